This design comes from an exercise in tuning for small area, a short achievable clock period and few clock cycles per item on the open sky130 flow, not from production work.
In this exercise RTL edits were held to simulation tests only and were not proved equivalent to the original.
Order is by start time. A run may have started before the one above it ended, and the first run may already hold edits.
Not every run is shown, and edits may drop behaviour that the tests do not exercise.
Power and IR drop assume default switching activity.

===== flow/design.v =====
module conv_requant_packer #(
  parameter int DATA_WIDTH = 8,
  parameter int ACC_WIDTH  = 32,
  parameter int BUS_WIDTH  = 128,
  parameter int ADDR_WIDTH = 18
) (
  input  logic                  clk,
  input  logic                  rst,
  input  logic                  start,
  input  logic [ADDR_WIDTH-1:0] cfg_base_addr,
  input  logic [15:0]           cfg_scale,
  input  logic [4:0]            cfg_shift,
  input  logic [1:0]            cfg_act_mode,
  input  logic [DATA_WIDTH-1:0] cfg_clip_max,
  output logic                  busy,
  output logic                  done,
  input  logic                  in_valid,
  output logic                  in_ready,
  input  logic [ACC_WIDTH-1:0]  in_acc,
  input  logic [ACC_WIDTH-1:0]  in_bias,
  input  logic                  in_last,
  output logic                  out_valid,
  input  logic                  out_ready,
  output logic [ADDR_WIDTH-1:0] out_addr,
  output logic [BUS_WIDTH-1:0]  out_data,
  output logic                  out_last,
  output logic [15:0]           sat_count
);
  localparam int LANES  = BUS_WIDTH / DATA_WIDTH;
  localparam int IDX_W  = $clog2(LANES);
  localparam int PROD_W = ACC_WIDTH + 16;
  localparam logic signed [PROD_W-1:0] Q_MAX = PROD_W'((1 << (DATA_WIDTH - 1)) - 1);
  localparam logic signed [PROD_W-1:0] Q_MIN = ~Q_MAX;
  typedef enum logic [1:0] {ST_IDLE, ST_RUN, ST_FLUSH, ST_DONE} state_t;
  state_t state_q, state_d;
  logic [15:0]                  cfg_scale_q, cfg_scale_d;
  logic [4:0]                   cfg_shift_q, cfg_shift_d;
  logic [1:0]                   cfg_mode_q, cfg_mode_d;
  logic signed [DATA_WIDTH-1:0] cfg_clip_q, cfg_clip_d;
  logic [ADDR_WIDTH-1:0]        addr_q, addr_d;
  logic                     s1_valid_q, s1_valid_d;
  logic [ACC_WIDTH-1:0]     s1_b_q, s1_b_d;
  logic                     s1_last_q, s1_last_d;
  logic                     s2_valid_q, s2_valid_d;
  logic signed [PROD_W-1:0] s2_p_q, s2_p_d;
  logic                     s2_last_q, s2_last_d;
  logic                     s3_valid_q, s3_valid_d;
  logic [DATA_WIDTH-1:0]    s3_byte_q, s3_byte_d;
  logic                     s3_last_q, s3_last_d;
  logic [BUS_WIDTH-1:0]  pack_q, pack_d;
  logic [IDX_W-1:0]      idx_q, idx_d;
  logic                  out_valid_q, out_valid_d;
  logic [ADDR_WIDTH-1:0] out_addr_q, out_addr_d;
  logic [BUS_WIDTH-1:0]  out_data_q, out_data_d;
  logic                  out_last_q, out_last_d;
  logic                         stall, accept, out_hs, start_ok, word_done;
  logic [ACC_WIDTH:0]           acc_sum;
  logic [ACC_WIDTH-1:0]         acc_sat;
  logic signed [PROD_W-1:0]     prod, rnd, rounded;
  logic signed [DATA_WIDTH-1:0] q_val, act_val;
  logic [BUS_WIDTH-1:0]         word_next;
  assign stall     = out_valid_q & ~out_ready;
  assign out_hs    = out_valid_q & out_ready;
  assign in_ready  = (state_q == ST_RUN) & ~stall;
  assign accept    = in_valid & in_ready;
  assign start_ok  = start & (state_q == ST_IDLE);
  assign busy      = (state_q != ST_IDLE);
  assign done      = (state_q == ST_DONE);
  assign out_valid = out_valid_q;
  assign out_addr  = out_addr_q;
  assign out_data  = out_data_q;
  assign out_last  = out_last_q;
  always_ff @(posedge clk) begin
    if (rst) state_q <= ST_IDLE;
    else     state_q <= state_d;
  end
  always_comb begin
    state_d = state_q;
    case (state_q)
      ST_IDLE:  if (start) state_d = ST_RUN;
      ST_RUN:   if (accept && in_last) state_d = ST_FLUSH;
      ST_FLUSH: if (out_hs && out_last_q) state_d = ST_DONE;
      ST_DONE:  state_d = ST_IDLE;
      default:  state_d = ST_IDLE;
    endcase
  end
  always_comb begin
    acc_sum = {in_acc[ACC_WIDTH-1], in_acc} + {in_bias[ACC_WIDTH-1], in_bias};
    acc_sat = acc_sum[ACC_WIDTH-1:0];
    if (acc_sum[ACC_WIDTH] != acc_sum[ACC_WIDTH-1])
      acc_sat = {acc_sum[ACC_WIDTH], {(ACC_WIDTH-1){~acc_sum[ACC_WIDTH]}}};
    prod = {{(PROD_W-ACC_WIDTH){s1_b_q[ACC_WIDTH-1]}}, s1_b_q} * {{ACC_WIDTH{1'b0}}, cfg_scale_q};
    rnd     = (cfg_shift_q == 5'd0) ? '0 : (PROD_W'(1) << (cfg_shift_q - 5'd1));
    rounded = (s2_p_q + rnd) >>> cfg_shift_q;
    if (rounded > Q_MAX)      q_val = Q_MAX[DATA_WIDTH-1:0];
    else if (rounded < Q_MIN) q_val = Q_MIN[DATA_WIDTH-1:0];
    else                      q_val = rounded[DATA_WIDTH-1:0];
    act_val = q_val;
    if (cfg_mode_q == 2'b01 || cfg_mode_q == 2'b10) begin
      if (q_val[DATA_WIDTH-1]) act_val = '0;
      if (cfg_mode_q == 2'b10 && act_val > cfg_clip_q) act_val = cfg_clip_q;
    end
    word_next = pack_q;
    word_next[idx_q*DATA_WIDTH +: DATA_WIDTH] = s3_byte_q;
    word_done = s3_valid_q & ((idx_q == IDX_W'(LANES - 1)) | s3_last_q);
  end
  always_comb begin
    cfg_scale_d = cfg_scale_q;
    cfg_shift_d = cfg_shift_q;
    cfg_mode_d  = cfg_mode_q;
    cfg_clip_d  = cfg_clip_q;
    addr_d      = addr_q;
    s1_valid_d  = s1_valid_q;
    s1_b_d      = s1_b_q;
    s1_last_d   = s1_last_q;
    s2_valid_d  = s2_valid_q;
    s2_p_d      = s2_p_q;
    s2_last_d   = s2_last_q;
    s3_valid_d  = s3_valid_q;
    s3_byte_d   = s3_byte_q;
    s3_last_d   = s3_last_q;
    pack_d      = pack_q;
    idx_d       = idx_q;
    out_valid_d = out_valid_q;
    out_addr_d  = out_addr_q;
    out_data_d  = out_data_q;
    out_last_d  = out_last_q;
    if (start_ok) begin
      cfg_scale_d = cfg_scale;
      cfg_shift_d = cfg_shift;
      cfg_mode_d  = cfg_act_mode;
      cfg_clip_d  = cfg_clip_max;
      addr_d      = cfg_base_addr;
      pack_d      = '0;
      idx_d       = '0;
    end
    if (!stall) begin
      s1_valid_d = accept;
      s1_b_d     = acc_sat;
      s1_last_d  = in_last;
      s2_valid_d = s1_valid_q;
      s2_p_d     = prod;
      s2_last_d  = s1_last_q;
      s3_valid_d = s2_valid_q;
      s3_byte_d  = act_val;
      s3_last_d  = s2_last_q;
    end
    if (out_hs) begin
      out_valid_d = 1'b0;
      out_last_d  = 1'b0;
    end
    if (!stall && s3_valid_q) begin
      if (word_done) begin
        out_valid_d = 1'b1;
        out_data_d  = word_next;
        out_addr_d  = addr_q;
        out_last_d  = s3_last_q;
        addr_d      = addr_q + ADDR_WIDTH'(1);
        pack_d      = '0;
        idx_d       = '0;
      end else begin
        pack_d = word_next;
        idx_d  = idx_q + IDX_W'(1);
      end
    end
  end
  always_ff @(posedge clk) begin
    if (rst) begin
      cfg_scale_q <= '0;
      cfg_shift_q <= '0;
      cfg_mode_q  <= '0;
      cfg_clip_q  <= '0;
      addr_q      <= '0;
      s1_valid_q  <= 1'b0;
      s1_b_q      <= '0;
      s1_last_q   <= 1'b0;
      s2_valid_q  <= 1'b0;
      s2_p_q      <= '0;
      s2_last_q   <= 1'b0;
      s3_valid_q  <= 1'b0;
      s3_byte_q   <= '0;
      s3_last_q   <= 1'b0;
      pack_q      <= '0;
      idx_q       <= '0;
      out_valid_q <= 1'b0;
      out_addr_q  <= '0;
      out_data_q  <= '0;
      out_last_q  <= 1'b0;
    end else begin
      cfg_scale_q <= cfg_scale_d;
      cfg_shift_q <= cfg_shift_d;
      cfg_mode_q  <= cfg_mode_d;
      cfg_clip_q  <= cfg_clip_d;
      addr_q      <= addr_d;
      s1_valid_q  <= s1_valid_d;
      s1_b_q      <= s1_b_d;
      s1_last_q   <= s1_last_d;
      s2_valid_q  <= s2_valid_d;
      s2_p_q      <= s2_p_d;
      s2_last_q   <= s2_last_d;
      s3_valid_q  <= s3_valid_d;
      s3_byte_q   <= s3_byte_d;
      s3_last_q   <= s3_last_d;
      pack_q      <= pack_d;
      idx_q       <= idx_d;
      out_valid_q <= out_valid_d;
      out_addr_q  <= out_addr_d;
      out_data_q  <= out_data_d;
      out_last_q  <= out_last_d;
    end
  end
  logic [15:0] sat_cnt_q, sat_cnt_d;
  logic        sat_hit;
  assign sat_hit = s2_valid_q & ~stall & ((rounded > Q_MAX) | (rounded < Q_MIN));
  always_comb begin
    sat_cnt_d = sat_cnt_q;
    if (start_ok)                              sat_cnt_d = '0;
    else if (sat_hit && sat_cnt_q != 16'hFFFF) sat_cnt_d = sat_cnt_q + 16'd1;
  end
  always_ff @(posedge clk) begin
    if (rst) sat_cnt_q <= '0;
    else     sat_cnt_q <= sat_cnt_d;
  end
  assign sat_count = sat_cnt_q;
endmodule

===== flow/run.sh =====
#!/bin/bash
# synth_recipe.tcl (not shown) runs the flow's synth.tcl, then flattens the netlist and writes it again
# the make line also repeats each setting of config.mk as NAME=value (left out here)
make -C /OpenROAD-flow-scripts/flow DESIGN_CONFIG=/design/flow/config.mk WORK_HOME=/design/flow/orfs CLKGATE_MAP_FILE= SYNTH_SCRIPT=/design/flow/synth_recipe.tcl finish

===== flow/config.mk =====
export PLATFORM = sky130hd
export DESIGN_NAME = conv_requant_packer
export DESIGN_NICKNAME = conv_requant_packer
export VERILOG_FILES = /design/flow/design.v
export SDC_FILE = /design/flow/constraint.sdc
export NUM_CORES = 4
export LEC_CHECK = 0
export CAP_MARGIN = 20
export CORE_MARGIN = 2
export CORE_UTILIZATION = 40
export SLEW_MARGIN = 20

===== flow/constraint.sdc =====
create_clock -name core_clock -period 7.5 [get_ports {clk}]
set_input_delay 1.5000 -clock core_clock [delete_from_list [all_inputs] [get_ports {clk}]]
set_output_delay 1.5000 -clock core_clock [all_outputs]
set_load 0.01 [all_outputs]

==> run summary, run 1 <==
* Number of primary I/O pins at 286
* Vias in the first global route at 39.62k
* Overall die area at 111700 um2
* Skew-Pair Late Insertion Delay at 670 ps
* Adder-cell area share of the yosys netlist at 28.01%
* Arrival time of data at the critical path endpoint at 7690 ps
* Buffers and inverters on the worst path at 5
* GRT Overall Usage at 25.66%
* Kind of cell adding the most delay to the critical path: adder cells
* Instance area at placement at 49250 um2
* Worst-case hold slack at 452.8 ps
* Area taken by flip-flops and latches at 8841 um2
* Vias at 39.90k
* Clk pin slew, worst setup/hold paths at 60 ps
* Dpl hpwl at 110.6 mm
* CP max-delay cell: fa_1
* Leakage at 21.49 nW
* Maximum number of pins on one net before global-route repair at 214
* Residual overflow from global routing at 0
* Total routed wirelength at 145.6 mm
* Total power after layout at 0.01439 W
* Proportion of total power due to net switching at 46.44%
* Total of flip-flops plus latches after synthesis at 441
* Initial antenna violation count at 6
* Kind of capture point of the worst setup path: flop
* Clock power share at 18.9%
* Core occupancy in the finished layout at 47.79%
* XOR/XNOR share of the synthesized area at 2.159%
* Pwr Density at 277.3 nW/um2
* Share of synthesized area spent on multiplexers at 2.733%
* IO buf count at 285
* Global-route wire length before repair at 226.7 mm
* Chip Width at 334.3 um
* Number of hold-repair buffers added at the cts stage at 0
* Gp weighted congestion at 0.9570
* WP data required at 7990 ps
* Total internal power at 0.007705 W
* CTS root buffer: clkbuf_16
* Fillcell total at 10.57k
* Hold WC Path Type: flop to flop
* Number of slew-limit violations in the final report at 0
* Routed length per placed instance at 20.30 um
* Initial core utilization at 40.19%
* Area inside the core boundary at 108600 um2
* Area used by multi-input combinational logic at 31920 um2
* Number of sinks driven by the clock tree at 441
* Cell row count at 121
* Most numerous cell on the critical path: fa_1
* Router iterations before antenna repair at 7
* Area growth from synthesis to layout at 18.90%
* Peak supply drop at 194.4 uV
* Simple-gate portion of the synthesized area at 20.65%
* Syn_nets at 6195
* Violation count after the first detailed-routing iteration at 3248
* Design Area, Final at 51880 um2
* Slew @ Worst Pin at 1198 ps
* Clock buffers created by TritonCTS at 52
* Post-route minimum period at 7206 ps
* TritonCTS clock tree: built
* Ys Warns at 1
* Residual antenna-violating net count after detailed routing at 0
* Die Y at 334.3 um
* Max-cap violations at 0
* Post-route clock period utilization at 96.08%
* Type of the worst setup path: flop to flop
* Run status: finished clean
* Fraction of registers with async set or reset after synthesis at 0%
* Maximum clock path buffer count at 3
* CP peak stage delay at 540 ps
* Crit Path Max Fanout at 11
* Number of hold violations in the final report at 0
* Synthesized netlist cell count at 5394
* Share of layout cells above drive strength 1 at 10.26%
* Final setup fails at 0
* Comb pwr share at 61.3%
* Net switching component of the power at 0.006681 W
* Launching element type of the critical path: flop
* Combinational family with the most area after synthesis: adder cells
* Remaining design rule violation count at 0
* Avg Inst Size Synth at 8.089 um2
* Area fraction in compound gates after synthesis at 18.26%
* Sequential power share at 19.8%
* Routed via count divided by cell count at 5.565
* Max-slew headroom at the worst pin at 19.31%
* Seq/Total Area, Yosys at 20.23%
* Post-synthesis instance area at 43630 um2
* EDFF count, synth at 0
* Peak clock frequency supported by timing at 0.1388 GHz
* Setup clock skew after layout at 53.91 ps
* Dominant synthesized flop cell: dfxtp_1
* H-tree level count at 2
* Distinct cells, synth at 115
* Net count reported at finish at 6507
## worst paths after layout
check | from | end | slack (ps) | depth (start not counted)
worst max-delay path | cfg_scale_q[2] | s2_p_q[47] | 290 | 28
worst min-delay path | out_addr_q[9] | out_addr_q[9] | 450 | 2
worst max register to register | cfg_scale_q[2] | s2_p_q[47] | 290 | 28
worst min register to register | out_addr_q[9] | out_addr_q[9] | 450 | 2
## tightest hold or removal path, stage by stage (launching register included)
cell and delay, ps:
dfxtp_1 300, nand2_1 50, a21oi_1 50
## final cells by class
class,count,share of cell area [%]
inverter,570,4.131
clock buffer,78,2.986
tap,1414,3.410
clock inverter,18,0.5161
multi-input combinational,4043,61.52
sequential,441,17.04
timing repair buffer,598,10.36
antenna,7,0.03377
## stage by stage
step | TNS, ps | cells | worst slack [ps]
after CTS | 0 | 7135 | 14.15
after global routing | -97.83 | 7163 | -37.38
final | 0 | 7169 | 294.0
after global placement | 0 | 7039 | 155.0
after floorplan | 0 | 5394 | 11.86
after detailed placement | 0 | 7039 | 52.43
## metal layers
layer	vias up	global-route usage (%)	part of all wire [%]
met5	-	0	0.044
met4	8	7.571	2.7
met3	204	4.882	7.0
met2	1293	41.38	46
met1	19660	34.84	44
li1	18730	-	-
## layout by cell type, fill, tap and decap left out, drive strengths merged, types with 28 or more instances in the layout
cell type,n
a211oi,113
a21o,49
a21oi,397
a22o,66
a22oi,139
a31oi,28
and2,221
and3,66
buf,313
clkbuf,79
clkdlybuf4s50,284
dfxtp,441
fa,486
ha,196
inv,572
mux2i,100
nand2,840
nand2b,31
nand3,74
nand4,43
nor2,447
nor3,96
o211ai,33
o21ai,131
o22ai,32
or3,41
xnor2,72
xor2,33
## registers in the layout (all words and copies together), names as in the netlist
register and cells:
s1_valid_q 1, cfg_clip_q 8, out_last_q 1, s2_last_q 1, pack_q 128, cfg_scale_q 16, idx_q 4, s3_byte_q 8
s1_last_q 1, addr_q 18, s1_b_q 32, s2_valid_q 1, cfg_shift_q 5, s2_p_q 48, s3_valid_q 1, out_valid_q 1
sat_cnt_q 16, out_addr_q 18, s3_last_q 1, cfg_mode_q 2, out_data_q 128, state_q 2
## synthesized netlist by cell type, drive strengths merged, types with 31 or more instances
cell | number | area share, %
clkbuf | 293 | 2.5
and3 | 66 | 0.95
inv | 567 | 4.9
a22oi | 139 | 2.4
nand4 | 43 | 0.65
or3 | 41 | 0.60
nand3 | 74 | 0.86
o211ai | 33 | 0.61
ha | 196 | 5.6
fa | 486 | 22
mux2i | 100 | 2.3
o21ai | 131 | 1.5
xnor2 | 72 | 1.5
nor2 | 447 | 3.9
xor2 | 33 | 0.70
a211oi | 113 | 2.0
nand2 | 840 | 7.2
buf | 47 | 0.51
dfxtp | 441 | 20
and2 | 221 | 3.2
a21oi | 397 | 4.7
nand2b | 31 | 0.44
a22o | 66 | 1.3
nor3 | 96 | 1.1
a21o | 49 | 0.86
o22ai | 32 | 0.46
## kinds of logic after synthesis
family          count (synthesis)
fa+ha+maj                     686
compound gates               1175
flops                         441
xor+xnor                      105
mux                           110
buf+inv                       910
simple gates                 1966
other cells                     1
## what timing repair did
item                       CTS  global route
setup endpoints to repair    0            16
setup buffers                0            25
gates resized for setup      0           144
## power by group through the flow
stage / sequential (W) / combinational (W) / clock [W]
floorplan: 0.00277 / 0.00590 / 0
CTS: 0.00283 / 0.00864 / 0.00277
global route: 0.00288 / 0.00989 / 0.00287
global placement: 0.00288 / 0.00850 / 0
finish: 0.00285 / 0.00882 / 0.00272
detailed placement: 0.00288 / 0.00858 / 0
Testbench counts, summed over its fixed seeds: cycles 9,535, items 9,247.
==> inputs of run 2 (changes only) <==
==> flow/design.v (replaced) <==
module conv_requant_packer #(
  parameter int DATA_WIDTH = 8,
  parameter int ACC_WIDTH  = 32,
  parameter int BUS_WIDTH  = 128,
  parameter int ADDR_WIDTH = 18
) (
  input  logic                  clk,
  input  logic                  rst,
  input  logic                  start,
  input  logic [ADDR_WIDTH-1:0] cfg_base_addr,
  input  logic [15:0]           cfg_scale,
  input  logic [4:0]            cfg_shift,
  input  logic [1:0]            cfg_act_mode,
  input  logic [DATA_WIDTH-1:0] cfg_clip_max,
  output logic                  busy,
  output logic                  done,
  input  logic                  in_valid,
  output logic                  in_ready,
  input  logic [ACC_WIDTH-1:0]  in_acc,
  input  logic [ACC_WIDTH-1:0]  in_bias,
  input  logic                  in_last,
  output logic                  out_valid,
  input  logic                  out_ready,
  output logic [ADDR_WIDTH-1:0] out_addr,
  output logic [BUS_WIDTH-1:0]  out_data,
  output logic                  out_last,
  output logic [15:0]           sat_count
);
  localparam int LANES  = BUS_WIDTH / DATA_WIDTH;
  localparam int IDX_W  = $clog2(LANES);
  localparam int PROD_W = ACC_WIDTH + 16;
  logic busy_q, run_q;
  logic [15:0]           cfg_scale_q;
  logic [4:0]            cfg_shift_q;
  logic [1:0]            cfg_mode_q;
  logic signed [DATA_WIDTH-1:0] cfg_clip_q;
  logic [ADDR_WIDTH-1:0] addr_q;
  logic                        s1_valid_q, s1_last_q;
  logic signed [ACC_WIDTH-1:0] s1_b_q;
  logic                        s2_valid_q, s2_last_q;
  logic signed [PROD_W-1:0]    s2_p_q;
  logic [BUS_WIDTH-1:0]  word_q;
  logic [IDX_W-1:0]      idx_q;
  logic                  out_valid_q, out_last_q;
  logic stall, adv, accept, out_hs, start_ok, fin, wr, word_done;
  assign out_hs    = out_valid_q & out_ready;
  assign stall     = out_valid_q & ~out_ready;
  assign adv       = ~stall;
  assign in_ready  = run_q & adv;
  assign accept    = in_valid & in_ready;
  assign start_ok  = start & ~busy_q;
  assign fin       = out_hs & out_last_q;
  assign busy      = busy_q;
  assign done      = fin;
  assign out_valid = out_valid_q;
  assign out_addr  = addr_q;
  assign out_data  = word_q;
  assign out_last  = out_last_q;
  logic [ACC_WIDTH:0]   acc_sum;
  logic [ACC_WIDTH-1:0] acc_sat;
  always_comb begin
    acc_sum = {in_acc[ACC_WIDTH-1], in_acc} + {in_bias[ACC_WIDTH-1], in_bias};
    acc_sat = acc_sum[ACC_WIDTH-1:0];
    if (acc_sum[ACC_WIDTH] != acc_sum[ACC_WIDTH-1])
      acc_sat = {acc_sum[ACC_WIDTH], {(ACC_WIDTH-1){~acc_sum[ACC_WIDTH]}}};
  end
  logic [31:0]              rnd;
  logic signed [16:0]       scale_s;
  logic signed [32:0]       rnd_s;
  logic signed [PROD_W-1:0] prod;
  always_comb begin
    rnd = '0;
    if (cfg_shift_q != 5'd0) rnd[cfg_shift_q - 5'd1] = 1'b1;
    scale_s = {1'b0, cfg_scale_q};
    rnd_s   = {1'b0, rnd};
    prod    = s1_b_q * scale_s + rnd_s;
  end
  logic [38:0]           lowbits;
  logic [7:0]            r8;
  logic [40:0]           hmask;
  logic                  sat, neg;
  logic signed [7:0]     q_val, act_val;
  always_comb begin
    lowbits = s2_p_q[38:0] >> cfg_shift_q;
    r8      = lowbits[7:0];
    for (int i = 0; i < 41; i++) hmask[i] = (i >= 32'(cfg_shift_q));
    neg = s2_p_q[PROD_W-1];
    sat = |((s2_p_q[PROD_W-1:7] ^ {41{neg}}) & hmask);
    if (sat) q_val = neg ? 8'sh80 : 8'sh7f;
    else     q_val = r8;
    act_val = q_val;
    if (cfg_mode_q == 2'b01 || cfg_mode_q == 2'b10) begin
      if (q_val[7]) act_val = '0;
      if (cfg_mode_q == 2'b10 && act_val > cfg_clip_q) act_val = cfg_clip_q;
    end
  end
  assign wr        = s2_valid_q & adv;
  assign word_done = (idx_q == IDX_W'(LANES - 1)) | s2_last_q;
  always_ff @(posedge clk) begin
    if (rst) begin
      busy_q      <= 1'b0;
      run_q       <= 1'b0;
      s1_valid_q  <= 1'b0;
      s2_valid_q  <= 1'b0;
      out_valid_q <= 1'b0;
      idx_q       <= '0;
    end else begin
      if (start_ok) begin
        busy_q <= 1'b1;
        run_q  <= 1'b1;
      end
      if (accept && in_last) run_q <= 1'b0;
      if (fin) busy_q <= 1'b0;
      if (adv) begin
        s1_valid_q <= accept;
        s2_valid_q <= s1_valid_q;
      end
      if (wr) begin
        if (word_done) idx_q <= '0;
        else           idx_q <= idx_q + IDX_W'(1);
      end
      if (wr && word_done) out_valid_q <= 1'b1;
      else if (out_hs)     out_valid_q <= 1'b0;
    end
  end
  always_ff @(posedge clk) begin
    if (start_ok) begin
      cfg_scale_q <= cfg_scale;
      cfg_shift_q <= cfg_shift;
      cfg_mode_q  <= cfg_act_mode;
      cfg_clip_q  <= cfg_clip_max;
    end
    if (start_ok)    addr_q <= cfg_base_addr;
    else if (out_hs) addr_q <= addr_q + ADDR_WIDTH'(1);
    if (adv) begin
      s1_b_q    <= acc_sat;
      s1_last_q <= in_last;
      s2_p_q    <= prod;
      s2_last_q <= s1_last_q;
    end
    if (wr && word_done) out_last_q <= s2_last_q;
    for (int l = 0; l < LANES; l++) begin
      if (wr && idx_q == IDX_W'(l))
        word_q[l*DATA_WIDTH +: DATA_WIDTH] <= act_val;
      else if (wr && idx_q == '0)
        word_q[l*DATA_WIDTH +: DATA_WIDTH] <= '0;
    end
  end
  logic [15:0] sat_cnt_q;
  always_ff @(posedge clk) begin
    if (rst)                                  sat_cnt_q <= '0;
    else if (start_ok)                        sat_cnt_q <= '0;
    else if (wr && sat && sat_cnt_q != 16'hFFFF) sat_cnt_q <= sat_cnt_q + 16'd1;
  end
  assign sat_count = sat_cnt_q;
endmodule
==> run 2 against run 1 <==
Still clean. Setup slack improved by 42 ps. Non-clock buffer count decreased by 230. Count of clock-buffer cells in the layout decreased by 33. Register-to-register slack improved by 40 ps. Synthesized cell count decreased by 34%. Wire length decreased by 38%. Design area decreased by 23%. Core utilization decreased by 1.0 points. Synthesized area decreased by 21%. Worst hold slack got worse by 20 ps. Die area decreased by 20%. Critical path depth unchanged. Largest cell class unchanged.
==> run summary, run 2 <==
* Seq/Total Area, Yosys at 23.97%
* Overall die area at 89020 um2
* Distinct cells, synth at 82
* CP max-delay cell: fa_1
* Residual overflow from global routing at 0
* Worst setup slack after placement at 28.85 ps
* Launching element type of the critical path: flop
* Ys Warns at 1
* Skew-Pair Late Insertion Delay at 570 ps
* Hold WC Path Type: flop to flop
* Max-slew headroom at the worst pin at 33.35%
* Remaining design rule violation count at 0
* Share of layout cells above drive strength 1 at 6.441%
* WP data required at 7810 ps
* Slew @ Worst Pin at 999.8 ps
* Logic depth of the worst register-to-register path at 28
* Number of slew-limit violations in the final report at 0
* Instance area at placement at 38720 um2
* Run status: finished clean
* Fillcell total at 8022
* Synth cell count leaders: inv_1, fa_1, nand2_1
* Number of standard cells in the final layout excluding fillers at 4901
* EDFF count, synth at 260
* Number of hold violations in the final report at 0
* Gp weighted congestion at 0.8688
* Chip Width at 298.4 um
* Residual antenna-violating net count after detailed routing at 0
* Setup clock skew after layout at 29.86 ps
* Clk pin slew, worst setup/hold paths at 70 ps
* Arrival time of data at the critical path endpoint at 7470 ps
* Post-synthesis instance area at 34660 um2
* Maximum clock path buffer count at 3
* Total of flip-flops plus latches after synthesis at 285
* Final setup fails at 0
* Cell with the most instances after synthesis: inv_1
* Routed via count divided by cell count at 5.229
* Leading cell types by total area after synthesis: fa_1, edfxtp_1, inv_1, ha_1, nand2_1
* Peak clock frequency supported by timing at 0.1396 GHz
* Dpl hpwl at 70.71 mm
* Setup_tns at 0 ps
* Cell type with the largest total area after synthesis: fa_1
* Total routed wirelength at 90.16 mm
* Global-route wire length before repair at 146.1 mm
* Worst setup slack for register-to-register paths at 340 ps
* Kind of capture point of the worst setup path: flop
* Post-route clock period utilization at 95.52%
* Die Y at 298.4 um
* Hold worst-path end: s2_last_q
* Post-Place Cells at 4834
* Clock buffers created by TritonCTS at 36
* H-tree level count at 2
* Number of flip-flops in the largest register at 128
* Number of primary I/O pins at 286
* CP peak stage delay at 520 ps
* Yosys top cell area share at 29.80%
* Initial antenna violation count at 3
* Crit Path Max Fanout at 8
* IO buf count at 285
* CTS root buffer: clkbuf_16
* Source of the worst hold timing path: s1_last_q
* Router iterations before antenna repair at 5
* Routed length per placed instance at 18.40 um
* Post-route setup slack at 335.9 ps
* GRT Overall Usage at 20.49%
* Antenna diode count at 0
* Start of the worst register-to-register path: cfg_shift_q[1]
* Most frequent standard cell in the layout excluding fill and tap cells: inv_1
* Violation count after the first detailed-routing iteration at 1701
* Biggest regs: word_q x128, s2_p_q x48, s1_b_q x32
* Avg Inst Size Synth at 9.807 um2
* Fraction of registers with async set or reset after synthesis at 0%
* Type of the worst setup path: flop to flop
* Area inside the core boundary at 85550 um2
* Net count reported at finish at 4533
* Vias in the first global route at 26.48k
* Number of cells on the worst hold path at 0
* Number of sinks driven by the clock tree at 285
* Area growth from synthesis to layout at 15.49%
* Most used cells in the layout excluding fill and tap cells: inv_1, fa_1, nand2_1
* Initial core utilization at 40.51%
* FF-to-FF End: s2_p_q[47]
* Most numerous cell on the critical path: fa_1
* Cell row count at 107
* Synthesized netlist cell count at 3534
* Design Area, Final at 40030 um2
* TritonCTS clock tree: built
* Dominant synthesized flop cell: edfxtp_1
* Syn_nets at 4336
* Post-route minimum period at 7164 ps
* Vias at 25.63k
* Max-cap violations at 0
* Top register by number of flip-flops: word_q
* Maximum number of pins on one net before global-route repair at 113
-- run 2: cell count changes in the layout (fill, tap and decap cells not counted), moves of 95 or more --
cell	before	now
a211oi_1	103	8
a21oi_1	367	99
a22oi_1	135	2
buf_4	296	78
dfxtp_1	433	25
edfxtp_1	0	260
mux2i_1	100	4
nand2_1	826	467
nor2_1	439	98
o31ai_1	6	116
-- run 2: kinds of logic (layout without fill, tap and decap cells) --
family                     Yosys count  after routing  share of synthesized area, %
AOI/OAI and AO/OA                  478            478                         9.231
xor gates and xnor gates           114            114                         2.881
muxes                               59             59                         3.512
buffers and inverters              812           1035                         9.173
and+or+nand+nor                   1094           1094                         15.14
DFF                                285            285                         23.97
adders and majority gates          692            692                         36.09
-- run 2: worst max-delay path by stage --
stage | startpoint | to | slack [ps] | cells after the start
after global routing | cfg_shift_q[1] | s2_p_q[39] | -30 | 29
final | cfg_shift_q[1] | s2_p_q[47] | 340 | 28
after floorplan | cfg_shift_q[0] | s2_p_q[45] | 30 | 28
after global placement | cfg_shift_q[1] | s2_p_q[47] | 100 | 31
after detailed placement | cfg_shift_q[0] | s2_p_q[45] | 30 | 26
after CTS | cfg_shift_q[1] | s2_p_q[47] | 10 | 31
-- run 2: metrics by stage --
step	hold slack, ps	util (%)
after global placement	404.5	45.26
final	433.1	46.79
after floorplan	400.3	-
after global routing	447.9	46.79
after detailed placement	408.0	45.26
after CTS	439.9	46.58
-- run 2: worst max-delay path: cells and delay by family, from the launching register on --
kind,cells,cell delay [ps]
compound gates,4,980
simple gates,9,1440
fa+ha+maj,6,2970
buf+inv,7,820
xor+xnor,2,260
flops,1,420
-- run 2: what timing repair did --
action | 4_1_cts | 5_1_grt
setup buffers | 0 | 2
gates resized for setup | 1 | 29
pin swaps | 0 | 5
cloned | 0 | 0
hold buffers | 0 | 0
hold endpoints to repair | 0 | 0
setup endpoints to repair | 2 | 15
-- run 2: metal layers --
layer  vias up  wire [um]  global-route usage, %
li1      11870          -                      -
met1     12730      39260                  27.92
met2       879      43030                  34.12
met3       141       5467                  2.646
met4         2       2388                  6.377
met5         -          7                      0
-- run 2: final cells by class --
| cell class | instances | area [um2] | share of cell area [%] |
|---|---|---|---|
| tap | 1144 | 1431 | 3.576 |
| sequential | 285 | 8308 | 20.76 |
| multi-input combinational | 2437 | 23360 | 58.37 |
| clock buffer | 45 | 934.6 | 2.335 |
| timing repair buffer | 368 | 3537 | 8.837 |
| clock inverter | 19 | 187.7 | 0.4689 |
| inverter | 603 | 2263 | 5.655 |
Testbench counts for the RTL of run 2, summed over its fixed seeds: cycles 9,439, items 9,247.
Power of run 2 is left out: the tool's default activity adds up to more than one toggle a clock period on the data nets, which glitch-free logic cannot reach.
==> inputs of run 3 (changes only) <==
==> flow/design.v (replaced) <==
module conv_requant_packer #(
  parameter int DATA_WIDTH = 8,
  parameter int ACC_WIDTH  = 32,
  parameter int BUS_WIDTH  = 128,
  parameter int ADDR_WIDTH = 18
) (
  input  logic                  clk,
  input  logic                  rst,
  input  logic                  start,
  input  logic [ADDR_WIDTH-1:0] cfg_base_addr,
  input  logic [15:0]           cfg_scale,
  input  logic [4:0]            cfg_shift,
  input  logic [1:0]            cfg_act_mode,
  input  logic [DATA_WIDTH-1:0] cfg_clip_max,
  output logic                  busy,
  output logic                  done,
  input  logic                  in_valid,
  output logic                  in_ready,
  input  logic [ACC_WIDTH-1:0]  in_acc,
  input  logic [ACC_WIDTH-1:0]  in_bias,
  input  logic                  in_last,
  output logic                  out_valid,
  input  logic                  out_ready,
  output logic [ADDR_WIDTH-1:0] out_addr,
  output logic [BUS_WIDTH-1:0]  out_data,
  output logic                  out_last,
  output logic [15:0]           sat_count
);
  localparam int LANES  = BUS_WIDTH / DATA_WIDTH;
  localparam int IDX_W  = $clog2(LANES);
  localparam int PROD_W = ACC_WIDTH + 16;
  logic busy_q, run_q;
  logic [15:0]                  cfg_scale_q;
  logic [4:0]                   cfg_shift_q;
  logic [1:0]                   cfg_mode_q;
  logic signed [DATA_WIDTH-1:0] cfg_clip_q;
  logic [ADDR_WIDTH-1:0]        addr_q;
  logic                  s1_valid_q, s1_last_q;
  logic [ACC_WIDTH-1:0]  s1_b_q;
  logic                  s2_valid_q, s2_last_q;
  logic [PROD_W-1:0]     s2_a_q, s2_c_q;
  logic                  s3_valid_q, s3_last_q, s3_sat_q;
  logic signed [7:0]     s3_q_q;
  logic [BUS_WIDTH-1:0]  word_q;
  logic [IDX_W-1:0]      idx_q;
  logic                  out_valid_q, out_last_q;
  logic stall, adv, accept, out_hs, start_ok, fin, wr, word_done;
  assign out_hs    = out_valid_q & out_ready;
  assign stall     = out_valid_q & ~out_ready;
  assign adv       = ~stall;
  assign in_ready  = run_q & adv;
  assign accept    = in_valid & in_ready;
  assign start_ok  = start & ~busy_q;
  assign fin       = out_hs & out_last_q;
  assign busy      = busy_q;
  assign done      = fin;
  assign out_valid = out_valid_q;
  assign out_addr  = addr_q;
  assign out_data  = word_q;
  assign out_last  = out_last_q;
  logic [ACC_WIDTH:0]   acc_sum;
  logic [ACC_WIDTH-1:0] acc_sat;
  always_comb begin
    acc_sum = {in_acc[ACC_WIDTH-1], in_acc} + {in_bias[ACC_WIDTH-1], in_bias};
    acc_sat = acc_sum[ACC_WIDTH-1:0];
    if (acc_sum[ACC_WIDTH] != acc_sum[ACC_WIDTH-1])
      acc_sat = {acc_sum[ACC_WIDTH], {(ACC_WIDTH-1){~acc_sum[ACC_WIDTH]}}};
  end
  logic [31:0]       mx;
  logic [15:0]       my;
  logic [30:0]       mr;
  logic [PROD_W-1:0] ma, mb;
  always_comb begin
    for (int i = 0; i < 31; i++) mr[i] = (cfg_shift_q == 5'(i + 1));
  end
  assign mx = s1_b_q;
  assign my = cfg_scale_q;
  logic bo0, bt0, bn0;
  logic [32:0] pp0;
  logic bo1, bt1, bn1;
  logic [32:0] pp1;
  logic bo2, bt2, bn2;
  logic [32:0] pp2;
  logic bo3, bt3, bn3;
  logic [32:0] pp3;
  logic bo4, bt4, bn4;
  logic [32:0] pp4;
  logic bo5, bt5, bn5;
  logic [32:0] pp5;
  logic bo6, bt6, bn6;
  logic [32:0] pp6;
  logic bo7, bt7, bn7;
  logic [32:0] pp7;
  logic hs1, hc1;
  logic hs2, hc2;
  logic fs3, fc3;
  logic fs4, fc4;
  logic fs5, fc5;
  logic fs6, fc6;
  logic fs7, fc7;
  logic fs8, fc8;
  logic fs9, fc9;
  logic fs10, fc10;
  logic fs11, fc11;
  logic fs12, fc12;
  logic fs13, fc13;
  logic fs14, fc14;
  logic fs15, fc15;
  logic fs16, fc16;
  logic fs17, fc17;
  logic hs18, hc18;
  logic fs19, fc19;
  logic hs20, hc20;
  logic hs21, hc21;
  logic hs22, hc22;
  logic fs23, fc23;
  logic hs24, hc24;
  logic fs25, fc25;
  logic hs26, hc26;
  logic fs27, fc27;
  logic fs28, fc28;
  logic hs29, hc29;
  logic fs30, fc30;
  logic fs31, fc31;
  logic hs32, hc32;
  logic fs33, fc33;
  logic fs34, fc34;
  logic fs35, fc35;
  logic fs36, fc36;
  logic fs37, fc37;
  logic fs38, fc38;
  logic fs39, fc39;
  logic fs40, fc40;
  logic fs41, fc41;
  logic fs42, fc42;
  logic fs43, fc43;
  logic fs44, fc44;
  logic fs45, fc45;
  logic fs46, fc46;
  logic fs47, fc47;
  logic fs48, fc48;
  logic fs49, fc49;
  logic fs50, fc50;
  logic fs51, fc51;
  logic fs52, fc52;
  logic fs53, fc53;
  logic fs54, fc54;
  logic fs55, fc55;
  logic fs56, fc56;
  logic fs57, fc57;
  logic fs58, fc58;
  logic fs59, fc59;
  logic fs60, fc60;
  logic fs61, fc61;
  logic fs62, fc62;
  logic fs63, fc63;
  logic fs64, fc64;
  logic fs65, fc65;
  logic fs66, fc66;
  logic fs67, fc67;
  logic fs68, fc68;
  logic fs69, fc69;
  logic fs70, fc70;
  logic fs71, fc71;
  logic fs72, fc72;
  logic fs73, fc73;
  logic fs74, fc74;
  logic fs75, fc75;
  logic fs76, fc76;
  logic fs77, fc77;
  logic fs78, fc78;
  logic fs79, fc79;
  logic fs80, fc80;
  logic fs81, fc81;
  logic fs82, fc82;
  logic fs83, fc83;
  logic fs84, fc84;
  logic fs85, fc85;
  logic fs86, fc86;
  logic fs87, fc87;
  logic fs88, fc88;
  logic fs89, fc89;
  logic fs90, fc90;
  logic fs91, fc91;
  logic fs92, fc92;
  logic fs93, fc93;
  logic fs94, fc94;
  logic fs95, fc95;
  logic fs96, fc96;
  logic fs97, fc97;
  logic hs98, hc98;
  logic fs99, fc99;
  logic fs100, fc100;
  logic fs101, fc101;
  logic hs102, hc102;
  logic fs103, fc103;
  logic hs104, hc104;
  logic hs105, hc105;
  logic hs106, hc106;
  logic fs107, fc107;
  logic hs108, hc108;
  logic fs109, fc109;
  logic hs110, hc110;
  logic fs111, fc111;
  logic fs112, fc112;
  logic fs113, fc113;
  logic fs114, fc114;
  logic fs115, fc115;
  logic fs116, fc116;
  logic fs117, fc117;
  logic fs118, fc118;
  logic fs119, fc119;
  logic fs120, fc120;
  logic fs121, fc121;
  logic fs122, fc122;
  logic fs123, fc123;
  logic fs124, fc124;
  logic fs125, fc125;
  logic fs126, fc126;
  logic fs127, fc127;
  logic fs128, fc128;
  logic fs129, fc129;
  logic fs130, fc130;
  logic fs131, fc131;
  logic fs132, fc132;
  logic fs133, fc133;
  logic fs134, fc134;
  logic fs135, fc135;
  logic fs136, fc136;
  logic fs137, fc137;
  logic fs138, fc138;
  logic fs139, fc139;
  logic fs140, fc140;
  logic fs141, fc141;
  logic fs142, fc142;
  logic fs143, fc143;
  logic fs144, fc144;
  logic fs145, fc145;
  logic fs146, fc146;
  logic fs147, fc147;
  logic fs148, fc148;
  logic fs149, fc149;
  logic fs150, fc150;
  logic fs151, fc151;
  logic fs152, fc152;
  logic fs153, fc153;
  logic fs154, fc154;
  logic fs155, fc155;
  logic fs156, fc156;
  logic fs157, fc157;
  logic fs158, fc158;
  logic fs159, fc159;
  logic fs160, fc160;
  logic fs161, fc161;
  logic fs162, fc162;
  logic fs163, fc163;
  logic fs164, fc164;
  logic fs165, fc165;
  logic fs166, fc166;
  logic fs167, fc167;
  logic fs168, fc168;
  logic fs169, fc169;
  logic fs170, fc170;
  logic fs171, fc171;
  logic fs172, fc172;
  logic fs173, fc173;
  logic fs174, fc174;
  logic fs175, fc175;
  logic fs176, fc176;
  logic fs177, fc177;
  logic hs178, hc178;
  logic fs179, fc179;
  logic hs180, hc180;
  logic hs181, hc181;
  logic hs182, hc182;
  logic fs183, fc183;
  logic fs184, fc184;
  logic fs185, fc185;
  logic fs186, fc186;
  logic fs187, fc187;
  logic fs188, fc188;
  logic fs189, fc189;
  logic fs190, fc190;
  logic fs191, fc191;
  logic fs192, fc192;
  logic fs193, fc193;
  logic fs194, fc194;
  logic fs195, fc195;
  logic fs196, fc196;
  logic fs197, fc197;
  logic fs198, fc198;
  logic fs199, fc199;
  logic fs200, fc200;
  logic fs201, fc201;
  logic fs202, fc202;
  logic fs203, fc203;
  logic fs204, fc204;
  logic fs205, fc205;
  logic fs206, fc206;
  logic fs207, fc207;
  logic fs208, fc208;
  logic fs209, fc209;
  logic fs210, fc210;
  logic fs211, fc211;
  logic fs212, fc212;
  logic fs213, fc213;
  logic fs214, fc214;
  logic fs215, fc215;
  logic fs216, fc216;
  logic fs217, fc217;
  logic fs218, fc218;
  logic fs219, fc219;
  logic fs220, fc220;
  logic fs221, fc221;
  logic fs222, fc222;
  logic fs223, fc223;
  logic hs224, hc224;
  logic hs225, hc225;
  logic hs226, hc226;
  logic fs227, fc227;
  logic fs228, fc228;
  logic fs229, fc229;
  logic fs230, fc230;
  logic fs231, fc231;
  logic fs232, fc232;
  logic fs233, fc233;
  logic fs234, fc234;
  logic fs235, fc235;
  logic fs236, fc236;
  logic fs237, fc237;
  logic fs238, fc238;
  logic fs239, fc239;
  logic fs240, fc240;
  logic fs241, fc241;
  logic fs242, fc242;
  logic fs243, fc243;
  logic fs244, fc244;
  logic fs245, fc245;
  logic fs246, fc246;
  logic fs247, fc247;
  logic fs248, fc248;
  logic fs249, fc249;
  logic fs250, fc250;
  logic fs251, fc251;
  logic fs252, fc252;
  logic fs253, fc253;
  logic fs254, fc254;
  logic fs255, fc255;
  logic fs256, fc256;
  logic fs257, fc257;
  logic fs258, fc258;
  logic fs259, fc259;
  logic fs260, fc260;
  logic fs261, fc261;
  logic fs262, fc262;
  logic fs263, fc263;
  logic fs264, fc264;
  logic fs265, fc265;
  logic fs266, fc266;
  logic fs267, fc267;
  logic fs268, fc268;
  logic fs269, fc269;
  logic fs270, fc270;
  logic fs271, fc271;
  logic hs272, hc272;
  assign bo0 = my[0] ^ 1'b0;
  assign bt0 = (my[1] & ~my[0] & ~1'b0) | (~my[1] & my[0] & 1'b0);
  assign bn0 = my[1];
  assign pp0[0] = ((bo0 & mx[0]) | (bt0 & 1'b0)) ^ bn0;
  assign pp0[1] = ((bo0 & mx[1]) | (bt0 & mx[0])) ^ bn0;
  assign pp0[2] = ((bo0 & mx[2]) | (bt0 & mx[1])) ^ bn0;
  assign pp0[3] = ((bo0 & mx[3]) | (bt0 & mx[2])) ^ bn0;
  assign pp0[4] = ((bo0 & mx[4]) | (bt0 & mx[3])) ^ bn0;
  assign pp0[5] = ((bo0 & mx[5]) | (bt0 & mx[4])) ^ bn0;
  assign pp0[6] = ((bo0 & mx[6]) | (bt0 & mx[5])) ^ bn0;
  assign pp0[7] = ((bo0 & mx[7]) | (bt0 & mx[6])) ^ bn0;
  assign pp0[8] = ((bo0 & mx[8]) | (bt0 & mx[7])) ^ bn0;
  assign pp0[9] = ((bo0 & mx[9]) | (bt0 & mx[8])) ^ bn0;
  assign pp0[10] = ((bo0 & mx[10]) | (bt0 & mx[9])) ^ bn0;
  assign pp0[11] = ((bo0 & mx[11]) | (bt0 & mx[10])) ^ bn0;
  assign pp0[12] = ((bo0 & mx[12]) | (bt0 & mx[11])) ^ bn0;
  assign pp0[13] = ((bo0 & mx[13]) | (bt0 & mx[12])) ^ bn0;
  assign pp0[14] = ((bo0 & mx[14]) | (bt0 & mx[13])) ^ bn0;
  assign pp0[15] = ((bo0 & mx[15]) | (bt0 & mx[14])) ^ bn0;
  assign pp0[16] = ((bo0 & mx[16]) | (bt0 & mx[15])) ^ bn0;
  assign pp0[17] = ((bo0 & mx[17]) | (bt0 & mx[16])) ^ bn0;
  assign pp0[18] = ((bo0 & mx[18]) | (bt0 & mx[17])) ^ bn0;
  assign pp0[19] = ((bo0 & mx[19]) | (bt0 & mx[18])) ^ bn0;
  assign pp0[20] = ((bo0 & mx[20]) | (bt0 & mx[19])) ^ bn0;
  assign pp0[21] = ((bo0 & mx[21]) | (bt0 & mx[20])) ^ bn0;
  assign pp0[22] = ((bo0 & mx[22]) | (bt0 & mx[21])) ^ bn0;
  assign pp0[23] = ((bo0 & mx[23]) | (bt0 & mx[22])) ^ bn0;
  assign pp0[24] = ((bo0 & mx[24]) | (bt0 & mx[23])) ^ bn0;
  assign pp0[25] = ((bo0 & mx[25]) | (bt0 & mx[24])) ^ bn0;
  assign pp0[26] = ((bo0 & mx[26]) | (bt0 & mx[25])) ^ bn0;
  assign pp0[27] = ((bo0 & mx[27]) | (bt0 & mx[26])) ^ bn0;
  assign pp0[28] = ((bo0 & mx[28]) | (bt0 & mx[27])) ^ bn0;
  assign pp0[29] = ((bo0 & mx[29]) | (bt0 & mx[28])) ^ bn0;
  assign pp0[30] = ((bo0 & mx[30]) | (bt0 & mx[29])) ^ bn0;
  assign pp0[31] = ((bo0 & mx[31]) | (bt0 & mx[30])) ^ bn0;
  assign pp0[32] = ((bo0 & mx[31]) | (bt0 & mx[31])) ^ bn0;
  assign bo1 = my[2] ^ my[1];
  assign bt1 = (my[3] & ~my[2] & ~my[1]) | (~my[3] & my[2] & my[1]);
  assign bn1 = my[3];
  assign pp1[0] = ((bo1 & mx[0]) | (bt1 & 1'b0)) ^ bn1;
  assign pp1[1] = ((bo1 & mx[1]) | (bt1 & mx[0])) ^ bn1;
  assign pp1[2] = ((bo1 & mx[2]) | (bt1 & mx[1])) ^ bn1;
  assign pp1[3] = ((bo1 & mx[3]) | (bt1 & mx[2])) ^ bn1;
  assign pp1[4] = ((bo1 & mx[4]) | (bt1 & mx[3])) ^ bn1;
  assign pp1[5] = ((bo1 & mx[5]) | (bt1 & mx[4])) ^ bn1;
  assign pp1[6] = ((bo1 & mx[6]) | (bt1 & mx[5])) ^ bn1;
  assign pp1[7] = ((bo1 & mx[7]) | (bt1 & mx[6])) ^ bn1;
  assign pp1[8] = ((bo1 & mx[8]) | (bt1 & mx[7])) ^ bn1;
  assign pp1[9] = ((bo1 & mx[9]) | (bt1 & mx[8])) ^ bn1;
  assign pp1[10] = ((bo1 & mx[10]) | (bt1 & mx[9])) ^ bn1;
  assign pp1[11] = ((bo1 & mx[11]) | (bt1 & mx[10])) ^ bn1;
  assign pp1[12] = ((bo1 & mx[12]) | (bt1 & mx[11])) ^ bn1;
  assign pp1[13] = ((bo1 & mx[13]) | (bt1 & mx[12])) ^ bn1;
  assign pp1[14] = ((bo1 & mx[14]) | (bt1 & mx[13])) ^ bn1;
  assign pp1[15] = ((bo1 & mx[15]) | (bt1 & mx[14])) ^ bn1;
  assign pp1[16] = ((bo1 & mx[16]) | (bt1 & mx[15])) ^ bn1;
  assign pp1[17] = ((bo1 & mx[17]) | (bt1 & mx[16])) ^ bn1;
  assign pp1[18] = ((bo1 & mx[18]) | (bt1 & mx[17])) ^ bn1;
  assign pp1[19] = ((bo1 & mx[19]) | (bt1 & mx[18])) ^ bn1;
  assign pp1[20] = ((bo1 & mx[20]) | (bt1 & mx[19])) ^ bn1;
  assign pp1[21] = ((bo1 & mx[21]) | (bt1 & mx[20])) ^ bn1;
  assign pp1[22] = ((bo1 & mx[22]) | (bt1 & mx[21])) ^ bn1;
  assign pp1[23] = ((bo1 & mx[23]) | (bt1 & mx[22])) ^ bn1;
  assign pp1[24] = ((bo1 & mx[24]) | (bt1 & mx[23])) ^ bn1;
  assign pp1[25] = ((bo1 & mx[25]) | (bt1 & mx[24])) ^ bn1;
  assign pp1[26] = ((bo1 & mx[26]) | (bt1 & mx[25])) ^ bn1;
  assign pp1[27] = ((bo1 & mx[27]) | (bt1 & mx[26])) ^ bn1;
  assign pp1[28] = ((bo1 & mx[28]) | (bt1 & mx[27])) ^ bn1;
  assign pp1[29] = ((bo1 & mx[29]) | (bt1 & mx[28])) ^ bn1;
  assign pp1[30] = ((bo1 & mx[30]) | (bt1 & mx[29])) ^ bn1;
  assign pp1[31] = ((bo1 & mx[31]) | (bt1 & mx[30])) ^ bn1;
  assign pp1[32] = ((bo1 & mx[31]) | (bt1 & mx[31])) ^ bn1;
  assign bo2 = my[4] ^ my[3];
  assign bt2 = (my[5] & ~my[4] & ~my[3]) | (~my[5] & my[4] & my[3]);
  assign bn2 = my[5];
  assign pp2[0] = ((bo2 & mx[0]) | (bt2 & 1'b0)) ^ bn2;
  assign pp2[1] = ((bo2 & mx[1]) | (bt2 & mx[0])) ^ bn2;
  assign pp2[2] = ((bo2 & mx[2]) | (bt2 & mx[1])) ^ bn2;
  assign pp2[3] = ((bo2 & mx[3]) | (bt2 & mx[2])) ^ bn2;
  assign pp2[4] = ((bo2 & mx[4]) | (bt2 & mx[3])) ^ bn2;
  assign pp2[5] = ((bo2 & mx[5]) | (bt2 & mx[4])) ^ bn2;
  assign pp2[6] = ((bo2 & mx[6]) | (bt2 & mx[5])) ^ bn2;
  assign pp2[7] = ((bo2 & mx[7]) | (bt2 & mx[6])) ^ bn2;
  assign pp2[8] = ((bo2 & mx[8]) | (bt2 & mx[7])) ^ bn2;
  assign pp2[9] = ((bo2 & mx[9]) | (bt2 & mx[8])) ^ bn2;
  assign pp2[10] = ((bo2 & mx[10]) | (bt2 & mx[9])) ^ bn2;
  assign pp2[11] = ((bo2 & mx[11]) | (bt2 & mx[10])) ^ bn2;
  assign pp2[12] = ((bo2 & mx[12]) | (bt2 & mx[11])) ^ bn2;
  assign pp2[13] = ((bo2 & mx[13]) | (bt2 & mx[12])) ^ bn2;
  assign pp2[14] = ((bo2 & mx[14]) | (bt2 & mx[13])) ^ bn2;
  assign pp2[15] = ((bo2 & mx[15]) | (bt2 & mx[14])) ^ bn2;
  assign pp2[16] = ((bo2 & mx[16]) | (bt2 & mx[15])) ^ bn2;
  assign pp2[17] = ((bo2 & mx[17]) | (bt2 & mx[16])) ^ bn2;
  assign pp2[18] = ((bo2 & mx[18]) | (bt2 & mx[17])) ^ bn2;
  assign pp2[19] = ((bo2 & mx[19]) | (bt2 & mx[18])) ^ bn2;
  assign pp2[20] = ((bo2 & mx[20]) | (bt2 & mx[19])) ^ bn2;
  assign pp2[21] = ((bo2 & mx[21]) | (bt2 & mx[20])) ^ bn2;
  assign pp2[22] = ((bo2 & mx[22]) | (bt2 & mx[21])) ^ bn2;
  assign pp2[23] = ((bo2 & mx[23]) | (bt2 & mx[22])) ^ bn2;
  assign pp2[24] = ((bo2 & mx[24]) | (bt2 & mx[23])) ^ bn2;
  assign pp2[25] = ((bo2 & mx[25]) | (bt2 & mx[24])) ^ bn2;
  assign pp2[26] = ((bo2 & mx[26]) | (bt2 & mx[25])) ^ bn2;
  assign pp2[27] = ((bo2 & mx[27]) | (bt2 & mx[26])) ^ bn2;
  assign pp2[28] = ((bo2 & mx[28]) | (bt2 & mx[27])) ^ bn2;
  assign pp2[29] = ((bo2 & mx[29]) | (bt2 & mx[28])) ^ bn2;
  assign pp2[30] = ((bo2 & mx[30]) | (bt2 & mx[29])) ^ bn2;
  assign pp2[31] = ((bo2 & mx[31]) | (bt2 & mx[30])) ^ bn2;
  assign pp2[32] = ((bo2 & mx[31]) | (bt2 & mx[31])) ^ bn2;
  assign bo3 = my[6] ^ my[5];
  assign bt3 = (my[7] & ~my[6] & ~my[5]) | (~my[7] & my[6] & my[5]);
  assign bn3 = my[7];
  assign pp3[0] = ((bo3 & mx[0]) | (bt3 & 1'b0)) ^ bn3;
  assign pp3[1] = ((bo3 & mx[1]) | (bt3 & mx[0])) ^ bn3;
  assign pp3[2] = ((bo3 & mx[2]) | (bt3 & mx[1])) ^ bn3;
  assign pp3[3] = ((bo3 & mx[3]) | (bt3 & mx[2])) ^ bn3;
  assign pp3[4] = ((bo3 & mx[4]) | (bt3 & mx[3])) ^ bn3;
  assign pp3[5] = ((bo3 & mx[5]) | (bt3 & mx[4])) ^ bn3;
  assign pp3[6] = ((bo3 & mx[6]) | (bt3 & mx[5])) ^ bn3;
  assign pp3[7] = ((bo3 & mx[7]) | (bt3 & mx[6])) ^ bn3;
  assign pp3[8] = ((bo3 & mx[8]) | (bt3 & mx[7])) ^ bn3;
  assign pp3[9] = ((bo3 & mx[9]) | (bt3 & mx[8])) ^ bn3;
  assign pp3[10] = ((bo3 & mx[10]) | (bt3 & mx[9])) ^ bn3;
  assign pp3[11] = ((bo3 & mx[11]) | (bt3 & mx[10])) ^ bn3;
  assign pp3[12] = ((bo3 & mx[12]) | (bt3 & mx[11])) ^ bn3;
  assign pp3[13] = ((bo3 & mx[13]) | (bt3 & mx[12])) ^ bn3;
  assign pp3[14] = ((bo3 & mx[14]) | (bt3 & mx[13])) ^ bn3;
  assign pp3[15] = ((bo3 & mx[15]) | (bt3 & mx[14])) ^ bn3;
  assign pp3[16] = ((bo3 & mx[16]) | (bt3 & mx[15])) ^ bn3;
  assign pp3[17] = ((bo3 & mx[17]) | (bt3 & mx[16])) ^ bn3;
  assign pp3[18] = ((bo3 & mx[18]) | (bt3 & mx[17])) ^ bn3;
  assign pp3[19] = ((bo3 & mx[19]) | (bt3 & mx[18])) ^ bn3;
  assign pp3[20] = ((bo3 & mx[20]) | (bt3 & mx[19])) ^ bn3;
  assign pp3[21] = ((bo3 & mx[21]) | (bt3 & mx[20])) ^ bn3;
  assign pp3[22] = ((bo3 & mx[22]) | (bt3 & mx[21])) ^ bn3;
  assign pp3[23] = ((bo3 & mx[23]) | (bt3 & mx[22])) ^ bn3;
  assign pp3[24] = ((bo3 & mx[24]) | (bt3 & mx[23])) ^ bn3;
  assign pp3[25] = ((bo3 & mx[25]) | (bt3 & mx[24])) ^ bn3;
  assign pp3[26] = ((bo3 & mx[26]) | (bt3 & mx[25])) ^ bn3;
  assign pp3[27] = ((bo3 & mx[27]) | (bt3 & mx[26])) ^ bn3;
  assign pp3[28] = ((bo3 & mx[28]) | (bt3 & mx[27])) ^ bn3;
  assign pp3[29] = ((bo3 & mx[29]) | (bt3 & mx[28])) ^ bn3;
  assign pp3[30] = ((bo3 & mx[30]) | (bt3 & mx[29])) ^ bn3;
  assign pp3[31] = ((bo3 & mx[31]) | (bt3 & mx[30])) ^ bn3;
  assign pp3[32] = ((bo3 & mx[31]) | (bt3 & mx[31])) ^ bn3;
  assign bo4 = my[8] ^ my[7];
  assign bt4 = (my[9] & ~my[8] & ~my[7]) | (~my[9] & my[8] & my[7]);
  assign bn4 = my[9];
  assign pp4[0] = ((bo4 & mx[0]) | (bt4 & 1'b0)) ^ bn4;
  assign pp4[1] = ((bo4 & mx[1]) | (bt4 & mx[0])) ^ bn4;
  assign pp4[2] = ((bo4 & mx[2]) | (bt4 & mx[1])) ^ bn4;
  assign pp4[3] = ((bo4 & mx[3]) | (bt4 & mx[2])) ^ bn4;
  assign pp4[4] = ((bo4 & mx[4]) | (bt4 & mx[3])) ^ bn4;
  assign pp4[5] = ((bo4 & mx[5]) | (bt4 & mx[4])) ^ bn4;
  assign pp4[6] = ((bo4 & mx[6]) | (bt4 & mx[5])) ^ bn4;
  assign pp4[7] = ((bo4 & mx[7]) | (bt4 & mx[6])) ^ bn4;
  assign pp4[8] = ((bo4 & mx[8]) | (bt4 & mx[7])) ^ bn4;
  assign pp4[9] = ((bo4 & mx[9]) | (bt4 & mx[8])) ^ bn4;
  assign pp4[10] = ((bo4 & mx[10]) | (bt4 & mx[9])) ^ bn4;
  assign pp4[11] = ((bo4 & mx[11]) | (bt4 & mx[10])) ^ bn4;
  assign pp4[12] = ((bo4 & mx[12]) | (bt4 & mx[11])) ^ bn4;
  assign pp4[13] = ((bo4 & mx[13]) | (bt4 & mx[12])) ^ bn4;
  assign pp4[14] = ((bo4 & mx[14]) | (bt4 & mx[13])) ^ bn4;
  assign pp4[15] = ((bo4 & mx[15]) | (bt4 & mx[14])) ^ bn4;
  assign pp4[16] = ((bo4 & mx[16]) | (bt4 & mx[15])) ^ bn4;
  assign pp4[17] = ((bo4 & mx[17]) | (bt4 & mx[16])) ^ bn4;
  assign pp4[18] = ((bo4 & mx[18]) | (bt4 & mx[17])) ^ bn4;
  assign pp4[19] = ((bo4 & mx[19]) | (bt4 & mx[18])) ^ bn4;
  assign pp4[20] = ((bo4 & mx[20]) | (bt4 & mx[19])) ^ bn4;
  assign pp4[21] = ((bo4 & mx[21]) | (bt4 & mx[20])) ^ bn4;
  assign pp4[22] = ((bo4 & mx[22]) | (bt4 & mx[21])) ^ bn4;
  assign pp4[23] = ((bo4 & mx[23]) | (bt4 & mx[22])) ^ bn4;
  assign pp4[24] = ((bo4 & mx[24]) | (bt4 & mx[23])) ^ bn4;
  assign pp4[25] = ((bo4 & mx[25]) | (bt4 & mx[24])) ^ bn4;
  assign pp4[26] = ((bo4 & mx[26]) | (bt4 & mx[25])) ^ bn4;
  assign pp4[27] = ((bo4 & mx[27]) | (bt4 & mx[26])) ^ bn4;
  assign pp4[28] = ((bo4 & mx[28]) | (bt4 & mx[27])) ^ bn4;
  assign pp4[29] = ((bo4 & mx[29]) | (bt4 & mx[28])) ^ bn4;
  assign pp4[30] = ((bo4 & mx[30]) | (bt4 & mx[29])) ^ bn4;
  assign pp4[31] = ((bo4 & mx[31]) | (bt4 & mx[30])) ^ bn4;
  assign pp4[32] = ((bo4 & mx[31]) | (bt4 & mx[31])) ^ bn4;
  assign bo5 = my[10] ^ my[9];
  assign bt5 = (my[11] & ~my[10] & ~my[9]) | (~my[11] & my[10] & my[9]);
  assign bn5 = my[11];
  assign pp5[0] = ((bo5 & mx[0]) | (bt5 & 1'b0)) ^ bn5;
  assign pp5[1] = ((bo5 & mx[1]) | (bt5 & mx[0])) ^ bn5;
  assign pp5[2] = ((bo5 & mx[2]) | (bt5 & mx[1])) ^ bn5;
  assign pp5[3] = ((bo5 & mx[3]) | (bt5 & mx[2])) ^ bn5;
  assign pp5[4] = ((bo5 & mx[4]) | (bt5 & mx[3])) ^ bn5;
  assign pp5[5] = ((bo5 & mx[5]) | (bt5 & mx[4])) ^ bn5;
  assign pp5[6] = ((bo5 & mx[6]) | (bt5 & mx[5])) ^ bn5;
  assign pp5[7] = ((bo5 & mx[7]) | (bt5 & mx[6])) ^ bn5;
  assign pp5[8] = ((bo5 & mx[8]) | (bt5 & mx[7])) ^ bn5;
  assign pp5[9] = ((bo5 & mx[9]) | (bt5 & mx[8])) ^ bn5;
  assign pp5[10] = ((bo5 & mx[10]) | (bt5 & mx[9])) ^ bn5;
  assign pp5[11] = ((bo5 & mx[11]) | (bt5 & mx[10])) ^ bn5;
  assign pp5[12] = ((bo5 & mx[12]) | (bt5 & mx[11])) ^ bn5;
  assign pp5[13] = ((bo5 & mx[13]) | (bt5 & mx[12])) ^ bn5;
  assign pp5[14] = ((bo5 & mx[14]) | (bt5 & mx[13])) ^ bn5;
  assign pp5[15] = ((bo5 & mx[15]) | (bt5 & mx[14])) ^ bn5;
  assign pp5[16] = ((bo5 & mx[16]) | (bt5 & mx[15])) ^ bn5;
  assign pp5[17] = ((bo5 & mx[17]) | (bt5 & mx[16])) ^ bn5;
  assign pp5[18] = ((bo5 & mx[18]) | (bt5 & mx[17])) ^ bn5;
  assign pp5[19] = ((bo5 & mx[19]) | (bt5 & mx[18])) ^ bn5;
  assign pp5[20] = ((bo5 & mx[20]) | (bt5 & mx[19])) ^ bn5;
  assign pp5[21] = ((bo5 & mx[21]) | (bt5 & mx[20])) ^ bn5;
  assign pp5[22] = ((bo5 & mx[22]) | (bt5 & mx[21])) ^ bn5;
  assign pp5[23] = ((bo5 & mx[23]) | (bt5 & mx[22])) ^ bn5;
  assign pp5[24] = ((bo5 & mx[24]) | (bt5 & mx[23])) ^ bn5;
  assign pp5[25] = ((bo5 & mx[25]) | (bt5 & mx[24])) ^ bn5;
  assign pp5[26] = ((bo5 & mx[26]) | (bt5 & mx[25])) ^ bn5;
  assign pp5[27] = ((bo5 & mx[27]) | (bt5 & mx[26])) ^ bn5;
  assign pp5[28] = ((bo5 & mx[28]) | (bt5 & mx[27])) ^ bn5;
  assign pp5[29] = ((bo5 & mx[29]) | (bt5 & mx[28])) ^ bn5;
  assign pp5[30] = ((bo5 & mx[30]) | (bt5 & mx[29])) ^ bn5;
  assign pp5[31] = ((bo5 & mx[31]) | (bt5 & mx[30])) ^ bn5;
  assign pp5[32] = ((bo5 & mx[31]) | (bt5 & mx[31])) ^ bn5;
  assign bo6 = my[12] ^ my[11];
  assign bt6 = (my[13] & ~my[12] & ~my[11]) | (~my[13] & my[12] & my[11]);
  assign bn6 = my[13];
  assign pp6[0] = ((bo6 & mx[0]) | (bt6 & 1'b0)) ^ bn6;
  assign pp6[1] = ((bo6 & mx[1]) | (bt6 & mx[0])) ^ bn6;
  assign pp6[2] = ((bo6 & mx[2]) | (bt6 & mx[1])) ^ bn6;
  assign pp6[3] = ((bo6 & mx[3]) | (bt6 & mx[2])) ^ bn6;
  assign pp6[4] = ((bo6 & mx[4]) | (bt6 & mx[3])) ^ bn6;
  assign pp6[5] = ((bo6 & mx[5]) | (bt6 & mx[4])) ^ bn6;
  assign pp6[6] = ((bo6 & mx[6]) | (bt6 & mx[5])) ^ bn6;
  assign pp6[7] = ((bo6 & mx[7]) | (bt6 & mx[6])) ^ bn6;
  assign pp6[8] = ((bo6 & mx[8]) | (bt6 & mx[7])) ^ bn6;
  assign pp6[9] = ((bo6 & mx[9]) | (bt6 & mx[8])) ^ bn6;
  assign pp6[10] = ((bo6 & mx[10]) | (bt6 & mx[9])) ^ bn6;
  assign pp6[11] = ((bo6 & mx[11]) | (bt6 & mx[10])) ^ bn6;
  assign pp6[12] = ((bo6 & mx[12]) | (bt6 & mx[11])) ^ bn6;
  assign pp6[13] = ((bo6 & mx[13]) | (bt6 & mx[12])) ^ bn6;
  assign pp6[14] = ((bo6 & mx[14]) | (bt6 & mx[13])) ^ bn6;
  assign pp6[15] = ((bo6 & mx[15]) | (bt6 & mx[14])) ^ bn6;
  assign pp6[16] = ((bo6 & mx[16]) | (bt6 & mx[15])) ^ bn6;
  assign pp6[17] = ((bo6 & mx[17]) | (bt6 & mx[16])) ^ bn6;
  assign pp6[18] = ((bo6 & mx[18]) | (bt6 & mx[17])) ^ bn6;
  assign pp6[19] = ((bo6 & mx[19]) | (bt6 & mx[18])) ^ bn6;
  assign pp6[20] = ((bo6 & mx[20]) | (bt6 & mx[19])) ^ bn6;
  assign pp6[21] = ((bo6 & mx[21]) | (bt6 & mx[20])) ^ bn6;
  assign pp6[22] = ((bo6 & mx[22]) | (bt6 & mx[21])) ^ bn6;
  assign pp6[23] = ((bo6 & mx[23]) | (bt6 & mx[22])) ^ bn6;
  assign pp6[24] = ((bo6 & mx[24]) | (bt6 & mx[23])) ^ bn6;
  assign pp6[25] = ((bo6 & mx[25]) | (bt6 & mx[24])) ^ bn6;
  assign pp6[26] = ((bo6 & mx[26]) | (bt6 & mx[25])) ^ bn6;
  assign pp6[27] = ((bo6 & mx[27]) | (bt6 & mx[26])) ^ bn6;
  assign pp6[28] = ((bo6 & mx[28]) | (bt6 & mx[27])) ^ bn6;
  assign pp6[29] = ((bo6 & mx[29]) | (bt6 & mx[28])) ^ bn6;
  assign pp6[30] = ((bo6 & mx[30]) | (bt6 & mx[29])) ^ bn6;
  assign pp6[31] = ((bo6 & mx[31]) | (bt6 & mx[30])) ^ bn6;
  assign pp6[32] = ((bo6 & mx[31]) | (bt6 & mx[31])) ^ bn6;
  assign bo7 = my[14] ^ my[13];
  assign bt7 = (my[15] & ~my[14] & ~my[13]) | (~my[15] & my[14] & my[13]);
  assign bn7 = my[15];
  assign pp7[0] = ((bo7 & mx[0]) | (bt7 & 1'b0)) ^ bn7;
  assign pp7[1] = ((bo7 & mx[1]) | (bt7 & mx[0])) ^ bn7;
  assign pp7[2] = ((bo7 & mx[2]) | (bt7 & mx[1])) ^ bn7;
  assign pp7[3] = ((bo7 & mx[3]) | (bt7 & mx[2])) ^ bn7;
  assign pp7[4] = ((bo7 & mx[4]) | (bt7 & mx[3])) ^ bn7;
  assign pp7[5] = ((bo7 & mx[5]) | (bt7 & mx[4])) ^ bn7;
  assign pp7[6] = ((bo7 & mx[6]) | (bt7 & mx[5])) ^ bn7;
  assign pp7[7] = ((bo7 & mx[7]) | (bt7 & mx[6])) ^ bn7;
  assign pp7[8] = ((bo7 & mx[8]) | (bt7 & mx[7])) ^ bn7;
  assign pp7[9] = ((bo7 & mx[9]) | (bt7 & mx[8])) ^ bn7;
  assign pp7[10] = ((bo7 & mx[10]) | (bt7 & mx[9])) ^ bn7;
  assign pp7[11] = ((bo7 & mx[11]) | (bt7 & mx[10])) ^ bn7;
  assign pp7[12] = ((bo7 & mx[12]) | (bt7 & mx[11])) ^ bn7;
  assign pp7[13] = ((bo7 & mx[13]) | (bt7 & mx[12])) ^ bn7;
  assign pp7[14] = ((bo7 & mx[14]) | (bt7 & mx[13])) ^ bn7;
  assign pp7[15] = ((bo7 & mx[15]) | (bt7 & mx[14])) ^ bn7;
  assign pp7[16] = ((bo7 & mx[16]) | (bt7 & mx[15])) ^ bn7;
  assign pp7[17] = ((bo7 & mx[17]) | (bt7 & mx[16])) ^ bn7;
  assign pp7[18] = ((bo7 & mx[18]) | (bt7 & mx[17])) ^ bn7;
  assign pp7[19] = ((bo7 & mx[19]) | (bt7 & mx[18])) ^ bn7;
  assign pp7[20] = ((bo7 & mx[20]) | (bt7 & mx[19])) ^ bn7;
  assign pp7[21] = ((bo7 & mx[21]) | (bt7 & mx[20])) ^ bn7;
  assign pp7[22] = ((bo7 & mx[22]) | (bt7 & mx[21])) ^ bn7;
  assign pp7[23] = ((bo7 & mx[23]) | (bt7 & mx[22])) ^ bn7;
  assign pp7[24] = ((bo7 & mx[24]) | (bt7 & mx[23])) ^ bn7;
  assign pp7[25] = ((bo7 & mx[25]) | (bt7 & mx[24])) ^ bn7;
  assign pp7[26] = ((bo7 & mx[26]) | (bt7 & mx[25])) ^ bn7;
  assign pp7[27] = ((bo7 & mx[27]) | (bt7 & mx[26])) ^ bn7;
  assign pp7[28] = ((bo7 & mx[28]) | (bt7 & mx[27])) ^ bn7;
  assign pp7[29] = ((bo7 & mx[29]) | (bt7 & mx[28])) ^ bn7;
  assign pp7[30] = ((bo7 & mx[30]) | (bt7 & mx[29])) ^ bn7;
  assign pp7[31] = ((bo7 & mx[31]) | (bt7 & mx[30])) ^ bn7;
  assign pp7[32] = ((bo7 & mx[31]) | (bt7 & mx[31])) ^ bn7;
  assign hs1 = bn7 ^ mr[14];
  assign hc1 = bn7 & mr[14];
  assign hs2 = mr[15] ^ pp0[15];
  assign hc2 = mr[15] & pp0[15];
  assign fs3 = (my[15] & mx[0]) ^ mr[16] ^ pp0[16];
  assign fc3 = ((my[15] & mx[0]) & mr[16]) | ((my[15] & mx[0]) & pp0[16]) | (mr[16] & pp0[16]);
  assign fs4 = (my[15] & mx[1]) ^ mr[17] ^ pp0[17];
  assign fc4 = ((my[15] & mx[1]) & mr[17]) | ((my[15] & mx[1]) & pp0[17]) | (mr[17] & pp0[17]);
  assign fs5 = (my[15] & mx[2]) ^ mr[18] ^ pp0[18];
  assign fc5 = ((my[15] & mx[2]) & mr[18]) | ((my[15] & mx[2]) & pp0[18]) | (mr[18] & pp0[18]);
  assign fs6 = (my[15] & mx[3]) ^ mr[19] ^ pp0[19];
  assign fc6 = ((my[15] & mx[3]) & mr[19]) | ((my[15] & mx[3]) & pp0[19]) | (mr[19] & pp0[19]);
  assign fs7 = (my[15] & mx[4]) ^ mr[20] ^ pp0[20];
  assign fc7 = ((my[15] & mx[4]) & mr[20]) | ((my[15] & mx[4]) & pp0[20]) | (mr[20] & pp0[20]);
  assign fs8 = (my[15] & mx[5]) ^ mr[21] ^ pp0[21];
  assign fc8 = ((my[15] & mx[5]) & mr[21]) | ((my[15] & mx[5]) & pp0[21]) | (mr[21] & pp0[21]);
  assign fs9 = (my[15] & mx[6]) ^ mr[22] ^ pp0[22];
  assign fc9 = ((my[15] & mx[6]) & mr[22]) | ((my[15] & mx[6]) & pp0[22]) | (mr[22] & pp0[22]);
  assign fs10 = (my[15] & mx[7]) ^ mr[23] ^ pp0[23];
  assign fc10 = ((my[15] & mx[7]) & mr[23]) | ((my[15] & mx[7]) & pp0[23]) | (mr[23] & pp0[23]);
  assign fs11 = (my[15] & mx[8]) ^ mr[24] ^ pp0[24];
  assign fc11 = ((my[15] & mx[8]) & mr[24]) | ((my[15] & mx[8]) & pp0[24]) | (mr[24] & pp0[24]);
  assign fs12 = (my[15] & mx[9]) ^ mr[25] ^ pp0[25];
  assign fc12 = ((my[15] & mx[9]) & mr[25]) | ((my[15] & mx[9]) & pp0[25]) | (mr[25] & pp0[25]);
  assign fs13 = (my[15] & mx[10]) ^ mr[26] ^ pp0[26];
  assign fc13 = ((my[15] & mx[10]) & mr[26]) | ((my[15] & mx[10]) & pp0[26]) | (mr[26] & pp0[26]);
  assign fs14 = (my[15] & mx[11]) ^ mr[27] ^ pp0[27];
  assign fc14 = ((my[15] & mx[11]) & mr[27]) | ((my[15] & mx[11]) & pp0[27]) | (mr[27] & pp0[27]);
  assign fs15 = (my[15] & mx[12]) ^ mr[28] ^ pp0[28];
  assign fc15 = ((my[15] & mx[12]) & mr[28]) | ((my[15] & mx[12]) & pp0[28]) | (mr[28] & pp0[28]);
  assign fs16 = (my[15] & mx[13]) ^ mr[29] ^ pp0[29];
  assign fc16 = ((my[15] & mx[13]) & mr[29]) | ((my[15] & mx[13]) & pp0[29]) | (mr[29] & pp0[29]);
  assign fs17 = (my[15] & mx[14]) ^ mr[30] ^ pp0[30];
  assign fc17 = ((my[15] & mx[14]) & mr[30]) | ((my[15] & mx[14]) & pp0[30]) | (mr[30] & pp0[30]);
  assign hs18 = (my[15] & mx[15]) ^ pp0[31];
  assign hc18 = (my[15] & mx[15]) & pp0[31];
  assign fs19 = 1'b1 ^ (my[15] & mx[16]) ^ ~pp0[32];
  assign fc19 = (1'b1 & (my[15] & mx[16])) | (1'b1 & ~pp0[32]) | ((my[15] & mx[16]) & ~pp0[32]);
  assign hs20 = 1'b1 ^ (my[15] & mx[17]);
  assign hc20 = 1'b1 & (my[15] & mx[17]);
  assign hs21 = bn4 ^ mr[8];
  assign hc21 = bn4 & mr[8];
  assign hs22 = mr[9] ^ pp0[9];
  assign hc22 = mr[9] & pp0[9];
  assign fs23 = bn5 ^ mr[10] ^ pp0[10];
  assign fc23 = (bn5 & mr[10]) | (bn5 & pp0[10]) | (mr[10] & pp0[10]);
  assign hs24 = pp1[8] ^ pp2[6];
  assign hc24 = pp1[8] & pp2[6];
  assign fs25 = mr[11] ^ pp0[11] ^ pp1[9];
  assign fc25 = (mr[11] & pp0[11]) | (mr[11] & pp1[9]) | (pp0[11] & pp1[9]);
  assign hs26 = pp2[7] ^ pp3[5];
  assign hc26 = pp2[7] & pp3[5];
  assign fs27 = bn6 ^ mr[12] ^ pp0[12];
  assign fc27 = (bn6 & mr[12]) | (bn6 & pp0[12]) | (mr[12] & pp0[12]);
  assign fs28 = pp1[10] ^ pp2[8] ^ pp3[6];
  assign fc28 = (pp1[10] & pp2[8]) | (pp1[10] & pp3[6]) | (pp2[8] & pp3[6]);
  assign hs29 = pp4[4] ^ pp5[2];
  assign hc29 = pp4[4] & pp5[2];
  assign fs30 = mr[13] ^ pp0[13] ^ pp1[11];
  assign fc30 = (mr[13] & pp0[13]) | (mr[13] & pp1[11]) | (pp0[13] & pp1[11]);
  assign fs31 = pp2[9] ^ pp3[7] ^ pp4[5];
  assign fc31 = (pp2[9] & pp3[7]) | (pp2[9] & pp4[5]) | (pp3[7] & pp4[5]);
  assign hs32 = pp5[3] ^ pp6[1];
  assign hc32 = pp5[3] & pp6[1];
  assign fs33 = hs1 ^ pp0[14] ^ pp1[12];
  assign fc33 = (hs1 & pp0[14]) | (hs1 & pp1[12]) | (pp0[14] & pp1[12]);
  assign fs34 = pp2[10] ^ pp3[8] ^ pp4[6];
  assign fc34 = (pp2[10] & pp3[8]) | (pp2[10] & pp4[6]) | (pp3[8] & pp4[6]);
  assign fs35 = pp5[4] ^ pp6[2] ^ pp7[0];
  assign fc35 = (pp5[4] & pp6[2]) | (pp5[4] & pp7[0]) | (pp6[2] & pp7[0]);
  assign fs36 = hc1 ^ pp1[13] ^ pp2[11];
  assign fc36 = (hc1 & pp1[13]) | (hc1 & pp2[11]) | (pp1[13] & pp2[11]);
  assign fs37 = pp3[9] ^ pp4[7] ^ pp5[5];
  assign fc37 = (pp3[9] & pp4[7]) | (pp3[9] & pp5[5]) | (pp4[7] & pp5[5]);
  assign fs38 = pp6[3] ^ pp7[1] ^ hs2;
  assign fc38 = (pp6[3] & pp7[1]) | (pp6[3] & hs2) | (pp7[1] & hs2);
  assign fs39 = pp1[14] ^ pp2[12] ^ pp3[10];
  assign fc39 = (pp1[14] & pp2[12]) | (pp1[14] & pp3[10]) | (pp2[12] & pp3[10]);
  assign fs40 = pp4[8] ^ pp5[6] ^ pp6[4];
  assign fc40 = (pp4[8] & pp5[6]) | (pp4[8] & pp6[4]) | (pp5[6] & pp6[4]);
  assign fs41 = pp7[2] ^ hc2 ^ fs3;
  assign fc41 = (pp7[2] & hc2) | (pp7[2] & fs3) | (hc2 & fs3);
  assign fs42 = pp1[15] ^ pp2[13] ^ pp3[11];
  assign fc42 = (pp1[15] & pp2[13]) | (pp1[15] & pp3[11]) | (pp2[13] & pp3[11]);
  assign fs43 = pp4[9] ^ pp5[7] ^ pp6[5];
  assign fc43 = (pp4[9] & pp5[7]) | (pp4[9] & pp6[5]) | (pp5[7] & pp6[5]);
  assign fs44 = pp7[3] ^ fc3 ^ fs4;
  assign fc44 = (pp7[3] & fc3) | (pp7[3] & fs4) | (fc3 & fs4);
  assign fs45 = pp1[16] ^ pp2[14] ^ pp3[12];
  assign fc45 = (pp1[16] & pp2[14]) | (pp1[16] & pp3[12]) | (pp2[14] & pp3[12]);
  assign fs46 = pp4[10] ^ pp5[8] ^ pp6[6];
  assign fc46 = (pp4[10] & pp5[8]) | (pp4[10] & pp6[6]) | (pp5[8] & pp6[6]);
  assign fs47 = pp7[4] ^ fc4 ^ fs5;
  assign fc47 = (pp7[4] & fc4) | (pp7[4] & fs5) | (fc4 & fs5);
  assign fs48 = pp1[17] ^ pp2[15] ^ pp3[13];
  assign fc48 = (pp1[17] & pp2[15]) | (pp1[17] & pp3[13]) | (pp2[15] & pp3[13]);
  assign fs49 = pp4[11] ^ pp5[9] ^ pp6[7];
  assign fc49 = (pp4[11] & pp5[9]) | (pp4[11] & pp6[7]) | (pp5[9] & pp6[7]);
  assign fs50 = pp7[5] ^ fc5 ^ fs6;
  assign fc50 = (pp7[5] & fc5) | (pp7[5] & fs6) | (fc5 & fs6);
  assign fs51 = pp1[18] ^ pp2[16] ^ pp3[14];
  assign fc51 = (pp1[18] & pp2[16]) | (pp1[18] & pp3[14]) | (pp2[16] & pp3[14]);
  assign fs52 = pp4[12] ^ pp5[10] ^ pp6[8];
  assign fc52 = (pp4[12] & pp5[10]) | (pp4[12] & pp6[8]) | (pp5[10] & pp6[8]);
  assign fs53 = pp7[6] ^ fc6 ^ fs7;
  assign fc53 = (pp7[6] & fc6) | (pp7[6] & fs7) | (fc6 & fs7);
  assign fs54 = pp1[19] ^ pp2[17] ^ pp3[15];
  assign fc54 = (pp1[19] & pp2[17]) | (pp1[19] & pp3[15]) | (pp2[17] & pp3[15]);
  assign fs55 = pp4[13] ^ pp5[11] ^ pp6[9];
  assign fc55 = (pp4[13] & pp5[11]) | (pp4[13] & pp6[9]) | (pp5[11] & pp6[9]);
  assign fs56 = pp7[7] ^ fc7 ^ fs8;
  assign fc56 = (pp7[7] & fc7) | (pp7[7] & fs8) | (fc7 & fs8);
  assign fs57 = pp1[20] ^ pp2[18] ^ pp3[16];
  assign fc57 = (pp1[20] & pp2[18]) | (pp1[20] & pp3[16]) | (pp2[18] & pp3[16]);
  assign fs58 = pp4[14] ^ pp5[12] ^ pp6[10];
  assign fc58 = (pp4[14] & pp5[12]) | (pp4[14] & pp6[10]) | (pp5[12] & pp6[10]);
  assign fs59 = pp7[8] ^ fc8 ^ fs9;
  assign fc59 = (pp7[8] & fc8) | (pp7[8] & fs9) | (fc8 & fs9);
  assign fs60 = pp1[21] ^ pp2[19] ^ pp3[17];
  assign fc60 = (pp1[21] & pp2[19]) | (pp1[21] & pp3[17]) | (pp2[19] & pp3[17]);
  assign fs61 = pp4[15] ^ pp5[13] ^ pp6[11];
  assign fc61 = (pp4[15] & pp5[13]) | (pp4[15] & pp6[11]) | (pp5[13] & pp6[11]);
  assign fs62 = pp7[9] ^ fc9 ^ fs10;
  assign fc62 = (pp7[9] & fc9) | (pp7[9] & fs10) | (fc9 & fs10);
  assign fs63 = pp1[22] ^ pp2[20] ^ pp3[18];
  assign fc63 = (pp1[22] & pp2[20]) | (pp1[22] & pp3[18]) | (pp2[20] & pp3[18]);
  assign fs64 = pp4[16] ^ pp5[14] ^ pp6[12];
  assign fc64 = (pp4[16] & pp5[14]) | (pp4[16] & pp6[12]) | (pp5[14] & pp6[12]);
  assign fs65 = pp7[10] ^ fc10 ^ fs11;
  assign fc65 = (pp7[10] & fc10) | (pp7[10] & fs11) | (fc10 & fs11);
  assign fs66 = pp1[23] ^ pp2[21] ^ pp3[19];
  assign fc66 = (pp1[23] & pp2[21]) | (pp1[23] & pp3[19]) | (pp2[21] & pp3[19]);
  assign fs67 = pp4[17] ^ pp5[15] ^ pp6[13];
  assign fc67 = (pp4[17] & pp5[15]) | (pp4[17] & pp6[13]) | (pp5[15] & pp6[13]);
  assign fs68 = pp7[11] ^ fc11 ^ fs12;
  assign fc68 = (pp7[11] & fc11) | (pp7[11] & fs12) | (fc11 & fs12);
  assign fs69 = pp1[24] ^ pp2[22] ^ pp3[20];
  assign fc69 = (pp1[24] & pp2[22]) | (pp1[24] & pp3[20]) | (pp2[22] & pp3[20]);
  assign fs70 = pp4[18] ^ pp5[16] ^ pp6[14];
  assign fc70 = (pp4[18] & pp5[16]) | (pp4[18] & pp6[14]) | (pp5[16] & pp6[14]);
  assign fs71 = pp7[12] ^ fc12 ^ fs13;
  assign fc71 = (pp7[12] & fc12) | (pp7[12] & fs13) | (fc12 & fs13);
  assign fs72 = pp1[25] ^ pp2[23] ^ pp3[21];
  assign fc72 = (pp1[25] & pp2[23]) | (pp1[25] & pp3[21]) | (pp2[23] & pp3[21]);
  assign fs73 = pp4[19] ^ pp5[17] ^ pp6[15];
  assign fc73 = (pp4[19] & pp5[17]) | (pp4[19] & pp6[15]) | (pp5[17] & pp6[15]);
  assign fs74 = pp7[13] ^ fc13 ^ fs14;
  assign fc74 = (pp7[13] & fc13) | (pp7[13] & fs14) | (fc13 & fs14);
  assign fs75 = pp1[26] ^ pp2[24] ^ pp3[22];
  assign fc75 = (pp1[26] & pp2[24]) | (pp1[26] & pp3[22]) | (pp2[24] & pp3[22]);
  assign fs76 = pp4[20] ^ pp5[18] ^ pp6[16];
  assign fc76 = (pp4[20] & pp5[18]) | (pp4[20] & pp6[16]) | (pp5[18] & pp6[16]);
  assign fs77 = pp7[14] ^ fc14 ^ fs15;
  assign fc77 = (pp7[14] & fc14) | (pp7[14] & fs15) | (fc14 & fs15);
  assign fs78 = pp1[27] ^ pp2[25] ^ pp3[23];
  assign fc78 = (pp1[27] & pp2[25]) | (pp1[27] & pp3[23]) | (pp2[25] & pp3[23]);
  assign fs79 = pp4[21] ^ pp5[19] ^ pp6[17];
  assign fc79 = (pp4[21] & pp5[19]) | (pp4[21] & pp6[17]) | (pp5[19] & pp6[17]);
  assign fs80 = pp7[15] ^ fc15 ^ fs16;
  assign fc80 = (pp7[15] & fc15) | (pp7[15] & fs16) | (fc15 & fs16);
  assign fs81 = pp1[28] ^ pp2[26] ^ pp3[24];
  assign fc81 = (pp1[28] & pp2[26]) | (pp1[28] & pp3[24]) | (pp2[26] & pp3[24]);
  assign fs82 = pp4[22] ^ pp5[20] ^ pp6[18];
  assign fc82 = (pp4[22] & pp5[20]) | (pp4[22] & pp6[18]) | (pp5[20] & pp6[18]);
  assign fs83 = pp7[16] ^ fc16 ^ fs17;
  assign fc83 = (pp7[16] & fc16) | (pp7[16] & fs17) | (fc16 & fs17);
  assign fs84 = pp1[29] ^ pp2[27] ^ pp3[25];
  assign fc84 = (pp1[29] & pp2[27]) | (pp1[29] & pp3[25]) | (pp2[27] & pp3[25]);
  assign fs85 = pp4[23] ^ pp5[21] ^ pp6[19];
  assign fc85 = (pp4[23] & pp5[21]) | (pp4[23] & pp6[19]) | (pp5[21] & pp6[19]);
  assign fs86 = pp7[17] ^ hs18 ^ fc17;
  assign fc86 = (pp7[17] & hs18) | (pp7[17] & fc17) | (hs18 & fc17);
  assign fs87 = pp1[30] ^ pp2[28] ^ pp3[26];
  assign fc87 = (pp1[30] & pp2[28]) | (pp1[30] & pp3[26]) | (pp2[28] & pp3[26]);
  assign fs88 = pp4[24] ^ pp5[22] ^ pp6[20];
  assign fc88 = (pp4[24] & pp5[22]) | (pp4[24] & pp6[20]) | (pp5[22] & pp6[20]);
  assign fs89 = pp7[18] ^ hc18 ^ fs19;
  assign fc89 = (pp7[18] & hc18) | (pp7[18] & fs19) | (hc18 & fs19);
  assign fs90 = hs20 ^ pp1[31] ^ pp2[29];
  assign fc90 = (hs20 & pp1[31]) | (hs20 & pp2[29]) | (pp1[31] & pp2[29]);
  assign fs91 = pp3[27] ^ pp4[25] ^ pp5[23];
  assign fc91 = (pp3[27] & pp4[25]) | (pp3[27] & pp5[23]) | (pp4[25] & pp5[23]);
  assign fs92 = pp6[21] ^ pp7[19] ^ fc19;
  assign fc92 = (pp6[21] & pp7[19]) | (pp6[21] & fc19) | (pp7[19] & fc19);
  assign fs93 = (my[15] & mx[18]) ^ hc20 ^ ~pp1[32];
  assign fc93 = ((my[15] & mx[18]) & hc20) | ((my[15] & mx[18]) & ~pp1[32]) | (hc20 & ~pp1[32]);
  assign fs94 = pp2[30] ^ pp3[28] ^ pp4[26];
  assign fc94 = (pp2[30] & pp3[28]) | (pp2[30] & pp4[26]) | (pp3[28] & pp4[26]);
  assign fs95 = pp5[24] ^ pp6[22] ^ pp7[20];
  assign fc95 = (pp5[24] & pp6[22]) | (pp5[24] & pp7[20]) | (pp6[22] & pp7[20]);
  assign fs96 = 1'b1 ^ (my[15] & mx[19]) ^ pp2[31];
  assign fc96 = (1'b1 & (my[15] & mx[19])) | (1'b1 & pp2[31]) | ((my[15] & mx[19]) & pp2[31]);
  assign fs97 = pp3[29] ^ pp4[27] ^ pp5[25];
  assign fc97 = (pp3[29] & pp4[27]) | (pp3[29] & pp5[25]) | (pp4[27] & pp5[25]);
  assign hs98 = pp6[23] ^ pp7[21];
  assign hc98 = pp6[23] & pp7[21];
  assign fs99 = (my[15] & mx[20]) ^ ~pp2[32] ^ pp3[30];
  assign fc99 = ((my[15] & mx[20]) & ~pp2[32]) | ((my[15] & mx[20]) & pp3[30]) | (~pp2[32] & pp3[30]);
  assign fs100 = pp4[28] ^ pp5[26] ^ pp6[24];
  assign fc100 = (pp4[28] & pp5[26]) | (pp4[28] & pp6[24]) | (pp5[26] & pp6[24]);
  assign fs101 = 1'b1 ^ (my[15] & mx[21]) ^ pp3[31];
  assign fc101 = (1'b1 & (my[15] & mx[21])) | (1'b1 & pp3[31]) | ((my[15] & mx[21]) & pp3[31]);
  assign hs102 = pp4[29] ^ pp5[27];
  assign hc102 = pp4[29] & pp5[27];
  assign fs103 = (my[15] & mx[22]) ^ ~pp3[32] ^ pp4[30];
  assign fc103 = ((my[15] & mx[22]) & ~pp3[32]) | ((my[15] & mx[22]) & pp4[30]) | (~pp3[32] & pp4[30]);
  assign hs104 = 1'b1 ^ (my[15] & mx[23]);
  assign hc104 = 1'b1 & (my[15] & mx[23]);
  assign hs105 = bn2 ^ mr[4];
  assign hc105 = bn2 & mr[4];
  assign hs106 = mr[5] ^ pp0[5];
  assign hc106 = mr[5] & pp0[5];
  assign fs107 = bn3 ^ mr[6] ^ pp0[6];
  assign fc107 = (bn3 & mr[6]) | (bn3 & pp0[6]) | (mr[6] & pp0[6]);
  assign hs108 = pp1[4] ^ pp2[2];
  assign hc108 = pp1[4] & pp2[2];
  assign fs109 = mr[7] ^ pp0[7] ^ pp1[5];
  assign fc109 = (mr[7] & pp0[7]) | (mr[7] & pp1[5]) | (pp0[7] & pp1[5]);
  assign hs110 = pp2[3] ^ pp3[1];
  assign hc110 = pp2[3] & pp3[1];
  assign fs111 = hs21 ^ pp0[8] ^ pp1[6];
  assign fc111 = (hs21 & pp0[8]) | (hs21 & pp1[6]) | (pp0[8] & pp1[6]);
  assign fs112 = pp2[4] ^ pp3[2] ^ pp4[0];
  assign fc112 = (pp2[4] & pp3[2]) | (pp2[4] & pp4[0]) | (pp3[2] & pp4[0]);
  assign fs113 = hc21 ^ pp1[7] ^ pp2[5];
  assign fc113 = (hc21 & pp1[7]) | (hc21 & pp2[5]) | (pp1[7] & pp2[5]);
  assign fs114 = pp3[3] ^ pp4[1] ^ hs22;
  assign fc114 = (pp3[3] & pp4[1]) | (pp3[3] & hs22) | (pp4[1] & hs22);
  assign fs115 = pp3[4] ^ pp4[2] ^ pp5[0];
  assign fc115 = (pp3[4] & pp4[2]) | (pp3[4] & pp5[0]) | (pp4[2] & pp5[0]);
  assign fs116 = hc22 ^ hs24 ^ fs23;
  assign fc116 = (hc22 & hs24) | (hc22 & fs23) | (hs24 & fs23);
  assign fs117 = pp4[3] ^ pp5[1] ^ hc24;
  assign fc117 = (pp4[3] & pp5[1]) | (pp4[3] & hc24) | (pp5[1] & hc24);
  assign fs118 = hs26 ^ fc23 ^ fs25;
  assign fc118 = (hs26 & fc23) | (hs26 & fs25) | (fc23 & fs25);
  assign fs119 = pp6[0] ^ hc26 ^ hs29;
  assign fc119 = (pp6[0] & hc26) | (pp6[0] & hs29) | (hc26 & hs29);
  assign fs120 = fc25 ^ fs27 ^ fs28;
  assign fc120 = (fc25 & fs27) | (fc25 & fs28) | (fs27 & fs28);
  assign fs121 = hc29 ^ hs32 ^ fc27;
  assign fc121 = (hc29 & hs32) | (hc29 & fc27) | (hs32 & fc27);
  assign fs122 = fc28 ^ fs30 ^ fs31;
  assign fc122 = (fc28 & fs30) | (fc28 & fs31) | (fs30 & fs31);
  assign fs123 = hc32 ^ fc30 ^ fc31;
  assign fc123 = (hc32 & fc30) | (hc32 & fc31) | (fc30 & fc31);
  assign fs124 = fs33 ^ fs34 ^ fs35;
  assign fc124 = (fs33 & fs34) | (fs33 & fs35) | (fs34 & fs35);
  assign fs125 = fc33 ^ fc34 ^ fc35;
  assign fc125 = (fc33 & fc34) | (fc33 & fc35) | (fc34 & fc35);
  assign fs126 = fs36 ^ fs37 ^ fs38;
  assign fc126 = (fs36 & fs37) | (fs36 & fs38) | (fs37 & fs38);
  assign fs127 = fc36 ^ fc37 ^ fs39;
  assign fc127 = (fc36 & fc37) | (fc36 & fs39) | (fc37 & fs39);
  assign fs128 = fs40 ^ fc38 ^ fs41;
  assign fc128 = (fs40 & fc38) | (fs40 & fs41) | (fc38 & fs41);
  assign fs129 = fc39 ^ fc40 ^ fs42;
  assign fc129 = (fc39 & fc40) | (fc39 & fs42) | (fc40 & fs42);
  assign fs130 = fs43 ^ fc41 ^ fs44;
  assign fc130 = (fs43 & fc41) | (fs43 & fs44) | (fc41 & fs44);
  assign fs131 = fc42 ^ fc43 ^ fs45;
  assign fc131 = (fc42 & fc43) | (fc42 & fs45) | (fc43 & fs45);
  assign fs132 = fs46 ^ fc44 ^ fs47;
  assign fc132 = (fs46 & fc44) | (fs46 & fs47) | (fc44 & fs47);
  assign fs133 = fc45 ^ fc46 ^ fs48;
  assign fc133 = (fc45 & fc46) | (fc45 & fs48) | (fc46 & fs48);
  assign fs134 = fs49 ^ fc47 ^ fs50;
  assign fc134 = (fs49 & fc47) | (fs49 & fs50) | (fc47 & fs50);
  assign fs135 = fc48 ^ fc49 ^ fs51;
  assign fc135 = (fc48 & fc49) | (fc48 & fs51) | (fc49 & fs51);
  assign fs136 = fs52 ^ fc50 ^ fs53;
  assign fc136 = (fs52 & fc50) | (fs52 & fs53) | (fc50 & fs53);
  assign fs137 = fc51 ^ fc52 ^ fs54;
  assign fc137 = (fc51 & fc52) | (fc51 & fs54) | (fc52 & fs54);
  assign fs138 = fs55 ^ fc53 ^ fs56;
  assign fc138 = (fs55 & fc53) | (fs55 & fs56) | (fc53 & fs56);
  assign fs139 = fc54 ^ fc55 ^ fs57;
  assign fc139 = (fc54 & fc55) | (fc54 & fs57) | (fc55 & fs57);
  assign fs140 = fs58 ^ fc56 ^ fs59;
  assign fc140 = (fs58 & fc56) | (fs58 & fs59) | (fc56 & fs59);
  assign fs141 = fc57 ^ fc58 ^ fs60;
  assign fc141 = (fc57 & fc58) | (fc57 & fs60) | (fc58 & fs60);
  assign fs142 = fs61 ^ fc59 ^ fs62;
  assign fc142 = (fs61 & fc59) | (fs61 & fs62) | (fc59 & fs62);
  assign fs143 = fc60 ^ fc61 ^ fs63;
  assign fc143 = (fc60 & fc61) | (fc60 & fs63) | (fc61 & fs63);
  assign fs144 = fs64 ^ fc62 ^ fs65;
  assign fc144 = (fs64 & fc62) | (fs64 & fs65) | (fc62 & fs65);
  assign fs145 = fc63 ^ fc64 ^ fs66;
  assign fc145 = (fc63 & fc64) | (fc63 & fs66) | (fc64 & fs66);
  assign fs146 = fs67 ^ fc65 ^ fs68;
  assign fc146 = (fs67 & fc65) | (fs67 & fs68) | (fc65 & fs68);
  assign fs147 = fc66 ^ fc67 ^ fs69;
  assign fc147 = (fc66 & fc67) | (fc66 & fs69) | (fc67 & fs69);
  assign fs148 = fs70 ^ fc68 ^ fs71;
  assign fc148 = (fs70 & fc68) | (fs70 & fs71) | (fc68 & fs71);
  assign fs149 = fc69 ^ fc70 ^ fs72;
  assign fc149 = (fc69 & fc70) | (fc69 & fs72) | (fc70 & fs72);
  assign fs150 = fs73 ^ fc71 ^ fs74;
  assign fc150 = (fs73 & fc71) | (fs73 & fs74) | (fc71 & fs74);
  assign fs151 = fc72 ^ fc73 ^ fs75;
  assign fc151 = (fc72 & fc73) | (fc72 & fs75) | (fc73 & fs75);
  assign fs152 = fs76 ^ fc74 ^ fs77;
  assign fc152 = (fs76 & fc74) | (fs76 & fs77) | (fc74 & fs77);
  assign fs153 = fc75 ^ fc76 ^ fs78;
  assign fc153 = (fc75 & fc76) | (fc75 & fs78) | (fc76 & fs78);
  assign fs154 = fs79 ^ fc77 ^ fs80;
  assign fc154 = (fs79 & fc77) | (fs79 & fs80) | (fc77 & fs80);
  assign fs155 = fc78 ^ fc79 ^ fs81;
  assign fc155 = (fc78 & fc79) | (fc78 & fs81) | (fc79 & fs81);
  assign fs156 = fs82 ^ fc80 ^ fs83;
  assign fc156 = (fs82 & fc80) | (fs82 & fs83) | (fc80 & fs83);
  assign fs157 = fc81 ^ fc82 ^ fs84;
  assign fc157 = (fc81 & fc82) | (fc81 & fs84) | (fc82 & fs84);
  assign fs158 = fs85 ^ fc83 ^ fs86;
  assign fc158 = (fs85 & fc83) | (fs85 & fs86) | (fc83 & fs86);
  assign fs159 = fc84 ^ fc85 ^ fs87;
  assign fc159 = (fc84 & fc85) | (fc84 & fs87) | (fc85 & fs87);
  assign fs160 = fs88 ^ fc86 ^ fs89;
  assign fc160 = (fs88 & fc86) | (fs88 & fs89) | (fc86 & fs89);
  assign fs161 = fc87 ^ fc88 ^ fs90;
  assign fc161 = (fc87 & fc88) | (fc87 & fs90) | (fc88 & fs90);
  assign fs162 = fs91 ^ fc89 ^ fs92;
  assign fc162 = (fs91 & fc89) | (fs91 & fs92) | (fc89 & fs92);
  assign fs163 = fc90 ^ fc91 ^ fs93;
  assign fc163 = (fc90 & fc91) | (fc90 & fs93) | (fc91 & fs93);
  assign fs164 = fs94 ^ fs95 ^ fc92;
  assign fc164 = (fs94 & fs95) | (fs94 & fc92) | (fs95 & fc92);
  assign fs165 = hs98 ^ fc93 ^ fc94;
  assign fc165 = (hs98 & fc93) | (hs98 & fc94) | (fc93 & fc94);
  assign fs166 = fc95 ^ fs96 ^ fs97;
  assign fc166 = (fc95 & fs96) | (fc95 & fs97) | (fs96 & fs97);
  assign fs167 = pp7[22] ^ hc98 ^ fc96;
  assign fc167 = (pp7[22] & hc98) | (pp7[22] & fc96) | (hc98 & fc96);
  assign fs168 = fc97 ^ fs99 ^ fs100;
  assign fc168 = (fc97 & fs99) | (fc97 & fs100) | (fs99 & fs100);
  assign fs169 = pp6[25] ^ pp7[23] ^ hs102;
  assign fc169 = (pp6[25] & pp7[23]) | (pp6[25] & hs102) | (pp7[23] & hs102);
  assign fs170 = fc99 ^ fc100 ^ fs101;
  assign fc170 = (fc99 & fc100) | (fc99 & fs101) | (fc100 & fs101);
  assign fs171 = pp5[28] ^ pp6[26] ^ pp7[24];
  assign fc171 = (pp5[28] & pp6[26]) | (pp5[28] & pp7[24]) | (pp6[26] & pp7[24]);
  assign fs172 = hc102 ^ fc101 ^ fs103;
  assign fc172 = (hc102 & fc101) | (hc102 & fs103) | (fc101 & fs103);
  assign fs173 = hs104 ^ pp4[31] ^ pp5[29];
  assign fc173 = (hs104 & pp4[31]) | (hs104 & pp5[29]) | (pp4[31] & pp5[29]);
  assign fs174 = pp6[27] ^ pp7[25] ^ fc103;
  assign fc174 = (pp6[27] & pp7[25]) | (pp6[27] & fc103) | (pp7[25] & fc103);
  assign fs175 = (my[15] & mx[24]) ^ hc104 ^ ~pp4[32];
  assign fc175 = ((my[15] & mx[24]) & hc104) | ((my[15] & mx[24]) & ~pp4[32]) | (hc104 & ~pp4[32]);
  assign fs176 = pp5[30] ^ pp6[28] ^ pp7[26];
  assign fc176 = (pp5[30] & pp6[28]) | (pp5[30] & pp7[26]) | (pp6[28] & pp7[26]);
  assign fs177 = 1'b1 ^ (my[15] & mx[25]) ^ pp5[31];
  assign fc177 = (1'b1 & (my[15] & mx[25])) | (1'b1 & pp5[31]) | ((my[15] & mx[25]) & pp5[31]);
  assign hs178 = pp6[29] ^ pp7[27];
  assign hc178 = pp6[29] & pp7[27];
  assign fs179 = (my[15] & mx[26]) ^ ~pp5[32] ^ pp6[30];
  assign fc179 = ((my[15] & mx[26]) & ~pp5[32]) | ((my[15] & mx[26]) & pp6[30]) | (~pp5[32] & pp6[30]);
  assign hs180 = 1'b1 ^ (my[15] & mx[27]);
  assign hc180 = 1'b1 & (my[15] & mx[27]);
  assign hs181 = bn1 ^ mr[2];
  assign hc181 = bn1 & mr[2];
  assign hs182 = mr[3] ^ pp0[3];
  assign hc182 = mr[3] & pp0[3];
  assign fs183 = hs105 ^ pp0[4] ^ pp1[2];
  assign fc183 = (hs105 & pp0[4]) | (hs105 & pp1[2]) | (pp0[4] & pp1[2]);
  assign fs184 = hc105 ^ pp1[3] ^ pp2[1];
  assign fc184 = (hc105 & pp1[3]) | (hc105 & pp2[1]) | (pp1[3] & pp2[1]);
  assign fs185 = pp3[0] ^ hc106 ^ hs108;
  assign fc185 = (pp3[0] & hc106) | (pp3[0] & hs108) | (hc106 & hs108);
  assign fs186 = hc108 ^ hs110 ^ fc107;
  assign fc186 = (hc108 & hs110) | (hc108 & fc107) | (hs110 & fc107);
  assign fs187 = hc110 ^ fc109 ^ fs111;
  assign fc187 = (hc110 & fc109) | (hc110 & fs111) | (fc109 & fs111);
  assign fs188 = fc111 ^ fc112 ^ fs113;
  assign fc188 = (fc111 & fc112) | (fc111 & fs113) | (fc112 & fs113);
  assign fs189 = fc113 ^ fs115 ^ fc114;
  assign fc189 = (fc113 & fs115) | (fc113 & fc114) | (fs115 & fc114);
  assign fs190 = fc115 ^ fs117 ^ fc116;
  assign fc190 = (fc115 & fs117) | (fc115 & fc116) | (fs117 & fc116);
  assign fs191 = fc117 ^ fs119 ^ fc118;
  assign fc191 = (fc117 & fs119) | (fc117 & fc118) | (fs119 & fc118);
  assign fs192 = fc119 ^ fc120 ^ fs121;
  assign fc192 = (fc119 & fc120) | (fc119 & fs121) | (fc120 & fs121);
  assign fs193 = fc121 ^ fc122 ^ fs123;
  assign fc193 = (fc121 & fc122) | (fc121 & fs123) | (fc122 & fs123);
  assign fs194 = fc123 ^ fc124 ^ fs125;
  assign fc194 = (fc123 & fc124) | (fc123 & fs125) | (fc124 & fs125);
  assign fs195 = fc125 ^ fs127 ^ fc126;
  assign fc195 = (fc125 & fs127) | (fc125 & fc126) | (fs127 & fc126);
  assign fs196 = fc127 ^ fs129 ^ fc128;
  assign fc196 = (fc127 & fs129) | (fc127 & fc128) | (fs129 & fc128);
  assign fs197 = fc129 ^ fs131 ^ fc130;
  assign fc197 = (fc129 & fs131) | (fc129 & fc130) | (fs131 & fc130);
  assign fs198 = fc131 ^ fs133 ^ fc132;
  assign fc198 = (fc131 & fs133) | (fc131 & fc132) | (fs133 & fc132);
  assign fs199 = fc133 ^ fs135 ^ fc134;
  assign fc199 = (fc133 & fs135) | (fc133 & fc134) | (fs135 & fc134);
  assign fs200 = fc135 ^ fs137 ^ fc136;
  assign fc200 = (fc135 & fs137) | (fc135 & fc136) | (fs137 & fc136);
  assign fs201 = fc137 ^ fs139 ^ fc138;
  assign fc201 = (fc137 & fs139) | (fc137 & fc138) | (fs139 & fc138);
  assign fs202 = fc139 ^ fs141 ^ fc140;
  assign fc202 = (fc139 & fs141) | (fc139 & fc140) | (fs141 & fc140);
  assign fs203 = fc141 ^ fs143 ^ fc142;
  assign fc203 = (fc141 & fs143) | (fc141 & fc142) | (fs143 & fc142);
  assign fs204 = fc143 ^ fs145 ^ fc144;
  assign fc204 = (fc143 & fs145) | (fc143 & fc144) | (fs145 & fc144);
  assign fs205 = fc145 ^ fs147 ^ fc146;
  assign fc205 = (fc145 & fs147) | (fc145 & fc146) | (fs147 & fc146);
  assign fs206 = fc147 ^ fs149 ^ fc148;
  assign fc206 = (fc147 & fs149) | (fc147 & fc148) | (fs149 & fc148);
  assign fs207 = fc149 ^ fs151 ^ fc150;
  assign fc207 = (fc149 & fs151) | (fc149 & fc150) | (fs151 & fc150);
  assign fs208 = fc151 ^ fs153 ^ fc152;
  assign fc208 = (fc151 & fs153) | (fc151 & fc152) | (fs153 & fc152);
  assign fs209 = fc153 ^ fs155 ^ fc154;
  assign fc209 = (fc153 & fs155) | (fc153 & fc154) | (fs155 & fc154);
  assign fs210 = fc155 ^ fs157 ^ fc156;
  assign fc210 = (fc155 & fs157) | (fc155 & fc156) | (fs157 & fc156);
  assign fs211 = fc157 ^ fs159 ^ fc158;
  assign fc211 = (fc157 & fs159) | (fc157 & fc158) | (fs159 & fc158);
  assign fs212 = fc159 ^ fs161 ^ fc160;
  assign fc212 = (fc159 & fs161) | (fc159 & fc160) | (fs161 & fc160);
  assign fs213 = fc161 ^ fs163 ^ fc162;
  assign fc213 = (fc161 & fs163) | (fc161 & fc162) | (fs163 & fc162);
  assign fs214 = fc163 ^ fs165 ^ fs166;
  assign fc214 = (fc163 & fs165) | (fc163 & fs166) | (fs165 & fs166);
  assign fs215 = fc165 ^ fc166 ^ fs167;
  assign fc215 = (fc165 & fc166) | (fc165 & fs167) | (fc166 & fs167);
  assign fs216 = fs169 ^ fc167 ^ fc168;
  assign fc216 = (fs169 & fc167) | (fs169 & fc168) | (fc167 & fc168);
  assign fs217 = fs171 ^ fc169 ^ fc170;
  assign fc217 = (fs171 & fc169) | (fs171 & fc170) | (fc169 & fc170);
  assign fs218 = fc171 ^ fs173 ^ fc172;
  assign fc218 = (fc171 & fs173) | (fc171 & fc172) | (fs173 & fc172);
  assign fs219 = fc173 ^ fs175 ^ fs176;
  assign fc219 = (fc173 & fs175) | (fc173 & fs176) | (fs175 & fs176);
  assign fs220 = hs178 ^ fc175 ^ fc176;
  assign fc220 = (hs178 & fc175) | (hs178 & fc176) | (fc175 & fc176);
  assign fs221 = pp7[28] ^ hc178 ^ fc177;
  assign fc221 = (pp7[28] & hc178) | (pp7[28] & fc177) | (hc178 & fc177);
  assign fs222 = hs180 ^ pp6[31] ^ pp7[29];
  assign fc222 = (hs180 & pp6[31]) | (hs180 & pp7[29]) | (pp6[31] & pp7[29]);
  assign fs223 = (my[15] & mx[28]) ^ hc180 ^ ~pp6[32];
  assign fc223 = ((my[15] & mx[28]) & hc180) | ((my[15] & mx[28]) & ~pp6[32]) | (hc180 & ~pp6[32]);
  assign hs224 = 1'b1 ^ (my[15] & mx[29]);
  assign hc224 = 1'b1 & (my[15] & mx[29]);
  assign hs225 = bn0 ^ mr[0];
  assign hc225 = bn0 & mr[0];
  assign hs226 = mr[1] ^ pp0[1];
  assign hc226 = mr[1] & pp0[1];
  assign fs227 = hs181 ^ pp0[2] ^ pp1[0];
  assign fc227 = (hs181 & pp0[2]) | (hs181 & pp1[0]) | (pp0[2] & pp1[0]);
  assign fs228 = hc181 ^ pp1[1] ^ hs182;
  assign fc228 = (hc181 & pp1[1]) | (hc181 & hs182) | (pp1[1] & hs182);
  assign fs229 = pp2[0] ^ hc182 ^ fs183;
  assign fc229 = (pp2[0] & hc182) | (pp2[0] & fs183) | (hc182 & fs183);
  assign fs230 = hs106 ^ fc183 ^ fs184;
  assign fc230 = (hs106 & fc183) | (hs106 & fs184) | (fc183 & fs184);
  assign fs231 = fc184 ^ fs107 ^ fs185;
  assign fc231 = (fc184 & fs107) | (fc184 & fs185) | (fs107 & fs185);
  assign fs232 = fs109 ^ fc185 ^ fs186;
  assign fc232 = (fs109 & fc185) | (fs109 & fs186) | (fc185 & fs186);
  assign fs233 = fs112 ^ fc186 ^ fs187;
  assign fc233 = (fs112 & fc186) | (fs112 & fs187) | (fc186 & fs187);
  assign fs234 = fs114 ^ fc187 ^ fs188;
  assign fc234 = (fs114 & fc187) | (fs114 & fs188) | (fc187 & fs188);
  assign fs235 = fc188 ^ fs116 ^ fs189;
  assign fc235 = (fc188 & fs116) | (fc188 & fs189) | (fs116 & fs189);
  assign fs236 = fs118 ^ fc189 ^ fs190;
  assign fc236 = (fs118 & fc189) | (fs118 & fs190) | (fc189 & fs190);
  assign fs237 = fs120 ^ fc190 ^ fs191;
  assign fc237 = (fs120 & fc190) | (fs120 & fs191) | (fc190 & fs191);
  assign fs238 = fs122 ^ fc191 ^ fs192;
  assign fc238 = (fs122 & fc191) | (fs122 & fs192) | (fc191 & fs192);
  assign fs239 = fs124 ^ fc192 ^ fs193;
  assign fc239 = (fs124 & fc192) | (fs124 & fs193) | (fc192 & fs193);
  assign fs240 = fs126 ^ fc193 ^ fs194;
  assign fc240 = (fs126 & fc193) | (fs126 & fs194) | (fc193 & fs194);
  assign fs241 = fc194 ^ fs128 ^ fs195;
  assign fc241 = (fc194 & fs128) | (fc194 & fs195) | (fs128 & fs195);
  assign fs242 = fs130 ^ fc195 ^ fs196;
  assign fc242 = (fs130 & fc195) | (fs130 & fs196) | (fc195 & fs196);
  assign fs243 = fs132 ^ fc196 ^ fs197;
  assign fc243 = (fs132 & fc196) | (fs132 & fs197) | (fc196 & fs197);
  assign fs244 = fs134 ^ fc197 ^ fs198;
  assign fc244 = (fs134 & fc197) | (fs134 & fs198) | (fc197 & fs198);
  assign fs245 = fs136 ^ fc198 ^ fs199;
  assign fc245 = (fs136 & fc198) | (fs136 & fs199) | (fc198 & fs199);
  assign fs246 = fs138 ^ fc199 ^ fs200;
  assign fc246 = (fs138 & fc199) | (fs138 & fs200) | (fc199 & fs200);
  assign fs247 = fs140 ^ fc200 ^ fs201;
  assign fc247 = (fs140 & fc200) | (fs140 & fs201) | (fc200 & fs201);
  assign fs248 = fs142 ^ fc201 ^ fs202;
  assign fc248 = (fs142 & fc201) | (fs142 & fs202) | (fc201 & fs202);
  assign fs249 = fs144 ^ fc202 ^ fs203;
  assign fc249 = (fs144 & fc202) | (fs144 & fs203) | (fc202 & fs203);
  assign fs250 = fs146 ^ fc203 ^ fs204;
  assign fc250 = (fs146 & fc203) | (fs146 & fs204) | (fc203 & fs204);
  assign fs251 = fs148 ^ fc204 ^ fs205;
  assign fc251 = (fs148 & fc204) | (fs148 & fs205) | (fc204 & fs205);
  assign fs252 = fs150 ^ fc205 ^ fs206;
  assign fc252 = (fs150 & fc205) | (fs150 & fs206) | (fc205 & fs206);
  assign fs253 = fs152 ^ fc206 ^ fs207;
  assign fc253 = (fs152 & fc206) | (fs152 & fs207) | (fc206 & fs207);
  assign fs254 = fs154 ^ fc207 ^ fs208;
  assign fc254 = (fs154 & fc207) | (fs154 & fs208) | (fc207 & fs208);
  assign fs255 = fs156 ^ fc208 ^ fs209;
  assign fc255 = (fs156 & fc208) | (fs156 & fs209) | (fc208 & fs209);
  assign fs256 = fs158 ^ fc209 ^ fs210;
  assign fc256 = (fs158 & fc209) | (fs158 & fs210) | (fc209 & fs210);
  assign fs257 = fs160 ^ fc210 ^ fs211;
  assign fc257 = (fs160 & fc210) | (fs160 & fs211) | (fc210 & fs211);
  assign fs258 = fs162 ^ fc211 ^ fs212;
  assign fc258 = (fs162 & fc211) | (fs162 & fs212) | (fc211 & fs212);
  assign fs259 = fs164 ^ fc212 ^ fs213;
  assign fc259 = (fs164 & fc212) | (fs164 & fs213) | (fc212 & fs213);
  assign fs260 = fc164 ^ fs214 ^ fc213;
  assign fc260 = (fc164 & fs214) | (fc164 & fc213) | (fs214 & fc213);
  assign fs261 = fs168 ^ fc214 ^ fs215;
  assign fc261 = (fs168 & fc214) | (fs168 & fs215) | (fc214 & fs215);
  assign fs262 = fs170 ^ fc215 ^ fs216;
  assign fc262 = (fs170 & fc215) | (fs170 & fs216) | (fc215 & fs216);
  assign fs263 = fs172 ^ fc216 ^ fs217;
  assign fc263 = (fs172 & fc216) | (fs172 & fs217) | (fc216 & fs217);
  assign fs264 = fs174 ^ fc217 ^ fs218;
  assign fc264 = (fs174 & fc217) | (fs174 & fs218) | (fc217 & fs218);
  assign fs265 = fc174 ^ fs219 ^ fc218;
  assign fc265 = (fc174 & fs219) | (fc174 & fc218) | (fs219 & fc218);
  assign fs266 = fs177 ^ fc219 ^ fs220;
  assign fc266 = (fs177 & fc219) | (fs177 & fs220) | (fc219 & fs220);
  assign fs267 = fs179 ^ fc220 ^ fs221;
  assign fc267 = (fs179 & fc220) | (fs179 & fs221) | (fc220 & fs221);
  assign fs268 = fc179 ^ fs222 ^ fc221;
  assign fc268 = (fc179 & fs222) | (fc179 & fc221) | (fs222 & fc221);
  assign fs269 = pp7[30] ^ fc222 ^ fs223;
  assign fc269 = (pp7[30] & fc222) | (pp7[30] & fs223) | (fc222 & fs223);
  assign fs270 = hs224 ^ pp7[31] ^ fc223;
  assign fc270 = (hs224 & pp7[31]) | (hs224 & fc223) | (pp7[31] & fc223);
  assign fs271 = (my[15] & mx[30]) ^ hc224 ^ ~pp7[32];
  assign fc271 = ((my[15] & mx[30]) & hc224) | ((my[15] & mx[30]) & ~pp7[32]) | (hc224 & ~pp7[32]);
  assign hs272 = 1'b1 ^ (my[15] & mx[31]);
  assign hc272 = 1'b1 & (my[15] & mx[31]);
  assign ma[0] = hs225;
  assign mb[0] = pp0[0];
  assign ma[1] = hc225;
  assign mb[1] = hs226;
  assign ma[2] = hc226;
  assign mb[2] = fs227;
  assign ma[3] = fc227;
  assign mb[3] = fs228;
  assign ma[4] = fc228;
  assign mb[4] = fs229;
  assign ma[5] = fc229;
  assign mb[5] = fs230;
  assign ma[6] = fc230;
  assign mb[6] = fs231;
  assign ma[7] = fc231;
  assign mb[7] = fs232;
  assign ma[8] = fc232;
  assign mb[8] = fs233;
  assign ma[9] = fc233;
  assign mb[9] = fs234;
  assign ma[10] = fc234;
  assign mb[10] = fs235;
  assign ma[11] = fc235;
  assign mb[11] = fs236;
  assign ma[12] = fc236;
  assign mb[12] = fs237;
  assign ma[13] = fc237;
  assign mb[13] = fs238;
  assign ma[14] = fc238;
  assign mb[14] = fs239;
  assign ma[15] = fc239;
  assign mb[15] = fs240;
  assign ma[16] = fc240;
  assign mb[16] = fs241;
  assign ma[17] = fc241;
  assign mb[17] = fs242;
  assign ma[18] = fc242;
  assign mb[18] = fs243;
  assign ma[19] = fc243;
  assign mb[19] = fs244;
  assign ma[20] = fc244;
  assign mb[20] = fs245;
  assign ma[21] = fc245;
  assign mb[21] = fs246;
  assign ma[22] = fc246;
  assign mb[22] = fs247;
  assign ma[23] = fc247;
  assign mb[23] = fs248;
  assign ma[24] = fc248;
  assign mb[24] = fs249;
  assign ma[25] = fc249;
  assign mb[25] = fs250;
  assign ma[26] = fc250;
  assign mb[26] = fs251;
  assign ma[27] = fc251;
  assign mb[27] = fs252;
  assign ma[28] = fc252;
  assign mb[28] = fs253;
  assign ma[29] = fc253;
  assign mb[29] = fs254;
  assign ma[30] = fc254;
  assign mb[30] = fs255;
  assign ma[31] = fc255;
  assign mb[31] = fs256;
  assign ma[32] = fc256;
  assign mb[32] = fs257;
  assign ma[33] = fc257;
  assign mb[33] = fs258;
  assign ma[34] = fc258;
  assign mb[34] = fs259;
  assign ma[35] = fc259;
  assign mb[35] = fs260;
  assign ma[36] = fc260;
  assign mb[36] = fs261;
  assign ma[37] = fc261;
  assign mb[37] = fs262;
  assign ma[38] = fc262;
  assign mb[38] = fs263;
  assign ma[39] = fc263;
  assign mb[39] = fs264;
  assign ma[40] = fc264;
  assign mb[40] = fs265;
  assign ma[41] = fc265;
  assign mb[41] = fs266;
  assign ma[42] = fc266;
  assign mb[42] = fs267;
  assign ma[43] = fc267;
  assign mb[43] = fs268;
  assign ma[44] = fc268;
  assign mb[44] = fs269;
  assign ma[45] = fc269;
  assign mb[45] = fs270;
  assign ma[46] = fc270;
  assign mb[46] = fs271;
  assign ma[47] = fc271;
  assign mb[47] = hs272;
  logic [PROD_W-1:0] p;
  logic [38:0]       lowbits;
  logic [40:0]       hmask;
  logic              sat, neg;
  logic signed [7:0] q_val;
  always_comb begin
    p       = s2_a_q + s2_c_q;
    lowbits = p[38:0] >> cfg_shift_q;
    for (int i = 0; i < 41; i++) hmask[i] = (i >= 32'(cfg_shift_q));
    neg = p[PROD_W-1];
    sat = |((p[PROD_W-1:7] ^ {41{neg}}) & hmask);
    if (sat) q_val = neg ? 8'sh80 : 8'sh7f;
    else     q_val = lowbits[7:0];
  end
  logic signed [7:0] act_val;
  logic [7:0]        zbyte;
  always_comb begin
    act_val = s3_q_q;
    if (cfg_mode_q == 2'b01 || cfg_mode_q == 2'b10) begin
      if (s3_q_q[7]) act_val = '0;
      if (cfg_mode_q == 2'b10 && act_val > cfg_clip_q) act_val = cfg_clip_q;
    end
  end
  assign wr        = s3_valid_q & adv;
  assign word_done = (idx_q == IDX_W'(LANES - 1)) | s3_last_q;
  assign zbyte     = (idx_q == '0) ? 8'd0 : act_val;
  always_ff @(posedge clk) begin
    if (rst) begin
      busy_q      <= 1'b0;
      run_q       <= 1'b0;
      s1_valid_q  <= 1'b0;
      s2_valid_q  <= 1'b0;
      s3_valid_q  <= 1'b0;
      out_valid_q <= 1'b0;
      idx_q       <= '0;
    end else begin
      if (start_ok) begin
        busy_q <= 1'b1;
        run_q  <= 1'b1;
      end
      if (accept && in_last) run_q <= 1'b0;
      if (fin) busy_q <= 1'b0;
      if (adv) begin
        s1_valid_q <= accept;
        s2_valid_q <= s1_valid_q;
        s3_valid_q <= s2_valid_q;
      end
      if (wr) begin
        if (word_done) idx_q <= '0;
        else           idx_q <= idx_q + IDX_W'(1);
      end
      if (wr && word_done) out_valid_q <= 1'b1;
      else if (out_hs)     out_valid_q <= 1'b0;
    end
  end
  always_ff @(posedge clk) begin
    if (start_ok) begin
      cfg_scale_q <= cfg_scale;
      cfg_shift_q <= cfg_shift;
      cfg_mode_q  <= cfg_act_mode;
      cfg_clip_q  <= cfg_clip_max;
    end
    if (start_ok)    addr_q <= cfg_base_addr;
    else if (out_hs) addr_q <= addr_q + ADDR_WIDTH'(1);
    if (adv) begin
      s1_b_q    <= acc_sat;
      s1_last_q <= in_last;
      s2_a_q    <= ma;
      s2_c_q    <= mb;
      s2_last_q <= s1_last_q;
      s3_q_q    <= q_val;
      s3_sat_q  <= sat;
      s3_last_q <= s2_last_q;
    end
    if (wr && word_done) out_last_q <= s3_last_q;
    if (wr && idx_q == '0) word_q[DATA_WIDTH-1:0] <= act_val;
    for (int l = 1; l < LANES; l++) begin
      if (wr && (idx_q == IDX_W'(l) || idx_q == '0))
        word_q[l*DATA_WIDTH +: DATA_WIDTH] <= zbyte;
    end
  end
  logic [15:0] sat_cnt_q;
  always_ff @(posedge clk) begin
    if (rst)                                          sat_cnt_q <= '0;
    else if (start_ok)                                sat_cnt_q <= '0;
    else if (wr && s3_sat_q && sat_cnt_q != 16'hFFFF) sat_cnt_q <= sat_cnt_q + 16'd1;
  end
  assign sat_count = sat_cnt_q;
endmodule
--- a/flow/config.mk
+++ b/flow/config.mk
@@ -7,2 +7,3 @@
 export LEC_CHECK = 0
+export ABC_AREA = 1
 export CAP_MARGIN = 20
==> run 3 against run 2 <==
Global-route usage increased by 3.4 points. Design area down 7.4%. Maximum frequency is 41% higher. Clock skew rose by 14 ps. Synthesized cell count up 9.3%. Register-to-register slack better by 2100 ps. Still clean on timing, DRC and antenna. Setup slack improved by 2100 ps. Critical path depth down 17. Sequential share of layout area up 6.4 points. First-iteration DRC count grew 35%. Die area fell by 8.0%.
==> run summary, run 3 <==
* Run status: finished clean
* IO buf count at 285
* FF-to-FF End: s2_c_q[19]
* Post-Place Cells at 5072
* Net count reported at finish at 4545
* Synthesized netlist cell count at 3861
* Number of sinks driven by the clock tree at 344
* Arrival time of data at the critical path endpoint at 5400 ps
* Resized cells post-CTS at 0
* Die Y at 286.1 um
* Maximum clock path buffer count at 3
* Synth cell count leaders: nand2_1, inv_1, edfxtp_1
* Area taken by flip-flops and latches at 10070 um2
* Biggest regs: word_q x128, s2_a_q x48, s2_c_q x48
* Start of the worst register-to-register path: cfg_scale_q[7]
* Leading cell types by total area after synthesis: edfxtp_1, fa_1, nand2_1, xor2_1, inv_1
* CTS root buffer: clkbuf_16
* Routed length per placed instance at 19.13 um
* Violation count after the first detailed-routing iteration at 2294
* Number of slew-limit violations in the final report at 0
* Type of the worst setup path: flop to flop
* Area used by multi-input combinational logic at 18570 um2
* Vias in the first global route at 26.60k
* Hold worst-path end: s3_last_q
* Cell type with the largest total area after synthesis: edfxtp_1
* Cell row count at 103
* Distinct cells, synth at 52
* Chip Width at 286.1 um
* Area inside the core boundary at 78870 um2
* TritonCTS clock tree: built
* Cells along the critical path: buf_4 -> inv_1 -> o21ai_4 -> o22ai_1 -> xor2_1 -> fa_1 -> fa_1 -> inv_1 -> fa_1 -> inv_1 -> fa_1
* Fraction of registers with async set or reset after synthesis at 0%
* WP data required at 7830 ps
* Top register by number of flip-flops: word_q
* H-tree level count at 2
* Number of hold violations in the final report at 0
* Routed via count divided by cell count at 5.245
* Dpl hpwl at 75.49 mm
* Most numerous cell on the critical path: fa_1
* Number of cells on the worst hold path at 0
* Ys Warns at 1
* Cell with the most instances after synthesis: nand2_1
* Initial core utilization at 40.37%
* Number of primary I/O pins at 286
* Vias at 26.98k
* Share of layout cells above drive strength 1 at 4.836%
* Residual antenna-violating net count after detailed routing at 0
* CP max-delay cell: o21ai_4
* Slew @ Worst Pin at 1063 ps
* Dominant synthesized flop cell: edfxtp_1
* Post-route minimum period at 5073 ps
* Avg Inst Size Synth at 8.247 um2
* Clock buffers created by TritonCTS at 40
* Syn_nets at 4342
* Seq/Total Area, Yosys at 31.63%
* Remaining design rule violation count at 0
* Worst setup slack for register-to-register paths at 2430 ps
* Final setup fails at 0
* Skew-Pair Late Insertion Delay at 590 ps
* Kind of capture point of the worst setup path: flop
* Maximum number of pins on one net before global-route repair at 74
* Setup fix buffers added after clock tree synthesis at 0
* Max-cap violations at 0
* Max-slew headroom at the worst pin at 28.88%
* Setup_tns at 0 ps
* Launching element type of the critical path: flop
* Setup clock skew after layout at 44.27 ps
* Most frequent standard cell in the layout excluding fill and tap cells: nand2_1
* Router iterations before antenna repair at 6
* Crit Path Max Fanout at 31
* Number of hold-repair buffers added at the cts stage at 0
* Area growth from synthesis to layout at 16.36%
* Fillcell total at 7849
* Logic depth of the worst register-to-register path at 11
* Overall die area at 81870 um2
* Global-route wire length before repair at 152.3 mm
* Total routed wirelength at 98.44 mm
* Hold WC Path Type: flop to flop
* Post-route setup slack at 2427 ps
* Peak clock frequency supported by timing at 0.1971 GHz
* Residual overflow from global routing at 0
* Clk pin slew, worst setup/hold paths at 60 ps
* Most used cells in the layout excluding fill and tap cells: nand2_1, inv_1, edfxtp_1
* Number of standard cells in the final layout excluding fillers at 5145
* Initial antenna violation count at 1
* Total of flip-flops plus latches after synthesis at 344
* Number of flip-flops in the largest register at 128
* GRT Overall Usage at 23.85%
* Setup repair after global routing missed its margin: false
* Post-synthesis instance area at 31840 um2
* Gp weighted congestion at 0.9732
* Worst setup slack after placement at 2162 ps
* CP peak stage delay at 960 ps
* EDFF count, synth at 318
* Yosys top cell area share at 29.99%
* Source of the worst hold timing path: s2_last_q
* Post-route clock period utilization at 67.64%
[run 3: cell types whose count changed after synthesis, sizes merged, moves of 54 or more]
cell,before,now
and2,227,2
edfxtp,260,318
fa,516,245
inv,603,695
nand2,468,895
nand3,144,253
nor2,103,242
o22ai,8,249
o31ai,117,5
xnor2,73,19
xor2,41,295
[run 3: cells by family (layout without fill, tap and decap cells)]
logic type,count (synthesis),after routing,synth area share [%]
compound gates,495,495,9.348
xor+xnor,314,314,8.637
fa+ha+maj,362,362,20.00
buf+inv,861,1094,10.35
flops,344,344,31.63
other cells,0,1,0
simple gates,1485,1485,20.04
[run 3: worst max-delay path by stage]
stage / from / end / slack [ps] / cells past startpoint
detailed placement: in_acc[0] / s1_b_q[28] / 2160 / 16
global placement: in_acc[0] / s1_b_q[28] / 2260 / 16
finish: cfg_scale_q[7] / s2_c_q[19] / 2430 / 11
floorplan: out_ready / sat_cnt_q[13] / 820 / 13
CTS: cfg_shift_q[4] / s2_c_q[22] / 2500 / 14
global route: cfg_scale_q[7] / s2_c_q[32] / 2230 / 11
[run 3: routing by layer]
metal	share of wire [%]	global-route usage, %	up-vias
li1	-	-	12850
met1	42	31.06	12900
met2	48	40.24	1046
met3	6.9	3.362	185
met4	3.7	9.097	0
met5	0	0	-
[run 3: final cells by class]
| type | count | share of cell area, % |
|---|---|---|
| antenna | 1 | 0.006754 |
| clock buffer | 43 | 2.732 |
| clock inverter | 29 | 0.8510 |
| inverter | 700 | 7.105 |
| multi-input combinational | 2656 | 50.13 |
| sequential | 344 | 27.18 |
| tap | 1050 | 3.546 |
| timing repair buffer | 322 | 8.450 |
[run 3: worst max-delay path: cells and delay by family, from the launching register on]
kind                     cells  cell delay (ps)
adder cells (fa/ha/maj)      4             1960
AO/OA/AOI/OAI                2             1140
flip-flops                   1              320
buffers and inverters        4             1150
XOR/XNOR                     1              200
[run 3: stage by stage]
stage / hold WS [ps] / instance area [um2] / utilization [%]
final: 425.6 / 37050 / 46.97
after global routing: 440.7 / 37050 / 46.97
after CTS: 422.5 / 37040 / 46.96
after detailed placement: 408.4 / 35710 / 45.28
after global placement: 405.0 / 35710 / 45.28
after floorplan: 400.3 / 31840 / -
Testbench counts for the RTL of run 3, summed over its fixed seeds: cycles 9,487, items 9,247.
Power of run 3 is not shown: the default activity estimate is doubtful for this run.
==> inputs of run 4 (changes only) <==
--- a/flow/config.mk
+++ b/flow/config.mk
@@ -7,3 +7,2 @@
 export LEC_CHECK = 0
-export ABC_AREA = 1
 export CAP_MARGIN = 20
==> run 4 against run 3 <==
Still clean. Clock skew is 34 ps higher. Design area up 10%. Count of clock-buffer cells in the layout grew 7. Critical path type is now primary input to flop.
==> run summary, run 4 <==
* Number of slew-limit violations in the final report at 0
* Worst-case hold slack at 418.1 ps
* Skew-Pair Late Insertion Delay at 600 ps
* Residual antenna-violating net count after detailed routing at 0
* Total routed wirelength at 117.4 mm
* Max-cap violations at 0
* Net switching component of the power at 0.008041 W
* Peak supply drop at 214.7 uV
* Run status: finished clean
* Area inside the core boundary at 89600 um2
* Cell type with the largest total area after synthesis: edfxtp_1
* Fillcell total at 8680
* Proportion of total power due to net switching at 48.07%
* Max-slew headroom at the worst pin at 22.71%
* Cell row count at 110
* Total internal power at 0.008685 W
* WP data required at 7800 ps
* CP peak stage delay at 900 ps
* GRT Overall Usage at 24.65%
* Yosys top cell area share at 26.49%
* Maximum number of pins on one net before global-route repair at 176
* Residual overflow from global routing at 0
* Source of the worst hold timing path: s2_last_q
* Share of layout cells above drive strength 1 at 4.784%
* Syn_nets at 4765
* Dominant synthesized flop cell: edfxtp_1
* EDFF count, synth at 318
* Dpl hpwl at 85.26 mm
* Most numerous cell on the critical path: o21ai_0
* Most used cells in the layout excluding fill and tap cells: a21oi_1, nand2_1, inv_1
* Routed length per placed instance at 21.40 um
* Initial antenna violation count at 1
* Hold WC Path Type: flop to flop
* Post-route minimum period at 5592 ps
* Number of primary I/O pins at 286
* Vias at 32.24k
* Router iterations before antenna repair at 6
* Die Y at 304.2 um
* Gp weighted congestion at 0.8997
* Chip Width at 304.2 um
* Ys Warns at 1
* Violation count after the first detailed-routing iteration at 3191
* Total of flip-flops plus latches after synthesis at 344
* Top register by number of flip-flops: word_q
* Post-route clock period utilization at 74.56%
* Synthesized netlist cell count at 4284
* Leading cell types by total area after synthesis: edfxtp_1, fa_1, a21oi_1, nand2_1, ha_1
* Remaining design rule violation count at 0
* Maximum clock path buffer count at 3
* CTS root buffer: clkbuf_16
* Cells along the critical path: clkdlybuf4s50_1 -> ha_1 -> a21o_1 -> a21oi_1 -> o21bai_1 -> a21oi_1 -> o21ai_0 -> a31oi_1 -> o21ai_0 -> a21boi_0 -> o311ai_2 -> nor2_1 -> o21ai_0
* CP max-delay cell: nor2_1
* Number of flip-flops in the largest register at 128
* Clock buffers created by TritonCTS at 41
* Distinct cells, synth at 86
* Routed via count divided by cell count at 5.879
* Kind of capture point of the worst setup path: flop
* Arrival time of data at the critical path endpoint at 5890 ps
* Overall die area at 92540 um2
* Cell with the most instances after synthesis: a21oi_1
* Most frequent standard cell in the layout excluding fill and tap cells: a21oi_1
* Initial core utilization at 40.23%
* Slew @ Worst Pin at 1149 ps
* TritonCTS clock tree: built
* Global-route wire length before repair at 181.1 mm
* Crit Path Max Fanout at 20
* Leakage at 15.56 nW
* H-tree level count at 2
* Net count reported at finish at 4756
* Setup_tns at 0 ps
* Number of sinks driven by the clock tree at 344
* Clk pin slew, worst setup/hold paths at 60 ps
* Comb pwr share at 68.5%
* Vias in the first global route at 30.10k
* Type of the worst setup path: primary input to flop
* Seq/Total Area, Yosys at 27.93%
* Start of the worst register-to-register path: s2_a_q[0]
* IO buf count at 285
* Biggest regs: word_q x128, s2_a_q x48, s2_c_q x48
* Area growth from synthesis to layout at 13.53%
* Final setup fails at 0
* Avg Inst Size Synth at 8.415 um2
* Peak clock frequency supported by timing at 0.1788 GHz
* Clock power share at 13.0%
* Worst Setup SP: in_acc[1]
* Launching element type of the critical path: primary input
* Fraction of registers with async set or reset after synthesis at 0%
* Setup clock skew after layout at 78.49 ps
* Setup fix buffers added after clock tree synthesis at 0
* Sequential power share at 18.5%
* Resized cells post-CTS at 0
* Number of hold-repair buffers added at the cts stage at 0
* Pwr Density at 408.7 nW/um2
* Synth cell count leaders: a21oi_1, nand2_1, inv_1
* Setup repair after global routing missed its margin: false
* Post-synthesis instance area at 36050 um2
* Number of hold violations in the final report at 0
## run 4: changes by cell type in the layout (fill, tap and decap cells not counted), moves of 90 or more
cell     change
a21oi_1    +387
inv_1      -316
maj3_1      +90
nand2_1    -415
nand3_1    -170
o21ai_0    +207
o22ai_1    -107
xor2_1     -230
## run 4: final cells by class
type / count / area, um2 / area share [%]
antenna: 1 / 2.502 / 0.006115
clock buffer: 50 / 1060 / 2.590
clock inverter: 24 / 392.9 / 0.9600
inverter: 369 / 1385 / 3.384
multi-input combinational: 3154 / 23050 / 56.33
sequential: 344 / 10070 / 24.60
tap: 1176 / 1471 / 3.595
timing repair buffer: 365 / 3491 / 8.530
## run 4: cell families after synthesis
group | after synthesis | share of synthesized area (%)
AND/OR/NAND/NOR | 1111 | 13.74
XOR/XNOR | 147 | 3.572
buffers and inverters | 786 | 8.243
AO/OA/AOI/OAI | 1377 | 23.71
adder cells (fa/ha/maj) | 452 | 20.17
flip-flops | 344 | 27.93
multiplexers | 67 | 2.638
## run 4: final timing paths
| check | end | slack, ps | cells past startpoint |
|---|---|---|---|
| worst min-delay path | s3_last_q | 420 | 0 |
| worst min register to register | s3_last_q | 420 | 0 |
| worst max-delay path | s1_b_q[24] | 1910 | 13 |
| worst max register to register | s3_q_q[6] | 2320 | 15 |
## run 4: worst max-delay path, delay by kind of cell
family | cells | cell delay, ps
buffers and inverters | 1 | 430
adders and majority gates | 1 | 300
and+or+nand+nor | 1 | 900
AOI/OAI and AO/OA | 10 | 2730
## run 4: per-layer routing
layer / share of wire (%) / wire [um] / track usage (%)
met5: 0 / 0 / 0
met4: 3.2 / 3741 / 8.076
met3: 6.3 / 7378 / 2.479
met2: 48 / 56710 / 41.76
met1: 42 / 49520 / 33.05
## run 4: power groups by stage
stage,registers [W],clock network [W],logic (W)
final,0.00310,0.00217,0.0115
after global routing,0.00314,0.00228,0.0127
after floorplan,0.00310,0,0.00784
after detailed placement,0.00314,0,0.0113
after global placement,0.00313,0,0.0112
after CTS,0.00311,0.00222,0.0113
## run 4: stage by stage
step           power [W]  util (%)  setup WS, ps  std cells  cell area (um2)
6_report         0.01673     45.68          1908       5483            40930
5_1_grt          0.01817     45.68          1428       5483            40930
4_1_cts          0.01665     45.67          1893       5482            40920
3_5_place_dp     0.01443     44.05          1261       5408            39470
3_3_place_gp     0.01430     44.05          1391       5408            39460
2_1_floorplan    0.01094         -          2032       4284            36050
==> inputs of run 5 (changes only) <==
--- a/flow/design.v
+++ b/flow/design.v
@@ -32,3 +32,4 @@
   logic busy_q, run_q;
-  logic [15:0]                  cfg_scale_q;
+  logic [7:0]                   cfg_one_q, cfg_two_q, cfg_neg_q;   
+  logic                         cfg_top_q;                         
   logic [4:0]                   cfg_shift_q;
@@ -60,2 +61,249 @@
   assign out_last  = out_last_q;
+  logic [31:0] aa_p, aa_g, aa_s;
+  logic [32:0] aa_c;
+  logic aa_G1, aa_P1;
+  logic aa_G2, aa_P2;
+  logic aa_G3, aa_P3;
+  logic aa_G4, aa_P4;
+  logic aa_G5, aa_P5;
+  logic aa_G6, aa_P6;
+  logic aa_G7, aa_P7;
+  logic aa_G8, aa_P8;
+  logic aa_G9, aa_P9;
+  logic aa_G10, aa_P10;
+  logic aa_G11, aa_P11;
+  logic aa_G12, aa_P12;
+  logic aa_G13, aa_P13;
+  logic aa_G14, aa_P14;
+  logic aa_G15, aa_P15;
+  logic aa_G16, aa_P16;
+  logic aa_G17, aa_P17;
+  logic aa_G18, aa_P18;
+  logic aa_G19, aa_P19;
+  logic aa_G20, aa_P20;
+  logic aa_G21, aa_P21;
+  logic aa_G22, aa_P22;
+  logic aa_G23, aa_P23;
+  logic aa_G24, aa_P24;
+  logic aa_G25, aa_P25;
+  logic aa_G26, aa_P26;
+  logic aa_G27, aa_P27;
+  logic aa_G28, aa_P28;
+  logic aa_G29, aa_P29;
+  logic aa_G30, aa_P30;
+  logic aa_G31, aa_P31;
+  logic aa_G32, aa_P32;
+  logic aa_G33, aa_P33;
+  logic aa_G34, aa_P34;
+  logic aa_G35, aa_P35;
+  logic aa_G36, aa_P36;
+  logic aa_G37, aa_P37;
+  logic aa_G38, aa_P38;
+  logic aa_G39, aa_P39;
+  logic aa_G40, aa_P40;
+  logic aa_G41, aa_P41;
+  logic aa_G42, aa_P42;
+  logic aa_G43, aa_P43;
+  logic aa_G44, aa_P44;
+  logic aa_G45, aa_P45;
+  logic aa_G46, aa_P46;
+  logic aa_G47, aa_P47;
+  logic aa_G48, aa_P48;
+  logic aa_G49, aa_P49;
+  logic aa_G50, aa_P50;
+  logic aa_G51, aa_P51;
+  logic aa_G52, aa_P52;
+  logic aa_G53, aa_P53;
+  logic aa_G54, aa_P54;
+  logic aa_G55, aa_P55;
+  logic aa_G56, aa_P56;
+  logic aa_G57, aa_P57;
+  logic aa_G58, aa_P58;
+  logic aa_G59, aa_P59;
+  logic aa_G60, aa_P60;
+  logic aa_G61, aa_P61;
+  logic aa_G62, aa_P62;
+  logic aa_G63, aa_P63;
+  logic aa_G64, aa_P64;
+  logic aa_G65, aa_P65;
+  logic aa_G66, aa_P66;
+  logic aa_G67, aa_P67;
+  logic aa_G68, aa_P68;
+  logic aa_G69, aa_P69;
+  logic aa_G70, aa_P70;
+  logic aa_G71, aa_P71;
+  logic aa_G72, aa_P72;
+  logic aa_G73, aa_P73;
+  logic aa_G74, aa_P74;
+  logic aa_G75, aa_P75;
+  logic aa_G76, aa_P76;
+  logic aa_G77, aa_P77;
+  logic aa_G78, aa_P78;
+  logic aa_G79, aa_P79;
+  logic aa_G80, aa_P80;
+  assign aa_p = in_acc ^ in_bias;
+  assign aa_g = in_acc & in_bias;
+  assign aa_G1 = aa_g[1] | (aa_p[1] & aa_g[0]);
+  assign aa_G2 = aa_g[3] | (aa_p[3] & aa_g[2]);
+  assign aa_P2 = aa_p[3] & aa_p[2];
+  assign aa_G3 = aa_g[5] | (aa_p[5] & aa_g[4]);
+  assign aa_P3 = aa_p[5] & aa_p[4];
+  assign aa_G4 = aa_g[7] | (aa_p[7] & aa_g[6]);
+  assign aa_P4 = aa_p[7] & aa_p[6];
+  assign aa_G5 = aa_g[9] | (aa_p[9] & aa_g[8]);
+  assign aa_P5 = aa_p[9] & aa_p[8];
+  assign aa_G6 = aa_g[11] | (aa_p[11] & aa_g[10]);
+  assign aa_P6 = aa_p[11] & aa_p[10];
+  assign aa_G7 = aa_g[13] | (aa_p[13] & aa_g[12]);
+  assign aa_P7 = aa_p[13] & aa_p[12];
+  assign aa_G8 = aa_g[15] | (aa_p[15] & aa_g[14]);
+  assign aa_P8 = aa_p[15] & aa_p[14];
+  assign aa_G9 = aa_g[17] | (aa_p[17] & aa_g[16]);
+  assign aa_P9 = aa_p[17] & aa_p[16];
+  assign aa_G10 = aa_g[19] | (aa_p[19] & aa_g[18]);
+  assign aa_P10 = aa_p[19] & aa_p[18];
+  assign aa_G11 = aa_g[21] | (aa_p[21] & aa_g[20]);
+  assign aa_P11 = aa_p[21] & aa_p[20];
+  assign aa_G12 = aa_g[23] | (aa_p[23] & aa_g[22]);
+  assign aa_P12 = aa_p[23] & aa_p[22];
+  assign aa_G13 = aa_g[25] | (aa_p[25] & aa_g[24]);
+  assign aa_P13 = aa_p[25] & aa_p[24];
+  assign aa_G14 = aa_g[27] | (aa_p[27] & aa_g[26]);
+  assign aa_P14 = aa_p[27] & aa_p[26];
+  assign aa_G15 = aa_g[29] | (aa_p[29] & aa_g[28]);
+  assign aa_P15 = aa_p[29] & aa_p[28];
+  assign aa_G16 = aa_g[31] | (aa_p[31] & aa_g[30]);
+  assign aa_P16 = aa_p[31] & aa_p[30];
+  assign aa_G17 = aa_g[2] | (aa_p[2] & aa_G1);
+  assign aa_G18 = aa_G2 | (aa_P2 & aa_G1);
+  assign aa_G19 = aa_g[6] | (aa_p[6] & aa_G3);
+  assign aa_P19 = aa_p[6] & aa_P3;
+  assign aa_G20 = aa_G4 | (aa_P4 & aa_G3);
+  assign aa_P20 = aa_P4 & aa_P3;
+  assign aa_G21 = aa_g[10] | (aa_p[10] & aa_G5);
+  assign aa_P21 = aa_p[10] & aa_P5;
+  assign aa_G22 = aa_G6 | (aa_P6 & aa_G5);
+  assign aa_P22 = aa_P6 & aa_P5;
+  assign aa_G23 = aa_g[14] | (aa_p[14] & aa_G7);
+  assign aa_P23 = aa_p[14] & aa_P7;
+  assign aa_G24 = aa_G8 | (aa_P8 & aa_G7);
+  assign aa_P24 = aa_P8 & aa_P7;
+  assign aa_G25 = aa_g[18] | (aa_p[18] & aa_G9);
+  assign aa_P25 = aa_p[18] & aa_P9;
+  assign aa_G26 = aa_G10 | (aa_P10 & aa_G9);
+  assign aa_P26 = aa_P10 & aa_P9;
+  assign aa_G27 = aa_g[22] | (aa_p[22] & aa_G11);
+  assign aa_P27 = aa_p[22] & aa_P11;
+  assign aa_G28 = aa_G12 | (aa_P12 & aa_G11);
+  assign aa_P28 = aa_P12 & aa_P11;
+  assign aa_G29 = aa_g[26] | (aa_p[26] & aa_G13);
+  assign aa_P29 = aa_p[26] & aa_P13;
+  assign aa_G30 = aa_G14 | (aa_P14 & aa_G13);
+  assign aa_P30 = aa_P14 & aa_P13;
+  assign aa_G31 = aa_g[30] | (aa_p[30] & aa_G15);
+  assign aa_P31 = aa_p[30] & aa_P15;
+  assign aa_G32 = aa_G16 | (aa_P16 & aa_G15);
+  assign aa_P32 = aa_P16 & aa_P15;
+  assign aa_G33 = aa_g[4] | (aa_p[4] & aa_G18);
+  assign aa_G34 = aa_G3 | (aa_P3 & aa_G18);
+  assign aa_G35 = aa_G19 | (aa_P19 & aa_G18);
+  assign aa_G36 = aa_G20 | (aa_P20 & aa_G18);
+  assign aa_G37 = aa_g[12] | (aa_p[12] & aa_G22);
+  assign aa_P37 = aa_p[12] & aa_P22;
+  assign aa_G38 = aa_G7 | (aa_P7 & aa_G22);
+  assign aa_P38 = aa_P7 & aa_P22;
+  assign aa_G39 = aa_G23 | (aa_P23 & aa_G22);
+  assign aa_P39 = aa_P23 & aa_P22;
+  assign aa_G40 = aa_G24 | (aa_P24 & aa_G22);
+  assign aa_P40 = aa_P24 & aa_P22;
+  assign aa_G41 = aa_g[20] | (aa_p[20] & aa_G26);
+  assign aa_P41 = aa_p[20] & aa_P26;
+  assign aa_G42 = aa_G11 | (aa_P11 & aa_G26);
+  assign aa_P42 = aa_P11 & aa_P26;
+  assign aa_G43 = aa_G27 | (aa_P27 & aa_G26);
+  assign aa_P43 = aa_P27 & aa_P26;
+  assign aa_G44 = aa_G28 | (aa_P28 & aa_G26);
+  assign aa_P44 = aa_P28 & aa_P26;
+  assign aa_G45 = aa_g[28] | (aa_p[28] & aa_G30);
+  assign aa_P45 = aa_p[28] & aa_P30;
+  assign aa_G46 = aa_G15 | (aa_P15 & aa_G30);
+  assign aa_P46 = aa_P15 & aa_P30;
+  assign aa_G47 = aa_G31 | (aa_P31 & aa_G30);
+  assign aa_P47 = aa_P31 & aa_P30;
+  assign aa_G48 = aa_G32 | (aa_P32 & aa_G30);
+  assign aa_P48 = aa_P32 & aa_P30;
+  assign aa_G49 = aa_g[8] | (aa_p[8] & aa_G36);
+  assign aa_G50 = aa_G5 | (aa_P5 & aa_G36);
+  assign aa_G51 = aa_G21 | (aa_P21 & aa_G36);
+  assign aa_G52 = aa_G22 | (aa_P22 & aa_G36);
+  assign aa_G53 = aa_G37 | (aa_P37 & aa_G36);
+  assign aa_G54 = aa_G38 | (aa_P38 & aa_G36);
+  assign aa_G55 = aa_G39 | (aa_P39 & aa_G36);
+  assign aa_G56 = aa_G40 | (aa_P40 & aa_G36);
+  assign aa_G57 = aa_g[24] | (aa_p[24] & aa_G44);
+  assign aa_P57 = aa_p[24] & aa_P44;
+  assign aa_G58 = aa_G13 | (aa_P13 & aa_G44);
+  assign aa_P58 = aa_P13 & aa_P44;
+  assign aa_G59 = aa_G29 | (aa_P29 & aa_G44);
+  assign aa_P59 = aa_P29 & aa_P44;
+  assign aa_G60 = aa_G30 | (aa_P30 & aa_G44);
+  assign aa_P60 = aa_P30 & aa_P44;
+  assign aa_G61 = aa_G45 | (aa_P45 & aa_G44);
+  assign aa_P61 = aa_P45 & aa_P44;
+  assign aa_G62 = aa_G46 | (aa_P46 & aa_G44);
+  assign aa_P62 = aa_P46 & aa_P44;
+  assign aa_G63 = aa_G47 | (aa_P47 & aa_G44);
+  assign aa_P63 = aa_P47 & aa_P44;
+  assign aa_G64 = aa_G48 | (aa_P48 & aa_G44);
+  assign aa_P64 = aa_P48 & aa_P44;
+  assign aa_G65 = aa_g[16] | (aa_p[16] & aa_G56);
+  assign aa_G66 = aa_G9 | (aa_P9 & aa_G56);
+  assign aa_G67 = aa_G25 | (aa_P25 & aa_G56);
+  assign aa_G68 = aa_G26 | (aa_P26 & aa_G56);
+  assign aa_G69 = aa_G41 | (aa_P41 & aa_G56);
+  assign aa_G70 = aa_G42 | (aa_P42 & aa_G56);
+  assign aa_G71 = aa_G43 | (aa_P43 & aa_G56);
+  assign aa_G72 = aa_G44 | (aa_P44 & aa_G56);
+  assign aa_G73 = aa_G57 | (aa_P57 & aa_G56);
+  assign aa_G74 = aa_G58 | (aa_P58 & aa_G56);
+  assign aa_G75 = aa_G59 | (aa_P59 & aa_G56);
+  assign aa_G76 = aa_G60 | (aa_P60 & aa_G56);
+  assign aa_G77 = aa_G61 | (aa_P61 & aa_G56);
+  assign aa_G78 = aa_G62 | (aa_P62 & aa_G56);
+  assign aa_G79 = aa_G63 | (aa_P63 & aa_G56);
+  assign aa_G80 = aa_G64 | (aa_P64 & aa_G56);
+  assign aa_c[0] = 1'b0;
+  assign aa_c[1] = aa_g[0];
+  assign aa_c[2] = aa_G1;
+  assign aa_c[3] = aa_G17;
+  assign aa_c[4] = aa_G18;
+  assign aa_c[5] = aa_G33;
+  assign aa_c[6] = aa_G34;
+  assign aa_c[7] = aa_G35;
+  assign aa_c[8] = aa_G36;
+  assign aa_c[9] = aa_G49;
+  assign aa_c[10] = aa_G50;
+  assign aa_c[11] = aa_G51;
+  assign aa_c[12] = aa_G52;
+  assign aa_c[13] = aa_G53;
+  assign aa_c[14] = aa_G54;
+  assign aa_c[15] = aa_G55;
+  assign aa_c[16] = aa_G56;
+  assign aa_c[17] = aa_G65;
+  assign aa_c[18] = aa_G66;
+  assign aa_c[19] = aa_G67;
+  assign aa_c[20] = aa_G68;
+  assign aa_c[21] = aa_G69;
+  assign aa_c[22] = aa_G70;
+  assign aa_c[23] = aa_G71;
+  assign aa_c[24] = aa_G72;
+  assign aa_c[25] = aa_G73;
+  assign aa_c[26] = aa_G74;
+  assign aa_c[27] = aa_G75;
+  assign aa_c[28] = aa_G76;
+  assign aa_c[29] = aa_G77;
+  assign aa_c[30] = aa_G78;
+  assign aa_c[31] = aa_G79;
+  assign aa_c[32] = aa_G80;
+  assign aa_s = aa_p ^ aa_c[31:0];
   logic [ACC_WIDTH:0]   acc_sum;
@@ -63,3 +311,3 @@
   always_comb begin
-    acc_sum = {in_acc[ACC_WIDTH-1], in_acc} + {in_bias[ACC_WIDTH-1], in_bias};
+    acc_sum = {in_acc[ACC_WIDTH-1] ^ in_bias[ACC_WIDTH-1] ^ aa_c[ACC_WIDTH], aa_s};
     acc_sat = acc_sum[ACC_WIDTH-1:0];
@@ -75,4 +323,20 @@
   end
-  assign mx = s1_b_q;
-  assign my = cfg_scale_q;
+  logic [7:0] my_one, my_two, my_neg;
+  assign mx     = s1_b_q;
+  assign my     = {cfg_top_q, 15'd0};
+  assign my_one = cfg_one_q;
+  assign my_two = cfg_two_q;
+  assign my_neg = cfg_neg_q;
+  logic [7:0] enc_one, enc_two, enc_neg;
+  always_comb begin
+    for (int k = 0; k < 8; k++) begin
+      logic y2, y1, y0;
+      y2 = cfg_scale[2*k+1];
+      y1 = cfg_scale[2*k];
+      y0 = (k == 0) ? 1'b0 : cfg_scale[2*k-1];
+      enc_one[k] = y1 ^ y0;
+      enc_two[k] = (y2 & ~y1 & ~y0) | (~y2 & y1 & y0);
+      enc_neg[k] = y2;
+    end
+  end
   logic bo0, bt0, bn0;
@@ -365,5 +629,5 @@
   logic hs272, hc272;
-  assign bo0 = my[0] ^ 1'b0;
-  assign bt0 = (my[1] & ~my[0] & ~1'b0) | (~my[1] & my[0] & 1'b0);
-  assign bn0 = my[1];
+  assign bo0 = my_one[0];
+  assign bt0 = my_two[0];
+  assign bn0 = my_neg[0];
   assign pp0[0] = ((bo0 & mx[0]) | (bt0 & 1'b0)) ^ bn0;
@@ -401,5 +665,5 @@
   assign pp0[32] = ((bo0 & mx[31]) | (bt0 & mx[31])) ^ bn0;
-  assign bo1 = my[2] ^ my[1];
-  assign bt1 = (my[3] & ~my[2] & ~my[1]) | (~my[3] & my[2] & my[1]);
-  assign bn1 = my[3];
+  assign bo1 = my_one[1];
+  assign bt1 = my_two[1];
+  assign bn1 = my_neg[1];
   assign pp1[0] = ((bo1 & mx[0]) | (bt1 & 1'b0)) ^ bn1;
@@ -437,5 +701,5 @@
   assign pp1[32] = ((bo1 & mx[31]) | (bt1 & mx[31])) ^ bn1;
-  assign bo2 = my[4] ^ my[3];
-  assign bt2 = (my[5] & ~my[4] & ~my[3]) | (~my[5] & my[4] & my[3]);
-  assign bn2 = my[5];
+  assign bo2 = my_one[2];
+  assign bt2 = my_two[2];
+  assign bn2 = my_neg[2];
   assign pp2[0] = ((bo2 & mx[0]) | (bt2 & 1'b0)) ^ bn2;
@@ -473,5 +737,5 @@
   assign pp2[32] = ((bo2 & mx[31]) | (bt2 & mx[31])) ^ bn2;
-  assign bo3 = my[6] ^ my[5];
-  assign bt3 = (my[7] & ~my[6] & ~my[5]) | (~my[7] & my[6] & my[5]);
-  assign bn3 = my[7];
+  assign bo3 = my_one[3];
+  assign bt3 = my_two[3];
+  assign bn3 = my_neg[3];
   assign pp3[0] = ((bo3 & mx[0]) | (bt3 & 1'b0)) ^ bn3;
@@ -509,5 +773,5 @@
   assign pp3[32] = ((bo3 & mx[31]) | (bt3 & mx[31])) ^ bn3;
-  assign bo4 = my[8] ^ my[7];
-  assign bt4 = (my[9] & ~my[8] & ~my[7]) | (~my[9] & my[8] & my[7]);
-  assign bn4 = my[9];
+  assign bo4 = my_one[4];
+  assign bt4 = my_two[4];
+  assign bn4 = my_neg[4];
   assign pp4[0] = ((bo4 & mx[0]) | (bt4 & 1'b0)) ^ bn4;
@@ -545,5 +809,5 @@
   assign pp4[32] = ((bo4 & mx[31]) | (bt4 & mx[31])) ^ bn4;
-  assign bo5 = my[10] ^ my[9];
-  assign bt5 = (my[11] & ~my[10] & ~my[9]) | (~my[11] & my[10] & my[9]);
-  assign bn5 = my[11];
+  assign bo5 = my_one[5];
+  assign bt5 = my_two[5];
+  assign bn5 = my_neg[5];
   assign pp5[0] = ((bo5 & mx[0]) | (bt5 & 1'b0)) ^ bn5;
@@ -581,5 +845,5 @@
   assign pp5[32] = ((bo5 & mx[31]) | (bt5 & mx[31])) ^ bn5;
-  assign bo6 = my[12] ^ my[11];
-  assign bt6 = (my[13] & ~my[12] & ~my[11]) | (~my[13] & my[12] & my[11]);
-  assign bn6 = my[13];
+  assign bo6 = my_one[6];
+  assign bt6 = my_two[6];
+  assign bn6 = my_neg[6];
   assign pp6[0] = ((bo6 & mx[0]) | (bt6 & 1'b0)) ^ bn6;
@@ -617,5 +881,5 @@
   assign pp6[32] = ((bo6 & mx[31]) | (bt6 & mx[31])) ^ bn6;
-  assign bo7 = my[14] ^ my[13];
-  assign bt7 = (my[15] & ~my[14] & ~my[13]) | (~my[15] & my[14] & my[13]);
-  assign bn7 = my[15];
+  assign bo7 = my_one[7];
+  assign bt7 = my_two[7];
+  assign bn7 = my_neg[7];
   assign pp7[0] = ((bo7 & mx[0]) | (bt7 & 1'b0)) ^ bn7;
@@ -1293,2 +1557,273 @@
   assign mb[47] = hs272;
+  logic [47:0] cp_p, cp_g, cp_s;
+  logic [48:0] cp_c;
+  logic cp_G1, cp_P1;
+  logic cp_G2, cp_P2;
+  logic cp_G3, cp_P3;
+  logic cp_G4, cp_P4;
+  logic cp_G5, cp_P5;
+  logic cp_G6, cp_P6;
+  logic cp_G7, cp_P7;
+  logic cp_G8, cp_P8;
+  logic cp_G9, cp_P9;
+  logic cp_G10, cp_P10;
+  logic cp_G11, cp_P11;
+  logic cp_G12, cp_P12;
+  logic cp_G13, cp_P13;
+  logic cp_G14, cp_P14;
+  logic cp_G15, cp_P15;
+  logic cp_G16, cp_P16;
+  logic cp_G17, cp_P17;
+  logic cp_G18, cp_P18;
+  logic cp_G19, cp_P19;
+  logic cp_G20, cp_P20;
+  logic cp_G21, cp_P21;
+  logic cp_G22, cp_P22;
+  logic cp_G23, cp_P23;
+  logic cp_G24, cp_P24;
+  logic cp_G25, cp_P25;
+  logic cp_G26, cp_P26;
+  logic cp_G27, cp_P27;
+  logic cp_G28, cp_P28;
+  logic cp_G29, cp_P29;
+  logic cp_G30, cp_P30;
+  logic cp_G31, cp_P31;
+  logic cp_G32, cp_P32;
+  logic cp_G33, cp_P33;
+  logic cp_G34, cp_P34;
+  logic cp_G35, cp_P35;
+  logic cp_G36, cp_P36;
+  logic cp_G37, cp_P37;
+  logic cp_G38, cp_P38;
+  logic cp_G39, cp_P39;
+  logic cp_G40, cp_P40;
+  logic cp_G41, cp_P41;
+  logic cp_G42, cp_P42;
+  logic cp_G43, cp_P43;
+  logic cp_G44, cp_P44;
+  logic cp_G45, cp_P45;
+  logic cp_G46, cp_P46;
+  logic cp_G47, cp_P47;
+  logic cp_G48, cp_P48;
+  logic cp_G49, cp_P49;
+  logic cp_G50, cp_P50;
+  logic cp_G51, cp_P51;
+  logic cp_G52, cp_P52;
+  logic cp_G53, cp_P53;
+  logic cp_G54, cp_P54;
+  logic cp_G55, cp_P55;
+  logic cp_G56, cp_P56;
+  logic cp_G57, cp_P57;
+  logic cp_G58, cp_P58;
+  logic cp_G59, cp_P59;
+  logic cp_G60, cp_P60;
+  logic cp_G61, cp_P61;
+  logic cp_G62, cp_P62;
+  logic cp_G63, cp_P63;
+  logic cp_G64, cp_P64;
+  logic cp_G65, cp_P65;
+  logic cp_G66, cp_P66;
+  logic cp_G67, cp_P67;
+  logic cp_G68, cp_P68;
+  logic cp_G69, cp_P69;
+  logic cp_G70, cp_P70;
+  logic cp_G71, cp_P71;
+  logic cp_G72, cp_P72;
+  logic cp_G73, cp_P73;
+  logic cp_G74, cp_P74;
+  logic cp_G75, cp_P75;
+  logic cp_G76, cp_P76;
+  logic cp_G77, cp_P77;
+  logic cp_G78, cp_P78;
+  logic cp_G79, cp_P79;
+  logic cp_G80, cp_P80;
+  logic cp_G81, cp_P81;
+  logic cp_G82, cp_P82;
+  logic cp_G83, cp_P83;
+  logic cp_G84, cp_P84;
+  logic cp_G85, cp_P85;
+  logic cp_G86, cp_P86;
+  logic cp_G87, cp_P87;
+  logic cp_G88, cp_P88;
+  assign cp_p = s2_a_q ^ s2_c_q;
+  assign cp_g = s2_a_q & s2_c_q;
+  assign cp_G1 = cp_g[1] | (cp_p[1] & cp_g[0]);
+  assign cp_G2 = cp_g[3] | (cp_p[3] & cp_g[2]);
+  assign cp_P2 = cp_p[3] & cp_p[2];
+  assign cp_G3 = cp_g[5] | (cp_p[5] & cp_g[4]);
+  assign cp_P3 = cp_p[5] & cp_p[4];
+  assign cp_G4 = cp_g[7] | (cp_p[7] & cp_g[6]);
+  assign cp_P4 = cp_p[7] & cp_p[6];
+  assign cp_G5 = cp_g[9] | (cp_p[9] & cp_g[8]);
+  assign cp_P5 = cp_p[9] & cp_p[8];
+  assign cp_G6 = cp_g[11] | (cp_p[11] & cp_g[10]);
+  assign cp_P6 = cp_p[11] & cp_p[10];
+  assign cp_G7 = cp_g[13] | (cp_p[13] & cp_g[12]);
+  assign cp_P7 = cp_p[13] & cp_p[12];
+  assign cp_G8 = cp_g[15] | (cp_p[15] & cp_g[14]);
+  assign cp_P8 = cp_p[15] & cp_p[14];
+  assign cp_G9 = cp_g[17] | (cp_p[17] & cp_g[16]);
+  assign cp_P9 = cp_p[17] & cp_p[16];
+  assign cp_G10 = cp_g[19] | (cp_p[19] & cp_g[18]);
+  assign cp_P10 = cp_p[19] & cp_p[18];
+  assign cp_G11 = cp_g[21] | (cp_p[21] & cp_g[20]);
+  assign cp_P11 = cp_p[21] & cp_p[20];
+  assign cp_G12 = cp_g[23] | (cp_p[23] & cp_g[22]);
+  assign cp_P12 = cp_p[23] & cp_p[22];
+  assign cp_G13 = cp_g[25] | (cp_p[25] & cp_g[24]);
+  assign cp_P13 = cp_p[25] & cp_p[24];
+  assign cp_G14 = cp_g[27] | (cp_p[27] & cp_g[26]);
+  assign cp_P14 = cp_p[27] & cp_p[26];
+  assign cp_G15 = cp_g[29] | (cp_p[29] & cp_g[28]);
+  assign cp_P15 = cp_p[29] & cp_p[28];
+  assign cp_G16 = cp_g[31] | (cp_p[31] & cp_g[30]);
+  assign cp_P16 = cp_p[31] & cp_p[30];
+  assign cp_G17 = cp_g[33] | (cp_p[33] & cp_g[32]);
+  assign cp_P17 = cp_p[33] & cp_p[32];
+  assign cp_G18 = cp_g[35] | (cp_p[35] & cp_g[34]);
+  assign cp_P18 = cp_p[35] & cp_p[34];
+  assign cp_G19 = cp_g[37] | (cp_p[37] & cp_g[36]);
+  assign cp_P19 = cp_p[37] & cp_p[36];
+  assign cp_G20 = cp_g[39] | (cp_p[39] & cp_g[38]);
+  assign cp_P20 = cp_p[39] & cp_p[38];
+  assign cp_G21 = cp_g[41] | (cp_p[41] & cp_g[40]);
+  assign cp_P21 = cp_p[41] & cp_p[40];
+  assign cp_G22 = cp_g[43] | (cp_p[43] & cp_g[42]);
+  assign cp_P22 = cp_p[43] & cp_p[42];
+  assign cp_G23 = cp_g[45] | (cp_p[45] & cp_g[44]);
+  assign cp_P23 = cp_p[45] & cp_p[44];
+  assign cp_G24 = cp_g[47] | (cp_p[47] & cp_g[46]);
+  assign cp_P24 = cp_p[47] & cp_p[46];
+  assign cp_G25 = cp_G2 | (cp_P2 & cp_G1);
+  assign cp_G26 = cp_G4 | (cp_P4 & cp_G3);
+  assign cp_P26 = cp_P4 & cp_P3;
+  assign cp_G27 = cp_G6 | (cp_P6 & cp_G5);
+  assign cp_P27 = cp_P6 & cp_P5;
+  assign cp_G28 = cp_G8 | (cp_P8 & cp_G7);
+  assign cp_P28 = cp_P8 & cp_P7;
+  assign cp_G29 = cp_G10 | (cp_P10 & cp_G9);
+  assign cp_P29 = cp_P10 & cp_P9;
+  assign cp_G30 = cp_G12 | (cp_P12 & cp_G11);
+  assign cp_P30 = cp_P12 & cp_P11;
+  assign cp_G31 = cp_G14 | (cp_P14 & cp_G13);
+  assign cp_P31 = cp_P14 & cp_P13;
+  assign cp_G32 = cp_G16 | (cp_P16 & cp_G15);
+  assign cp_P32 = cp_P16 & cp_P15;
+  assign cp_G33 = cp_G18 | (cp_P18 & cp_G17);
+  assign cp_P33 = cp_P18 & cp_P17;
+  assign cp_G34 = cp_G20 | (cp_P20 & cp_G19);
+  assign cp_P34 = cp_P20 & cp_P19;
+  assign cp_G35 = cp_G22 | (cp_P22 & cp_G21);
+  assign cp_P35 = cp_P22 & cp_P21;
+  assign cp_G36 = cp_G24 | (cp_P24 & cp_G23);
+  assign cp_P36 = cp_P24 & cp_P23;
+  assign cp_G37 = cp_G26 | (cp_P26 & cp_G25);
+  assign cp_G38 = cp_G28 | (cp_P28 & cp_G27);
+  assign cp_P38 = cp_P28 & cp_P27;
+  assign cp_G39 = cp_G30 | (cp_P30 & cp_G29);
+  assign cp_P39 = cp_P30 & cp_P29;
+  assign cp_G40 = cp_G32 | (cp_P32 & cp_G31);
+  assign cp_P40 = cp_P32 & cp_P31;
+  assign cp_G41 = cp_G34 | (cp_P34 & cp_G33);
+  assign cp_P41 = cp_P34 & cp_P33;
+  assign cp_G42 = cp_G36 | (cp_P36 & cp_G35);
+  assign cp_P42 = cp_P36 & cp_P35;
+  assign cp_G43 = cp_G38 | (cp_P38 & cp_G37);
+  assign cp_G44 = cp_G40 | (cp_P40 & cp_G39);
+  assign cp_P44 = cp_P40 & cp_P39;
+  assign cp_G45 = cp_G42 | (cp_P42 & cp_G41);
+  assign cp_P45 = cp_P42 & cp_P41;
+  assign cp_G46 = cp_G44 | (cp_P44 & cp_G43);
+  assign cp_G47 = cp_G45 | (cp_P45 & cp_G46);
+  assign cp_G48 = cp_G39 | (cp_P39 & cp_G43);
+  assign cp_G49 = cp_G41 | (cp_P41 & cp_G46);
+  assign cp_G50 = cp_G27 | (cp_P27 & cp_G37);
+  assign cp_G51 = cp_G29 | (cp_P29 & cp_G43);
+  assign cp_G52 = cp_G31 | (cp_P31 & cp_G48);
+  assign cp_G53 = cp_G33 | (cp_P33 & cp_G46);
+  assign cp_G54 = cp_G35 | (cp_P35 & cp_G49);
+  assign cp_G55 = cp_G3 | (cp_P3 & cp_G25);
+  assign cp_G56 = cp_G5 | (cp_P5 & cp_G37);
+  assign cp_G57 = cp_G7 | (cp_P7 & cp_G50);
+  assign cp_G58 = cp_G9 | (cp_P9 & cp_G43);
+  assign cp_G59 = cp_G11 | (cp_P11 & cp_G51);
+  assign cp_G60 = cp_G13 | (cp_P13 & cp_G48);
+  assign cp_G61 = cp_G15 | (cp_P15 & cp_G52);
+  assign cp_G62 = cp_G17 | (cp_P17 & cp_G46);
+  assign cp_G63 = cp_G19 | (cp_P19 & cp_G53);
+  assign cp_G64 = cp_G21 | (cp_P21 & cp_G49);
+  assign cp_G65 = cp_G23 | (cp_P23 & cp_G54);
+  assign cp_G66 = cp_g[2] | (cp_p[2] & cp_G1);
+  assign cp_G67 = cp_g[4] | (cp_p[4] & cp_G25);
+  assign cp_G68 = cp_g[6] | (cp_p[6] & cp_G55);
+  assign cp_G69 = cp_g[8] | (cp_p[8] & cp_G37);
+  assign cp_G70 = cp_g[10] | (cp_p[10] & cp_G56);
+  assign cp_G71 = cp_g[12] | (cp_p[12] & cp_G50);
+  assign cp_G72 = cp_g[14] | (cp_p[14] & cp_G57);
+  assign cp_G73 = cp_g[16] | (cp_p[16] & cp_G43);
+  assign cp_G74 = cp_g[18] | (cp_p[18] & cp_G58);
+  assign cp_G75 = cp_g[20] | (cp_p[20] & cp_G51);
+  assign cp_G76 = cp_g[22] | (cp_p[22] & cp_G59);
+  assign cp_G77 = cp_g[24] | (cp_p[24] & cp_G48);
+  assign cp_G78 = cp_g[26] | (cp_p[26] & cp_G60);
+  assign cp_G79 = cp_g[28] | (cp_p[28] & cp_G52);
+  assign cp_G80 = cp_g[30] | (cp_p[30] & cp_G61);
+  assign cp_G81 = cp_g[32] | (cp_p[32] & cp_G46);
+  assign cp_G82 = cp_g[34] | (cp_p[34] & cp_G62);
+  assign cp_G83 = cp_g[36] | (cp_p[36] & cp_G53);
+  assign cp_G84 = cp_g[38] | (cp_p[38] & cp_G63);
+  assign cp_G85 = cp_g[40] | (cp_p[40] & cp_G49);
+  assign cp_G86 = cp_g[42] | (cp_p[42] & cp_G64);
+  assign cp_G87 = cp_g[44] | (cp_p[44] & cp_G54);
+  assign cp_G88 = cp_g[46] | (cp_p[46] & cp_G65);
+  assign cp_c[0] = 1'b0;
+  assign cp_c[1] = cp_g[0];
+  assign cp_c[2] = cp_G1;
+  assign cp_c[3] = cp_G66;
+  assign cp_c[4] = cp_G25;
+  assign cp_c[5] = cp_G67;
+  assign cp_c[6] = cp_G55;
+  assign cp_c[7] = cp_G68;
+  assign cp_c[8] = cp_G37;
+  assign cp_c[9] = cp_G69;
+  assign cp_c[10] = cp_G56;
+  assign cp_c[11] = cp_G70;
+  assign cp_c[12] = cp_G50;
+  assign cp_c[13] = cp_G71;
+  assign cp_c[14] = cp_G57;
+  assign cp_c[15] = cp_G72;
+  assign cp_c[16] = cp_G43;
+  assign cp_c[17] = cp_G73;
+  assign cp_c[18] = cp_G58;
+  assign cp_c[19] = cp_G74;
+  assign cp_c[20] = cp_G51;
+  assign cp_c[21] = cp_G75;
+  assign cp_c[22] = cp_G59;
+  assign cp_c[23] = cp_G76;
+  assign cp_c[24] = cp_G48;
+  assign cp_c[25] = cp_G77;
+  assign cp_c[26] = cp_G60;
+  assign cp_c[27] = cp_G78;
+  assign cp_c[28] = cp_G52;
+  assign cp_c[29] = cp_G79;
+  assign cp_c[30] = cp_G61;
+  assign cp_c[31] = cp_G80;
+  assign cp_c[32] = cp_G46;
+  assign cp_c[33] = cp_G81;
+  assign cp_c[34] = cp_G62;
+  assign cp_c[35] = cp_G82;
+  assign cp_c[36] = cp_G53;
+  assign cp_c[37] = cp_G83;
+  assign cp_c[38] = cp_G63;
+  assign cp_c[39] = cp_G84;
+  assign cp_c[40] = cp_G49;
+  assign cp_c[41] = cp_G85;
+  assign cp_c[42] = cp_G64;
+  assign cp_c[43] = cp_G86;
+  assign cp_c[44] = cp_G54;
+  assign cp_c[45] = cp_G87;
+  assign cp_c[46] = cp_G65;
+  assign cp_c[47] = cp_G88;
+  assign cp_c[48] = cp_G47;
+  assign cp_s = cp_p ^ cp_c[47:0];
   logic [PROD_W-1:0] p;
@@ -1299,3 +1834,3 @@
   always_comb begin
-    p       = s2_a_q + s2_c_q;
+    p       = cp_s;
     lowbits = p[38:0] >> cfg_shift_q;
@@ -1350,3 +1885,6 @@
     if (start_ok) begin
-      cfg_scale_q <= cfg_scale;
+      cfg_one_q   <= enc_one;
+      cfg_two_q   <= enc_two;
+      cfg_neg_q   <= enc_neg;
+      cfg_top_q   <= cfg_scale[15];
       cfg_shift_q <= cfg_shift;
--- a/flow/config.mk
+++ b/flow/config.mk
@@ -7,2 +7,3 @@
 export LEC_CHECK = 0
+export ABC_AREA = 1
 export CAP_MARGIN = 20
@@ -10,2 +11,3 @@
 export CORE_UTILIZATION = 40
+export SETUP_SLACK_MARGIN = 3.5
 export SLEW_MARGIN = 20
==> run 5 against run 4 <==
Cell count is 17% lower. Via count is 26% lower. Design area is 12% lower. Register-to-register slack better by 1200 ps. Combinational power is 4% lower. Wire length is 25% lower. Flip-flop and latch count is 8 higher. Maximum frequency is 39% higher. Clock skew is 44 ps lower. Synthesized cell count is 24% lower.
==> run summary, run 5 <==
* Run status: finished clean
* Most frequent standard cell in the layout excluding fill and tap cells: nand2_1
* Most used cells in the layout excluding fill and tap cells: nand2_1, inv_1, edfxtp_1
* Remaining design rule violation count at 0
* Worst setup slack after placement at 2534 ps
* Number of sinks driven by the clock tree at 352
* Net count reported at finish at 4063
* Routed length per placed instance at 19.20 um
* Residual antenna-violating net count after detailed routing at 0
* Maximum clock path buffer count at 3
* Synth cell count leaders: nand2_1, inv_1, edfxtp_1
* Post-route minimum period at 4025 ps
* Vias at 23.88k
* Fraction of registers with async set or reset after synthesis at 0%
* Share of layout cells above drive strength 1 at 9.560%
* Gp weighted congestion at 0.9318
* Post-synthesis instance area at 29830 um2
* Leading cell types by total area after synthesis: edfxtp_1, fa_1, xor2_1, nand2_1, inv_1
* Initial core utilization at 40.21%
* Comb pwr share at 67.3%
* Setup_tns at 0 ps
* Kind of capture point of the worst setup path: flop
* Max-slew headroom at the worst pin at 33.17%
* Post-Place Cells at 4398
* Setup clock skew after layout at 34.07 ps
* Clk pin slew, worst setup/hold paths at 60 ps
* Initial antenna violation count at 0
* Number of flip-flops in the largest register at 128
* H-tree level count at 2
* Total power after layout at 0.01634 W
* Skew-Pair Late Insertion Delay at 590 ps
* Cell with the most instances after synthesis: nand2_1
* Setup repair after global routing missed its margin: true
* Number of hold violations in the final report at 0
* Arrival time of data at the critical path endpoint at 4340 ps
* Adder-cell area share of the yosys netlist at 23.03%
* Total internal power at 0.008567 W
* Area growth from synthesis to layout at 21.38%
* Post-route clock period utilization at 53.66%
* TritonCTS clock tree: built
* Total routed wirelength at 87.49 mm
* Worst setup slack for register-to-register paths at 3480 ps
* CTS root buffer: clkbuf_16
* Residual overflow from global routing at 0
* Violation count after the first detailed-routing iteration at 2095
* Fillcell total at 6982
* Dpl hpwl at 63.01 mm
* Core occupancy in the finished layout at 48.81%
* Vias in the first global route at 23.03k
* Final setup fails at 0
* Slew @ Worst Pin at 1002 ps
* EDFF count, synth at 326
* Die Y at 277.1 um
* Number of primary I/O pins at 286
* Sequential power share at 20.9%
* WP data required at 7820 ps
* Number of standard cells in the final layout excluding fillers at 4557
* Cell type with the largest total area after synthesis: edfxtp_1
* Post-route setup slack at 3475 ps
* Leakage at 16.06 nW
* Routed via count divided by cell count at 5.241
* Number of slew-limit violations in the final report at 0
* Seq/Total Area, Yosys at 34.56%
* Peak clock frequency supported by timing at 0.2485 GHz
* Launching element type of the critical path: flop
* Cell row count at 100
* Biggest regs: word_q x128, s2_a_q x48, s2_c_q x48
* Peak supply drop at 231.2 uV
* Logic depth of the worst register-to-register path at 8
* Yosys top cell area share at 32.81%
* Top register by number of flip-flops: word_q
* Pwr Density at 451.3 nW/um2
* Area fraction in compound gates after synthesis at 8.845%
* Overall die area at 76790 um2
* Type of the worst setup path: flop to flop
* Syn_nets at 3768
* Area taken by flip-flops and latches at 10310 um2
* Total of flip-flops plus latches after synthesis at 352
* Combinational family with the most area after synthesis: adder cells
* Simple-gate portion of the synthesized area at 14.69%
* Maximum number of pins on one net before global-route repair at 81
* IO buf count at 285
* Clock buffers created by TritonCTS at 40
* XOR/XNOR share of the synthesized area at 8.954%
* Clock power share at 11.8%
* Router iterations before antenna repair at 7
* Antenna diode count at 0
* Share of synthesized area spent on multiplexers at 0.2642%
* Chip Width at 277.1 um
* Net switching component of the power at 0.007777 W
* GRT Overall Usage at 22.14%
* Global-route wire length before repair at 133.9 mm
* Avg Inst Size Synth at 9.143 um2
* Area used by multi-input combinational logic at 17170 um2
* Number of cells on the worst hold path at 0
* Dominant synthesized flop cell: edfxtp_1
* Area inside the core boundary at 74200 um2
* Ys Warns at 1
* Proportion of total power due to net switching at 47.58%
* Max-cap violations at 0
* Distinct cells, synth at 52
* Crit Path Max Fanout at 25
* Hold WC Path Type: flop to flop
* Synthesized netlist cell count at 3263
-- run 5: final cells by class --
class | count | share of cell area (%)
well taps | 969 | 3.348
multi-input cells | 2169 | 47.42
inverters | 590 | 6.319
clock buffers | 49 | 2.940
repair buffers | 403 | 10.84
flip-flops and latches | 352 | 28.47
repair inverters | 2 | 0.04146
clock inverters | 23 | 0.6253
-- run 5: critical path, stage by stage, from the launching register on --
cell      delay [ps]
edfxtp_1         320
buf_4            460
inv_2            350
xor2_1           680
fa_1             580
fa_1             410
fa_1             500
inv_1             50
fa_1             430
-- run 5: power groups by stage --
stage | Clock [W] | Sequential, W | Combinational, W
2_1_floorplan | 0 | 0.00335 | 0.00708
3_3_place_gp | 0 | 0.00343 | 0.0101
3_5_place_dp | 0 | 0.00345 | 0.0102
4_1_cts | 0.00198 | 0.00340 | 0.0104
5_1_grt | 0.00205 | 0.00346 | 0.0125
6_report | 0.00193 | 0.00342 | 0.0110
-- run 5: stage by stage --
stage,hold slack (ps),area [um2]
2_1_floorplan,400.3,29850
3_3_place_gp,405.7,33520
3_5_place_dp,407.4,33550
4_1_cts,434.7,35170
5_1_grt,441.2,36210
6_report,429.3,36210
-- run 5: what timing repair did --
item	CTS	global route
gates cloned	3	4
setup buffers	15	65
hold buffers	0	0
resized for setup	52	112
pin swaps	8	32
setup endpoints to repair	107	84
-- run 5: worst paths after layout --
| kind | startpoint | endpoint |
|---|---|---|
| worst max-delay path | cfg_neg_q[3] | s2_c_q[39] |
| worst max register to register | cfg_neg_q[3] | s2_c_q[39] |
| worst min register to register | s2_last_q | s3_last_q |
| worst min-delay path | s2_last_q | s3_last_q |
-- run 5: layer usage --
layer | wire [um] | up-vias | GRT usage, %
met5 | 0 | - | 0
met4 | 2910 | 0 | 7.832
met3 | 7861 | 165 | 4.075
met2 | 40020 | 1202 | 35.29
met1 | 36690 | 11320 | 30.25
li1 | - | 11200 | -
-- run 5: cell families after synthesis --
family	after synthesis
buffers and inverters	745
DFF	352
and+or+nand+nor	1027
adders and majority gates	386
muxes	7
xor gates and xnor gates	305
AOI/OAI and AO/OA	441
Testbench counts for the RTL of run 5, summed over its fixed seeds: cycles 9,487, items 9,247.
==> inputs of run 6 (changes only) <==
--- a/flow/config.mk
+++ b/flow/config.mk
@@ -11,3 +11,3 @@
 export CORE_UTILIZATION = 40
-export SETUP_SLACK_MARGIN = 3.5
+export SETUP_SLACK_MARGIN = 4.0
 export SLEW_MARGIN = 20
==> run 6 against run 5 <==
Synthesized cell count is the same. Combinational power increased by 8%. Critical path depth rose by 17. Sequential share of layout area shrank 1.9 points. Sequential power barely moved. Register-to-register slack better by 60 ps. Global-route usage increased by 1.5 points. Maximum frequency increased by 1.6%. Power increased by 6.7%. Highest routed layer unchanged. Non-clock buffer count grew 73.
==> run summary, run 6 <==
* Run status: finished clean
* Gp weighted congestion at 0.9202
* Distinct cells, synth at 52
* Kind of cell adding the most delay to the critical path: simple AND/OR/NAND/NOR gates
* Clk pin slew, worst setup/hold paths at 60 ps
* Area growth from synthesis to layout at 30.19%
* Post-route minimum period at 3961 ps
* Leading cell types by total area after synthesis: edfxtp_1, fa_1, xor2_1, nand2_1, inv_1
* Remaining design rule violation count at 0
* Pwr Density at 448.9 nW/um2
* Number of primary I/O pins at 286
* Maximum number of pins on one net before global-route repair at 145
* FF-to-FF End: s3_q_q[0]
* Routed length per placed instance at 20.14 um
* CP peak stage delay at 450 ps
* Cell type with the largest total area after synthesis: edfxtp_1
* Number of cells on the worst hold path at 0
* Die Y at 277.1 um
* Maximum clock path buffer count at 3
* Met3 Use GR at 5.197%
* Worst setup slack for register-to-register paths at 3540 ps
* Total routed wirelength at 93.37 mm
* H-tree level count at 2
* Met1 usage in global routing at 31.16%
* Router iterations before antenna repair at 7
* Avg Inst Size Synth at 9.143 um2
* Worst Setup SP: s2_c_q[0]
* Number of flip-flops in the largest register at 128
* Arrival time of data at the critical path endpoint at 4290 ps
* Residual antenna-violating net count after detailed routing at 0
* Setup repair after global routing missed its margin: true
* Net count reported at finish at 4139
* Fillcell total at 6557
* Final setup fails at 0
* Routed via count divided by cell count at 5.353
* Total of flip-flops plus latches after synthesis at 352
* Setup clock skew after layout at 43.14 ps
* Cell with the most instances after synthesis: nand2_1
* Slew @ Worst Pin at 1042 ps
* CTS root buffer: clkbuf_16
* Most frequent standard cell in the layout excluding fill and tap cells: nand2_1
* Max-slew headroom at the worst pin at 30.56%
* Yosys top cell area share at 32.81%
* Setup_tns at 0 ps
* GRT Overall Usage at 23.60%
* Launching element type of the critical path: flop
* Peak supply drop at 256.8 uV
* Dpl hpwl at 63.02 mm
* Crit Path Max Fanout at 7
* Most used cells in the layout excluding fill and tap cells: nand2_1, inv_1, edfxtp_1
* IO buf count at 285
* Kind of capture point of the worst setup path: flop
* WP data required at 7830 ps
* TritonCTS clock tree: built
* Synthesized netlist cell count at 3263
* Hold worst-path end: s3_last_q
* Source of the worst hold timing path: s2_last_q
* Top register by number of flip-flops: word_q
* Initial antenna violation count at 0
* Dominant synthesized flop cell: edfxtp_1
* Max-cap violations at 0
* Buffers and inverters on the worst path at 0
* Synth cell count leaders: nand2_1, inv_1, edfxtp_1
* Peak clock frequency supported by timing at 0.2524 GHz
* Area inside the core boundary at 74200 um2
* Post-route clock period utilization at 52.82%
* Logic depth of the worst register-to-register path at 25
* Residual overflow from global routing at 0
* Biggest regs: word_q x128, s2_a_q x48, s2_c_q x48
* Initial core utilization at 40.21%
* Global routing usage on met2 at 37.59%
* Hold WC Path Type: flop to flop
* Vias at 24.81k
* Type of the worst setup path: flop to flop
* Leakage at 16.71 nW
* Fraction of registers with async set or reset after synthesis at 0%
* Most numerous cell on the critical path: nand2_4
* Post-synthesis instance area at 29830 um2
* Number of sinks driven by the clock tree at 352
* Skew-Pair Late Insertion Delay at 610 ps
* Antenna diode count at 0
* Global-route wire length before repair at 141.8 mm
* Violation count after the first detailed-routing iteration at 2322
* Chip Width at 277.1 um
* Start of the worst register-to-register path: s2_c_q[0]
* EDFF count, synth at 326
* Most used routing layer in global routing: met2
* Clock buffers created by TritonCTS at 41
* Worst-case hold slack at 418.8 ps
* Syn_nets at 3768
* Cell row count at 100
* CP max-delay cell: fa_1
* Vias in the first global route at 24.37k
* Number of hold-repair buffers added at the cts stage at 0
* Overall die area at 76790 um2
* Number of hold violations in the final report at 0
* Ys Warns at 1
* Share of layout cells above drive strength 1 at 18.88%
* Number of slew-limit violations in the final report at 0
* Seq/Total Area, Yosys at 34.56%
[run 6: cell counts after synthesis]
Identical to the previous run, type by type.
[run 6: cell type report]
| cell class | instances | area, um2 | area share (%) |
|---|---|---|---|
| clock buffer | 46 | 1055 | 2.715 |
| clock inverter | 29 | 364.1 | 0.9373 |
| tap | 969 | 1212 | 3.121 |
| timing repair inverter | 2 | 12.51 | 0.03221 |
| multi-input combinational | 2171 | 18400 | 47.36 |
| sequential | 352 | 10310 | 26.54 |
| timing repair buffer | 476 | 5060 | 13.03 |
| inverter | 590 | 2434 | 6.265 |
[run 6: routing by layer]
layer / wire length [um] / vias to the layer above
met2: 42910 / 1348
met5: 0 / -
li1: - / 11360
met1: 37400 / 11850
met4: 4037 / 0
met3: 9023 / 255
[run 6: per-stage QoR]
stage	instances	utilization (%)	total power [W]	instance area, um2	setup WS (ps)
6_report	4635	52.35	0.01744	38840	3539
4_1_cts	4573	50.06	0.01629	37140	3569
2_1_floorplan	3263	-	0.01048	30070	3921
3_3_place_gp	4389	45.29	0.01334	33600	2687
5_1_grt	4635	52.35	0.01900	38840	3345
3_5_place_dp	4390	45.31	0.01359	33620	2607
[run 6: worst max-delay path by stage]
stage / to / slack (ps) / depth (start not counted)
2_1_floorplan: s2_c_q[20] / 3920 / 12
3_3_place_gp: word_q[59] / 2690 / 7
3_5_place_dp: s1_b_q[19] / 2610 / 16
4_1_cts: s3_q_q[0] / 3570 / 28
5_1_grt: s3_q_q[0] / 3340 / 25
6_report: s3_q_q[0] / 3540 / 25
[run 6: where the power goes]
| group | internal (W) | leakage (nW) | switching (W) |
|---|---|---|---|
| registers | 0.00319 | 3.50 | 0.000222 |
| logic | 0.00476 | 12.5 | 0.00714 |
| clock network | 0.00124 | 0.689 | 0.000892 |
| total | 0.00918 | 16.7 | 0.00825 |
[run 6: repair_timing]
item	CTS	global route
endpoints found under the setup margin	268	187
gates cloned	11	7
pin swaps	56	114
setup buffers	97	55
hold endpoints to repair	0	0
gates resized for setup	282	268
[run 6: cells by family after synthesis]
family                   after synthesis  share of synthesized area, %
buffers and inverters                745                         9.662
AND/OR/NAND/NOR                     1027                         14.69
adder cells (fa/ha/maj)              386                         23.03
AO/OA/AOI/OAI                        441                         8.845
XOR/XNOR                             305                         8.954
multiplexers                           7                        0.2642
flip-flops                           352                         34.56
## Run 7: large edit since run 6, in outline
flow/design.v: 1920 -> 1920 lines; modules unchanged: 0
  conv_requant_packer: edited, 1920 -> 1920 lines, shown in part
==> module conv_requant_packer, changes in run 7, first 27 of 627 lines <==
@@ -917,36 +917,36 @@
   assign pp7[32] = ((bo7 & mx[31]) | (bt7 & mx[31])) ^ bn7;
-  assign hs1 = bn7 ^ mr[14];
-  assign hc1 = bn7 & mr[14];
-  assign hs2 = mr[15] ^ pp0[15];
-  assign hc2 = mr[15] & pp0[15];
-  assign fs3 = (my[15] & mx[0]) ^ mr[16] ^ pp0[16];
-  assign fc3 = ((my[15] & mx[0]) & mr[16]) | ((my[15] & mx[0]) & pp0[16]) | (mr[16] & pp0[16]);
-  assign fs4 = (my[15] & mx[1]) ^ mr[17] ^ pp0[17];
-  assign fc4 = ((my[15] & mx[1]) & mr[17]) | ((my[15] & mx[1]) & pp0[17]) | (mr[17] & pp0[17]);
-  assign fs5 = (my[15] & mx[2]) ^ mr[18] ^ pp0[18];
-  assign fc5 = ((my[15] & mx[2]) & mr[18]) | ((my[15] & mx[2]) & pp0[18]) | (mr[18] & pp0[18]);
-  assign fs6 = (my[15] & mx[3]) ^ mr[19] ^ pp0[19];
-  assign fc6 = ((my[15] & mx[3]) & mr[19]) | ((my[15] & mx[3]) & pp0[19]) | (mr[19] & pp0[19]);
-  assign fs7 = (my[15] & mx[4]) ^ mr[20] ^ pp0[20];
-  assign fc7 = ((my[15] & mx[4]) & mr[20]) | ((my[15] & mx[4]) & pp0[20]) | (mr[20] & pp0[20]);
-  assign fs8 = (my[15] & mx[5]) ^ mr[21] ^ pp0[21];
-  assign fc8 = ((my[15] & mx[5]) & mr[21]) | ((my[15] & mx[5]) & pp0[21]) | (mr[21] & pp0[21]);
-  assign fs9 = (my[15] & mx[6]) ^ mr[22] ^ pp0[22];
-  assign fc9 = ((my[15] & mx[6]) & mr[22]) | ((my[15] & mx[6]) & pp0[22]) | (mr[22] & pp0[22]);
-  assign fs10 = (my[15] & mx[7]) ^ mr[23] ^ pp0[23];
-  assign fc10 = ((my[15] & mx[7]) & mr[23]) | ((my[15] & mx[7]) & pp0[23]) | (mr[23] & pp0[23]);
-  assign fs11 = (my[15] & mx[8]) ^ mr[24] ^ pp0[24];
-  assign fc11 = ((my[15] & mx[8]) & mr[24]) | ((my[15] & mx[8]) & pp0[24]) | (mr[24] & pp0[24]);
-  assign fs12 = (my[15] & mx[9]) ^ mr[25] ^ pp0[25];
-  assign fc12 = ((my[15] & mx[9]) & mr[25]) | ((my[15] & mx[9]) & pp0[25]) | (mr[25] & pp0[25]);
-  assign fs13 = (my[15] & mx[10]) ^ mr[26] ^ pp0[26];
--- a/flow/config.mk
+++ b/flow/config.mk
@@ -11,3 +11,3 @@
 export CORE_UTILIZATION = 40
-export SETUP_SLACK_MARGIN = 4.0
+export SETUP_SLACK_MARGIN = 3.5
 export SLEW_MARGIN = 20
==> run 7 against run 6 <==
Synthesized cell count grew 1.5%. Clock skew is 8.3 ps lower. Sequential share of layout area up 1.9 points. Critical endpoint unchanged.
==> run summary, run 7 <==
* Dpl hpwl at 64.53 mm
* TritonCTS clock tree: built
* Worst setup slack for register-to-register paths at 3540 ps
* Area taken by flip-flops and latches at 10310 um2
* Post-route setup slack at 3541 ps
* Routed via count divided by cell count at 5.270
* Hold worst-path end: s3_last_q
* Global-route wire length before repair at 137.5 mm
* Chip Width at 278.1 um
* Vias at 24.26k
* Number of primary I/O pins at 286
* Die Y at 278.1 um
* Violation count after the first detailed-routing iteration at 1872
* Peak clock frequency supported by timing at 0.2526 GHz
* Most used cells in the layout excluding fill and tap cells: inv_1, nand2_1, edfxtp_1
* Number of sinks driven by the clock tree at 352
* Share of layout cells above drive strength 1 at 8.395%
* Area inside the core boundary at 74450 um2
* Setup clock skew after layout at 34.84 ps
* Synth cell count leaders: inv_1, nand2_1, edfxtp_1
* Clock buffers created by TritonCTS at 41
* Top register by number of flip-flops: word_q
* Crit Path Max Fanout at 20
* Run status: finished clean
* Max-slew headroom at the worst pin at 31.16%
* CP peak stage delay at 380 ps
* Cell row count at 100
* Number of flip-flops in the largest register at 128
* Syn_nets at 3816
* Gp weighted congestion at 0.9057
* Dominant synthesized flop cell: edfxtp_1
* Initial antenna violation count at 1
* CP max-delay cell: edfxtp_1
* Number of cells on the worst hold path at 0
* Cell with the most instances after synthesis: inv_1
* H-tree level count at 2
* Fraction of registers with async set or reset after synthesis at 0%
* FF-to-FF End: s3_q_q[0]
* Post-route clock period utilization at 52.79%
* Maximum clock path buffer count at 3
* Number of hold-repair buffers added at the cts stage at 0
* Initial core utilization at 40.35%
* Final setup fails at 0
* Ys Warns at 1
* CTS root buffer: clkbuf_16
* Distinct cells, synth at 46
* Worst setup slack after placement at 2524 ps
* IO buf count at 285
* Area growth from synthesis to layout at 20.75%
* Clk pin slew, worst setup/hold paths at 60 ps
* Post-synthesis instance area at 30040 um2
* Total routed wirelength at 89.67 mm
* Logic depth of the worst register-to-register path at 28
* Max-cap violations at 0
* Seq/Total Area, Yosys at 34.32%
* Routed length per placed instance at 19.48 um
* Post-route minimum period at 3959 ps
* Yosys top cell area share at 32.59%
* Fillcell total at 6960
* Type of the worst setup path: flop to flop
* Vias in the first global route at 23.71k
* Avg Inst Size Synth at 9.073 um2
* Overall die area at 77310 um2
* Number of hold violations in the final report at 0
* Setup repair after global routing missed its margin: true
* Number of slew-limit violations in the final report at 0
* GRT Overall Usage at 22.79%
* Kind of capture point of the worst setup path: flop
* Total of flip-flops plus latches after synthesis at 352
* Skew-Pair Late Insertion Delay at 590 ps
* Launching element type of the critical path: flop
* Remaining design rule violation count at 0
* Most frequent standard cell in the layout excluding fill and tap cells: inv_1
* Core occupancy in the finished layout at 48.72%
* Hold WC Path Type: flop to flop
* Residual overflow from global routing at 0
* Maximum number of pins on one net before global-route repair at 69
* Start of the worst register-to-register path: s2_a_q[0]
* Residual antenna-violating net count after detailed routing at 0
* Biggest regs: word_q x128, s2_a_q x48, s2_c_q x48
* Arrival time of data at the critical path endpoint at 4300 ps
* EDFF count, synth at 326
* Slew @ Worst Pin at 1029 ps
* Net count reported at finish at 4107
* WP data required at 7840 ps
* Synthesized netlist cell count at 3311
* Source of the worst hold timing path: s2_last_q
* Worst-case hold slack at 418.5 ps
* Area used by multi-input combinational logic at 17200 um2
* Setup_tns at 0 ps
* Router iterations before antenna repair at 5
* Leading cell types by total area after synthesis: edfxtp_1, fa_1, xor2_1, inv_1, nand2_1
* Cell type with the largest total area after synthesis: edfxtp_1
run 7: cell types whose count changed in the layout (fill, tap and decap cells not counted), moves of 22 or more:
cell     previous run  this run
inv_1             465       567
fa_2               76         2
nand3_1           191       250
o22ai_4            24         0
nor2_1            120       149
inv_2              76         5
o21ai_0            47        71
buf_12             28         6
fa_1              196       270
o22ai_1           218       248
buf_6              35         6
xor2_2             26         0
xor2_1            248       283
run 7: area by class of cell:
cell class	instances	area share [%]
clock inverters	26	0.9003
repair buffers	402	10.54
multi-input cells	2204	47.42
clock buffers	48	2.901
inverters	601	6.461
flip-flops and latches	352	28.42
well taps	969	3.342
diodes	1	0.006899
run 7: worst max-delay path by stage:
stage | start | slack (ps) | endpoint
floorplan | out_ready | 3530 | in_ready
global placement | out_ready | 2610 | in_ready
detailed placement | s2_a_q[0] | 2520 | s3_q_q[2]
CTS | cfg_shift_q[1] | 3440 | s2_c_q[19]
global route | s2_a_q[0] | 3380 | s3_q_q[6]
finish | s2_a_q[0] | 3540 | s3_q_q[0]
run 7: routing by layer:
metal	routed length, um	track usage [%]	vias up	share of wire, %
li1	-	-	11380	-
met1	37830	30.27	11600	42
met2	42730	38.24	1062	48
met3	6245	3.064	208	7.0
met4	2865	7.983	0	3.2
met5	0	0	-	0
run 7: what timing repair did:
action                     4_1_cts  5_1_grt
gates resized for setup         54       56
pin swaps                       14       21
cloned                           5        0
setup buffers                   19       59
setup endpoints to repair       67       60
run 7: critical path: cells and delay by family, from the launching register on:
kind / cells / cell delay [ps]
buffers and inverters: 1 / 160
AO/OA/AOI/OAI: 1 / 140
adder cells (fa/ha/maj): 3 / 890
flip-flops: 1 / 380
AND/OR/NAND/NOR: 23 / 2110
run 7: cells by family (layout without fill, tap and decap cells):
logic type,after synthesis,count (layout),share of synthesized area (%)
other,0,1,0
buffers and inverters,760,1077,9.758
AO/OA/AOI/OAI,439,439,8.605
multiplexers,7,7,0.2624
AND/OR/NAND/NOR,1066,1071,15.41
flip-flops,352,352,34.32
adder cells (fa/ha/maj),386,386,22.87
XOR/XNOR,301,301,8.776
run 7: through the flow:
stage | cells | area (um2)
2_1_floorplan | 3311 | 30060
3_3_place_gp | 4444 | 33750
3_5_place_dp | 4445 | 33760
4_1_cts | 4543 | 35550
5_1_grt | 4602 | 36270
6_report | 4603 | 36270
Testbench counts for the RTL of run 7, summed over its fixed seeds: cycles 9,487, items 9,247.
Power of run 7 is not shown: the default activity estimate is doubtful for this run.
## Run 8: large edit since run 7, in outline
flow/design.v: 1920 -> 1665 lines; modules unchanged: 0
  conv_requant_packer: edited, 1920 -> 1657 lines, shown in part
  rq_fa: new, 4 lines
  rq_ha: new, 4 lines
==> module conv_requant_packer as of run 8, first 44 of 1657 lines <==
module conv_requant_packer #(
  parameter int DATA_WIDTH = 8,
  parameter int ACC_WIDTH  = 32,
  parameter int BUS_WIDTH  = 128,
  parameter int ADDR_WIDTH = 18
) (
  input  logic                  clk,
  input  logic                  rst,
  input  logic                  start,
  input  logic [ADDR_WIDTH-1:0] cfg_base_addr,
  input  logic [15:0]           cfg_scale,
  input  logic [4:0]            cfg_shift,
  input  logic [1:0]            cfg_act_mode,
  input  logic [DATA_WIDTH-1:0] cfg_clip_max,
  output logic                  busy,
  output logic                  done,
  input  logic                  in_valid,
  output logic                  in_ready,
  input  logic [ACC_WIDTH-1:0]  in_acc,
  input  logic [ACC_WIDTH-1:0]  in_bias,
  input  logic                  in_last,
  output logic                  out_valid,
  input  logic                  out_ready,
  output logic [ADDR_WIDTH-1:0] out_addr,
  output logic [BUS_WIDTH-1:0]  out_data,
  output logic                  out_last,
  output logic [15:0]           sat_count
);
  localparam int LANES  = BUS_WIDTH / DATA_WIDTH;
  localparam int IDX_W  = $clog2(LANES);
  localparam int PROD_W = ACC_WIDTH + 16;
  logic busy_q, run_q;
  logic [7:0]                   cfg_one_q, cfg_two_q, cfg_neg_q;   
  logic                         cfg_top_q;                         
  logic [4:0]                   cfg_shift_q;
  logic [1:0]                   cfg_mode_q;
  logic signed [DATA_WIDTH-1:0] cfg_clip_q;
  logic [ADDR_WIDTH-1:0]        addr_q;
  logic                  s1_valid_q, s1_last_q;
  logic [ACC_WIDTH-1:0]  s1_b_q;
  logic                  s2_valid_q, s2_last_q;
  logic [PROD_W-1:0]     s2_a_q, s2_c_q;
  logic                  s3_valid_q, s3_last_q, s3_sat_q;
  logic signed [7:0]     s3_q_q;
==> module rq_fa as of run 8 <==
module rq_fa (input logic a, b, c, output logic s, co);
  assign s  = a ^ b ^ c;
  assign co = (a & b) | (a & c) | (b & c);
endmodule
==> module rq_ha as of run 8 <==
module rq_ha (input logic a, b, output logic s, co);
  assign s  = a ^ b;
  assign co = a & b;
endmodule
--- a/flow/config.mk
+++ b/flow/config.mk
@@ -13 +13,3 @@
 export SLEW_MARGIN = 20
+export SYNTH_HIERARCHICAL = 1
+export SYNTH_MINIMUM_KEEP_SIZE = 0
==> run 8 against run 7 <==
Still clean. Critical path depth rose by 2. Setup slack improved by 6.8 ps. Clock skew shrank 7.9 ps. Design area shrank 4.0%. Register-to-register slack about the same. Die area decreased by 3.3%. Global-route usage is 0.76 points lower. Highest routed layer is now met5.
==> run summary, run 8 <==
* Run status: finished clean
* Maximum clock path buffer count at 3
* Remaining design rule violation count at 0
* Number of sinks driven by the clock tree at 352
* EDFF count, synth at 326
* Max-cap violations at 0
* Setup repair after global routing missed its margin: true
* Total of flip-flops plus latches after synthesis at 352
* Syn_nets at 3568
* Pwr Density at 447.3 nW/um2
* Residual overflow from global routing at 0
* WP data required at 7830 ps
* Final setup fails at 0
* Sequential power share at 22.1%
* Most frequent standard cell in the layout excluding fill and tap cells: nand2_1
* Post-route minimum period at 3953 ps
* Violation count after the first detailed-routing iteration at 2032
* Most used cells in the layout excluding fill and tap cells: nand2_1, inv_1, edfxtp_1
* Antenna diode count at 0
* Type of the worst setup path: flop to flop
* IO buf count at 285
* Yosys top cell area share at 33.71%
* Dominant synthesized flop cell: edfxtp_1
* Number of hold-repair buffers added at the cts stage at 0
* Vias in the first global route at 22.39k
* Synthesized netlist cell count at 3063
* Total internal power at 0.008477 W
* Global-route wire length before repair at 129.4 mm
* Cell row count at 98
* Slew @ Worst Pin at 1039 ps
* Net switching component of the power at 0.007103 W
* Leakage at 14.86 nW
* Peak supply drop at 275.3 uV
* Share of layout cells above drive strength 1 at 8.193%
* Seq/Total Area, Yosys at 35.50%
* Synth cell count leaders: nand2_1, inv_1, edfxtp_1
* H-tree level count at 2
* Kind of cell adding the most delay to the critical path: simple AND/OR/NAND/NOR gates
* CTS root buffer: clkbuf_16
* Initial antenna violation count at 2
* TritonCTS clock tree: built
* Worst-case hold slack at 420.1 ps
* Dpl hpwl at 60.39 mm
* Max-slew headroom at the worst pin at 30.13%
* Fillcell total at 6702
* Router iterations before antenna repair at 6
* CP max-delay cell: edfxtp_1
* Cell with the most instances after synthesis: nand2_1
* Fraction of registers with async set or reset after synthesis at 0%
* Overall die area at 74770 um2
* Skew-Pair Late Insertion Delay at 590 ps
* Total routed wirelength at 83.50 mm
* Residual antenna-violating net count after detailed routing at 0
* Launching element type of the critical path: flop
* Area growth from synthesis to layout at 19.95%
* Cell type with the largest total area after synthesis: edfxtp_1
* GRT Overall Usage at 22.03%
* Biggest regs: word_q x128, s2_a_q x48, s2_c_q x48
* Avg Inst Size Synth at 9.481 um2
* Number of flip-flops in the largest register at 128
* Die Y at 273.4 um
* Number of slew-limit violations in the final report at 0
* Most numerous cell on the critical path: nand2_4
* Routed length per placed instance at 19.50 um
* Clock buffers created by TritonCTS at 39
* Vias at 22.76k
* Hold WC Path Type: flop to flop
* Net count reported at finish at 3806
* Post-route clock period utilization at 52.70%
* Routed via count divided by cell count at 5.315
* Arrival time of data at the critical path endpoint at 4280 ps
* Kind of capture point of the worst setup path: flop
* Post-synthesis instance area at 29040 um2
* Leading cell types by total area after synthesis: edfxtp_1, fa_1, xor2_1, nand2_1, o22ai_1
* Top register by number of flip-flops: word_q
* Gp weighted congestion at 0.8911
* Number of hold violations in the final report at 0
* Peak clock frequency supported by timing at 0.2530 GHz
* Number of primary I/O pins at 286
* Ys Warns at 7
* Setup_tns at 0 ps
* Initial core utilization at 40.48%
* Buffers and inverters on the worst path at 1
* Crit Path Max Fanout at 8
* Chip Width at 273.4 um
* Proportion of total power due to net switching at 45.59%
* Area inside the core boundary at 71730 um2
* Distinct cells, synth at 49
* Clk pin slew, worst setup/hold paths at 70 ps
* Clock power share at 12.4%
* Comb pwr share at 65.4%
* CP peak stage delay at 370 ps
* Setup clock skew after layout at 26.98 ps
* Maximum number of pins on one net before global-route repair at 66
## run 8: cell types whose count changed after synthesis, sizes merged, moves of 6 or more
cell / delta
clkbuf: +9
xnor2: +9
nand3: -70
nand2: +61
nor3: +8
inv: -236
nand3b: -12
o211ai: +11
xor2: -8
o21ai: -13
nand4: -6
## run 8: metrics by stage
| stage | util (%) | cell area, um2 | instances | power, W | setup WS (ps) |
|---|---|---|---|---|---|
| 4_1_cts | 47.90 | 34360 | 4265 | 0.01530 | 3510 |
| 5_1_grt | 48.56 | 34830 | 4282 | 0.01708 | 3299 |
| 3_3_place_gp | 45.60 | 32710 | 4171 | 0.01290 | 2496 |
| 3_5_place_dp | 45.62 | 32720 | 4172 | 0.01313 | 2492 |
| 2_1_floorplan | - | 29060 | 3063 | 0.01028 | 3523 |
| 6_report | 48.56 | 34830 | 4282 | 0.01558 | 3547 |
## run 8: layout make-up
class,count,area [um2],share of cell area (%)
well taps,950,1189,3.412
repair buffers,351,3402,9.767
repair inverters,2,12.51,0.03592
flip-flops and latches,352,10310,29.60
inverters,360,1426,4.095
clock buffers,44,994.7,2.856
clock inverters,28,290.3,0.8333
multi-input cells,2195,17210,49.40
## run 8: what timing repair did
item                       4_1_cts  5_1_grt
cloned                           7        2
pin swaps                       12       34
setup endpoints to repair       76       77
setup buffers                   14       15
gates resized for setup         38       85
## run 8: kinds of logic (layout without fill, tap and decap cells)
family	count (synthesis)	after routing	share of synthesized area (%)
simple gates	1043	1050	15.04
buf+inv	523	785	7.031
compound gates	450	450	9.384
fa+ha+maj	386	386	23.66
flops	352	352	35.50
xor+xnor	302	302	9.108
mux	7	7	0.2714
## run 8: per-layer routing
layer / vias to the layer above / GRT usage [%] / share of wire [%]
met2: 997 / 35.36 / 46
met3: 161 / 4.044 / 7.9
met4: 2 / 7.679 / 3.2
met1: 10890 / 29.94 / 43
met5: - / 0 / 0.016
li1: 10710 / - / -
## run 8: power by group through the flow
stage / Combinational [W] / Clock, W / Sequential (W)
global placement: 0.00945 / 0 / 0.00345
detailed placement: 0.00967 / 0 / 0.00345
finish: 0.0102 / 0.00194 / 0.00345
global route: 0.0115 / 0.00205 / 0.00349
CTS: 0.00989 / 0.00199 / 0.00342
floorplan: 0.00691 / 0 / 0.00337
## run 8: per-module statistics from Yosys (local to each module, per instance)
module               cells  flops+latches
rq_ha                    1              0
conv_requant_packer   2800            352
rq_fa                    1              0
## run 8: final timing paths
check                            endpoint      start  slack (ps)  depth (start not counted)
worst min-delay path            s2_last_q  s1_last_q         420                          0
worst min register to register  s2_last_q  s1_last_q         420                          0
worst max register to register  s3_q_q[0]  s2_c_q[0]        3550                         30
worst max-delay path            s3_q_q[0]  s2_c_q[0]        3550                         30
Testbench counts for the RTL of run 8, summed over its fixed seeds: cycles 9,487, items 9,247.
--- run 9: outline of the changes from run 8 ---
flow/design.v: 1665 -> 1593 lines; modules unchanged: 2
  conv_requant_packer: edited, 1657 -> 1585 lines, shown in part
==> module conv_requant_packer, changes in run 9, first 76 of 971 lines <==
@@ -42,4 +42,4 @@
   logic [PROD_W-1:0]     s2_a_q, s2_c_q;
-  logic                  s3_valid_q, s3_last_q, s3_sat_q;
-  logic signed [7:0]     s3_q_q;
+  logic                  s3_valid_q, s3_last_q, s3_hi_q, s3_neg_q;
+  logic [9:0]            s3_t_q;
   logic [BUS_WIDTH-1:0]  word_q;
@@ -318,7 +318,3 @@
   logic [15:0]       my;
-  logic [30:0]       mr;
   logic [PROD_W-1:0] ma, mb;
-  always_comb begin
-    for (int i = 0; i < 31; i++) mr[i] = (cfg_shift_q == 5'(i + 1));
-  end
   logic [7:0] my_one, my_two, my_neg;
@@ -360,11 +356,11 @@
   logic fs3, fc3;
-  logic fs4, fc4;
+  logic hs4, hc4;
   logic fs5, fc5;
-  logic fs6, fc6;
+  logic hs6, hc6;
   logic fs7, fc7;
   logic fs8, fc8;
-  logic fs9, fc9;
+  logic hs9, hc9;
   logic fs10, fc10;
   logic fs11, fc11;
-  logic fs12, fc12;
+  logic hs12, hc12;
   logic fs13, fc13;
@@ -374,17 +370,17 @@
   logic fs17, fc17;
-  logic hs18, hc18;
+  logic fs18, fc18;
   logic fs19, fc19;
-  logic hs20, hc20;
-  logic hs21, hc21;
-  logic hs22, hc22;
+  logic fs20, fc20;
+  logic fs21, fc21;
+  logic fs22, fc22;
   logic fs23, fc23;
-  logic hs24, hc24;
+  logic fs24, fc24;
   logic fs25, fc25;
-  logic hs26, hc26;
+  logic fs26, fc26;
   logic fs27, fc27;
   logic fs28, fc28;
-  logic hs29, hc29;
+  logic fs29, fc29;
   logic fs30, fc30;
   logic fs31, fc31;
-  logic hs32, hc32;
+  logic fs32, fc32;
   logic fs33, fc33;
@@ -429,11 +425,11 @@
   logic fs72, fc72;
-  logic fs73, fc73;
+  logic hs73, hc73;
   logic fs74, fc74;
-  logic fs75, fc75;
-  logic fs76, fc76;
-  logic fs77, fc77;
+  logic hs75, hc75;
+  logic hs76, hc76;
+  logic hs77, hc77;
   logic fs78, fc78;
-  logic fs79, fc79;
+  logic hs79, hc79;
   logic fs80, fc80;
-  logic fs81, fc81;
+  logic hs81, hc81;
   logic fs82, fc82;
@@ -454,3 +450,3 @@
--- a/flow/config.mk
+++ b/flow/config.mk
@@ -11,3 +11,3 @@
 export CORE_UTILIZATION = 40
-export SETUP_SLACK_MARGIN = 3.5
+export SETUP_SLACK_MARGIN = 3.8
 export SLEW_MARGIN = 20
==> run 9 against run 8 <==
Register-to-register slack gained 270 ps. Wire length grew 3.6%. Non-clock buffer count grew 23. Cell count shrank 2.0%. Clock skew grew 12 ps. Maximum frequency grew 7.4%. Critical path depth shrank 22. Critical path type unchanged. Largest cell class unchanged.
==> run summary, run 9 <==
* Run status: finished clean
* Post-route clock period utilization at 49.07%
* Share of layout cells above drive strength 1 at 10.35%
* Hold WC Path Type: flop to flop
* Total of flip-flops plus latches after synthesis at 354
* Routed via count divided by cell count at 5.436
* Area growth from synthesis to layout at 22.26%
* Synthesized netlist cell count at 2964
* Kind of capture point of the worst setup path: flop
* Peak clock frequency supported by timing at 0.2717 GHz
* Residual overflow from global routing at 0
* Violation count after the first detailed-routing iteration at 1903
* Leading cell types by total area after synthesis: edfxtp_1, fa_1, xor2_1, nand2_1, o22ai_1
* Biggest regs: word_q x128, s2_a_q x48, s2_c_q x47
* Clock buffers created by TritonCTS at 41
* Setup clock skew after layout at 39.04 ps
* EDFF count, synth at 328
* Post-route minimum period at 3680 ps
* Type of the worst setup path: flop to flop
* IO buf count at 285
* Top register by number of flip-flops: word_q
* Synth cell count leaders: nand2_1, inv_1, edfxtp_1
* Number of hold violations in the final report at 0
* Total routed wirelength at 86.52 mm
* Most frequent standard cell in the layout excluding fill and tap cells: nand2_1
* Cell row count at 97
* Overall die area at 73540 um2
* Dpl hpwl at 60.56 mm
* Seq/Total Area, Yosys at 36.32%
* Number of flip-flops in the largest register at 128
* CTS root buffer: clkbuf_16
* Area inside the core boundary at 70390 um2
* Total power after layout at 0.01630 W
* Peak supply drop at 249.9 uV
* Initial antenna violation count at 1
* Setup repair after global routing missed its margin: true
* Pwr Density at 466.9 nW/um2
* Chip Width at 271.2 um
* H-tree level count at 2
* WP data required at 7780 ps
* Die Y at 271.2 um
* Number of sinks driven by the clock tree at 354
* Post-route setup slack at 3820 ps
* Remaining design rule violation count at 0
* Maximum number of pins on one net before global-route repair at 77
* Maximum clock path buffer count at 3
* Met1 usage in global routing at 28.78%
* Routed length per placed instance at 20.61 um
* Global-route wire length before repair at 132.6 mm
* Setup_tns at 0 ps
* Met3 Use GR at 4.087%
* Max-slew headroom at the worst pin at 28.37%
* Worst setup slack after placement at 2663 ps
* Antenna diode count at 0
* Distinct cells, synth at 56
* Most used cells in the layout excluding fill and tap cells: nand2_1, edfxtp_1, inv_1
* Number of slew-limit violations in the final report at 0
* TritonCTS clock tree: built
* Syn_nets at 3445
* Most used routing layer in global routing: met2
* Crit Path Max Fanout at 18
* Post-synthesis instance area at 28550 um2
* Cell type with the largest total area after synthesis: edfxtp_1
* Number of primary I/O pins at 286
* Initial core utilization at 40.57%
* Number of hold-repair buffers added at the cts stage at 0
* Leakage at 14.28 nW
* Launching element type of the critical path: flop
* Max-cap violations at 0
* Global routing usage on met2 at 39.27%
* Slew @ Worst Pin at 1063 ps
* Router iterations before antenna repair at 5
* GRT Overall Usage at 22.89%
* Arrival time of data at the critical path endpoint at 3960 ps
* Avg Inst Size Synth at 9.634 um2
* Fillcell total at 6413
* Cell with the most instances after synthesis: nand2_1
* Ys Warns at 7
* Fraction of registers with async set or reset after synthesis at 0%
* Residual antenna-violating net count after detailed routing at 0
* Net count reported at finish at 3707
* Vias at 22.82k
* Gp weighted congestion at 0.9353
* Yosys top cell area share at 34.49%
* Vias in the first global route at 23.29k
* Dominant synthesized flop cell: edfxtp_1
* Skew-Pair Late Insertion Delay at 590 ps
* Final setup fails at 0
* Clk pin slew, worst setup/hold paths at 60 ps
run 9: per-layer routing:
metal,part of all wire [%],vias to the layer above
met2,48,1044
li1,-,10490
met3,7.7,207
met4,3.9,0
met1,40,11070
met5,0,-
run 9: cell families after synthesis:
group	Yosys count	share of synthesized area, %
mux	11	0.4163
flops	354	36.32
xor+xnor	333	10.21
compound gates	535	11.05
simple gates	864	12.91
buf+inv	505	6.949
fa+ha+maj	362	22.15
run 9: per-module statistics from Yosys (local to each module, per instance):
module,copies in the design,cell area (um2),flops+latches
rq_ha,20,12.51,0
conv_requant_packer,1,24080,354
rq_fa,211,20.02,0
run 9: path summary, 6_finish.rpt:
check | start | end | slack, ps | cells after the start
worst max register to register | cfg_one_q[3] | s2_c_q[21] | 3820 | 8
worst max-delay path | cfg_one_q[3] | s2_c_q[21] | 3820 | 8
worst min register to register | s1_last_q | s2_last_q | 440 | 0
worst min-delay path | s1_last_q | s2_last_q | 440 | 0
run 9: critical path, stage by stage (launching register included):
cell and delay (ps):
edfxtp_1 550, clkinvlp_4 180, buf_4 260, o22ai_1 200, xor2_1 220, fa_1 480, fa_1 430, fa_1 550
fa_1 490
run 9: report_power, final:
| part | switching [W] | internal [W] |
|---|---|---|
| sequential | 0.000257 | 0.00314 |
| combinational | 0.00636 | 0.00441 |
| clock | 0.000868 | 0.00127 |
run 9: final cells by class:
type	instances	area [um2]	share of cell area [%]
clock inverter	27	392.9	1.125
tap	940	1176	3.369
multi-input combinational	2108	16790	48.10
timing repair inverter	4	30.03	0.08601
sequential	354	10370	29.70
timing repair buffer	374	3709	10.62
clock buffer	47	1049	3.003
inverter	343	1394	3.992
run 9: stage by stage:
step,instances,hold WS [ps],instance area (um2),util (%)
detailed placement,4053,411.0,32200,45.75
global route,4197,429.2,34910,49.60
global placement,4053,401.4,32200,45.74
finish,4197,437.9,34910,49.60
CTS,4150,420.5,34050,48.37
floorplan,2964,400.3,28670,-
run 9: what timing repair did:
item	4_1_cts	5_1_grt
pin swaps	6	21
cloned	4	3
gates resized for setup	47	105
setup endpoints to repair	183	205
setup buffers	19	43
endpoints found under the hold margin	0	0
Testbench counts for the RTL of run 9, summed over its fixed seeds: cycles 9,487, items 9,247.
==> inputs of run 10 (changes only) <==
==> flow/flow/run.sh (new file) <==
#!/bin/bash
set -euo pipefail
export BUFFER_PORTS_ARGS="-buffer_cell sky130_fd_sc_hd__buf_1"
bash standard.sh "BUFFER_PORTS_ARGS=$BUFFER_PORTS_ARGS" finish > flow_make.log 2>&1
==> flow/standard.sh (new file) <==
#!/bin/bash
# synth_recipe.tcl (not shown) runs the flow's synth.tcl, then flattens the netlist and writes it again
# the make line also repeats each setting of config.mk as NAME=value (left out here)
make -C /OpenROAD-flow-scripts/flow DESIGN_CONFIG=/design/flow/config.mk WORK_HOME=/design/flow/orfs CLKGATE_MAP_FILE= SYNTH_SCRIPT=/design/flow/synth_recipe.tcl "${@:-finish}"
removed: flow/run.sh
==> run 10 against run 9 <==
Still clean on timing, DRC and antenna. Power decreased by 2.6%. Cell count decreased by 0.17%. Sequential power about the same. Clock skew is 14 ps lower. Setup slack gained 18 ps. Maximum frequency is 0.49% higher. Worst hold slack worse by 18 ps. Count of clock-buffer cells in the layout fell by 1. Design area decreased by 5.7%. Die area stayed put. Combinational power is essentially flat. Largest cell class unchanged. Largest power group unchanged.
==> run summary, run 10 <==
* Slew @ Worst Pin at 1030 ps
* Hold worst-path end: s3_last_q
* Cell type with the largest total area after synthesis: edfxtp_1
* Area inside the core boundary at 70390 um2
* WP data required at 7810 ps
* Net count reported at finish at 3698
* Hold WC Path Type: flop to flop
* Number of slew-limit violations in the final report at 0
* Remaining design rule violation count at 0
* Number of primary I/O pins at 286
* Synth cell count leaders: nand2_1, inv_1, edfxtp_1
* Run status: finished clean
* Yosys top cell area share at 34.49%
* Initial antenna violation count at 2
* Residual overflow from global routing at 0
* H-tree level count at 2
* Seq/Total Area, Yosys at 36.32%
* EDFF count, synth at 328
* Syn_nets at 3445
* Peak supply drop at 289.1 uV
* CTS root buffer: clkbuf_16
* Type of the worst setup path: flop to flop
* Initial core utilization at 40.57%
* Chip Width at 271.2 um
* Kind of capture point of the worst setup path: flop
* Distinct cells, synth at 56
* Cell with the most instances after synthesis: nand2_1
* Dpl hpwl at 57.07 mm
* Maximum number of pins on one net before global-route repair at 76
* Clock buffers created by TritonCTS at 41
* Worst setup slack for register-to-register paths at 3840 ps
* Clk pin slew, worst setup/hold paths at 60 ps
* Logic depth of the worst register-to-register path at 7
* TritonCTS clock tree: built
* Arrival time of data at the critical path endpoint at 3970 ps
* Pwr Density at 482.5 nW/um2
* Peak clock frequency supported by timing at 0.2730 GHz
* GRT Overall Usage at 21.51%
* Number of sinks driven by the clock tree at 354
* Global-route wire length before repair at 125.4 mm
* Area growth from synthesis to layout at 15.25%
* Post-route clock period utilization at 48.83%
* Gp weighted congestion at 0.9234
* Start of the worst register-to-register path: s1_b_q[15]
* FF-to-FF End: s2_c_q[22]
* Cell row count at 97
* Leakage at 13.50 nW
* Biggest regs: word_q x128, s2_a_q x48, s2_c_q x47
* Dominant synthesized flop cell: edfxtp_1
* Most used cells in the layout excluding fill and tap cells: nand2_1, edfxtp_1, inv_1
* Top register by number of flip-flops: word_q
* Number of cells on the worst hold path at 0
* Vias in the first global route at 22.33k
* Post-route minimum period at 3662 ps
* Core occupancy in the finished layout at 46.75%
* Setup repair after global routing missed its margin: true
* Source of the worst hold timing path: s2_last_q
* Total of flip-flops plus latches after synthesis at 354
* Vias at 22.37k
* Die Y at 271.2 um
* Number of flip-flops in the largest register at 128
* Max-cap violations at 0
* Routed length per placed instance at 19.26 um
* Final setup fails at 0
* Maximum clock path buffer count at 3
* Fraction of registers with async set or reset after synthesis at 0%
* Routed via count divided by cell count at 5.338
* Most frequent standard cell in the layout excluding fill and tap cells: nand2_1
* Share of layout cells above drive strength 1 at 9.634%
* Skew-Pair Late Insertion Delay at 590 ps
* Total routed wirelength at 80.70 mm
* Ys Warns at 7
* Router iterations before antenna repair at 7
* Leading cell types by total area after synthesis: edfxtp_1, fa_1, xor2_1, nand2_1, o22ai_1
* Post-synthesis instance area at 28550 um2
* Violation count after the first detailed-routing iteration at 1951
* Synthesized netlist cell count at 2964
* Launching element type of the critical path: flop
* Setup clock skew after layout at 25.39 ps
* Overall die area at 73540 um2
* Max-slew headroom at the worst pin at 30.58%
* Residual antenna-violating net count after detailed routing at 0
* Number of hold violations in the final report at 0
* Avg Inst Size Synth at 9.634 um2
* Setup_tns at 0 ps
* IO buf count at 285
* Crit Path Max Fanout at 16
## run 10: changes by cell type in the layout (fill, tap and decap cells not counted), moves of 5 or more
| cell | delta |
|---|---|
| buf_1 | +285 |
| o21ai_2 | +5 |
| clkdlybuf4s50_1 | -282 |
| nand2_2 | -5 |
| clkinvlp_4 | -5 |
| inv_1 | +12 |
## run 10: final cells by class
type                       instances  area [um2]
fill                            6699       37480
multi-input combinational       2105       16690
sequential                       354       10370
timing repair buffer             368        1884
inverter                         343        1366
tap                              940        1176
clock buffer                      46        1045
clock inverter                    29       346.6
timing repair inverter             4       30.03
antenna                            1       2.502
## run 10: modules after synthesis (local to each module, per instance)
module / cell area [um2] / cells / flops+latches
rq_fa: 20.02 / 1 / 0
conv_requant_packer: 24080 / 2733 / 354
rq_ha: 12.51 / 1 / 0
## run 10: critical path: stages (launching register included)
cell	delay [ps]
edfxtp_1	380
inv_1	580
o22ai_1	210
xor2_1	260
fa_1	480
fa_1	430
fa_1	560
fa_1	480
## run 10: what timing repair did
action / 4_1_cts / 5_1_grt
setup endpoints to repair: 162 / 191
pin swaps: 3 / 24
hold buffers: 0 / 0
resized for setup: 30 / 94
setup buffers: 3 / 47
gates cloned: 2 / 4
## run 10: logic make-up (layout without fill, tap and decap cells)
family / after synthesis / after routing / share of synthesized area [%]
simple gates: 864 / 864 / 12.91
flops: 354 / 354 / 36.32
other cells: 0 / 1 / 0
mux: 11 / 11 / 0.4163
compound gates: 535 / 535 / 11.05
xor+xnor: 333 / 333 / 10.21
fa+ha+maj: 362 / 362 / 22.15
buf+inv: 505 / 790 / 6.949
## run 10: report_power, final
group | switching, W | internal [W] | leakage [nW]
Sequential | 0.000242 | 0.00313 | 3.50
Combinational | 0.00612 | 0.00434 | 9.33
Clock | 0.000852 | 0.00120 | 0.665
## run 10: how the worst max path moves through the flow
stage | end | start | cells after the start | slack, ps
after floorplan | word_q[88] | out_ready | 6 | 2540
after detailed placement | s3_hi_q | s2_c_q[13] | 25 | 3200
after global placement | s3_hi_q | s2_a_q[3] | 26 | 3280
after CTS | s2_c_q[25] | cfg_one_q[0] | 7 | 3670
final | s2_c_q[22] | s1_b_q[15] | 7 | 3840
after global routing | s3_hi_q | s2_c_q[14] | 24 | 3640
## run 10: per-layer routing
metal | track usage, % | vias to the layer above | wire length [um]
met1 | 28.22 | 10630 | 33450
met3 | 3.653 | 197 | 6230
met4 | 8.777 | 2 | 3288
met5 | 0 | - | 12
met2 | 35.42 | 1062 | 37710
li1 | - | 10470 | -
## run 10: per-stage QoR
step           cells  total power (W)  setup slack, ps  hold slack (ps)  area [um2]
6_report        4190          0.01588             3838            419.6       32910
5_1_grt         4189          0.01736             3641            422.1       32910
4_1_cts         4138          0.01527             3667            421.2       32070
3_5_place_dp    4058          0.01303             3205            407.9       30460
3_3_place_gp    4058          0.01289             3283            403.0       30460
2_1_floorplan   2964         0.009986             2537            400.3       28670
==> inputs of run 11 (changes only) <==
==> flow/run.sh (new file) <==
#!/bin/bash
# synth_recipe.tcl (not shown) runs the flow's synth.tcl, then flattens the netlist and writes it again
# the make line also repeats each setting of config.mk as NAME=value (left out here)
make -C /OpenROAD-flow-scripts/flow DESIGN_CONFIG=/design/flow/config.mk WORK_HOME=/design/flow/orfs CLKGATE_MAP_FILE= SYNTH_SCRIPT=/design/flow/synth_recipe.tcl finish
--- a/flow/config.mk
+++ b/flow/config.mk
@@ -8,7 +8,8 @@
 export ABC_AREA = 1
-export CAP_MARGIN = 20
+export CAP_MARGIN = 0
 export CORE_MARGIN = 2
 export CORE_UTILIZATION = 40
+export CTS_BUF_LIST = sky130_fd_sc_hd__clkbuf_4 sky130_fd_sc_hd__clkbuf_8
 export SETUP_SLACK_MARGIN = 3.8
-export SLEW_MARGIN = 20
+export SLEW_MARGIN = 0
 export SYNTH_HIERARCHICAL = 1
removed: flow/flow/run.sh
removed: flow/standard.sh
==> run 11 against run 10 <==
Sequential share of layout area fell by 2.0 points. Register-to-register slack lost 20 ps. Via count up 3.6%. Count of clock-buffer cells in the layout up 32. Synthesized area unchanged. Clock power decreased by 9.8%. Critical endpoint is now s2_c_q[16]. Largest power group unchanged.
==> run summary, run 11 <==
* Dominant synthesized flop cell: edfxtp_1
* Vias in the first global route at 23.53k
* Setup_tns at 0 ps
* Routed via count divided by cell count at 5.422
* Worst setup slack for register-to-register paths at 3820 ps
* Number of sinks driven by the clock tree at 354
* Residual antenna-violating net count after detailed routing at 0
* Distinct cells, synth at 56
* Share of layout cells above drive strength 1 at 12.40%
* Cell row count at 97
* Ys Warns at 7
* Cells along the critical path: clkinvlp_4 -> buf_4 -> o22ai_1 -> xor2_1 -> fa_1 -> fa_1 -> fa_1 -> fa_1
* Setup clock skew after layout at 40.01 ps
* Number of primary I/O pins at 286
* Post-synthesis instance area at 28550 um2
* Worst-case hold slack at 425.7 ps
* Total routed wirelength at 87.81 mm
* Synth cell count leaders: nand2_1, inv_1, edfxtp_1
* Arrival time of data at the critical path endpoint at 4060 ps
* Max-cap violations at 0
* Design Area, Final at 35100 um2
* Leading cell types by total area after synthesis: edfxtp_1, fa_1, xor2_1, nand2_1, o22ai_1
* Biggest regs: word_q x128, s2_a_q x48, s2_c_q x47
* Launching element type of the critical path: flop
* Gp weighted congestion at 0.9353
* Area growth from synthesis to layout at 22.91%
* Post-route minimum period at 3682 ps
* Kind of cell adding the most delay to the critical path: adder cells
* Syn_nets at 3445
* CP max-delay cell: edfxtp_1
* FF-to-FF End: s2_c_q[16]
* Start of the worst register-to-register path: cfg_one_q[1]
* Buffers and inverters on the worst path at 2
* Logic depth of the worst register-to-register path at 8
* Router iterations before antenna repair at 8
* Most numerous cell on the critical path: fa_1
* Global-route wire length before repair at 133.6 mm
* Type of the worst setup path: flop to flop
* Violation count after the first detailed-routing iteration at 1902
* Vias at 23.16k
* Initial core utilization at 40.57%
* Total of flip-flops plus latches after synthesis at 354
* Hold worst-path end: s2_last_q
* Max-slew headroom at the worst pin at 6.909%
* TritonCTS clock tree: built
* Seq/Total Area, Yosys at 36.32%
* EDFF count, synth at 328
* Yosys top cell area share at 34.49%
* Post-route clock period utilization at 49.09%
* Number of hold violations in the final report at 0
* Number of slew-limit violations in the final report at 0
* Synthesized netlist cell count at 2964
* Cell type with the largest total area after synthesis: edfxtp_1
* WP data required at 7870 ps
* Post-route setup slack at 3818 ps
* Core occupancy in the finished layout at 49.86%
* Top register by number of flip-flops: word_q
* Clock buffers created by TritonCTS at 60
* Slew @ Worst Pin at 1382 ps
* Source of the worst hold timing path: s1_last_q
* Setup repair after global routing missed its margin: true
* Kind of capture point of the worst setup path: flop
* Peak supply drop at 244.5 uV
* Pwr Density at 463.2 nW/um2
* Die Y at 271.2 um
* Maximum number of pins on one net before global-route repair at 77
* Residual overflow from global routing at 0
* Overall die area at 73540 um2
* Leakage at 14.42 nW
* Skew-Pair Late Insertion Delay at 690 ps
* Routed length per placed instance at 20.56 um
* Number of cells on the worst hold path at 0
* CP peak stage delay at 600 ps
* Remaining design rule violation count at 0
* Area inside the core boundary at 70390 um2
* CTS root buffer: clkbuf_8
* H-tree level count at 2
* Maximum clock path buffer count at 3
* Crit Path Max Fanout at 7
* Instance area at placement at 32200 um2
* GRT Overall Usage at 23.04%
* Most used cells in the layout excluding fill and tap cells: nand2_1, edfxtp_1, inv_1
* Hold WC Path Type: flop to flop
* Net count reported at finish at 3762
* Initial antenna violation count at 2
* Most frequent standard cell in the layout excluding fill and tap cells: nand2_1
* Fraction of registers with async set or reset after synthesis at 0%
* Final setup fails at 0
* Chip Width at 271.2 um
* Dpl hpwl at 60.52 mm
* Avg Inst Size Synth at 9.634 um2
* Peak clock frequency supported by timing at 0.2716 GHz
* IO buf count at 285
* Number of flip-flops in the largest register at 128
* Clk pin slew, worst setup/hold paths at 70 ps
* Worst setup slack after placement at 2664 ps
* Number of hold-repair buffers added at the cts stage at 0
* Run status: finished clean
* Cell with the most instances after synthesis: nand2_1
## run 11: changes by cell type in the layout (fill, tap and decap cells not counted), moves of 6 or more
| cell | previous run | this run |
|---|---|---|
| inv_1 | 320 | 311 |
| clkinv_1 | 6 | 12 |
| buf_1 | 285 | 0 |
| buf_6 | 1 | 7 |
| clkbuf_4 | 0 | 15 |
| ha_4 | 9 | 15 |
| buf_4 | 68 | 100 |
| ha_1 | 113 | 107 |
| clkinvlp_4 | 25 | 36 |
| clkbuf_8 | 0 | 63 |
| clkdlybuf4s50_1 | 0 | 282 |
| clkbuf_16 | 42 | 0 |
## run 11: worst max-delay path by stage
| stage | cells after the start | startpoint | slack [ps] | end |
|---|---|---|---|---|
| final | 8 | cfg_one_q[1] | 3820 | s2_c_q[16] |
| after global routing | 24 | s2_c_q[15] | 3670 | s3_hi_q |
| after CTS | 25 | s2_a_q[3] | 3590 | s3_hi_q |
| after detailed placement | 25 | s2_a_q[3] | 2660 | s3_hi_q |
| after global placement | 24 | s2_a_q[13] | 2730 | s3_hi_q |
| after floorplan | 6 | out_ready | 2540 | word_q[88] |
## run 11: cells by family (layout without fill, tap and decap cells)
| logic type | Yosys count | count (layout) | synth area share (%) |
|---|---|---|---|
| AND/OR/NAND/NOR | 864 | 867 | 12.91 |
| AO/OA/AOI/OAI | 535 | 535 | 11.05 |
| buffers and inverters | 505 | 868 | 6.949 |
| adder cells (fa/ha/maj) | 362 | 362 | 22.15 |
| flip-flops | 354 | 354 | 36.32 |
| XOR/XNOR | 333 | 333 | 10.21 |
| multiplexers | 11 | 11 | 0.4163 |
| other | 0 | 2 | 0 |
## run 11: per-layer routing
metal,up-vias,share of wire (%),global-route usage (%),routed length [um]
li1,10600,-,-,-
met1,11120,40,28.44,34770
met2,1166,48,39.25,42010
met3,273,8.0,4.290,7036
met4,0,4.5,10.50,3989
met5,-,0,0,0
## run 11: layout make-up
class,count,area [um2]
Fill cell,6434,35300
Multi-Input combinational cell,2108,16860
Sequential cell,354,10370
Timing Repair Buffer,404,3921
Inverter,343,1396
Tap cell,940,1176
Clock buffer,78,979.7
Clock inverter,33,310.3
Timing Repair inverter,10,77.57
Antenna cell,2,5.005
## run 11: repair_timing
| action | CTS | global route |
|---|---|---|
| pin swaps | 7 | 26 |
| hold endpoints to repair | 0 | 0 |
| cloned | 8 | 6 |
| endpoints found under the setup margin | 168 | 190 |
| gates resized for setup | 54 | 107 |
| setup buffers | 28 | 64 |
## run 11: Yosys stat by module, one instance, submodules excluded
module | area [um2] | cells | copies in the design
conv_requant_packer | 24080 | 2733 | 1
rq_fa | 20.02 | 1 | 211
rq_ha | 12.51 | 1 | 20
## run 11: power by group
| part | internal, W | switching, W | leakage (nW) | total [W] |
|---|---|---|---|---|
| Clock | 0.00101 | 0.000837 | 0.668 | 0.00185 |
| Combinational | 0.00451 | 0.00651 | 10.3 | 0.0110 |
| Sequential | 0.00314 | 0.000260 | 3.50 | 0.00340 |
## run 11: through the flow
| stage | instances | total power, W |
|---|---|---|
| CTS | 4200 | 0.01543 |
| finish | 4272 | 0.01626 |
| floorplan | 2964 | 0.009986 |
| detailed placement | 4053 | 0.01340 |
| global route | 4271 | 0.01762 |
| global placement | 4053 | 0.01323 |
==> inputs of run 12 (changes only) <==
--- a/flow/design.v
+++ b/flow/design.v
@@ -31,3 +31,3 @@
   localparam int PROD_W = ACC_WIDTH + 16;
-  logic busy_q, run_q;
+  logic busy_q, run_q, in_ready_q, done_q;
   logic [7:0]                   cfg_one_q, cfg_two_q, cfg_neg_q;   
@@ -38,3 +38,3 @@
   logic [ADDR_WIDTH-1:0]        addr_q;
-  logic                  s1_valid_q, s1_last_q;
+  logic                  s1_valid_q, s1_last_q, s1_ovf_q, s1_sgn_q;
   logic [ACC_WIDTH-1:0]  s1_b_q;
@@ -47,8 +47,7 @@
   logic                  out_valid_q, out_last_q;
-  logic stall, adv, accept, out_hs, start_ok, fin, wr, word_done;
+  logic can_wr, accept, out_hs, start_ok, fin, wr, word_done;
   assign out_hs    = out_valid_q & out_ready;
-  assign stall     = out_valid_q & ~out_ready;
-  assign adv       = ~stall;
-  assign in_ready  = run_q & adv;
-  assign accept    = in_valid & in_ready;
+  assign can_wr    = ~out_valid_q | out_ready;
+  assign in_ready  = in_ready_q;
+  assign accept    = in_valid & in_ready_q;
   assign start_ok  = start & ~busy_q;
@@ -56,3 +55,3 @@
   assign busy      = busy_q;
-  assign done      = fin;
+  assign done      = done_q;
   assign out_valid = out_valid_q;
@@ -308,10 +307,4 @@
   assign aa_s = aa_p ^ aa_c[31:0];
-  logic [ACC_WIDTH:0]   acc_sum;
-  logic [ACC_WIDTH-1:0] acc_sat;
-  always_comb begin
-    acc_sum = {in_acc[ACC_WIDTH-1] ^ in_bias[ACC_WIDTH-1] ^ aa_c[ACC_WIDTH], aa_s};
-    acc_sat = acc_sum[ACC_WIDTH-1:0];
-    if (acc_sum[ACC_WIDTH] != acc_sum[ACC_WIDTH-1])
-      acc_sat = {acc_sum[ACC_WIDTH], {(ACC_WIDTH-1){~acc_sum[ACC_WIDTH]}}};
-  end
+  logic acc_ovf;
+  assign acc_ovf = (in_acc[ACC_WIDTH-1] == in_bias[ACC_WIDTH-1]) & (aa_s[ACC_WIDTH-1] != in_acc[ACC_WIDTH-1]);
   logic [31:0]       mx;
@@ -320,3 +313,6 @@
   logic [7:0] my_one, my_two, my_neg;
-  assign mx     = s1_b_q;
+  always_comb begin
+    mx = s1_b_q;
+    if (s1_ovf_q) mx = {s1_sgn_q, {(ACC_WIDTH-1){~s1_sgn_q}}};
+  end
   assign my     = {cfg_top_q, 15'd0};
@@ -1515,5 +1511,27 @@
   end
-  assign wr        = s3_valid_q & adv;
-  assign word_done = (idx_q == IDX_W'(LANES - 1)) | s3_last_q;
-  assign zbyte     = (idx_q == '0) ? 8'd0 : act_val;
+  localparam int FD = 4;
+  logic [8:0]  fifo_q [FD];           
+  logic [1:0]  fifo_rp_q, fifo_wp_q;
+  logic [2:0]  fifo_n_q, fifo_n_d;
+  logic        f_push, f_pop, d_valid;
+  logic [7:0]  src_byte;
+  logic        src_last, src_valid;
+  logic [2:0]  occ_q;                
+  logic        occ_ok, run_d;
+  assign d_valid   = s3_valid_q;
+  assign src_valid = (fifo_n_q != '0) | d_valid;
+  assign src_byte  = (fifo_n_q != '0) ? fifo_q[fifo_rp_q][7:0] : act_val;
+  assign src_last  = (fifo_n_q != '0) ? fifo_q[fifo_rp_q][8]   : s3_last_q;
+  assign f_pop     = (fifo_n_q != '0) & can_wr;
+  assign f_push    = d_valid & ((fifo_n_q != '0) | ~can_wr);
+  assign fifo_n_d  = fifo_n_q + 3'(f_push) - 3'(f_pop);
+  assign wr        = src_valid & can_wr;
+  assign word_done = (idx_q == IDX_W'(LANES - 1)) | src_last;
+  assign zbyte     = (idx_q == '0) ? 8'd0 : src_byte;
+  assign run_d  = start_ok | (run_q & ~(accept & in_last));
+  always_comb begin
+    if (accept && !wr)      occ_ok = (occ_q <= 3'(FD - 2));
+    else if (!accept && wr) occ_ok = 1'b1;
+    else                    occ_ok = (occ_q <= 3'(FD - 1));
+  end
   always_ff @(posedge clk) begin
@@ -1522,2 +1540,4 @@
       run_q       <= 1'b0;
+      in_ready_q  <= 1'b0;
+      done_q      <= 1'b0;
       s1_valid_q  <= 1'b0;
@@ -1527,14 +1547,16 @@
       idx_q       <= '0;
+      fifo_rp_q   <= '0;
+      fifo_wp_q   <= '0;
+      fifo_n_q    <= '0;
+      occ_q       <= '0;
     end else begin
-      if (start_ok) begin
-        busy_q <= 1'b1;
-        run_q  <= 1'b1;
-      end
-      if (accept && in_last) run_q <= 1'b0;
-      if (fin) busy_q <= 1'b0;
-      if (adv) begin
-        s1_valid_q <= accept;
-        s2_valid_q <= s1_valid_q;
-        s3_valid_q <= s2_valid_q;
-      end
+      if (start_ok) busy_q <= 1'b1;
+      if (done_q)   busy_q <= 1'b0;
+      done_q     <= fin;
+      run_q      <= run_d;
+      in_ready_q <= run_d & occ_ok;
+      occ_q      <= occ_q + 3'(accept) - 3'(wr);
+      s1_valid_q <= accept;
+      s2_valid_q <= s1_valid_q;
+      s3_valid_q <= s2_valid_q;
       if (wr) begin
@@ -1545,2 +1567,5 @@
       else if (out_hs)     out_valid_q <= 1'b0;
+      if (f_pop)  fifo_rp_q <= fifo_rp_q + 2'd1;
+      if (f_push) fifo_wp_q <= fifo_wp_q + 2'd1;
+      fifo_n_q <= fifo_n_d;
     end
@@ -1559,15 +1584,16 @@
     else if (out_hs) addr_q <= addr_q + ADDR_WIDTH'(1);
-    if (adv) begin
-      s1_b_q    <= acc_sat;
-      s1_last_q <= in_last;
-      s2_a_q    <= ma;
-      s2_c_q    <= mb;
-      s2_last_q <= s1_last_q;
-      s3_t_q    <= t10;
-      s3_hi_q   <= hi_ok;
-      s3_neg_q  <= p[PROD_W-1];
-      s3_last_q <= s2_last_q;
-    end
-    if (wr && word_done) out_last_q <= s3_last_q;
-    if (wr && idx_q == '0) word_q[DATA_WIDTH-1:0] <= act_val;
+    s1_b_q    <= aa_s;
+    s1_ovf_q  <= acc_ovf;
+    s1_sgn_q  <= in_acc[ACC_WIDTH-1];
+    s1_last_q <= in_last;
+    s2_a_q    <= ma;
+    s2_c_q    <= mb;
+    s2_last_q <= s1_last_q;
+    s3_t_q    <= t10;
+    s3_hi_q   <= hi_ok;
+    s3_neg_q  <= p[PROD_W-1];
+    s3_last_q <= s2_last_q;
+    if (f_push) fifo_q[fifo_wp_q] <= {s3_last_q, act_val};
+    if (wr && word_done) out_last_q <= src_last;
+    if (wr && idx_q == '0) word_q[DATA_WIDTH-1:0] <= src_byte;
     for (int l = 1; l < LANES; l++) begin
@@ -1581,3 +1607,3 @@
     else if (start_ok)                                sat_cnt_q <= '0;
-    else if (wr && sat && sat_cnt_q != 16'hFFFF) sat_cnt_q <= sat_cnt_q + 16'd1;
+    else if (d_valid && sat && sat_cnt_q != 16'hFFFF) sat_cnt_q <= sat_cnt_q + 16'd1;
   end
==> flow/flow/run.sh (new file) <==
#!/bin/bash
set -euo pipefail
export BUFFER_PORTS_ARGS="-buffer_cell sky130_fd_sc_hd__buf_1"
bash standard.sh "BUFFER_PORTS_ARGS=$BUFFER_PORTS_ARGS" finish > flow_make.log 2>&1
==> flow/standard.sh (new file) <==
#!/bin/bash
# synth_recipe.tcl (not shown) runs the flow's synth.tcl, then flattens the netlist and writes it again
# the make line also repeats each setting of config.mk as NAME=value (left out here)
make -C /OpenROAD-flow-scripts/flow DESIGN_CONFIG=/design/flow/config.mk WORK_HOME=/design/flow/orfs CLKGATE_MAP_FILE= SYNTH_SCRIPT=/design/flow/synth_recipe.tcl "${@:-finish}"
--- a/flow/config.mk
+++ b/flow/config.mk
@@ -8,8 +8,7 @@
 export ABC_AREA = 1
-export CAP_MARGIN = 0
+export CAP_MARGIN = 20
 export CORE_MARGIN = 2
 export CORE_UTILIZATION = 40
-export CTS_BUF_LIST = sky130_fd_sc_hd__clkbuf_4 sky130_fd_sc_hd__clkbuf_8
-export SETUP_SLACK_MARGIN = 3.8
-export SLEW_MARGIN = 0
+export SETUP_SLACK_MARGIN = 4.1
+export SLEW_MARGIN = 20
 export SYNTH_HIERARCHICAL = 1
removed: flow/run.sh
==> run 12 against run 11 <==
Clock skew up 17 ps. Non-clock buffer count grew 123. Die area down 0.22%. Synthesized area shrank 0.22%. Via count grew 3.1%. Critical path depth up 3. Cell count is 1.6% higher. Still clean. Maximum frequency rose by 0.54%. Worst hold slack lost 100 ps. Core utilization is 2.6 points higher. Synthesized cell count fell by 0.37%. Sequential share of layout area shrank 1.4 points.
==> run summary, run 12 <==
* Skew-Pair Late Insertion Delay at 620 ps
* Fraction of registers with async set or reset after synthesis at 0%
* EDFF count, synth at 222
* Number of flip-flops in the largest register at 128
* Maximum clock path buffer count at 3
* Ys Warns at 7
* Global routing usage on met2 at 36.94%
* Distinct cells, synth at 59
* Die Y at 270.9 um
* Number of hold violations in the final report at 0
* Number of primary I/O pins at 286
* TritonCTS clock tree: built
* Maximum number of pins on one net before global-route repair at 72
* Synthesized netlist cell count at 2953
* Cell type with the largest total area after synthesis: edfxtp_1
* Residual overflow from global routing at 0
* Total of flip-flops plus latches after synthesis at 406
* Synth cell count leaders: nand2_1, xor2_1, inv_1
* Most used cells in the layout excluding fill and tap cells: nand2_1, buf_1, inv_1
* Cell row count at 97
* Total routed wirelength at 90.34 mm
* Share of layout cells above drive strength 1 at 22.77%
* Avg Inst Size Synth at 9.649 um2
* Antenna diode count at 0
* Routed via count divided by cell count at 5.504
* Clock buffers created by TritonCTS at 47
* Clk pin slew, worst setup/hold paths at 60 ps
* Overall die area at 73380 um2
* Violation count after the first detailed-routing iteration at 2069
* Setup clock skew after layout at 57.47 ps
* WP data required at 7980 ps
* Worst setup slack for register-to-register paths at 3840 ps
* Max-slew headroom at the worst pin at 24.13%
* Remaining design rule violation count at 0
* Router iterations before antenna repair at 5
* Worst-case hold slack at 326.1 ps
* Launching element type of the critical path: flop
* Cell with the most instances after synthesis: nand2_1
* Net count reported at finish at 3860
* Syn_nets at 3445
* Hold WC Path Type: flop to flop
* Initial core utilization at 40.55%
* Seq/Total Area, Yosys at 36.33%
* Post-synthesis instance area at 28490 um2
* Post-route clock period utilization at 48.83%
* Setup repair after global routing missed its margin: true
* Residual antenna-violating net count after detailed routing at 0
* Met3 Use GR at 4.012%
* Top register by number of flip-flops: word_q
* Worst Setup SP: s1_ovf_q
* Type of the worst setup path: flop to flop
* GRT Overall Usage at 22.22%
* Fillcell total at 6135
* Core occupancy in the finished layout at 52.44%
* Initial antenna violation count at 2
* H-tree level count at 2
* Number of cells on the worst hold path at 0
* Slew @ Worst Pin at 1129 ps
* Dominant synthesized flop cell: edfxtp_1
* Chip Width at 270.9 um
* Most frequent standard cell in the layout excluding fill and tap cells: nand2_1
* Dpl hpwl at 55.89 mm
* Number of sinks driven by the clock tree at 406
* Peak clock frequency supported by timing at 0.2731 GHz
* Routed length per placed instance at 20.82 um
* Area inside the core boundary at 70270 um2
* FF-to-FF End: s2_c_q[25]
* Vias in the first global route at 22.99k
* Logic depth of the worst register-to-register path at 11
* Number of hold-repair buffers added at the cts stage at 0
* Post-route minimum period at 3662 ps
* Number of slew-limit violations in the final report at 0
* Yosys top cell area share at 23.40%
* Crit Path Max Fanout at 8
* Global-route wire length before repair at 129.2 mm
* Area growth from synthesis to layout at 29.33%
* Arrival time of data at the critical path endpoint at 4140 ps
* Met1 usage in global routing at 28.40%
* Most used routing layer in global routing: met2
* Vias at 23.88k
* Gp weighted congestion at 0.9193
* Final setup fails at 0
* Biggest regs: word_q x128, s2_a_q x48, s2_c_q x47
* IO buf count at 285
* Post-route setup slack at 3838 ps
* Kind of capture point of the worst setup path: flop
* Setup_tns at 0 ps
* Run status: finished clean
* CTS root buffer: clkbuf_16
* Max-cap violations at 0
* Endpoint of the worst setup timing path: s2_c_q[25]
* Start of the worst register-to-register path: s1_ovf_q
* Worst setup slack after placement at 2885 ps
* Leading cell types by total area after synthesis: edfxtp_1, fa_1, dfxtp_1, xor2_1, ha_1
## run 12: area by class of cell
cell class | count | area [um2] | area share, %
tap | 940 | 1176 | 3.192
timing repair buffer | 527 | 4019 | 10.91
multi-input combinational | 2094 | 18600 | 50.48
clock inverter | 20 | 256.5 | 0.6960
clock buffer | 60 | 1286 | 3.490
inverter | 292 | 1144 | 3.103
sequential | 406 | 10370 | 28.13
## run 12: how the worst min path moves through the flow
stage / start / to / slack (ps)
finish: s2_last_q / s3_last_q / 330
global placement: s1_last_q / s2_last_q / 310
global route: s1_last_q / s2_last_q / 330
floorplan: s1_last_q / s2_last_q / 310
CTS: s2_last_q / s3_last_q / 330
detailed placement: s1_last_q / s2_last_q / 320
## run 12: kinds of logic after synthesis
family,count (synthesis),synth area share [%]
simple gates,756,11.22
compound gates,613,12.70
buf+inv,458,6.293
flops,406,36.33
fa+ha+maj,373,22.73
xor+xnor,337,10.36
mux,10,0.3821
## run 12: worst max-delay path, stage by stage, from the launching register on
cell and delay [ps]:
dfxtp_4 410, nand2_8 150, buf_16 170, o21ai_4 90, buf_12 140, clkbuf_16 160
o22ai_1 210, xor2_1 280, fa_2 510, fa_2 380, fa_2 560, fa_2 460
## run 12: timing repair
action | in CTS | in global routing
pin swaps | 41 | 168
resized for setup | 120 | 445
gates cloned | 5 | 25
setup buffers | 93 | 80
endpoints found under the setup margin | 210 | 240
## run 12: Yosys stat by module (local to each module, per instance)
module	flip-flops and latches	times used
rq_fa	0	211
rq_ha	0	20
conv_requant_packer	406	1
## run 12: per-stage QoR
stage          instance area [um2]  std cells
2_1_floorplan                28690       2953
3_3_place_gp                 30500       4055
3_5_place_dp                 30510       4056
4_1_cts                      33760       4234
5_1_grt                      36850       4339
6_report                     36850       4339
## run 12: metal layers
layer / vias up / share of wire (%)
met4: 2 / 4.6
met3: 299 / 8.4
met2: 1218 / 47
met5: - / 0.014
met1: 11560 / 40
li1: 10810 / -
Testbench counts for the RTL of run 12, summed over its fixed seeds: cycles 9,535, items 9,247.
Power of run 12 is not shown: the default activity estimate is doubtful for this run.
==> inputs of run 13 (changes only) <==
--- a/flow/config.mk
+++ b/flow/config.mk
@@ -10,3 +10,4 @@
 export CORE_MARGIN = 2
-export CORE_UTILIZATION = 40
+export CORE_UTILIZATION = 60
+export CTS_CLUSTER_SIZE = 30
 export SETUP_SLACK_MARGIN = 4.1
==> run 13 against run 12 <==
Critical path depth rose by 2. Via count rose by 10%. Wire length rose by 16%. Cell count fell by 6.7%. Count of clock-buffer cells in the layout fell by 3. Global-route usage rose by 14 points. Flip-flop and latch count did not move. Design area rose by 1.3%. Highest routed layer unchanged. Die area fell by 33%. Register-to-register slack got worse by 310 ps. Still clean on timing, DRC and antenna.
==> run summary, run 13 <==
* Run status: finished clean
* Area inside the core boundary at 46750 um2
* Number of primary I/O pins at 286
* Setup repair after global routing missed its margin: true
* GRT Overall Usage at 36.09%
* Total routed wirelength at 105.1 mm
* Residual overflow from global routing at 0
* Hold WC Path Type: flop to flop
* Initial core utilization at 60.94%
* Avg Inst Size Synth at 9.649 um2
* Crit Path Max Fanout at 6
* Area growth from synthesis to layout at 31.03%
* Peak clock frequency supported by timing at 0.2518 GHz
* Cell row count at 79
* Remaining design rule violation count at 0
* Worst setup slack after placement at 2576 ps
* Most frequent standard cell in the layout excluding fill and tap cells: nand2_1
* Max-slew headroom at the worst pin at 27.19%
* Source of the worst hold timing path: s1_last_q
* Post-synthesis instance area at 28490 um2
* Hold worst-path end: s2_last_q
* Number of sinks driven by the clock tree at 406
* Post-route minimum period at 3971 ps
* Dominant synthesized flop cell: edfxtp_1
* Setup clock skew after layout at 44.18 ps
* Global-route wire length before repair at 138.5 mm
* Worst setup slack for register-to-register paths at 3530 ps
* Maximum clock path buffer count at 3
* FF-to-FF End: s2_c_q[29]
* Setup_tns at 0 ps
* Kind of capture point of the worst setup path: flop
* Clock buffers created by TritonCTS at 45
* Final setup fails at 0
* Leading cell types by total area after synthesis: edfxtp_1, fa_1, dfxtp_1, xor2_1, ha_1
* Dpl hpwl at 57.19 mm
* Post-route setup slack at 3529 ps
* Number of cells on the worst hold path at 0
* Number of flip-flops in the largest register at 128
* WP data required at 8070 ps
* IO buf count at 285
* Biggest regs: word_q x128, s2_a_q x48, s2_c_q x47
* Number of hold-repair buffers added at the cts stage at 0
* Start of the worst register-to-register path: s1_ovf_q
* Seq/Total Area, Yosys at 36.33%
* Cell type with the largest total area after synthesis: edfxtp_1
* Distinct cells, synth at 59
* Syn_nets at 3445
* CTS root buffer: clkbuf_16
* Synthesized netlist cell count at 2953
* Skew-Pair Late Insertion Delay at 630 ps
* Clk pin slew, worst setup/hold paths at 60 ps
* Top register by number of flip-flops: word_q
* TritonCTS clock tree: built
* Logic depth of the worst register-to-register path at 13
* Type of the worst setup path: flop to flop
* Routed via count divided by cell count at 6.495
* Routed length per placed instance at 25.95 um
* H-tree level count at 2
* EDFF count, synth at 222
* Most used cells in the layout excluding fill and tap cells: nand2_1, buf_1, inv_1
* Slew @ Worst Pin at 1091 ps
* Fraction of registers with async set or reset after synthesis at 0%
* Number of slew-limit violations in the final report at 0
* Vias in the first global route at 24.70k
* Yosys top cell area share at 23.40%
* Router iterations before antenna repair at 8
* Vias at 26.31k
* Number of hold violations in the final report at 0
* Post-route clock period utilization at 52.95%
* Residual antenna-violating net count after detailed routing at 0
* Max-cap violations at 0
* Overall die area at 49250 um2
* Ys Warns at 7
* Die Y at 221.9 um
* Share of layout cells above drive strength 1 at 24.61%
* Synth cell count leaders: nand2_1, xor2_1, inv_1
* Worst-case hold slack at 327.4 ps
* Maximum number of pins on one net before global-route repair at 71
* Total of flip-flops plus latches after synthesis at 406
* Violation count after the first detailed-routing iteration at 3647
* Launching element type of the critical path: flop
* Initial antenna violation count at 3
* Cell with the most instances after synthesis: nand2_1
* Chip Width at 221.9 um
* Arrival time of data at the critical path endpoint at 4540 ps
* Gp weighted congestion at 0.9179
* Net count reported at finish at 3896
==> run 13: how the worst max path moves through the flow <==
stage / cells past startpoint / to / startpoint / slack [ps]
CTS: 26 / s3_hi_q / s2_c_q[3] / 3940
global route: 11 / s2_c_q[28] / s1_ovf_q / 3460
global placement: 10 / s2_c_q[32] / s1_ovf_q / 2740
detailed placement: 10 / s2_c_q[32] / s1_ovf_q / 2580
floorplan: 11 / s2_c_q[17] / s1_ovf_q / 4100
finish: 13 / s2_c_q[29] / s1_ovf_q / 3530
==> run 13: stage by stage <==
step	util [%]	std cells	cell area, um2
after floorplan	-	2953	28690
after global placement	64.27	3717	30050
after detailed placement	64.28	3717	30050
after CTS	73.34	3955	34290
after global routing	79.84	4049	37330
final	79.85	4050	37330
==> run 13: critical path, stage by stage (launching register included) <==
cell	delay, ps
dfxtp_4	390
nand2_8	90
buf_12	130
buf_16	130
buf_12	120
o21ai_4	70
buf_12	140
clkbuf_16	160
o22ai_1	490
xor2_1	200
fa_2	400
fa_2	550
fa_1	450
fa_2	600
==> run 13: cells by family (layout without fill, tap and decap cells) <==
logic type               after synthesis  after routing  synth area share [%]
flip-flops                           406            406                 36.33
AO/OA/AOI/OAI                        613            614                 12.70
multiplexers                          10             10                0.3821
XOR/XNOR                             337            337                 10.36
buffers and inverters                458            942                 6.293
other                                  0              2                     0
adder cells (fa/ha/maj)              373            373                 22.73
AND/OR/NAND/NOR                      756            759                 11.22
==> run 13: per-module statistics from Yosys, one instance, submodules excluded <==
module	flops+latches	cells inside
rq_ha	0	1
conv_requant_packer	406	2722
rq_fa	0	1
==> run 13: cell type report <==
cell class / instances / area [um2]
clock inverters: 27 / 267.8
repair buffers: 566 / 4514
inverters: 292 / 1117
clock buffers: 57 / 1234
well taps: 607 / 759.5
flip-flops and latches: 406 / 10370
multi-input cells: 2093 / 19060
diodes: 2 / 5.005
fillers: 2776 / 9422
==> run 13: timing repair <==
item | in CTS | in global routing
setup buffers | 140 | 77
cloned | 14 | 14
pin swaps | 114 | 196
resized for setup | 253 | 429
endpoints found under the hold margin | 0 | 0
endpoints found under the setup margin | 238 | 226
==> run 13: routing by layer <==
metal  track usage (%)  wire [um]
met4             16.83       8071
met2             58.48      47960
met1             46.31      36590
met5                 0         62
met3             8.163      12420
Power of run 13 is not shown: the default activity estimate is doubtful for this run.
==> inputs of run 14 (changes only) <==
--- a/flow/design.v
+++ b/flow/design.v
@@ -38,3 +38,3 @@
   logic [ADDR_WIDTH-1:0]        addr_q;
-  logic                  s1_valid_q, s1_last_q, s1_ovf_q, s1_sgn_q;
+  logic                  s1_valid_q, s1_last_q, s1_ovp_q, s1_ovn_q;
   logic [ACC_WIDTH-1:0]  s1_b_q;
@@ -142,2 +142,51 @@
   logic aa_G80, aa_P80;
+  logic aa_G81, aa_P81;
+  logic aa_G82, aa_P82;
+  logic aa_G83, aa_P83;
+  logic aa_G84, aa_P84;
+  logic aa_G85, aa_P85;
+  logic aa_G86, aa_P86;
+  logic aa_G87, aa_P87;
+  logic aa_G88, aa_P88;
+  logic aa_G89, aa_P89;
+  logic aa_G90, aa_P90;
+  logic aa_G91, aa_P91;
+  logic aa_G92, aa_P92;
+  logic aa_G93, aa_P93;
+  logic aa_G94, aa_P94;
+  logic aa_G95, aa_P95;
+  logic aa_G96, aa_P96;
+  logic aa_G97, aa_P97;
+  logic aa_G98, aa_P98;
+  logic aa_G99, aa_P99;
+  logic aa_G100, aa_P100;
+  logic aa_G101, aa_P101;
+  logic aa_G102, aa_P102;
+  logic aa_G103, aa_P103;
+  logic aa_G104, aa_P104;
+  logic aa_G105, aa_P105;
+  logic aa_G106, aa_P106;
+  logic aa_G107, aa_P107;
+  logic aa_G108, aa_P108;
+  logic aa_G109, aa_P109;
+  logic aa_G110, aa_P110;
+  logic aa_G111, aa_P111;
+  logic aa_G112, aa_P112;
+  logic aa_G113, aa_P113;
+  logic aa_G114, aa_P114;
+  logic aa_G115, aa_P115;
+  logic aa_G116, aa_P116;
+  logic aa_G117, aa_P117;
+  logic aa_G118, aa_P118;
+  logic aa_G119, aa_P119;
+  logic aa_G120, aa_P120;
+  logic aa_G121, aa_P121;
+  logic aa_G122, aa_P122;
+  logic aa_G123, aa_P123;
+  logic aa_G124, aa_P124;
+  logic aa_G125, aa_P125;
+  logic aa_G126, aa_P126;
+  logic aa_G127, aa_P127;
+  logic aa_G128, aa_P128;
+  logic aa_G129, aa_P129;
   assign aa_p = in_acc ^ in_bias;
@@ -145,130 +194,228 @@
   assign aa_G1 = aa_g[1] | (aa_p[1] & aa_g[0]);
-  assign aa_G2 = aa_g[3] | (aa_p[3] & aa_g[2]);
-  assign aa_P2 = aa_p[3] & aa_p[2];
-  assign aa_G3 = aa_g[5] | (aa_p[5] & aa_g[4]);
-  assign aa_P3 = aa_p[5] & aa_p[4];
-  assign aa_G4 = aa_g[7] | (aa_p[7] & aa_g[6]);
-  assign aa_P4 = aa_p[7] & aa_p[6];
-  assign aa_G5 = aa_g[9] | (aa_p[9] & aa_g[8]);
-  assign aa_P5 = aa_p[9] & aa_p[8];
-  assign aa_G6 = aa_g[11] | (aa_p[11] & aa_g[10]);
-  assign aa_P6 = aa_p[11] & aa_p[10];
-  assign aa_G7 = aa_g[13] | (aa_p[13] & aa_g[12]);
-  assign aa_P7 = aa_p[13] & aa_p[12];
-  assign aa_G8 = aa_g[15] | (aa_p[15] & aa_g[14]);
-  assign aa_P8 = aa_p[15] & aa_p[14];
-  assign aa_G9 = aa_g[17] | (aa_p[17] & aa_g[16]);
-  assign aa_P9 = aa_p[17] & aa_p[16];
-  assign aa_G10 = aa_g[19] | (aa_p[19] & aa_g[18]);
-  assign aa_P10 = aa_p[19] & aa_p[18];
-  assign aa_G11 = aa_g[21] | (aa_p[21] & aa_g[20]);
-  assign aa_P11 = aa_p[21] & aa_p[20];
-  assign aa_G12 = aa_g[23] | (aa_p[23] & aa_g[22]);
-  assign aa_P12 = aa_p[23] & aa_p[22];
-  assign aa_G13 = aa_g[25] | (aa_p[25] & aa_g[24]);
-  assign aa_P13 = aa_p[25] & aa_p[24];
-  assign aa_G14 = aa_g[27] | (aa_p[27] & aa_g[26]);
-  assign aa_P14 = aa_p[27] & aa_p[26];
-  assign aa_G15 = aa_g[29] | (aa_p[29] & aa_g[28]);
-  assign aa_P15 = aa_p[29] & aa_p[28];
-  assign aa_G16 = aa_g[31] | (aa_p[31] & aa_g[30]);
-  assign aa_P16 = aa_p[31] & aa_p[30];
-  assign aa_G17 = aa_g[2] | (aa_p[2] & aa_G1);
-  assign aa_G18 = aa_G2 | (aa_P2 & aa_G1);
-  assign aa_G19 = aa_g[6] | (aa_p[6] & aa_G3);
-  assign aa_P19 = aa_p[6] & aa_P3;
-  assign aa_G20 = aa_G4 | (aa_P4 & aa_G3);
-  assign aa_P20 = aa_P4 & aa_P3;
-  assign aa_G21 = aa_g[10] | (aa_p[10] & aa_G5);
-  assign aa_P21 = aa_p[10] & aa_P5;
-  assign aa_G22 = aa_G6 | (aa_P6 & aa_G5);
-  assign aa_P22 = aa_P6 & aa_P5;
-  assign aa_G23 = aa_g[14] | (aa_p[14] & aa_G7);
-  assign aa_P23 = aa_p[14] & aa_P7;
-  assign aa_G24 = aa_G8 | (aa_P8 & aa_G7);
-  assign aa_P24 = aa_P8 & aa_P7;
-  assign aa_G25 = aa_g[18] | (aa_p[18] & aa_G9);
-  assign aa_P25 = aa_p[18] & aa_P9;
-  assign aa_G26 = aa_G10 | (aa_P10 & aa_G9);
-  assign aa_P26 = aa_P10 & aa_P9;
-  assign aa_G27 = aa_g[22] | (aa_p[22] & aa_G11);
-  assign aa_P27 = aa_p[22] & aa_P11;
-  assign aa_G28 = aa_G12 | (aa_P12 & aa_G11);
-  assign aa_P28 = aa_P12 & aa_P11;
-  assign aa_G29 = aa_g[26] | (aa_p[26] & aa_G13);
-  assign aa_P29 = aa_p[26] & aa_P13;
-  assign aa_G30 = aa_G14 | (aa_P14 & aa_G13);
-  assign aa_P30 = aa_P14 & aa_P13;
-  assign aa_G31 = aa_g[30] | (aa_p[30] & aa_G15);
-  assign aa_P31 = aa_p[30] & aa_P15;
-  assign aa_G32 = aa_G16 | (aa_P16 & aa_G15);
-  assign aa_P32 = aa_P16 & aa_P15;
-  assign aa_G33 = aa_g[4] | (aa_p[4] & aa_G18);
-  assign aa_G34 = aa_G3 | (aa_P3 & aa_G18);
-  assign aa_G35 = aa_G19 | (aa_P19 & aa_G18);
-  assign aa_G36 = aa_G20 | (aa_P20 & aa_G18);
-  assign aa_G37 = aa_g[12] | (aa_p[12] & aa_G22);
-  assign aa_P37 = aa_p[12] & aa_P22;
-  assign aa_G38 = aa_G7 | (aa_P7 & aa_G22);
-  assign aa_P38 = aa_P7 & aa_P22;
-  assign aa_G39 = aa_G23 | (aa_P23 & aa_G22);
-  assign aa_P39 = aa_P23 & aa_P22;
-  assign aa_G40 = aa_G24 | (aa_P24 & aa_G22);
-  assign aa_P40 = aa_P24 & aa_P22;
-  assign aa_G41 = aa_g[20] | (aa_p[20] & aa_G26);
-  assign aa_P41 = aa_p[20] & aa_P26;
-  assign aa_G42 = aa_G11 | (aa_P11 & aa_G26);
-  assign aa_P42 = aa_P11 & aa_P26;
-  assign aa_G43 = aa_G27 | (aa_P27 & aa_G26);
-  assign aa_P43 = aa_P27 & aa_P26;
-  assign aa_G44 = aa_G28 | (aa_P28 & aa_G26);
-  assign aa_P44 = aa_P28 & aa_P26;
-  assign aa_G45 = aa_g[28] | (aa_p[28] & aa_G30);
-  assign aa_P45 = aa_p[28] & aa_P30;
-  assign aa_G46 = aa_G15 | (aa_P15 & aa_G30);
-  assign aa_P46 = aa_P15 & aa_P30;
-  assign aa_G47 = aa_G31 | (aa_P31 & aa_G30);
-  assign aa_P47 = aa_P31 & aa_P30;
-  assign aa_G48 = aa_G32 | (aa_P32 & aa_G30);
-  assign aa_P48 = aa_P32 & aa_P30;
-  assign aa_G49 = aa_g[8] | (aa_p[8] & aa_G36);
-  assign aa_G50 = aa_G5 | (aa_P5 & aa_G36);
-  assign aa_G51 = aa_G21 | (aa_P21 & aa_G36);
-  assign aa_G52 = aa_G22 | (aa_P22 & aa_G36);
-  assign aa_G53 = aa_G37 | (aa_P37 & aa_G36);
-  assign aa_G54 = aa_G38 | (aa_P38 & aa_G36);
-  assign aa_G55 = aa_G39 | (aa_P39 & aa_G36);
-  assign aa_G56 = aa_G40 | (aa_P40 & aa_G36);
-  assign aa_G57 = aa_g[24] | (aa_p[24] & aa_G44);
-  assign aa_P57 = aa_p[24] & aa_P44;
-  assign aa_G58 = aa_G13 | (aa_P13 & aa_G44);
-  assign aa_P58 = aa_P13 & aa_P44;
-  assign aa_G59 = aa_G29 | (aa_P29 & aa_G44);
-  assign aa_P59 = aa_P29 & aa_P44;
-  assign aa_G60 = aa_G30 | (aa_P30 & aa_G44);
-  assign aa_P60 = aa_P30 & aa_P44;
-  assign aa_G61 = aa_G45 | (aa_P45 & aa_G44);
-  assign aa_P61 = aa_P45 & aa_P44;
-  assign aa_G62 = aa_G46 | (aa_P46 & aa_G44);
-  assign aa_P62 = aa_P46 & aa_P44;
-  assign aa_G63 = aa_G47 | (aa_P47 & aa_G44);
-  assign aa_P63 = aa_P47 & aa_P44;
-  assign aa_G64 = aa_G48 | (aa_P48 & aa_G44);
-  assign aa_P64 = aa_P48 & aa_P44;
-  assign aa_G65 = aa_g[16] | (aa_p[16] & aa_G56);
-  assign aa_G66 = aa_G9 | (aa_P9 & aa_G56);
-  assign aa_G67 = aa_G25 | (aa_P25 & aa_G56);
-  assign aa_G68 = aa_G26 | (aa_P26 & aa_G56);
-  assign aa_G69 = aa_G41 | (aa_P41 & aa_G56);
-  assign aa_G70 = aa_G42 | (aa_P42 & aa_G56);
-  assign aa_G71 = aa_G43 | (aa_P43 & aa_G56);
-  assign aa_G72 = aa_G44 | (aa_P44 & aa_G56);
-  assign aa_G73 = aa_G57 | (aa_P57 & aa_G56);
-  assign aa_G74 = aa_G58 | (aa_P58 & aa_G56);
-  assign aa_G75 = aa_G59 | (aa_P59 & aa_G56);
-  assign aa_G76 = aa_G60 | (aa_P60 & aa_G56);
-  assign aa_G77 = aa_G61 | (aa_P61 & aa_G56);
-  assign aa_G78 = aa_G62 | (aa_P62 & aa_G56);
-  assign aa_G79 = aa_G63 | (aa_P63 & aa_G56);
-  assign aa_G80 = aa_G64 | (aa_P64 & aa_G56);
+  assign aa_G2 = aa_g[2] | (aa_p[2] & aa_g[1]);
+  assign aa_P2 = aa_p[2] & aa_p[1];
+  assign aa_G3 = aa_g[3] | (aa_p[3] & aa_g[2]);
+  assign aa_P3 = aa_p[3] & aa_p[2];
+  assign aa_G4 = aa_g[4] | (aa_p[4] & aa_g[3]);
+  assign aa_P4 = aa_p[4] & aa_p[3];
+  assign aa_G5 = aa_g[5] | (aa_p[5] & aa_g[4]);
+  assign aa_P5 = aa_p[5] & aa_p[4];
+  assign aa_G6 = aa_g[6] | (aa_p[6] & aa_g[5]);
+  assign aa_P6 = aa_p[6] & aa_p[5];
+  assign aa_G7 = aa_g[7] | (aa_p[7] & aa_g[6]);
+  assign aa_P7 = aa_p[7] & aa_p[6];
+  assign aa_G8 = aa_g[8] | (aa_p[8] & aa_g[7]);
+  assign aa_P8 = aa_p[8] & aa_p[7];
+  assign aa_G9 = aa_g[9] | (aa_p[9] & aa_g[8]);
+  assign aa_P9 = aa_p[9] & aa_p[8];
+  assign aa_G10 = aa_g[10] | (aa_p[10] & aa_g[9]);
+  assign aa_P10 = aa_p[10] & aa_p[9];
+  assign aa_G11 = aa_g[11] | (aa_p[11] & aa_g[10]);
+  assign aa_P11 = aa_p[11] & aa_p[10];
+  assign aa_G12 = aa_g[12] | (aa_p[12] & aa_g[11]);
+  assign aa_P12 = aa_p[12] & aa_p[11];
+  assign aa_G13 = aa_g[13] | (aa_p[13] & aa_g[12]);
+  assign aa_P13 = aa_p[13] & aa_p[12];
+  assign aa_G14 = aa_g[14] | (aa_p[14] & aa_g[13]);
+  assign aa_P14 = aa_p[14] & aa_p[13];
+  assign aa_G15 = aa_g[15] | (aa_p[15] & aa_g[14]);
+  assign aa_P15 = aa_p[15] & aa_p[14];
+  assign aa_G16 = aa_g[16] | (aa_p[16] & aa_g[15]);
+  assign aa_P16 = aa_p[16] & aa_p[15];
+  assign aa_G17 = aa_g[17] | (aa_p[17] & aa_g[16]);
+  assign aa_P17 = aa_p[17] & aa_p[16];
+  assign aa_G18 = aa_g[18] | (aa_p[18] & aa_g[17]);
+  assign aa_P18 = aa_p[18] & aa_p[17];
+  assign aa_G19 = aa_g[19] | (aa_p[19] & aa_g[18]);
+  assign aa_P19 = aa_p[19] & aa_p[18];
+  assign aa_G20 = aa_g[20] | (aa_p[20] & aa_g[19]);
+  assign aa_P20 = aa_p[20] & aa_p[19];
+  assign aa_G21 = aa_g[21] | (aa_p[21] & aa_g[20]);
+  assign aa_P21 = aa_p[21] & aa_p[20];
+  assign aa_G22 = aa_g[22] | (aa_p[22] & aa_g[21]);
+  assign aa_P22 = aa_p[22] & aa_p[21];
+  assign aa_G23 = aa_g[23] | (aa_p[23] & aa_g[22]);
+  assign aa_P23 = aa_p[23] & aa_p[22];
+  assign aa_G24 = aa_g[24] | (aa_p[24] & aa_g[23]);
+  assign aa_P24 = aa_p[24] & aa_p[23];
+  assign aa_G25 = aa_g[25] | (aa_p[25] & aa_g[24]);
+  assign aa_P25 = aa_p[25] & aa_p[24];
+  assign aa_G26 = aa_g[26] | (aa_p[26] & aa_g[25]);
+  assign aa_P26 = aa_p[26] & aa_p[25];
+  assign aa_G27 = aa_g[27] | (aa_p[27] & aa_g[26]);
+  assign aa_P27 = aa_p[27] & aa_p[26];
+  assign aa_G28 = aa_g[28] | (aa_p[28] & aa_g[27]);
+  assign aa_P28 = aa_p[28] & aa_p[27];
+  assign aa_G29 = aa_g[29] | (aa_p[29] & aa_g[28]);
+  assign aa_P29 = aa_p[29] & aa_p[28];
+  assign aa_G30 = aa_g[30] | (aa_p[30] & aa_g[29]);
+  assign aa_P30 = aa_p[30] & aa_p[29];
+  assign aa_G31 = aa_g[31] | (aa_p[31] & aa_g[30]);
+  assign aa_P31 = aa_p[31] & aa_p[30];
+  assign aa_G32 = aa_G2 | (aa_P2 & aa_g[0]);
+  assign aa_G33 = aa_G3 | (aa_P3 & aa_G1);
+  assign aa_G34 = aa_G4 | (aa_P4 & aa_G2);
+  assign aa_P34 = aa_P4 & aa_P2;
+  assign aa_G35 = aa_G5 | (aa_P5 & aa_G3);
+  assign aa_P35 = aa_P5 & aa_P3;
+  assign aa_G36 = aa_G6 | (aa_P6 & aa_G4);
+  assign aa_P36 = aa_P6 & aa_P4;
+  assign aa_G37 = aa_G7 | (aa_P7 & aa_G5);
+  assign aa_P37 = aa_P7 & aa_P5;
+  assign aa_G38 = aa_G8 | (aa_P8 & aa_G6);
+  assign aa_P38 = aa_P8 & aa_P6;
+  assign aa_G39 = aa_G9 | (aa_P9 & aa_G7);
+  assign aa_P39 = aa_P9 & aa_P7;
+  assign aa_G40 = aa_G10 | (aa_P10 & aa_G8);
+  assign aa_P40 = aa_P10 & aa_P8;
+  assign aa_G41 = aa_G11 | (aa_P11 & aa_G9);
+  assign aa_P41 = aa_P11 & aa_P9;
+  assign aa_G42 = aa_G12 | (aa_P12 & aa_G10);
+  assign aa_P42 = aa_P12 & aa_P10;
+  assign aa_G43 = aa_G13 | (aa_P13 & aa_G11);
+  assign aa_P43 = aa_P13 & aa_P11;
+  assign aa_G44 = aa_G14 | (aa_P14 & aa_G12);
+  assign aa_P44 = aa_P14 & aa_P12;
+  assign aa_G45 = aa_G15 | (aa_P15 & aa_G13);
+  assign aa_P45 = aa_P15 & aa_P13;
+  assign aa_G46 = aa_G16 | (aa_P16 & aa_G14);
+  assign aa_P46 = aa_P16 & aa_P14;
+  assign aa_G47 = aa_G17 | (aa_P17 & aa_G15);
+  assign aa_P47 = aa_P17 & aa_P15;
+  assign aa_G48 = aa_G18 | (aa_P18 & aa_G16);
+  assign aa_P48 = aa_P18 & aa_P16;
+  assign aa_G49 = aa_G19 | (aa_P19 & aa_G17);
+  assign aa_P49 = aa_P19 & aa_P17;
+  assign aa_G50 = aa_G20 | (aa_P20 & aa_G18);
+  assign aa_P50 = aa_P20 & aa_P18;
+  assign aa_G51 = aa_G21 | (aa_P21 & aa_G19);
+  assign aa_P51 = aa_P21 & aa_P19;
+  assign aa_G52 = aa_G22 | (aa_P22 & aa_G20);
+  assign aa_P52 = aa_P22 & aa_P20;
+  assign aa_G53 = aa_G23 | (aa_P23 & aa_G21);
+  assign aa_P53 = aa_P23 & aa_P21;
+  assign aa_G54 = aa_G24 | (aa_P24 & aa_G22);
+  assign aa_P54 = aa_P24 & aa_P22;
+  assign aa_G55 = aa_G25 | (aa_P25 & aa_G23);
+  assign aa_P55 = aa_P25 & aa_P23;
+  assign aa_G56 = aa_G26 | (aa_P26 & aa_G24);
+  assign aa_P56 = aa_P26 & aa_P24;
+  assign aa_G57 = aa_G27 | (aa_P27 & aa_G25);
+  assign aa_P57 = aa_P27 & aa_P25;
+  assign aa_G58 = aa_G28 | (aa_P28 & aa_G26);
+  assign aa_P58 = aa_P28 & aa_P26;
+  assign aa_G59 = aa_G29 | (aa_P29 & aa_G27);
+  assign aa_P59 = aa_P29 & aa_P27;
+  assign aa_G60 = aa_G30 | (aa_P30 & aa_G28);
+  assign aa_P60 = aa_P30 & aa_P28;
+  assign aa_G61 = aa_G31 | (aa_P31 & aa_G29);
+  assign aa_P61 = aa_P31 & aa_P29;
+  assign aa_G62 = aa_G34 | (aa_P34 & aa_g[0]);
+  assign aa_G63 = aa_G35 | (aa_P35 & aa_G1);
+  assign aa_G64 = aa_G36 | (aa_P36 & aa_G32);
+  assign aa_G65 = aa_G37 | (aa_P37 & aa_G33);
+  assign aa_G66 = aa_G38 | (aa_P38 & aa_G34);
+  assign aa_P66 = aa_P38 & aa_P34;
+  assign aa_G67 = aa_G39 | (aa_P39 & aa_G35);
+  assign aa_P67 = aa_P39 & aa_P35;
+  assign aa_G68 = aa_G40 | (aa_P40 & aa_G36);
+  assign aa_P68 = aa_P40 & aa_P36;
+  assign aa_G69 = aa_G41 | (aa_P41 & aa_G37);
+  assign aa_P69 = aa_P41 & aa_P37;
+  assign aa_G70 = aa_G42 | (aa_P42 & aa_G38);
+  assign aa_P70 = aa_P42 & aa_P38;
+  assign aa_G71 = aa_G43 | (aa_P43 & aa_G39);
+  assign aa_P71 = aa_P43 & aa_P39;
+  assign aa_G72 = aa_G44 | (aa_P44 & aa_G40);
+  assign aa_P72 = aa_P44 & aa_P40;
+  assign aa_G73 = aa_G45 | (aa_P45 & aa_G41);
+  assign aa_P73 = aa_P45 & aa_P41;
+  assign aa_G74 = aa_G46 | (aa_P46 & aa_G42);
+  assign aa_P74 = aa_P46 & aa_P42;
+  assign aa_G75 = aa_G47 | (aa_P47 & aa_G43);
+  assign aa_P75 = aa_P47 & aa_P43;
+  assign aa_G76 = aa_G48 | (aa_P48 & aa_G44);
+  assign aa_P76 = aa_P48 & aa_P44;
+  assign aa_G77 = aa_G49 | (aa_P49 & aa_G45);
+  assign aa_P77 = aa_P49 & aa_P45;
+  assign aa_G78 = aa_G50 | (aa_P50 & aa_G46);
+  assign aa_P78 = aa_P50 & aa_P46;
+  assign aa_G79 = aa_G51 | (aa_P51 & aa_G47);
+  assign aa_P79 = aa_P51 & aa_P47;
+  assign aa_G80 = aa_G52 | (aa_P52 & aa_G48);
+  assign aa_P80 = aa_P52 & aa_P48;
+  assign aa_G81 = aa_G53 | (aa_P53 & aa_G49);
+  assign aa_P81 = aa_P53 & aa_P49;
+  assign aa_G82 = aa_G54 | (aa_P54 & aa_G50);
+  assign aa_P82 = aa_P54 & aa_P50;
+  assign aa_G83 = aa_G55 | (aa_P55 & aa_G51);
+  assign aa_P83 = aa_P55 & aa_P51;
+  assign aa_G84 = aa_G56 | (aa_P56 & aa_G52);
+  assign aa_P84 = aa_P56 & aa_P52;
+  assign aa_G85 = aa_G57 | (aa_P57 & aa_G53);
+  assign aa_P85 = aa_P57 & aa_P53;
+  assign aa_G86 = aa_G58 | (aa_P58 & aa_G54);
+  assign aa_P86 = aa_P58 & aa_P54;
+  assign aa_G87 = aa_G59 | (aa_P59 & aa_G55);
+  assign aa_P87 = aa_P59 & aa_P55;
+  assign aa_G88 = aa_G60 | (aa_P60 & aa_G56);
+  assign aa_P88 = aa_P60 & aa_P56;
+  assign aa_G89 = aa_G61 | (aa_P61 & aa_G57);
+  assign aa_P89 = aa_P61 & aa_P57;
+  assign aa_G90 = aa_G66 | (aa_P66 & aa_g[0]);
+  assign aa_G91 = aa_G67 | (aa_P67 & aa_G1);
+  assign aa_G92 = aa_G68 | (aa_P68 & aa_G32);
+  assign aa_G93 = aa_G69 | (aa_P69 & aa_G33);
+  assign aa_G94 = aa_G70 | (aa_P70 & aa_G62);
+  assign aa_G95 = aa_G71 | (aa_P71 & aa_G63);
+  assign aa_G96 = aa_G72 | (aa_P72 & aa_G64);
+  assign aa_G97 = aa_G73 | (aa_P73 & aa_G65);
+  assign aa_G98 = aa_G74 | (aa_P74 & aa_G66);
+  assign aa_P98 = aa_P74 & aa_P66;
+  assign aa_G99 = aa_G75 | (aa_P75 & aa_G67);
+  assign aa_P99 = aa_P75 & aa_P67;
+  assign aa_G100 = aa_G76 | (aa_P76 & aa_G68);
+  assign aa_P100 = aa_P76 & aa_P68;
+  assign aa_G101 = aa_G77 | (aa_P77 & aa_G69);
+  assign aa_P101 = aa_P77 & aa_P69;
+  assign aa_G102 = aa_G78 | (aa_P78 & aa_G70);
+  assign aa_P102 = aa_P78 & aa_P70;
+  assign aa_G103 = aa_G79 | (aa_P79 & aa_G71);
+  assign aa_P103 = aa_P79 & aa_P71;
+  assign aa_G104 = aa_G80 | (aa_P80 & aa_G72);
+  assign aa_P104 = aa_P80 & aa_P72;
+  assign aa_G105 = aa_G81 | (aa_P81 & aa_G73);
+  assign aa_P105 = aa_P81 & aa_P73;
+  assign aa_G106 = aa_G82 | (aa_P82 & aa_G74);
+  assign aa_P106 = aa_P82 & aa_P74;
+  assign aa_G107 = aa_G83 | (aa_P83 & aa_G75);
+  assign aa_P107 = aa_P83 & aa_P75;
+  assign aa_G108 = aa_G84 | (aa_P84 & aa_G76);
+  assign aa_P108 = aa_P84 & aa_P76;
+  assign aa_G109 = aa_G85 | (aa_P85 & aa_G77);
+  assign aa_P109 = aa_P85 & aa_P77;
+  assign aa_G110 = aa_G86 | (aa_P86 & aa_G78);
+  assign aa_P110 = aa_P86 & aa_P78;
+  assign aa_G111 = aa_G87 | (aa_P87 & aa_G79);
+  assign aa_P111 = aa_P87 & aa_P79;
+  assign aa_G112 = aa_G88 | (aa_P88 & aa_G80);
+  assign aa_P112 = aa_P88 & aa_P80;
+  assign aa_G113 = aa_G89 | (aa_P89 & aa_G81);
+  assign aa_P113 = aa_P89 & aa_P81;
+  assign aa_G114 = aa_G98 | (aa_P98 & aa_g[0]);
+  assign aa_G115 = aa_G99 | (aa_P99 & aa_G1);
+  assign aa_G116 = aa_G100 | (aa_P100 & aa_G32);
+  assign aa_G117 = aa_G101 | (aa_P101 & aa_G33);
+  assign aa_G118 = aa_G102 | (aa_P102 & aa_G62);
+  assign aa_G119 = aa_G103 | (aa_P103 & aa_G63);
+  assign aa_G120 = aa_G104 | (aa_P104 & aa_G64);
+  assign aa_G121 = aa_G105 | (aa_P105 & aa_G65);
+  assign aa_G122 = aa_G106 | (aa_P106 & aa_G90);
+  assign aa_G123 = aa_G107 | (aa_P107 & aa_G91);
+  assign aa_G124 = aa_G108 | (aa_P108 & aa_G92);
+  assign aa_G125 = aa_G109 | (aa_P109 & aa_G93);
+  assign aa_G126 = aa_G110 | (aa_P110 & aa_G94);
+  assign aa_G127 = aa_G111 | (aa_P111 & aa_G95);
+  assign aa_G128 = aa_G112 | (aa_P112 & aa_G96);
+  assign aa_G129 = aa_G113 | (aa_P113 & aa_G97);
   assign aa_c[0] = 1'b0;
@@ -276,32 +423,32 @@
   assign aa_c[2] = aa_G1;
-  assign aa_c[3] = aa_G17;
-  assign aa_c[4] = aa_G18;
-  assign aa_c[5] = aa_G33;
-  assign aa_c[6] = aa_G34;
-  assign aa_c[7] = aa_G35;
-  assign aa_c[8] = aa_G36;
-  assign aa_c[9] = aa_G49;
-  assign aa_c[10] = aa_G50;
-  assign aa_c[11] = aa_G51;
-  assign aa_c[12] = aa_G52;
-  assign aa_c[13] = aa_G53;
-  assign aa_c[14] = aa_G54;
-  assign aa_c[15] = aa_G55;
-  assign aa_c[16] = aa_G56;
-  assign aa_c[17] = aa_G65;
-  assign aa_c[18] = aa_G66;
-  assign aa_c[19] = aa_G67;
-  assign aa_c[20] = aa_G68;
-  assign aa_c[21] = aa_G69;
-  assign aa_c[22] = aa_G70;
-  assign aa_c[23] = aa_G71;
-  assign aa_c[24] = aa_G72;
-  assign aa_c[25] = aa_G73;
-  assign aa_c[26] = aa_G74;
-  assign aa_c[27] = aa_G75;
-  assign aa_c[28] = aa_G76;
-  assign aa_c[29] = aa_G77;
-  assign aa_c[30] = aa_G78;
-  assign aa_c[31] = aa_G79;
-  assign aa_c[32] = aa_G80;
+  assign aa_c[3] = aa_G32;
+  assign aa_c[4] = aa_G33;
+  assign aa_c[5] = aa_G62;
+  assign aa_c[6] = aa_G63;
+  assign aa_c[7] = aa_G64;
+  assign aa_c[8] = aa_G65;
+  assign aa_c[9] = aa_G90;
+  assign aa_c[10] = aa_G91;
+  assign aa_c[11] = aa_G92;
+  assign aa_c[12] = aa_G93;
+  assign aa_c[13] = aa_G94;
+  assign aa_c[14] = aa_G95;
+  assign aa_c[15] = aa_G96;
+  assign aa_c[16] = aa_G97;
+  assign aa_c[17] = aa_G114;
+  assign aa_c[18] = aa_G115;
+  assign aa_c[19] = aa_G116;
+  assign aa_c[20] = aa_G117;
+  assign aa_c[21] = aa_G118;
+  assign aa_c[22] = aa_G119;
+  assign aa_c[23] = aa_G120;
+  assign aa_c[24] = aa_G121;
+  assign aa_c[25] = aa_G122;
+  assign aa_c[26] = aa_G123;
+  assign aa_c[27] = aa_G124;
+  assign aa_c[28] = aa_G125;
+  assign aa_c[29] = aa_G126;
+  assign aa_c[30] = aa_G127;
+  assign aa_c[31] = aa_G128;
+  assign aa_c[32] = aa_G129;
   assign aa_s = aa_p ^ aa_c[31:0];
@@ -314,4 +461,4 @@
   always_comb begin
-    mx = s1_b_q;
-    if (s1_ovf_q) mx = {s1_sgn_q, {(ACC_WIDTH-1){~s1_sgn_q}}};
+    for (int j = 0; j < ACC_WIDTH - 1; j++) mx[j] = (s1_b_q[j] | s1_ovp_q) & ~s1_ovn_q;
+    mx[ACC_WIDTH-1] = (s1_b_q[ACC_WIDTH-1] | s1_ovn_q) & ~s1_ovp_q;
   end
@@ -1585,4 +1732,4 @@
     s1_b_q    <= aa_s;
-    s1_ovf_q  <= acc_ovf;
-    s1_sgn_q  <= in_acc[ACC_WIDTH-1];
+    s1_ovp_q  <= acc_ovf & ~in_acc[ACC_WIDTH-1];
+    s1_ovn_q  <= acc_ovf & in_acc[ACC_WIDTH-1];
     s1_last_q <= in_last;
--- a/flow/config.mk
+++ b/flow/config.mk
@@ -10,5 +10,4 @@
 export CORE_MARGIN = 2
-export CORE_UTILIZATION = 60
-export CTS_CLUSTER_SIZE = 30
-export SETUP_SLACK_MARGIN = 4.1
+export CORE_UTILIZATION = 40
+export SETUP_SLACK_MARGIN = 3.9
 export SLEW_MARGIN = 20
==> run 14 against run 13 <==
Still clean. Critical path depth grew 10. Design area shrank 7.4%. Count of clock-buffer cells in the layout is the same. Flip-flop and latch count is the same. Synthesized area grew 1.0%. Setup slack gained 400 ps. Synthesized cell count grew 1.6%. Clock skew shrank 4.1 ps. First-iteration DRC count shrank 41%. Maximum frequency grew 11%. Worst hold slack lost 3.0 ps. Die area grew 51%. Critical path type unchanged. Critical endpoint is now s3_hi_q. Highest routed layer is now met4.
==> run summary, run 14 <==
* Maximum clock path buffer count at 3
* Number of hold violations in the final report at 0
* Cell row count at 98
* Violation count after the first detailed-routing iteration at 2151
* GRT Overall Usage at 21.62%
* Distinct cells, synth at 61
* Arrival time of data at the critical path endpoint at 4100 ps
* Share of layout cells above drive strength 1 at 11.58%
* Worst Setup SP: s2_a_q[31]
* Dpl hpwl at 56.36 mm
* IO buf count at 285
* Endpoint of the worst setup timing path: s3_hi_q
* Cell with the most instances after synthesis: nand2_1
* Number of hold-repair buffers added at the cts stage at 0
* Most frequent standard cell in the layout excluding fill and tap cells: nand2_1
* Global-route wire length before repair at 126.7 mm
* Gp weighted congestion at 0.9093
* Routed via count divided by cell count at 5.303
* Logic depth of the worst register-to-register path at 23
* Clock buffers created by TritonCTS at 46
* Overall die area at 74130 um2
* Peak clock frequency supported by timing at 0.2799 GHz
* H-tree level count at 2
* Router iterations before antenna repair at 6
* Crit path depth at 23
* CP peak stage delay at 430 ps
* Number of flip-flops in the largest register at 128
* Area growth from synthesis to layout at 20.04%
* Biggest regs: word_q x128, s2_a_q x48, s2_c_q x47
* Setup_tns at 0 ps
* WP data required at 8030 ps
* CTS root buffer: clkbuf_16
* Final setup fails at 0
* CP max-delay cell: ha_1
* Fillcell total at 6660
* Kind of capture point of the worst setup path: flop
* Chip Width at 272.3 um
* Seq/Total Area, Yosys at 35.96%
* Worst setup slack for register-to-register paths at 3930 ps
* Slew @ Worst Pin at 981.2 ps
* Number of sinks driven by the clock tree at 406
* Residual antenna-violating net count after detailed routing at 0
* Cell type with the largest total area after synthesis: edfxtp_1
* Most used cells in the layout excluding fill and tap cells: nand2_1, xor2_1, inv_1
* FF-to-FF End: s3_hi_q
* Remaining design rule violation count at 0
* Synth cell count leaders: nand2_1, xor2_1, inv_1
* Setup clock skew after layout at 40.09 ps
* Yosys top cell area share at 23.16%
* Ys Warns at 7
* Vias in the first global route at 22.76k
* Run status: finished clean
* Synthesized netlist cell count at 3000
* Die Y at 272.3 um
* Number of slew-limit violations in the final report at 0
* Vias at 22.92k
* Launching element type of the critical path: flop
* Dominant synthesized flop cell: edfxtp_1
* Avg Inst Size Synth at 9.595 um2
* Max-slew headroom at the worst pin at 34.58%
* Clk pin slew, worst setup/hold paths at 60 ps
* Crit Path Max Fanout at 6
* Top register by number of flip-flops: word_q
* Area taken by flip-flops and latches at 10360 um2
* Post-synthesis instance area at 28790 um2
* Fraction of registers with async set or reset after synthesis at 0%
* Residual overflow from global routing at 0
* Net count reported at finish at 3820
* Start of the worst register-to-register path: s2_a_q[31]
* Kind of cell adding the most delay to the critical path: simple AND/OR/NAND/NOR gates
* EDFF count, synth at 222
* Post-route minimum period at 3572 ps
* Area used by multi-input combinational logic at 17400 um2
* Buffers and inverters on the worst path at 1
* Maximum number of pins on one net before global-route repair at 50
* Cells along the critical path: ha_1 -> nand4_1 -> nor2_2 -> nand3_4 -> nand2_4 -> nand2_2 -> nand2_2 -> nand2_2 -> nand2_2 -> a21boi_2 -> fa_2 -> xor2_2 -> nand2_2 -> nand2_8 -> buf_12 -> xor2_1 -> o21ai_0 -> o21ai_0 -> nor2_1 -> nand2_1 -> nor2_1 -> nand2_1 -> nor2_1
* Area inside the core boundary at 71360 um2
* Routed length per placed instance at 19.19 um
* Initial core utilization at 40.34%
* Post-route clock period utilization at 47.63%
* Most numerous cell on the critical path: nand2_2
* Number of primary I/O pins at 286
* Max-cap violations at 0
* TritonCTS clock tree: built
* Type of the worst setup path: flop to flop
* Leading cell types by total area after synthesis: edfxtp_1, fa_1, dfxtp_1, xor2_1, ha_1
* Skew-Pair Late Insertion Delay at 620 ps
* Total routed wirelength at 82.93 mm
* Hold WC Path Type: flop to flop
* Setup repair after global routing missed its margin: true
* Initial antenna violation count at 1
* Total of flip-flops plus latches after synthesis at 406
* Syn_nets at 3489
[run 14: changes by cell type after synthesis, sizes merged, moves of 9 or more]
cell,delta
nand3,-35
nor2,+24
inv,+14
nand2,-12
xor2,+12
nand4,+10
buf,-9
[run 14: Yosys stat by module (local to each module, per instance)]
module,copies in the design,flip-flops and latches
conv_requant_packer,1,406
rq_fa,211,0
rq_ha,20,0
[run 14: timing repair]
item                                   in CTS  in global routing
setup buffers                              36                 68
setup endpoints to repair                 172                170
pin swaps                                  17                 55
gates resized for setup                    66                114
endpoints found under the hold margin       0                  0
gates cloned                                1                  5
[run 14: area by class of cell]
type / instances / share of cell area (%)
Timing Repair Buffer: 441 / 7.822
Multi-Input combinational cell: 2131 / 50.35
Clock buffer: 57 / 3.748
Tap cell: 950 / 3.440
Sequential cell: 406 / 29.98
Antenna cell: 2 / 0.01448
Clock inverter: 29 / 1.304
Inverter: 305 / 3.342
[run 14: per-stage QoR]
| step | worst slack (ps) | area [um2] | hold slack [ps] | utilization (%) | instances |
|---|---|---|---|---|---|
| after global routing | 3704 | 34550 | 343.6 | 48.41 | 4319 |
| after CTS | 3833 | 33380 | 324.5 | 46.78 | 4246 |
| after detailed placement | 2866 | 30890 | 312.1 | 43.28 | 4123 |
| final | 3928 | 34550 | 324.3 | 48.42 | 4321 |
| after floorplan | 3995 | 28790 | 309.6 | - | 3000 |
| after global placement | 2898 | 30890 | 311.7 | 43.28 | 4123 |
[run 14: routing by layer]
| layer | GRT usage [%] | vias up | share of wire (%) |
|---|---|---|---|
| met5 | 0 | - | 0 |
| met4 | 9.254 | 0 | 3.7 |
| met3 | 4.232 | 210 | 7.6 |
| met2 | 35.84 | 1057 | 47 |
| met1 | 27.53 | 10790 | 41 |
| li1 | - | 10860 | - |
[run 14: worst min-delay path by stage]
stage,start,end,depth (start not counted),slack (ps)
floorplan,s1_last_q,s2_last_q,0,310
global placement,s2_last_q,s3_last_q,0,310
detailed placement,s2_last_q,s3_last_q,0,310
CTS,s1_last_q,s2_last_q,0,320
global route,s2_last_q,s3_last_q,0,340
finish,s2_last_q,s3_last_q,0,320
[run 14: logic make-up after synthesis]
logic type	after synthesis	synth area share [%]
and+or+nand+nor	746	10.91
muxes	18	0.6564
buffers and inverters	465	6.194
DFF	406	35.96
adders and majority gates	370	22.26
AOI/OAI and AO/OA	646	13.40
xor gates and xnor gates	349	10.62
Testbench counts for the RTL of run 14, summed over its fixed seeds: cycles 9,535, items 9,247.
Power of run 14 is not shown: the default activity estimate is doubtful for this run.
==> inputs of run 15 (changes only) <==
--- a/flow/config.mk
+++ b/flow/config.mk
@@ -15 +15,2 @@
 export SYNTH_MINIMUM_KEEP_SIZE = 0
+export TNS_END_PERCENT = 5
==> run 15 against run 14 <==
Register-to-register slack got worse by 140 ps. Highest routed layer unchanged. Sequential share of layout area increased by 0.65 points. Non-clock buffer count decreased by 56. Global-route usage about the same.
==> run summary, run 15 <==
* Worst setup slack for register-to-register paths at 3790 ps
* Fillcell total at 6749
* CTS root buffer: clkbuf_16
* Area growth from synthesis to layout at 17.49%
* Max-slew headroom at the worst pin at 34.73%
* Slew @ Worst Pin at 979.0 ps
* Source of the worst hold timing path: s1_last_q
* Run status: finished clean
* Post-route setup slack at 3785 ps
* Die Y at 272.3 um
* Cell type with the largest total area after synthesis: edfxtp_1
* IO buf count at 285
* Hold WC Path Type: flop to flop
* Area inside the core boundary at 71360 um2
* Overall die area at 74130 um2
* Yosys top cell area share at 23.16%
* Syn_nets at 3489
* Synth cell count leaders: nand2_1, xor2_1, inv_1
* Total of flip-flops plus latches after synthesis at 406
* H-tree level count at 2
* Routed length per placed instance at 19.14 um
* Gp weighted congestion at 0.9093
* Fraction of registers with async set or reset after synthesis at 0%
* Initial antenna violation count at 1
* Clock buffers created by TritonCTS at 46
* Number of flip-flops in the largest register at 128
* Maximum number of pins on one net before global-route repair at 50
* Arrival time of data at the critical path endpoint at 4170 ps
* TritonCTS clock tree: built
* Setup repair after global routing missed its margin: true
* Global-route wire length before repair at 126.7 mm
* Net count reported at finish at 3764
* Vias at 22.61k
* Setup clock skew after layout at 39.07 ps
* Post-route clock period utilization at 49.53%
* Most frequent standard cell in the layout excluding fill and tap cells: nand2_1
* Distinct cells, synth at 61
* Hold worst-path end: s2_last_q
* FF-to-FF End: s2_c_q[32]
* Number of sinks driven by the clock tree at 406
* Biggest regs: word_q x128, s2_a_q x48, s2_c_q x47
* Ys Warns at 7
* Synthesized netlist cell count at 3000
* Number of standard cells in the final layout excluding fillers at 4264
* Skew-Pair Late Insertion Delay at 620 ps
* Kind of capture point of the worst setup path: flop
* Cell with the most instances after synthesis: nand2_1
* Top register by number of flip-flops: word_q
* Logic depth of the worst register-to-register path at 8
* Crit Path Max Fanout at 17
* Remaining design rule violation count at 0
* Violation count after the first detailed-routing iteration at 1923
* Peak clock frequency supported by timing at 0.2692 GHz
* Launching element type of the critical path: flop
* Post-synthesis instance area at 28790 um2
* Residual antenna-violating net count after detailed routing at 0
* EDFF count, synth at 222
* Most used cells in the layout excluding fill and tap cells: nand2_1, xor2_1, inv_1
* Start of the worst register-to-register path: s1_ovp_q
* Final setup fails at 0
* Clk pin slew, worst setup/hold paths at 60 ps
* Cell row count at 98
* Dominant synthesized flop cell: edfxtp_1
* GRT Overall Usage at 21.62%
* Share of layout cells above drive strength 1 at 9.417%
* Number of hold violations in the final report at 0
* Maximum clock path buffer count at 3
* Max-cap violations at 0
* Router iterations before antenna repair at 5
* Routed via count divided by cell count at 5.303
* Type of the worst setup path: flop to flop
* Vias in the first global route at 22.77k
* Leading cell types by total area after synthesis: edfxtp_1, fa_1, dfxtp_1, xor2_1, ha_1
* Setup_tns at 0 ps
* Total routed wirelength at 81.63 mm
* Dpl hpwl at 56.36 mm
* Post-Place Cells at 4123
* Initial core utilization at 40.34%
* Worst setup slack after placement at 2866 ps
* Avg Inst Size Synth at 9.595 um2
* WP data required at 7960 ps
* Chip Width at 272.3 um
* Number of cells on the worst hold path at 0
* Post-route minimum period at 3715 ps
* Seq/Total Area, Yosys at 35.96%
* Residual overflow from global routing at 0
* Number of slew-limit violations in the final report at 0
* Number of primary I/O pins at 286
## run 15: how the worst max path moves through the flow
stage / from / to / slack, ps
2_1_floorplan: start / addr_q[0] / 3990
3_3_place_gp: s2_a_q[3] / s3_hi_q / 2900
3_5_place_dp: s2_a_q[3] / s3_hi_q / 2870
4_1_cts: s2_a_q[3] / s3_hi_q / 3830
5_1_grt: s2_a_q[3] / s3_hi_q / 3700
6_report: s1_ovp_q / s2_c_q[32] / 3790
## run 15: modules after synthesis, one instance, submodules excluded
module | flip-flops and latches | copies in the design
rq_fa | 0 | 211
conv_requant_packer | 406 | 1
rq_ha | 0 | 20
## run 15: worst max-delay path: stages, from the launching register on
cell and delay [ps]:
dfxtp_4 410, buf_4 190, o21ai_4 550, o22ai_1 190, xor2_1 220, fa_1 480, fa_1 460, fa_1 610
fa_1 440
## run 15: area by class of cell
| class | instances | area (um2) | share of cell area [%] |
|---|---|---|---|
| well taps | 950 | 1189 | 3.515 |
| repair buffers | 385 | 2067 | 6.112 |
| clock inverters | 29 | 450.4 | 1.332 |
| flip-flops and latches | 406 | 10360 | 30.63 |
| diodes | 1 | 2.502 | 0.007399 |
| clock buffers | 57 | 1295 | 3.829 |
| inverters | 305 | 1154 | 3.411 |
| multi-input cells | 2131 | 17300 | 51.17 |
## run 15: metrics by stage
stage                     area (um2)  utilization (%)  hold slack [ps]
after floorplan                28790                -            309.6
after CTS                      33340            46.72            324.5
after global placement         30890            43.28            311.7
after global routing           33820            47.39            343.6
final                          33820            47.39            324.6
after detailed placement       30890            43.28            312.1
## run 15: metal layers
| metal | track usage (%) | routed length, um |
|---|---|---|
| met3 | 4.320 | 6263 |
| met2 | 35.80 | 38490 |
| met5 | 0 | 0 |
| met1 | 27.47 | 33780 |
| met4 | 9.326 | 3101 |
## run 15: cell families (layout without fill, tap and decap cells)
kind of cell | Yosys count | after routing | share of synthesized area, %
and+or+nand+nor | 746 | 748 | 10.91
AOI/OAI and AO/OA | 646 | 646 | 13.40
buffers and inverters | 465 | 776 | 6.194
DFF | 406 | 406 | 35.96
adders and majority gates | 370 | 370 | 22.26
xor gates and xnor gates | 349 | 349 | 10.62
muxes | 18 | 18 | 0.6564
other | 0 | 1 | 0
## run 15: repair_timing
item,4_1_cts,5_1_grt
resized for setup,57,74
gates cloned,1,3
setup buffers,35,15
endpoints found under the setup margin,172,185
hold buffers,0,0
pin swaps,17,30
Power of run 15 is not shown: the default activity estimate is doubtful for this run.
==> inputs of run 16 (changes only) <==
--- a/flow/config.mk
+++ b/flow/config.mk
@@ -11,3 +11,3 @@
 export CORE_UTILIZATION = 40
-export SETUP_SLACK_MARGIN = 3.9
+export SETUP_SLACK_MARGIN = 3.7
 export SLEW_MARGIN = 20
@@ -15,2 +15 @@
 export SYNTH_MINIMUM_KEEP_SIZE = 0
-export TNS_END_PERCENT = 5
==> run 16 against run 15 <==
Still clean. Sequential share of layout area increased by 0.17 points. Register-to-register slack is essentially flat. Global-route usage fell by 0.22 points. Flip-flop and latch count did not move. Design area decreased by 0.61%. Maximum frequency is 0.12% higher. Critical path type unchanged. Critical endpoint unchanged.
==> run summary, run 16 <==
* Run status: finished clean
* Logic depth of the worst register-to-register path at 8
* Most frequent standard cell in the layout excluding fill and tap cells: nand2_1
* Number of hold-repair buffers added at the cts stage at 0
* Kind of cell adding the most delay to the critical path: adder cells
* Dominant synthesized flop cell: edfxtp_1
* Met3 Use GR at 4.479%
* FF-to-FF End: s2_c_q[32]
* Number of flip-flops in the largest register at 128
* Net count reported at finish at 3761
* XOR/XNOR share of the synthesized area at 10.62%
* Cell type with the largest total area after synthesis: edfxtp_1
* Cell row count at 98
* Design Area, Final at 33610 um2
* Max-cap violations at 0
* Setup repair after global routing missed its margin: true
* Combinational family with the most area after synthesis: adder cells
* CTS root buffer: clkbuf_16
* Setup_tns at 0 ps
* Post-route minimum period at 3710 ps
* Slew @ Worst Pin at 1003 ps
* Number of cells on the worst hold path at 0
* Instance area at placement at 30890 um2
* Global routing usage on met2 at 35.58%
* Area growth from synthesis to layout at 16.77%
* Clock buffers created by TritonCTS at 46
* Initial core utilization at 40.34%
* Fillcell total at 6792
* Max-slew headroom at the worst pin at 33.15%
* Post-synthesis instance area at 28790 um2
* Global-route wire length before repair at 125.4 mm
* CP max-delay cell: fa_1
* Simple-gate portion of the synthesized area at 10.91%
* Fraction of registers with async set or reset after synthesis at 0%
* Routed length per placed instance at 19.11 um
* Clk pin slew, worst setup/hold paths at 60 ps
* Final setup fails at 0
* Most numerous cell on the critical path: fa_1
* Initial antenna violation count at 0
* Chip Width at 272.3 um
* Antenna diode count at 0
* Violation count after the first detailed-routing iteration at 1840
* Kind of capture point of the worst setup path: flop
* Most used routing layer in global routing: met2
* Met1 usage in global routing at 27.17%
* CP peak stage delay at 650 ps
* Area inside the core boundary at 71360 um2
* Gp weighted congestion at 0.9093
* Number of primary I/O pins at 286
* Remaining design rule violation count at 0
* Post-route setup slack at 3790 ps
* Distinct cells, synth at 61
* Overall die area at 74130 um2
* IO buf count at 285
* Most used cells in the layout excluding fill and tap cells: nand2_1, xor2_1, inv_1
* EDFF count, synth at 222
* Seq/Total Area, Yosys at 35.96%
* Hold WC Path Type: flop to flop
* Skew-Pair Late Insertion Delay at 610 ps
* Syn_nets at 3489
* Arrival time of data at the critical path endpoint at 4170 ps
* Avg Inst Size Synth at 9.595 um2
* Vias at 22.62k
* Yosys top cell area share at 23.16%
* Maximum clock path buffer count at 3
* Ys Warns at 7
* GRT Overall Usage at 21.40%
* Launching element type of the critical path: flop
* Residual overflow from global routing at 0
* Start of the worst register-to-register path: s1_ovp_q
* Area fraction in compound gates after synthesis at 13.40%
* Peak clock frequency supported by timing at 0.2695 GHz
* Number of sinks driven by the clock tree at 406
* Post-route clock period utilization at 49.47%
* Top register by number of flip-flops: word_q
* Synth cell count leaders: nand2_1, xor2_1, inv_1
* Type of the worst setup path: flop to flop
* Hold worst-path end: s3_last_q
* Setup clock skew after layout at 33.92 ps
* Residual antenna-violating net count after detailed routing at 0
* Routed via count divided by cell count at 5.309
* WP data required at 7960 ps
* Cell with the most instances after synthesis: nand2_1
* Buffers and inverters on the worst path at 1
* Maximum number of pins on one net before global-route repair at 50
* Biggest regs: word_q x128, s2_a_q x48, s2_c_q x47
* Cells along the critical path: buf_4 -> o21ai_4 -> o22ai_1 -> xor2_1 -> fa_1 -> fa_1 -> fa_1 -> fa_1
* Number of slew-limit violations in the final report at 0
* Router iterations before antenna repair at 6
* Number of hold violations in the final report at 0
* Worst setup slack after placement at 2866 ps
* Dpl hpwl at 56.36 mm
* Die Y at 272.3 um
* Synthesized netlist cell count at 3000
* Total routed wirelength at 81.39 mm
* Leading cell types by total area after synthesis: edfxtp_1, fa_1, dfxtp_1, xor2_1, ha_1
* Share of synthesized area spent on multiplexers at 0.6564%
* Worst-case hold slack at 323.3 ps
* Share of layout cells above drive strength 1 at 8.701%
* Worst setup slack for register-to-register paths at 3790 ps
* TritonCTS clock tree: built
* H-tree level count at 2
* Vias in the first global route at 22.54k
* Adder-cell area share of the yosys netlist at 22.26%
* Crit Path Max Fanout at 17
* Source of the worst hold timing path: s2_last_q
* Total of flip-flops plus latches after synthesis at 406
==> run 16: cell counts after synthesis <==
Identical to the previous run, type by type.
==> run 16: modules after synthesis (local to each module, per instance) <==
module	cells	times used	cell area [um2]
conv_requant_packer	2769	1	24310
rq_fa	1	211	20.02
rq_ha	1	20	12.51
==> run 16: kinds of logic (layout without fill, tap and decap cells) <==
| family | count (synthesis) | count (layout) |
|---|---|---|
| simple gates | 746 | 748 |
| flops | 406 | 406 |
| fa+ha+maj | 370 | 370 |
| buf+inv | 465 | 773 |
| xor+xnor | 349 | 349 |
| compound gates | 646 | 646 |
| mux | 18 | 18 |
==> run 16: what timing repair did <==
action | 4_1_cts | 5_1_grt
cloned | 0 | 2
resized for setup | 39 | 56
setup buffers | 3 | 46
pin swaps | 1 | 19
setup endpoints to repair | 131 | 153
==> run 16: final cells by class <==
cell class / count / area, um2 / area share [%]
Timing Repair Buffer: 382 / 1982 / 5.896
Tap cell: 950 / 1189 / 3.536
Multi-Input combinational cell: 2131 / 17190 / 51.14
Clock buffer: 57 / 1295 / 3.853
Inverter: 305 / 1154 / 3.432
Clock inverter: 29 / 450.4 / 1.340
Sequential cell: 406 / 10350 / 30.80
==> run 16: worst register-to-register path, cell delays in order, from the launching register on <==
cell	delay, ps
dfxtp_4	450
buf_4	210
o21ai_4	550
o22ai_1	190
xor2_1	190
fa_1	440
fa_1	440
fa_1	650
fa_1	440
==> run 16: metal layers <==
layer  vias up  share of wire [%]
met5         -                  0
met4         0                3.6
met3       200                7.7
met2      1000                 47
met1     10680                 42
li1      10740                  -
==> run 16: how the worst max path moves through the flow <==
stage                   start          to  slack, ps  cells after the start
detailed placement  s2_a_q[3]     s3_hi_q       2870                     26
floorplan               start   addr_q[0]       3990                      4
CTS                 s2_a_q[3]     s3_hi_q       3510                     26
global route        s2_a_q[3]     s3_hi_q       3570                     27
global placement    s2_a_q[3]     s3_hi_q       2900                     26
finish               s1_ovp_q  s2_c_q[32]       3790                      8
==> run 16: through the flow <==
stage / utilization (%) / instances
3_3_place_gp: 43.28 / 4123
5_1_grt: 47.10 / 4260
2_1_floorplan: - / 3000
6_report: 47.10 / 4260
3_5_place_dp: 43.28 / 4123
4_1_cts: 46.09 / 4212
Power of run 16 is not shown: the default activity estimate is doubtful for this run.
==> inputs of run 17 (changes only) <==
==> flow/design.v: back to that of run 9 <==
--- a/flow/config.mk
+++ b/flow/config.mk
@@ -11,3 +11,3 @@
 export CORE_UTILIZATION = 40
-export SETUP_SLACK_MARGIN = 3.7
+export SETUP_SLACK_MARGIN = 3.6
 export SLEW_MARGIN = 20
==> run 17 against run 16 <==
Via count fell by 2.3%. Still clean. Wire length down 2.6%. Worst hold slack improved by 96 ps. Critical endpoint is now s2_c_q[25]. Highest routed layer is now met5. Register-to-register slack worse by 150 ps. Critical path type unchanged. Cell count fell by 2.7%.
==> run summary, run 17 <==
* Area growth from synthesis to layout at 12.56%
* Cell row count at 97
* Leading cell types by total area after synthesis: edfxtp_1, fa_1, xor2_1, nand2_1, o22ai_1
* Antenna diode count at 0
* Net count reported at finish at 3653
* Dpl hpwl at 57.07 mm
* Slew @ Worst Pin at 1027 ps
* Start of the worst register-to-register path: cfg_two_q[1]
* Setup clock skew after layout at 24.55 ps
* Clock buffers created by TritonCTS at 41
* GRT Overall Usage at 21.37%
* Total power after layout at 0.01528 W
* Number of primary I/O pins at 286
* Post-route clock period utilization at 51.52%
* Post-route setup slack at 3636 ps
* Kind of capture point of the worst setup path: flop
* Seq/Total Area, Yosys at 36.32%
* WP data required at 7810 ps
* Total routed wirelength at 79.24 mm
* TritonCTS clock tree: built
* Vias at 22.09k
* Hold worst-path end: s3_last_q
* Biggest regs: word_q x128, s2_a_q x48, s2_c_q x47
* Arrival time of data at the critical path endpoint at 4170 ps
* Pwr Density at 475.4 nW/um2
* Cell with the most instances after synthesis: nand2_1
* Number of hold-repair buffers added at the cts stage at 0
* Residual overflow from global routing at 0
* Area inside the core boundary at 70390 um2
* Avg Inst Size Synth at 9.634 um2
* Crit Path Max Fanout at 16
* Post-route minimum period at 3864 ps
* Distinct cells, synth at 56
* EDFF count, synth at 328
* Number of hold violations in the final report at 0
* Run status: finished clean
* FF-to-FF End: s2_c_q[25]
* Skew-Pair Late Insertion Delay at 590 ps
* Initial antenna violation count at 1
* Maximum clock path buffer count at 3
* Remaining design rule violation count at 0
* Hold WC Path Type: flop to flop
* Maximum number of pins on one net before global-route repair at 76
* Residual antenna-violating net count after detailed routing at 0
* Number of flip-flops in the largest register at 128
* Max-slew headroom at the worst pin at 30.81%
* Cell type with the largest total area after synthesis: edfxtp_1
* Ys Warns at 7
* Synthesized netlist cell count at 2964
* Number of slew-limit violations in the final report at 0
* Number of cells on the worst hold path at 0
* Worst setup slack after placement at 3205 ps
* Routed via count divided by cell count at 5.330
* Overall die area at 73540 um2
* CTS root buffer: clkbuf_16
* Final setup fails at 0
* Fraction of registers with async set or reset after synthesis at 0%
* Router iterations before antenna repair at 5
* Logic depth of the worst register-to-register path at 7
* Most frequent standard cell in the layout excluding fill and tap cells: nand2_1
* Number of sinks driven by the clock tree at 354
* Setup_tns at 0 ps
* Most used cells in the layout excluding fill and tap cells: nand2_1, inv_1, edfxtp_1
* Routed length per placed instance at 19.12 um
* Launching element type of the critical path: flop
* Type of the worst setup path: flop to flop
* Yosys top cell area share at 34.49%
* Dominant synthesized flop cell: edfxtp_1
* Max-cap violations at 0
* Initial core utilization at 40.57%
* Peak supply drop at 285.2 uV
* Leakage at 13.26 nW
* Syn_nets at 3445
* Share of layout cells above drive strength 1 at 6.710%
* Gp weighted congestion at 0.9234
* Peak clock frequency supported by timing at 0.2588 GHz
* Synth cell count leaders: nand2_1, inv_1, edfxtp_1
* Setup repair after global routing missed its margin: true
* Worst setup slack for register-to-register paths at 3640 ps
* Chip Width at 271.2 um
* Post-synthesis instance area at 28550 um2
* Die Y at 271.2 um
* Fillcell total at 6759
* Violation count after the first detailed-routing iteration at 1826
* H-tree level count at 2
* Total of flip-flops plus latches after synthesis at 354
* Top register by number of flip-flops: word_q
* Source of the worst hold timing path: s2_last_q
* Vias in the first global route at 22.25k
* Clk pin slew, worst setup/hold paths at 60 ps
* IO buf count at 285
* Global-route wire length before repair at 124.7 mm
## run 17: changes by cell type in the layout (fill, tap and decap cells not counted), moves of 17 or more
cell      delta
buf_4       -46
dfxtp_1    -157
edfxtp_1   +106
inv_1       +36
nand2_1    +167
nand3_1     +27
nor2_1      -93
o21ai_0     -17
o21ai_4     -23
xor2_1      -22
## run 17: kinds of logic (layout without fill, tap and decap cells)
kind of cell    count (synthesis)  count (layout)  share of synthesized area [%]
flops                         354             354                          36.32
mux                            11              11                         0.4163
fa+ha+maj                     362             362                          22.15
xor+xnor                      333             333                          10.21
buf+inv                       505             745                          6.949
compound gates                535             535                          11.05
simple gates                  864             864                          12.91
## run 17: timing repair
action | in CTS | in global routing
cloned | 0 | 4
setup buffers | 0 | 7
endpoints found under the setup margin | 108 | 142
pin swaps | 0 | 5
gates resized for setup | 17 | 29
## run 17: power by group
| group | internal (W) | switching (W) |
|---|---|---|
| sequential | 0.00313 | 0.000211 |
| combinational | 0.00396 | 0.00592 |
| clock | 0.00120 | 0.000854 |
## run 17: critical path: stages, from the launching register on
cell        delay, ps
edfxtp_1          570
clkinvlp_4        470
o22ai_1           320
xor2_1            200
fa_1              510
fa_1              490
fa_1              550
fa_1              470
## run 17: area by class of cell
class                   instances  area (um2)  area share (%)
repair inverters                3       22.52         0.07007
well taps                     940        1176           3.659
clock buffers                  46        1045           3.251
inverters                     343        1314           4.088
multi-input cells            2105       16420           51.10
repair buffers                324        1443           4.488
clock inverters                29       346.6           1.078
flip-flops and latches        354       10370           32.26
## run 17: per-layer routing
metal  vias to the layer above  GRT usage (%)  wire length (um)
met5                         -              0                15
met4                         2          8.719              3210
met3                       191          3.680              6195
met2                       971          35.18             37000
met1                     10550          28.01             32820
li1                      10380              -                 -
## run 17: worst max path at each step
stage | to | slack, ps | startpoint | cells past startpoint
after floorplan | word_q[88] | 2540 | out_ready | 6
after global placement | s3_hi_q | 3280 | s2_a_q[3] | 26
after detailed placement | s3_hi_q | 3200 | s2_c_q[13] | 25
after CTS | s3_hi_q | 3410 | s2_c_q[13] | 25
after global routing | s3_hi_q | 3320 | s2_c_q[13] | 25
final | s2_c_q[25] | 3640 | cfg_two_q[1] | 7
## run 17: Yosys stat by module (local to each module, per instance)
module               area (um2)  cells inside  flops+latches  times used
rq_fa                     20.02             1              0         211
rq_ha                     12.51             1              0          20
conv_requant_packer       24080          2733            354           1
## run 17: metrics by stage
stage	hold slack [ps]	cell area, um2	util [%]	cells
finish	419.3	32140	45.66	4144
global route	422.1	32140	45.66	4144
CTS	421.2	31920	45.34	4133
detailed placement	407.9	30460	43.27	4058
global placement	403.0	30460	43.27	4058
floorplan	400.3	28670	-	2964
Testbench counts for the RTL of run 17, summed over its fixed seeds: cycles 9,487, items 9,247.
==> inputs of run 18 (changes only) <==
--- a/flow/config.mk
+++ b/flow/config.mk
@@ -11,3 +11,3 @@
 export CORE_UTILIZATION = 40
-export SETUP_SLACK_MARGIN = 3.6
+export SETUP_SLACK_MARGIN = 3.95
 export SLEW_MARGIN = 20
==> run 18 against run 17 <==
Worst hold slack about the same. Count of clock-buffer cells in the layout is 2 lower. Setup slack better by 230 ps. Critical path depth rose by 2. Largest cell class unchanged. Largest power group unchanged. Highest routed layer is now met4.
==> run summary, run 18 <==
* Gp weighted congestion at 0.9162
* Worst-case hold slack at 419.4 ps
* Leakage at 13.85 nW
* Final setup fails at 0
* Post-synthesis instance area at 28550 um2
* Cell row count at 97
* Routed length per placed instance at 19.29 um
* Type of the worst setup path: flop to flop
* Arrival time of data at the critical path endpoint at 3940 ps
* H-tree level count at 2
* Synth cell count leaders: nand2_1, inv_1, edfxtp_1
* Dpl hpwl at 56.33 mm
* Post-route clock period utilization at 48.40%
* Router iterations before antenna repair at 6
* Total routed wirelength at 82.26 mm
* Initial core utilization at 40.57%
* Area growth from synthesis to layout at 19.12%
* Residual overflow from global routing at 0
* Number of cells on the worst hold path at 0
* WP data required at 7810 ps
* Seq/Total Area, Yosys at 36.32%
* Remaining design rule violation count at 0
* Maximum clock path buffer count at 3
* Antenna diode count at 0
* Post-route minimum period at 3630 ps
* Number of standard cells in the final layout excluding fillers at 4264
* Maximum number of pins on one net before global-route repair at 85
* Instance area at placement at 30470 um2
* Net count reported at finish at 3773
* Combinational family with the most area after synthesis: adder cells
* Kind of capture point of the worst setup path: flop
* Post-Place Cells at 4060
* CTS root buffer: clkbuf_16
* Setup_tns at 0 ps
* Clock buffers created by TritonCTS at 41
* Worst setup slack for register-to-register paths at 3870 ps
* Most frequent standard cell in the layout excluding fill and tap cells: nand2_1
* Pwr Density at 479.5 nW/um2
* GRT Overall Usage at 21.69%
* Crit Path Max Fanout at 3
* Max-slew headroom at the worst pin at 28.09%
* Top register by number of flip-flops: word_q
* Residual antenna-violating net count after detailed routing at 0
* TritonCTS clock tree: built
* Simple-gate portion of the synthesized area at 12.91%
* Violation count after the first detailed-routing iteration at 1953
* Slew @ Worst Pin at 1079 ps
* Dominant synthesized flop cell: edfxtp_1
* Cell type with the largest total area after synthesis: edfxtp_1
* Chip Width at 271.2 um
* Biggest regs: word_q x128, s2_a_q x48, s2_c_q x47
* Number of slew-limit violations in the final report at 0
* Routed via count divided by cell count at 5.328
* Number of hold-repair buffers added at the cts stage at 0
* Cell with the most instances after synthesis: nand2_1
* Yosys top cell area share at 34.49%
* Peak clock frequency supported by timing at 0.2755 GHz
* Number of primary I/O pins at 286
* Leading cell types by total area after synthesis: edfxtp_1, fa_1, xor2_1, nand2_1, o22ai_1
* Hold WC Path Type: flop to flop
* Distinct cells, synth at 56
* Peak supply drop at 281.8 uV
* Vias in the first global route at 22.59k
* Share of layout cells above drive strength 1 at 13.75%
* Vias at 22.72k
* EDFF count, synth at 328
* IO buf count at 285
* Total of flip-flops plus latches after synthesis at 354
* Avg Inst Size Synth at 9.634 um2
* Number of sinks driven by the clock tree at 354
* Fraction of registers with async set or reset after synthesis at 0%
* Number of flip-flops in the largest register at 128
* Die Y at 271.2 um
* Clk pin slew, worst setup/hold paths at 60 ps
* Area inside the core boundary at 70390 um2
* Synthesized netlist cell count at 2964
* Global-route wire length before repair at 126.2 mm
* Design Area, Final at 34020 um2
* Initial antenna violation count at 0
* XOR/XNOR share of the synthesized area at 10.21%
* Share of synthesized area spent on multiplexers at 0.4163%
* Overall die area at 73540 um2
* Number of hold violations in the final report at 0
* Setup clock skew after layout at 29.32 ps
* Max-cap violations at 0
* Most used cells in the layout excluding fill and tap cells: nand2_1, edfxtp_1, inv_1
* Setup repair after global routing missed its margin: true
* Run status: finished clean
* Adder-cell area share of the yosys netlist at 22.15%
* Skew-Pair Late Insertion Delay at 590 ps
* Logic depth of the worst register-to-register path at 9
* Syn_nets at 3445
* Ys Warns at 7
* Launching element type of the critical path: flop
* Core occupancy in the finished layout at 48.32%
* Area fraction in compound gates after synthesis at 11.05%
[run 18: cell count changes in the layout (fill, tap and decap cells not counted), sizes merged]
cell      previous run  this run
buf                323       436
nand2              551       554
inv                339       308
clkinv              19        23
bufinv               5         3
clkinvlp            12        46
clkbuf              47        46
[run 18: worst max-delay path: stages (launching register included)]
cell and delay [ps]:
edfxtp_1 390, buf_12 140, clkinvlp_4 140, a21oi_1 260
xor2_1 280, inv_1 180, fa_2 520, fa_1 460
fa_1 540, fa_1 450
[run 18: per-layer routing]
metal	global-route usage, %	wire length, um
met3	4.441	6954
met5	0	0
met4	8.907	3241
met1	27.97	33330
met2	35.69	38740
[run 18: cells by family after synthesis]
logic type               after synthesis
AND/OR/NAND/NOR                      864
XOR/XNOR                             333
adder cells (fa/ha/maj)              362
AO/OA/AOI/OAI                        535
buffers and inverters                505
multiplexers                          11
flip-flops                           354
[run 18: timing repair]
action,4_1_cts,5_1_grt
setup buffers,34,83
cloned,5,7
gates resized for setup,60,184
endpoints found under the setup margin,312,214
pin swaps,6,46
[run 18: stage by stage]
stage               setup slack, ps  power [W]
CTS                            3820    0.01540
floorplan                      2537   0.009988
finish                         3870    0.01631
detailed placement             2635    0.01314
global placement               2701    0.01303
global route                   3777    0.01777
[run 18: Yosys stat by module (local to each module, per instance)]
module               cells inside  cell area (um2)  flip-flops and latches
rq_fa                           1            20.02                       0
rq_ha                           1            12.51                       0
conv_requant_packer          2733            24080                     354
[run 18: worst paths after layout]
check | start | end
worst min register to register | s1_last_q | s2_last_q
worst min-delay path | s1_last_q | s2_last_q
worst max-delay path | cfg_two_q[0] | s2_c_q[33]
worst max register to register | cfg_two_q[0] | s2_c_q[33]
[run 18: cell type report]
| class | instances | area, um2 |
|---|---|---|
| Fill cell | 6564 | 36380 |
| Clock buffer | 44 | 1037 |
| Timing Repair Buffer | 438 | 2660 |
| Clock inverter | 31 | 302.8 |
| Timing Repair inverter | 6 | 45.04 |
| Tap cell | 940 | 1176 |
| Inverter | 343 | 1436 |
| Sequential cell | 354 | 10370 |
| Multi-Input combinational cell | 2108 | 16990 |
[run 18: power by group]
group / switching, W / total (W) / internal (W)
clock: 0.000852 / 0.00198 / 0.00113
combinational: 0.00633 / 0.0109 / 0.00459
sequential: 0.000274 / 0.00341 / 0.00314
==> inputs of run 19 (changes only) <==
--- a/flow/config.mk
+++ b/flow/config.mk
@@ -11,3 +11,4 @@
 export CORE_UTILIZATION = 40
-export SETUP_SLACK_MARGIN = 3.95
+export PLACE_DENSITY = 0.75
+export SETUP_SLACK_MARGIN = 3.8
 export SLEW_MARGIN = 20
==> run 19 against run 18 <==
Register-to-register slack worse by 50 ps. Synthesized cell count unchanged. Clock skew down 14 ps. Core utilization down 2.0 points. Flip-flop and latch count unchanged. Setup slack worse by 48 ps. Wire length down 6.1%. Critical endpoint is now s2_c_q[30].
==> run summary, run 19 <==
* Run status: finished clean
* Number of hold violations in the final report at 0
* Number of sinks driven by the clock tree at 354
* Number of cells on the worst hold path at 0
* Number of primary I/O pins at 286
* Post-route clock period utilization at 49.04%
* Maximum clock path buffer count at 3
* Buffers and inverters on the worst path at 1
* Fraction of registers with async set or reset after synthesis at 0%
* Leading cell types by total area after synthesis: edfxtp_1, fa_1, xor2_1, nand2_1, o22ai_1
* Cells along the critical path: inv_1 -> o22ai_1 -> xor2_1 -> fa_1 -> fa_1 -> fa_1 -> fa_1
* Number of standard cells in the final layout excluding fillers at 4178
* Setup_tns at 0 ps
* IO buf count at 285
* Most used cells in the layout excluding fill and tap cells: nand2_1, edfxtp_1, inv_1
* Chip Width at 271.2 um
* Most frequent standard cell in the layout excluding fill and tap cells: nand2_1
* Type of the worst setup path: flop to flop
* Logic depth of the worst register-to-register path at 7
* Max-cap violations at 0
* Post-synthesis instance area at 28550 um2
* Synthesized netlist cell count at 2964
* Setup clock skew after layout at 15.47 ps
* Length of routed met2 wiring at 36.72 mm
* Final setup fails at 0
* Maximum number of pins on one net before global-route repair at 73
* Source of the worst hold timing path: s1_last_q
* Cell with the most instances after synthesis: nand2_1
* Routed via count divided by cell count at 5.471
* Area growth from synthesis to layout at 14.18%
* Vias in the first global route at 22.32k
* Net count reported at finish at 3688
* Fillcell total at 6532
* H-tree level count at 2
* Setup repair after global routing missed its margin: true
* Dominant synthesized flop cell: edfxtp_1
* Hold WC Path Type: flop to flop
* FF-to-FF End: s2_c_q[30]
* CP peak stage delay at 580 ps
* Residual overflow from global routing at 0
* Hold worst-path end: s2_last_q
* Crit Path Max Fanout at 16
* Cell type with the largest total area after synthesis: edfxtp_1
* Skew-Pair Late Insertion Delay at 570 ps
* Dpl hpwl at 55.20 mm
* Highest signal layer in the routed design: met5
* Clk pin slew, worst setup/hold paths at 60 ps
* Length of routed wiring on met1 at 30.11 mm
* Residual antenna-violating net count after detailed routing at 0
* Slew @ Worst Pin at 901.5 ps
* Area inside the core boundary at 70390 um2
* Worst setup slack for register-to-register paths at 3820 ps
* Cell row count at 97
* Overall die area at 73540 um2
* Gp weighted congestion at 0.9337
* Area used by multi-input combinational logic at 16620 um2
* Max-slew headroom at the worst pin at 39.90%
* Arrival time of data at the critical path endpoint at 3940 ps
* CTS root buffer: clkbuf_16
* Syn_nets at 3445
* Synth cell count leaders: nand2_1, inv_1, edfxtp_1
* Most numerous cell on the critical path: fa_1
* Kind of capture point of the worst setup path: flop
* EDFF count, synth at 328
* Total routed wirelength at 77.26 mm
* Remaining design rule violation count at 0
* GRT Overall Usage at 20.42%
* Initial antenna violation count at 5
* Number of slew-limit violations in the final report at 0
* Violation count after the first detailed-routing iteration at 2438
* TritonCTS clock tree: built
* Initial core utilization at 40.57%
* Post-route minimum period at 3678 ps
* Post-Place Cells at 4060
* Biggest regs: word_q x128, s2_a_q x48, s2_c_q x47
* WP data required at 7770 ps
* Share of layout cells above drive strength 1 at 8.529%
* Top register by number of flip-flops: word_q
* Avg Inst Size Synth at 9.634 um2
* Clock buffers created by TritonCTS at 38
* Seq/Total Area, Yosys at 36.32%
* Vias at 22.86k
* Die Y at 271.2 um
* Total of flip-flops plus latches after synthesis at 354
* Start of the worst register-to-register path: s1_b_q[27]
* Ys Warns at 7
* Yosys top cell area share at 34.49%
* Distinct cells, synth at 56
* Kind of cell adding the most delay to the critical path: adder cells
* Router iterations before antenna repair at 8
* Global-route wire length before repair at 120.7 mm
* Launching element type of the critical path: flop
* CP max-delay cell: fa_1
* Area taken by flip-flops and latches at 10370 um2
* Peak clock frequency supported by timing at 0.2719 GHz
* Number of flip-flops in the largest register at 128
* Amount of wire on met3 after detailed routing at 6.848 mm
* Routed length per placed instance at 18.49 um
run 19: changes by cell type in the layout (fill, tap and decap cells not counted), moves of 9 or more:
cell        delta
buf_4         -43
nand2_1        +9
fa_1          +12
fa_2          -12
buf_12        -19
ha_1          +10
inv_1         +27
clkinvlp_4    -29
run 19: worst max-delay path by stage:
| stage | slack, ps | to | depth (start not counted) | from |
|---|---|---|---|---|
| 2_1_floorplan | 2540 | word_q[88] | 6 | out_ready |
| 3_3_place_gp | 2740 | s3_hi_q | 25 | s2_a_q[3] |
| 3_5_place_dp | 2710 | s3_hi_q | 25 | s2_a_q[3] |
| 4_1_cts | 3620 | s3_hi_q | 25 | s2_a_q[5] |
| 5_1_grt | 3640 | s3_hi_q | 23 | s2_a_q[12] |
| 6_report | 3820 | s2_c_q[30] | 7 | s1_b_q[27] |
run 19: metal layers:
| layer | up-vias | GRT usage (%) |
|---|---|---|
| met3 | 286 | 3.529 |
| li1 | 10450 | - |
| met2 | 1360 | 34.58 |
| met4 | 4 | 9.124 |
| met1 | 10760 | 25.63 |
| met5 | - | 0 |
run 19: cells by family after synthesis:
| group | after synthesis | share of synthesized area (%) |
|---|---|---|
| and+or+nand+nor | 864 | 12.91 |
| AOI/OAI and AO/OA | 535 | 11.05 |
| buffers and inverters | 505 | 6.949 |
| adders and majority gates | 362 | 22.15 |
| DFF | 354 | 36.32 |
| xor gates and xnor gates | 333 | 10.21 |
| muxes | 11 | 0.4163 |
run 19: cell type report:
type | count | area share [%]
diodes | 2 | 0.01535
multi-input cells | 2106 | 50.97
clock inverters | 22 | 0.9172
repair buffers | 362 | 5.392
well taps | 940 | 3.607
clock buffers | 47 | 3.112
inverters | 343 | 4.129
repair inverters | 2 | 0.04605
flip-flops and latches | 354 | 31.81
run 19: modules after synthesis (local to each module, per instance):
module | cell area, um2 | flops+latches | cells inside
rq_ha | 12.51 | 0 | 1
conv_requant_packer | 24080 | 354 | 2733
rq_fa | 20.02 | 0 | 1
run 19: metrics by stage:
step | setup WS, ps | cell area (um2) | utilization [%] | hold slack, ps
3_3_place_gp | 2744 | 30460 | 43.27 | 402.3
3_5_place_dp | 2706 | 30460 | 43.27 | 406.1
6_report | 3822 | 32600 | 46.32 | 426.1
5_1_grt | 3644 | 32600 | 46.32 | 424.8
4_1_cts | 3623 | 31960 | 45.40 | 423.9
2_1_floorplan | 2537 | 28670 | - | 400.3
run 19: worst reg2reg max path, cell delays in order, from the launching register on:
cell and delay, ps:
edfxtp_1 390, inv_1 490, o22ai_1 190, xor2_1 260
fa_1 500, fa_1 490, fa_1 470, fa_1 590
run 19: repair_timing:
action | in CTS | in global routing
endpoints found under the setup margin | 101 | 176
gates cloned | 3 | 0
hold buffers | 0 | 0
pin swaps | 2 | 9
hold endpoints to repair | 0 | 0
gates resized for setup | 25 | 68
setup buffers | 7 | 37
Power of run 19 is not shown: the default activity estimate is doubtful for this run.
==> inputs of run 20 (changes only) <==
--- a/flow/config.mk
+++ b/flow/config.mk
@@ -11,3 +11,3 @@
 export CORE_UTILIZATION = 40
-export PLACE_DENSITY = 0.75
+export GPL_ROUTABILITY_DRIVEN = 0
 export SETUP_SLACK_MARGIN = 3.8
==> run 20 against run 19 <==
Synthesized cell count did not move. Critical path type unchanged. Clock skew is 15 ps higher. Die area did not move. Critical endpoint is now s2_c_q[19]. Critical path depth stayed put.
==> run summary, run 20 <==
* Kind of capture point of the worst setup path: flop
* Synth cell count leaders: nand2_1, inv_1, edfxtp_1
* Peak clock frequency supported by timing at 0.2744 GHz
* Type of the worst setup path: flop to flop
* Cell row count at 97
* Share of layout cells above drive strength 1 at 9.411%
* Number of primary I/O pins at 286
* Launching element type of the critical path: flop
* Fraction of registers with async set or reset after synthesis at 0%
* Skew-Pair Late Insertion Delay at 590 ps
* EDFF count, synth at 328
* Share of synthesized area spent on multiplexers at 0.4163%
* Number of hold violations in the final report at 0
* Synthesized netlist cell count at 2964
* Routed via count divided by cell count at 5.324
* Maximum number of pins on one net before global-route repair at 89
* Setup clock skew after layout at 30.21 ps
* Leading cell types by total area after synthesis: edfxtp_1, fa_1, xor2_1, nand2_1, o22ai_1
* Slew @ Worst Pin at 1100 ps
* Post-route minimum period at 3644 ps
* H-tree level count at 2
* Post-route clock period utilization at 48.58%
* Dpl hpwl at 56.27 mm
* Routed length per placed instance at 19.06 um
* Crit Path Max Fanout at 16
* Cell with the most instances after synthesis: nand2_1
* Arrival time of data at the critical path endpoint at 3950 ps
* Final setup fails at 0
* Total of flip-flops plus latches after synthesis at 354
* Global-route wire length before repair at 124.0 mm
* Combinational family with the most area after synthesis: adder cells
* Seq/Total Area, Yosys at 36.32%
* Initial antenna violation count at 0
* Total routed wirelength at 79.73 mm
* WP data required at 7810 ps
* Ys Warns at 7
* Syn_nets at 3445
* Number of flip-flops in the largest register at 128
* Chip Width at 271.2 um
* Number of slew-limit violations in the final report at 0
* Worst setup slack for register-to-register paths at 3860 ps
* Dominant synthesized flop cell: edfxtp_1
* TritonCTS clock tree: built
* Post-Place Cells at 4058
* Logic depth of the worst register-to-register path at 7
* Top register by number of flip-flops: word_q
* Number of hold-repair buffers added at the cts stage at 0
* Router iterations before antenna repair at 5
* Vias at 22.27k
* IO buf count at 285
* Setup repair after global routing missed its margin: true
* Adder-cell area share of the yosys netlist at 22.15%
* Max-slew headroom at the worst pin at 25.90%
* Simple-gate portion of the synthesized area at 12.91%
* GRT Overall Usage at 21.30%
* XOR/XNOR share of the synthesized area at 10.21%
* Number of sinks driven by the clock tree at 354
* Distinct cells, synth at 56
* Biggest regs: word_q x128, s2_a_q x48, s2_c_q x47
* Remaining design rule violation count at 0
* Vias in the first global route at 21.97k
* Net count reported at finish at 3690
* Most frequent standard cell in the layout excluding fill and tap cells: nand2_1
* Avg Inst Size Synth at 9.634 um2
* Violation count after the first detailed-routing iteration at 1833
* Area inside the core boundary at 70390 um2
* Hold WC Path Type: flop to flop
* Initial core utilization at 40.57%
* Post-synthesis instance area at 28550 um2
* Core occupancy in the finished layout at 46.71%
* Overall die area at 73540 um2
* Area fraction in compound gates after synthesis at 11.05%
* Number of cells on the worst hold path at 0
* Die Y at 271.2 um
* Cell type with the largest total area after synthesis: edfxtp_1
* Most used cells in the layout excluding fill and tap cells: nand2_1, edfxtp_1, inv_1
* Maximum clock path buffer count at 3
* Number of standard cells in the final layout excluding fillers at 4182
* Residual overflow from global routing at 0
* Run status: finished clean
* Residual antenna-violating net count after detailed routing at 0
* Worst-case hold slack at 419.0 ps
* Area growth from synthesis to layout at 15.16%
* Clk pin slew, worst setup/hold paths at 60 ps
* Max-cap violations at 0
* Clock buffers created by TritonCTS at 41
* Yosys top cell area share at 34.49%
* Setup_tns at 0 ps
* CTS root buffer: clkbuf_16
==> run 20: cell counts after synthesis <==
No cell type changed its count.
==> run 20: layout make-up <==
type / instances / area [um2]
clock inverters: 21 / 345.3
well taps: 940 / 1176
diodes: 1 / 2.502
inverters: 343 / 1349
flip-flops and latches: 354 / 10370
fillers: 6779 / 37510
clock buffers: 54 / 1085
multi-input cells: 2108 / 16790
repair inverters: 2 / 15.01
repair buffers: 359 / 1752
==> run 20: layer usage <==
metal,share of wire (%),track usage [%]
met3,7.7,3.379
met2,47,35.37
met1,42,27.82
met4,4.0,8.748
met5,0,0
==> run 20: modules after synthesis, one instance, submodules excluded <==
module | flip-flops and latches | cells
conv_requant_packer | 354 | 2733
rq_fa | 0 | 1
rq_ha | 0 | 1
==> run 20: final timing paths <==
path | endpoint | startpoint
worst min register to register | s3_last_q | s2_last_q
worst min-delay path | s3_last_q | s2_last_q
worst max-delay path | s2_c_q[19] | s1_b_q[14]
worst max register to register | s2_c_q[19] | s1_b_q[14]
==> run 20: cell families after synthesis <==
family                   after synthesis
adder cells (fa/ha/maj)              362
AND/OR/NAND/NOR                      864
buffers and inverters                505
multiplexers                          11
XOR/XNOR                             333
flip-flops                           354
AO/OA/AOI/OAI                        535
==> run 20: per-stage QoR <==
stage	cell area [um2]	worst slack, ps
final	32880	3856
after global routing	32880	3698
after CTS	32090	3535
after detailed placement	30450	2680
after global placement	30450	2784
after floorplan	28670	2537
==> run 20: worst max-delay path: stages, from the launching register on <==
cell	delay (ps)
edfxtp_1	420
inv_1	540
o22ai_1	200
xor2_1	200
fa_1	540
fa_1	430
fa_1	540
fa_1	470
==> run 20: what timing repair did <==
action / CTS / global route
gates cloned: 3 / 2
resized for setup: 24 / 101
pin swaps: 5 / 24
setup endpoints to repair: 140 / 176
setup buffers: 8 / 35
Power of run 20 is not shown: the default activity estimate is doubtful for this run.
==> inputs of run 21 (changes only) <==
--- a/flow/config.mk
+++ b/flow/config.mk
@@ -11,3 +11,3 @@
 export CORE_UTILIZATION = 40
-export GPL_ROUTABILITY_DRIVEN = 0
+export PLACE_DENSITY = 0.9
 export SETUP_SLACK_MARGIN = 3.8
==> run 21 against run 20 <==
Still clean. Count of clock-buffer cells in the layout decreased by 10. Maximum frequency down 3.5%. Synthesized area unchanged. Worst hold slack lost 4.3 ps. Design area down 0.33%. Via count up 7.7%. Register-to-register slack got worse by 130 ps. Critical endpoint is now s2_c_q[26]. Largest cell class unchanged.
==> run summary, run 21 <==
* EDFF count, synth at 328
* IO buf count at 285
* Ys Warns at 7
* Post-synthesis instance area at 28550 um2
* Fraction of registers with async set or reset after synthesis at 0%
* Routed length per placed instance at 19.46 um
* CTS root buffer: clkbuf_16
* TritonCTS clock tree: built
* Worst setup slack for register-to-register paths at 3720 ps
* Synthesized netlist cell count at 2964
* Cell row count at 97
* Biggest regs: word_q x128, s2_a_q x48, s2_c_q x47
* Routed via count divided by cell count at 5.731
* Clk pin slew, worst setup/hold paths at 60 ps
* Run status: finished clean
* Setup_tns at 0 ps
* XOR/XNOR share of the synthesized area at 10.21%
* Clock buffers created by TritonCTS at 37
* Post-route minimum period at 3776 ps
* Number of hold violations in the final report at 0
* WP data required at 7780 ps
* Combinational family with the most area after synthesis: adder cells
* Chip Width at 271.2 um
* Cell with the most instances after synthesis: nand2_1
* Avg Inst Size Synth at 9.634 um2
* Router iterations before antenna repair at 12
* Violation count after the first detailed-routing iteration at 3485
* Max-slew headroom at the worst pin at 35.96%
* Vias in the first global route at 23.63k
* Kind of capture point of the worst setup path: flop
* Setup clock skew after layout at 37.48 ps
* Number of cells on the worst hold path at 0
* Area growth from synthesis to layout at 14.78%
* Skew-Pair Late Insertion Delay at 570 ps
* Number of slew-limit violations in the final report at 0
* Adder-cell area share of the yosys netlist at 22.15%
* Maximum clock path buffer count at 3
* Die Y at 271.2 um
* Seq/Total Area, Yosys at 36.32%
* Most used cells in the layout excluding fill and tap cells: nand2_1, edfxtp_1, inv_1
* Fillcell total at 6149
* Simple-gate portion of the synthesized area at 12.91%
* Area inside the core boundary at 70390 um2
* Syn_nets at 3445
* Overall die area at 73540 um2
* Share of synthesized area spent on multiplexers at 0.4163%
* Dpl hpwl at 55.47 mm
* Launching element type of the critical path: flop
* Number of flip-flops in the largest register at 128
* Initial core utilization at 40.57%
* Gp weighted congestion at 0.9804
* Leading cell types by total area after synthesis: edfxtp_1, fa_1, xor2_1, nand2_1, o22ai_1
* FF-to-FF End: s2_c_q[26]
* Dominant synthesized flop cell: edfxtp_1
* Type of the worst setup path: flop to flop
* Area fraction in compound gates after synthesis at 11.05%
* Initial antenna violation count at 3
* Logic depth of the worst register-to-register path at 7
* Global-route wire length before repair at 124.3 mm
* Slew @ Worst Pin at 960.6 ps
* Yosys top cell area share at 34.49%
* Hold WC Path Type: flop to flop
* Post-route clock period utilization at 50.34%
* Vias at 23.97k
* Most frequent standard cell in the layout excluding fill and tap cells: nand2_1
* Start of the worst register-to-register path: s1_b_q[22]
* Cell type with the largest total area after synthesis: edfxtp_1
* Number of sinks driven by the clock tree at 354
* Distinct cells, synth at 56
* Top register by number of flip-flops: word_q
* Synth cell count leaders: nand2_1, inv_1, edfxtp_1
* Residual antenna-violating net count after detailed routing at 0
* Max-cap violations at 0
* Maximum number of pins on one net before global-route repair at 79
* Peak clock frequency supported by timing at 0.2649 GHz
* Final setup fails at 0
* H-tree level count at 2
* Total of flip-flops plus latches after synthesis at 354
* Remaining design rule violation count at 0
* Total routed wirelength at 81.41 mm
* Number of primary I/O pins at 286
* GRT Overall Usage at 20.95%
* Hold worst-path end: s3_last_q
* Source of the worst hold timing path: s2_last_q
* Net count reported at finish at 3696
* Setup repair after global routing missed its margin: true
* Crit Path Max Fanout at 16
* Arrival time of data at the critical path endpoint at 4060 ps
* Share of layout cells above drive strength 1 at 9.870%
* Residual overflow from global routing at 0
run 21: cell counts after synthesis:
Identical to the previous run, type by type.
run 21: routing by layer:
metal	track usage, %	share of wire [%]	vias to the layer above
li1	-	-	10470
met4	9.760	6.1	4
met5	0	0.026	-
met1	25.26	36	11140
met2	34.94	46	1845
met3	5.670	12	509
run 21: what timing repair did:
action | CTS | global route
hold buffers | 0 | 0
endpoints found under the setup margin | 107 | 176
pin swaps | 2 | 32
setup buffers | 1 | 47
cloned | 5 | 3
endpoints found under the hold margin | 0 | 0
gates resized for setup | 42 | 102
run 21: per-module statistics from Yosys, one instance, submodules excluded:
module               cell area (um2)  cells inside
rq_fa                          20.02             1
rq_ha                          12.51             1
conv_requant_packer            24080          2733
run 21: worst max-delay path by stage:
stage                 endpoint  depth (start not counted)         start
floorplan           word_q[88]                          6     out_ready
global placement    word_q[10]                         21     s3_t_q[0]
detailed placement  word_q[18]                         21     s3_t_q[0]
CTS                 s2_c_q[34]                          8  cfg_one_q[0]
global route           s3_hi_q                         25    s2_c_q[14]
finish              s2_c_q[26]                          7    s1_b_q[22]
run 21: kinds of logic after synthesis:
family / Yosys count
AND/OR/NAND/NOR: 864
buffers and inverters: 505
adder cells (fa/ha/maj): 362
multiplexers: 11
flip-flops: 354
XOR/XNOR: 333
AO/OA/AOI/OAI: 535
run 21: worst max-delay path, stage by stage, from the launching register on:
cell,delay (ps)
edfxtp_1,420
clkinvlp_4,410
o22ai_1,350
xor2_1,240
fa_1,480
fa_1,470
fa_1,540
fa_1,580
run 21: layout make-up:
type	instances	area [um2]	share of cell area [%]
antenna	1	2.502	0.007635
clock buffer	44	952.2	2.905
clock inverter	22	220.2	0.6719
inverter	343	1369	4.176
multi-input combinational	2106	16760	51.15
sequential	354	10370	31.64
tap	940	1176	3.588
timing repair buffer	369	1891	5.768
timing repair inverter	4	30.03	0.09162
run 21: through the flow:
| step | instances | worst slack [ps] | area [um2] | utilization [%] | hold WS (ps) |
|---|---|---|---|---|---|
| global route | 4182 | 3463 | 32770 | 46.56 | 442.3 |
| finish | 4183 | 3724 | 32780 | 46.56 | 414.7 |
| global placement | 4060 | 3371 | 30460 | 43.27 | 403.2 |
| detailed placement | 4060 | 3230 | 30460 | 43.27 | 404.5 |
| CTS | 4132 | 3749 | 31910 | 45.33 | 417.8 |
| floorplan | 2964 | 2537 | 28670 | - | 400.3 |
Power of run 21 is not shown: the default activity estimate is doubtful for this run.
==> inputs of run 22 (changes only) <==
--- a/flow/config.mk
+++ b/flow/config.mk
@@ -11,3 +11,4 @@
 export CORE_UTILIZATION = 40
-export PLACE_DENSITY = 0.9
+export GPL_ROUTABILITY_DRIVEN = 0
+export PLACE_DENSITY = 0.75
 export SETUP_SLACK_MARGIN = 3.8
==> run 22 against run 21 <==
Synthesized cell count is the same. Core utilization shrank 0.10 points. Flip-flop and latch count is the same. Cell count is essentially flat. Register-to-register slack gained 100 ps.
==> run summary, run 22 <==
* Run status: finished clean
* Clk pin slew, worst setup/hold paths at 60 ps
* Overall die area at 73540 um2
* Max-slew headroom at the worst pin at 39.16%
* Setup_tns at 0 ps
* Net count reported at finish at 3695
* Hold WC Path Type: flop to flop
* Worst-case hold slack at 442.5 ps
* Initial core utilization at 40.57%
* IO buf count at 285
* Type of the worst setup path: flop to flop
* Routed length per placed instance at 18.61 um
* GRT Overall Usage at 20.47%
* Launching element type of the critical path: flop
* Number of slew-limit violations in the final report at 0
* Peak clock frequency supported by timing at 0.2723 GHz
* Post-Place Cells at 4054
* CP peak stage delay at 420 ps
* Number of flip-flops in the largest register at 128
* Routed via count divided by cell count at 5.488
* Number of cells on the worst hold path at 0
* Design Area, Final at 32700 um2
* Cell row count at 97
* Router iterations before antenna repair at 6
* Distinct cells, synth at 56
* Post-synthesis instance area at 28550 um2
* Crit Path Max Fanout at 19
* Chip Width at 271.2 um
* CTS root buffer: clkbuf_16
* Top register by number of flip-flops: word_q
* Residual overflow from global routing at 0
* Vias at 22.98k
* Instance area at placement at 30410 um2
* Global-route wire length before repair at 120.6 mm
* Violation count after the first detailed-routing iteration at 2697
* H-tree level count at 2
* Ys Warns at 7
* Maximum number of pins on one net before global-route repair at 72
* Avg Inst Size Synth at 9.634 um2
* Dominant synthesized flop cell: edfxtp_1
* Biggest regs: word_q x128, s2_a_q x48, s2_c_q x47
* Total routed wirelength at 77.91 mm
* Most frequent standard cell in the layout excluding fill and tap cells: nand2_1
* Number of standard cells in the final layout excluding fillers at 4187
* Share of layout cells above drive strength 1 at 8.976%
* WP data required at 7960 ps
* Clock buffers created by TritonCTS at 39
* Remaining design rule violation count at 0
* Worst setup slack for register-to-register paths at 3830 ps
* Seq/Total Area, Yosys at 36.32%
* Post-route minimum period at 3673 ps
* Arrival time of data at the critical path endpoint at 4130 ps
* Most used cells in the layout excluding fill and tap cells: nand2_1, edfxtp_1, inv_1
* Vias in the first global route at 22.36k
* Residual antenna-violating net count after detailed routing at 0
* Total of flip-flops plus latches after synthesis at 354
* Final setup fails at 0
* Yosys top cell area share at 34.49%
* Leading cell types by total area after synthesis: edfxtp_1, fa_1, xor2_1, nand2_1, o22ai_1
* Kind of capture point of the worst setup path: flop
* Logic depth of the worst register-to-register path at 25
* Area growth from synthesis to layout at 14.53%
* Synth cell count leaders: nand2_1, inv_1, edfxtp_1
* Max-cap violations at 0
* Slew @ Worst Pin at 912.6 ps
* Synthesized netlist cell count at 2964
* EDFF count, synth at 328
* Post-route clock period utilization at 48.97%
* Syn_nets at 3445
* Setup repair after global routing missed its margin: true
* Initial antenna violation count at 5
* Fraction of registers with async set or reset after synthesis at 0%
* Area inside the core boundary at 70390 um2
* Cell type with the largest total area after synthesis: edfxtp_1
* Die Y at 271.2 um
* Most numerous cell on the critical path: nand2_1
* Setup clock skew after layout at 24.51 ps
* Dpl hpwl at 54.01 mm
* Number of sinks driven by the clock tree at 354
* Number of primary I/O pins at 286
* Maximum clock path buffer count at 3
* Cell with the most instances after synthesis: nand2_1
* TritonCTS clock tree: built
* Number of hold violations in the final report at 0
* Skew-Pair Late Insertion Delay at 590 ps
* Fillcell total at 6500
* CP max-delay cell: fa_2
-- run 22: cell counts after synthesis --
No cell type changed its count.
-- run 22: per-layer routing --
| metal | wire (um) | track usage [%] |
|---|---|---|
| met1 | 29650 | 25.46 |
| met2 | 36420 | 33.59 |
| met3 | 8205 | 4.830 |
| met4 | 3641 | 9.890 |
| met5 | 0 | 0 |
-- run 22: critical path, delay by kind of cell (launching register included) --
family | cells | cell delay, ps
compound gates | 1 | 70
xor+xnor | 1 | 180
fa+ha+maj | 2 | 760
buf+inv | 1 | 80
flops | 1 | 380
simple gates | 20 | 2070
-- run 22: metrics by stage --
step,setup WS [ps],util [%]
finish,3827,46.46
global route,3624,46.46
CTS,3667,45.30
detailed placement,2691,43.21
global placement,2811,43.21
floorplan,2537,-
-- run 22: cells by family after synthesis --
| group | Yosys count | synth area share, % |
|---|---|---|
| adder cells (fa/ha/maj) | 362 | 22.15 |
| buffers and inverters | 505 | 6.949 |
| flip-flops | 354 | 36.32 |
| AO/OA/AOI/OAI | 535 | 11.05 |
| multiplexers | 11 | 0.4163 |
| AND/OR/NAND/NOR | 864 | 12.91 |
| XOR/XNOR | 333 | 10.21 |
-- run 22: final cells by class --
type                    instances  area [um2]  area share, %
multi-input cells            2106       16610          50.80
flip-flops and latches        354       10370          31.71
repair buffers                365        1838          5.620
inverters                     343        1358          4.151
well taps                     940        1176          3.596
clock buffers                  48        1010          3.087
clock inverters                21       287.8         0.8799
repair inverters                5       37.54         0.1148
diodes                          5       12.51        0.03826
-- run 22: modules after synthesis (local to each module, per instance) --
module / area (um2) / flip-flops and latches / cells inside
rq_fa: 20.02 / 0 / 1
rq_ha: 12.51 / 0 / 1
conv_requant_packer: 24080 / 354 / 2733
-- run 22: final timing paths --
check,endpoint,startpoint
worst max-delay path,s3_hi_q,s2_a_q[5]
worst min-delay path,s3_last_q,s2_last_q
worst max register to register,s3_hi_q,s2_a_q[5]
worst min register to register,s3_last_q,s2_last_q
-- run 22: repair_timing --
item / 4_1_cts / 5_1_grt
pin swaps: 4 / 12
hold buffers: 0 / 0
setup endpoints to repair: 124 / 192
resized for setup: 35 / 67
cloned: 4 / 2
setup buffers: 2 / 50
Power of run 22 is not shown: the default activity estimate is doubtful for this run.
==> inputs of run 23 (changes only) <==
--- a/flow/design.v
+++ b/flow/design.v
@@ -32,3 +32,3 @@
   logic busy_q, run_q;
-  logic [7:0]                   cfg_one_q, cfg_two_q, cfg_neg_q;   
+  logic [7:0]                   cfg_onen_q, cfg_twon_q, cfg_neg_q;   
   logic                         cfg_top_q;                         
@@ -39,3 +39,3 @@
   logic                  s1_valid_q, s1_last_q;
-  logic [ACC_WIDTH-1:0]  s1_b_q;
+  logic [ACC_WIDTH-1:0]  s1_bn_q;      
   logic                  s2_valid_q, s2_last_q;
@@ -320,6 +320,6 @@
   logic [7:0] my_one, my_two, my_neg;
-  assign mx     = s1_b_q;
+  assign mx     = ~s1_bn_q;
   assign my     = {cfg_top_q, 15'd0};
-  assign my_one = cfg_one_q;
-  assign my_two = cfg_two_q;
+  assign my_one = ~cfg_onen_q;
+  assign my_two = ~cfg_twon_q;
   assign my_neg = cfg_neg_q;
@@ -1549,4 +1549,4 @@
     if (start_ok) begin
-      cfg_one_q   <= enc_one;
-      cfg_two_q   <= enc_two;
+      cfg_onen_q  <= ~enc_one;
+      cfg_twon_q  <= ~enc_two;
       cfg_neg_q   <= enc_neg;
@@ -1560,3 +1560,3 @@
     if (adv) begin
-      s1_b_q    <= acc_sat;
+      s1_bn_q   <= ~acc_sat;
       s1_last_q <= in_last;
--- a/flow/config.mk
+++ b/flow/config.mk
@@ -12,3 +12,2 @@
 export GPL_ROUTABILITY_DRIVEN = 0
-export PLACE_DENSITY = 0.75
 export SETUP_SLACK_MARGIN = 3.8
==> run 23 against run 22 <==
Register-to-register slack better by 30 ps. First-iteration DRC count down 33%. Flip-flop and latch count unchanged. Still clean on timing, DRC and antenna. Setup slack better by 35 ps. Sequential share of layout area up 0.33 points. Wire length down 0.82%. Via count down 4.0%. Die area down 0.40%. Critical endpoint is now s2_c_q[24]. Global-route usage up 0.38 points. Critical path type unchanged.
==> run summary, run 23 <==
* Run status: finished clean
* Simple-gate portion of the synthesized area at 13.42%
* Worst setup slack for register-to-register paths at 3860 ps
* Post-route minimum period at 3638 ps
* Remaining design rule violation count at 0
* Cells along the critical path: clkbuf_8 -> clkinv_1 -> buf_6 -> nor2_1 -> fa_1 -> fa_1 -> fa_1 -> fa_1
* Number of slew-limit violations in the final report at 0
* Final setup fails at 0
* Post-route clock period utilization at 48.50%
* Most used cells in the layout excluding fill and tap cells: nand2_1, edfxtp_1, xor2_1
* Setup repair after global routing missed its margin: true
* GRT Overall Usage at 20.85%
* Routed via count divided by cell count at 5.325
* CTS root buffer: clkbuf_16
* Maximum clock path buffer count at 3
* Number of hold violations in the final report at 0
* IO buf count at 285
* Cell row count at 97
* Seq/Total Area, Yosys at 36.46%
* Distinct cells, synth at 55
* Area taken by flip-flops and latches at 10370 um2
* Biggest regs: word_q x128, s2_a_q x48, s2_c_q x47
* H-tree level count at 2
* Area fraction in compound gates after synthesis at 10.69%
* Initial antenna violation count at 1
* Combinational family with the most area after synthesis: adder cells
* Hold WC Path Type: flop to flop
* Total routed wirelength at 77.27 mm
* Area used by multi-input combinational logic at 16690 um2
* Chip Width at 270.6 um
* Clk pin slew, worst setup/hold paths at 60 ps
* Dpl hpwl at 52.37 mm
* Residual overflow from global routing at 0
* Clock buffers created by TritonCTS at 41
* Leading cell types by total area after synthesis: edfxtp_1, fa_1, xor2_1, nand2_1, o22ai_1
* Number of primary I/O pins at 286
* Violation count after the first detailed-routing iteration at 1797
* Ys Warns at 7
* Number of flip-flops in the largest register at 128
* Setup_tns at 0 ps
* Slew @ Worst Pin at 1037 ps
* WP data required at 7830 ps
* Top register by number of flip-flops: word_q
* XOR/XNOR share of the synthesized area at 10.38%
* Leakage at 13.29 nW
* Router iterations before antenna repair at 5
* Global-route wire length before repair at 122.0 mm
* Post-synthesis instance area at 28440 um2
* CP peak stage delay at 600 ps
* Initial core utilization at 40.47%
* Total of flip-flops plus latches after synthesis at 354
* Type of the worst setup path: flop to flop
* Most frequent standard cell in the layout excluding fill and tap cells: nand2_1
* Cell with the most instances after synthesis: nand2_1
* Fillcell total at 6721
* Kind of capture point of the worst setup path: flop
* Dominant synthesized flop cell: edfxtp_1
* Share of synthesized area spent on multiplexers at 0.4443%
* Launching element type of the critical path: flop
* Pwr Density at 469.0 nW/um2
* Die Y at 270.6 um
* Yosys top cell area share at 34.63%
* Maximum number of pins on one net before global-route repair at 80
* Max-slew headroom at the worst pin at 30.30%
* Synth cell count leaders: nand2_1, edfxtp_1, xor2_1
* Net count reported at finish at 3652
* Residual antenna-violating net count after detailed routing at 0
* Skew-Pair Late Insertion Delay at 600 ps
* Peak supply drop at 241.3 uV
* Routed length per placed instance at 18.65 um
* Fraction of registers with async set or reset after synthesis at 0%
* Adder-cell area share of the yosys netlist at 22.23%
* Vias at 22.07k
* Area inside the core boundary at 70270 um2
* Synthesized netlist cell count at 2961
* EDFF count, synth at 328
* Crit Path Max Fanout at 34
* Syn_nets at 3442
* Setup clock skew after layout at 42.67 ps
* Overall die area at 73250 um2
* Max-cap violations at 0
* Most numerous cell on the critical path: fa_1
* Share of layout cells above drive strength 1 at 8.679%
* Cell type with the largest total area after synthesis: edfxtp_1
* Peak clock frequency supported by timing at 0.2749 GHz
* TritonCTS clock tree: built
* Worst-case hold slack at 403.4 ps
* Arrival time of data at the critical path endpoint at 3970 ps
* CP max-delay cell: fa_1
* Vias in the first global route at 21.67k
* Area growth from synthesis to layout at 13.79%
* Avg Inst Size Synth at 9.605 um2
* Number of sinks driven by the clock tree at 354
[run 23: changes by cell type in the layout (fill, tap and decap cells not counted), moves of 6 or more]
cell	change
inv_1	-71
nor2_1	+37
clkinvlp_4	-22
nand2_1	+21
o21ai_0	-18
nand2_2	+15
nor3_1	-12
xor2_1	+12
nand4_1	-11
o21ai_2	-11
clkinv_1	+8
xnor2_1	-8
a21oi_1	+7
nand2_4	+6
[run 23: logic make-up (layout without fill, tap and decap cells)]
group / Yosys count / in the layout
AOI/OAI and AO/OA: 514 / 515
xor gates and xnor gates: 337 / 337
adders and majority gates: 362 / 362
buffers and inverters: 460 / 701
DFF: 354 / 354
muxes: 12 / 12
other: 0 / 1
and+or+nand+nor: 922 / 922
[run 23: worst paths after layout]
check	endpoint	depth (start not counted)	start
max	s2_c_q[24]	8	cfg_top_q
max reg2reg	s2_c_q[24]	8	cfg_top_q
min	s2_last_q	0	s1_last_q
min reg2reg	s2_last_q	0	s1_last_q
[run 23: power breakdown]
group / internal [W] / switching, W / total [W]
clock: 0.00106 / 0.000849 / 0.00191
sequential: 0.00311 / 0.000462 / 0.00357
combinational: 0.00413 / 0.00556 / 0.00969
total: 0.00830 / 0.00687 / 0.0152
[run 23: per-module statistics from Yosys (local to each module, per instance)]
| module | cells inside | flip-flops and latches | times used | area (um2) |
|---|---|---|---|---|
| rq_ha | 1 | 0 | 20 | 12.51 |
| rq_fa | 1 | 0 | 211 | 20.02 |
| conv_requant_packer | 2730 | 354 | 1 | 23970 |
[run 23: layer usage]
metal / global-route usage (%) / wire length (um) / up-vias
li1: - / - / 10370
met4: 7.371 / 2453 / 0
met3: 3.674 / 5693 / 173
met5: 0 / 0 / -
met1: 28.32 / 33590 / 10590
met2: 33.54 / 35540 / 931
[run 23: worst max-delay path, delay by kind of cell (launching register included)]
family	cells	cell delay (ps)
simple gates	1	230
buf+inv	3	760
flops	1	350
fa+ha+maj	4	1940
[run 23: stage by stage]
stage | cells | utilization [%] | setup slack (ps) | instance area, um2 | power [W]
after floorplan | 2961 | - | 2495 | 28600 | 0.009822
after global placement | 4026 | 43.14 | 3017 | 30320 | 0.01244
after detailed placement | 4026 | 43.14 | 2937 | 30320 | 0.01261
after CTS | 4108 | 45.24 | 3802 | 31790 | 0.01478
after global routing | 4143 | 46.05 | 3707 | 32360 | 0.01671
final | 4144 | 46.05 | 3862 | 32360 | 0.01518
[run 23: cell type report]
cell class                 instances  area share, %
multi-input combinational       2148          51.56
sequential                       354          32.04
timing repair buffer             366          5.765
tap                              940          3.634
clock buffer                      53          3.309
inverter                         260          3.066
clock inverter                    22         0.6109
antenna                            1       0.007732
[run 23: repair_timing]
action	in CTS	in global routing
gates cloned	1	4
setup buffers	6	30
pin swaps	6	19
endpoints found under the setup margin	153	167
hold buffers	0	0
gates resized for setup	24	64
Testbench counts for the RTL of run 23, summed over its fixed seeds: cycles 9,487, items 9,247.
==> inputs of run 24 (changes only) <==
==> flow/flow/run.sh (replaced) <==
#!/bin/bash
set -euo pipefail
export BUFFER_PORTS_ARGS="-buffer_cell sky130_fd_sc_hd__buf_1"
export IO_CONSTRAINTS="$PWD/flow/io.tcl"
bash standard.sh "BUFFER_PORTS_ARGS=$BUFFER_PORTS_ARGS" "IO_CONSTRAINTS=$IO_CONSTRAINTS" finish > flow_make.log 2>&1
==> flow/flow/io.tcl (new file) <==
# Keep the handshake pins together: in_ready and done depend on out_ready
# through one gate each.
set_io_pin_constraint -group -order -pin_names {out_ready in_ready done}
--- a/flow/config.mk
+++ b/flow/config.mk
@@ -12,3 +12,3 @@
 export GPL_ROUTABILITY_DRIVEN = 0
-export SETUP_SLACK_MARGIN = 3.8
+export SETUP_SLACK_MARGIN = 3.95
 export SLEW_MARGIN = 20
==> run 24 against run 23 <==
Still clean. Register-to-register slack improved by 120 ps. Core utilization is 1.6 points higher. Count of clock-buffer cells in the layout is 3 lower. First-iteration DRC count rose by 8.6%. Combinational power increased by 5%. Design area rose by 3.4%. Synthesized cell count unchanged. Critical path depth down 2. Cell count rose by 1.4%. Synthesized area unchanged. Wire length up 1.2%. Critical endpoint is now s2_c_q[31]. Largest power group unchanged. Highest routed layer unchanged.
==> run summary, run 24 <==
* Total routed wirelength at 78.22 mm
* Buffers and inverters on the worst path at 0
* Leading cell types by total area after synthesis: edfxtp_1, fa_1, xor2_1, nand2_1, o22ai_1
* Number of flip-flops in the largest register at 128
* CTS root buffer: clkbuf_16
* Remaining design rule violation count at 0
* Crit Path Max Fanout at 17
* Total of flip-flops plus latches after synthesis at 354
* Proportion of total power due to net switching at 44.77%
* Setup repair after global routing missed its margin: true
* Max-cap violations at 0
* Logic depth of the worst register-to-register path at 6
* Die Y at 270.6 um
* Dpl hpwl at 52.75 mm
* Comb pwr share at 65.3%
* Global-route wire length before repair at 121.1 mm
* Number of sinks driven by the clock tree at 354
* Seq/Total Area, Yosys at 36.46%
* Top register by number of flip-flops: word_q
* Router iterations before antenna repair at 6
* Worst setup slack for register-to-register paths at 3990 ps
* Start of the worst register-to-register path: s1_bn_q[24]
* Maximum clock path buffer count at 3
* Max-slew headroom at the worst pin at 33.98%
* Skew-Pair Late Insertion Delay at 590 ps
* Cell type with the largest total area after synthesis: edfxtp_1
* Launching element type of the critical path: flop
* Dominant synthesized flop cell: edfxtp_1
* Synth cell count leaders: nand2_1, edfxtp_1, xor2_1
* Residual antenna-violating net count after detailed routing at 0
* TritonCTS clock tree: built
* Vias in the first global route at 21.60k
* Kind of capture point of the worst setup path: flop
* Endpoint of the worst setup timing path: s2_c_q[31]
* Initial antenna violation count at 1
* Residual overflow from global routing at 0
* CP peak stage delay at 910 ps
* Run status: finished clean
* Most used cells in the layout excluding fill and tap cells: nand2_1, edfxtp_1, xor2_1
* Vias at 22.27k
* Violation count after the first detailed-routing iteration at 1952
* Overall die area at 73250 um2
* Area growth from synthesis to layout at 17.66%
* Pwr Density at 466.9 nW/um2
* Clock power share at 13.0%
* Hold WC Path Type: flop to flop
* Ys Warns at 7
* Initial core utilization at 40.47%
* Final setup fails at 0
* Setup clock skew after layout at 41.99 ps
* Post-synthesis instance area at 28440 um2
* Chip Width at 270.6 um
* Cell row count at 97
* Clock buffers created by TritonCTS at 42
* Number of hold violations in the final report at 0
* Yosys top cell area share at 34.63%
* Routed via count divided by cell count at 5.297
* Number of primary I/O pins at 286
* Net count reported at finish at 3714
* Synthesized netlist cell count at 2961
* Distinct cells, synth at 55
* Post-route clock period utilization at 46.86%
* Cells along the critical path: o22ai_1 -> xor2_1 -> fa_1 -> fa_1 -> fa_1 -> fa_1
* Core occupancy in the finished layout at 47.62%
* Slew @ Worst Pin at 982.1 ps
* Most frequent standard cell in the layout excluding fill and tap cells: nand2_1
* Avg Inst Size Synth at 9.605 um2
* Syn_nets at 3442
* Post-route minimum period at 3515 ps
* Peak supply drop at 227.9 uV
* Most numerous cell on the critical path: fa_1
* Crit path depth at 6
* Cell with the most instances after synthesis: nand2_1
* IO buf count at 285
* Leakage at 13.75 nW
* Biggest regs: word_q x128, s2_a_q x48, s2_c_q x47
* Share of layout cells above drive strength 1 at 11.74%
* H-tree level count at 2
* Type of the worst setup path: flop to flop
* Net switching component of the power at 0.006994 W
* Total internal power at 0.008629 W
* Area inside the core boundary at 70270 um2
* EDFF count, synth at 328
* Routed length per placed instance at 18.61 um
* Sequential power share at 21.8%
* WP data required at 7830 ps
* Arrival time of data at the critical path endpoint at 3840 ps
* Number of hold-repair buffers added at the cts stage at 0
* Kind of cell adding the most delay to the critical path: adder cells
* Maximum number of pins on one net before global-route repair at 90
* Setup_tns at 0 ps
* Clk pin slew, worst setup/hold paths at 60 ps
* Worst Setup SP: s1_bn_q[24]
* GRT Overall Usage at 20.68%
* Peak clock frequency supported by timing at 0.2845 GHz
* Number of slew-limit violations in the final report at 0
* Fraction of registers with async set or reset after synthesis at 0%
* CP max-delay cell: edfxtp_1
* FF-to-FF End: s2_c_q[31]
==> run 24: final cells by class <==
cell class	instances	area, um2
tap	940	1176
sequential	354	10370
timing repair buffer	425	2594
antenna	1	2.502
fill	6511	36810
inverter	260	997.2
clock inverter	24	277.8
clock buffer	50	1101
multi-input combinational	2150	16940
==> run 24: through the flow <==
stage	setup slack [ps]	cells	instance area, um2	hold slack (ps)	power [W]
after floorplan	2495	2961	28610	400.3	0.009822
after global placement	2979	4025	30310	404.9	0.01240
after detailed placement	2907	4025	30310	404.5	0.01254
final	3985	4204	33460	418.5	0.01562
after global routing	3828	4204	33460	431.6	0.01706
after CTS	3954	4121	32160	421.2	0.01498
==> run 24: modules after synthesis (local to each module, per instance) <==
module               cells  times used
rq_ha                    1          20
rq_fa                    1         211
conv_requant_packer   2730           1
==> run 24: power by group through the flow <==
stage | sequential (W) | combinational (W) | clock, W
finish | 0.00340 | 0.0102 | 0.00203
CTS | 0.00359 | 0.00932 | 0.00208
global placement | 0.00362 | 0.00878 | 0
global route | 0.00344 | 0.0115 | 0.00214
floorplan | 0.00327 | 0.00655 | 0
detailed placement | 0.00363 | 0.00891 | 0
==> run 24: per-layer routing <==
metal	share of wire (%)	track usage [%]
met1	44	28.09
met2	46	33.71
met3	7.4	3.461
met4	2.5	6.630
met5	0	0
==> run 24: cells by family (layout without fill, tap and decap cells) <==
group,Yosys count,after routing,synth area share [%]
and+or+nand+nor,922,924,13.42
AOI/OAI and AO/OA,514,515,10.69
other,0,1,0
buffers and inverters,460,759,6.370
xor gates and xnor gates,337,337,10.38
DFF,354,354,36.46
muxes,12,12,0.4443
adders and majority gates,362,362,22.23
==> run 24: how the worst min path moves through the flow <==
stage | depth (start not counted) | slack [ps] | end | from
floorplan | 0 | 400 | s2_last_q | s1_last_q
global placement | 0 | 400 | s2_last_q | s1_last_q
detailed placement | 0 | 400 | s2_last_q | s1_last_q
CTS | 0 | 420 | s3_last_q | s2_last_q
global route | 0 | 430 | s2_last_q | s1_last_q
finish | 0 | 420 | s3_last_q | s2_last_q
==> run 24: timing repair <==
item / in CTS / in global routing
pin swaps: 19 / 42
setup buffers: 20 / 74
gates cloned: 2 / 7
endpoints found under the setup margin: 183 / 181
resized for setup: 52 / 122
==> run 24: worst register-to-register path, delay by kind of cell (launching register included) <==
kind	cells	cell delay, ps
adder cells (fa/ha/maj)	4	2010
flip-flops	1	910
XOR/XNOR	1	210
AO/OA/AOI/OAI	1	170
==> inputs of run 25 (changes only) <==
==> flow/flow/run.sh (replaced) <==
#!/bin/bash
set -euo pipefail
export BUFFER_PORTS_ARGS="-buffer_cell sky130_fd_sc_hd__buf_1"
bash standard.sh "BUFFER_PORTS_ARGS=$BUFFER_PORTS_ARGS" finish > flow_make.log 2>&1
--- a/flow/config.mk
+++ b/flow/config.mk
@@ -12,3 +12,3 @@
 export GPL_ROUTABILITY_DRIVEN = 0
-export SETUP_SLACK_MARGIN = 3.95
+export SETUP_SLACK_MARGIN = 3.9
 export SLEW_MARGIN = 20
removed: flow/flow/io.tcl
==> run 25 against run 24 <==
Clock skew grew 1.1 ps. Non-clock buffer count shrank 13. Flip-flop and latch count is the same. Count of clock-buffer cells in the layout grew 3. Critical path depth is the same. Synthesized area is the same. Design area shrank 0.95%. Global-route usage grew 0.20 points. Maximum frequency shrank 1.1%. Die area is the same. Highest routed layer unchanged.
==> run summary, run 25 <==
* Post-route clock period utilization at 47.38%
* Number of cells on the worst hold path at 0
* Total internal power at 0.008517 W
* Setup clock skew after layout at 43.12 ps
* Kind of capture point of the worst setup path: flop
* Most frequent standard cell in the layout excluding fill and tap cells: nand2_1
* Share of layout cells above drive strength 1 at 11.01%
* Residual antenna-violating net count after detailed routing at 0
* Router iterations before antenna repair at 6
* Antenna diode count at 0
* Vias at 22.35k
* Fraction of registers with async set or reset after synthesis at 0%
* Avg Inst Size Synth at 9.605 um2
* Distinct cells, synth at 55
* Worst Setup SP: s1_bn_q[24]
* Design Area, Final at 33140 um2
* Number of flip-flops in the largest register at 128
* Number of primary I/O pins at 286
* Seq/Total Area, Yosys at 36.46%
* IO buf count at 285
* CTS root buffer: clkbuf_16
* Global-route wire length before repair at 122.2 mm
* Worst setup slack after placement at 2937 ps
* Cell type with the largest total area after synthesis: edfxtp_1
* Peak clock frequency supported by timing at 0.2814 GHz
* Hold worst-path end: s2_last_q
* Launching element type of the critical path: flop
* TritonCTS clock tree: built
* Start of the worst register-to-register path: s1_bn_q[24]
* Syn_nets at 3442
* Post-Place Cells at 4026
* Peak supply drop at 242.7 uV
* Biggest regs: word_q x128, s2_a_q x48, s2_c_q x47
* Ys Warns at 7
* FF-to-FF End: s2_c_q[29]
* Max-cap violations at 0
* Routed via count divided by cell count at 5.333
* Setup_tns at 0 ps
* Clk pin slew, worst setup/hold paths at 60 ps
* Clock power share at 12.3%
* Dominant synthesized flop cell: edfxtp_1
* Post-route setup slack at 3947 ps
* Vias in the first global route at 21.70k
* Remaining design rule violation count at 0
* Area inside the core boundary at 70270 um2
* Synth cell count leaders: nand2_1, edfxtp_1, xor2_1
* GRT Overall Usage at 20.88%
* WP data required at 7800 ps
* Die Y at 270.6 um
* Cell row count at 97
* Sequential power share at 22.2%
* Skew-Pair Late Insertion Delay at 600 ps
* Cell with the most instances after synthesis: nand2_1
* Initial antenna violation count at 0
* Number of hold violations in the final report at 0
* Top register by number of flip-flops: word_q
* Yosys top cell area share at 34.63%
* Fillcell total at 6658
* Arrival time of data at the critical path endpoint at 3850 ps
* Instance area at placement at 30320 um2
* Number of standard cells in the final layout excluding fillers at 4192
* EDFF count, synth at 328
* Leakage at 13.63 nW
* Chip Width at 270.6 um
* Initial core utilization at 40.47%
* Number of slew-limit violations in the final report at 0
* Number of sinks driven by the clock tree at 354
* Violation count after the first detailed-routing iteration at 1860
* Pwr Density at 467.9 nW/um2
* Maximum number of pins on one net before global-route repair at 80
* Clock buffers created by TritonCTS at 41
* Leading cell types by total area after synthesis: edfxtp_1, fa_1, xor2_1, nand2_1, o22ai_1
* Logic depth of the worst register-to-register path at 6
* Max-slew headroom at the worst pin at 31.15%
* Crit Path Max Fanout at 17
* Most used cells in the layout excluding fill and tap cells: nand2_1, edfxtp_1, xor2_1
* Setup repair after global routing missed its margin: true
* Run status: finished clean
* Type of the worst setup path: flop to flop
* Final setup fails at 0
* Overall die area at 73250 um2
* Hold WC Path Type: flop to flop
* Routed length per placed instance at 18.69 um
* Worst setup slack for register-to-register paths at 3950 ps
* Source of the worst hold timing path: s1_last_q
* Proportion of total power due to net switching at 45.08%
* Dpl hpwl at 52.37 mm
* Residual overflow from global routing at 0
* Synthesized netlist cell count at 2961
* Post-synthesis instance area at 28440 um2
* Maximum clock path buffer count at 3
* Post-route minimum period at 3553 ps
* H-tree level count at 2
* Total routed wirelength at 78.35 mm
* Net switching component of the power at 0.006992 W
* Slew @ Worst Pin at 1024 ps
* Total of flip-flops plus latches after synthesis at 354
* Area growth from synthesis to layout at 16.54%
* Comb pwr share at 65.5%
* Net count reported at finish at 3701
-- run 25: cell counts after synthesis --
Identical to the previous run, type by type.
-- run 25: power groups by stage --
stage | Sequential (W) | Combinational [W] | Clock [W]
after floorplan | 0.00327 | 0.00655 | 0
after global placement | 0.00362 | 0.00882 | 0
after detailed placement | 0.00362 | 0.00898 | 0
after CTS | 0.00359 | 0.00931 | 0.00197
after global routing | 0.00348 | 0.0115 | 0.00204
final | 0.00345 | 0.0102 | 0.00191
-- run 25: repair_timing --
item	CTS	global route
hold endpoints to repair	0	0
gates resized for setup	33	107
pin swaps	14	25
hold buffers	0	0
gates cloned	1	8
setup buffers	15	66
setup endpoints to repair	183	193
-- run 25: kinds of logic (layout without fill, tap and decap cells) --
family          count (synthesis)  in the layout  share of synthesized area, %
xor+xnor                      337            337                         10.38
buf+inv                       460            747                         6.370
compound gates                514            515                         10.69
simple gates                  922            925                         13.42
mux                            12             12                        0.4443
fa+ha+maj                     362            362                         22.23
flops                         354            354                         36.46
-- run 25: how the worst max path moves through the flow --
stage,endpoint,slack [ps],cells after the start
after floorplan,word_q[104],2500,5
after global placement,s1_bn_q[0],3020,15
after detailed placement,s1_bn_q[1],2940,15
after CTS,s2_c_q[25],3910,8
after global routing,s3_hi_q,3760,28
final,s2_c_q[29],3950,6
-- run 25: per-module statistics from Yosys (local to each module, per instance) --
| module | cells | flip-flops and latches | area, um2 |
|---|---|---|---|
| conv_requant_packer | 2730 | 354 | 23970 |
| rq_fa | 1 | 0 | 20.02 |
| rq_ha | 1 | 0 | 12.51 |
-- run 25: layer usage --
layer	up-vias	share of wire [%]	track usage [%]
li1	10480	-	-
met1	10710	43	28.44
met2	967	46	33.58
met3	199	7.6	3.630
met4	0	3.4	7.313
met5	-	0	0
-- run 25: area by class of cell --
class                   count  area, um2  share of cell area (%)
inverters                 260      992.2                   2.994
flip-flops and latches    354      10370                   31.29
repair buffers            412       2424                   7.312
clock inverters            22      197.7                  0.5965
clock buffers              53       1071                   3.231
well taps                 940       1176                   3.549
multi-input cells        2151      16910                   51.03
-- run 25: through the flow --
| step | total power [W] | util, % | hold WS (ps) |
|---|---|---|---|
| after floorplan | 0.009822 | - | 400.3 |
| after global placement | 0.01244 | 43.14 | 403.4 |
| after detailed placement | 0.01261 | 43.14 | 407.0 |
| after CTS | 0.01486 | 45.42 | 400.3 |
| after global routing | 0.01706 | 47.17 | 428.2 |
| final | 0.01551 | 47.17 | 404.9 |
-- run 25: worst max-delay path, cell delays in order, from the launching register on --
cell	delay, ps
edfxtp_1	920
o22ai_1	190
xor2_1	200
fa_1	540
fa_1	430
fa_1	550
fa_1	470
==> inputs of run 26 (changes only) <==
--- a/flow/config.mk
+++ b/flow/config.mk
@@ -11,4 +11,5 @@
 export CORE_UTILIZATION = 40
+export CTS_BUF_LIST = sky130_fd_sc_hd__clkbuf_8
 export GPL_ROUTABILITY_DRIVEN = 0
-export SETUP_SLACK_MARGIN = 3.9
+export SETUP_SLACK_MARGIN = 3.8
 export SLEW_MARGIN = 20
==> run 26 against run 25 <==
Setup slack worse by 62 ps. Core utilization is 0.90 points lower. Cell count hardly changed. Highest routed layer is now met5. Critical path type is now primary input to primary output. Still clean. Via count is 1.3% lower. Combinational power is 4% lower. Global-route usage hardly changed. Sequential power is 3% higher. Design area is 1.9% lower. Clock power is 4% lower. Largest cell class unchanged. Register-to-register slack worse by 60 ps. Power is 2.3% lower.
==> run summary, run 26 <==
* IO buf count at 285
* Total routed wirelength at 76.86 mm
* Worst setup slack after placement at 2937 ps
* Most numerous cell on the critical path: buf_1
* Distinct cells, synth at 55
* Area used by multi-input combinational logic at 16740 um2
* Clock buffers created by TritonCTS at 66
* Number of sinks driven by the clock tree at 354
* Leading cell types by total area after synthesis: edfxtp_1, fa_1, xor2_1, nand2_1, o22ai_1
* Setup_tns at 0 ps
* Buffers and inverters on the worst path at 2
* Pwr Density at 466.3 nW/um2
* Kind of capture point of the worst setup path: primary output
* Vias at 22.07k
* Arrival time of data at the critical path endpoint at 2110 ps
* Total of flip-flops plus latches after synthesis at 354
* Global-route wire length before repair at 122.1 mm
* Most used cells in the layout excluding fill and tap cells: nand2_1, edfxtp_1, xor2_1
* Net count reported at finish at 3679
* Synth cell count leaders: nand2_1, edfxtp_1, xor2_1
* Synthesized netlist cell count at 2961
* GRT Overall Usage at 20.90%
* Vias in the first global route at 21.86k
* Max-cap violations at 0
* Run status: finished clean
* Launching element type of the critical path: primary input
* Peak clock frequency supported by timing at 0.2766 GHz
* Die Y at 270.6 um
* Type of the worst setup path: primary input to primary output
* Avg Inst Size Synth at 9.605 um2
* Biggest regs: word_q x128, s2_a_q x48, s2_c_q x47
* Residual overflow from global routing at 0
* Most frequent standard cell in the layout excluding fill and tap cells: nand2_1
* Cell with the most instances after synthesis: nand2_1
* Area taken by flip-flops and latches at 10370 um2
* Area inside the core boundary at 70270 um2
* Setup clock skew after layout at 42.71 ps
* Final setup fails at 0
* Design Area, Final at 32510 um2
* EDFF count, synth at 328
* CP max-delay cell: buf_1
* Area growth from synthesis to layout at 14.31%
* Routed via count divided by cell count at 5.268
* Number of slew-limit violations in the final report at 0
* CTS root buffer: clkbuf_8
* TritonCTS clock tree: built
* Hold WC Path Type: flop to flop
* Initial core utilization at 40.47%
* Ys Warns at 7
* Maximum number of pins on one net before global-route repair at 80
* Instance area at placement at 30320 um2
* Initial antenna violation count at 2
* Remaining design rule violation count at 0
* Fillcell total at 6733
* Kind of cell adding the most delay to the critical path: buffers and inverters
* Router iterations before antenna repair at 5
* Residual antenna-violating net count after detailed routing at 0
* Clk pin slew, worst setup/hold paths at 60 ps
* Chip Width at 270.6 um
* CP peak stage delay at 190 ps
* Post-route clock period utilization at 48.20%
* Slew @ Worst Pin at 1024 ps
* Syn_nets at 3442
* Crit Path Max Fanout at 2
* Max-slew headroom at the worst pin at 31.19%
* Violation count after the first detailed-routing iteration at 1790
* WP data required at 6000 ps
* Post-synthesis instance area at 28440 um2
* Fraction of registers with async set or reset after synthesis at 0%
* Top register by number of flip-flops: word_q
* Cell row count at 97
* Number of flip-flops in the largest register at 128
* Dpl hpwl at 52.37 mm
* Overall die area at 73250 um2
* Skew-Pair Late Insertion Delay at 670 ps
* Routed length per placed instance at 18.35 um
* Setup repair after global routing missed its margin: true
* H-tree level count at 3
* Maximum clock path buffer count at 3
* Dominant synthesized flop cell: edfxtp_1
* Seq/Total Area, Yosys at 36.46%
* Cell type with the largest total area after synthesis: edfxtp_1
* Cells along the critical path: buf_1 -> nand2_1 -> nor2_1 -> buf_1
* Post-route setup slack at 3885 ps
* Number of primary I/O pins at 286
* Leakage at 13.44 nW
* Post-route minimum period at 3615 ps
* Yosys top cell area share at 34.63%
* Peak supply drop at 249.9 uV
* Share of layout cells above drive strength 1 at 9.667%
* Worst-case hold slack at 415.3 ps
* Number of hold violations in the final report at 0
[run 26: report_power, final]
part / switching, W / total [W] / internal, W
sequential: 0.000429 / 0.00354 / 0.00311
clock: 0.000875 / 0.00183 / 0.000959
combinational: 0.00560 / 0.00978 / 0.00418
[run 26: path summary, 6_finish.rpt]
check	from	depth (start not counted)	end	slack [ps]
worst max register to register	cfg_top_q	8	s2_c_q[24]	3890
worst min register to register	s1_last_q	0	s2_last_q	420
worst max-delay path	out_ready	4	done	3890
worst min-delay path	s1_last_q	0	s2_last_q	420
[run 26: logic make-up after synthesis]
| logic type | Yosys count | share of synthesized area (%) |
|---|---|---|
| AND/OR/NAND/NOR | 922 | 13.42 |
| AO/OA/AOI/OAI | 514 | 10.69 |
| buffers and inverters | 460 | 6.370 |
| adder cells (fa/ha/maj) | 362 | 22.23 |
| flip-flops | 354 | 36.46 |
| XOR/XNOR | 337 | 10.38 |
| multiplexers | 12 | 0.4443 |
[run 26: routing by layer]
metal  global-route usage, %  wire length [um]  vias up
li1                        -                 -    10440
met1                   28.19             33070    10490
met2                   33.39             35690      963
met3                   4.029              5877      166
met4                   7.837              2211        2
met5                       0                13        -
[run 26: repair_timing]
action | 4_1_cts | 5_1_grt
setup buffers | 5 | 35
hold buffers | 0 | 0
gates cloned | 1 | 2
setup endpoints to repair | 140 | 168
pin swaps | 5 | 24
gates resized for setup | 24 | 61
[run 26: metrics by stage]
stage / power, W / util, % / std cells
floorplan: 0.009822 / - / 2961
global placement: 0.01244 / 43.14 / 4026
detailed placement: 0.01261 / 43.14 / 4026
CTS: 0.01469 / 45.25 / 4150
global route: 0.01672 / 46.26 / 4189
finish: 0.01516 / 46.26 / 4189
[run 26: area by class of cell]
class	instances	share of cell area [%]
diodes	1	0.007698
clock buffers	70	2.964
clock inverters	48	1.005
inverters	260	3.052
multi-input cells	2148	51.50
flip-flops and latches	354	31.90
well taps	940	3.618
repair buffers	368	5.958
[run 26: per-module statistics from Yosys, one instance, submodules excluded]
module	cells	copies in the design	cell area [um2]
conv_requant_packer	2730	1	23970
rq_fa	1	211	20.02
rq_ha	1	20	12.51
[run 26: worst register-to-register path, stage by stage, from the launching register on]
cell      delay (ps)
edfxtp_1         340
clkbuf_8         380
clkinv_1         210
buf_6            230
nor2_1           260
fa_1             460
fa_1             450
fa_1             600
fa_1             430
==> inputs of run 27 (changes only) <==
--- a/flow/design.v
+++ b/flow/design.v
@@ -1518,2 +1518,9 @@
   assign zbyte     = (idx_q == '0) ? 8'd0 : act_val;
+  logic [ADDR_WIDTH-1:0] addr_inc;
+  logic [ADDR_WIDTH:0]   addr_c;
+  assign addr_c[0] = 1'b1;
+  for (genvar i = 0; i < ADDR_WIDTH; i++) begin : g_addr_inc
+    assign addr_inc[i] = addr_q[i] ^ addr_c[i];
+    assign addr_c[i+1] = addr_q[i] & addr_c[i];
+  end
   always_ff @(posedge clk) begin
@@ -1558,3 +1565,3 @@
     if (start_ok)    addr_q <= cfg_base_addr;
-    else if (out_hs) addr_q <= addr_q + ADDR_WIDTH'(1);
+    else if (out_hs) addr_q <= addr_inc;
     if (adv) begin
@@ -1577,3 +1584,9 @@
   end
-  logic [15:0] sat_cnt_q;
+  logic [15:0] sat_cnt_q, sat_inc;
+  logic [16:0] sat_c;
+  assign sat_c[0] = 1'b1;
+  for (genvar i = 0; i < 16; i++) begin : g_sat_inc
+    assign sat_inc[i]  = sat_cnt_q[i] ^ sat_c[i];
+    assign sat_c[i+1]  = sat_cnt_q[i] & sat_c[i];
+  end
   always_ff @(posedge clk) begin
@@ -1581,3 +1594,3 @@
     else if (start_ok)                                sat_cnt_q <= '0;
-    else if (wr && sat && sat_cnt_q != 16'hFFFF) sat_cnt_q <= sat_cnt_q + 16'd1;
+    else if (wr && sat && !sat_c[16]) sat_cnt_q <= sat_inc;   
   end
--- a/flow/config.mk
+++ b/flow/config.mk
@@ -11,3 +11,2 @@
 export CORE_UTILIZATION = 40
-export CTS_BUF_LIST = sky130_fd_sc_hd__clkbuf_8
 export GPL_ROUTABILITY_DRIVEN = 0
==> run 27 against run 26 <==
Power up 3.3%. Maximum frequency down 0.21%. Synthesized cell count down 2.3%. Core utilization up 0.19 points. Wire length down 0.20%. Global-route usage down 0.25 points. Critical endpoint is now s2_c_q[16]. Clock power up 19%. Sequential share of layout area about the same.
==> run summary, run 27 <==
* Run status: finished clean
* CP peak stage delay at 910 ps
* Peak supply drop at 270.7 uV
* Chip Width at 269.4 um
* Share of layout cells above drive strength 1 at 8.804%
* Max-slew headroom at the worst pin at 32.36%
* Ys Warns at 7
* Cell with the most instances after synthesis: nand2_1
* Number of hold-repair buffers added at the cts stage at 0
* Length of routed met2 wiring at 35.61 mm
* Area growth from synthesis to layout at 15.23%
* Vias at 21.59k
* Number of sinks driven by the clock tree at 354
* Die Y at 269.4 um
* Worst-case hold slack at 417.5 ps
* Comb pwr share at 63.3%
* Biggest regs: word_q x128, s2_a_q x48, s2_c_q x47
* Highest signal layer in the routed design: met4
* Area inside the core boundary at 69910 um2
* Overall die area at 72590 um2
* Length of routed wiring on met1 at 32.73 mm
* Clock power share at 13.9%
* Residual antenna-violating net count after detailed routing at 0
* Setup_tns at 0 ps
* Post-route clock period utilization at 48.30%
* Net switching component of the power at 0.007090 W
* Setup clock skew after layout at 29.46 ps
* Setup repair after global routing missed its margin: true
* Sequential power share at 22.8%
* Max-cap violations at 0
* Launching element type of the critical path: flop
* Violation count after the first detailed-routing iteration at 1781
* TritonCTS clock tree: built
* Vias in the first global route at 21.36k
* Clock buffers created by TritonCTS at 42
* Type of the worst setup path: flop to flop
* Yosys top cell area share at 34.95%
* Initial antenna violation count at 2
* Most used cells in the layout excluding fill and tap cells: nand2_1, edfxtp_1, buf_1
* Routed via count divided by cell count at 5.296
* Skew-Pair Late Insertion Delay at 580 ps
* Number of primary I/O pins at 286
* Total of flip-flops plus latches after synthesis at 354
* Pwr Density at 482.1 nW/um2
* Syn_nets at 3404
* Synth cell count leaders: nand2_1, edfxtp_1, xor2_1
* Clk pin slew, worst setup/hold paths at 60 ps
* Initial core utilization at 40.31%
* Leading cell types by total area after synthesis: edfxtp_1, fa_1, xor2_1, nand2_1, ha_1
* Fillcell total at 6658
* Amount of wire on met3 after detailed routing at 5.913 mm
* H-tree level count at 2
* EDFF count, synth at 328
* CP max-delay cell: edfxtp_1
* Remaining design rule violation count at 0
* Number of slew-limit violations in the final report at 0
* GRT Overall Usage at 20.65%
* CTS root buffer: clkbuf_16
* Router iterations before antenna repair at 6
* WP data required at 7820 ps
* Residual overflow from global routing at 0
* Synthesized netlist cell count at 2894
* Global-route wire length before repair at 119.9 mm
* Cell type with the largest total area after synthesis: edfxtp_1
* Peak clock frequency supported by timing at 0.2760 GHz
* Number of flip-flops in the largest register at 128
* Total routed wirelength at 76.71 mm
* Leakage at 13.35 nW
* Post-synthesis instance area at 28180 um2
* Hold WC Path Type: flop to flop
* Routed length per placed instance at 18.81 um
* Cells along the critical path: o22ai_1 -> xor2_1 -> fa_1 -> fa_1 -> fa_1 -> fa_1
* Dominant synthesized flop cell: edfxtp_1
* Avg Inst Size Synth at 9.737 um2
* Kind of capture point of the worst setup path: flop
* Final setup fails at 0
* Most numerous cell on the critical path: fa_1
* Most frequent standard cell in the layout excluding fill and tap cells: nand2_1
* Crit Path Max Fanout at 17
* Top register by number of flip-flops: word_q
* Maximum clock path buffer count at 3
* Kind of cell adding the most delay to the critical path: adder cells
* IO buf count at 285
* Post-route minimum period at 3623 ps
* Proportion of total power due to net switching at 45.30%
* Arrival time of data at the critical path endpoint at 3940 ps
* Seq/Total Area, Yosys at 36.80%
* Dpl hpwl at 51.76 mm
* Number of hold violations in the final report at 0
* Distinct cells, synth at 52
* Net count reported at finish at 3613
* Fraction of registers with async set or reset after synthesis at 0%
* Cell row count at 97
* Buffers and inverters on the worst path at 0
* Maximum number of pins on one net before global-route repair at 75
* Total internal power at 0.008563 W
* Slew @ Worst Pin at 1012 ps
## run 27: cell types whose count changed after synthesis, moves of 9 or more
cell and change:
inv_1 -27, nand3_1 -13, a21oi_2 -9, o21ai_0 -15, o21ai_1 +16, clkbuf_1 +12
ha_1 +29, nor2_1 -12, xor2_1 -24
## run 27: repair_timing
item / 4_1_cts / 5_1_grt
setup buffers: 14 / 22
pin swaps: 8 / 19
endpoints found under the hold margin: 0 / 0
resized for setup: 42 / 89
setup endpoints to repair: 230 / 205
gates cloned: 1 / 5
## run 27: worst paths after layout
kind	slack [ps]	end	from	cells past startpoint
worst max-delay path	3880	s2_c_q[16]	s1_bn_q[14]	6
worst min-delay path	420	s3_last_q	s2_last_q	0
worst max register to register	3880	s2_c_q[16]	s1_bn_q[14]	6
worst min register to register	420	s3_last_q	s2_last_q	0
## run 27: power by group through the flow
stage	combinational, W	sequential, W	clock, W
5_1_grt	0.0112	0.00361	0.00231
2_1_floorplan	0.00666	0.00327	0
6_report	0.00991	0.00357	0.00218
3_3_place_gp	0.00916	0.00361	0
4_1_cts	0.00942	0.00359	0.00223
3_5_place_dp	0.00928	0.00362	0
## run 27: area by class of cell
| type | instances | area, um2 | area share (%) |
|---|---|---|---|
| Antenna cell | 2 | 5.005 | 0.01541 |
| Clock buffer | 51 | 1095 | 3.372 |
| Clock inverter | 25 | 384.1 | 1.183 |
| Inverter | 235 | 907.1 | 2.794 |
| Multi-Input combinational cell | 2105 | 16710 | 51.47 |
| Sequential cell | 354 | 10370 | 31.94 |
| Tap cell | 940 | 1176 | 3.622 |
| Timing Repair Buffer | 365 | 1819 | 5.603 |
## run 27: routing by layer
layer / vias to the layer above / global-route usage [%]
met2: 944 / 33.86
met5: - / 0
met3: 172 / 3.544
li1: 10200 / -
met1: 10270 / 27.67
met4: 0 / 7.149
## run 27: logic make-up after synthesis
group | Yosys count | share of synthesized area, %
buffers and inverters | 437 | 5.963
AO/OA/AOI/OAI | 506 | 10.51
multiplexers | 10 | 0.3774
adder cells (fa/ha/maj) | 391 | 23.73
AND/OR/NAND/NOR | 884 | 12.93
XOR/XNOR | 312 | 9.697
flip-flops | 354 | 36.80
## run 27: Yosys stat by module (local to each module, per instance)
| module | times used | area [um2] | flops+latches |
|---|---|---|---|
| conv_requant_packer | 1 | 23710 | 354 |
| rq_fa | 211 | 20.02 | 0 |
| rq_ha | 20 | 12.51 | 0 |
## run 27: per-stage QoR
stage          utilization, %  setup WS, ps  power (W)  cell area [um2]  cells
6_report                46.45          3877    0.01565            32470   4077
5_1_grt                 46.45          3604    0.01710            32470   4077
4_1_cts                 45.53          3681    0.01524            31830   4048
3_5_place_dp            43.03          2627    0.01291            30080   3957
3_3_place_gp            43.03          2748    0.01277            30080   3957
2_1_floorplan               -          2466   0.009926            28340   2894
Testbench counts for the RTL of run 27, summed over its fixed seeds: cycles 9,487, items 9,247.
==> inputs of run 28 (changes only) <==
--- a/flow/design.v
+++ b/flow/design.v
@@ -1488,3 +1488,6 @@
   logic [PROD_W:0]   p2;
-  logic [PROD_W:0]   win;
+  logic [24:0]       sh16;
+  logic [16:0]       sh8;
+  logic [12:0]       sh4;
+  logic [10:0]       sh2;
   logic [39:0]       hmask;
@@ -1495,4 +1498,7 @@
     p2    = {p, 1'b0};
-    win   = p2 >> cfg_shift_q;
-    t10   = win[9:0];
+    sh16  = cfg_shift_q[4] ? p2[40:16] : p2[24:0];
+    sh8   = cfg_shift_q[3] ? sh16[24:8] : sh16[16:0];
+    sh4   = cfg_shift_q[2] ? sh8[16:4]  : sh8[12:0];
+    sh2   = cfg_shift_q[1] ? sh4[12:2]  : sh4[10:0];
+    t10   = cfg_shift_q[0] ? sh2[10:1]  : sh2[9:0];
     for (int i = 0; i < 40; i++) hmask[i] = (i >= 32'(cfg_shift_q));
==> run 28 against run 27 <==
Still clean on timing, DRC and antenna. Count of clock-buffer cells in the layout is 3 higher. Synthesized cell count is 6.1% lower. Design area is 1.1% lower. Worst hold slack better by 1.8 ps. Critical path type unchanged. Largest power group unchanged.
==> run summary, run 28 <==
* Run status: finished clean
* Cell row count at 96
* Net count reported at finish at 3456
* Total power after layout at 0.01538 W
* Top register by number of flip-flops: word_q
* IO buf count at 285
* Dominant synthesized flop cell: edfxtp_1
* Maximum number of pins on one net before global-route repair at 63
* Total routed wirelength at 78.82 mm
* Area growth from synthesis to layout at 16.34%
* Number of sinks driven by the clock tree at 354
* Number of slew-limit violations in the final report at 0
* Biggest regs: word_q x128, s2_a_q x48, s2_c_q x47
* Proportion of total power due to net switching at 44.81%
* Number of primary I/O pins at 286
* Cell with the most instances after synthesis: nand2_1
* Peak supply drop at 251.7 uV
* Comb pwr share at 62.0%
* Distinct cells, synth at 51
* Vias in the first global route at 22.06k
* Type of the worst setup path: flop to flop
* GRT Overall Usage at 21.34%
* Total of flip-flops plus latches after synthesis at 354
* Yosys top cell area share at 35.67%
* WP data required at 7950 ps
* Slew @ Worst Pin at 1011 ps
* Skew-Pair Late Insertion Delay at 590 ps
* Dpl hpwl at 51.77 mm
* Clk pin slew, worst setup/hold paths at 60 ps
* Worst-case hold slack at 419.2 ps
* Setup clock skew after layout at 29.71 ps
* Router iterations before antenna repair at 5
* Routed length per placed instance at 20.41 um
* Leakage at 13.20 nW
* TritonCTS clock tree: built
* Leading cell types by total area after synthesis: edfxtp_1, fa_1, xor2_1, ha_1, nand2_1
* Antenna diode count at 0
* Cell type with the largest total area after synthesis: edfxtp_1
* Area used by multi-input combinational logic at 16410 um2
* Residual antenna-violating net count after detailed routing at 0
* Net switching component of the power at 0.006890 W
* Die Y at 266.7 um
* H-tree level count at 2
* Most used cells in the layout excluding fill and tap cells: nand2_1, edfxtp_1, xor2_1
* Launching element type of the critical path: flop
* Final setup fails at 0
* Sequential power share at 23.8%
* Share of layout cells above drive strength 1 at 11.82%
* Max-slew headroom at the worst pin at 32.63%
* Seq/Total Area, Yosys at 37.56%
* Peak clock frequency supported by timing at 0.2701 GHz
* Post-route minimum period at 3703 ps
* Pwr Density at 478.7 nW/um2
* Total internal power at 0.008485 W
* Most frequent standard cell in the layout excluding fill and tap cells: nand2_1
* Hold WC Path Type: flop to flop
* Setup repair after global routing missed its margin: true
* Crit Path Max Fanout at 7
* Post-synthesis instance area at 27610 um2
* Routed via count divided by cell count at 5.535
* Overall die area at 71140 um2
* Remaining design rule violation count at 0
* Area inside the core boundary at 68470 um2
* Clock power share at 14.2%
* Initial core utilization at 40.33%
* Avg Inst Size Synth at 10.16 um2
* Ys Warns at 7
* Max-cap violations at 0
* Initial antenna violation count at 0
* Number of flip-flops in the largest register at 128
* Fillcell total at 6247
* Arrival time of data at the critical path endpoint at 4150 ps
* Violation count after the first detailed-routing iteration at 1621
* CTS root buffer: clkbuf_16
* Kind of capture point of the worst setup path: flop
* Chip Width at 266.7 um
* Number of hold violations in the final report at 0
* Synthesized netlist cell count at 2718
* EDFF count, synth at 328
* Maximum clock path buffer count at 3
* Fraction of registers with async set or reset after synthesis at 0%
* Number of hold-repair buffers added at the cts stage at 0
* Logic depth of the worst register-to-register path at 24
* Vias at 21.37k
* Number of cells on the worst hold path at 0
* Synth cell count leaders: nand2_1, edfxtp_1, xor2_1
* Setup_tns at 0 ps
* Post-route clock period utilization at 49.37%
* Global-route wire length before repair at 120.0 mm
* Area taken by flip-flops and latches at 10370 um2
* Syn_nets at 3228
* Residual overflow from global routing at 0
* Clock buffers created by TritonCTS at 42
## run 28: changes by cell type in the layout (fill, tap and decap cells not counted), moves of 10 or more
cell and change:
nand2_1 -150, xor2_1 +11, o21ai_1 -10, nor2_1 +16
nand3_1 -15, o21ai_2 +15, o21ai_0 -37
## run 28: final timing paths
| kind | slack [ps] | to | startpoint |
|---|---|---|---|
| worst max-delay path | 3800 | s3_hi_q | s2_c_q[14] |
| worst min-delay path | 420 | s3_last_q | s2_last_q |
| worst max register to register | 3800 | s3_hi_q | s2_c_q[14] |
| worst min register to register | 420 | s3_last_q | s2_last_q |
## run 28: power by group through the flow
stage | sequential (W) | clock (W) | combinational, W
floorplan | 0.00327 | 0 | 0.00638
global placement | 0.00364 | 0 | 0.00850
detailed placement | 0.00366 | 0 | 0.00878
CTS | 0.00362 | 0.00223 | 0.00892
global route | 0.00369 | 0.00229 | 0.0108
finish | 0.00366 | 0.00218 | 0.00953
## run 28: metal layers
| layer | track usage (%) | share of wire (%) |
|---|---|---|
| met1 | 27.26 | 40 |
| met2 | 35.35 | 48 |
| met3 | 4.548 | 8.7 |
| met4 | 8.473 | 3.9 |
| met5 | 0 | 0 |
## run 28: cell type report
| cell class | instances | area share (%) |
|---|---|---|
| Clock buffer | 54 | 3.701 |
| Sequential cell | 354 | 32.29 |
| Timing Repair Buffer | 368 | 5.757 |
| Tap cell | 882 | 3.436 |
| Timing Repair inverter | 1 | 0.02727 |
| Multi-Input combinational cell | 1953 | 51.08 |
| Clock inverter | 23 | 0.9855 |
| Inverter | 226 | 2.723 |
## run 28: what timing repair did
item                                    CTS  global route
setup buffers                             5            39
endpoints found under the setup margin  330           206
pin swaps                                 8            40
gates resized for setup                  52           124
gates cloned                              5             7
hold endpoints to repair                  0             0
## run 28: modules after synthesis (local to each module, per instance)
module,cells inside,area (um2)
rq_ha,1,12.51
rq_fa,1,20.02
conv_requant_packer,2487,23130
## run 28: per-stage QoR
stage	worst slack, ps	cell area [um2]	utilization (%)	instances
floorplan	2558	27770	-	2718
global placement	2839	29390	42.93	3727
CTS	3630	31150	45.50	3814
finish	3797	32120	46.91	3861
global route	3592	32120	46.91	3861
detailed placement	2782	29400	42.94	3727
## run 28: worst max-delay path, stage by stage (launching register included)
cell and delay [ps]:
edfxtp_1 430, ha_4 310, nand2_4 50, nor3_4 190, and2_4 180, nand2_4 70, nand2_8 100, nand2_4 60
nand2_4 70, nand2_2 60, nand2_4 90, nand2_2 50, nand2_2 80, a21oi_2 70, fa_2 430, xor2_2 210
nand2_4 140, nand2_8 160, buf_6 110, o21ai_0 60, a21oi_1 190, a21oi_1 70, nor2_2 190, nor2_1 50
nor2_1 130
## run 28: cell families after synthesis
| group | after synthesis | share of synthesized area (%) |
|---|---|---|
| xor gates and xnor gates | 325 | 10.31 |
| adders and majority gates | 391 | 24.22 |
| AOI/OAI and AO/OA | 471 | 10.22 |
| and+or+nand+nor | 753 | 11.49 |
| muxes | 6 | 0.2402 |
| DFF | 354 | 37.56 |
| buffers and inverters | 418 | 5.959 |
Testbench counts for the RTL of run 28, summed over its fixed seeds: cycles 9,487, items 9,247.
==> inputs of run 29 (changes only) <==
--- a/flow/design.v
+++ b/flow/design.v
@@ -1492,3 +1492,8 @@
   logic [10:0]       sh2;
-  logic [39:0]       hmask;
+  logic [39:0]       dd;
+  logic [23:0]       o16;
+  logic [15:0]       o8;
+  logic [11:0]       o4;
+  logic [9:0]        o2;
+  logic [8:0]        o1;
   logic              hi_ok;
@@ -1503,4 +1508,9 @@
     t10   = cfg_shift_q[0] ? sh2[10:1]  : sh2[9:0];
-    for (int i = 0; i < 40; i++) hmask[i] = (i >= 32'(cfg_shift_q));
-    hi_ok = ~|((p[PROD_W-1:8] ^ {40{p[PROD_W-1]}}) & hmask);
+    dd    = p[PROD_W-1:8] ^ {40{p[PROD_W-1]}};
+    o16   = cfg_shift_q[4] ? dd[39:16] : {8'd0, dd[15] | (|dd[39:16]), dd[14:0]};
+    o8    = cfg_shift_q[3] ? o16[23:8] : {8'd0, o16[7] | (|o16[23:8]), o16[6:0]};
+    o4    = cfg_shift_q[2] ? o8[15:4]  : {8'd0, o8[3] | (|o8[15:4]), o8[2:0]};
+    o2    = cfg_shift_q[1] ? o4[11:2]  : {8'd0, o4[1] | (|o4[11:2]), o4[0]};
+    o1    = cfg_shift_q[0] ? o2[9:1]   : {8'd0, o2[0] | (|o2[9:1])};
+    hi_ok = ~|o1;
   end
==> run 29 against run 28 <==
Register-to-register slack improved by 30 ps. Flip-flop and latch count unchanged. Core utilization decreased by 0.28 points. Worst hold slack got worse by 1.7 ps. Clock power decreased by 7%. Maximum frequency increased by 0.84%. Largest power group unchanged. Global-route usage decreased by 0.32 points. First-iteration DRC count increased by 9.3%. Die area decreased by 2.0%. Count of clock-buffer cells in the layout decreased by 10. Sequential share of layout area increased by 0.89 points. Still clean.
==> run summary, run 29 <==
* Hold WC Path Type: flop to flop
* Clk pin slew, worst setup/hold paths at 60 ps
* Initial core utilization at 40.33%
* Avg Inst Size Synth at 10.35 um2
* Number of flip-flops in the largest register at 128
* Launching element type of the critical path: flop
* Global routing usage on met2 at 36.14%
* TritonCTS clock tree: built
* Kind of capture point of the worst setup path: flop
* Total routed wirelength at 74.84 mm
* Post-route clock period utilization at 48.96%
* Maximum clock path buffer count at 3
* Area growth from synthesis to layout at 15.64%
* Met1 usage in global routing at 26.00%
* Net count reported at finish at 3339
* Routed via count divided by cell count at 5.470
* Fraction of registers with async set or reset after synthesis at 0%
* Maximum number of pins on one net before global-route repair at 69
* Run status: finished clean
* GRT Overall Usage at 21.02%
* Synthesized netlist cell count at 2612
* Worst-case hold slack at 417.5 ps
* Syn_nets at 3122
* Sequential power share at 24.4%
* Chip Width at 264.0 um
* IO buf count at 285
* Most frequent standard cell in the layout excluding fill and tap cells: nand2_1
* Type of the worst setup path: flop to flop
* Dpl hpwl at 50.18 mm
* Overall die area at 69690 um2
* Vias at 20.43k
* EDFF count, synth at 328
* Remaining design rule violation count at 0
* Cell with the most instances after synthesis: nand2_1
* Cell type with the largest total area after synthesis: edfxtp_1
* H-tree level count at 2
* Arrival time of data at the critical path endpoint at 3970 ps
* Cell row count at 95
* Biggest regs: word_q x128, s2_a_q x48, s2_c_q x47
* Clock buffers created by TritonCTS at 40
* Slew @ Worst Pin at 982.0 ps
* Synth cell count leaders: nand2_1, edfxtp_1, xor2_1
* Clock power share at 13.8%
* Distinct cells, synth at 50
* Number of sinks driven by the clock tree at 354
* Met3 Use GR at 4.623%
* Yosys top cell area share at 36.43%
* Total of flip-flops plus latches after synthesis at 354
* Most numerous cell on the critical path: fa_1
* Most used cells in the layout excluding fill and tap cells: nand2_1, edfxtp_1, xor2_1
* Pwr Density at 469.9 nW/um2
* Routed length per placed instance at 20.04 um
* Peak clock frequency supported by timing at 0.2723 GHz
* Peak supply drop at 269.7 uV
* Max-cap violations at 0
* Cells along the critical path: o22ai_1 -> xor2_1 -> fa_1 -> fa_1 -> fa_1 -> fa_1
* Top register by number of flip-flops: word_q
* Dominant synthesized flop cell: edfxtp_1
* Leakage at 12.69 nW
* Total internal power at 0.008201 W
* WP data required at 7800 ps
* Global-route wire length before repair at 116.3 mm
* CTS root buffer: clkbuf_16
* Crit Path Max Fanout at 17
* Setup_tns at 0 ps
* Number of hold violations in the final report at 0
* Final setup fails at 0
* Proportion of total power due to net switching at 44.18%
* CP max-delay cell: edfxtp_1
* Post-route minimum period at 3672 ps
* Net switching component of the power at 0.006490 W
* Number of slew-limit violations in the final report at 0
* Max-slew headroom at the worst pin at 34.53%
* Comb pwr share at 61.8%
* Number of primary I/O pins at 286
* Router iterations before antenna repair at 5
* Setup repair after global routing missed its margin: true
* Initial antenna violation count at 1
* Violation count after the first detailed-routing iteration at 1771
* Seq/Total Area, Yosys at 38.35%
* Leading cell types by total area after synthesis: edfxtp_1, fa_1, xor2_1, ha_1, nand2_1
* Most used routing layer in global routing: met2
* Area inside the core boundary at 67040 um2
* Skew-Pair Late Insertion Delay at 580 ps
* Number of hold-repair buffers added at the cts stage at 0
* CP peak stage delay at 950 ps
* Setup clock skew after layout at 33.66 ps
* Post-synthesis instance area at 27040 um2
* Residual overflow from global routing at 0
* Residual antenna-violating net count after detailed routing at 0
* Vias in the first global route at 21.28k
* Die Y at 264.0 um
* Share of layout cells above drive strength 1 at 10.70%
* Ys Warns at 7
==> run 29: cell types whose count changed after synthesis, moves of 8 or more <==
cell	delta
o21ai_0	-15
nand2_1	+15
o21ai_2	-9
nor2_1	-54
nand3_1	+30
nand4_1	-13
inv_1	-33
nand2_2	-10
a21oi_1	+8
o21ai_1	-8
==> run 29: critical path, delay by kind of cell, from the launching register on <==
kind                     cells  cell delay (ps)
adder cells (fa/ha/maj)      4             2040
flip-flops                   1              950
AO/OA/AOI/OAI                1              220
XOR/XNOR                     1              210
==> run 29: path summary, 6_finish.rpt <==
| check | startpoint | end | slack (ps) | depth (start not counted) |
|---|---|---|---|---|
| worst min register to register | s2_last_q | s3_last_q | 420 | 0 |
| worst max-delay path | s1_bn_q[14] | s2_c_q[16] | 3830 | 6 |
| worst max register to register | s1_bn_q[14] | s2_c_q[16] | 3830 | 6 |
| worst min-delay path | s2_last_q | s3_last_q | 420 | 0 |
==> run 29: per-layer routing <==
layer | vias to the layer above | wire [um] | share of wire, %
met3 | 201 | 6801 | 9.1
met4 | 2 | 2456 | 3.3
met2 | 1044 | 36370 | 49
met1 | 9876 | 29210 | 39
li1 | 9308 | - | -
met5 | - | 13 | 0.017
==> run 29: what timing repair did <==
action                     CTS  global route
setup endpoints to repair  146           190
gates resized for setup     37            98
setup buffers               10            32
pin swaps                    6            35
gates cloned                 0             1
==> run 29: per-module statistics from Yosys, one instance, submodules excluded <==
module / flip-flops and latches / times used / area, um2 / cells
rq_ha: 0 / 20 / 12.51 / 1
conv_requant_packer: 354 / 1 / 22560 / 2381
rq_fa: 0 / 211 / 20.02 / 1
==> run 29: power groups by stage <==
stage | Clock (W) | Combinational (W) | Sequential (W)
after floorplan | 0 | 0.00591 | 0.00326
after detailed placement | 0 | 0.00842 | 0.00363
after CTS | 0.00209 | 0.00847 | 0.00360
after global routing | 0.00217 | 0.0102 | 0.00361
after global placement | 0 | 0.00816 | 0.00362
final | 0.00203 | 0.00908 | 0.00358
==> run 29: area by class of cell <==
class,instances,area [um2]
clock buffer,44,1016
tap,873,1092
antenna,1,2.502
inverter,193,745.7
sequential,354,10380
multi-input combinational,1881,15880
fill,6259,35770
clock inverter,30,355.3
timing repair buffer,359,1795
==> run 29: cell families after synthesis <==
group                    after synthesis  share of synthesized area [%]
AND/OR/NAND/NOR                      726                          11.23
AO/OA/AOI/OAI                        438                          9.639
adder cells (fa/ha/maj)              391                          24.73
buffers and inverters                378                          5.475
flip-flops                           354                          38.35
XOR/XNOR                             320                          10.37
multiplexers                           5                         0.2082
==> run 29: metrics by stage <==
stage	setup WS, ps	instances	instance area [um2]	util, %	total power, W
after floorplan	2491	2612	27190	-	0.009166
after global placement	3190	3617	28840	43.03	0.01178
after detailed placement	3116	3617	28840	43.03	0.01205
after CTS	3800	3701	30430	45.40	0.01415
after global routing	3712	3734	31260	46.63	0.01595
final	3828	3735	31270	46.64	0.01469
Testbench counts for the RTL of run 29, summed over its fixed seeds: cycles 9,487, items 9,247.
==> inputs of run 30 (changes only) <==
--- a/flow/config.mk
+++ b/flow/config.mk
@@ -12,3 +12,3 @@
 export GPL_ROUTABILITY_DRIVEN = 0
-export SETUP_SLACK_MARGIN = 3.8
+export SETUP_SLACK_MARGIN = 3.9
 export SLEW_MARGIN = 20
==> run 30 against run 29 <==
Power fell by 0.67%. Die area did not move. Via count rose by 0.77%. Clock power fell by 5%. Sequential share of layout area fell by 0.65 points. First-iteration DRC count rose by 5.3%. Clock skew fell by 5.2 ps. Design area rose by 2.0%. Critical path depth fell by 2. Largest cell class unchanged. Largest power group unchanged.
==> run summary, run 30 <==
* Biggest regs: word_q x128, s2_a_q x48, s2_c_q x47
* Avg Inst Size Synth at 10.35 um2
* Die Y at 264.0 um
* Launching element type of the critical path: primary input
* Chip Width at 264.0 um
* Number of hold violations in the final report at 0
* Yosys top cell area share at 36.43%
* Global-route wire length before repair at 114.0 mm
* Crit Path Max Fanout at 5
* Net switching component of the power at 0.006364 W
* Total of flip-flops plus latches after synthesis at 354
* Dominant synthesized flop cell: edfxtp_1
* Post-Place Cells at 3619
* Vias in the first global route at 20.91k
* Setup repair after global routing missed its margin: true
* CP max-delay cell: nor2_4
* Ys Warns at 7
* Slew @ Worst Pin at 1072 ps
* Clock power share at 13.2%
* Skew-Pair Late Insertion Delay at 570 ps
* Most numerous cell on the critical path: buf_2
* Kind of cell adding the most delay to the critical path: buffers and inverters
* Routed via count divided by cell count at 5.426
* Net count reported at finish at 3400
* Cell with the most instances after synthesis: nand2_1
* GRT Overall Usage at 20.57%
* Total internal power at 0.008227 W
* Remaining design rule violation count at 0
* Kind of capture point of the worst setup path: primary output
* Leading cell types by total area after synthesis: edfxtp_1, fa_1, xor2_1, ha_1, nand2_1
* Number of primary I/O pins at 286
* H-tree level count at 2
* Dpl hpwl at 49.35 mm
* Sequential power share at 23.1%
* Post-synthesis instance area at 27040 um2
* Initial antenna violation count at 2
* Clock buffers created by TritonCTS at 38
* Area growth from synthesis to layout at 17.90%
* Post-route clock period utilization at 47.49%
* Buffers and inverters on the worst path at 2
* Number of hold-repair buffers added at the cts stage at 0
* Residual antenna-violating net count after detailed routing at 0
* Type of the worst setup path: primary input to primary output
* Most used cells in the layout excluding fill and tap cells: nand2_1, edfxtp_1, xor2_1
* Proportion of total power due to net switching at 43.62%
* Cell type with the largest total area after synthesis: edfxtp_1
* CP peak stage delay at 180 ps
* Synth cell count leaders: nand2_1, edfxtp_1, xor2_1
* Synthesized netlist cell count at 2612
* Setup_tns at 0 ps
* IO buf count at 285
* Routed length per placed instance at 19.47 um
* Share of layout cells above drive strength 1 at 12.20%
* Post-route minimum period at 3561 ps
* Seq/Total Area, Yosys at 38.35%
* Violation count after the first detailed-routing iteration at 1864
* TritonCTS clock tree: built
* Global routing usage on met2 at 35.41%
* Most frequent standard cell in the layout excluding fill and tap cells: nand2_1
* Residual overflow from global routing at 0
* Vias at 20.59k
* Overall die area at 69690 um2
* Initial core utilization at 40.33%
* Distinct cells, synth at 50
* Fraction of registers with async set or reset after synthesis at 0%
* Maximum number of pins on one net before global-route repair at 81
* Router iterations before antenna repair at 5
* Met1 usage in global routing at 25.68%
* Area inside the core boundary at 67040 um2
* Run status: finished clean
* Max-slew headroom at the worst pin at 28.51%
* Peak supply drop at 213.7 uV
* Number of sinks driven by the clock tree at 354
* EDFF count, synth at 328
* Syn_nets at 3122
* Met3 Use GR at 4.018%
* Top register by number of flip-flops: word_q
* Setup clock skew after layout at 28.46 ps
* Number of flip-flops in the largest register at 128
* Pwr Density at 457.8 nW/um2
* Maximum clock path buffer count at 3
* WP data required at 6000 ps
* Cell row count at 95
* Comb pwr share at 63.7%
* Max-cap violations at 0
* Total routed wirelength at 73.86 mm
* Number of standard cells in the final layout excluding fillers at 3794
* Final setup fails at 0
* Hold WC Path Type: flop to flop
* Cells along the critical path: buf_2 -> nor2_4 -> nor2_1 -> buf_2
* Arrival time of data at the critical path endpoint at 2060 ps
* CTS root buffer: clkbuf_16
* Peak clock frequency supported by timing at 0.2808 GHz
* Leakage at 13.03 nW
* Most used routing layer in global routing: met2
* Number of slew-limit violations in the final report at 0
* Clk pin slew, worst setup/hold paths at 60 ps
## run 30: cell counts after synthesis
No cell type changed its count.
## run 30: worst paths after layout
check / start / slack (ps) / cells after the start / end
max reg2reg: s2_a_q[13] / 3990 / 21 / s3_hi_q
min reg2reg: s1_last_q / 430 / 0 / s2_last_q
max: out_ready / 3940 / 4 / in_ready
min: s1_last_q / 430 / 0 / s2_last_q
## run 30: area by class of cell
cell class                 instances  area, um2
antenna                            3      7.507
clock buffer                      44      994.7
clock inverter                    24      286.5
fill                            6153      35160
inverter                         193      740.7
multi-input combinational       1883      15920
sequential                       354      10370
tap                              873       1092
timing repair buffer             420       2465
## run 30: repair_timing
item,4_1_cts,5_1_grt
endpoints found under the setup margin,226,214
setup buffers,12,88
pin swaps,8,31
cloned,0,4
gates resized for setup,44,99
hold endpoints to repair,0,0
## run 30: cell families after synthesis
family	Yosys count	share of synthesized area, %
AO/OA/AOI/OAI	438	9.639
multiplexers	5	0.2082
adder cells (fa/ha/maj)	391	24.73
AND/OR/NAND/NOR	726	11.23
buffers and inverters	378	5.475
XOR/XNOR	320	10.37
flip-flops	354	38.35
## run 30: metrics by stage
stage	utilization (%)	power [W]	setup WS, ps	cell area, um2	hold slack (ps)
after global placement	43.06	0.01168	3178	28860	403.3
after floorplan	-	0.009167	2491	27200	400.3
after detailed placement	43.06	0.01192	3069	28860	412.7
after global routing	47.54	0.01584	3710	31870	436.7
final	47.55	0.01459	3939	31880	425.7
after CTS	45.35	0.01396	3906	30400	427.8
## run 30: per-module statistics from Yosys (local to each module, per instance)
module               copies in the design  cell area, um2  flip-flops and latches  cells inside
rq_fa                                 211           20.02                       0             1
conv_requant_packer                     1           22560                     354          2381
rq_ha                                  20           12.51                       0             1
## run 30: power groups by stage
stage               Clock, W  Combinational (W)  Sequential (W)
finish               0.00192            0.00929         0.00338
global route         0.00204             0.0104         0.00341
CTS                  0.00198            0.00840         0.00358
detailed placement         0            0.00829         0.00363
global placement           0            0.00806         0.00362
floorplan                  0            0.00591         0.00326
## run 30: routing by layer
metal  up-vias  part of all wire (%)
li1       9450                     -
met1      9954                    40
met5         -                 0.034
met3       187                   7.8
met4         4                   3.0
met2       993                    49
==> inputs of run 31 (changes only) <==
--- a/flow/design.v
+++ b/flow/design.v
@@ -1534,9 +1534,2 @@
   assign zbyte     = (idx_q == '0) ? 8'd0 : act_val;
-  logic [ADDR_WIDTH-1:0] addr_inc;
-  logic [ADDR_WIDTH:0]   addr_c;
-  assign addr_c[0] = 1'b1;
-  for (genvar i = 0; i < ADDR_WIDTH; i++) begin : g_addr_inc
-    assign addr_inc[i] = addr_q[i] ^ addr_c[i];
-    assign addr_c[i+1] = addr_q[i] & addr_c[i];
-  end
   always_ff @(posedge clk) begin
@@ -1581,3 +1574,3 @@
     if (start_ok)    addr_q <= cfg_base_addr;
-    else if (out_hs) addr_q <= addr_inc;
+    else if (out_hs) addr_q <= addr_q + ADDR_WIDTH'(1);
     if (adv) begin
@@ -1600,9 +1593,3 @@
   end
-  logic [15:0] sat_cnt_q, sat_inc;
-  logic [16:0] sat_c;
-  assign sat_c[0] = 1'b1;
-  for (genvar i = 0; i < 16; i++) begin : g_sat_inc
-    assign sat_inc[i]  = sat_cnt_q[i] ^ sat_c[i];
-    assign sat_c[i+1]  = sat_cnt_q[i] & sat_c[i];
-  end
+  logic [15:0] sat_cnt_q;
   always_ff @(posedge clk) begin
@@ -1610,3 +1597,3 @@
     else if (start_ok)                                sat_cnt_q <= '0;
-    else if (wr && sat && !sat_c[16]) sat_cnt_q <= sat_inc;   
+    else if (wr && sat && sat_cnt_q != 16'hFFFF) sat_cnt_q <= sat_cnt_q + 16'd1;
   end
==> run 31 against run 30 <==
Design area is 1.0% higher. Clock skew is 1.8 ps lower. Core utilization is 0.31 points higher. Global-route usage is 0.24 points lower. Largest power group unchanged.
==> run summary, run 31 <==
* Run status: finished clean
* Yosys top cell area share at 36.13%
* Number of primary I/O pins at 286
* Peak supply drop at 216.7 uV
* Number of hold violations in the final report at 0
* Cell row count at 95
* Most frequent standard cell in the layout excluding fill and tap cells: nand2_1
* Initial antenna violation count at 0
* Global-route wire length before repair at 114.6 mm
* Post-route clock period utilization at 47.88%
* IO buf count at 285
* Maximum clock path buffer count at 3
* Most used cells in the layout excluding fill and tap cells: nand2_1, edfxtp_1, xor2_1
* TritonCTS clock tree: built
* Hold WC Path Type: flop to flop
* Antenna diode count at 0
* Setup repair after global routing missed its margin: true
* Post-route minimum period at 3591 ps
* Fraction of registers with async set or reset after synthesis at 0%
* Synthesized netlist cell count at 2675
* Net count reported at finish at 3429
* Total of flip-flops plus latches after synthesis at 354
* Residual overflow from global routing at 0
* Pwr Density at 454.1 nW/um2
* Routed length per placed instance at 19.26 um
* Max-cap violations at 0
* Clk pin slew, worst setup/hold paths at 60 ps
* Maximum number of pins on one net before global-route repair at 76
* Cell with the most instances after synthesis: nand2_1
* Area growth from synthesis to layout at 18.12%
* Vias in the first global route at 21.16k
* WP data required at 7830 ps
* Final setup fails at 0
* Ys Warns at 7
* Synth cell count leaders: nand2_1, edfxtp_1, xor2_1
* Fillcell total at 6150
* Number of slew-limit violations in the final report at 0
* CTS root buffer: clkbuf_16
* Share of layout cells above drive strength 1 at 13.11%
* Chip Width at 265.1 um
* Number of sinks driven by the clock tree at 354
* Routed via count divided by cell count at 5.488
* Type of the worst setup path: flop to flop
* Setup_tns at 0 ps
* Area inside the core boundary at 67280 um2
* Leading cell types by total area after synthesis: edfxtp_1, fa_1, xor2_1, nand2_1, o22ai_1
* Router iterations before antenna repair at 8
* Distinct cells, synth at 53
* Post-synthesis instance area at 27260 um2
* Total routed wirelength at 74.26 mm
* Setup clock skew after layout at 26.70 ps
* Number of flip-flops in the largest register at 128
* GRT Overall Usage at 20.33%
* Initial core utilization at 40.52%
* EDFF count, synth at 328
* Max-slew headroom at the worst pin at 32.39%
* Top register by number of flip-flops: word_q
* Biggest regs: word_q x128, s2_a_q x48, s2_c_q x47
* Slew @ Worst Pin at 1014 ps
* Crit Path Max Fanout at 17
* Arrival time of data at the critical path endpoint at 3920 ps
* Syn_nets at 3156
* Overall die area at 70260 um2
* Seq/Total Area, Yosys at 38.04%
* Post-route setup slack at 3909 ps
* Peak clock frequency supported by timing at 0.2785 GHz
* Clock buffers created by TritonCTS at 43
* Kind of capture point of the worst setup path: flop
* Dominant synthesized flop cell: edfxtp_1
* Violation count after the first detailed-routing iteration at 1712
* Die Y at 265.1 um
* Dpl hpwl at 51.33 mm
* Remaining design rule violation count at 0
* Number of hold-repair buffers added at the cts stage at 0
* Skew-Pair Late Insertion Delay at 590 ps
* H-tree level count at 2
* Leakage at 13.01 nW
* Cell type with the largest total area after synthesis: edfxtp_1
* Residual antenna-violating net count after detailed routing at 0
* Launching element type of the critical path: flop
* Avg Inst Size Synth at 10.19 um2
* Vias at 21.16k
* Worst setup slack after placement at 3222 ps
run 31: path summary, 6_finish.rpt:
check | cells past startpoint | to | from | slack (ps)
max reg2reg | 7 | s2_c_q[19] | cfg_twon_q[7] | 3910
max | 7 | s2_c_q[19] | cfg_twon_q[7] | 3910
min | 0 | s3_last_q | s2_last_q | 430
min reg2reg | 0 | s3_last_q | s2_last_q | 430
run 31: metrics by stage:
stage / hold WS [ps] / utilization (%) / power, W / instance area (um2) / cells
2_1_floorplan: 400.3 / - / 0.009140 / 27420 / 2675
3_3_place_gp: 415.0 / 43.14 / 0.01107 / 29030 / 3674
3_5_place_dp: 418.5 / 43.18 / 0.01145 / 29050 / 3675
4_1_cts: 437.6 / 45.76 / 0.01373 / 30790 / 3767
5_1_grt: 436.0 / 47.86 / 0.01597 / 32200 / 3855
6_report: 429.3 / 47.86 / 0.01462 / 32200 / 3855
run 31: modules after synthesis, one instance, submodules excluded:
| module | cell area, um2 | times used | cells |
|---|---|---|---|
| rq_ha | 12.51 | 20 | 1 |
| rq_fa | 20.02 | 211 | 1 |
| conv_requant_packer | 22790 | 1 | 2444 |
run 31: area by class of cell:
class | instances | area, um2 | area share, %
clock buffer | 54 | 1137 | 3.532
clock inverter | 25 | 302.8 | 0.9403
inverter | 203 | 773.2 | 2.401
multi-input combinational | 1932 | 16200 | 50.32
sequential | 354 | 10370 | 32.20
tap | 873 | 1092 | 3.392
timing repair buffer | 414 | 2321 | 7.208
run 31: cell families (layout without fill, tap and decap cells):
family / after synthesis / after routing / share of synthesized area, %
buffers and inverters: 393 / 696 / 5.668
DFF: 354 / 354 / 38.04
xor gates and xnor gates: 341 / 341 / 10.96
muxes: 7 / 7 / 0.2800
and+or+nand+nor: 751 / 755 / 11.70
AOI/OAI and AO/OA: 467 / 467 / 10.16
adders and majority gates: 362 / 362 / 23.20
run 31: timing repair:
action | in CTS | in global routing
setup buffers | 13 | 82
setup endpoints to repair | 178 | 163
pin swaps | 7 | 55
gates cloned | 0 | 6
resized for setup | 30 | 144
run 31: worst max-delay path: stages (launching register included):
cell,delay [ps]
edfxtp_1,800
buf_6,300
o22ai_1,120
xor2_1,250
fa_1,510
fa_1,410
fa_1,540
fa_1,410
run 31: metal layers:
layer / GRT usage, % / share of wire [%]
met1: 26.58 / 42
met2: 34.20 / 48
met3: 4.240 / 8.0
met4: 5.741 / 2.6
met5: 0 / 0
run 31: power breakdown:
group	internal [W]	switching, W
registers	0.00310	0.000387
logic	0.00395	0.00507
clock network	0.00126	0.000857
Testbench counts for the RTL of run 31, summed over its fixed seeds: cycles 9,487, items 9,247.
==> inputs of run 32 (changes only) <==
--- a/flow/config.mk
+++ b/flow/config.mk
@@ -12,3 +12,3 @@
 export GPL_ROUTABILITY_DRIVEN = 0
-export SETUP_SLACK_MARGIN = 3.9
+export SETUP_SLACK_MARGIN = 4.0
 export SLEW_MARGIN = 20
==> run 32 against run 31 <==
Flip-flop and latch count did not move. Global-route usage rose by 0.83 points. Cell count rose by 0.88%. Combinational power rose by 8.0%. Setup slack improved by 16 ps. Sequential share of layout area fell by 0.55 points. Synthesized area did not move. Maximum frequency rose by 0.45%. Largest power group unchanged.
==> run summary, run 32 <==
* Max-slew headroom at the worst pin at 36.47%
* Biggest regs: word_q x128, s2_a_q x48, s2_c_q x47
* Post-Place Cells at 3678
* Most frequent standard cell in the layout excluding fill and tap cells: nand2_1
* Residual overflow from global routing at 0
* Start of the worst register-to-register path: s2_a_q[11]
* Fraction of registers with async set or reset after synthesis at 0%
* Synthesized netlist cell count at 2675
* Clk pin slew, worst setup/hold paths at 60 ps
* Residual antenna-violating net count after detailed routing at 0
* CTS root buffer: clkbuf_16
* Area growth from synthesis to layout at 20.17%
* EDFF count, synth at 328
* Max-cap violations at 0
* Dpl hpwl at 50.78 mm
* Pwr Density at 463.9 nW/um2
* Area taken by flip-flops and latches at 10370 um2
* Number of hold violations in the final report at 0
* Vias in the first global route at 21.69k
* Routed length per placed instance at 19.84 um
* Peak supply drop at 242.9 uV
* Global-route wire length before repair at 118.9 mm
* Syn_nets at 3156
* Total of flip-flops plus latches after synthesis at 354
* Endpoint of the worst setup timing path: s3_hi_q
* Logic depth of the worst register-to-register path at 20
* IO buf count at 285
* Peak clock frequency supported by timing at 0.2797 GHz
* Number of standard cells in the final layout excluding fillers at 3889
* CP peak stage delay at 510 ps
* Setup repair after global routing missed its margin: true
* Die Y at 265.1 um
* Slew @ Worst Pin at 945.1 ps
* Number of primary I/O pins at 286
* Run status: finished clean
* H-tree level count at 2
* Cell with the most instances after synthesis: nand2_1
* Router iterations before antenna repair at 6
* TritonCTS clock tree: built
* Leading cell types by total area after synthesis: edfxtp_1, fa_1, xor2_1, nand2_1, o22ai_1
* Worst-case hold slack at 420.2 ps
* Fillcell total at 6069
* Cell type with the largest total area after synthesis: edfxtp_1
* Chip Width at 265.1 um
* Number of hold-repair buffers added at the cts stage at 0
* Post-synthesis instance area at 27260 um2
* Setup clock skew after layout at 26.20 ps
* Yosys top cell area share at 36.13%
* Cell row count at 95
* Cells along the critical path: ha_4 -> buf_4 -> a21oi_4 -> nand2_2 -> a21oi_2 -> nand2_4 -> a21oi_4 -> o21bai_1 -> a31oi_1 -> fa_1 -> nand2_2 -> nand3_2 -> nand3_2 -> nand3_2 -> nand2_2 -> nand2_2 -> a21oi_2 -> a21oi_2 -> nand2_1 -> nor2_1
* Most used cells in the layout excluding fill and tap cells: nand2_1, edfxtp_1, xor2_1
* FF-to-FF End: s3_hi_q
* Number of sinks driven by the clock tree at 354
* Hold WC Path Type: flop to flop
* Distinct cells, synth at 53
* Avg Inst Size Synth at 10.19 um2
* Post-route minimum period at 3575 ps
* Overall die area at 70260 um2
* Remaining design rule violation count at 0
* Share of layout cells above drive strength 1 at 14.47%
* Launching element type of the critical path: flop
* Top register by number of flip-flops: word_q
* Violation count after the first detailed-routing iteration at 1976
* Seq/Total Area, Yosys at 38.04%
* Maximum number of pins on one net before global-route repair at 85
* Worst Setup SP: s2_a_q[11]
* Arrival time of data at the critical path endpoint at 3910 ps
* Vias at 21.40k
* Crit Path Max Fanout at 4
* GRT Overall Usage at 21.16%
* Skew-Pair Late Insertion Delay at 600 ps
* Leakage at 13.23 nW
* Area inside the core boundary at 67280 um2
* Net count reported at finish at 3462
* Number of slew-limit violations in the final report at 0
* Initial antenna violation count at 4
* WP data required at 7830 ps
* Total routed wirelength at 77.16 mm
* Most numerous cell on the critical path: nand2_2
* Number of flip-flops in the largest register at 128
* Ys Warns at 7
* Dominant synthesized flop cell: edfxtp_1
* Synth cell count leaders: nand2_1, edfxtp_1, xor2_1
* Post-route clock period utilization at 47.66%
* Maximum clock path buffer count at 3
* Area used by multi-input combinational logic at 16330 um2
* CP max-delay cell: fa_1
* Initial core utilization at 40.52%
* Setup_tns at 0 ps
* Final setup fails at 0
* Worst setup slack for register-to-register paths at 3930 ps
* Type of the worst setup path: flop to flop
* Kind of capture point of the worst setup path: flop
* Clock buffers created by TritonCTS at 42
* Routed via count divided by cell count at 5.503
run 32: cell types whose count changed in the layout (fill, tap and decap cells not counted), sizes merged:
cell      change
bufinv        -1
clkinvlp      +1
nand2         -1
clkbuf        +7
buf          +32
diode         +3
clkinv        -6
inv           -1
run 32: per-module statistics from Yosys (local to each module, per instance):
module	cells	cell area [um2]	flip-flops and latches
conv_requant_packer	2444	22790	354
rq_fa	1	20.02	0
rq_ha	1	12.51	0
run 32: layout make-up:
class,count,share of cell area [%]
flip-flops and latches,354,31.66
inverters,203,2.353
multi-input cells,1931,49.85
clock buffers,58,3.609
diodes,3,0.02292
repair buffers,449,8.403
well taps,873,3.334
clock inverters,18,0.7753
run 32: report_power, final:
| group | switching (W) | internal [W] | leakage (nW) |
|---|---|---|---|
| sequential | 0.000256 | 0.00310 | 3.51 |
| combinational | 0.00554 | 0.00420 | 9.03 |
| clock | 0.000844 | 0.00125 | 0.691 |
| total | 0.00664 | 0.00856 | 13.2 |
run 32: routing by layer:
layer  track usage [%]  vias to the layer above  routed length, um
met5                 0                        -                  0
met4             6.642                        0               2207
met3             4.138                      176               6403
met2             35.83                     1095              37490
met1             27.40                    10420              31050
li1                  -                     9711                  -
run 32: worst max-delay path: cells and delay by family, from the launching register on:
family,cells,cell delay [ps]
AO/OA/AOI/OAI,7,1030
AND/OR/NAND/NOR,10,940
adder cells (fa/ha/maj),2,770
flip-flops,1,420
buffers and inverters,1,140
run 32: through the flow:
step | worst slack (ps) | cell area, um2 | power, W | util (%)
2_1_floorplan | 2495 | 27430 | 0.009141 | -
3_3_place_gp | 3378 | 29070 | 0.01168 | 43.21
3_5_place_dp | 3252 | 29070 | 0.01191 | 43.21
4_1_cts | 4001 | 31510 | 0.01455 | 46.83
5_1_grt | 3712 | 32760 | 0.01649 | 48.69
6_report | 3925 | 32760 | 0.01520 | 48.69
run 32: worst min-delay path by stage:
stage | start | to | slack, ps | cells after the start
floorplan | s1_last_q | s2_last_q | 400 | 0
global placement | s1_last_q | s2_last_q | 400 | 0
detailed placement | s1_last_q | s2_last_q | 410 | 0
CTS | s2_last_q | s3_last_q | 420 | 0
global route | s2_last_q | s3_last_q | 420 | 0
finish | s1_last_q | s2_last_q | 420 | 0
run 32: kinds of logic (layout without fill, tap and decap cells):
group           after synthesis  in the layout  synth area share, %
mux                           7              7               0.2800
buf+inv                     393            728                5.668
compound gates              467            467                10.16
flops                       354            354                38.04
xor+xnor                    341            341                10.96
other cells                   0              3                    0
simple gates                751            754                11.70
fa+ha+maj                   362            362                23.20
run 32: repair_timing:
item	CTS	global route
cloned	0	8
resized for setup	73	141
setup buffers	58	66
hold endpoints to repair	0	0
endpoints found under the setup margin	182	177
pin swaps	25	60
==> inputs of run 33 (changes only) <==
--- a/flow/design.v
+++ b/flow/design.v
@@ -1534,2 +1534,9 @@
   assign zbyte     = (idx_q == '0) ? 8'd0 : act_val;
+  logic [ADDR_WIDTH-1:0] addr_inc;
+  logic [ADDR_WIDTH:0]   addr_c;
+  assign addr_c[0] = 1'b1;
+  for (genvar i = 0; i < ADDR_WIDTH; i++) begin : g_addr_inc
+    assign addr_inc[i] = addr_q[i] ^ addr_c[i];
+    assign addr_c[i+1] = addr_q[i] & addr_c[i];
+  end
   always_ff @(posedge clk) begin
@@ -1574,3 +1581,3 @@
     if (start_ok)    addr_q <= cfg_base_addr;
-    else if (out_hs) addr_q <= addr_q + ADDR_WIDTH'(1);
+    else if (out_hs) addr_q <= addr_inc;
     if (adv) begin
@@ -1593,3 +1600,9 @@
   end
-  logic [15:0] sat_cnt_q;
+  logic [15:0] sat_cnt_q, sat_inc;
+  logic [16:0] sat_c;
+  assign sat_c[0] = 1'b1;
+  for (genvar i = 0; i < 16; i++) begin : g_sat_inc
+    assign sat_inc[i]  = sat_cnt_q[i] ^ sat_c[i];
+    assign sat_c[i+1]  = sat_cnt_q[i] & sat_c[i];
+  end
   always_ff @(posedge clk) begin
@@ -1597,3 +1610,3 @@
     else if (start_ok)                                sat_cnt_q <= '0;
-    else if (wr && sat && sat_cnt_q != 16'hFFFF) sat_cnt_q <= sat_cnt_q + 16'd1;
+    else if (wr && sat && !sat_c[16]) sat_cnt_q <= sat_inc;   
   end
==> run 33 against run 32 <==
Worst hold slack is essentially flat. Via count fell by 3.0%. Design area up 0.30%. Wire length down 1.9%. Cell count is 1.6% lower. Still clean on timing, DRC and antenna. Die area fell by 0.81%. Sequential share of layout area decreased by 0.088 points. Critical path type unchanged.
==> run summary, run 33 <==
* Run status: finished clean
* Area growth from synthesis to layout at 21.53%
* Residual antenna-violating net count after detailed routing at 0
* Fraction of registers with async set or reset after synthesis at 0%
* Remaining design rule violation count at 0
* Peak supply drop at 237.4 uV
* Avg Inst Size Synth at 10.35 um2
* Cell with the most instances after synthesis: nand2_1
* Area used by multi-input combinational logic at 16520 um2
* Chip Width at 264.0 um
* Number of primary I/O pins at 286
* CTS root buffer: clkbuf_16
* Post-synthesis instance area at 27040 um2
* Seq/Total Area, Yosys at 38.35%
* Routed length per placed instance at 19.78 um
* Share of layout cells above drive strength 1 at 15.61%
* Endpoint of the worst setup timing path: s3_hi_q
* Type of the worst setup path: flop to flop
* Max-slew headroom at the worst pin at 34.41%
* Overall die area at 69690 um2
* Core occupancy in the finished layout at 49.01%
* Number of hold-repair buffers added at the cts stage at 0
* Synth cell count leaders: nand2_1, edfxtp_1, xor2_1
* Worst setup slack for register-to-register paths at 3950 ps
* Setup clock skew after layout at 31.72 ps
* Max-cap violations at 0
* Initial antenna violation count at 1
* Post-route clock period utilization at 47.28%
* CP peak stage delay at 420 ps
* Worst-case hold slack at 419.8 ps
* Syn_nets at 3122
* Yosys top cell area share at 36.43%
* TritonCTS clock tree: built
* Design Area, Final at 32860 um2
* Crit Path Max Fanout at 5
* Slew @ Worst Pin at 983.8 ps
* CP max-delay cell: edfxtp_1
* Die Y at 264.0 um
* Maximum number of pins on one net before global-route repair at 77
* Worst Setup SP: s2_a_q[20]
* Kind of cell adding the most delay to the critical path: simple AND/OR/NAND/NOR gates
* Logic depth of the worst register-to-register path at 23
* H-tree level count at 2
* Launching element type of the critical path: flop
* Routed via count divided by cell count at 5.423
* Hold WC Path Type: flop to flop
* Number of flip-flops in the largest register at 128
* Number of sinks driven by the clock tree at 354
* Initial core utilization at 40.33%
* Cells along the critical path: ha_1 -> inv_2 -> nor3_4 -> nand2_2 -> nor3_4 -> nand2_4 -> nand2_4 -> nand2_2 -> nand2_2 -> nand2_2 -> nand2_2 -> a21boi_2 -> fa_2 -> xnor2_2 -> nand2_2 -> nand3b_1 -> nand2_1 -> nand3_1 -> nor2_1 -> nor2_1 -> nor2_1 -> nand3_2 -> nor2_2
* Total of flip-flops plus latches after synthesis at 354
* Cell row count at 95
* Ys Warns at 7
* Area taken by flip-flops and latches at 10370 um2
* Setup_tns at 0 ps
* IO buf count at 285
* Most used cells in the layout excluding fill and tap cells: nand2_1, edfxtp_1, xor2_1
* Cell type with the largest total area after synthesis: edfxtp_1
* Clock buffers created by TritonCTS at 40
* Crit path depth at 23
* Peak clock frequency supported by timing at 0.2820 GHz
* Dpl hpwl at 49.11 mm
* Post-Place Cells at 3621
* Clk pin slew, worst setup/hold paths at 70 ps
* Arrival time of data at the critical path endpoint at 3980 ps
* Synthesized netlist cell count at 2612
* Vias in the first global route at 21.24k
* Area inside the core boundary at 67040 um2
* Distinct cells, synth at 50
* Biggest regs: word_q x128, s2_a_q x48, s2_c_q x47
* Violation count after the first detailed-routing iteration at 1712
* Number of hold violations in the final report at 0
* Maximum clock path buffer count at 3
* Most frequent standard cell in the layout excluding fill and tap cells: nand2_1
* Vias at 20.75k
* Pwr Density at 457.7 nW/um2
* Skew-Pair Late Insertion Delay at 590 ps
* WP data required at 7940 ps
* Instance area at placement at 28890 um2
* Post-route minimum period at 3546 ps
* EDFF count, synth at 328
* Router iterations before antenna repair at 5
* Dominant synthesized flop cell: edfxtp_1
* Top register by number of flip-flops: word_q
* Leading cell types by total area after synthesis: edfxtp_1, fa_1, xor2_1, ha_1, nand2_1
* Most numerous cell on the critical path: nand2_2
* Global-route wire length before repair at 116.2 mm
* Kind of capture point of the worst setup path: flop
* Number of slew-limit violations in the final report at 0
* Start of the worst register-to-register path: s2_a_q[20]
* Net count reported at finish at 3433
* Final setup fails at 0
* Fillcell total at 6015
* GRT Overall Usage at 20.91%
* Setup repair after global routing missed its margin: true
* Number of standard cells in the final layout excluding fillers at 3827
* Buffers and inverters on the worst path at 1
* Leakage at 13.31 nW
* FF-to-FF End: s3_hi_q
* Total routed wirelength at 75.70 mm
* Residual overflow from global routing at 0
## run 33: cell count changes in the layout (fill, tap and decap cells not counted), moves of 7 or more
cell | before | now
ha_4 | 18 | 45
o21ai_0 | 55 | 30
nand3_1 | 99 | 81
nand2_1 | 382 | 399
xnor2_1 | 43 | 29
inv_1 | 188 | 175
buf_4 | 119 | 110
nor2_1 | 122 | 114
xor2_1 | 291 | 283
buf_12 | 27 | 34
## run 33: worst min-delay path by stage
stage              start        end  slack [ps]  depth (start not counted)
6_report       s2_last_q  s3_last_q         420                          0
5_1_grt        s2_last_q  s3_last_q         450                          0
4_1_cts        s2_last_q  s3_last_q         420                          0
3_5_place_dp   s2_last_q  s3_last_q         410                          0
3_3_place_gp   s2_last_q  s3_last_q         400                          0
2_1_floorplan  s1_last_q  s2_last_q         400                          0
## run 33: per-stage QoR
| stage | worst slack [ps] | power (W) |
|---|---|---|
| global placement | 3247 | 0.01165 |
| global route | 3750 | 0.01633 |
| floorplan | 2491 | 0.009168 |
| finish | 3954 | 0.01504 |
| CTS | 3975 | 0.01423 |
| detailed placement | 3119 | 0.01187 |
## run 33: area by class of cell
type                    instances  area share [%]
multi-input cells            1884           50.28
flip-flops and latches        354           31.57
repair buffers                450           8.686
well taps                     873           3.324
clock buffers                  49           3.149
inverters                     193           2.281
clock inverters                23          0.7045
diodes                          1        0.007616
## run 33: kinds of logic after synthesis
group	Yosys count	share of synthesized area, %
flops	354	38.35
simple gates	726	11.23
xor+xnor	320	10.37
buf+inv	378	5.475
fa+ha+maj	391	24.73
mux	5	0.2082
compound gates	438	9.639
## run 33: power by group
| group | switching, W | internal (W) | total, W |
|---|---|---|---|
| Sequential | 0.000289 | 0.00311 | 0.00340 |
| Clock | 0.000841 | 0.00107 | 0.00191 |
| Combinational | 0.00548 | 0.00425 | 0.00973 |
| Total | 0.00661 | 0.00843 | 0.0150 |
## run 33: Yosys stat by module (local to each module, per instance)
module               times used  cells  cell area (um2)  flip-flops and latches
conv_requant_packer           1   2381            22560                     354
rq_ha                        20      1            12.51                       0
rq_fa                       211      1            20.02                       0
## run 33: layer usage
layer	GRT usage (%)	share of wire, %	vias up
met5	0	0.013	-
met4	8.385	3.8	2
met3	3.859	7.6	221
met2	35.61	49	960
met1	26.26	40	10060
li1	-	-	9514
## run 33: what timing repair did
item	CTS	global route
gates cloned	2	9
pin swaps	14	85
resized for setup	89	197
setup buffers	60	62
endpoints found under the setup margin	240	311
Testbench counts for the RTL of run 33, summed over its fixed seeds: cycles 9,487, items 9,247.
==> inputs of run 34 (changes only) <==
--- a/flow/config.mk
+++ b/flow/config.mk
@@ -12,3 +12,4 @@
 export GPL_ROUTABILITY_DRIVEN = 0
-export SETUP_SLACK_MARGIN = 4.0
+export PLACE_DENSITY = 0.75
+export SETUP_SLACK_MARGIN = 3.9
 export SLEW_MARGIN = 20
==> run 34 against run 33 <==
Still clean on timing, DRC and antenna. Die area is the same. Synthesized area is the same. Clock skew grew 3.5 ps. Synthesized cell count is the same. Via count grew 0.19%. Non-clock buffer count shrank 48. Critical path type unchanged. Largest cell class unchanged.
==> run summary, run 34 <==
* Run status: finished clean
* Crit Path Max Fanout at 17
* Amount of wire on met3 after detailed routing at 6.993 mm
* Type of the worst setup path: flop to flop
* Pwr Density at 451.7 nW/um2
* Comb pwr share at 61.3%
* Biggest regs: word_q x128, s2_a_q x48, s2_c_q x47
* Dpl hpwl at 48.10 mm
* Number of sinks driven by the clock tree at 354
* Proportion of total power due to net switching at 43.17%
* Initial antenna violation count at 3
* Cell type with the largest total area after synthesis: edfxtp_1
* Remaining design rule violation count at 0
* WP data required at 7770 ps
* Net count reported at finish at 3383
* Worst setup slack after placement at 3050 ps
* Design Area, Final at 32030 um2
* Setup repair after global routing missed its margin: true
* Fillcell total at 5907
* Router iterations before antenna repair at 8
* Leakage at 13.02 nW
* Peak clock frequency supported by timing at 0.2762 GHz
* Number of slew-limit violations in the final report at 0
* Synthesized netlist cell count at 2612
* Share of layout cells above drive strength 1 at 12.29%
* Ys Warns at 7
* Arrival time of data at the critical path endpoint at 3890 ps
* Kind of cell adding the most delay to the critical path: adder cells
* Violation count after the first detailed-routing iteration at 2044
* Kind of capture point of the worst setup path: flop
* Core occupancy in the finished layout at 47.78%
* Area growth from synthesis to layout at 18.46%
* Routed length per placed instance at 19.22 um
* Buffers and inverters on the worst path at 0
* CTS root buffer: clkbuf_16
* Most frequent standard cell in the layout excluding fill and tap cells: nand2_1
* Chip Width at 264.0 um
* Initial core utilization at 40.33%
* Number of flip-flops in the largest register at 128
* Dominant synthesized flop cell: edfxtp_1
* Residual antenna-violating net count after detailed routing at 0
* Net switching component of the power at 0.006245 W
* Post-route setup slack at 3880 ps
* Synth cell count leaders: nand2_1, edfxtp_1, xor2_1
* Post-synthesis instance area at 27040 um2
* Clk pin slew, worst setup/hold paths at 60 ps
* Seq/Total Area, Yosys at 38.35%
* CP max-delay cell: edfxtp_1
* Cells along the critical path: o22ai_1 -> xor2_1 -> fa_1 -> fa_1 -> fa_1 -> fa_1
* IO buf count at 285
* GRT Overall Usage at 19.92%
* Avg Inst Size Synth at 10.35 um2
* Post-route clock period utilization at 48.27%
* Total internal power at 0.008221 W
* Cell with the most instances after synthesis: nand2_1
* Most numerous cell on the critical path: fa_1
* Highest signal layer in the routed design: met5
* Vias in the first global route at 20.72k
* Most used cells in the layout excluding fill and tap cells: nand2_1, edfxtp_1, xor2_1, buf_1, o22ai_1
* Slew @ Worst Pin at 958.2 ps
* Sequential power share at 24.1%
* Yosys top cell area share at 36.43%
* Leading cell types by total area after synthesis: edfxtp_1, fa_1, xor2_1, ha_1, nand2_1
* Clock buffers created by TritonCTS at 40
* Skew-Pair Late Insertion Delay at 580 ps
* Peak supply drop at 219.2 uV
* Overall die area at 69690 um2
* EDFF count, synth at 328
* Hold WC Path Type: flop to flop
* Syn_nets at 3122
* Global-route wire length before repair at 111.1 mm
* H-tree level count at 2
* Fraction of registers with async set or reset after synthesis at 0%
* Total routed wirelength at 72.66 mm
* Die Y at 264.0 um
* Maximum clock path buffer count at 3
* Number of primary I/O pins at 286
* Vias at 20.79k
* Top register by number of flip-flops: word_q
* Number of hold violations in the final report at 0
* TritonCTS clock tree: built
* Setup_tns at 0 ps
* Length of routed wiring on met1 at 28.07 mm
* Maximum number of pins on one net before global-route repair at 146
* Post-route minimum period at 3620 ps
* CP peak stage delay at 860 ps
* Length of routed met2 wiring at 34.96 mm
* Instance area at placement at 28890 um2
* Total power after layout at 0.01447 W
* Launching element type of the critical path: flop
* Max-cap violations at 0
* Max-slew headroom at the worst pin at 36.12%
* Residual overflow from global routing at 0
* Total of flip-flops plus latches after synthesis at 354
* Distinct cells, synth at 50
* Routed via count divided by cell count at 5.499
* Cell row count at 95
* Final setup fails at 0
* Area inside the core boundary at 67040 um2
* Setup clock skew after layout at 35.17 ps
* Clock power share at 14.5%
run 34: cell counts after synthesis:
Identical to the previous run, type by type.
run 34: metal layers:
metal / GRT usage (%) / up-vias
met5: 0 / -
met4: 7.586 / 2
met3: 4.670 / 234
met2: 33.73 / 1205
met1: 24.72 / 9927
li1: - / 9424
run 34: final timing paths:
kind	to	start	cells after the start	slack [ps]
min	s2_last_q	s1_last_q	0	430
max	s2_c_q[15]	s1_bn_q[12]	6	3880
min reg2reg	s2_last_q	s1_last_q	0	430
max reg2reg	s2_c_q[15]	s1_bn_q[12]	6	3880
run 34: power by group through the flow:
stage                     registers [W]  logic, W  clock network [W]
after floorplan                 0.00326   0.00591                  0
after global placement          0.00363   0.00738                  0
after detailed placement        0.00364   0.00783                  0
after CTS                       0.00361   0.00808            0.00215
after global routing            0.00352    0.0100            0.00223
final                           0.00349   0.00887            0.00210
run 34: repair_timing:
item,in CTS,in global routing
hold buffers,0,0
setup endpoints to repair,220,196
resized for setup,64,104
pin swaps,10,38
setup buffers,12,72
gates cloned,0,3
run 34: cells by family after synthesis:
family                   Yosys count  share of synthesized area, %
multiplexers                       5                        0.2082
adder cells (fa/ha/maj)          391                         24.73
AND/OR/NAND/NOR                  726                         11.23
AO/OA/AOI/OAI                    438                         9.639
XOR/XNOR                         320                         10.37
buffers and inverters            378                         5.475
flip-flops                       354                         38.35
run 34: final cells by class:
type,count,area (um2),area share [%]
inverters,193,749.5,2.340
multi-input cells,1881,16100,50.25
clock buffers,45,1030,3.215
diodes,3,7.507,0.02344
well taps,873,1092,3.410
flip-flops and latches,354,10370,32.38
repair inverters,1,8.758,0.02734
clock inverters,29,389.1,1.215
repair buffers,402,2285,7.133
run 34: metrics by stage:
stage               cells  hold WS (ps)
global route         3780         439.6
detailed placement   3617         416.1
CTS                  3703         430.5
global placement     3616         402.1
finish               3781         428.8
floorplan            2612         400.3
run 34: per-module statistics from Yosys, one instance, submodules excluded:
| module | flops+latches | times used | area, um2 | cells inside |
|---|---|---|---|---|
| conv_requant_packer | 354 | 1 | 22560 | 2381 |
| rq_fa | 0 | 211 | 20.02 | 1 |
| rq_ha | 0 | 20 | 12.51 | 1 |

## separate check: timing with driven ports
In the flow no input, the clock included, has a driving cell. The finished layouts below were timed again as built, in two steps. Step 1: set_driving_cell puts a clkbuf_16 on clk and a buf_2 on each other input, an assumption about the parent block. Step 2 times the ports against the registers' clock, not the clock port: input delays grow and output delays shrink by t, the midpoint of the rising clock arrivals with the driver on. Three values: ideal, step 1, step 2; two values: the first two.
| run | t (ns) | setup WS [ns] | worst hold slack (ns) |
|---|---|---|---|
| run 1 | 0.714 | 0.294 / 0.294 / 0.294 | 0.453 / 0.453 / 0.453 |
| run 2 | 0.626 | 0.336 / 0.336 / 0.336 | 0.433 / 0.433 / 0.433 |
| run 3 | 0.638 | 2.427 / 2.427 / 2.236 | 0.426 / 0.426 / 0.426 |
| run 4 | 0.625 | 1.908 / 1.949 / 1.324 | 0.418 / 0.418 / 0.418 |
| run 5 | 0.627 | 3.475 / 3.475 / 3.142 | 0.429 / 0.429 / 0.429 |
| run 6 | 0.653 | 3.539 / 3.539 / 3.529 | 0.419 / 0.419 / 0.419 |
| run 7 | 0.631 | 3.541 / 3.541 / 3.192 | 0.419 / 0.419 / 0.419 |
| run 8 | 0.641 | 3.547 / 3.547 / 3.082 | 0.420 / 0.420 / 0.420 |
| run 9 | 0.631 | 3.820 / 3.807 / 3.355 | 0.438 / 0.438 / 0.438 |
| run 10 | 0.632 | 3.838 / 3.838 / 3.490 | 0.420 / 0.420 / 0.420 |
| run 11 | 0.724 | 3.818 / 3.807 / 3.204 | 0.426 / 0.426 / 0.426 |
| run 12 | 0.648 | 3.838 / 3.838 / 3.712 | 0.326 / 0.326 / 0.326 |
| run 13 | 0.670 | 3.529 / 3.529 / 3.529 | 0.327 / 0.327 / 0.327 |
| run 14 | 0.659 | 3.928 / 3.928 / 3.786 | 0.324 / 0.324 / 0.324 |
| run 15 | 0.657 | 3.785 / 3.785 / 3.785 | 0.325 / 0.325 / 0.325 |
| run 16 | 0.650 | 3.790 / 3.790 / 3.790 | 0.323 / 0.323 / 0.323 |
| run 17 | 0.632 | 3.636 / 3.636 / 3.398 | 0.419 / 0.419 / 0.419 |
| run 18 | 0.628 | 3.870 / 3.870 / 3.562 | 0.419 / 0.419 / 0.419 |
| run 19 | 0.631 | 3.822 / 3.822 / 3.471 | 0.426 / 0.426 / 0.426 |
| run 20 | 0.637 | 3.856 / 3.829 / 3.486 | 0.419 / 0.419 / 0.419 |
| run 21 | 0.617 | 3.724 / 3.724 / 3.460 | 0.415 / 0.415 / 0.415 |
| run 22 | 0.645 | 3.827 / 3.810 / 3.424 | 0.442 / 0.442 / 0.442 |
| run 23 | 0.633 | 3.862 / 3.854 / 3.509 | 0.403 / 0.403 / 0.403 |
| run 24 | 0.633 | 3.985 / 3.966 / 3.624 | 0.418 / 0.418 / 0.418 |
| run 25 | 0.641 | 3.947 / 3.938 / 3.487 | 0.405 / 0.405 / 0.405 |
| run 26 | 0.707 | 3.885 / 3.861 / 3.513 | 0.415 / 0.415 / 0.415 |
| run 27 | 0.627 | 3.877 / 3.877 / 3.474 | 0.417 / 0.417 / 0.417 |
| run 28 | 0.636 | 3.797 / 3.797 / 3.477 | 0.419 / 0.419 / 0.419 |
| run 29 | 0.627 | 3.828 / 3.828 / 3.498 | 0.418 / 0.418 / 0.418 |
| run 30 | 0.615 | 3.939 / 3.917 / 3.577 | 0.426 / 0.426 / 0.426 |
| run 31 | 0.636 | 3.909 / 3.909 / 3.551 | 0.429 / 0.429 / 0.429 |
| run 32 | 0.645 | 3.925 / 3.925 / 3.592 | 0.420 / 0.420 / 0.420 |
| run 33 | 0.632 | 3.954 / 3.954 / 3.608 | 0.420 / 0.420 / 0.420 |
| run 34 | 0.627 | 3.880 / 3.880 / 3.610 | 0.429 / 0.429 / 0.429 |
After both steps setup and hold are still met in every run listed. The setup slack of run 11, which loses most, moves by -0.011 ns with the drivers and by -0.614 ns with both steps.
